This design comes from an exercise in tuning for small area, a short achievable clock period and few clock cycles per item on the open sky130 flow, not from production work. Where RTL was checked, it was by simulation tests only, not by an equivalence proof against the original. Order is by start time. A run may have started before the one above it ended, and the first run may already hold edits. Not every run is shown, and edits may drop behaviour that the tests do not exercise. For runs 1, 5 to 12, 16 and 33, only the layout was checked, not whether the RTL still works. The clock port is modelled as an ideal driver, which makes a skipped or thinned clock tree look cheaper than it is; a real chip needs a root buffer or a tree. Power is estimated from default activity; no workload was simulated.

==> constraint.sdc <==
create_clock -name core_clock -period 4.0 [get_ports {ACLK}]
set_input_delay 0.8000 -clock core_clock [delete_from_list [all_inputs] [get_ports {ACLK}]]
set_output_delay 0.8000 -clock core_clock [all_outputs]
set_load 0.01 [all_outputs]
==> design.v <==
`timescale 1ns/1ns
`default_nettype none
package reg_bank_pkg;
    localparam logic [1:0] RESP_OKAY = 2'b00;
    localparam int BYTE_BITS  = 8;      
    localparam int WORD_SHIFT = 2;      
    typedef enum logic [1:0] {
        AW_IDLE = 2'd0,                 
        AW_PREP = 2'd1,                 
        AW_WAIT = 2'd2,                 
        AW_DONE = 2'd3                  
    } aw_state_t;
    typedef enum logic [2:0] {
        W_IDLE = 3'd0,                  
        W_PREP = 3'd1,                  
        W_WAIT = 3'd2,                  
        W_RESP = 3'd3,                  
        W_DONE = 3'd4                   
    } w_state_t;
    typedef enum logic [1:0] {
        R_IDLE = 2'd0,                  
        R_PREP = 2'd1,                  
        R_DATA = 2'd2,                  
        R_DONE = 2'd3                   
    } r_state_t;
endpackage
`default_nettype wire
`timescale 1ns/1ns
`default_nettype none
module reg_bank #(
    parameter int ADDR_WIDTH = 6,
    parameter int DATA_WIDTH = 32
) (
    input  wire                                            ACLK,
    input  wire                                            ARESET,
    input  logic                                           wr_en,
    input  logic [ADDR_WIDTH-reg_bank_pkg::WORD_SHIFT-1:0] wr_index,
    input  logic [DATA_WIDTH-1:0]                          wr_data,
    input  logic [DATA_WIDTH/reg_bank_pkg::BYTE_BITS-1:0]  wr_strb,
    input  logic [ADDR_WIDTH-reg_bank_pkg::WORD_SHIFT-1:0] rd_index,
    output logic [DATA_WIDTH-1:0]                          rd_data
);
    localparam int NUM_REGS  = 1 << (ADDR_WIDTH - reg_bank_pkg::WORD_SHIFT);   
    localparam int NUM_LANES = DATA_WIDTH / reg_bank_pkg::BYTE_BITS;
    logic [DATA_WIDTH-1:0] regs [NUM_REGS];
    logic [DATA_WIDTH-1:0] wr_mask;     
    always_comb begin
        for (int b = 0; b < NUM_LANES; b++) begin
            wr_mask[b*reg_bank_pkg::BYTE_BITS +: reg_bank_pkg::BYTE_BITS] = {reg_bank_pkg::BYTE_BITS{wr_strb[b]}};
        end
    end
    always_ff @(posedge ACLK) begin
        if (ARESET) begin
            for (int i = 0; i < NUM_REGS; i++) begin
                regs[i] <= '0;
            end
        end else if (wr_en) begin
            regs[wr_index] <= (wr_data & wr_mask) | (regs[wr_index] & ~wr_mask);
        end
    end
    assign rd_data = regs[rd_index];    
endmodule
`default_nettype wire
`timescale 1ns/1ns
`default_nettype none
module axil_write_ctrl #(
    parameter int ADDR_WIDTH = 6,
    parameter int DATA_WIDTH = 32
) (
    input  wire                                            ACLK,
    input  wire                                            ARESET,
    input  logic [ADDR_WIDTH-1:0]                          AWADDR,
    input  logic                                           AWVALID,
    output logic                                           AWREADY,
    input  logic [DATA_WIDTH-1:0]                          WDATA,
    input  logic [DATA_WIDTH/reg_bank_pkg::BYTE_BITS-1:0]  WSTRB,
    input  logic                                           WVALID,
    output logic                                           WREADY,
    output logic [1:0]                                     BRESP,
    output logic                                           BVALID,
    input  logic                                           BREADY,
    output logic                                           wr_en,
    output logic [ADDR_WIDTH-reg_bank_pkg::WORD_SHIFT-1:0] wr_index,
    output logic [DATA_WIDTH-1:0]                          wr_data,
    output logic [DATA_WIDTH/reg_bank_pkg::BYTE_BITS-1:0]  wr_strb
);
    reg_bank_pkg::aw_state_t aw_state, aw_next;
    reg_bank_pkg::w_state_t  w_state, w_next;
    logic aw_hs, w_hs;                  
    logic aw_hs_flag, w_hs_flag;        
    logic [ADDR_WIDTH-reg_bank_pkg::WORD_SHIFT-1:0] aw_index_q;
    logic [DATA_WIDTH-1:0]            w_data_q;
    logic [DATA_WIDTH/reg_bank_pkg::BYTE_BITS-1:0]  w_strb_q;
    assign AWREADY = (aw_state == reg_bank_pkg::AW_IDLE);
    assign WREADY  = (w_state == reg_bank_pkg::W_IDLE);
    assign aw_hs   = AWVALID & AWREADY;
    assign w_hs    = WVALID & WREADY;
    assign wr_en = aw_hs_flag & w_hs_flag;
    always_ff @(posedge ACLK) begin
        if (ARESET) begin
            aw_state <= reg_bank_pkg::AW_IDLE;
            w_state  <= reg_bank_pkg::W_IDLE;
        end else begin
            aw_state <= aw_next;
            w_state  <= w_next;
        end
    end
    always_comb begin
        aw_next = aw_state;
        case (aw_state)
            reg_bank_pkg::AW_IDLE: if (AWVALID) aw_next = reg_bank_pkg::AW_PREP;
            reg_bank_pkg::AW_PREP: aw_next = wr_en ? reg_bank_pkg::AW_DONE : reg_bank_pkg::AW_WAIT;   
            reg_bank_pkg::AW_WAIT: if (wr_en) aw_next = reg_bank_pkg::AW_DONE;
            reg_bank_pkg::AW_DONE: if (w_state == reg_bank_pkg::W_DONE) aw_next = reg_bank_pkg::AW_IDLE;
            default: aw_next = reg_bank_pkg::AW_IDLE;
        endcase
    end
    always_comb begin
        w_next = w_state;
        case (w_state)
            reg_bank_pkg::W_IDLE:  if (WVALID) w_next = reg_bank_pkg::W_PREP;
            reg_bank_pkg::W_PREP:  w_next = wr_en ? reg_bank_pkg::W_RESP : reg_bank_pkg::W_WAIT;      
            reg_bank_pkg::W_WAIT:  if (wr_en) w_next = reg_bank_pkg::W_RESP;
            reg_bank_pkg::W_RESP:  if (BREADY) w_next = reg_bank_pkg::W_DONE;           
            reg_bank_pkg::W_DONE:  w_next = reg_bank_pkg::W_IDLE;
            default: w_next = reg_bank_pkg::W_IDLE;
        endcase
    end
    always_ff @(posedge ACLK) begin
        if (ARESET) begin
            aw_hs_flag <= 1'b0;
            w_hs_flag  <= 1'b0;
        end else begin
            if (aw_hs) begin
                aw_hs_flag <= 1'b1;
            end else if (wr_en) begin
                aw_hs_flag <= 1'b0;
            end
            if (w_hs) begin
                w_hs_flag <= 1'b1;
            end else if (wr_en) begin
                w_hs_flag <= 1'b0;
            end
        end
    end
    always_ff @(posedge ACLK) begin
        if (aw_hs) begin
            aw_index_q <= AWADDR[ADDR_WIDTH-1:reg_bank_pkg::WORD_SHIFT];
        end
        if (w_hs) begin
            w_data_q <= WDATA;
            w_strb_q <= WSTRB;
        end
    end
    assign wr_index = aw_index_q;
    assign wr_data  = w_data_q;
    assign wr_strb  = w_strb_q;
    assign BVALID = (w_state == reg_bank_pkg::W_RESP);
    assign BRESP  = reg_bank_pkg::RESP_OKAY;          
endmodule
`default_nettype wire
`timescale 1ns/1ns
`default_nettype none
module axil_read_ctrl #(
    parameter int ADDR_WIDTH = 6,
    parameter int DATA_WIDTH = 32
) (
    input  wire                                            ACLK,
    input  wire                                            ARESET,
    input  logic [ADDR_WIDTH-1:0]                          ARADDR,
    input  logic                                           ARVALID,
    output logic                                           ARREADY,
    output logic [DATA_WIDTH-1:0]                          RDATA,
    output logic [1:0]                                     RRESP,
    output logic                                           RVALID,
    input  logic                                           RREADY,
    output logic [ADDR_WIDTH-reg_bank_pkg::WORD_SHIFT-1:0] rd_index,
    input  logic [DATA_WIDTH-1:0]                          rd_data
);
    reg_bank_pkg::r_state_t r_state, r_next;
    logic                             ar_hs;
    logic [ADDR_WIDTH-reg_bank_pkg::WORD_SHIFT-1:0] ar_index_q;   
    logic [DATA_WIDTH-1:0]            rdata_q;
    assign ARREADY = (r_state == reg_bank_pkg::R_IDLE);
    assign ar_hs   = ARVALID & ARREADY;
    always_ff @(posedge ACLK) begin
        if (ARESET) begin
            r_state <= reg_bank_pkg::R_IDLE;
        end else begin
            r_state <= r_next;
        end
    end
    always_comb begin
        r_next = r_state;
        case (r_state)
            reg_bank_pkg::R_IDLE:  if (ARVALID) r_next = reg_bank_pkg::R_PREP;
            reg_bank_pkg::R_PREP:  r_next = reg_bank_pkg::R_DATA;                  
            reg_bank_pkg::R_DATA:  if (RREADY) r_next = reg_bank_pkg::R_DONE;
            reg_bank_pkg::R_DONE:  r_next = reg_bank_pkg::R_IDLE;
            default: r_next = reg_bank_pkg::R_IDLE;
        endcase
    end
    always_ff @(posedge ACLK) begin
        if (ar_hs) begin
            ar_index_q <= ARADDR[ADDR_WIDTH-1:reg_bank_pkg::WORD_SHIFT];
        end
        if (r_state == reg_bank_pkg::R_PREP) begin
            rdata_q <= rd_data;
        end
    end
    assign rd_index = ar_index_q;
    assign RDATA    = rdata_q;
    assign RVALID   = (r_state == reg_bank_pkg::R_DATA);
    assign RRESP    = reg_bank_pkg::RESP_OKAY;
endmodule
`default_nettype wire
`timescale 1ns/1ns
`default_nettype none
module axil_reg_slave #(
    parameter int ADDR_WIDTH = 6,
    parameter int DATA_WIDTH = 32
) (
    input  wire                                            ACLK,
    input  wire                                            ARESET,
    input  logic [ADDR_WIDTH-1:0]                          AWADDR,
    input  logic                                           AWVALID,
    output logic                                           AWREADY,
    input  logic [DATA_WIDTH-1:0]                          WDATA,
    input  logic [DATA_WIDTH/reg_bank_pkg::BYTE_BITS-1:0]  WSTRB,
    input  logic                                           WVALID,
    output logic                                           WREADY,
    output logic [1:0]                                     BRESP,
    output logic                                           BVALID,
    input  logic                                           BREADY,
    input  logic [ADDR_WIDTH-1:0]                          ARADDR,
    input  logic                                           ARVALID,
    output logic                                           ARREADY,
    output logic [DATA_WIDTH-1:0]                          RDATA,
    output logic [1:0]                                     RRESP,
    output logic                                           RVALID,
    input  logic                                           RREADY
);
    logic                             wr_en;
    logic [ADDR_WIDTH-reg_bank_pkg::WORD_SHIFT-1:0] wr_index;
    logic [DATA_WIDTH-1:0]            wr_data;
    logic [DATA_WIDTH/reg_bank_pkg::BYTE_BITS-1:0]  wr_strb;
    logic [ADDR_WIDTH-reg_bank_pkg::WORD_SHIFT-1:0] rd_index;
    logic [DATA_WIDTH-1:0]            rd_data;
    axil_write_ctrl #(
        .ADDR_WIDTH (ADDR_WIDTH),
        .DATA_WIDTH (DATA_WIDTH)
    ) u_write_ctrl (
        .ACLK     (ACLK),
        .ARESET   (ARESET),
        .AWADDR   (AWADDR),
        .AWVALID  (AWVALID),
        .AWREADY  (AWREADY),
        .WDATA    (WDATA),
        .WSTRB    (WSTRB),
        .WVALID   (WVALID),
        .WREADY   (WREADY),
        .BRESP    (BRESP),
        .BVALID   (BVALID),
        .BREADY   (BREADY),
        .wr_en    (wr_en),
        .wr_index (wr_index),
        .wr_data  (wr_data),
        .wr_strb  (wr_strb)
    );
    axil_read_ctrl #(
        .ADDR_WIDTH (ADDR_WIDTH),
        .DATA_WIDTH (DATA_WIDTH)
    ) u_read_ctrl (
        .ACLK     (ACLK),
        .ARESET   (ARESET),
        .ARADDR   (ARADDR),
        .ARVALID  (ARVALID),
        .ARREADY  (ARREADY),
        .RDATA    (RDATA),
        .RRESP    (RRESP),
        .RVALID   (RVALID),
        .RREADY   (RREADY),
        .rd_index (rd_index),
        .rd_data  (rd_data)
    );
    reg_bank #(
        .ADDR_WIDTH (ADDR_WIDTH),
        .DATA_WIDTH (DATA_WIDTH)
    ) u_reg_bank (
        .ACLK     (ACLK),
        .ARESET   (ARESET),
        .wr_en    (wr_en),
        .wr_index (wr_index),
        .wr_data  (wr_data),
        .wr_strb  (wr_strb),
        .rd_index (rd_index),
        .rd_data  (rd_data)
    );
endmodule
`default_nettype wire
==> run.sh <==
#!/bin/bash
# synth_recipe.tcl (not shown) runs the flow's synth.tcl, then flattens the netlist and writes it again
# the make line also repeats each setting of config.mk as NAME=value (left out here)
make -C /OpenROAD-flow-scripts/flow DESIGN_CONFIG=/design/flow/config.mk WORK_HOME=/design/flow/orfs CLKGATE_MAP_FILE= SYNTH_SCRIPT=/design/flow/synth_recipe.tcl finish
==> config.mk <==
export PLATFORM = sky130hd
export DESIGN_NAME = axil_reg_slave
export DESIGN_NICKNAME = axil_reg_slave
export VERILOG_FILES = /design/flow/design.v
export SDC_FILE = /design/flow/constraint.sdc
export NUM_CORES = 4
export LEC_CHECK = 0
export CAP_MARGIN = 20
export CORE_MARGIN = 2
export CORE_UTILIZATION = 40
export SLEW_MARGIN = 20
==> results of run 1 <==
-- layout by cell type, fill, tap and decap left out, drive strengths merged --
cell type      instances
edfxtp               588
nor4                 500
mux2i                258
buf                  164
mux4                 160
a22oi                128
clkbuf                92
clkdlybuf4s50         87
a21oi                 67
nor2b                 37
clkinv                29
nand2b                22
nand2                 21
nor3                  17
nor2                  14
nand3                 13
dfxtp                 13
inv                   11
ha                     9
or2                    4
conb                   4
and2                   4
mux2                   3
clkinvlp               3
bufinv                 2
o21ai                  2
nand4bb                1
nand4b                 1
xor2                   1
a211oi                 1
or3b                   1
a222oi                 1
a311oi                 1
a221oi                 1
-- worst paths after layout --
check / cells past startpoint / slack [ps] / to / start
worst max-delay path: 7 / 1040 / u_reg_bank.regs[15][0]$_SDFFCE_PN0P_ / ARESET
worst min-delay path: 1 / 510 / u_write_ctrl.w_state[2]$_SDFFE_PP0P_ / u_write_ctrl.w_state[2]$_SDFFE_PP0P_
worst max register to register: 5 / 1120 / u_reg_bank.regs[14][7]$_SDFFCE_PN0P_ / flip-flop
worst min register to register: 1 / 510 / u_write_ctrl.w_state[2]$_SDFFE_PP0P_ / u_write_ctrl.w_state[2]$_SDFFE_PP0P_
-- cell type report --
cell class,instances,area share
flip-flops and latches,601,0.476
multi-input cells,1271,0.369
repair buffers,251,0.0608
clock buffers,92,0.0504
well taps,1080,0.0359
clock inverters,36,0.00678
inverters,9,0.000897
-- metal layers --
layer	routed length (um)	part of all wire
met4	2840	0.027
met2	52400	0.50
met5	0	0
met1	41900	0.40
met3	8410	0.080
-- worst reg2reg max path: stages, from the launching register on --
cell	delay, ps
dfxtp_4	690
buf_12	460
mux2i_1	370
a22oi_1	150
a21oi_2	780
nor4_1	130
-- per-stage QoR --
| step | hold WS (ps) | instances | total power [mW] | utilization | setup slack [ps] |
|---|---|---|---|---|---|
| floorplan | 459 | 2167 | 12.4 | - | 1370 |
| global placement | 476 | 3212 | 13.9 | 0.426 | 520 |
| detailed placement | 498 | 3212 | 14.0 | 0.426 | 479 |
| CTS | 507 | 3340 | 20.1 | 0.451 | 1120 |
| global route | 540 | 3340 | 20.8 | 0.451 | 926 |
| finish | 509 | 3340 | 20.1 | 0.451 | 1040 |
-- power by group through the flow --
stage,Sequential (mW),Combinational [mW],Clock (mW)
final,7.71,6.24,6.10
after global routing,7.76,6.57,6.45
after CTS,7.71,6.22,6.20
after detailed placement,7.84,6.21,0
after global placement,7.82,6.09,0
after floorplan,7.74,4.67,0
-- kinds of logic after synthesis --
family | count (synthesis)
AND/OR/NAND/NOR | 635
AO/OA/AOI/OAI | 201
other | 1
adder cells (fa/ha/maj) | 9
buffers and inverters | 295
XOR/XNOR | 1
flip-flops | 601
multiplexers | 421
-- state kept, by name, summed over array words and instances (netlist names), named ones only --
signal / count
u_write_ctrl.w_state: 3
u_read_ctrl.rdata_q: 32
u_read_ctrl.r_state: 2
u_write_ctrl.w_hs_flag: 1
u_write_ctrl.w_data_q: 32
u_write_ctrl.aw_index_q: 4
u_write_ctrl.w_strb_q: 4
u_write_ctrl.aw_state: 2
u_write_ctrl.aw_hs_flag: 1
u_read_ctrl.ar_index_q: 4
u_reg_bank.regs: 512
==> results.toml, run 1 <==
[drt]
drt_iter0_drc = 2328
avgRoutedWirePerCell_um = 31.6
vias_per_cell = 6.52
wl_mm = 106
ant_nets = 0
vias = 21800
first_pass_iters = 5
drc = 0

[clock_network]
worstSkewPairLatency_ps = 630
tritoncts = "built"
clockRootBuffer = "clkbuf_16"
htree_levels = 3
clock-sinks = 601
clock_path_buffers = 3
clk_pin_slew_ps = 60
cts_resized = 0
holdBufCountCts = 0
numCtsBuffers = 69
post_cts_buffers = 0

[sta]
final-setup-viol-count = 0
tns_ps = 0
min_period_ps = 2960
clock_skew_ps = 28.4
period_share = 0.741
tightest_slew_ps = 1060
max_freq_mhz = 337
maxSlewViolCount = 0
max_slew_margin = 0.293
hold_viol_final = 0
rsz0062_at_grt = "false"

[synthesis]
synth_xor_area_frac = 0.000261
synthDistinctLibCells = 41
yosysMostFrequentCell = "edfxtp_1"
synthCells = 2164
ys_warn_count = 3
synth.avg_cell_area_um2 = 15.5
synthAdderAreaFrac = 0.00335
synthTopCellsByArea = "edfxtp_1 53%, nor4_2 12%, mux4_2 11%"
synth_compound_area_frac = 0.0487
synth_mux_area_frac = 0.185
yosysSeqAreaShare = 0.533
synth_commonest_cells = "588 x edfxtp_1, 310 x nor4_2, 258 x mux2i_1"
synth-edff-count = 588
ys_ff_latch = 601
synth_top_area_frac = 0.525
netlist_area_um2 = 33600
synth_flop_cell = "edfxtp_1"
synth_area_leader_cell = "edfxtp_1"
ys_async_sr_fraction = 0
synth_comb_area_leader = "multiplexers"
synthSimpleGateAreaFrac = 0.173

[global_routing]
grt_max_degree = 66
met1_usage = 0.318
grt_pass1_wl_mm = 151
grt_pass1_vias = 22100
antenna_found_initial = 1
grt.met2_usage = 0.411
grt_overflow = 0
met3_usage = 0.0382
track_usage = 0.242
grt-busiest-layer = "met2"

[die]
die_w_um = 294
dieArea_um2 = 86400
fp.dieH_um = 294
core_area_um2 = 83400
initial_core_util = 0.403
rows = 106
pin_count = 96

[critical_path]
cp.arrival_ps = 3380
max_stage_delay_ps = 460
worstSetupEndpointType = "flip-flop"
crit_family = "simple AND/OR/NAND/NOR gates"
crit_required_ps = 4420
crit_top_cell = "buf_4"
path_buf_inv = 3
cp-start-kind = "input pin"
critPathSlowestCell = "clkdlybuf4s50_1"
worst-path-max-fanout = 17
critical_path.cell_chain = "clkdlybuf4s50_1, buf_4, nand4b_1, nor2_1, nand2_2, buf_4, nor4_1"
crit_type = "in -> reg"

[cells_and_area]
fill_cells = 7187
final_area_um2 = 37700
fin_nets = 2267
n_antenna_cell = 0
area_growth_pct = 12.0
seq_area_um2 = 17900
drive_gt1_frac = 0.377
multi_input_area_um2 = 13900

[power]
pwr-share-clk = 0.304
power.switching_mw = 6.92
peakVddDrop_mv = 0.385
p_leak_nw = 12.3
p_int_mw = 13.1
swShare = 0.345
comb_power_share = 0.311
p_seq_frac = 0.385
power_density_nw_per_um2 = 533

[run]
cap_violations = 0

[run_status]
status = "complete, no violations"

[placed_design]
dpl.hpwl_mm = 58.2
place_area_um2 = 35500
portBuffers = 87
globalplace.congestion = 0.780

[min_path]
hp-class = "reg -> reg"
==> inputs of run 2 (changes only) <==
==> design.v (replaced) <==
`timescale 1ns/1ns
`default_nettype none
package reg_bank_pkg;
    localparam logic [1:0] RESP_OKAY = 2'b00;
    localparam int BYTE_BITS  = 8;      
    localparam int WORD_SHIFT = 2;      
endpackage
`default_nettype wire
`timescale 1ns/1ns
`default_nettype none
module reg_bank #(
    parameter int ADDR_WIDTH = 6,
    parameter int DATA_WIDTH = 32
) (
    input  wire                                            ACLK,
    input  wire                                            ARESET,
    input  logic [DATA_WIDTH/reg_bank_pkg::BYTE_BITS-1:0]  wr_lane,    
    input  logic [ADDR_WIDTH-reg_bank_pkg::WORD_SHIFT-1:0] wr_index,
    input  logic [DATA_WIDTH-1:0]                          wr_data,
    input  logic [ADDR_WIDTH-reg_bank_pkg::WORD_SHIFT-1:0] rd_index,
    output logic [DATA_WIDTH-1:0]                          rd_data
);
    localparam int NUM_REGS  = 1 << (ADDR_WIDTH - reg_bank_pkg::WORD_SHIFT);
    localparam int NUM_LANES = DATA_WIDTH / reg_bank_pkg::BYTE_BITS;
    localparam int BB        = reg_bank_pkg::BYTE_BITS;
    logic [DATA_WIDTH-1:0] regs [NUM_REGS];
    always_ff @(posedge ACLK) begin
        for (int i = 0; i < NUM_REGS; i++) begin
            for (int b = 0; b < NUM_LANES; b++) begin
                if (ARESET || (wr_lane[b] && wr_index == i)) begin
                    regs[i][b*BB +: BB] <= ARESET ? '0 : wr_data[b*BB +: BB];
                end
            end
        end
    end
    always_comb begin
        rd_data = '0;
        for (int i = 0; i < NUM_REGS; i++) begin
            rd_data = rd_data | (regs[i] & {DATA_WIDTH{rd_index == i}});
        end
    end
endmodule
`default_nettype wire
`timescale 1ns/1ns
`default_nettype none
module axil_write_ctrl #(
    parameter int ADDR_WIDTH = 6,
    parameter int DATA_WIDTH = 32
) (
    input  wire                                            ACLK,
    input  wire                                            ARESET,
    input  logic [ADDR_WIDTH-1:0]                          AWADDR,
    input  logic                                           AWVALID,
    output logic                                           AWREADY,
    input  logic [DATA_WIDTH-1:0]                          WDATA,
    input  logic [DATA_WIDTH/reg_bank_pkg::BYTE_BITS-1:0]  WSTRB,
    input  logic                                           WVALID,
    output logic                                           WREADY,
    output logic [1:0]                                     BRESP,
    output logic                                           BVALID,
    input  logic                                           BREADY,
    output logic [DATA_WIDTH/reg_bank_pkg::BYTE_BITS-1:0]  wr_lane,
    output logic [ADDR_WIDTH-reg_bank_pkg::WORD_SHIFT-1:0] wr_index,
    output logic [DATA_WIDTH-1:0]                          wr_data
);
    localparam int IW = ADDR_WIDTH - reg_bank_pkg::WORD_SHIFT;
    logic          awready_q, wready_q, bvalid_q, bfull_q;
    logic          qv0, qv1;             
    logic [IW-1:0] q0, q1;               
    logic aw_hs, w_hs, b_hs;
    logic qv0_n, qv1_n, bvalid_n, bfull_n;
    assign aw_hs = AWVALID & awready_q;
    assign w_hs  = WVALID & wready_q;   
    assign b_hs  = bvalid_q & BREADY;
    always_comb begin
        qv0_n = (qv0 & ~w_hs) | qv1 | aw_hs;
        qv1_n = (qv1 & ~w_hs) | (aw_hs & qv0 & ~w_hs) | (aw_hs & qv1);
        case ({w_hs, b_hs})
            2'b10:   begin bvalid_n = 1'b1;     bfull_n = bvalid_q;          end
            2'b01:   begin bvalid_n = bfull_q;  bfull_n = 1'b0;              end
            default: begin bvalid_n = bvalid_q; bfull_n = bfull_q;           end
        endcase
    end
    always_ff @(posedge ACLK) begin
        if (ARESET) begin
            qv0       <= 1'b0;
            qv1       <= 1'b0;
            bvalid_q  <= 1'b0;
            bfull_q   <= 1'b0;
            awready_q <= 1'b1;
            wready_q  <= 1'b0;
        end else begin
            qv0       <= qv0_n;
            qv1       <= qv1_n;
            bvalid_q  <= bvalid_n;
            bfull_q   <= bfull_n;
            awready_q <= ~qv1_n;
            wready_q  <= qv0_n & ~bfull_n;
        end
    end
    always_ff @(posedge ACLK) begin
        if (w_hs || !qv0) begin
            q0 <= qv1 ? q1 : AWADDR[ADDR_WIDTH-1:reg_bank_pkg::WORD_SHIFT];
        end
        if (w_hs || !qv1) begin
            q1 <= AWADDR[ADDR_WIDTH-1:reg_bank_pkg::WORD_SHIFT];
        end
    end
    assign wr_lane  = WSTRB & {(DATA_WIDTH/reg_bank_pkg::BYTE_BITS){w_hs}};
    assign wr_index = q0;
    assign wr_data  = WDATA;
    assign AWREADY = awready_q;
    assign WREADY  = wready_q;
    assign BVALID  = bvalid_q;
    assign BRESP   = reg_bank_pkg::RESP_OKAY;
endmodule
`default_nettype wire
`timescale 1ns/1ns
`default_nettype none
module axil_read_ctrl #(
    parameter int ADDR_WIDTH = 6,
    parameter int DATA_WIDTH = 32
) (
    input  wire                                            ACLK,
    input  wire                                            ARESET,
    input  logic [ADDR_WIDTH-1:0]                          ARADDR,
    input  logic                                           ARVALID,
    output logic                                           ARREADY,
    output logic [DATA_WIDTH-1:0]                          RDATA,
    output logic [1:0]                                     RRESP,
    output logic                                           RVALID,
    input  logic                                           RREADY,
    output logic [ADDR_WIDTH-reg_bank_pkg::WORD_SHIFT-1:0] rd_index,
    input  logic [DATA_WIDTH-1:0]                          rd_data
);
    localparam int IW = ADDR_WIDTH - reg_bank_pkg::WORD_SHIFT;
    logic                  arready_q, rvalid_q;
    logic                  qv0, qv1;         
    logic [IW-1:0]         q0, q1;           
    logic [DATA_WIDTH-1:0] rdata_q;
    logic ar_hs, ld;
    logic qv0_n, qv1_n;
    assign ar_hs = ARVALID & arready_q;
    assign ld    = qv0 & (~rvalid_q | RREADY);    
    always_comb begin
        qv0_n = (qv0 & ~ld) | qv1 | ar_hs;
        qv1_n = (qv1 & ~ld) | (ar_hs & qv0 & ~ld);
    end
    always_ff @(posedge ACLK) begin
        if (ARESET) begin
            qv0       <= 1'b0;
            qv1       <= 1'b0;
            rvalid_q  <= 1'b0;
            arready_q <= 1'b1;
        end else begin
            qv0       <= qv0_n;
            qv1       <= qv1_n;
            rvalid_q  <= ld | (rvalid_q & ~RREADY);
            arready_q <= ~qv1_n;
        end
    end
    always_ff @(posedge ACLK) begin
        if (ld || !qv0) begin
            q0 <= qv1 ? q1 : ARADDR[ADDR_WIDTH-1:reg_bank_pkg::WORD_SHIFT];
        end
        if (ld || !qv1) begin
            q1 <= ARADDR[ADDR_WIDTH-1:reg_bank_pkg::WORD_SHIFT];
        end
        if (ld) begin
            rdata_q <= rd_data;
        end
    end
    assign rd_index = q0;
    assign RDATA    = rdata_q;
    assign RVALID   = rvalid_q;
    assign ARREADY  = arready_q;
    assign RRESP    = reg_bank_pkg::RESP_OKAY;
endmodule
`default_nettype wire
`timescale 1ns/1ns
`default_nettype none
module axil_reg_slave #(
    parameter int ADDR_WIDTH = 6,
    parameter int DATA_WIDTH = 32
) (
    input  wire                                            ACLK,
    input  wire                                            ARESET,
    input  logic [ADDR_WIDTH-1:0]                          AWADDR,
    input  logic                                           AWVALID,
    output logic                                           AWREADY,
    input  logic [DATA_WIDTH-1:0]                          WDATA,
    input  logic [DATA_WIDTH/reg_bank_pkg::BYTE_BITS-1:0]  WSTRB,
    input  logic                                           WVALID,
    output logic                                           WREADY,
    output logic [1:0]                                     BRESP,
    output logic                                           BVALID,
    input  logic                                           BREADY,
    input  logic [ADDR_WIDTH-1:0]                          ARADDR,
    input  logic                                           ARVALID,
    output logic                                           ARREADY,
    output logic [DATA_WIDTH-1:0]                          RDATA,
    output logic [1:0]                                     RRESP,
    output logic                                           RVALID,
    input  logic                                           RREADY
);
    logic [DATA_WIDTH/reg_bank_pkg::BYTE_BITS-1:0]  wr_lane;
    logic [ADDR_WIDTH-reg_bank_pkg::WORD_SHIFT-1:0] wr_index;
    logic [DATA_WIDTH-1:0]            wr_data;
    logic [ADDR_WIDTH-reg_bank_pkg::WORD_SHIFT-1:0] rd_index;
    logic [DATA_WIDTH-1:0]            rd_data;
    axil_write_ctrl #(
        .ADDR_WIDTH (ADDR_WIDTH),
        .DATA_WIDTH (DATA_WIDTH)
    ) u_write_ctrl (
        .ACLK     (ACLK),
        .ARESET   (ARESET),
        .AWADDR   (AWADDR),
        .AWVALID  (AWVALID),
        .AWREADY  (AWREADY),
        .WDATA    (WDATA),
        .WSTRB    (WSTRB),
        .WVALID   (WVALID),
        .WREADY   (WREADY),
        .BRESP    (BRESP),
        .BVALID   (BVALID),
        .BREADY   (BREADY),
        .wr_lane  (wr_lane),
        .wr_index (wr_index),
        .wr_data  (wr_data)
    );
    axil_read_ctrl #(
        .ADDR_WIDTH (ADDR_WIDTH),
        .DATA_WIDTH (DATA_WIDTH)
    ) u_read_ctrl (
        .ACLK     (ACLK),
        .ARESET   (ARESET),
        .ARADDR   (ARADDR),
        .ARVALID  (ARVALID),
        .ARREADY  (ARREADY),
        .RDATA    (RDATA),
        .RRESP    (RRESP),
        .RVALID   (RVALID),
        .RREADY   (RREADY),
        .rd_index (rd_index),
        .rd_data  (rd_data)
    );
    reg_bank #(
        .ADDR_WIDTH (ADDR_WIDTH),
        .DATA_WIDTH (DATA_WIDTH)
    ) u_reg_bank (
        .ACLK     (ACLK),
        .ARESET   (ARESET),
        .wr_lane  (wr_lane),
        .wr_index (wr_index),
        .wr_data  (wr_data),
        .rd_index (rd_index),
        .rd_data  (rd_data)
    );
endmodule
`default_nettype wire
==> run 2 against run 1 <==
- still clean
- flip-flop and latch count decreased by 31
- combinational power fell by about 80%
- via count down 44%
- maximum frequency decreased by 7.3%
- clock-buffer cell count decreased by 21
- synthesized cell count down 40%
- final cell count decreased by 35%
- first-iteration DRC count decreased by 45%
- clock skew shrank 4.6 ps
- sequential share of layout area is 19 points higher
- register-to-register slack worse by 320 ps
- total power shrank 34%
- critical path type is now reg -> reg
- critical endpoint is now u_read_ctrl.rdata_q[1]$_DFFE_PP_
==> results.toml, run 2 <==
[min_path]
hold_path_depth = 2
hp-class = "reg -> reg"
whs_endpoint = "u_write_ctrl.bfull_q$_SDFF_PP0_"
worstHoldStart = "u_write_ctrl.bfull_q$_SDFF_PP0_"

[critical_path]
crit_required_ps = 4480
worstSetupEndpointType = "flip-flop"
critPathSlowestCell = "edfxtp_1"
cp-start-kind = "flip-flop"
crit_type = "reg -> reg"
cp.arrival_ps = 3670
r2r-end = "u_read_ctrl.rdata_q[1]$_DFFE_PP_"
reg2reg_depth = 5
path_buf_inv = 1
crit_family = "flip-flops"
critical_path.cell_chain = "nor2b_2, buf_4, a22oi_1, o22ai_1, a211o_1"
worst-path-max-fanout = 19
r2r_slack_ps = 800
max_stage_delay_ps = 1050
r2r-start = "u_read_ctrl.q0[1]$_DFFE_PN_"

[clock_network]
post_cts_buffers = 0
clockRootBuffer = "clkbuf_16"
clock_path_buffers = 3
worstSkewPairLatency_ps = 610
clk_pin_slew_ps = 60
holdBufCountCts = 0
clock-sinks = 570
numCtsBuffers = 56
htree_levels = 2
tritoncts = "built"
cts_resized = 0

[power]
p_leak_nw = 8.89
peakVddDrop_mv = 0.336
power_density_nw_per_um2 = 522

[drt]
drt_iter0_drc = 1283
wl_mm = 54.2
first_pass_iters = 6
ant_nets = 0
avgRoutedWirePerCell_um = 25.1
vias = 12200
drc = 0
vias_per_cell = 5.66

[synthesis]
synth.avg_cell_area_um2 = 16.8
synthDistinctLibCells = 41
synth_top_area_frac = 0.766
ys_ff_latch = 570
synth_flop_cell = "edfxtp_1"
synth-edff-count = 560
yosysMostFrequentCell = "edfxtp_1"
synth_commonest_cells = "560 x edfxtp_1, 159 x a22oi_1, 63 x a221oi_1"
ys_warn_count = 4
synthTopCellsByArea = "edfxtp_1 77%, a22oi_1 5.4%, a221oi_1 2.5%"
yosysSeqAreaShare = 0.775
synth_area_leader_cell = "edfxtp_1"
synthCells = 1307
ys_async_sr_fraction = 0
netlist_area_um2 = 22000

[sta]
min_period_ps = 3200
maxSlewViolCount = 0
period_share = 0.800
max_freq_mhz = 313
rsz0062_at_grt = "false"
max_slew_margin = 0.218
holdWs_ps = 527
clock_skew_ps = 23.8
final-setup-viol-count = 0
hold_viol_final = 0
tns_ps = 0
tightest_slew_ps = 1160

[cells_and_area]
fill_cells = 4542
final_cell_mix = "560 x edfxtp_1, 159 x a22oi_1, 86 x clkdlybuf4s50_1"
fin_nets = 1481
largest_register_ffs = 512
n_antenna_cell = 0
multi_input_area_um2 = 4460
finalNonFillerCells = 2163
top_register = "u_reg_bank.regs"
final_common_cell = "edfxtp_1"
seq_area_um2 = 17000
top_regs = "u_reg_bank.regs: 512 flops, u_read_ctrl.rdata_q: 32 flops"
drive_gt1_frac = 0.142
area_growth_pct = 16.0

[global_routing]
grt_pass1_vias = 12200
grt_pass1_wl_mm = 79.0
track_usage = 0.190
grt_overflow = 0
antenna_found_initial = 1
grt_max_degree = 65

[die]
initial_core_util = 0.407
fp.dieH_um = 238
rows = 85
pin_count = 96
die_w_um = 238
core_area_um2 = 54000
dieArea_um2 = 56800

[placed_design]
portBuffers = 87
globalplace.congestion = 0.802
dpl.cell_count = 2062
dpl.hpwl_mm = 34.6

[run_status]
status = "complete, no violations"

[run]
cap_violations = 0
## run 2: final cells by class
class                   instances  share of cell area
inverters                       6            0.000884
multi-input cells             633               0.175
well taps                     696              0.0342
flip-flops and latches        570               0.668
clock inverters                30             0.00791
clock buffers                  71              0.0588
repair buffers                157              0.0552
## run 2: how the worst max path moves through the flow
stage | cells past startpoint | start | slack, ps | end
floorplan | 3 | RREADY | 1020 | u_read_ctrl.q1[0]$_DFFE_PP_
global placement | 5 | WVALID | 810 | u_reg_bank.regs[15][13]$_DFFE_PP_
detailed placement | 5 | WVALID | 780 | u_reg_bank.regs[15][25]$_DFFE_PP_
CTS | 5 | u_read_ctrl.q0[1]$_DFFE_PN_ | 930 | u_read_ctrl.rdata_q[1]$_DFFE_PP_
global route | 5 | u_read_ctrl.q0[1]$_DFFE_PN_ | 800 | u_read_ctrl.rdata_q[1]$_DFFE_PP_
finish | 5 | u_read_ctrl.q0[1]$_DFFE_PN_ | 800 | u_read_ctrl.rdata_q[1]$_DFFE_PP_
## run 2: where the power goes
part           internal [mW]  leakage [nW]  switching, mW
registers               7.02          5.75          0.136
logic                  0.433          2.30          0.788
clock network           2.77         0.843           2.16
## run 2: per-layer routing
layer | wire (um) | global-route usage | vias to the layer above
met1 | 22800 | 0.256 | 6142
met2 | 25900 | 0.310 | 491
met4 | 1340 | 0.0633 | 0
met5 | 0 | 0 | -
met3 | 4140 | 0.0396 | 91
li1 | - | - | 5522
## run 2: metrics by stage
stage | util | worst slack, ps | power, mW | cell area [um2]
after floorplan | - | 1020 | 7.95 | 22000
after global placement | 0.440 | 814 | 8.48 | 23800
after detailed placement | 0.440 | 784 | 8.51 | 23800
after CTS | 0.471 | 928 | 13.4 | 25500
after global routing | 0.472 | 801 | 13.7 | 25500
final | 0.472 | 802 | 13.3 | 25500
## run 2: logic make-up (layout without fill, tap and decap cells)
group,Yosys count,after routing,synth area share
multiplexers,41,41,0.0210
AND/OR/NAND/NOR,192,192,0.0436
adder cells (fa/ha/maj),2,2,0.00114
AO/OA/AOI/OAI,394,394,0.134
other,1,4,0.000171
buffers and inverters,107,264,0.0254
flip-flops,570,570,0.775
## run 2: tightest hold or removal path, cell delays in order, from the launching register on
cell and delay, ps:
dfxtp_1 330, a21oi_1 80, nor2_1 80
Testbench counts for the RTL of run 2, summed over its fixed seeds: cycles 3,216, items 6,400.
==> inputs of run 3 (changes only) <==
--- a/config.mk
+++ b/config.mk
@@ -10,2 +10,3 @@
 export CORE_UTILIZATION = 40
+export SETUP_SLACK_MARGIN = 1.5
 export SLEW_MARGIN = 20
==> run 3 against run 2 <==
- worst setup slack better by 810 ps
- combinational power up 5%
- sequential share of layout area down 1.3 points
- die area unchanged
- critical path depth stayed put
- register-to-register slack improved by 820 ps
- core utilization increased by 0.91 points
- synthesized cell count unchanged
- hold slack about the same
- non-clock buffer count up 21
- clock power is 12% higher
- maximum frequency increased by 34%
- highest routed layer unchanged
==> results.toml, run 3 <==
[sta]
hold_viol_final = 0
rsz0062_at_grt = "false"
clock_skew_ps = 23.9
maxSlewViolCount = 0
max_slew_margin = 0.290
max_freq_mhz = 419
tns_ps = 0
tightest_slew_ps = 1060
setup_ws_ps = 1610
period_share = 0.597
holdWs_ps = 527
min_period_ps = 2390
final-setup-viol-count = 0

[placed_design]
dpl.hpwl_mm = 34.2
globalplace.congestion = 0.793
portBuffers = 87
pre_cts_slack_ps = 731

[cells_and_area]
largest_register_ffs = 512
area_growth_pct = 18.2
top_register = "u_reg_bank.regs"
n_antenna_cell = 0
multi_input_area_um2 = 4510
final_cell_mix = "560 x edfxtp_1, 159 x a22oi_1, 89 x buf_4"
fill_cells = 4571
fin_nets = 1505
seq_area_um2 = 17000
drive_gt1_frac = 0.168
final_common_cell = "edfxtp_1"
top_regs = "u_reg_bank.regs: 512 flops, u_read_ctrl.rdata_q: 32 flops"

[die]
fp.dieH_um = 238
dieArea_um2 = 56800
initial_core_util = 0.407
die_w_um = 238
pin_count = 96
rows = 85
core_area_um2 = 54000

[synthesis]
synthCells = 1307
yosysMostFrequentCell = "edfxtp_1"
ys_ff_latch = 570
ys_warn_count = 4
synth_flop_cell = "edfxtp_1"
synth.avg_cell_area_um2 = 16.8
synth-edff-count = 560
synthTopCellsByArea = "edfxtp_1 77%, a22oi_1 5.4%, a221oi_1 2.5%"
synth_top_area_frac = 0.766
netlist_area_um2 = 22000
ys_async_sr_fraction = 0
synth_area_leader_cell = "edfxtp_1"
yosysSeqAreaShare = 0.775
synth_commonest_cells = "560 x edfxtp_1, 159 x a22oi_1, 63 x a221oi_1"
synthDistinctLibCells = 41

[drt]
drc = 0
vias_per_cell = 5.66
ant_nets = 0
first_pass_iters = 5
avgRoutedWirePerCell_um = 24.8
wl_mm = 54.3
drt_iter0_drc = 1216
vias = 12400

[power]
swShare = 0.226
power_density_nw_per_um2 = 537
comb_power_share = 0.092
p_leak_nw = 9.14
peakVddDrop_mv = 0.317
finalPower_mw = 13.9
pwr-share-clk = 0.395
p_int_mw = 10.8
p_seq_frac = 0.513
power.switching_mw = 3.15

[run]
cap_violations = 0

[critical_path]
cp.arrival_ps = 2660
cp-start-kind = "input pin"
crit_required_ps = 4280
worstSetupEndpointType = "flip-flop"
worst-path-max-fanout = 8
crit_type = "in -> reg"

[global_routing]
grt_pass1_wl_mm = 79.8
track_usage = 0.193
grt_pass1_vias = 12400
antenna_found_initial = 0
grt_overflow = 0
grt_max_degree = 83

[clock_network]
htree_levels = 2
holdBufCountCts = 0
clockRootBuffer = "clkbuf_16"
numCtsBuffers = 57
tritoncts = "built"
clk_pin_slew_ps = 60
clock-sinks = 570
worstSkewPairLatency_ps = 630
clock_path_buffers = 3

[min_path]
hp-class = "reg -> reg"

[run_status]
status = "complete, no violations"
==> run 3: cell count changes in the layout (fill, tap and decap cells not counted), sizes merged <==
cell	previous run	this run
and2	3	4
buf	71	92
bufinv	2	8
clkinvlp	1	2
inv	9	8
nor2	43	44
==> run 3: path summary, 6_finish.rpt <==
path | start | end | slack [ps] | depth (start not counted)
min reg2reg | u_write_ctrl.bfull_q$_SDFF_PP0_ | u_write_ctrl.bfull_q$_SDFF_PP0_ | 530 | 2
max | WVALID | u_reg_bank.regs[11][7]$_DFFE_PP_ | 1610 | 5
max reg2reg | u_write_ctrl.q0[3]$_DFFE_PN_ | u_reg_bank.regs[4][26]$_DFFE_PP_ | 1620 | 3
min | u_write_ctrl.bfull_q$_SDFF_PP0_ | u_write_ctrl.bfull_q$_SDFF_PP0_ | 530 | 2
==> run 3: critical path, stage by stage <==
cell and delay [ps]:
clkdlybuf4s50_1 660, nand2_1 160, inv_1 280, nand2_1 290
o21bai_2 460
==> run 3: what timing repair did <==
action                     in CTS  in global routing
gates resized for setup         5                  4
setup buffers                   5                  9
cloned                          2                  0
pin swaps                       2                  0
setup endpoints to repair      33                 53
==> run 3: stage by stage <==
| stage | instance area (um2) | std cells | util |
|---|---|---|---|
| after floorplan | 22000 | 1310 | - |
| after global placement | 23800 | 2069 | 0.441 |
| after detailed placement | 23800 | 2069 | 0.441 |
| after CTS | 25900 | 2183 | 0.479 |
| after global routing | 26000 | 2192 | 0.481 |
| final | 26000 | 2192 | 0.481 |
==> run 3: cell families after synthesis <==
group / Yosys count / share of synthesized area
buffers and inverters: 107 / 0.0254
multiplexers: 41 / 0.0210
flip-flops: 570 / 0.775
adder cells (fa/ha/maj): 2 / 0.00114
AO/OA/AOI/OAI: 394 / 0.134
AND/OR/NAND/NOR: 192 / 0.0436
other: 1 / 0.000171
==> run 3: cell type report <==
type	instances	area share
clock buffer	71	0.0605
clock inverter	36	0.0149
inverter	6	0.000867
multi-input combinational	635	0.174
sequential	570	0.655
tap	696	0.0335
timing repair buffer	178	0.0612
==> run 3: power by group through the flow <==
stage	Clock, mW	Sequential (mW)	Combinational [mW]
floorplan	0	7.25	0.701
global placement	0	7.26	1.22
detailed placement	0	7.28	1.23
CTS	5.59	7.15	1.26
global route	5.80	7.18	1.38
finish	5.51	7.14	1.28
==> run 3: metal layers <==
metal	wire length, um	global-route usage	vias to the layer above
met5	0	0	-
met4	1430	0.0648	0
met3	3730	0.0398	78
met2	26000	0.309	430
met1	23100	0.263	6316
li1	-	-	5581
==> inputs of run 4 (changes only) <==
--- a/config.mk
+++ b/config.mk
@@ -10,3 +10,3 @@
 export CORE_UTILIZATION = 40
-export SETUP_SLACK_MARGIN = 1.5
+export SETUP_SLACK_MARGIN = 2.2
 export SLEW_MARGIN = 20
==> run 4 against run 3 <==
- clock-buffer cell count down 7
- worst setup slack better by 260 ps
- synthesized cell count unchanged
- global-route usage up 1.6 points
==> results.toml, run 4 <==
[run_status]
status = "complete, no violations"

[synthesis]
synthTopCellsByArea = "edfxtp_1 77%, a22oi_1 5.4%, a221oi_1 2.5%"
synthCells = 1307
synth_top_area_frac = 0.766
ys_async_sr_fraction = 0
ys_ff_latch = 570
yosysMostFrequentCell = "edfxtp_1"
netlist_area_um2 = 22000
yosysSeqAreaShare = 0.775
synth_area_leader_cell = "edfxtp_1"
synthDistinctLibCells = 41
synth_commonest_cells = "560 x edfxtp_1, 159 x a22oi_1, 63 x a221oi_1"
synth-edff-count = 560
synth_flop_cell = "edfxtp_1"
ys_warn_count = 4
synth.avg_cell_area_um2 = 16.8

[critical_path]
crit_family = "compound AO/OA/AOI/OAI gates"
path_buf_inv = 2
worstSetupEndpointType = "flip-flop"
critPathSlowestCell = "edfxtp_1"
crit_type = "reg -> reg"
r2r-start = "u_read_ctrl.q0[2]$_DFFE_PN_"
r2r_slack_ps = 1880
crit_required_ps = 4340
reg2reg_depth = 6
r2r-end = "u_read_ctrl.rdata_q[23]$_DFFE_PP_"
cp-start-kind = "flip-flop"
critical_path.cell_chain = "buf_12, buf_6, or2_4, a221oi_2, nor2_1, a211o_1"
max_stage_delay_ps = 510
worst-path-max-fanout = 8
cp.arrival_ps = 2460

[drt]
wl_met3_mm = 5.21
wl_met1_mm = 25.7
route.met2.wl_mm = 30.3
drt_iter0_drc = 1479
wl_mm = 62.9
vias_per_cell = 5.89
vias = 13200
ant_nets = 0
drc = 0
first_pass_iters = 6
highest_layer = "met4"
avgRoutedWirePerCell_um = 28.1

[die]
pin_count = 96
initial_core_util = 0.407
fp.dieH_um = 238
dieArea_um2 = 56800
die_w_um = 238
core_area_um2 = 54000
rows = 85

[power]
pwr-share-clk = 0.366
peakVddDrop_mv = 0.309
power.switching_mw = 3.36
p_seq_frac = 0.510
comb_power_share = 0.124
power_density_nw_per_um2 = 498
swShare = 0.239
p_leak_nw = 9.91
p_int_mw = 10.7

[sta]
final-setup-viol-count = 0
period_share = 0.531
tns_ps = 0
hold_viol_final = 0
tightest_slew_ps = 973
max_slew_margin = 0.350
min_period_ps = 2120
max_freq_mhz = 471
rsz0062_at_grt = "true"
maxSlewViolCount = 0
clock_skew_ps = 20.6

[min_path]
whs_endpoint = "u_write_ctrl.bfull_q$_SDFF_PP0_"
worstHoldStart = "u_write_ctrl.bfull_q$_SDFF_PP0_"
hold_path_depth = 2
hp-class = "reg -> reg"

[clock_network]
numCtsBuffers = 56
clk_pin_slew_ps = 60
clock_path_buffers = 3
worstSkewPairLatency_ps = 600
tritoncts = "built"
htree_levels = 2
clockRootBuffer = "clkbuf_16"
clock-sinks = 570

[cells_and_area]
n_antenna_cell = 0
final_cell_mix = "560 x edfxtp_1, 122 x a22oi_1, 67 x buf_4"
final_area_um2 = 28200
top_regs = "u_reg_bank.regs: 512 flops, u_read_ctrl.rdata_q: 32 flops"
area_growth_pct = 28.5
largest_register_ffs = 512
fin_nets = 1557
final_common_cell = "edfxtp_1"
top_register = "u_reg_bank.regs"
drive_gt1_frac = 0.347

[global_routing]
grt_pass1_vias = 12600
grt_overflow = 0
track_usage = 0.209
antenna_found_initial = 0
grt_pass1_wl_mm = 85.9
grt_max_degree = 56

[run]
cap_violations = 0

[placed_design]
portBuffers = 87
dpl.hpwl_mm = 34.3
globalplace.congestion = 0.781
place_area_um2 = 24200
[run 4: kinds of logic (layout without fill, tap and decap cells)]
| logic type | Yosys count | count (layout) | share of synthesized area |
|---|---|---|---|
| buf+inv | 107 | 333 | 0.0254 |
| flops | 570 | 570 | 0.775 |
| other cells | 1 | 4 | 0.000171 |
| simple gates | 192 | 200 | 0.0436 |
| mux | 41 | 41 | 0.0210 |
| fa+ha+maj | 2 | 2 | 0.00114 |
| compound gates | 394 | 394 | 0.134 |
[run 4: worst min-delay path, stage by stage, from the launching register on]
cell	delay, ps
dfxtp_1	330
a21oi_1	80
nor2_1	70
[run 4: power groups by stage]
stage	registers, mW	clock network, mW	logic (mW)
after CTS	7.15	5.22	1.58
final	7.16	5.15	1.74
after detailed placement	7.29	0	1.28
after global routing	7.19	5.44	1.82
after floorplan	7.24	0	0.764
after global placement	7.27	0	1.26
[run 4: worst max-delay path by stage]
stage                                      startpoint                                end  slack [ps]  cells past startpoint
after floorplan                                RREADY        u_read_ctrl.q1[0]$_DFFE_PP_        2050                      3
after global placement                         WVALID   u_reg_bank.regs[7][17]$_DFFE_PP_         950                      5
after detailed placement                       WVALID   u_reg_bank.regs[7][17]$_DFFE_PP_         910                      5
after global routing      u_read_ctrl.q0[2]$_DFFE_PN_  u_read_ctrl.rdata_q[23]$_DFFE_PP_        1840                      6
final                     u_read_ctrl.q0[2]$_DFFE_PN_  u_read_ctrl.rdata_q[23]$_DFFE_PP_        1880                      6
after CTS                 u_read_ctrl.q0[2]$_DFFE_PN_   u_read_ctrl.rdata_q[5]$_DFFE_PP_        1910                      6
[run 4: metrics by stage]
step | std cells | total power, mW | hold slack (ps) | setup WS (ps) | util
after floorplan | 1310 | 8.01 | 468 | 2050 | -
final | 2240 | 14.1 | 512 | 1880 | 0.522
after detailed placement | 2046 | 8.57 | 500 | 912 | 0.448
after CTS | 2216 | 13.9 | 517 | 1910 | 0.507
after global placement | 2046 | 8.53 | 499 | 950 | 0.447
after global routing | 2240 | 14.5 | 561 | 1840 | 0.522
[run 4: what timing repair did]
| action | 4_1_cts | 5_1_grt |
|---|---|---|
| resized for setup | 315 | 97 |
| pin swaps | 52 | 55 |
| setup buffers | 55 | 14 |
| endpoints found under the setup margin | 732 | 433 |
| gates cloned | 13 | 10 |
| hold buffers | 0 | 0 |
[run 4: layer usage]
layer / GRT usage / up-vias
li1: - / 5697
met1: 0.289 / 6749
met2: 0.338 / 647
met3: 0.0353 / 95
met4: 0.0661 / 0
met5: 0 / -
[run 4: layout make-up]
class / instances / area (um2)
multi-input cells: 641 / 5950
repair buffers: 225 / 2570
clock inverters: 38 / 330
fillers: 4315 / 25800
clock buffers: 64 / 1450
flip-flops and latches: 570 / 17000
well taps: 696 / 871
inverters: 6 / 22.5
==> inputs of run 5 (changes only) <==
--- a/design.v
+++ b/design.v
@@ -19,3 +19,3 @@
     input  logic [DATA_WIDTH-1:0]                          wr_data,
-    input  logic [ADDR_WIDTH-reg_bank_pkg::WORD_SHIFT-1:0] rd_index,
+    input  logic [(1<<(ADDR_WIDTH-reg_bank_pkg::WORD_SHIFT))-1:0] rd_sel,   
     output logic [DATA_WIDTH-1:0]                          rd_data
@@ -38,3 +38,3 @@
         for (int i = 0; i < NUM_REGS; i++) begin
-            rd_data = rd_data | (regs[i] & {DATA_WIDTH{rd_index == i}});
+            rd_data = rd_data | (regs[i] & {DATA_WIDTH{rd_sel[i]}});
         end
@@ -132,3 +132,3 @@
     input  logic                                           RREADY,
-    output logic [ADDR_WIDTH-reg_bank_pkg::WORD_SHIFT-1:0] rd_index,
+    output logic [(1<<(ADDR_WIDTH-reg_bank_pkg::WORD_SHIFT))-1:0] rd_sel,
     input  logic [DATA_WIDTH-1:0]                          rd_data
@@ -140,2 +140,4 @@
     logic [DATA_WIDTH-1:0] rdata_q;
+    logic [IW-1:0]         q0_n;
+    logic [(1<<IW)-1:0]    sel_q;            
     logic ar_hs, ld;
@@ -161,5 +163,7 @@
     end
-    always_ff @(posedge ACLK) begin
-        if (ld || !qv0) begin
-            q0 <= qv1 ? q1 : ARADDR[ADDR_WIDTH-1:reg_bank_pkg::WORD_SHIFT];
+    assign q0_n = (ld || !qv0) ? (qv1 ? q1 : ARADDR[ADDR_WIDTH-1:reg_bank_pkg::WORD_SHIFT]) : q0;
+    always_ff @(posedge ACLK) begin
+        q0 <= q0_n;
+        for (int i = 0; i < (1<<IW); i++) begin
+            sel_q[i] <= (q0_n == i);
         end
@@ -172,3 +176,3 @@
     end
-    assign rd_index = q0;
+    assign rd_sel   = sel_q;
     assign RDATA    = rdata_q;
@@ -208,3 +212,3 @@
     logic [DATA_WIDTH-1:0]            wr_data;
-    logic [ADDR_WIDTH-reg_bank_pkg::WORD_SHIFT-1:0] rd_index;
+    logic [(1<<(ADDR_WIDTH-reg_bank_pkg::WORD_SHIFT))-1:0] rd_sel;
     logic [DATA_WIDTH-1:0]            rd_data;
@@ -243,3 +247,3 @@
         .RREADY   (RREADY),
-        .rd_index (rd_index),
+        .rd_sel   (rd_sel),
         .rd_data  (rd_data)
@@ -255,3 +259,3 @@
         .wr_data  (wr_data),
-        .rd_index (rd_index),
+        .rd_sel   (rd_sel),
         .rd_data  (rd_data)
==> run 5 against run 4 <==
- total power up 1.8%
- core utilization down 2.1 points
- clock-buffer cell count unchanged
- highest routed layer is now met5
- global-route usage down 1.1 points
- combinational power down 38%
- sequential power up 3%
- routed wire length down 11%
- flip-flop and latch count up 16
- critical endpoint is now RDATA[1]
- critical path type is now reg -> out
- register-to-register slack better by 230 ps
==> results.toml, run 5 <==
[synthesis]
synthDistinctLibCells = 40
synth.avg_cell_area_um2 = 18.6
ys_ff_latch = 586
yosysSeqAreaShare = 0.805
netlist_area_um2 = 21500
synthTopCellsByArea = "edfxtp_1 78%, a221oi_1 5.2%, a22o_1 5.2%"
synth-edff-count = 556
synth_flop_cell = "edfxtp_1"
synth_area_leader_cell = "edfxtp_1"
yosysMostFrequentCell = "edfxtp_1"
synth_top_area_frac = 0.777
ys_warn_count = 4
synth_commonest_cells = "556 x edfxtp_1, 128 x a221oi_1, 128 x a22o_1"
ys_async_sr_fraction = 0
synthCells = 1156

[die]
die_w_um = 236
dieArea_um2 = 55600
initial_core_util = 0.406
fp.dieH_um = 236
core_area_um2 = 52900
rows = 84
pin_count = 96

[cells_and_area]
drive_gt1_frac = 0.272
fin_nets = 1366
top_register = "u_reg_bank.regs"
final_cell_mix = "556 x edfxtp_1, 128 x a22o_1, 123 x a221oi_1"
largest_register_ffs = 512
final_common_cell = "edfxtp_1"
top_regs = "u_reg_bank.regs: 512 flops, u_read_ctrl.rdata_q: 32 flops, u_read_ctrl.sel_q: 16 flops"
area_growth_pct = 23.5
n_antenna_cell = 0

[power]
finalPower_mw = 14.3
p_seq_frac = 0.514
p_int_mw = 11.1
power_density_nw_per_um2 = 539
swShare = 0.221
p_leak_nw = 9.21
comb_power_share = 0.075
power.switching_mw = 3.16
peakVddDrop_mv = 0.352
pwr-share-clk = 0.411

[critical_path]
crit_family = "flip-flops"
critical_path.cell_chain = "buf_2"
max_stage_delay_ps = 380
worstSetupEndpointType = "output port"
cp-start-kind = "flip-flop"
crit_type = "reg -> out"
cp.arrival_ps = 1150
worstSetupPathDepth = 1
reg2reg_depth = 6
crit_required_ps = 3200
worst-path-max-fanout = 1
path_buf_inv = 1
critPathSlowestCell = "edfxtp_1"

[clock_network]
clock-sinks = 586
clk_pin_slew_ps = 60
holdBufCountCts = 0
numCtsBuffers = 57
tritoncts = "built"
htree_levels = 2
clockRootBuffer = "clkbuf_16"
worstSkewPairLatency_ps = 610
clock_path_buffers = 3

[placed_design]
portBuffers = 87
globalplace.congestion = 0.753
pre_cts_slack_ps = 752
dpl.hpwl_mm = 30.0

[drt]
drc = 0
avgRoutedWirePerCell_um = 27.3
first_pass_iters = 5
vias = 12000
ant_nets = 0
wl_mm = 55.9
vias_per_cell = 5.86
drt_iter0_drc = 1121

[global_routing]
grt_max_degree = 66
track_usage = 0.198
grt_overflow = 0
grt_pass1_vias = 12000
antenna_found_initial = 1
grt_pass1_wl_mm = 80.5

[sta]
min_period_ps = 1950
rsz0062_at_grt = "true"
tightest_slew_ps = 952
final-setup-viol-count = 0
period_share = 0.487
clock_skew_ps = 12.4
setup_ws_ps = 2050
hold_viol_final = 0
max_slew_margin = 0.364
max_freq_mhz = 513
tns_ps = 0
maxSlewViolCount = 0

[min_path]
hold_path_depth = 2
hp-class = "reg -> reg"

[run_status]
status = "complete, no violations"

[run]
cap_violations = 0
==> run 5: cell count changes after synthesis, sizes merged, moves of 34 or more <==
cell	change
a22oi	-143
a22o	+128
a221oi	+64
buf	-45
nand2	-37
mux2	-35
nor2	-34
==> run 5: cell type report <==
cell class              count  area, um2
fillers                  4229      26300
inverters                   3       13.8
multi-input cells         499       4700
well taps                 688        861
clock inverters            44        527
flip-flops and latches    586      17300
repair buffers            162       1520
clock buffers              64       1570
==> run 5: cell families after synthesis <==
group           Yosys count  synth area share
compound gates          350             0.136
fa+ha+maj                 2           0.00116
simple gates            133            0.0376
buf+inv                  75            0.0143
mux                       9           0.00582
flops                   586             0.805
other cells               1          0.000175
==> run 5: metrics by stage <==
| stage | utilization | cell area [um2] | hold WS, ps | cells |
|---|---|---|---|---|
| after floorplan | - | 22000 | 460 | 1159 |
| after global placement | 0.445 | 23500 | 477 | 1880 |
| after detailed placement | 0.445 | 23500 | 486 | 1880 |
| after CTS | 0.496 | 26200 | 529 | 2029 |
| after global routing | 0.502 | 26500 | 552 | 2046 |
| final | 0.502 | 26500 | 525 | 2046 |
==> run 5: layer usage <==
layer	part of all wire	vias up	track usage	wire (um)
met4	0.024	2	0.0660	1360
met2	0.48	459	0.315	26600
met1	0.43	6241	0.276	24000
met3	0.070	81	0.0354	3900
li1	-	5205	-	-
met5	0.00018	-	0	10
==> run 5: path summary, 6_finish.rpt <==
path	from	to	slack (ps)
worst max register to register	u_write_ctrl.q0[1]$_DFFE_PN_	u_reg_bank.regs[15][31]$_DFFE_PP_	2110
worst min-delay path	u_read_ctrl.q0[2]$_DFF_P_	u_read_ctrl.q0[2]$_DFF_P_	520
worst max-delay path	u_read_ctrl.rdata_q[1]$_DFFE_PP_	RDATA[1]	2050
worst min register to register	u_read_ctrl.q0[2]$_DFF_P_	u_read_ctrl.q0[2]$_DFF_P_	520
==> run 5: power groups by stage <==
| stage | Clock, mW | Sequential, mW | Combinational [mW] |
|---|---|---|---|
| 2_1_floorplan | 0 | 7.42 | 0.515 |
| 3_3_place_gp | 0 | 7.47 | 0.895 |
| 3_5_place_dp | 0 | 7.49 | 0.907 |
| 4_1_cts | 5.95 | 7.36 | 1.00 |
| 5_1_grt | 6.19 | 7.38 | 1.14 |
| 6_report | 5.87 | 7.35 | 1.08 |
==> run 5: repair_timing <==
action | CTS | global route
pin swaps | 16 | 17
setup endpoints to repair | 940 | 805
gates resized for setup | 224 | 51
cloned | 1 | 0
setup buffers | 40 | 17
==> inputs of run 6 (changes only) <==
--- a/config.mk
+++ b/config.mk
@@ -10,3 +10,3 @@
 export CORE_UTILIZATION = 40
-export SETUP_SLACK_MARGIN = 2.2
+export SETUP_SLACK_MARGIN = 2.6
 export SLEW_MARGIN = 20
==> run 6 against run 5 <==
- routed wire length grew 19%
- worst setup slack worse by 25 ps
- critical path depth did not move
- sequential power about the same
- first-iteration DRC count up 30%
- flip-flop and latch count unchanged
- cell area up 9.0%
- critical path type unchanged
==> results.toml, run 6 <==
[cells_and_area]
fill_cells = 3979
largest_register_ffs = 512
final_common_cell = "edfxtp_1"
top_regs = "u_reg_bank.regs: 512 flops, u_read_ctrl.rdata_q: 32 flops, u_read_ctrl.sel_q: 16 flops"
area_growth_pct = 34.6
fin_nets = 1449
top_register = "u_reg_bank.regs"
finalNonFillerCells = 2123
drive_gt1_frac = 0.402
n_antenna_cell = 0
final_cell_mix = "556 x edfxtp_1, 127 x a22o_1, 101 x a221oi_2"

[synthesis]
synthCells = 1156
synth_area_leader_cell = "edfxtp_1"
synth-edff-count = 556
synth_commonest_cells = "556 x edfxtp_1, 128 x a221oi_1, 128 x a22o_1"
synthDistinctLibCells = 40
yosysSeqAreaShare = 0.805
yosysMostFrequentCell = "edfxtp_1"
synth_top_area_frac = 0.777
synth.avg_cell_area_um2 = 18.6
ys_async_sr_fraction = 0
ys_ff_latch = 586
synthTopCellsByArea = "edfxtp_1 78%, a221oi_1 5.2%, a22o_1 5.2%"
synth_flop_cell = "edfxtp_1"
ys_warn_count = 4
netlist_area_um2 = 21500

[clock_network]
worstSkewPairLatency_ps = 610
clockRootBuffer = "clkbuf_16"
tritoncts = "built"
clock-sinks = 586
htree_levels = 2
holdBufCountCts = 0
clock_path_buffers = 3
numCtsBuffers = 56
clk_pin_slew_ps = 70

[global_routing]
grt_max_degree = 70
grt_pass1_vias = 12800
grt_pass1_wl_mm = 91.9
grt_overflow = 0
track_usage = 0.232
antenna_found_initial = 1

[power]
power.switching_mw = 3.26
pwr-share-clk = 0.371
p_seq_frac = 0.524
p_int_mw = 10.8
power_density_nw_per_um2 = 486
comb_power_share = 0.106
swShare = 0.232
p_leak_nw = 10.3
peakVddDrop_mv = 0.306

[critical_path]
critPathSlowestCell = "edfxtp_1"
cp.arrival_ps = 1170
crit_required_ps = 3200
crit_type = "reg -> out"
crit_family = "flip-flops"
worstSetupEndpointType = "output port"
worst-path-max-fanout = 1
path_buf_inv = 1
cp-start-kind = "flip-flop"
critical_path.cell_chain = "buf_2"
max_stage_delay_ps = 410

[placed_design]
globalplace.congestion = 0.750
dpl.cell_count = 1881
portBuffers = 87
dpl.hpwl_mm = 29.8

[die]
dieArea_um2 = 55600
fp.dieH_um = 236
pin_count = 96
rows = 84
core_area_um2 = 52900
initial_core_util = 0.406
die_w_um = 236

[min_path]
hp-class = "reg -> reg"

[drt]
avgRoutedWirePerCell_um = 31.4
wl_mm = 66.6
vias_per_cell = 6.12
drc = 0
vias = 13000
ant_nets = 0
drt_iter0_drc = 1461
first_pass_iters = 7

[sta]
max_freq_mhz = 507
maxSlewViolCount = 0
hold_viol_final = 0
rsz0062_at_grt = "true"
min_period_ps = 1970
clock_skew_ps = 16.4
max_slew_margin = 0.625
tightest_slew_ps = 563
final-setup-viol-count = 0
period_share = 0.493
tns_ps = 0

[run]
cap_violations = 0

[run_status]
status = "complete, no violations"
-- run 6: final timing paths --
| check | start | to | slack [ps] | cells after the start |
|---|---|---|---|---|
| worst min-delay path | u_read_ctrl.qv0$_SDFF_PP0_ | u_read_ctrl.rvalid_q$_SDFF_PP0_ | 520 | 2 |
| worst max-delay path | u_read_ctrl.rdata_q[5]$_DFFE_PP_ | RDATA[5] | 2030 | 1 |
| worst max register to register | u_write_ctrl.q0[3]$_DFFE_PN_ | u_reg_bank.regs[1][15]$_DFFE_PP_ | 2170 | 5 |
| worst min register to register | u_read_ctrl.qv0$_SDFF_PP0_ | u_read_ctrl.rvalid_q$_SDFF_PP0_ | 520 | 2 |
-- run 6: power groups by stage --
stage               Clock, mW  Combinational (mW)  Sequential (mW)
finish                   5.21                1.48             7.36
global route             5.46                1.54             7.39
CTS                      5.24                1.38             7.34
detailed placement          0                1.01             7.46
global placement            0               0.993             7.44
floorplan                   0               0.591             7.43
-- run 6: what timing repair did --
action / CTS / global route
gates cloned: 22 / 2
pin swaps: 99 / 52
gates resized for setup: 429 / 59
setup buffers: 98 / 19
hold endpoints to repair: 0 / 0
endpoints found under the setup margin: 1117 / 696
-- run 6: logic make-up (layout without fill, tap and decap cells) --
group | count (synthesis) | after routing | share of synthesized area
AND/OR/NAND/NOR | 133 | 136 | 0.0376
flip-flops | 586 | 586 | 0.805
buffers and inverters | 75 | 348 | 0.0143
adder cells (fa/ha/maj) | 2 | 2 | 0.00116
other | 1 | 4 | 0.000175
AO/OA/AOI/OAI | 350 | 350 | 0.136
multiplexers | 9 | 9 | 0.00582
-- run 6: metal layers --
metal	vias to the layer above	routed length [um]	track usage	share of wire
met4	2	2680	0.0984	0.040
met2	607	32500	0.385	0.49
met3	154	5310	0.0449	0.080
met5	-	13	0	0.00020
li1	5406	-	-	-
met1	6832	26100	0.301	0.39
-- run 6: layout make-up --
| cell class | count | area (um2) | area share |
|---|---|---|---|
| clock inverter | 31 | 287 | 0.00991 |
| clock buffer | 70 | 1500 | 0.0517 |
| inverter | 3 | 37.5 | 0.00130 |
| tap | 688 | 861 | 0.0298 |
| sequential | 586 | 17400 | 0.600 |
| multi-input combinational | 501 | 5840 | 0.202 |
| timing repair buffer | 244 | 3040 | 0.105 |
-- run 6: metrics by stage --
step	instance area (um2)	utilization	setup WS (ps)	hold WS (ps)	total power, mW
6_report	28900	0.547	2030	516	14.0
3_3_place_gp	24100	0.455	1250	492	8.43
4_1_cts	28500	0.538	2010	537	14.0
5_1_grt	28900	0.547	2010	529	14.4
2_1_floorplan	22700	-	2230	460	8.02
3_5_place_dp	24100	0.455	1260	492	8.46
==> inputs of run 7 (changes only) <==
==> flow/run.sh (new file) <==
#!/bin/bash
# Standard layout with the ports buffered by plain buffers instead of the
# delay cell buffer_ports picks by default.
set -euo pipefail
cp config.mk own_config.mk
cat flow/extra.mk >> own_config.mk
sed 's#DESIGN_CONFIG=\([^ ]*\)/config\.mk#DESIGN_CONFIG=\1/own_config.mk#' standard.sh > own_standard.sh
grep -q own_config.mk own_standard.sh
bash own_standard.sh > standard.log 2>&1
==> flow/extra.mk (new file) <==
export BUFFER_PORTS_ARGS = -buffer_cell sky130_fd_sc_hd__buf_2
==> standard.sh (new file) <==
#!/bin/bash
# synth_recipe.tcl (not shown) runs the flow's synth.tcl, then flattens the netlist and writes it again
# the make line also repeats each setting of config.mk as NAME=value (left out here)
make -C /OpenROAD-flow-scripts/flow DESIGN_CONFIG=/design/flow/config.mk WORK_HOME=/design/flow/orfs CLKGATE_MAP_FILE= SYNTH_SCRIPT=/design/flow/synth_recipe.tcl "${@:-finish}"
--- a/config.mk
+++ b/config.mk
@@ -10,3 +10,3 @@
 export CORE_UTILIZATION = 40
-export SETUP_SLACK_MARGIN = 2.6
+export SETUP_SLACK_MARGIN = 2.2
 export SLEW_MARGIN = 20
removed: run.sh
==> run 7 against run 6 <==
- still clean on timing, DRC and antenna
- global-route usage down 3.5 points
- sequential power about the same
- critical endpoint is now RDATA[31]
- hold slack worse by 140 ps
==> results.toml, run 7 <==
[drt]
ant_nets = 0
vias_per_cell = 5.87
vias = 12000
wl_met1_mm = 23.9
route.met2.wl_mm = 26.3
wl_mm = 56.3
wl_met3_mm = 4.89
drt_iter0_drc = 1158
first_pass_iters = 5
highest_layer = "met5"
drc = 0
avgRoutedWirePerCell_um = 27.5

[global_routing]
grt_max_degree = 64
grt_overflow = 0
antenna_found_initial = 3
grt_pass1_vias = 11800
grt_pass1_wl_mm = 80.3
track_usage = 0.198

[sta]
clock_skew_ps = 13.8
tightest_slew_ps = 1070
maxSlewViolCount = 0
min_period_ps = 1940
hold_viol_final = 0
max_slew_margin = 0.284
tns_ps = 0
period_share = 0.485
max_freq_mhz = 515
rsz0062_at_grt = "true"
final-setup-viol-count = 0
holdWs_ps = 381

[clock_network]
tritoncts = "built"
htree_levels = 2
clock-sinks = 586
numCtsBuffers = 57
clockRootBuffer = "clkbuf_16"
clk_pin_slew_ps = 60
clock_path_buffers = 3
worstSkewPairLatency_ps = 610

[run]
cap_violations = 0

[critical_path]
cp.arrival_ps = 1140
crit_required_ps = 3200
reg2reg_depth = 6
critPathSlowestCell = "edfxtp_1"
path_buf_inv = 1
crit_family = "flip-flops"
cp-start-kind = "flip-flop"
crit_type = "reg -> out"
worst-path-max-fanout = 1
max_stage_delay_ps = 390
r2r-start = "u_write_ctrl.q0[2]$_DFFE_PN_"
r2r-end = "u_reg_bank.regs[15][13]$_DFFE_PP_"
worstSetupEndpointType = "output port"
r2r_slack_ps = 2150
critical_path.cell_chain = "buf_2"

[synthesis]
synthCells = 1156
synth_flop_cell = "edfxtp_1"
ys_warn_count = 4
synthDistinctLibCells = 40
netlist_area_um2 = 21500
ys_ff_latch = 586
yosysSeqAreaShare = 0.805
synth_top_area_frac = 0.777
synth.avg_cell_area_um2 = 18.6
yosysMostFrequentCell = "edfxtp_1"
synth_commonest_cells = "556 x edfxtp_1, 128 x a221oi_1, 128 x a22o_1"
synthTopCellsByArea = "edfxtp_1 78%, a221oi_1 5.2%, a22o_1 5.2%"
ys_async_sr_fraction = 0
synth_area_leader_cell = "edfxtp_1"
synth-edff-count = 556

[min_path]
worstHoldStart = "ARADDR[5]"
hp-class = "in -> reg"
hold_path_depth = 1
whs_endpoint = "u_read_ctrl.q1[3]$_DFFE_PP_"

[cells_and_area]
finalNonFillerCells = 2046
fin_nets = 1367
top_register = "u_reg_bank.regs"
final_common_cell = "edfxtp_1"
final_cell_mix = "556 x edfxtp_1, 128 x a22o_1, 128 x a221oi_1"
final_area_um2 = 25900
top_regs = "u_reg_bank.regs: 512 flops, u_read_ctrl.rdata_q: 32 flops, u_read_ctrl.sel_q: 16 flops"
largest_register_ffs = 512
area_growth_pct = 20.6
n_antenna_cell = 0
drive_gt1_frac = 0.271

[power]
pwr-share-clk = 0.387
swShare = 0.222
power.switching_mw = 3.04
peakVddDrop_mv = 0.343
comb_power_share = 0.075
finalPower_mw = 13.7
power_density_nw_per_um2 = 528
p_leak_nw = 9.06
p_int_mw = 10.7
p_seq_frac = 0.538

[die]
initial_core_util = 0.406
core_area_um2 = 52900
die_w_um = 236
dieArea_um2 = 55600
fp.dieH_um = 236
rows = 84
pin_count = 96

[placed_design]
portBuffers = 87
dpl.cell_count = 1879
place_area_um2 = 23100
dpl.hpwl_mm = 29.5
globalplace.congestion = 0.766

[run_status]
status = "complete, no violations"
==> run 7: layout make-up <==
type | count | area, um2
Timing Repair Buffer | 163 | 1260
Inverter | 3 | 15.0
Fill cell | 4261 | 26900
Clock buffer | 80 | 1630
Sequential cell | 586 | 17300
Tap cell | 688 | 861
Multi-Input combinational cell | 499 | 4600
Clock inverter | 27 | 229
==> run 7: worst max path at each step <==
stage,cells past startpoint,from,endpoint
5_1_grt,1,u_read_ctrl.rdata_q[28]$_DFFE_PP_,RDATA[28]
6_report,1,u_read_ctrl.rdata_q[31]$_DFFE_PP_,RDATA[31]
4_1_cts,1,u_read_ctrl.rdata_q[7]$_DFFE_PP_,RDATA[7]
2_1_floorplan,4,WVALID,u_reg_bank.regs[11][0]$_DFFE_PP_
3_5_place_dp,3,ARESET,u_reg_bank.regs[7][12]$_DFFE_PP_
3_3_place_gp,3,ARESET,u_reg_bank.regs[7][12]$_DFFE_PP_
==> run 7: kinds of logic (layout without fill, tap and decap cells) <==
kind of cell	after synthesis	count (layout)	synth area share
and+or+nand+nor	133	134	0.0376
DFF	586	586	0.805
adders and majority gates	2	2	0.00116
AOI/OAI and AO/OA	350	350	0.136
buffers and inverters	75	273	0.0143
other	1	4	0.000175
muxes	9	9	0.00582
==> run 7: timing repair <==
action                                  CTS  global route
endpoints found under the setup margin  846           439
setup buffers                            40            19
resized for setup                        66            25
pin swaps                                16            15
hold buffers                              0             0
gates cloned                              0             1
==> run 7: metrics by stage <==
step / setup slack, ps / util
after floorplan: 2040 / -
after global placement: 1240 / 0.437
after detailed placement: 1190 / 0.437
after CTS: 2030 / 0.486
after global routing: 2030 / 0.490
final: 2060 / 0.490
==> run 7: layer usage <==
metal  vias up  GRT usage
li1       5213          -
met1      6188      0.278
met2       516      0.313
met3        97     0.0428
met4         6     0.0517
met5         -          0
==> run 7: power by group through the flow <==
stage                     registers (mW)  logic (mW)  clock network (mW)
final                               7.36        1.03                5.30
after global routing                7.39        1.10                5.62
after CTS                           7.35       0.985                5.37
after detailed placement            7.49       0.850                   0
after global placement              7.47       0.840                   0
after floorplan                     7.42       0.515                   0
==> inputs of run 8 (changes only) <==
==> run.sh (new file) <==
#!/bin/bash
# synth_recipe.tcl (not shown) runs the flow's synth.tcl, then flattens the netlist and writes it again
# the make line also repeats each setting of config.mk as NAME=value (left out here)
make -C /OpenROAD-flow-scripts/flow DESIGN_CONFIG=/design/flow/config.mk WORK_HOME=/design/flow/orfs CLKGATE_MAP_FILE= SYNTH_SCRIPT=/design/flow/synth_recipe.tcl finish
--- a/config.mk
+++ b/config.mk
@@ -10,2 +10,3 @@
 export CORE_UTILIZATION = 40
+export CTS_BUF_LIST = sky130_fd_sc_hd__clkbuf_4 sky130_fd_sc_hd__clkbuf_8
 export SETUP_SLACK_MARGIN = 2.2
removed: flow/run.sh
removed: flow/extra.mk
removed: standard.sh
==> run 8 against run 7 <==
- largest cell class unchanged
- critical path type unchanged
- non-clock buffer count up 10
- clock skew is 26 ps higher
- combinational power rose by 7%
- worst setup slack got worse by 57 ps
==> results.toml, run 8 <==
[clock_network]
clock-sinks = 586
clock_path_buffers = 3
worstSkewPairLatency_ps = 690
clk_pin_slew_ps = 60
clockRootBuffer = "clkbuf_8"
numCtsBuffers = 92
holdBufCountCts = 0
htree_levels = 3
tritoncts = "built"

[critical_path]
cp.arrival_ps = 1200
critical_path.cell_chain = "buf_2"
critPathSlowestCell = "edfxtp_1"
worstSetupEndpointType = "output port"
crit_type = "reg -> out"
max_stage_delay_ps = 380
r2r_slack_ps = 2080
path_buf_inv = 1
worst-path-max-fanout = 1
r2r-start = "u_write_ctrl.q0[1]$_DFFE_PN_"
crit_family = "flip-flops"
cp-start-kind = "flip-flop"
crit_required_ps = 3200
reg2reg_depth = 6
r2r-end = "u_reg_bank.regs[15][9]$_DFFE_PP_"

[global_routing]
grt_max_degree = 66
antenna_found_initial = 1
grt_overflow = 0
track_usage = 0.201
grt_pass1_wl_mm = 81.3
grt_pass1_vias = 12300

[power]
p_seq_frac = 0.545
p_leak_nw = 9.23
power.switching_mw = 3.11
peakVddDrop_mv = 0.269
pwr-share-clk = 0.373
power_density_nw_per_um2 = 512
p_int_mw = 10.4
finalPower_mw = 13.5
swShare = 0.230
comb_power_share = 0.081

[synthesis]
synthDistinctLibCells = 40
synth_area_leader_cell = "edfxtp_1"
synthTopCellsByArea = "edfxtp_1 78%, a221oi_1 5.2%, a22o_1 5.2%"
synth_top_area_frac = 0.777
synth.avg_cell_area_um2 = 18.6
synthCells = 1156
netlist_area_um2 = 21500
yosysMostFrequentCell = "edfxtp_1"
ys_ff_latch = 586
synth-edff-count = 556
synth_commonest_cells = "556 x edfxtp_1, 128 x a221oi_1, 128 x a22o_1"
ys_warn_count = 4
synth_flop_cell = "edfxtp_1"
ys_async_sr_fraction = 0
yosysSeqAreaShare = 0.805

[drt]
drc = 0
ant_nets = 0
drt_iter0_drc = 1174
vias_per_cell = 5.75
avgRoutedWirePerCell_um = 26.9
first_pass_iters = 5
wl_mm = 56.9
vias = 12200

[die]
initial_core_util = 0.406
dieArea_um2 = 55600
die_w_um = 236
pin_count = 96
core_area_um2 = 52900
fp.dieH_um = 236
rows = 84

[cells_and_area]
fin_nets = 1413
top_register = "u_reg_bank.regs"
drive_gt1_frac = 0.293
final_cell_mix = "556 x edfxtp_1, 128 x a22o_1, 124 x a221oi_1"
top_regs = "u_reg_bank.regs: 512 flops, u_read_ctrl.rdata_q: 32 flops, u_read_ctrl.sel_q: 16 flops"
final_common_cell = "edfxtp_1"
n_antenna_cell = 0
largest_register_ffs = 512
area_growth_pct = 22.7

[sta]
max_slew_margin = 0.295
period_share = 0.500
tightest_slew_ps = 1050
maxSlewViolCount = 0
rsz0062_at_grt = "true"
clock_skew_ps = 40.2
tns_ps = 0
min_period_ps = 2000
hold_viol_final = 0
max_freq_mhz = 500
final-setup-viol-count = 0

[placed_design]
portBuffers = 87
globalplace.congestion = 0.753
dpl.hpwl_mm = 30.0

[run_status]
status = "complete, no violations"

[min_path]
worstHoldStart = "u_read_ctrl.q0[2]$_DFF_P_"
hold_path_depth = 2
whs_endpoint = "u_read_ctrl.q0[2]$_DFF_P_"
hp-class = "reg -> reg"

[run]
cap_violations = 0
run 8: cell count changes in the layout (fill, tap and decap cells not counted), moves of 5 or more:
cell / before / now
clkbuf_8: 5 / 98
clkbuf_16: 60 / 0
buf_2: 81 / 32
clkdlybuf4s50_1: 0 / 48
clkbuf_4: 0 / 33
clkbuf_1: 15 / 0
buf_6: 18 / 25
clkinv_1: 12 / 17
nor2b_1: 21 / 16
nor2b_2: 13 / 18
run 8: cells by family after synthesis:
kind of cell / after synthesis / synth area share
other: 1 / 0.000175
buffers and inverters: 75 / 0.0143
AO/OA/AOI/OAI: 350 / 0.136
flip-flops: 586 / 0.805
AND/OR/NAND/NOR: 133 / 0.0376
multiplexers: 9 / 0.00582
adder cells (fa/ha/maj): 2 / 0.00116
run 8: timing repair:
item | CTS | global route
setup buffers | 38 | 29
setup endpoints to repair | 711 | 734
gates resized for setup | 210 | 56
pin swaps | 15 | 23
gates cloned | 1 | 1
run 8: final cells by class:
cell class                      count  area [um2]
Tap cell                          688         861
Clock inverter                     36         251
Clock buffer                      131        1600
Inverter                            3        13.8
Sequential cell                   586       17300
Multi-Input combinational cell    500        4670
Timing Repair Buffer              173        1640
Fill cell                        4255       26500
run 8: worst max path at each step:
stage / start / end / slack (ps) / depth (start not counted)
after floorplan: WVALID / u_reg_bank.regs[11][0]$_DFFE_PP_ / 2040 / 4
after global placement: WVALID / u_reg_bank.regs[7][12]$_DFFE_PP_ / 790 / 5
after detailed placement: WVALID / u_reg_bank.regs[7][13]$_DFFE_PP_ / 750 / 5
after CTS: u_read_ctrl.rdata_q[1]$_DFFE_PP_ / RDATA[1] / 1940 / 1
after global routing: u_read_ctrl.rdata_q[10]$_DFFE_PP_ / RDATA[10] / 1930 / 1
final: u_read_ctrl.rdata_q[1]$_DFFE_PP_ / RDATA[1] / 2000 / 1
run 8: metrics by stage:
step	std cells	utilization	cell area (um2)	hold slack, ps	setup WS [ps]
detailed placement	1880	0.445	23500	486	752
finish	2117	0.499	26400	530	2000
global placement	1880	0.445	23500	477	786
global route	2117	0.499	26400	552	1930
CTS	2086	0.490	25900	528	1940
floorplan	1159	-	22000	460	2040
run 8: metal layers:
metal / vias to the layer above / GRT usage / part of all wire
li1: 5318 / - / -
met1: 6319 / 0.280 / 0.44
met2: 469 / 0.320 / 0.48
met3: 71 / 0.0365 / 0.064
met4: 2 / 0.0672 / 0.019
met5: - / 0 / 0.00018
run 8: power groups by stage:
stage          clock network [mW]  registers, mW  logic (mW)
6_report                     5.04           7.37        1.10
2_1_floorplan                   0           7.42       0.515
3_5_place_dp                    0           7.49       0.907
5_1_grt                      5.41           7.39        1.17
4_1_cts                      5.13           7.36        1.00
3_3_place_gp                    0           7.47       0.895
==> inputs of run 9 (changes only) <==
==> flow/run.sh (new file) <==
#!/bin/bash
# Standard layout with the ports buffered by plain buffers instead of the
# delay cell buffer_ports picks by default.
set -euo pipefail
cp config.mk own_config.mk
cat flow/extra.mk >> own_config.mk
sed 's#DESIGN_CONFIG=\([^ ]*\)/config\.mk#DESIGN_CONFIG=\1/own_config.mk#' standard.sh > own_standard.sh
grep -q own_config.mk own_standard.sh
bash own_standard.sh > standard.log 2>&1
==> flow/extra.mk (new file) <==
export BUFFER_PORTS_ARGS = -buffer_cell sky130_fd_sc_hd__buf_2
==> standard.sh (new file) <==
#!/bin/bash
# synth_recipe.tcl (not shown) runs the flow's synth.tcl, then flattens the netlist and writes it again
# the make line also repeats each setting of config.mk as NAME=value (left out here)
make -C /OpenROAD-flow-scripts/flow DESIGN_CONFIG=/design/flow/config.mk WORK_HOME=/design/flow/orfs CLKGATE_MAP_FILE= SYNTH_SCRIPT=/design/flow/synth_recipe.tcl "${@:-finish}"
--- a/config.mk
+++ b/config.mk
@@ -10,3 +10,4 @@
 export CORE_UTILIZATION = 40
-export CTS_BUF_LIST = sky130_fd_sc_hd__clkbuf_4 sky130_fd_sc_hd__clkbuf_8
+export CTS_CLUSTER_DIAMETER = 150
+export CTS_CLUSTER_SIZE = 30
 export SETUP_SLACK_MARGIN = 2.2
removed: run.sh
==> run 9 against run 8 <==
- sequential power is essentially flat
- clock skew is 27 ps lower
- core utilization decreased by 2.9 points
- via count is 3.3% lower
- final cell count decreased by 6.2%
- hold slack worse by 130 ps
- non-clock buffer count fell by 6
- combinational power is 5% lower
- sequential share of layout area up 4.1 points
- total power fell by 16%
- register-to-register slack better by 60 ps
- largest cell class unchanged
==> results.toml, run 9 <==
[run_status]
status = "complete, no violations"

[critical_path]
critPathSlowestCell = "edfxtp_1"
r2r_slack_ps = 2140
crit_family = "flip-flops"
r2r-end = "u_reg_bank.regs[13][1]$_DFFE_PP_"
critical_path.cell_chain = "buf_2"
worstSetupEndpointType = "output port"
cp-start-kind = "flip-flop"
reg2reg_depth = 4
crit_type = "reg -> out"
r2r-start = "u_write_ctrl.q0[1]$_DFFE_PN_"
crit_required_ps = 3200
path_buf_inv = 1
cp.arrival_ps = 1130
worst-path-max-fanout = 1
max_stage_delay_ps = 400

[drt]
vias_per_cell = 5.94
wl_mm = 55.3
vias = 11800
avgRoutedWirePerCell_um = 27.9
route.met2.wl_mm = 26.3
drc = 0
drt_iter0_drc = 1275
highest_layer = "met5"
wl_met3_mm = 3.97
ant_nets = 0
wl_met1_mm = 24.1
first_pass_iters = 6

[sta]
maxSlewViolCount = 0
hold_viol_final = 0
setup_ws_ps = 2070
period_share = 0.482
tightest_slew_ps = 1110
clock_skew_ps = 13.6
rsz0062_at_grt = "true"
max_freq_mhz = 519
tns_ps = 0
max_slew_margin = 0.263
min_period_ps = 1930
final-setup-viol-count = 0

[cells_and_area]
largest_register_ffs = 512
top_register = "u_reg_bank.regs"
seq_area_um2 = 17300
top_regs = "u_reg_bank.regs: 512 flops, u_read_ctrl.rdata_q: 32 flops, u_read_ctrl.sel_q: 16 flops"
drive_gt1_frac = 0.247
fill_cells = 4373
final_cell_mix = "556 x edfxtp_1, 128 x a22o_1, 128 x a221oi_1"
fin_nets = 1337
final_common_cell = "edfxtp_1"
area_growth_pct = 15.5
final_area_um2 = 24800
multi_input_area_um2 = 4620

[die]
die_w_um = 236
core_area_um2 = 52900
dieArea_um2 = 55600
rows = 84
pin_count = 96
initial_core_util = 0.406
fp.dieH_um = 236

[clock_network]
htree_levels = 1
numCtsBuffers = 23
clock_path_buffers = 3
worstSkewPairLatency_ps = 570
tritoncts = "built"
clock-sinks = 586
clk_pin_slew_ps = 110
clockRootBuffer = "clkbuf_16"

[placed_design]
globalplace.congestion = 0.766
pre_cts_slack_ps = 1190
portBuffers = 87
dpl.hpwl_mm = 29.5
place_area_um2 = 23100

[synthesis]
synthTopCellsByArea = "edfxtp_1 78%, a221oi_1 5.2%, a22o_1 5.2%"
synthCells = 1156
synthDistinctLibCells = 40
ys_ff_latch = 586
yosysMostFrequentCell = "edfxtp_1"
ys_warn_count = 4
synth_flop_cell = "edfxtp_1"
synth-edff-count = 556
synth_commonest_cells = "556 x edfxtp_1, 128 x a221oi_1, 128 x a22o_1"
yosysSeqAreaShare = 0.805
synth_top_area_frac = 0.777
synth_area_leader_cell = "edfxtp_1"
ys_async_sr_fraction = 0
synth.avg_cell_area_um2 = 18.6
netlist_area_um2 = 21500

[min_path]
worstHoldStart = "ARADDR[5]"
whs_endpoint = "u_read_ctrl.q1[3]$_DFFE_PP_"
hp-class = "in -> reg"
hold_path_depth = 1

[global_routing]
grt_pass1_wl_mm = 78.5
grt_max_degree = 64
antenna_found_initial = 3
track_usage = 0.192
grt_pass1_vias = 11300
grt_overflow = 0

[power]
swShare = 0.230
p_leak_nw = 8.49
power.switching_mw = 2.59
comb_power_share = 0.092
peakVddDrop_mv = 0.266
p_seq_frac = 0.651
pwr-share-clk = 0.256
power_density_nw_per_um2 = 455
p_int_mw = 8.69

[run]
cap_violations = 0
==> run 9: cell counts after synthesis <==
No cell type changed its count.
==> run 9: how the worst max path moves through the flow <==
stage	startpoint	end	slack (ps)	cells past startpoint
6_report	u_read_ctrl.rdata_q[31]$_DFFE_PP_	RDATA[31]	2070	1
5_1_grt	u_read_ctrl.rdata_q[7]$_DFFE_PP_	RDATA[7]	2040	1
4_1_cts	u_read_ctrl.rdata_q[31]$_DFFE_PP_	RDATA[31]	2040	1
3_5_place_dp	ARESET	u_reg_bank.regs[7][12]$_DFFE_PP_	1190	3
3_3_place_gp	ARESET	u_reg_bank.regs[7][12]$_DFFE_PP_	1240	3
2_1_floorplan	WVALID	u_reg_bank.regs[11][0]$_DFFE_PP_	2040	4
==> run 9: metal layers <==
metal  GRT usage  vias to the layer above
met3      0.0238                       58
met5           0                        -
met4      0.0355                        6
li1            -                     5116
met2       0.312                      454
met1       0.282                     6149
==> run 9: cell families (layout without fill, tap and decap cells) <==
logic type | Yosys count | count (layout) | share of synthesized area
flops | 586 | 586 | 0.805
compound gates | 350 | 350 | 0.136
simple gates | 133 | 134 | 0.0376
buf+inv | 75 | 211 | 0.0143
mux | 9 | 9 | 0.00582
fa+ha+maj | 2 | 2 | 0.00116
other cells | 1 | 5 | 0.000175
==> run 9: repair_timing <==
item / 4_1_cts / 5_1_grt
hold buffers: 0 / 0
resized for setup: 66 / 40
setup buffers: 39 / 24
endpoints found under the setup margin: 909 / 614
pin swaps: 16 / 17
gates cloned: 0 / 1
==> run 9: area by class of cell <==
| cell class | count | area share |
|---|---|---|
| sequential | 586 | 0.698 |
| multi-input combinational | 499 | 0.186 |
| timing repair buffer | 167 | 0.0538 |
| tap | 688 | 0.0347 |
| clock buffer | 40 | 0.0258 |
| clock inverter | 1 | 0.000656 |
| inverter | 3 | 0.000605 |
| antenna | 1 | 0.000101 |
==> run 9: metrics by stage <==
stage | util | instances | hold WS (ps) | power, mW
finish | 0.469 | 1985 | 404 | 11.3
floorplan | - | 1159 | 460 | 7.94
CTS | 0.462 | 1959 | 392 | 11.3
detailed placement | 0.437 | 1879 | 493 | 8.34
global placement | 0.437 | 1879 | 475 | 8.31
global route | 0.469 | 1984 | 389 | 11.6
==> run 9: power groups by stage <==
stage	logic [mW]	registers [mW]	clock network [mW]
after floorplan	0.515	7.42	0
after global placement	0.840	7.47	0
after detailed placement	0.850	7.49	0
after CTS	0.975	7.34	2.94
after global routing	1.11	7.38	3.14
final	1.04	7.35	2.89
==> inputs of run 10 (changes only) <==
--- a/config.mk
+++ b/config.mk
@@ -9,3 +9,3 @@
 export CORE_MARGIN = 2
-export CORE_UTILIZATION = 40
+export CORE_UTILIZATION = 75
 export CTS_CLUSTER_DIAMETER = 150
==> run 10 against run 9 <==
- first-iteration DRC count grew 67%
- global-route usage up 17 points
- critical endpoint is now RDATA[10]
- largest power group unchanged
- synthesized cell count stayed put
- sequential power about the same
- critical path depth stayed put
- clock skew up 13 ps
- clock-buffer cell count unchanged
- flip-flop and latch count did not move
- hold slack better by 3.4 ps
- synthesized area unchanged
- via count increased by 8.5%
- largest cell class unchanged
- sequential share of layout area grew 1.7 points
==> results.toml, run 10 <==
[run_status]
status = "complete, no violations"

[cells_and_area]
largest_register_ffs = 512
n_antenna_cell = 0
drive_gt1_frac = 0.239
seq_area_um2 = 17300
area_growth_pct = 12.9
fin_nets = 1319
final_area_um2 = 24300
fill_cells = 1157
final_cell_mix = "556 x edfxtp_1, 128 x a22o_1, 125 x a221oi_1"
final_core_util = 0.866
top_regs = "u_reg_bank.regs: 512 flops, u_read_ctrl.rdata_q: 32 flops, u_read_ctrl.sel_q: 16 flops"
top_register = "u_reg_bank.regs"
multi_input_area_um2 = 4590
final_common_cell = "edfxtp_1"

[synthesis]
ys_async_sr_fraction = 0
synthDistinctLibCells = 40
netlist_area_um2 = 21500
synth.avg_cell_area_um2 = 18.6
yosysSeqAreaShare = 0.805
yosysMostFrequentCell = "edfxtp_1"
synthTopCellsByArea = "edfxtp_1 78%, a221oi_1 5.2%, a22o_1 5.2%"
synth_commonest_cells = "556 x edfxtp_1, 128 x a221oi_1, 128 x a22o_1"
synth_top_area_frac = 0.777
ys_ff_latch = 586
synth-edff-count = 556
ys_warn_count = 4
synth_flop_cell = "edfxtp_1"
synthCells = 1156
synth_area_leader_cell = "edfxtp_1"

[sta]
min_period_ps = 1990
final-setup-viol-count = 0
tns_ps = 0
maxSlewViolCount = 0
max_freq_mhz = 502
period_share = 0.498
hold_viol_final = 0
rsz0062_at_grt = "true"
tightest_slew_ps = 1030
clock_skew_ps = 26.7
holdWs_ps = 408
max_slew_margin = 0.315

[drt]
ant_nets = 0
wl_mm = 56.1
drt_iter0_drc = 2128
avgRoutedWirePerCell_um = 33.9
drc = 0
first_pass_iters = 5
vias_per_cell = 7.72
vias = 12800

[die]
core_area_um2 = 28000
die_w_um = 173
pin_count = 96
dieArea_um2 = 30000
fp.dieH_um = 173
rows = 61
initial_core_util = 0.767

[critical_path]
crit_family = "flip-flops"
worst-path-max-fanout = 1
critical_path.cell_chain = "buf_2"
crit_type = "reg -> out"
crit_required_ps = 3200
max_stage_delay_ps = 450
cp.arrival_ps = 1190
path_buf_inv = 1
worstSetupEndpointType = "output port"
cp-start-kind = "flip-flop"
critPathSlowestCell = "edfxtp_1"

[clock_network]
numCtsBuffers = 23
tritoncts = "built"
holdBufCountCts = 0
clk_pin_slew_ps = 110
worstSkewPairLatency_ps = 580
clock_path_buffers = 3
htree_levels = 1
clock-sinks = 586
clockRootBuffer = "clkbuf_16"

[global_routing]
grt_pass1_vias = 12400
grt_max_degree = 56
track_usage = 0.361
grt_pass1_wl_mm = 78.4
grt_overflow = 0
antenna_found_initial = 1

[placed_design]
portBuffers = 87
place_area_um2 = 22700
globalplace.congestion = 0.854
dpl.hpwl_mm = 29.9

[power]
p_leak_nw = 8.41
peakVddDrop_mv = 0.580
power_density_nw_per_um2 = 464

[min_path]
hp-class = "in -> reg"

[run]
cap_violations = 0
## run 10: cell counts after synthesis
Identical to the previous run, type by type.
## run 10: cell type report
| class | instances | area share |
|---|---|---|
| flip-flops and latches | 586 | 0.715 |
| inverters | 3 | 0.000464 |
| well taps | 378 | 0.0195 |
| clock inverters | 1 | 0.000671 |
| clock buffers | 40 | 0.0264 |
| multi-input cells | 499 | 0.189 |
| repair buffers | 149 | 0.0485 |
## run 10: what timing repair did
item | 4_1_cts | 5_1_grt
setup buffers | 33 | 8
resized for setup | 68 | 26
cloned | 0 | 1
setup endpoints to repair | 711 | 476
pin swaps | 15 | 4
## run 10: per-stage QoR
step	total power, mW	setup WS [ps]	instances
floorplan	7.94	2040	1159
global placement	8.26	1320	1573
detailed placement	8.32	1290	1573
CTS	11.1	2060	1647
global route	11.5	1990	1656
finish	11.2	2010	1656
## run 10: per-layer routing
layer | wire length (um) | global-route usage | vias up
met5 | 13 | 0 | -
met2 | 26800 | 0.568 | 1177
met4 | 2430 | 0.157 | 2
met1 | 19300 | 0.502 | 6335
met3 | 7510 | 0.0794 | 202
li1 | - | - | 5070
## run 10: cells by family after synthesis
family,share of synthesized area
and+or+nand+nor,0.0376
buffers and inverters,0.0143
AOI/OAI and AO/OA,0.136
other,0.000175
adders and majority gates,0.00116
muxes,0.00582
DFF,0.805
## run 10: path summary, 6_finish.rpt
kind                                     startpoint                                end  slack, ps  cells after the start
setup / recovery  u_read_ctrl.rdata_q[10]$_DFFE_PP_                          RDATA[10]       2010                      1
hold / removal                            ARADDR[5]        u_read_ctrl.q1[3]$_DFFE_PP_        410                      1
setup reg to reg      u_read_ctrl.sel_q[13]$_DFF_P_  u_read_ctrl.rdata_q[10]$_DFFE_PP_       2050                      4
hold reg to reg     u_write_ctrl.bfull_q$_SDFF_PP0_    u_write_ctrl.bfull_q$_SDFF_PP0_        530                      2
## run 10: where the power goes
group / total (mW) / internal [mW] / switching (mW)
Combinational: 1.01 / 0.364 / 0.644
Sequential: 7.38 / 7.18 / 0.206
Clock: 2.85 / 1.12 / 1.74
==> inputs of run 11 (changes only) <==
--- a/config.mk
+++ b/config.mk
@@ -9,3 +9,3 @@
 export CORE_MARGIN = 2
-export CORE_UTILIZATION = 75
+export CORE_UTILIZATION = 60
 export CTS_CLUSTER_DIAMETER = 150
==> run 11 against run 10 <==
- global-route usage shrank 7.1 points
- flip-flop and latch count is the same
- core utilization fell by 18 points
- maximum frequency rose by 3.1%
- combinational power decreased by 5%
- sequential power hardly changed
- cell area up 0.39%
- synthesized area unchanged
- via count shrank 6.7%
- hold slack gained 8.0 ps
- die area is 24% higher
- largest cell class unchanged
==> results.toml, run 11 <==
[placed_design]
globalplace.congestion = 0.779
dpl.hpwl_mm = 29.2
portBuffers = 87

[sta]
period_share = 0.483
max_slew_margin = 0.284
final-setup-viol-count = 0
maxSlewViolCount = 0
max_freq_mhz = 518
tightest_slew_ps = 1070
tns_ps = 0
clock_skew_ps = 19.4
hold_viol_final = 0
rsz0062_at_grt = "true"
min_period_ps = 1930

[critical_path]
worstSetupPathDepth = 1
crit_type = "reg -> out"
cp.arrival_ps = 1130
r2r-end = "u_reg_bank.regs[0][4]$_DFFE_PP_"
startpoint = "u_read_ctrl.rdata_q[19]$_DFFE_PP_"
path_buf_inv = 1
cp-start-kind = "flip-flop"
crit_required_ps = 3200
reg2reg_depth = 3
critPathSlowestCell = "edfxtp_1"
worstSetupEndpointType = "output port"
worst-path-max-fanout = 1
r2r_slack_ps = 2190
critical_path.cell_chain = "buf_2"
r2r-start = "u_write_ctrl.q0[0]$_DFFE_PN_"
max_stage_delay_ps = 410
crit_family = "flip-flops"
crit_end = "RDATA[19]"

[cells_and_area]
final_cell_mix = "556 x edfxtp_1, 128 x a22o_1, 125 x a221oi_1"
drive_gt1_frac = 0.252
fin_nets = 1319
largest_register_ffs = 512
n_antenna_cell = 0
top_regs = "u_reg_bank.regs: 512 flops, u_read_ctrl.rdata_q: 32 flops, u_read_ctrl.sel_q: 16 flops"
fill_cells = 2310
area_growth_pct = 13.3
top_register = "u_reg_bank.regs"
final_common_cell = "edfxtp_1"
final_core_util = 0.688

[drt]
vias = 11900
drt_iter0_drc = 1367
ant_nets = 0
first_pass_iters = 5
drc = 0
wl_mm = 55.4
avgRoutedWirePerCell_um = 31.9
vias_per_cell = 6.86

[synthesis]
synthCells = 1156
ys_warn_count = 4
synthDistinctLibCells = 40
synth_compound_area_frac = 0.136
synth-edff-count = 556
synthAdderAreaFrac = 0.00116
ys_ff_latch = 586
synth_flop_cell = "edfxtp_1"
synth.avg_cell_area_um2 = 18.6
synth_xor_area_frac = 0
synthTopCellsByArea = "edfxtp_1 78%, a221oi_1 5.2%, a22o_1 5.2%"
ys_async_sr_fraction = 0
netlist_area_um2 = 21500
synth_mux_area_frac = 0.00582
synth_area_leader_cell = "edfxtp_1"
synthSimpleGateAreaFrac = 0.0376
synth_comb_area_leader = "compound AO/OA/AOI/OAI gates"
yosysSeqAreaShare = 0.805
yosysMostFrequentCell = "edfxtp_1"
synth_commonest_cells = "556 x edfxtp_1, 128 x a221oi_1, 128 x a22o_1"
synth_top_area_frac = 0.777

[global_routing]
grt.met2_usage = 0.470
grt_pass1_vias = 11800
track_usage = 0.290
grt_max_degree = 71
grt-busiest-layer = "met2"
grt_pass1_wl_mm = 78.9
antenna_found_initial = 1
met3_usage = 0.0295
met1_usage = 0.432
grt_overflow = 0

[power]
power_density_nw_per_um2 = 461
p_leak_nw = 8.39
peakVddDrop_mv = 0.438

[min_path]
worstHoldStart = "ARADDR[5]"
hp-class = "in -> reg"

[run_status]
status = "complete, no violations"

[clock_network]
numCtsBuffers = 23
clock-sinks = 586
worstSkewPairLatency_ps = 570
clockRootBuffer = "clkbuf_16"
clock_path_buffers = 3
htree_levels = 1
tritoncts = "built"
clk_pin_slew_ps = 110

[die]
rows = 69
core_area_um2 = 35400
initial_core_util = 0.607
die_w_um = 193
fp.dieH_um = 193
pin_count = 96
dieArea_um2 = 37300

[run]
cap_violations = 0
[run 11: cell counts after synthesis]
No cell type changed its count.
[run 11: worst min path at each step]
| stage | depth (start not counted) | endpoint |
|---|---|---|
| after CTS | 1 | u_write_ctrl.q1[3]$_DFFE_PP_ |
| after floorplan | 2 | u_read_ctrl.rvalid_q$_SDFF_PP0_ |
| after global placement | 2 | u_read_ctrl.rvalid_q$_SDFF_PP0_ |
| final | 1 | u_read_ctrl.q1[3]$_DFFE_PP_ |
| after detailed placement | 2 | u_write_ctrl.bfull_q$_SDFF_PP0_ |
| after global routing | 1 | u_read_ctrl.q1[3]$_DFFE_PP_ |
[run 11: cell type report]
cell class,count,area (um2),area share
Timing Repair Buffer,149,1130,0.0464
Inverter,3,15.0,0.000617
Multi-Input combinational cell,499,4610,0.190
Clock inverter,1,16.3,0.000668
Clock buffer,39,636,0.0261
Tap cell,461,577,0.0237
Sequential cell,586,17400,0.713
[run 11: cells by family (layout without fill, tap and decap cells)]
| kind of cell | count (synthesis) | in the layout |
|---|---|---|
| simple gates | 133 | 134 |
| compound gates | 350 | 350 |
| other cells | 1 | 4 |
| buf+inv | 75 | 192 |
| fa+ha+maj | 2 | 2 |
| flops | 586 | 586 |
| mux | 9 | 9 |
[run 11: power breakdown]
group / switching (mW) / total [mW] / internal [mW]
combinational: 0.590 / 0.959 / 0.369
clock: 1.76 / 2.88 / 1.11
sequential: 0.225 / 7.40 / 7.17
[run 11: metal layers]
| metal | wire length (um) | share of wire |
|---|---|---|
| met1 | 23300 | 0.42 |
| met4 | 1410 | 0.025 |
| met5 | 16 | 0.00029 |
| met2 | 26800 | 0.48 |
| met3 | 3990 | 0.072 |
[run 11: per-stage QoR]
stage	power, mW	instances	cell area, um2	setup WS (ps)	hold slack, ps
after floorplan	7.94	1159	22000	2040	460
after global placement	8.29	1649	22800	1270	480
after detailed placement	8.33	1649	22800	1240	500
after CTS	11.2	1727	24200	2040	399
after global routing	11.5	1738	24300	2040	402
final	11.2	1738	24300	2070	416
[run 11: repair_timing]
action / in CTS / in global routing
setup endpoints to repair: 933 / 616
gates resized for setup: 72 / 26
pin swaps: 19 / 4
setup buffers: 38 / 10
hold buffers: 0 / 0
cloned: 0 / 1
==> inputs of run 12 (changes only) <==
--- a/design.v
+++ b/design.v
@@ -172,5 +172,3 @@
         end
-        if (ld) begin
-            rdata_q <= rd_data;
-        end
+        rdata_q <= (rd_data & {DATA_WIDTH{ld}}) | (rdata_q & {DATA_WIDTH{rvalid_q & ~RREADY}});
     end
--- a/config.mk
+++ b/config.mk
@@ -9,3 +9,3 @@
 export CORE_MARGIN = 2
-export CORE_UTILIZATION = 60
+export CORE_UTILIZATION = 40
 export CTS_CLUSTER_DIAMETER = 150
==> run 12 against run 11 <==
- critical path depth rose by 3
- clock power about the same
- worst setup slack improved by 51 ps
- via count did not move
- non-clock buffer count up 38
- largest cell class unchanged
==> results.toml, run 12 <==
[run_status]
status = "complete, no violations"

[clock_network]
clk_pin_slew_ps = 120
htree_levels = 1
clock_path_buffers = 3
tritoncts = "built"
numCtsBuffers = 23
clock-sinks = 586
clockRootBuffer = "clkbuf_16"
worstSkewPairLatency_ps = 580

[critical_path]
crit_required_ps = 4300
crit_type = "reg -> reg"
cp.arrival_ps = 2180
worstSetupEndpointType = "flip-flop"
worst-path-max-fanout = 8
cp-start-kind = "flip-flop"

[synthesis]
synth.avg_cell_area_um2 = 18.2
yosysMostFrequentCell = "edfxtp_1"
synth_flop_cell = "edfxtp_1"
synth_area_leader_cell = "edfxtp_1"
netlist_area_um2 = 21700
synth-edff-count = 524
ys_ff_latch = 586
ys_warn_count = 4
synthTopCellsByArea = "edfxtp_1 73%, a22o_1 6.3%, dfxtp_1 5.7%"
synth_commonest_cells = "524 x edfxtp_1, 157 x a22o_1, 128 x a221oi_1"
yosysSeqAreaShare = 0.782
ys_async_sr_fraction = 0
synth_top_area_frac = 0.725
synthDistinctLibCells = 43
synthCells = 1193

[power]
peakVddDrop_mv = 0.329
p_leak_nw = 8.82
power_density_nw_per_um2 = 450

[cells_and_area]
top_regs = "u_reg_bank.regs: 512 flops, u_read_ctrl.rdata_q: 32 flops, u_read_ctrl.sel_q: 16 flops"
top_register = "u_reg_bank.regs"
finalNonFillerCells = 2041
fin_nets = 1386
n_antenna_cell = 0
final_common_cell = "edfxtp_1"
drive_gt1_frac = 0.298
final_cell_mix = "524 x edfxtp_1, 157 x a22o_1, 102 x a221oi_1"
area_growth_pct = 15.8
fill_cells = 4445
largest_register_ffs = 512

[die]
core_area_um2 = 53700
initial_core_util = 0.404
fp.dieH_um = 237
rows = 85
pin_count = 96
dieArea_um2 = 56100
die_w_um = 237

[global_routing]
track_usage = 0.187
grt_pass1_wl_mm = 77.8
antenna_found_initial = 2
grt_pass1_vias = 11700
grt_max_degree = 90
grt_overflow = 0

[sta]
clock_skew_ps = 27.2
min_period_ps = 1880
final-setup-viol-count = 0
period_share = 0.470
tns_ps = 0
maxSlewViolCount = 0
tightest_slew_ps = 1050
hold_viol_final = 0
max_slew_margin = 0.300
rsz0062_at_grt = "true"
max_freq_mhz = 532

[min_path]
hp-class = "in -> reg"

[placed_design]
globalplace.congestion = 0.782
dpl.hpwl_mm = 33.0
dpl.cell_count = 1926
portBuffers = 87

[drt]
ant_nets = 0
drc = 0
first_pass_iters = 5
drt_iter0_drc = 1122
vias = 11900
vias_per_cell = 5.85
wl_mm = 53.1
avgRoutedWirePerCell_um = 26.0

[run]
cap_violations = 0
==> run 12: changes by cell type after synthesis, moves of 11 or more <==
cell | previous run | this run
a22o_1 | 128 | 157
a22oi_1 | 16 | 0
buf_2 | 2 | 16
buf_6 | 1 | 25
clkbuf_1 | 65 | 16
clkbuf_8 | 0 | 11
dfxtp_1 | 30 | 62
edfxtp_1 | 556 | 524
nor2_1 | 9 | 29
==> run 12: final timing paths <==
check	end	from	slack (ps)	cells past startpoint
worst max-delay path	u_reg_bank.regs[7][16]$_DFFE_PP_	u_write_ctrl.q0[0]$_DFFE_PN_	2120	4
worst min-delay path	u_write_ctrl.q1[0]$_DFFE_PP_	AWADDR[2]	400	1
worst max register to register	u_reg_bank.regs[7][16]$_DFFE_PP_	u_write_ctrl.q0[0]$_DFFE_PN_	2120	4
worst min register to register	u_read_ctrl.rdata_q[27]$_DFF_P_	u_read_ctrl.rdata_q[27]$_DFF_P_	500	1
==> run 12: routing by layer <==
metal	up-vias	GRT usage	wire length [um]
met5	-	0	0
met2	405	0.311	25900
met3	69	0.0234	3160
met4	0	0.0514	1340
li1	5238	-	-
met1	6219	0.259	22700
==> run 12: worst max-delay path: stages (launching register included) <==
cell      delay, ps
edfxtp_1        600
nand2_1         270
or2_4           400
o21bai_4        180
buf_12          150
==> run 12: report_power, final <==
part / total (mW) / internal (mW) / switching (mW)
Clock: 2.91 / 1.12 / 1.79
Combinational: 1.14 / 0.455 / 0.685
Sequential: 7.27 / 7.10 / 0.164
==> run 12: cell families after synthesis <==
logic type      synth area share
mux                      0.00496
buf+inv                   0.0315
simple gates              0.0342
fa+ha+maj                0.00115
compound gates             0.146
flops                      0.782
other cells             0.000173
==> run 12: final cells by class <==
class | instances | area, um2 | area share
clock inverters | 1 | 16.3 | 0.000647
repair buffers | 187 | 1690 | 0.0673
well taps | 696 | 871 | 0.0346
inverters | 7 | 30.0 | 0.00119
multi-input cells | 524 | 4840 | 0.193
flip-flops and latches | 586 | 17000 | 0.678
clock buffers | 40 | 639 | 0.0254
==> run 12: through the flow <==
step / util / setup slack, ps / cell area (um2) / power, mW / hold WS, ps
2_1_floorplan: - / 2080 / 21900 / 7.89 / 469
3_3_place_gp: 0.424 / 1280 / 22700 / 8.24 / 457
3_5_place_dp: 0.424 / 1260 / 22800 / 8.27 / 466
4_1_cts: 0.462 / 2120 / 24800 / 11.3 / 386
5_1_grt: 0.468 / 2090 / 25100 / 11.7 / 389
6_report: 0.468 / 2120 / 25100 / 11.3 / 401
==> run 12: timing repair <==
action / in CTS / in global routing
endpoints found under the setup margin: 981 / 459
hold buffers: 0 / 0
resized for setup: 211 / 34
setup buffers: 60 / 14
pin swaps: 21 / 15
==> inputs of run 13 (changes only) <==
--- a/design.v
+++ b/design.v
@@ -17,3 +17,3 @@
     input  logic [DATA_WIDTH/reg_bank_pkg::BYTE_BITS-1:0]  wr_lane,    
-    input  logic [ADDR_WIDTH-reg_bank_pkg::WORD_SHIFT-1:0] wr_index,
+    input  logic [(1<<(ADDR_WIDTH-reg_bank_pkg::WORD_SHIFT))-1:0] wr_sel,   
     input  logic [DATA_WIDTH-1:0]                          wr_data,
@@ -26,2 +26,6 @@
     logic [DATA_WIDTH-1:0] regs [NUM_REGS];
+    logic clr_q;
+    always_ff @(posedge ACLK) begin
+        clr_q <= ARESET;
+    end
     always_ff @(posedge ACLK) begin
@@ -29,4 +33,4 @@
             for (int b = 0; b < NUM_LANES; b++) begin
-                if (ARESET || (wr_lane[b] && wr_index == i)) begin
-                    regs[i][b*BB +: BB] <= ARESET ? '0 : wr_data[b*BB +: BB];
+                if (clr_q || (wr_lane[b] && wr_sel[i])) begin
+                    regs[i][b*BB +: BB] <= clr_q ? '0 : wr_data[b*BB +: BB];
                 end
@@ -62,3 +66,3 @@
     output logic [DATA_WIDTH/reg_bank_pkg::BYTE_BITS-1:0]  wr_lane,
-    output logic [ADDR_WIDTH-reg_bank_pkg::WORD_SHIFT-1:0] wr_index,
+    output logic [(1<<(ADDR_WIDTH-reg_bank_pkg::WORD_SHIFT))-1:0] wr_sel,   
     output logic [DATA_WIDTH-1:0]                          wr_data
@@ -69,2 +73,4 @@
     logic [IW-1:0] q0, q1;               
+    logic [IW-1:0]      q0_n;
+    logic [(1<<IW)-1:0] sel_q;           
     logic aw_hs, w_hs, b_hs;
@@ -100,5 +106,7 @@
     end
-    always_ff @(posedge ACLK) begin
-        if (w_hs || !qv0) begin
-            q0 <= qv1 ? q1 : AWADDR[ADDR_WIDTH-1:reg_bank_pkg::WORD_SHIFT];
+    assign q0_n = (w_hs || !qv0) ? (qv1 ? q1 : AWADDR[ADDR_WIDTH-1:reg_bank_pkg::WORD_SHIFT]) : q0;
+    always_ff @(posedge ACLK) begin
+        q0 <= q0_n;
+        for (int i = 0; i < (1<<IW); i++) begin
+            sel_q[i] <= (q0_n == i);
         end
@@ -109,3 +117,3 @@
     assign wr_lane  = WSTRB & {(DATA_WIDTH/reg_bank_pkg::BYTE_BITS){w_hs}};
-    assign wr_index = q0;
+    assign wr_sel   = sel_q;
     assign wr_data  = WDATA;
@@ -208,3 +216,3 @@
     logic [DATA_WIDTH/reg_bank_pkg::BYTE_BITS-1:0]  wr_lane;
-    logic [ADDR_WIDTH-reg_bank_pkg::WORD_SHIFT-1:0] wr_index;
+    logic [(1<<(ADDR_WIDTH-reg_bank_pkg::WORD_SHIFT))-1:0] wr_sel;
     logic [DATA_WIDTH-1:0]            wr_data;
@@ -229,3 +237,3 @@
         .wr_lane  (wr_lane),
-        .wr_index (wr_index),
+        .wr_sel   (wr_sel),
         .wr_data  (wr_data)
@@ -255,3 +263,3 @@
         .wr_lane  (wr_lane),
-        .wr_index (wr_index),
+        .wr_sel   (wr_sel),
         .wr_data  (wr_data),
--- a/config.mk
+++ b/config.mk
@@ -12,3 +12,3 @@
 export CTS_CLUSTER_SIZE = 30
-export SETUP_SLACK_MARGIN = 2.2
+export SETUP_SLACK_MARGIN = 2.4
 export SLEW_MARGIN = 20
==> run 13 against run 12 <==
- still clean
- global-route usage shrank 0.19 points
- synthesized area grew 1.1%
- final cell count grew 0.69%
- clock skew grew 10 ps
- sequential power grew 2.9%
- critical path depth shrank 3
- critical endpoint is now RDATA[23]
- largest power group unchanged
==> results.toml, run 13 <==
[global_routing]
grt_pass1_vias = 11700
grt_overflow = 0
antenna_found_initial = 0
track_usage = 0.185
grt_max_degree = 34
grt_pass1_wl_mm = 77.9

[critical_path]
max_stage_delay_ps = 380
cp.arrival_ps = 1080
crit_type = "reg -> out"
path_buf_inv = 1
crit_family = "flip-flops"
critical_path.cell_chain = "buf_6"
crit_required_ps = 3200
worst-path-max-fanout = 2
worstSetupEndpointType = "output port"
cp-start-kind = "flip-flop"
critPathSlowestCell = "dfxtp_4"

[sta]
final-setup-viol-count = 0
maxSlewViolCount = 0
max_slew_margin = 0.540
clock_skew_ps = 37.2
hold_viol_final = 0
holdWs_ps = 394
tightest_slew_ps = 687
tns_ps = 0
period_share = 0.470
rsz0062_at_grt = "true"
min_period_ps = 1880
max_freq_mhz = 532

[cells_and_area]
largest_register_ffs = 512
final_cell_mix = "520 x edfxtp_1, 158 x a22o_1, 98 x a221oi_2"
n_antenna_cell = 0
area_growth_pct = 18.9
top_regs = "u_reg_bank.regs: 512 flops, u_read_ctrl.rdata_q: 32 flops"
final_common_cell = "edfxtp_1"
seq_area_um2 = 17400
finalNonFillerCells = 2055
top_register = "u_reg_bank.regs"
drive_gt1_frac = 0.340
fin_nets = 1398
final_core_util = 0.483
multi_input_area_um2 = 5420
fill_cells = 4462

[die]
core_area_um2 = 54000
fp.dieH_um = 238
die_w_um = 238
rows = 85
initial_core_util = 0.406
pin_count = 96
dieArea_um2 = 56800

[drt]
drc = 0
drt_iter0_drc = 1192
first_pass_iters = 5
wl_mm = 54.8
ant_nets = 0
vias_per_cell = 5.81
avgRoutedWirePerCell_um = 26.7
vias = 11900

[power]
finalPower_mw = 11.6
p_leak_nw = 9.24
power_density_nw_per_um2 = 445
peakVddDrop_mv = 0.266

[min_path]
hp-class = "in -> reg"

[synthesis]
synth_area_leader_cell = "edfxtp_1"
synthDistinctLibCells = 36
synth_flop_cell = "edfxtp_1"
ys_warn_count = 4
synth_commonest_cells = "520 x edfxtp_1, 159 x a22o_1, 126 x a221oi_1"
ys_async_sr_fraction = 0
ys_ff_latch = 603
synthCells = 1229
yosysMostFrequentCell = "edfxtp_1"
yosysSeqAreaShare = 0.787
synthTopCellsByArea = "edfxtp_1 71%, dfxtp_1 7.6%, a22o_1 6.3%"
netlist_area_um2 = 21900
synth-edff-count = 520
synth.avg_cell_area_um2 = 17.9
synth_top_area_frac = 0.712

[placed_design]
dpl.hpwl_mm = 30.8
portBuffers = 87
globalplace.congestion = 0.747
dpl.cell_count = 1946

[clock_network]
tritoncts = "built"
clock_path_buffers = 3
clock-sinks = 603
clk_pin_slew_ps = 120
htree_levels = 1
holdBufCountCts = 0
numCtsBuffers = 24
worstSkewPairLatency_ps = 580
clockRootBuffer = "clkbuf_16"

[run_status]
status = "complete, no violations"

[run]
cap_violations = 0
-- run 13: changes by cell type in the layout (fill, tap and decap cells not counted), sizes merged, moves of 6 or more --
cell and delta:
a21o +20, buf -25, clkbuf +7, dfxtp +21
nor2 +17, nor3 -6, o21bai -20
-- run 13: power breakdown --
part           internal (mW)  total (mW)  switching (mW)
Clock                   1.21        3.07            1.85
Combinational          0.446        1.08           0.630
Sequential              7.27        7.48           0.215
-- run 13: worst paths after layout --
kind | start | endpoint | slack, ps | depth (start not counted)
setup reg to reg | u_read_ctrl.sel_q[3]$_DFF_P_ | u_read_ctrl.rdata_q[28]$_DFF_P_ | 2340 | 6
setup / recovery | u_read_ctrl.rdata_q[23]$_DFF_P_ | RDATA[23] | 2120 | 1
hold / removal | ARADDR[5] | u_read_ctrl.q1[3]$_DFFE_PP_ | 390 | 1
hold reg to reg | u_read_ctrl.rdata_q[11]$_DFF_P_ | u_read_ctrl.rdata_q[11]$_DFF_P_ | 490 | 1
-- run 13: final cells by class --
cell class / instances / area share
clock buffer: 43 / 0.0266
inverter: 9 / 0.00129
clock inverter: 1 / 0.00115
multi-input combinational: 537 / 0.208
sequential: 603 / 0.666
tap: 696 / 0.0334
timing repair buffer: 166 / 0.0644
-- run 13: kinds of logic (layout without fill, tap and decap cells) --
group	count (synthesis)	after routing	share of synthesized area
DFF	603	603	0.787
buffers and inverters	93	219	0.0250
adders and majority gates	2	2	0.00114
AOI/OAI and AO/OA	387	387	0.149
other	1	4	0.000171
and+or+nand+nor	131	132	0.0312
muxes	12	12	0.00570
-- run 13: metrics by stage --
step	worst slack, ps	area (um2)
global placement	1520	23300
detailed placement	1480	23300
finish	2120	26100
CTS	2100	25600
global route	2080	26100
floorplan	2290	22500
-- run 13: layer usage --
layer	up-vias	GRT usage	wire length (um)
li1	5317	-	-
met1	6292	0.258	24300
met2	290	0.312	27100
met3	40	0.0216	2400
met4	0	0.0432	1030
met5	-	0	0
-- run 13: timing repair --
item                                    in CTS  in global routing
resized for setup                          230                 64
endpoints found under the setup margin     929                205
gates cloned                                 1                  4
setup buffers                               50                 10
pin swaps                                   19                 38
Testbench counts for the RTL of run 13, summed over its fixed seeds: cycles 3,216, items 6,400.
==> inputs of run 14 (changes only) <==
--- a/config.mk
+++ b/config.mk
@@ -12,3 +12,3 @@
 export CTS_CLUSTER_SIZE = 30
-export SETUP_SLACK_MARGIN = 2.4
+export SETUP_SLACK_MARGIN = 2.2
 export SLEW_MARGIN = 20
==> run 14 against run 13 <==
- register-to-register slack got worse by 140 ps
- cell area fell by 4.4%
- non-clock buffer count shrank 20
- final cell count shrank 1.0%
- flip-flop and latch count unchanged
- via count down 0.39%
- routed wire length fell by 0.52%
- clock-buffer cell count is the same
- sequential share of layout area is 2.9 points higher
- first-iteration DRC count is 10% lower
- maximum frequency down 0.68%
- total power decreased by 1.1%
- largest power group unchanged
- highest routed layer unchanged
==> results.toml, run 14 <==
[run_status]
status = "complete, no violations"

[cells_and_area]
drive_gt1_frac = 0.255
top_register = "u_reg_bank.regs"
final_common_cell = "edfxtp_1"
n_antenna_cell = 0
finalNonFillerCells = 2034
largest_register_ffs = 512
final_area_um2 = 25000
area_growth_pct = 13.7
top_regs = "u_reg_bank.regs: 512 flops, u_read_ctrl.rdata_q: 32 flops"
final_cell_mix = "520 x edfxtp_1, 159 x a22o_1, 78 x a221oi_1"
fin_nets = 1377

[sta]
rsz0062_at_grt = "true"
min_period_ps = 1890
maxSlewViolCount = 0
tightest_slew_ps = 830
clock_skew_ps = 36.4
max_freq_mhz = 528
hold_viol_final = 0
max_slew_margin = 0.444
setup_ws_ps = 2110
final-setup-viol-count = 0
period_share = 0.473
tns_ps = 0

[power]
finalPower_mw = 11.5
pwr-share-clk = 0.265
p_int_mw = 8.85
power.switching_mw = 2.64
p_seq_frac = 0.651
power_density_nw_per_um2 = 460
p_leak_nw = 8.85
comb_power_share = 0.084
peakVddDrop_mv = 0.305
swShare = 0.230

[min_path]
hp-class = "in -> reg"

[drt]
wl_mm = 54.5
vias_per_cell = 5.85
drc = 0
drt_iter0_drc = 1067
vias = 11900
first_pass_iters = 5
ant_nets = 0
avgRoutedWirePerCell_um = 26.8

[global_routing]
grt_overflow = 0
grt_pass1_wl_mm = 78.2
grt_max_degree = 41
grt_pass1_vias = 11700
antenna_found_initial = 0
track_usage = 0.190

[synthesis]
ys_warn_count = 4
ys_async_sr_fraction = 0
synthDistinctLibCells = 36
synthTopCellsByArea = "edfxtp_1 71%, dfxtp_1 7.6%, a22o_1 6.3%"
yosysSeqAreaShare = 0.787
synthCells = 1229
ys_ff_latch = 603
synth.avg_cell_area_um2 = 17.9
synth-edff-count = 520
synth_flop_cell = "edfxtp_1"
synth_top_area_frac = 0.712
synth_area_leader_cell = "edfxtp_1"
synth_commonest_cells = "520 x edfxtp_1, 159 x a22o_1, 126 x a221oi_1"
netlist_area_um2 = 21900
yosysMostFrequentCell = "edfxtp_1"

[clock_network]
clock-sinks = 603
htree_levels = 1
clock_path_buffers = 3
numCtsBuffers = 24
clockRootBuffer = "clkbuf_16"
clk_pin_slew_ps = 110
tritoncts = "built"
worstSkewPairLatency_ps = 590
holdBufCountCts = 0

[critical_path]
max_stage_delay_ps = 400
r2r-end = "u_reg_bank.regs[15][26]$_DFFE_PP_"
worstSetupPathDepth = 1
path_buf_inv = 1
startpoint = "u_write_ctrl.wready_q$_SDFF_PP0_"
worst-path-max-fanout = 4
cp.arrival_ps = 1090
critPathSlowestCell = "dfxtp_4"
cp-start-kind = "flip-flop"
crit_end = "WREADY"
r2r_slack_ps = 2200
critical_path.cell_chain = "buf_6"
crit_required_ps = 3200
r2r-start = "u_write_ctrl.wready_q$_SDFF_PP0_"
worstSetupEndpointType = "output port"
crit_family = "flip-flops"
reg2reg_depth = 4
crit_type = "reg -> out"

[placed_design]
dpl.cell_count = 1962
place_area_um2 = 23300
portBuffers = 87
dpl.hpwl_mm = 33.2
pre_cts_slack_ps = 1330
globalplace.congestion = 0.779

[die]
core_area_um2 = 54000
die_w_um = 238
pin_count = 96
dieArea_um2 = 56800
fp.dieH_um = 238
initial_core_util = 0.406
rows = 85

[run]
cap_violations = 0
-- run 14: worst min-delay path by stage --
| stage | from | to | slack (ps) | cells past startpoint |
|---|---|---|---|---|
| floorplan | u_write_ctrl.bfull_q$_SDFF_PP0_ | u_write_ctrl.bfull_q$_SDFF_PP0_ | 470 | 2 |
| global placement | u_read_ctrl.rdata_q[29]$_DFF_P_ | u_read_ctrl.rdata_q[29]$_DFF_P_ | 460 | 1 |
| detailed placement | u_read_ctrl.rdata_q[17]$_DFF_P_ | u_read_ctrl.rdata_q[17]$_DFF_P_ | 460 | 1 |
| CTS | AWADDR[4] | u_write_ctrl.q1[2]$_DFFE_PP_ | 370 | 1 |
| global route | AWADDR[3] | u_write_ctrl.q1[1]$_DFFE_PP_ | 370 | 1 |
| finish | AWADDR[4] | u_write_ctrl.q1[2]$_DFFE_PP_ | 390 | 1 |
-- run 14: layout make-up --
type / count / area [um2]
multi-input cells: 536 / 4830
fillers: 4677 / 29100
flip-flops and latches: 603 / 17300
repair buffers: 146 / 1160
clock buffers: 43 / 693
well taps: 696 / 871
clock inverters: 1 / 30.0
inverters: 9 / 33.8
-- run 14: power by group through the flow --
stage,logic [mW],clock network (mW),registers [mW]
after floorplan,0.537,0,7.52
after global placement,0.833,0,7.58
after detailed placement,0.854,0,7.60
after CTS,0.952,3.10,7.47
after global routing,1.04,3.28,7.52
final,0.967,3.04,7.48
-- run 14: timing repair --
action	in CTS	in global routing
endpoints found under the setup margin	873	82
gates resized for setup	120	36
setup buffers	22	6
pin swaps	0	2
-- run 14: kinds of logic after synthesis --
| family | Yosys count | share of synthesized area |
|---|---|---|
| AO/OA/AOI/OAI | 387 | 0.149 |
| adder cells (fa/ha/maj) | 2 | 0.00114 |
| buffers and inverters | 93 | 0.0250 |
| flip-flops | 603 | 0.787 |
| multiplexers | 12 | 0.00570 |
| other | 1 | 0.000171 |
| AND/OR/NAND/NOR | 131 | 0.0312 |
-- run 14: stage by stage --
stage                util  hold slack (ps)
global route        0.462              371
detailed placement  0.432              460
CTS                 0.457              366
floorplan               -              468
finish              0.462              394
global placement    0.432              459
-- run 14: metal layers --
layer	global-route usage	vias to the layer above	share of wire
met5	0	-	0
met4	0.0487	0	0.022
met3	0.0249	60	0.049
met2	0.312	329	0.48
met1	0.268	6238	0.45
li1	-	5265	-
==> inputs of run 15 (changes only) <==
==> run.sh (new file) <==
#!/bin/bash
# synth_recipe.tcl (not shown) runs the flow's synth.tcl, then flattens the netlist and writes it again
# the make line also repeats each setting of config.mk as NAME=value (left out here)
make -C /OpenROAD-flow-scripts/flow DESIGN_CONFIG=/design/flow/config.mk WORK_HOME=/design/flow/orfs CLKGATE_MAP_FILE= SYNTH_SCRIPT=/design/flow/synth_recipe.tcl finish
removed: flow/run.sh
removed: flow/extra.mk
removed: standard.sh
==> run 15 against run 14 <==
- hold slack gained 98 ps
- via count up 0.38%
- final cell count increased by 1.2%
- clock-buffer cell count did not move
- worst setup slack improved by 20 ps
- sequential power is essentially flat
- global-route usage fell by 0.17 points
- combinational power up 4%
- cell area up 1.8%
- highest routed layer unchanged
- critical endpoint unchanged
==> results.toml, run 15 <==
[cells_and_area]
largest_register_ffs = 512
top_regs = "u_reg_bank.regs: 512 flops, u_read_ctrl.rdata_q: 32 flops"
final_core_util = 0.470
seq_area_um2 = 17300
n_antenna_cell = 0
top_register = "u_reg_bank.regs"
final_cell_mix = "520 x edfxtp_1, 159 x a22o_1, 80 x buf_4"
fin_nets = 1402
area_growth_pct = 15.8
final_common_cell = "edfxtp_1"
multi_input_area_um2 = 4880
drive_gt1_frac = 0.236
fill_cells = 4530

[placed_design]
portBuffers = 87
dpl.hpwl_mm = 33.6
pre_cts_slack_ps = 890
globalplace.congestion = 0.781

[synthesis]
synthCells = 1229
yosysMostFrequentCell = "edfxtp_1"
synth_top_area_frac = 0.712
synth_area_leader_cell = "edfxtp_1"
synth.avg_cell_area_um2 = 17.9
synthDistinctLibCells = 36
yosysSeqAreaShare = 0.787
synth_commonest_cells = "520 x edfxtp_1, 159 x a22o_1, 126 x a221oi_1"
synth-edff-count = 520
ys_async_sr_fraction = 0
netlist_area_um2 = 21900
ys_ff_latch = 603
ys_warn_count = 4
synthTopCellsByArea = "edfxtp_1 71%, dfxtp_1 7.6%, a22o_1 6.3%"
synth_flop_cell = "edfxtp_1"

[die]
pin_count = 96
initial_core_util = 0.406
rows = 85
die_w_um = 238
dieArea_um2 = 56800
core_area_um2 = 54000
fp.dieH_um = 238

[critical_path]
r2r-start = "u_read_ctrl.sel_q[4]$_DFF_P_"
crit_family = "flip-flops"
startpoint = "u_write_ctrl.wready_q$_SDFF_PP0_"
worstSetupEndpointType = "output port"
crit_type = "reg -> out"
critPathSlowestCell = "dfxtp_4"
critical_path.cell_chain = "buf_6"
worst-path-max-fanout = 2
max_stage_delay_ps = 370
cp.arrival_ps = 1070
cp-start-kind = "flip-flop"
path_buf_inv = 1
crit_required_ps = 3200

[sta]
max_freq_mhz = 534
maxSlewViolCount = 0
setup_ws_ps = 2130
final-setup-viol-count = 0
period_share = 0.468
hold_viol_final = 0
holdWs_ps = 493
rsz0062_at_grt = "true"
tightest_slew_ps = 722
max_slew_margin = 0.516
tns_ps = 0
min_period_ps = 1870
clock_skew_ps = 37.9

[clock_network]
clockRootBuffer = "clkbuf_16"
clock-sinks = 603
clk_pin_slew_ps = 110
tritoncts = "built"
holdBufCountCts = 0
numCtsBuffers = 24
clock_path_buffers = 3
worstSkewPairLatency_ps = 590
htree_levels = 1

[min_path]
hp-class = "reg -> reg"
worstHoldStart = "u_read_ctrl.rdata_q[26]$_DFF_P_"

[global_routing]
grt_max_degree = 39
antenna_found_initial = 0
track_usage = 0.188
grt_pass1_wl_mm = 78.9
grt_pass1_vias = 11900
grt_overflow = 0

[power]
power_density_nw_per_um2 = 453
finalPower_mw = 11.5
peakVddDrop_mv = 0.239
p_leak_nw = 8.93

[drt]
vias_per_cell = 5.80
wl_mm = 53.8
ant_nets = 0
avgRoutedWirePerCell_um = 26.1
first_pass_iters = 5
vias = 11900
drc = 0
drt_iter0_drc = 1209

[run_status]
status = "complete, no violations"

[run]
cap_violations = 0
==> run 15: through the flow <==
step / cell area (um2) / std cells
after floorplan: 22300 / 1232
after global placement: 23900 / 1986
after detailed placement: 23900 / 1986
after CTS: 25200 / 2052
after global routing: 25400 / 2059
final: 25400 / 2059
==> run 15: final cells by class <==
cell class	count	area share
Sequential cell	603	0.682
Clock buffer	43	0.0273
Multi-Input combinational cell	537	0.192
Inverter	9	0.00133
Tap cell	696	0.0343
Timing Repair Buffer	170	0.0617
Clock inverter	1	0.00118
==> run 15: worst register-to-register path, delay by kind of cell (launching register included) <==
family / cells / cell delay [ps]
simple gates: 1 / 210
compound gates: 3 / 880
buf+inv: 1 / 260
flops: 1 / 320
==> run 15: what timing repair did <==
| item | in CTS | in global routing |
|---|---|---|
| gates resized for setup | 283 | 39 |
| setup endpoints to repair | 873 | 191 |
| setup buffers | 22 | 6 |
| cloned | 0 | 1 |
| pin swaps | 2 | 3 |
==> run 15: power breakdown <==
group / internal, mW / total (mW) / leakage, nW / switching [mW]
Combinational: 0.412 / 1.01 / 2.59 / 0.596
Sequential: 7.27 / 7.48 / 6.00 / 0.215
Clock: 1.21 / 3.03 / 0.341 / 1.82
Total: 8.89 / 11.5 / 8.93 / 2.63
==> run 15: path summary, 6_finish.rpt <==
path | to | slack [ps] | cells past startpoint
max | WREADY | 2130 | 1
min | u_read_ctrl.rdata_q[26]$_DFF_P_ | 490 | 1
max reg2reg | u_read_ctrl.rdata_q[21]$_DFF_P_ | 2250 | 5
min reg2reg | u_read_ctrl.rdata_q[26]$_DFF_P_ | 490 | 1
==> run 15: logic make-up after synthesis <==
logic type      share of synthesized area
other cells                      0.000171
buf+inv                            0.0250
simple gates                       0.0312
fa+ha+maj                         0.00114
flops                               0.787
mux                               0.00570
compound gates                      0.149
==> run 15: layer usage <==
layer,up-vias,share of wire,GRT usage
met3,45,0.047,0.0170
met5,-,0,0
li1,5319,-,-
met2,312,0.49,0.316
met4,0,0.018,0.0417
met1,6261,0.45,0.268
==> inputs of run 16 (changes only) <==
--- a/design.v
+++ b/design.v
@@ -73,8 +73,9 @@
     logic [IW-1:0] q0, q1;               
-    logic [IW-1:0]      q0_n;
+    logic [IW-1:0]      q_src;
     logic [(1<<IW)-1:0] sel_q;           
+    logic               bvalid_o;        
     logic aw_hs, w_hs, b_hs;
     logic qv0_n, qv1_n, bvalid_n, bfull_n;
-    assign aw_hs = AWVALID & awready_q;
-    assign w_hs  = WVALID & wready_q;   
+    assign aw_hs = AWVALID & ~qv1;                  
+    assign w_hs  = WVALID & qv0 & ~bfull_q;         
     assign b_hs  = bvalid_q & BREADY;
@@ -94,2 +95,3 @@
             bvalid_q  <= 1'b0;
+            bvalid_o  <= 1'b0;
             bfull_q   <= 1'b0;
@@ -101,2 +103,3 @@
             bvalid_q  <= bvalid_n;
+            bvalid_o  <= w_hs | (bvalid_o & ~(BREADY & ~bfull_q));
             bfull_q   <= bfull_n;
@@ -106,7 +109,7 @@
     end
-    assign q0_n = (w_hs || !qv0) ? (qv1 ? q1 : AWADDR[ADDR_WIDTH-1:reg_bank_pkg::WORD_SHIFT]) : q0;
-    always_ff @(posedge ACLK) begin
-        q0 <= q0_n;
+    assign q_src = qv1 ? q1 : AWADDR[ADDR_WIDTH-1:reg_bank_pkg::WORD_SHIFT];
+    always_ff @(posedge ACLK) begin
+        q0 <= (w_hs || !qv0) ? q_src : q0;
         for (int i = 0; i < (1<<IW); i++) begin
-            sel_q[i] <= (q0_n == i);
+            sel_q[i] <= (w_hs || !qv0) ? (q_src == i) : (q0 == i);
         end
@@ -121,3 +124,3 @@
     assign WREADY  = wready_q;
-    assign BVALID  = bvalid_q;
+    assign BVALID  = bvalid_o;
     assign BRESP   = reg_bank_pkg::RESP_OKAY;
@@ -148,3 +151,4 @@
     logic [DATA_WIDTH-1:0] rdata_q;
-    logic [IW-1:0]         q0_n;
+    logic [IW-1:0]         q_src;
+    logic                  rvalid_o;         
     logic [(1<<IW)-1:0]    sel_q;            
@@ -152,3 +156,3 @@
     logic qv0_n, qv1_n;
-    assign ar_hs = ARVALID & arready_q;
+    assign ar_hs = ARVALID & ~qv1;                  
     assign ld    = qv0 & (~rvalid_q | RREADY);    
@@ -163,2 +167,3 @@
             rvalid_q  <= 1'b0;
+            rvalid_o  <= 1'b0;
             arready_q <= 1'b1;
@@ -168,2 +173,3 @@
             rvalid_q  <= ld | (rvalid_q & ~RREADY);
+            rvalid_o  <= ld | (rvalid_o & ~RREADY);
             arready_q <= ~qv1_n;
@@ -171,7 +177,7 @@
     end
-    assign q0_n = (ld || !qv0) ? (qv1 ? q1 : ARADDR[ADDR_WIDTH-1:reg_bank_pkg::WORD_SHIFT]) : q0;
-    always_ff @(posedge ACLK) begin
-        q0 <= q0_n;
+    assign q_src = qv1 ? q1 : ARADDR[ADDR_WIDTH-1:reg_bank_pkg::WORD_SHIFT];
+    always_ff @(posedge ACLK) begin
+        q0 <= (ld || !qv0) ? q_src : q0;
         for (int i = 0; i < (1<<IW); i++) begin
-            sel_q[i] <= (q0_n == i);
+            sel_q[i] <= (ld || !qv0) ? (q_src == i) : (q0 == i);
         end
@@ -184,3 +190,3 @@
     assign RDATA    = rdata_q;
-    assign RVALID   = rvalid_q;
+    assign RVALID   = rvalid_o;
     assign ARREADY  = arready_q;
==> run 16 against run 15 <==
- first-iteration DRC count decreased by 0.33%
- combinational power decreased by 7%
- via count increased by 0.90%
- total power decreased by 0.73%
- routed wire length increased by 0.18%
- clock power about the same
- worst setup slack got worse by 27 ps
- non-clock buffer count decreased by 12
- clock-buffer cell count unchanged
- sequential share of layout area increased by 0.14 points
==> results.toml, run 16 <==
[sta]
period_share = 0.475
tns_ps = 0
final-setup-viol-count = 0
max_freq_mhz = 526
hold_viol_final = 0
rsz0062_at_grt = "true"
max_slew_margin = 0.520
setup_ws_ps = 2100
clock_skew_ps = 31.4
maxSlewViolCount = 0
min_period_ps = 1900
tightest_slew_ps = 717

[synthesis]
synth_flop_cell = "edfxtp_1"
synth_compound_area_frac = 0.147
synthSimpleGateAreaFrac = 0.0321
ys_ff_latch = 605
yosysSeqAreaShare = 0.782
synth_xor_area_frac = 0
synth_commonest_cells = "528 x edfxtp_1, 157 x a22o_1, 124 x a221oi_1"
synth_area_leader_cell = "edfxtp_1"
synth_comb_area_leader = "compound AO/OA/AOI/OAI gates"
netlist_area_um2 = 22200
synthAdderAreaFrac = 0.00113
yosysMostFrequentCell = "edfxtp_1"
synthCells = 1243
ys_async_sr_fraction = 0
synth.avg_cell_area_um2 = 17.9
synth-edff-count = 528
synth_mux_area_frac = 0.00428
synthDistinctLibCells = 41
synth_top_area_frac = 0.713
synthTopCellsByArea = "edfxtp_1 71%, dfxtp_1 6.9%, a22o_1 6.2%"
ys_warn_count = 4

[cells_and_area]
drive_gt1_frac = 0.232
final_cell_mix = "528 x edfxtp_1, 157 x a22o_1, 84 x a221oi_1"
area_growth_pct = 14.8
top_regs = "u_reg_bank.regs: 512 flops, u_read_ctrl.rdata_q: 32 flops"
fill_cells = 4683
final_common_cell = "edfxtp_1"
top_register = "u_reg_bank.regs"
n_antenna_cell = 0
largest_register_ffs = 512
fin_nets = 1404
final_core_util = 0.464

[critical_path]
crit_required_ps = 3200
critPathSlowestCell = "dfxtp_4"
crit_type = "reg -> out"
max_stage_delay_ps = 380
r2r_slack_ps = 2230
r2r-start = "u_read_ctrl.sel_q[15]$_DFF_P_"
crit_family = "flip-flops"
worst-path-max-fanout = 2
critical_path.cell_chain = "buf_6"
cp-start-kind = "flip-flop"
path_buf_inv = 1
r2r-end = "u_read_ctrl.rdata_q[0]$_DFF_P_"
cp.arrival_ps = 1100
worstSetupEndpointType = "output port"
reg2reg_depth = 5

[drt]
drt_iter0_drc = 1205
vias = 12000
vias_per_cell = 5.70
first_pass_iters = 5
wl_mm = 53.9
avgRoutedWirePerCell_um = 25.5
ant_nets = 0
drc = 0

[clock_network]
numCtsBuffers = 24
htree_levels = 1
tritoncts = "built"
worstSkewPairLatency_ps = 580
clock-sinks = 605
clock_path_buffers = 3
holdBufCountCts = 0
clk_pin_slew_ps = 110
clockRootBuffer = "clkbuf_16"

[placed_design]
dpl.hpwl_mm = 32.8
portBuffers = 87
globalplace.congestion = 0.770
pre_cts_slack_ps = 826

[power]
peakVddDrop_mv = 0.357
power_density_nw_per_um2 = 448
p_leak_nw = 8.97
finalPower_mw = 11.4

[global_routing]
met1_usage = 0.262
antenna_found_initial = 0
grt_max_degree = 64
grt-busiest-layer = "met2"
grt_pass1_wl_mm = 77.1
track_usage = 0.184
grt.met2_usage = 0.302
met3_usage = 0.0220
grt_overflow = 0
grt_pass1_vias = 11900

[run]
cap_violations = 0

[die]
dieArea_um2 = 57500
core_area_um2 = 55000
die_w_um = 240
initial_core_util = 0.404
rows = 86
pin_count = 96
fp.dieH_um = 240

[min_path]
hp-class = "reg -> reg"
hold_path_depth = 1
whs_endpoint = "u_read_ctrl.rdata_q[12]$_DFF_P_"
worstHoldStart = "u_read_ctrl.rdata_q[12]$_DFF_P_"

[run_status]
status = "complete, no violations"
==> run 16: worst max-delay path by stage <==
stage                                                  end  depth (start not counted)  slack [ps]                       startpoint
after global placement    u_reg_bank.regs[10][8]$_DFFE_PP_                          6         890                           WVALID
after floorplan            u_reg_bank.regs[0][0]$_DFFE_PP_                          6        2200                           WVALID
after CTS                                        RDATA[31]                          1        2080  u_read_ctrl.rdata_q[31]$_DFF_P_
after global routing                             RDATA[31]                          1        2070  u_read_ctrl.rdata_q[31]$_DFF_P_
after detailed placement  u_reg_bank.regs[10][8]$_DFFE_PP_                          6         830                           WVALID
final                                            RDATA[31]                          1        2100  u_read_ctrl.rdata_q[31]$_DFF_P_
==> run 16: repair_timing <==
action | 4_1_cts | 5_1_grt
endpoints found under the setup margin | 662 | 80
gates cloned | 1 | 0
resized for setup | 284 | 40
pin swaps | 3 | 1
setup buffers | 18 | 3
==> run 16: cells by family (layout without fill, tap and decap cells) <==
logic type	Yosys count	after routing
mux	9	9
other cells	1	4
flops	605	605
simple gates	133	134
compound gates	387	387
fa+ha+maj	2	2
buf+inv	106	224
==> run 16: report_power, final <==
group	switching, mW	leakage (nW)	internal, mW
combinational	0.571	2.54	0.367
clock	1.85	0.341	1.21
sequential	0.174	6.08	7.27
total	2.59	8.97	8.85
==> run 16: per-stage QoR <==
step / area, um2 / hold WS (ps) / instances
6_report: 25500 / 489 / 2113
5_1_grt: 25500 / 505 / 2113
4_1_cts: 25300 / 495 / 2110
3_5_place_dp: 24100 / 467 / 2047
3_3_place_gp: 24100 / 467 / 2047
2_1_floorplan: 22600 / 478 / 1246
==> run 16: per-layer routing <==
| metal | wire, um | up-vias |
|---|---|---|
| met3 | 3030 | 63 |
| met4 | 1150 | 0 |
| li1 | - | 5319 |
| met1 | 23900 | 6279 |
| met2 | 25800 | 384 |
| met5 | 0 | - |
==> run 16: area by class of cell <==
| class | count | area, um2 | share of cell area |
|---|---|---|---|
| Clock inverter | 1 | 30.0 | 0.00118 |
| Inverter | 22 | 90.1 | 0.00353 |
| Clock buffer | 43 | 693 | 0.0272 |
| Timing Repair Buffer | 158 | 1490 | 0.0583 |
| Sequential cell | 605 | 17500 | 0.684 |
| Multi-Input combinational cell | 536 | 4840 | 0.189 |
| Tap cell | 748 | 936 | 0.0367 |
==> inputs of run 17 (changes only) <==
==> design.v: back to that of run 13 <==
--- a/config.mk
+++ b/config.mk
@@ -12,3 +12,3 @@
 export CTS_CLUSTER_SIZE = 30
-export SETUP_SLACK_MARGIN = 2.2
+export SETUP_SLACK_MARGIN = 2.0
 export SLEW_MARGIN = 20
==> run 17 against run 16 <==
- still clean
- register-to-register slack lost 170 ps
- non-clock buffer count fell by 16
- clock skew is 2.4 ps higher
- final cell count down 3.9%
- first-iteration DRC count barely moved
- clock power is essentially flat
- largest cell class unchanged
==> results.toml, run 17 <==
[run_status]
status = "complete, no violations"

[clock_network]
htree_levels = 1
clock_path_buffers = 3
clockRootBuffer = "clkbuf_16"
holdBufCountCts = 0
numCtsBuffers = 24
tritoncts = "built"
clock-sinks = 603
clk_pin_slew_ps = 110
worstSkewPairLatency_ps = 580

[critical_path]
crit_type = "reg -> out"
critical_path.cell_chain = "clkdlybuf4s15_1"
reg2reg_depth = 4
crit_required_ps = 3200
max_stage_delay_ps = 390
path_buf_inv = 1
critPathSlowestCell = "dfxtp_4"
r2r-end = "u_read_ctrl.rdata_q[18]$_DFF_P_"
r2r-start = "u_read_ctrl.sel_q[11]$_DFF_P_"
cp-start-kind = "flip-flop"
r2r_slack_ps = 2060
crit_family = "flip-flops"
worstSetupEndpointType = "output port"
worst-path-max-fanout = 5
cp.arrival_ps = 1220

[power]
p_int_mw = 8.81
p_seq_frac = 0.655
comb_power_share = 0.078
pwr-share-clk = 0.267
power_density_nw_per_um2 = 465
finalPower_mw = 11.4
peakVddDrop_mv = 0.324
p_leak_nw = 8.61
power.switching_mw = 2.58
swShare = 0.227

[drt]
drc = 0
first_pass_iters = 5
wl_met1_mm = 23.4
vias = 11700
drt_iter0_drc = 1204
wl_mm = 52.3
avgRoutedWirePerCell_um = 25.8
route.met2.wl_mm = 25.7
highest_layer = "met4"
ant_nets = 0
vias_per_cell = 5.77
wl_met3_mm = 2.60

[synthesis]
synth_top_area_frac = 0.712
yosysMostFrequentCell = "edfxtp_1"
synth_area_leader_cell = "edfxtp_1"
synth_commonest_cells = "520 x edfxtp_1, 159 x a22o_1, 126 x a221oi_1"
synth_flop_cell = "edfxtp_1"
netlist_area_um2 = 21900
ys_warn_count = 4
ys_async_sr_fraction = 0
synthCells = 1229
synthTopCellsByArea = "edfxtp_1 71%, dfxtp_1 7.6%, a22o_1 6.3%"
synth.avg_cell_area_um2 = 17.9
synth-edff-count = 520
ys_ff_latch = 603
synthDistinctLibCells = 36
yosysSeqAreaShare = 0.787

[sta]
min_period_ps = 2020
tightest_slew_ps = 1110
hold_viol_final = 0
tns_ps = 0
setup_ws_ps = 1980
clock_skew_ps = 33.8
rsz0062_at_grt = "true"
maxSlewViolCount = 0
max_freq_mhz = 496
final-setup-viol-count = 0
period_share = 0.504
holdWs_ps = 478
max_slew_margin = 0.260

[cells_and_area]
drive_gt1_frac = 0.150
fin_nets = 1373
top_regs = "u_reg_bank.regs: 512 flops, u_read_ctrl.rdata_q: 32 flops"
n_antenna_cell = 0
finalNonFillerCells = 2030
final_cell_mix = "520 x edfxtp_1, 159 x a22o_1, 121 x a221oi_1"
top_register = "u_reg_bank.regs"
area_growth_pct = 11.7
final_common_cell = "edfxtp_1"
largest_register_ffs = 512

[min_path]
hp-class = "reg -> reg"
worstHoldStart = "u_read_ctrl.rdata_q[6]$_DFF_P_"
hold_path_depth = 1
whs_endpoint = "u_read_ctrl.rdata_q[6]$_DFF_P_"

[placed_design]
globalplace.congestion = 0.768
dpl.cell_count = 1978
portBuffers = 87
pre_cts_slack_ps = 991
dpl.hpwl_mm = 33.2

[global_routing]
grt_pass1_wl_mm = 76.7
track_usage = 0.183
grt_pass1_vias = 11600
grt_overflow = 0
grt_max_degree = 34
antenna_found_initial = 1

[die]
pin_count = 96
initial_core_util = 0.406
core_area_um2 = 54000
rows = 85
die_w_um = 238
dieArea_um2 = 56800
fp.dieH_um = 238

[run]
cap_violations = 0
[run 17: changes by cell type after synthesis, moves of 7 or more]
| cell | delta |
|---|---|
| a31oi_1 | -10 |
| a32oi_1 | +8 |
| buf_6 | -10 |
| clkbuf_1 | +21 |
| edfxtp_1 | -8 |
| inv_1 | -7 |
| nor3_1 | -7 |
| o32a_1 | +8 |
[run 17: what timing repair did]
item                       4_1_cts  5_1_grt
setup buffers                    3        5
resized for setup              148       41
pin swaps                        0        0
setup endpoints to repair      612      425
gates cloned                     0        0
[run 17: worst max-delay path by stage]
stage	to	slack, ps	start	cells past startpoint
2_1_floorplan	u_reg_bank.regs[0][0]$_DFFE_PP_	2070	WSTRB[0]	4
3_3_place_gp	u_reg_bank.regs[1][11]$_DFFE_PP_	1020	WVALID	3
3_5_place_dp	u_reg_bank.regs[1][11]$_DFFE_PP_	990	WVALID	3
4_1_cts	WREADY	1860	u_write_ctrl.wready_q$_SDFF_PP0_	1
5_1_grt	WREADY	1920	u_write_ctrl.wready_q$_SDFF_PP0_	1
6_report	WREADY	1980	u_write_ctrl.wready_q$_SDFF_PP0_	1
[run 17: cell type report]
cell class              count  area [um2]
clock inverters             1        30.0
inverters                   9        33.8
multi-input cells         536        4260
fillers                  4640       29500
well taps                 696         871
flip-flops and latches    603       17300
clock buffers              43         693
repair buffers            142        1290
[run 17: cell families (layout without fill, tap and decap cells)]
family,Yosys count,in the layout,share of synthesized area
AND/OR/NAND/NOR,131,131,0.0312
buffers and inverters,93,195,0.0250
flip-flops,603,603,0.787
multiplexers,12,12,0.00570
AO/OA/AOI/OAI,387,387,0.149
adder cells (fa/ha/maj),2,2,0.00114
other,1,4,0.000171
[run 17: power by group through the flow]
stage / Combinational, mW / Clock (mW) / Sequential, mW
after global routing: 0.963 / 3.30 / 7.50
final: 0.890 / 3.04 / 7.46
after floorplan: 0.506 / 0 / 7.52
after detailed placement: 0.880 / 0 / 7.61
after global placement: 0.863 / 0 / 7.59
after CTS: 0.895 / 3.09 / 7.46
[run 17: per-stage QoR]
| stage | utilization | cell area [um2] |
|---|---|---|
| after floorplan | - | 22000 |
| after global placement | 0.436 | 23600 |
| after detailed placement | 0.436 | 23600 |
| after CTS | 0.453 | 24500 |
| after global routing | 0.454 | 24500 |
| final | 0.454 | 24500 |
[run 17: metal layers]
layer,track usage,vias to the layer above
li1,-,5253
met1,0.257,6110
met2,0.311,323
met3,0.0205,33
met4,0.0326,0
met5,0,-
Testbench counts for the RTL of run 17, summed over its fixed seeds: cycles 3,216, items 6,400.
==> inputs of run 18 (changes only) <==
--- a/config.mk
+++ b/config.mk
@@ -12,3 +12,3 @@
 export CTS_CLUSTER_SIZE = 30
-export SETUP_SLACK_MARGIN = 2.0
+export SETUP_SLACK_MARGIN = 2.1
 export SLEW_MARGIN = 20
==> run 18 against run 17 <==
- maximum frequency is 5.9% higher
- sequential power hardly changed
- hold slack worse by 1.5 ps
- non-clock buffer count is 13 higher
- clock power hardly changed
- clock skew hardly changed
- worst setup slack better by 110 ps
- flip-flop and latch count stayed put
- via count is 1.1% higher
- register-to-register slack better by 70 ps
- synthesized cell count stayed put
- critical endpoint is now u_reg_bank.regs[14][8]$_DFFE_PP_
- largest cell class unchanged
- largest power group unchanged
==> results.toml, run 18 <==
[critical_path]
startpoint = "WSTRB[1]"
crit_family = "buffers and inverters"
crit_end = "u_reg_bank.regs[14][8]$_DFFE_PP_"
worst-path-max-fanout = 8
crit_type = "in -> reg"
worstSetupPathDepth = 3
r2r-start = "u_read_ctrl.sel_q[0]$_DFF_P_"
crit_required_ps = 4260
reg2reg_depth = 4
r2r_slack_ps = 2130
r2r-end = "u_read_ctrl.rdata_q[22]$_DFF_P_"
critPathSlowestCell = "clkdlybuf4s50_1"
cp.arrival_ps = 2160
critical_path.cell_chain = "clkdlybuf4s50_1, and3_4, a21o_1"
cp-start-kind = "input pin"
worstSetupEndpointType = "flip-flop"
path_buf_inv = 1
max_stage_delay_ps = 660

[die]
core_area_um2 = 54000
initial_core_util = 0.406
pin_count = 96
fp.dieH_um = 238
die_w_um = 238
dieArea_um2 = 56800
rows = 85

[synthesis]
ys_ff_latch = 603
ys_async_sr_fraction = 0
synth_flop_cell = "edfxtp_1"
netlist_area_um2 = 21900
synth-edff-count = 520
ys_warn_count = 4
yosysSeqAreaShare = 0.787
synth_top_area_frac = 0.712
synthTopCellsByArea = "edfxtp_1 71%, dfxtp_1 7.6%, a22o_1 6.3%"
synth_area_leader_cell = "edfxtp_1"
synth_commonest_cells = "520 x edfxtp_1, 159 x a22o_1, 126 x a221oi_1"
yosysMostFrequentCell = "edfxtp_1"
synth.avg_cell_area_um2 = 17.9
synthCells = 1229
synthDistinctLibCells = 36

[global_routing]
track_usage = 0.185
grt_pass1_wl_mm = 77.4
grt_pass1_vias = 11800
antenna_found_initial = 1
grt_max_degree = 34
grt_overflow = 0

[clock_network]
tritoncts = "built"
holdBufCountCts = 0
clock_path_buffers = 3
htree_levels = 1
clock-sinks = 603
clk_pin_slew_ps = 110
worstSkewPairLatency_ps = 580
clockRootBuffer = "clkbuf_16"
numCtsBuffers = 24

[placed_design]
dpl.hpwl_mm = 33.2
dpl.cell_count = 1978
globalplace.congestion = 0.768
portBuffers = 87

[cells_and_area]
top_register = "u_reg_bank.regs"
finalNonFillerCells = 2044
final_common_cell = "edfxtp_1"
seq_area_um2 = 17300
largest_register_ffs = 512
area_growth_pct = 11.8
drive_gt1_frac = 0.168
fin_nets = 1387
multi_input_area_um2 = 4310
fill_cells = 4651
final_cell_mix = "520 x edfxtp_1, 159 x a22o_1, 113 x a221oi_1"
n_antenna_cell = 0
top_regs = "u_reg_bank.regs: 512 flops, u_read_ctrl.rdata_q: 32 flops"
final_core_util = 0.454

[drt]
drt_iter0_drc = 1238
vias = 11900
wl_mm = 53.3
vias_per_cell = 5.80
drc = 0
ant_nets = 0
avgRoutedWirePerCell_um = 26.1
first_pass_iters = 5

[sta]
maxSlewViolCount = 0
tns_ps = 0
rsz0062_at_grt = "true"
min_period_ps = 1910
max_slew_margin = 0.490
period_share = 0.476
hold_viol_final = 0
tightest_slew_ps = 762
clock_skew_ps = 33.3
final-setup-viol-count = 0
max_freq_mhz = 525

[run_status]
status = "complete, no violations"

[power]
power_density_nw_per_um2 = 465
p_leak_nw = 8.75
peakVddDrop_mv = 0.329

[run]
cap_violations = 0

[min_path]
hp-class = "reg -> reg"
worstHoldStart = "u_read_ctrl.rdata_q[16]$_DFF_P_"
==> run 18: cell counts after synthesis <==
No cell type changed its count.
==> run 18: kinds of logic (layout without fill, tap and decap cells) <==
| logic type | Yosys count | after routing | share of synthesized area |
|---|---|---|---|
| muxes | 12 | 12 | 0.00570 |
| buffers and inverters | 93 | 208 | 0.0250 |
| other | 1 | 4 | 0.000171 |
| AOI/OAI and AO/OA | 387 | 387 | 0.149 |
| adders and majority gates | 2 | 2 | 0.00114 |
| DFF | 603 | 603 | 0.787 |
| and+or+nand+nor | 131 | 132 | 0.0312 |
==> run 18: worst register-to-register path, cell delays in order, from the launching register on <==
cell	delay (ps)
dfxtp_2	550
buf_4	310
a221oi_1	420
nand4_1	240
a22o_1	270
==> run 18: repair_timing <==
action / 4_1_cts / 5_1_grt
cloned: 1 / 0
resized for setup: 220 / 23
pin swaps: 1 / 0
setup buffers: 18 / 3
endpoints found under the setup margin: 739 / 346
==> run 18: metal layers <==
metal  global-route usage  wire [um]  up-vias
met1                0.258      23600     6205
met2                0.315      26200      323
li1                     -          -     5284
met3               0.0202       2670       38
met4               0.0347        738        0
met5                    0          0        -
==> run 18: area by class of cell <==
cell class,count,share of cell area
Clock buffer,43,0.0283
Clock inverter,1,0.00122
Inverter,9,0.00138
Multi-Input combinational cell,537,0.175
Sequential cell,603,0.707
Tap cell,696,0.0355
Timing Repair Buffer,155,0.0511
==> run 18: worst min path at each step <==
| stage | end | slack [ps] | cells after the start |
|---|---|---|---|
| 6_report | u_read_ctrl.rdata_q[16]$_DFF_P_ | 480 | 1 |
| 5_1_grt | u_read_ctrl.rdata_q[13]$_DFF_P_ | 490 | 1 |
| 4_1_cts | u_read_ctrl.rdata_q[31]$_DFF_P_ | 480 | 1 |
| 3_5_place_dp | u_read_ctrl.rdata_q[19]$_DFF_P_ | 460 | 1 |
| 3_3_place_gp | u_read_ctrl.rdata_q[25]$_DFF_P_ | 470 | 1 |
| 2_1_floorplan | u_write_ctrl.bfull_q$_SDFF_PP0_ | 470 | 2 |
==> run 18: report_power, final <==
group	internal, mW	switching [mW]	leakage, nW
Sequential	7.26	0.199	6.00
Clock	1.21	1.83	0.341
Combinational	0.336	0.572	2.41
==> run 18: metrics by stage <==
stage	hold WS (ps)	power (mW)	setup slack [ps]	instance area, um2
after global routing	488	11.8	2040	24500
after global placement	467	8.45	1020	23600
after detailed placement	465	8.49	991	23600
after floorplan	468	8.03	2070	22000
after CTS	480	11.4	1820	24400
final	477	11.4	2090	24500
==> inputs of run 19 (changes only) <==
==> flow/run.sh (new file) <==
#!/bin/bash
# Standard layout with the ports buffered by plain buffers instead of the
# delay cell buffer_ports picks by default.
set -euo pipefail
cp config.mk own_config.mk
cat flow/extra.mk >> own_config.mk
sed 's#DESIGN_CONFIG=\([^ ]*\)/config\.mk#DESIGN_CONFIG=\1/own_config.mk#' standard.sh > own_standard.sh
grep -q own_config.mk own_standard.sh
bash own_standard.sh > standard.log 2>&1
==> flow/extra.mk (new file) <==
export BUFFER_PORTS_ARGS = -buffer_cell sky130_fd_sc_hd__buf_2
export CTS_ARGS = -sink_clustering_enable -repair_clock_nets -sink_clustering_size 30 -sink_clustering_max_diameter 150 -dont_use_dummy_load
==> standard.sh (new file) <==
#!/bin/bash
# synth_recipe.tcl (not shown) runs the flow's synth.tcl, then flattens the netlist and writes it again
# the make line also repeats each setting of config.mk as NAME=value (left out here)
make -C /OpenROAD-flow-scripts/flow DESIGN_CONFIG=/design/flow/config.mk WORK_HOME=/design/flow/orfs CLKGATE_MAP_FILE= SYNTH_SCRIPT=/design/flow/synth_recipe.tcl "${@:-finish}"
--- a/config.mk
+++ b/config.mk
@@ -9,6 +9,6 @@
 export CORE_MARGIN = 2
-export CORE_UTILIZATION = 40
+export CORE_UTILIZATION = 55
 export CTS_CLUSTER_DIAMETER = 150
 export CTS_CLUSTER_SIZE = 30
-export SETUP_SLACK_MARGIN = 2.1
+export SETUP_SLACK_MARGIN = 2.2
 export SLEW_MARGIN = 20
removed: run.sh
==> run 19 against run 18 <==
- clock skew is 34 ps higher
- still clean on timing, DRC and antenna
- combinational power is 2.4% higher
- synthesized area stayed put
- sequential power hardly changed
- core utilization is 17 points higher
- critical path type is now reg -> out
- largest power group unchanged
- cell area is 0.19% lower
- sequential share of layout area is 0.15 points higher
- global-route usage is 7.1 points higher
- routed wire length is 1.1% lower
- register-to-register slack better by 90 ps
- largest cell class unchanged
==> results.toml, run 19 <==
[cells_and_area]
fin_nets = 1366
multi_input_area_um2 = 4770
largest_register_ffs = 512
fill_cells = 2933
seq_area_um2 = 17400
final_cell_mix = "520 x edfxtp_1, 159 x a22o_1, 87 x a221oi_1"
final_common_cell = "edfxtp_1"
top_register = "u_reg_bank.regs"
n_antenna_cell = 0
top_regs = "u_reg_bank.regs: 512 flops, u_read_ctrl.rdata_q: 32 flops"
area_growth_pct = 11.6
drive_gt1_frac = 0.249

[clock_network]
tritoncts = "built"
htree_levels = 1
numCtsBuffers = 24
clk_pin_slew_ps = 110
clock-sinks = 603
clock_path_buffers = 3
clockRootBuffer = "clkbuf_16"
worstSkewPairLatency_ps = 570

[sta]
tns_ps = 0
final-setup-viol-count = 0
max_freq_mhz = 537
max_slew_margin = 0.487
clock_skew_ps = 67.4
rsz0062_at_grt = "true"
min_period_ps = 1860
hold_viol_final = 0
setup_ws_ps = 2140
tightest_slew_ps = 766
period_share = 0.465
maxSlewViolCount = 0

[drt]
ant_nets = 0
drt_iter0_drc = 1104
drc = 0
vias = 11700
wl_mm = 52.7
first_pass_iters = 6
avgRoutedWirePerCell_um = 28.8
vias_per_cell = 6.41

[die]
pin_count = 96
core_area_um2 = 39500
initial_core_util = 0.555
die_w_um = 204
dieArea_um2 = 41500
rows = 73
fp.dieH_um = 204

[synthesis]
synth_top_area_frac = 0.712
synthDistinctLibCells = 36
synth_flop_cell = "edfxtp_1"
synth_commonest_cells = "520 x edfxtp_1, 159 x a22o_1, 126 x a221oi_1"
netlist_area_um2 = 21900
ys_async_sr_fraction = 0
synth-edff-count = 520
synthCells = 1229
synthTopCellsByArea = "edfxtp_1 71%, dfxtp_1 7.6%, a22o_1 6.3%"
yosysSeqAreaShare = 0.787
yosysMostFrequentCell = "edfxtp_1"
ys_ff_latch = 603
ys_warn_count = 4
synth.avg_cell_area_um2 = 17.9
synth_area_leader_cell = "edfxtp_1"

[global_routing]
grt_max_degree = 35
grt_pass1_vias = 11500
grt_pass1_wl_mm = 76.2
antenna_found_initial = 0
track_usage = 0.255
grt_overflow = 0

[min_path]
hp-class = "in -> reg"

[power]
power_density_nw_per_um2 = 460
peakVddDrop_mv = 0.302
p_leak_nw = 8.71
finalPower_mw = 11.3

[placed_design]
dpl.hpwl_mm = 31.7
portBuffers = 87
pre_cts_slack_ps = 1470
globalplace.congestion = 0.788

[critical_path]
path_buf_inv = 1
crit_required_ps = 3200
crit_type = "reg -> out"
worstSetupEndpointType = "output port"
cp-start-kind = "flip-flop"
worst-path-max-fanout = 2
critPathSlowestCell = "dfxtp_2"
cp.arrival_ps = 1060
crit_family = "flip-flops"
critical_path.cell_chain = "buf_6"
max_stage_delay_ps = 380

[run]
cap_violations = 0

[run_status]
status = "complete, no violations"
run 19: cell counts after synthesis:
Identical to the previous run, type by type.
run 19: cell families (layout without fill, tap and decap cells):
group,Yosys count,after routing,share of synthesized area
flops,603,603,0.787
compound gates,387,387,0.149
simple gates,131,131,0.0312
buf+inv,93,168,0.0250
mux,12,12,0.00570
fa+ha+maj,2,2,0.00114
other cells,1,4,0.000171
run 19: layout make-up:
type                            instances  share of cell area
Sequential cell                       603               0.709
Timing Repair Buffer                  135              0.0437
Multi-Input combinational cell        536               0.195
Clock buffer                           24              0.0245
Tap cell                              525              0.0268
Inverter                                9             0.00138
run 19: metal layers:
| metal | share of wire | vias up | global-route usage |
|---|---|---|---|
| met4 | 0.020 | 0 | 0.0568 |
| met1 | 0.44 | 6088 | 0.373 |
| li1 | - | 5238 | - |
| met3 | 0.051 | 51 | 0.0273 |
| met2 | 0.49 | 365 | 0.420 |
| met5 | 0 | - | 0 |
run 19: path summary, 6_finish.rpt:
path                                   start                         endpoint  slack (ps)  cells after the start
max          u_read_ctrl.rdata_q[25]$_DFF_P_                        RDATA[25]        2140                      1
max reg2reg     u_read_ctrl.sel_q[7]$_DFF_P_  u_read_ctrl.rdata_q[23]$_DFF_P_        2220                      4
min                                ARADDR[3]      u_read_ctrl.q1[1]$_DFFE_PP_         400                      1
min reg2reg  u_read_ctrl.rdata_q[30]$_DFF_P_  u_read_ctrl.rdata_q[30]$_DFF_P_         490                      1
run 19: through the flow:
step                area [um2]  utilization  hold WS [ps]  cells
CTS                      24300        0.614           378   1828
global route             24500        0.619           374   1832
global placement         23100        0.584           456   1792
finish                   24500        0.619           397   1832
detailed placement       23100        0.584           460   1792
floorplan                22300            -           468   1232
run 19: what timing repair did:
action	4_1_cts	5_1_grt
hold buffers	0	0
endpoints found under the setup margin	794	71
setup buffers	12	3
gates cloned	0	0
gates resized for setup	126	23
run 19: report_power, final:
part,leakage (nW),internal (mW),total [mW],switching [mW]
clock,0.296,1.08,2.87,1.78
sequential,6.00,7.27,7.48,0.211
combinational,2.42,0.358,0.930,0.572
==> inputs of run 20 (changes only) <==
--- a/design.v
+++ b/design.v
@@ -75,6 +75,7 @@
     logic [(1<<IW)-1:0] sel_q;           
+    logic               bvalid_o;        
     logic aw_hs, w_hs, b_hs;
     logic qv0_n, qv1_n, bvalid_n, bfull_n;
-    assign aw_hs = AWVALID & awready_q;
-    assign w_hs  = WVALID & wready_q;   
+    assign aw_hs = AWVALID & ~qv1;                  
+    assign w_hs  = WVALID & qv0 & ~bfull_q;         
     assign b_hs  = bvalid_q & BREADY;
@@ -94,2 +95,3 @@
             bvalid_q  <= 1'b0;
+            bvalid_o  <= 1'b0;
             bfull_q   <= 1'b0;
@@ -101,2 +103,3 @@
             bvalid_q  <= bvalid_n;
+            bvalid_o  <= w_hs | (bvalid_o & ~(BREADY & ~bfull_q));
             bfull_q   <= bfull_n;
@@ -121,3 +124,3 @@
     assign WREADY  = wready_q;
-    assign BVALID  = bvalid_q;
+    assign BVALID  = bvalid_o;
     assign BRESP   = reg_bank_pkg::RESP_OKAY;
@@ -149,2 +152,3 @@
     logic [IW-1:0]         q0_n;
+    logic                  rvalid_o;         
     logic [(1<<IW)-1:0]    sel_q;            
@@ -152,3 +156,3 @@
     logic qv0_n, qv1_n;
-    assign ar_hs = ARVALID & arready_q;
+    assign ar_hs = ARVALID & ~qv1;                  
     assign ld    = qv0 & (~rvalid_q | RREADY);    
@@ -163,2 +167,3 @@
             rvalid_q  <= 1'b0;
+            rvalid_o  <= 1'b0;
             arready_q <= 1'b1;
@@ -168,2 +173,3 @@
             rvalid_q  <= ld | (rvalid_q & ~RREADY);
+            rvalid_o  <= ld | (rvalid_o & ~RREADY);
             arready_q <= ~qv1_n;
@@ -184,3 +190,3 @@
     assign RDATA    = rdata_q;
-    assign RVALID   = rvalid_q;
+    assign RVALID   = rvalid_o;
     assign ARREADY  = arready_q;
==> run 20 against run 19 <==
- cell area about the same
- first-iteration DRC count down 12%
- critical path depth unchanged
- flip-flop and latch count up 2
- via count up 0.40%
- synthesized area down 0.39%
- critical endpoint is now RDATA[22]
- largest cell class unchanged
- highest routed layer unchanged
==> results.toml, run 20 <==
[global_routing]
grt_pass1_vias = 11500
met3_usage = 0.0312
grt.met2_usage = 0.410
grt_pass1_wl_mm = 76.1
met1_usage = 0.380
antenna_found_initial = 0
grt-busiest-layer = "met2"
track_usage = 0.257
grt_overflow = 0
grt_max_degree = 35

[clock_network]
worstSkewPairLatency_ps = 580
clk_pin_slew_ps = 110
tritoncts = "built"
htree_levels = 1
numCtsBuffers = 24
clockRootBuffer = "clkbuf_16"
holdBufCountCts = 0
clock-sinks = 605
clock_path_buffers = 3

[sta]
clock_skew_ps = 68.8
period_share = 0.468
min_period_ps = 1870
max_freq_mhz = 534
final-setup-viol-count = 0
max_slew_margin = 0.407
rsz0062_at_grt = "true"
setup_ws_ps = 2130
hold_viol_final = 0
tightest_slew_ps = 889
tns_ps = 0
maxSlewViolCount = 0

[critical_path]
max_stage_delay_ps = 380
critPathSlowestCell = "dfxtp_2"
r2r-start = "u_read_ctrl.sel_q[9]$_DFF_P_"
crit_type = "reg -> out"
worst-path-max-fanout = 2
crit_family = "flip-flops"
worstSetupEndpointType = "output port"
r2r_slack_ps = 2230
cp-start-kind = "flip-flop"
critical_path.cell_chain = "buf_6"
r2r-end = "u_read_ctrl.rdata_q[12]$_DFF_P_"
cp.arrival_ps = 1070
crit_required_ps = 3200
reg2reg_depth = 5
path_buf_inv = 1

[die]
core_area_um2 = 39500
fp.dieH_um = 203
rows = 73
die_w_um = 203
dieArea_um2 = 41400
pin_count = 96
initial_core_util = 0.554

[run_status]
status = "complete, no violations"

[synthesis]
netlist_area_um2 = 21900
synth_top_area_frac = 0.714
ys_async_sr_fraction = 0
ys_warn_count = 4
ys_ff_latch = 605
synth_area_leader_cell = "edfxtp_1"
yosysMostFrequentCell = "edfxtp_1"
synth-edff-count = 520
synth.avg_cell_area_um2 = 17.7
synthCells = 1237
synthTopCellsByArea = "edfxtp_1 71%, dfxtp_1 7.8%, a22o_1 6.4%"
synthDistinctLibCells = 30
synth_flop_cell = "edfxtp_1"
yosysSeqAreaShare = 0.792
synth_commonest_cells = "520 x edfxtp_1, 160 x a22o_1, 129 x a221oi_1"

[drt]
avgRoutedWirePerCell_um = 28.9
drc = 0
drt_iter0_drc = 972
first_pass_iters = 5
ant_nets = 0
vias_per_cell = 6.39
vias = 11800
wl_mm = 53.2

[cells_and_area]
top_regs = "u_reg_bank.regs: 512 flops, u_read_ctrl.rdata_q: 32 flops"
n_antenna_cell = 0
final_cell_mix = "520 x edfxtp_1, 160 x a22o_1, 102 x a221oi_1"
top_register = "u_reg_bank.regs"
drive_gt1_frac = 0.239
fin_nets = 1379
final_area_um2 = 24500
area_growth_pct = 12.1
largest_register_ffs = 512
final_common_cell = "edfxtp_1"
finalNonFillerCells = 1845

[placed_design]
dpl.hpwl_mm = 31.6
globalplace.congestion = 0.775
place_area_um2 = 23200
pre_cts_slack_ps = 1290
portBuffers = 87
dpl.cell_count = 1806

[run]
cap_violations = 0

[min_path]
hold_path_depth = 1
worstHoldStart = "AWADDR[3]"
whs_endpoint = "u_write_ctrl.q1[1]$_DFFE_PP_"
hp-class = "in -> reg"

[power]
power_density_nw_per_um2 = 457
p_leak_nw = 8.67
peakVddDrop_mv = 0.355
run 20: cell types whose count changed after synthesis, sizes merged, moves of 2 or more:
cell    previous run  this run
clkbuf            38        52
buf               46        32
dfxtp             83        85
o21ai              1         3
nand2b             1         3
a21oi             11        13
run 20: worst register-to-register path, cell delays in order (launching register included):
cell      delay [ps]
dfxtp_1          310
buf_4            250
a22o_1           320
a221oi_1         390
nand4_1          170
a22o_1           230
run 20: power by group:
group,internal [mW],switching (mW)
registers,7.29,0.198
clock network,1.08,1.75
logic,0.343,0.543
total,8.71,2.49
run 20: repair_timing:
item                                   in CTS  in global routing
setup endpoints to repair                 843                183
resized for setup                         112                 24
setup buffers                              12                  2
endpoints found under the hold margin       0                  0
run 20: stage by stage:
stage	hold slack [ps]	total power, mW	util
CTS	389	11.2	0.617
global placement	455	8.38	0.588
finish	408	11.2	0.621
global route	392	11.5	0.621
floorplan	459	8.04	-
detailed placement	459	8.41	0.589
run 20: layer usage:
metal	share of wire	vias to the layer above
li1	-	5260
met1	0.44	6100
met3	0.057	69
met5	0	-
met2	0.47	360
met4	0.028	0
run 20: worst max path at each step:
stage | start | endpoint | cells past startpoint
after floorplan | WVALID | u_reg_bank.regs[0][0]$_DFFE_PP_ | 5
after global placement | WVALID | u_reg_bank.regs[12][2]$_DFFE_PP_ | 4
after detailed placement | WVALID | u_reg_bank.regs[12][2]$_DFFE_PP_ | 4
after CTS | u_write_ctrl.bfull_q$_SDFF_PP0_ | u_reg_bank.regs[11][7]$_DFFE_PP_ | 3
after global routing | u_read_ctrl.rdata_q[22]$_DFF_P_ | RDATA[22] | 1
final | u_read_ctrl.rdata_q[22]$_DFF_P_ | RDATA[22] | 1
run 20: logic make-up (layout without fill, tap and decap cells):
kind of cell	count (synthesis)	count (layout)	share of synthesized area
DFF	605	605	0.792
AOI/OAI and AO/OA	390	390	0.150
and+or+nand+nor	133	133	0.0321
buffers and inverters	94	174	0.0187
muxes	12	12	0.00572
adders and majority gates	2	2	0.00114
other	1	4	0.000172
run 20: final cells by class:
type	count	area, um2
fillers	2901	15000
repair buffers	140	1100
multi-input cells	541	4730
clock buffers	24	601
inverters	10	37.5
well taps	525	657
flip-flops and latches	605	17400
Testbench counts for the RTL of run 20, summed over its fixed seeds: cycles 3,216, items 6,400.
==> inputs of run 21 (changes only) <==
--- a/config.mk
+++ b/config.mk
@@ -9,6 +9,6 @@
 export CORE_MARGIN = 2
-export CORE_UTILIZATION = 55
+export CORE_UTILIZATION = 40
 export CTS_CLUSTER_DIAMETER = 150
 export CTS_CLUSTER_SIZE = 30
-export SETUP_SLACK_MARGIN = 2.2
+export SETUP_SLACK_MARGIN = 2.1
 export SLEW_MARGIN = 20
==> run 21 against run 20 <==
- first-iteration DRC count grew 16%
- global-route usage decreased by 6.7 points
- flip-flop and latch count unchanged
- routed wire length increased by 1.8%
- cell area is 0.80% lower
- die area is 37% higher
- synthesized cell count stayed put
- clock power is essentially flat
- critical path depth rose by 4
- maximum frequency about the same
- total power down 0.25%
- worst setup slack better by 1.1 ps
- critical path type is now reg -> reg
- largest cell class unchanged
==> results.toml, run 21 <==
[run_status]
status = "complete, no violations"

[sta]
tightest_slew_ps = 984
period_share = 0.468
setup_ws_ps = 2130
rsz0062_at_grt = "true"
final-setup-viol-count = 0
max_freq_mhz = 535
clock_skew_ps = 66.3
tns_ps = 0
max_slew_margin = 0.343
holdWs_ps = 406
hold_viol_final = 0
min_period_ps = 1870
maxSlewViolCount = 0

[clock_network]
clk_pin_slew_ps = 110
numCtsBuffers = 24
holdBufCountCts = 0
clock_path_buffers = 3
tritoncts = "built"
htree_levels = 1
clock-sinks = 605
worstSkewPairLatency_ps = 580
clockRootBuffer = "clkbuf_16"

[cells_and_area]
drive_gt1_frac = 0.202
final_area_um2 = 24300
final_core_util = 0.451
final_cell_mix = "520 x edfxtp_1, 160 x a22o_1, 109 x a221oi_1"
finalNonFillerCells = 2002
fin_nets = 1364
top_register = "u_reg_bank.regs"
final_common_cell = "edfxtp_1"
top_regs = "u_reg_bank.regs: 512 flops, u_read_ctrl.rdata_q: 32 flops"
area_growth_pct = 11.2
largest_register_ffs = 512

[placed_design]
place_area_um2 = 23400
globalplace.congestion = 0.769
dpl.hpwl_mm = 34.2
portBuffers = 87
dpl.cell_count = 1971
pre_cts_slack_ps = 1270

[synthesis]
synthDistinctLibCells = 30
synth_commonest_cells = "520 x edfxtp_1, 160 x a22o_1, 129 x a221oi_1"
ys_ff_latch = 605
ys_warn_count = 4
synth-edff-count = 520
yosysMostFrequentCell = "edfxtp_1"
synth_flop_cell = "edfxtp_1"
ys_async_sr_fraction = 0
yosysSeqAreaShare = 0.792
synth.avg_cell_area_um2 = 17.7
synth_top_area_frac = 0.714
synthCells = 1237
netlist_area_um2 = 21900
synthTopCellsByArea = "edfxtp_1 71%, dfxtp_1 7.8%, a22o_1 6.4%"
synth_area_leader_cell = "edfxtp_1"

[drt]
first_pass_iters = 5
vias = 11800
wl_mm = 54.2
drt_iter0_drc = 1127
ant_nets = 0
drc = 0
vias_per_cell = 5.88
avgRoutedWirePerCell_um = 27.1

[global_routing]
grt_pass1_vias = 11500
grt_max_degree = 33
grt_pass1_wl_mm = 78.2
antenna_found_initial = 0
grt_overflow = 0
track_usage = 0.190

[power]
power_density_nw_per_um2 = 460
peakVddDrop_mv = 0.266
p_leak_nw = 8.57
finalPower_mw = 11.2

[die]
dieArea_um2 = 56500
initial_core_util = 0.405
pin_count = 96
rows = 85
core_area_um2 = 53900
die_w_um = 238
fp.dieH_um = 238

[run]
cap_violations = 0

[critical_path]
cp-start-kind = "flip-flop"
worstSetupEndpointType = "flip-flop"
crit_type = "reg -> reg"
worst-path-max-fanout = 32
cp.arrival_ps = 2340
crit_required_ps = 4470
r2r_slack_ps = 2130

[min_path]
hp-class = "in -> reg"
run 21: cell counts after synthesis:
No cell type changed its count.
run 21: kinds of logic (layout without fill, tap and decap cells):
logic type                 after synthesis  in the layout  share of synthesized area
and+or+nand+nor                        133            133                     0.0321
muxes                                   12             12                    0.00572
buffers and inverters                   94            159                     0.0187
DFF                                    605            605                      0.792
AOI/OAI and AO/OA                      390            390                      0.150
adders and majority gates                2              2                    0.00114
other                                    1              5                   0.000172
run 21: area by class of cell:
| cell class | count | area [um2] |
|---|---|---|
| inverters | 10 | 37.5 |
| flip-flops and latches | 605 | 17300 |
| diodes | 1 | 2.50 |
| repair buffers | 125 | 793 |
| clock buffers | 24 | 601 |
| well taps | 696 | 871 |
| multi-input cells | 541 | 4650 |
| fillers | 4588 | 29600 |
run 21: timing repair:
item                                    4_1_cts  5_1_grt
pin swaps                                     0        1
resized for setup                            31       30
endpoints found under the setup margin      696       52
setup buffers                                 4        2
run 21: layer usage:
metal  vias up  wire [um]  global-route usage
li1       5234          -                   -
met1      6158      23800               0.266
met2       317      26000               0.311
met3        61       2930              0.0276
met4         0       1380              0.0497
met5         -          0                   0
run 21: worst paths after layout:
| path | end | startpoint | cells past startpoint |
|---|---|---|---|
| max | u_read_ctrl.rdata_q[20]$_DFF_P_ | u_read_ctrl.sel_q[7]$_DFF_P_ | 5 |
| min | u_read_ctrl.q1[3]$_DFFE_PP_ | ARADDR[5] | 1 |
| max reg2reg | u_read_ctrl.rdata_q[20]$_DFF_P_ | u_read_ctrl.sel_q[7]$_DFF_P_ | 5 |
| min reg2reg | u_read_ctrl.rdata_q[12]$_DFF_P_ | u_read_ctrl.rdata_q[12]$_DFF_P_ | 1 |
run 21: report_power, final:
part / switching (mW) / total, mW / leakage [nW] / internal, mW
logic: 0.557 / 0.852 / 2.29 / 0.295
registers: 0.180 / 7.46 / 5.99 / 7.28
clock network: 1.77 / 2.86 / 0.296 / 1.09
total: 2.51 / 11.2 / 8.57 / 8.66
run 21: worst max-delay path, cell delays in order, from the launching register on:
cell,delay (ps)
dfxtp_1,310
buf_4,250
a22o_1,260
a221oi_1,440
nand4_1,240
a22o_1,240
==> inputs of run 22 (changes only) <==
--- a/design.v
+++ b/design.v
@@ -75,7 +75,6 @@
     logic [(1<<IW)-1:0] sel_q;           
-    logic               bvalid_o;        
     logic aw_hs, w_hs, b_hs;
     logic qv0_n, qv1_n, bvalid_n, bfull_n;
-    assign aw_hs = AWVALID & ~qv1;                  
-    assign w_hs  = WVALID & qv0 & ~bfull_q;         
+    assign aw_hs = AWVALID & awready_q;
+    assign w_hs  = WVALID & wready_q;   
     assign b_hs  = bvalid_q & BREADY;
@@ -95,3 +94,2 @@
             bvalid_q  <= 1'b0;
-            bvalid_o  <= 1'b0;
             bfull_q   <= 1'b0;
@@ -103,3 +101,2 @@
             bvalid_q  <= bvalid_n;
-            bvalid_o  <= w_hs | (bvalid_o & ~(BREADY & ~bfull_q));
             bfull_q   <= bfull_n;
@@ -124,3 +121,3 @@
     assign WREADY  = wready_q;
-    assign BVALID  = bvalid_o;
+    assign BVALID  = bvalid_q;
     assign BRESP   = reg_bank_pkg::RESP_OKAY;
@@ -152,3 +149,2 @@
     logic [IW-1:0]         q0_n;
-    logic                  rvalid_o;         
     logic [(1<<IW)-1:0]    sel_q;            
@@ -156,3 +152,3 @@
     logic qv0_n, qv1_n;
-    assign ar_hs = ARVALID & ~qv1;                  
+    assign ar_hs = ARVALID & arready_q;
     assign ld    = qv0 & (~rvalid_q | RREADY);    
@@ -167,3 +163,2 @@
             rvalid_q  <= 1'b0;
-            rvalid_o  <= 1'b0;
             arready_q <= 1'b1;
@@ -173,3 +168,2 @@
             rvalid_q  <= ld | (rvalid_q & ~RREADY);
-            rvalid_o  <= ld | (rvalid_o & ~RREADY);
             arready_q <= ~qv1_n;
@@ -190,3 +184,3 @@
     assign RDATA    = rdata_q;
-    assign RVALID   = rvalid_o;
+    assign RVALID   = rvalid_q;
     assign ARREADY  = arready_q;
==> run 22 against run 21 <==
- worst setup slack got worse by 40 ps
- core utilization shrank 0.73 points
- die area rose by 0.39%
- clock skew increased by 5.6 ps
- synthesized area is 0.39% higher
- first-iteration DRC count is 12% higher
- synthesized cell count decreased by 0.65%
- register-to-register slack about the same
- critical path depth decreased by 4
- clock-buffer cell count is the same
- flip-flop and latch count shrank 2
- hold slack worse by 5.8 ps
==> results.toml, run 22 <==
[run_status]
status = "complete, no violations"

[placed_design]
dpl.hpwl_mm = 33.5
pre_cts_slack_ps = 1320
globalplace.congestion = 0.767
place_area_um2 = 23000
portBuffers = 87
dpl.cell_count = 1965

[cells_and_area]
largest_register_ffs = 512
fin_nets = 1358
top_register = "u_reg_bank.regs"
top_regs = "u_reg_bank.regs: 512 flops, u_read_ctrl.rdata_q: 32 flops"
finalNonFillerCells = 1996
drive_gt1_frac = 0.182
area_growth_pct = 9.15
final_common_cell = "edfxtp_1"
final_core_util = 0.443
final_area_um2 = 24000
final_cell_mix = "520 x edfxtp_1, 159 x a22o_1, 107 x a221oi_1"
fill_cells = 4647

[die]
core_area_um2 = 54000
fp.dieH_um = 238
rows = 85
die_w_um = 238
initial_core_util = 0.406
dieArea_um2 = 56800
pin_count = 96

[sta]
max_slew_margin = 0.307
maxSlewViolCount = 0
setup_ws_ps = 2090
min_period_ps = 1910
final-setup-viol-count = 0
rsz0062_at_grt = "true"
tns_ps = 0
clock_skew_ps = 71.9
holdWs_ps = 400
period_share = 0.478
tightest_slew_ps = 1040
max_freq_mhz = 523
hold_viol_final = 0

[critical_path]
critPathSlowestCell = "dfxtp_4"
crit_type = "reg -> out"
max_stage_delay_ps = 410
r2r_slack_ps = 2120
cp.arrival_ps = 1110
path_buf_inv = 1
cp-start-kind = "flip-flop"
worstSetupEndpointType = "output port"
worst-path-max-fanout = 6
crit_required_ps = 3200
crit_family = "flip-flops"
critical_path.cell_chain = "buf_6"

[clock_network]
htree_levels = 1
clock-sinks = 603
numCtsBuffers = 24
clk_pin_slew_ps = 110
clockRootBuffer = "clkbuf_16"
clock_path_buffers = 3
tritoncts = "built"
holdBufCountCts = 0
worstSkewPairLatency_ps = 590

[power]
p_leak_nw = 8.60
power_density_nw_per_um2 = 467
peakVddDrop_mv = 0.264
finalPower_mw = 11.2

[synthesis]
synthTopCellsByArea = "edfxtp_1 71%, dfxtp_1 7.6%, a22o_1 6.3%"
yosysMostFrequentCell = "edfxtp_1"
ys_warn_count = 4
synth_top_area_frac = 0.712
ys_async_sr_fraction = 0
ys_ff_latch = 603
synthDistinctLibCells = 36
yosysSeqAreaShare = 0.787
synth.avg_cell_area_um2 = 17.9
synth_flop_cell = "edfxtp_1"
netlist_area_um2 = 21900
synthCells = 1229
synth_area_leader_cell = "edfxtp_1"
synth_commonest_cells = "520 x edfxtp_1, 159 x a22o_1, 126 x a221oi_1"
synth-edff-count = 520

[global_routing]
track_usage = 0.187
grt_overflow = 0
grt_max_degree = 34
antenna_found_initial = 1
grt_pass1_vias = 11600
grt_pass1_wl_mm = 78.0

[drt]
wl_mm = 53.5
vias_per_cell = 5.89
first_pass_iters = 5
drt_iter0_drc = 1259
vias = 11800
drc = 0
avgRoutedWirePerCell_um = 26.8
ant_nets = 0

[min_path]
hp-class = "in -> reg"

[run]
cap_violations = 0
run 22: cell types whose count changed in the layout (fill, tap and decap cells not counted), sizes merged, moves of 2 or more:
cell	change
nand2b	-2
buf	+2
dfxtp	-2
a21oi	-2
o21ai	-2
run 22: where the power goes:
part / switching (mW) / internal (mW)
clock: 1.77 / 1.08
combinational: 0.560 / 0.286
sequential: 0.207 / 7.26
total: 2.54 / 8.64
run 22: area by class of cell:
class                   instances  area [um2]  share of cell area
diodes                          1        2.50            0.000104
clock buffers                  24         601              0.0251
inverters                       9        33.8             0.00141
multi-input cells             536        4310               0.180
flip-flops and latches        603       17300               0.724
well taps                     696         871              0.0364
repair buffers                127         798              0.0333
run 22: logic make-up after synthesis:
kind of cell,synth area share
AO/OA/AOI/OAI,0.149
flip-flops,0.787
adder cells (fa/ha/maj),0.00114
buffers and inverters,0.0250
AND/OR/NAND/NOR,0.0312
other,0.000171
multiplexers,0.00570
run 22: final timing paths:
kind / start / end / cells past startpoint
worst max register to register: u_read_ctrl.sel_q[15]$_DFF_P_ / u_read_ctrl.rdata_q[20]$_DFF_P_ / 5
worst max-delay path: u_write_ctrl.wready_q$_SDFF_PP0_ / WREADY / 1
worst min register to register: u_read_ctrl.rdata_q[27]$_DFF_P_ / u_read_ctrl.rdata_q[27]$_DFF_P_ / 1
worst min-delay path: ARADDR[5] / u_read_ctrl.q1[3]$_DFFE_PP_ / 1
run 22: worst reg2reg max path, stage by stage (launching register included):
cell and delay [ps]:
dfxtp_1 320, buf_4 260, a22o_1 300, a221oi_1 360, nand4_1 260, a22o_1 270
run 22: timing repair:
action / CTS / global route
gates resized for setup: 44 / 31
setup buffers: 3 / 3
pin swaps: 0 / 1
endpoints found under the setup margin: 757 / 107
run 22: per-layer routing:
metal / part of all wire / up-vias / global-route usage
li1: - / 5204 / -
met1: 0.44 / 6156 / 0.263
met2: 0.48 / 346 / 0.311
met3: 0.061 / 54 / 0.0267
met4: 0.017 / 2 / 0.0377
met5: 0.00024 / - / 0
Testbench counts for the RTL of run 22, summed over its fixed seeds: cycles 3,216, items 6,400.
==> inputs of run 23 (changes only) <==
--- a/design.v
+++ b/design.v
@@ -75,6 +75,7 @@
     logic [(1<<IW)-1:0] sel_q;           
+    logic               bvalid_o;        
     logic aw_hs, w_hs, b_hs;
     logic qv0_n, qv1_n, bvalid_n, bfull_n;
-    assign aw_hs = AWVALID & awready_q;
-    assign w_hs  = WVALID & wready_q;   
+    assign aw_hs = AWVALID & ~qv1;                  
+    assign w_hs  = WVALID & qv0 & ~bfull_q;         
     assign b_hs  = bvalid_q & BREADY;
@@ -94,2 +95,3 @@
             bvalid_q  <= 1'b0;
+            bvalid_o  <= 1'b0;
             bfull_q   <= 1'b0;
@@ -101,2 +103,3 @@
             bvalid_q  <= bvalid_n;
+            bvalid_o  <= w_hs | (bvalid_o & ~(BREADY & ~bfull_q));
             bfull_q   <= bfull_n;
@@ -121,3 +124,3 @@
     assign WREADY  = wready_q;
-    assign BVALID  = bvalid_q;
+    assign BVALID  = bvalid_o;
     assign BRESP   = reg_bank_pkg::RESP_OKAY;
@@ -149,2 +152,3 @@
     logic [IW-1:0]         q0_n;
+    logic                  rvalid_o;         
     logic [(1<<IW)-1:0]    sel_q;            
@@ -152,3 +156,3 @@
     logic qv0_n, qv1_n;
-    assign ar_hs = ARVALID & arready_q;
+    assign ar_hs = ARVALID & ~qv1;                  
     assign ld    = qv0 & (~rvalid_q | RREADY);    
@@ -163,2 +167,3 @@
             rvalid_q  <= 1'b0;
+            rvalid_o  <= 1'b0;
             arready_q <= 1'b1;
@@ -168,2 +173,3 @@
             rvalid_q  <= ld | (rvalid_q & ~RREADY);
+            rvalid_o  <= ld | (rvalid_o & ~RREADY);
             arready_q <= ~qv1_n;
@@ -184,3 +190,3 @@
     assign RDATA    = rdata_q;
-    assign RVALID   = rvalid_q;
+    assign RVALID   = rvalid_o;
     assign ARREADY  = arready_q;
==> flow/run.sh (replaced) <==
#!/bin/bash
# Standard layout with three changes: the ports are buffered by plain buffers
# instead of the delay cell buffer_ports picks by default, CTS adds no dummy
# loads, and the clock tree's root buffer is dropped after CTS (pre_cts.tcl).
set -euo pipefail
cp config.mk own_config.mk
cat flow/extra.mk >> own_config.mk
echo "export PRE_CTS_TCL = $(pwd)/flow/pre_cts.tcl" >> own_config.mk
echo "export FLOW_CLOCK_PORT = ACLK" >> own_config.mk
sed 's#DESIGN_CONFIG=\([^ ]*\)/config\.mk#DESIGN_CONFIG=\1/own_config.mk#' standard.sh > own_standard.sh
grep -q own_config.mk own_standard.sh
bash own_standard.sh > standard.log 2>&1
==> flow/pre_cts.tcl (new file) <==
proc drop_clock_root {} {
  set block [ord::get_db_block]
  set clk [$block findNet $::env(FLOW_CLOCK_PORT)]
  set roots {}
  foreach it [$clk getITerms] { if {[$it isInputSignal]} { lappend roots [$it getInst] } }
  if {[llength $roots] != 1} { puts "drop_clock_root: [llength $roots] roots, left as is"; return }
  set root [lindex $roots 0]
  set rootnet ""
  foreach it [$root getITerms] { if {[$it isOutputSignal]} { set rootnet [$it getNet] } }
  set loads {}
  foreach it [$rootnet getITerms] { if {[$it isInputSignal]} { lappend loads $it } }
  if {[llength $loads] > 4 || [llength [$rootnet getBTerms]] > 0} { puts "drop_clock_root: [llength $loads] loads, left as is"; return }
  foreach it $loads {
    if {![string match "*clkbuf*" [[[$it getInst] getMaster] getName]]} { puts "drop_clock_root: root drives a non-buffer, left as is"; return }
  }
  foreach it $loads { $it disconnect; $it connect $clk }
  puts "drop_clock_root: removed [$root getName], [llength $loads] buffers now on the clock port"
  odb::dbInst_destroy $root
  odb::dbNet_destroy $rootnet
}

rename clock_tree_synthesis orig_clock_tree_synthesis
proc clock_tree_synthesis {args} {
  orig_clock_tree_synthesis {*}$args
  drop_clock_root
}
--- a/config.mk
+++ b/config.mk
@@ -9,6 +9,6 @@
 export CORE_MARGIN = 2
-export CORE_UTILIZATION = 40
+export CORE_UTILIZATION = 55
 export CTS_CLUSTER_DIAMETER = 150
 export CTS_CLUSTER_SIZE = 30
-export SETUP_SLACK_MARGIN = 2.1
+export SETUP_SLACK_MARGIN = 2.35
 export SLEW_MARGIN = 20
==> run 23 against run 22 <==
- register-to-register slack better by 210 ps
- sequential share of layout area down 4.2 points
- via count is 4.5% higher
- global-route usage grew 7.5 points
- final cell count shrank 5.6%
- clock-buffer cell count decreased by 1
- flip-flop and latch count is 2 higher
- routed wire length up 6.2%
- largest cell class unchanged
- largest power group unchanged
==> results.toml, run 23 <==
[critical_path]
crit_family = "flip-flops"
r2r_slack_ps = 2330
cp-start-kind = "flip-flop"
worst-path-max-fanout = 2
path_buf_inv = 1
critPathSlowestCell = "dfxtp_4"
reg2reg_depth = 5
crit_required_ps = 3200
r2r-end = "u_reg_bank.regs[2][15]$_DFFE_PP_"
r2r-start = "u_write_ctrl.bfull_q$_SDFF_PP0_"
critical_path.cell_chain = "buf_6"
worstSetupEndpointType = "output port"
cp.arrival_ps = 940
worstSetupPathDepth = 1
crit_type = "reg -> out"
max_stage_delay_ps = 380

[sta]
rsz0062_at_grt = "true"
max_slew_margin = 0.436
tightest_slew_ps = 844
period_share = 0.434
min_period_ps = 1740
clock_skew_ps = 64.3
final-setup-viol-count = 0
hold_viol_final = 0
maxSlewViolCount = 0
max_freq_mhz = 576
tns_ps = 0

[power]
power.switching_mw = 2.54
p_int_mw = 8.73
peakVddDrop_mv = 0.324
power_density_nw_per_um2 = 441
comb_power_share = 0.090
p_leak_nw = 9.10
pwr-share-clk = 0.246
p_seq_frac = 0.665
swShare = 0.225

[synthesis]
yosysSeqAreaShare = 0.792
netlist_area_um2 = 21900
yosysMostFrequentCell = "edfxtp_1"
synth-edff-count = 520
synth_area_leader_cell = "edfxtp_1"
synth_commonest_cells = "520 x edfxtp_1, 160 x a22o_1, 129 x a221oi_1"
synthTopCellsByArea = "edfxtp_1 71%, dfxtp_1 7.8%, a22o_1 6.4%"
ys_warn_count = 4
synthDistinctLibCells = 30
synthCells = 1237
synth_top_area_frac = 0.714
synth.avg_cell_area_um2 = 17.7
ys_async_sr_fraction = 0
synth_flop_cell = "edfxtp_1"
ys_ff_latch = 605

[cells_and_area]
seq_area_um2 = 17400
fin_nets = 1418
final_cell_mix = "520 x edfxtp_1, 160 x a22o_1, 67 x a221oi_2"
finalNonFillerCells = 1884
fill_cells = 2831
largest_register_ffs = 512
n_antenna_cell = 0
multi_input_area_um2 = 5260
drive_gt1_frac = 0.309
top_regs = "u_reg_bank.regs: 512 flops, u_read_ctrl.rdata_q: 32 flops"
area_growth_pct = 16.9
top_register = "u_reg_bank.regs"
final_common_cell = "edfxtp_1"

[drt]
vias_per_cell = 6.53
wl_mm = 56.8
drc = 0
vias = 12300
ant_nets = 0
drt_iter0_drc = 1037
avgRoutedWirePerCell_um = 30.1
first_pass_iters = 5

[global_routing]
grt_overflow = 0
antenna_found_initial = 1
grt_max_degree = 35
track_usage = 0.262
grt_pass1_vias = 11600
grt_pass1_wl_mm = 77.8

[placed_design]
dpl.cell_count = 1807
globalplace.congestion = 0.753
portBuffers = 87
dpl.hpwl_mm = 32.0

[run_status]
status = "complete, no violations"

[die]
fp.dieH_um = 203
rows = 73
pin_count = 96
initial_core_util = 0.554
die_w_um = 203
dieArea_um2 = 41400
core_area_um2 = 39500

[clock_network]
clk_pin_slew_ps = 110
worstSkewPairLatency_ps = 450
clock-sinks = 605

[min_path]
hold_path_depth = 1
whs_endpoint = "u_read_ctrl.rdata_q[13]$_DFF_P_"
worstHoldStart = "u_read_ctrl.rdata_q[13]$_DFF_P_"
hp-class = "reg -> reg"

[run]
cap_violations = 0
-- run 23: layout make-up --
type,count,area share
flip-flops and latches,605,0.681
multi-input cells,545,0.206
repair buffers,176,0.0631
well taps,525,0.0257
clock buffers,23,0.0225
inverters,10,0.00147
-- run 23: cells by family (layout without fill, tap and decap cells) --
| family | after synthesis | count (layout) | synth area share |
|---|---|---|---|
| simple gates | 133 | 137 | 0.0321 |
| buf+inv | 94 | 209 | 0.0187 |
| other cells | 1 | 4 | 0.000172 |
| fa+ha+maj | 2 | 2 | 0.00114 |
| mux | 12 | 12 | 0.00572 |
| flops | 605 | 605 | 0.792 |
| compound gates | 390 | 390 | 0.150 |
-- run 23: worst reg2reg max path: cells and delay by family, from the launching register on --
kind	cells	cell delay [ps]
compound gates	1	170
buf+inv	2	290
flops	1	390
simple gates	2	520
-- run 23: how the worst max path moves through the flow --
| stage | start | end | slack [ps] |
|---|---|---|---|
| 2_1_floorplan | WVALID | u_reg_bank.regs[0][0]$_DFFE_PP_ | 2140 |
| 3_3_place_gp | WVALID | u_reg_bank.regs[14][4]$_DFFE_PP_ | 1320 |
| 3_5_place_dp | WVALID | u_reg_bank.regs[14][5]$_DFFE_PP_ | 1320 |
| 4_1_cts | u_read_ctrl.rdata_q[21]$_DFF_P_ | RDATA[21] | 2250 |
| 5_1_grt | u_read_ctrl.rdata_q[21]$_DFF_P_ | RDATA[21] | 2230 |
| 6_report | u_read_ctrl.rdata_q[21]$_DFF_P_ | RDATA[21] | 2260 |
-- run 23: metal layers --
metal | part of all wire | up-vias | global-route usage
met5 | 0 | - | 0
met4 | 0.030 | 0 | 0.0842
met3 | 0.066 | 82 | 0.0401
met2 | 0.48 | 449 | 0.413
met1 | 0.43 | 6404 | 0.380
li1 | - | 5360 | -
-- run 23: what timing repair did --
action,CTS,global route
endpoints found under the setup margin,895,384
hold buffers,0,0
pin swaps,3,8
setup buffers,22,27
gates resized for setup,186,66
cloned,1,4
-- run 23: power by group through the flow --
stage                     Combinational (mW)  Sequential (mW)  Clock [mW]
after CTS                              0.919             7.49        2.81
after floorplan                        0.502             7.54           0
after detailed placement               0.803             7.61           0
after global placement                 0.790             7.59           0
after global routing                    1.07             7.53        3.00
final                                   1.01             7.49        2.77
-- run 23: per-stage QoR --
step           area [um2]  utilization  hold WS (ps)  total power [mW]  setup slack, ps
2_1_floorplan       22300            -           459              8.04             2140
3_3_place_gp        23200        0.589           456              8.38             1320
3_5_place_dp        23200        0.589           461              8.42             1320
4_1_cts             24800        0.628           490              11.2             2250
5_1_grt             25500        0.647           503              11.6             2230
6_report            25500        0.647           488              11.3             2260
Testbench counts for the RTL of run 23, summed over its fixed seeds: cycles 3,216, items 6,400.
==> inputs of run 24 (changes only) <==
--- a/config.mk
+++ b/config.mk
@@ -12,3 +12,3 @@
 export CTS_CLUSTER_SIZE = 30
-export SETUP_SLACK_MARGIN = 2.35
+export SETUP_SLACK_MARGIN = 2.2
 export SLEW_MARGIN = 20
==> run 24 against run 23 <==
- sequential power about the same
- critical path depth is 4 higher
- via count decreased by 4.1%
- maximum frequency decreased by 3.6%
- critical endpoint is now u_read_ctrl.rdata_q[2]$_DFF_P_
- largest power group unchanged
- routed wire length fell by 6.5%
- still clean on timing, DRC and antenna
- critical path type is now reg -> reg
==> results.toml, run 24 <==
[sta]
min_period_ps = 1800
hold_viol_final = 0
period_share = 0.451
maxSlewViolCount = 0
clock_skew_ps = 68.1
tightest_slew_ps = 884
final-setup-viol-count = 0
rsz0062_at_grt = "false"
max_slew_margin = 0.410
tns_ps = 0
max_freq_mhz = 555

[global_routing]
grt_max_degree = 35
grt_pass1_vias = 11400
grt_overflow = 0
antenna_found_initial = 0
grt_pass1_wl_mm = 75.7
track_usage = 0.255

[drt]
vias = 11800
vias_per_cell = 6.38
drc = 0
wl_mm = 53.1
first_pass_iters = 5
ant_nets = 0
avgRoutedWirePerCell_um = 28.8
drt_iter0_drc = 971

[run]
cap_violations = 0

[cells_and_area]
final_core_util = 0.614
top_register = "u_reg_bank.regs"
area_growth_pct = 10.9
drive_gt1_frac = 0.219
final_common_cell = "edfxtp_1"
final_cell_mix = "520 x edfxtp_1, 160 x a22o_1, 101 x a221oi_1"
n_antenna_cell = 0
top_regs = "u_reg_bank.regs: 512 flops, u_read_ctrl.rdata_q: 32 flops"
largest_register_ffs = 512
fin_nets = 1381

[critical_path]
cp-start-kind = "flip-flop"
r2r-start = "u_read_ctrl.sel_q[4]$_DFF_P_"
worstSetupEndpointType = "flip-flop"
cp.arrival_ps = 2140
crit_required_ps = 4340
crit_type = "reg -> reg"
startpoint = "u_read_ctrl.sel_q[4]$_DFF_P_"
worst-path-max-fanout = 32

[power]
pwr-share-clk = 0.249
p_seq_frac = 0.675
power.switching_mw = 2.45
p_leak_nw = 8.63
p_int_mw = 8.62
swShare = 0.221
comb_power_share = 0.076
peakVddDrop_mv = 0.355
power_density_nw_per_um2 = 457

[synthesis]
synthCells = 1237
ys_warn_count = 4
synthDistinctLibCells = 30
ys_async_sr_fraction = 0
synth.avg_cell_area_um2 = 17.7
yosysMostFrequentCell = "edfxtp_1"
synth_commonest_cells = "520 x edfxtp_1, 160 x a22o_1, 129 x a221oi_1"
synth_area_leader_cell = "edfxtp_1"
synth_flop_cell = "edfxtp_1"
netlist_area_um2 = 21900
ys_ff_latch = 605
synth_top_area_frac = 0.714
yosysSeqAreaShare = 0.792
synthTopCellsByArea = "edfxtp_1 71%, dfxtp_1 7.8%, a22o_1 6.4%"
synth-edff-count = 520

[min_path]
hp-class = "reg -> reg"
worstHoldStart = "u_read_ctrl.rdata_q[2]$_DFF_P_"

[die]
dieArea_um2 = 41400
pin_count = 96
fp.dieH_um = 203
rows = 73
core_area_um2 = 39500
initial_core_util = 0.554
die_w_um = 203

[clock_network]
clk_pin_slew_ps = 110
clock-sinks = 605
worstSkewPairLatency_ps = 440

[placed_design]
dpl.hpwl_mm = 31.6
portBuffers = 87
globalplace.congestion = 0.775

[run_status]
status = "complete, no violations"
run 24: what timing repair did:
action | 4_1_cts | 5_1_grt
endpoints found under the hold margin | 0 | 0
endpoints found under the setup margin | 806 | 362
setup buffers | 2 | 15
pin swaps | 0 | 4
resized for setup | 43 | 29
hold buffers | 0 | 0
run 24: path summary, 6_finish.rpt:
check | cells after the start | slack, ps | to
min | 1 | 480 | u_read_ctrl.rdata_q[2]$_DFF_P_
max reg2reg | 5 | 2200 | u_read_ctrl.rdata_q[2]$_DFF_P_
min reg2reg | 1 | 480 | u_read_ctrl.rdata_q[2]$_DFF_P_
max | 5 | 2200 | u_read_ctrl.rdata_q[2]$_DFF_P_
run 24: logic make-up (layout without fill, tap and decap cells):
group	count (synthesis)	in the layout	synth area share
and+or+nand+nor	133	133	0.0321
buffers and inverters	94	176	0.0187
AOI/OAI and AO/OA	390	390	0.150
muxes	12	12	0.00572
DFF	605	605	0.792
adders and majority gates	2	2	0.00114
other	1	4	0.000172
run 24: worst max-delay path: stages (launching register included):
cell	delay, ps
dfxtp_1	320
buf_4	260
a22o_1	290
a221oi_2	350
nand4_1	230
a22o_1	240
run 24: per-stage QoR:
| step | cell area (um2) | total power [mW] | cells | setup WS (ps) | hold slack (ps) |
|---|---|---|---|---|---|
| 2_1_floorplan | 22300 | 8.04 | 1240 | 2140 | 459 |
| 3_3_place_gp | 23200 | 8.38 | 1806 | 1300 | 455 |
| 3_5_place_dp | 23200 | 8.41 | 1806 | 1290 | 459 |
| 4_1_cts | 24000 | 11.1 | 1831 | 2040 | 487 |
| 5_1_grt | 24200 | 11.4 | 1847 | 2200 | 503 |
| 6_report | 24200 | 11.1 | 1847 | 2200 | 482 |
run 24: power by group through the flow:
stage / registers (mW) / logic [mW] / clock network [mW]
final: 7.47 / 0.843 / 2.76
after global routing: 7.51 / 0.906 / 2.99
after CTS: 7.46 / 0.831 / 2.80
after detailed placement: 7.61 / 0.800 / 0
after global placement: 7.59 / 0.786 / 0
after floorplan: 7.54 / 0.500 / 0
run 24: final cells by class:
class | count | area [um2]
Sequential cell | 605 | 17300
Fill cell | 2949 | 15200
Clock buffer | 23 | 576
Tap cell | 525 | 657
Timing Repair Buffer | 143 | 901
Inverter | 10 | 37.5
Multi-Input combinational cell | 541 | 4730
run 24: metal layers:
layer | track usage | vias up | part of all wire
met3 | 0.0278 | 69 | 0.054
met5 | 0 | - | 0
met4 | 0.0660 | 0 | 0.028
met2 | 0.407 | 366 | 0.47
met1 | 0.379 | 6088 | 0.44
li1 | - | 5265 | -
==> inputs of run 25 (changes only) <==
--- a/config.mk
+++ b/config.mk
@@ -12,3 +12,3 @@
 export CTS_CLUSTER_SIZE = 30
-export SETUP_SLACK_MARGIN = 2.2
+export SETUP_SLACK_MARGIN = 2.1
 export SLEW_MARGIN = 20
==> run 25 against run 24 <==
- critical path depth unchanged
- clock skew is 3.4 ps lower
- flip-flop and latch count unchanged
- global-route usage fell by 0.094 points
- synthesized cell count did not move
==> results.toml, run 25 <==
[synthesis]
synth.avg_cell_area_um2 = 17.7
synth-edff-count = 520
synth_top_area_frac = 0.714
yosysSeqAreaShare = 0.792
synthCells = 1237
netlist_area_um2 = 21900
yosysMostFrequentCell = "edfxtp_1"
ys_async_sr_fraction = 0
ys_ff_latch = 605
synthTopCellsByArea = "edfxtp_1 71%, dfxtp_1 7.8%, a22o_1 6.4%"
synth_area_leader_cell = "edfxtp_1"
synthDistinctLibCells = 30
ys_warn_count = 4
synth_flop_cell = "edfxtp_1"
synth_commonest_cells = "520 x edfxtp_1, 160 x a22o_1, 129 x a221oi_1"

[critical_path]
critPathSlowestCell = "a221oi_1"
crit_type = "reg -> reg"
worstSetupEndpointType = "flip-flop"
cp-start-kind = "flip-flop"
worst-path-max-fanout = 32
max_stage_delay_ps = 450
crit_required_ps = 4340
cp.arrival_ps = 2200
r2r-start = "u_read_ctrl.sel_q[4]$_DFF_P_"
crit_top_cell = "a22o_1"
reg2reg_depth = 5
r2r-end = "u_read_ctrl.rdata_q[4]$_DFF_P_"
critical_path.cell_chain = "buf_4, a22o_1, a221oi_1, nand4_1, a22o_1"
r2r_slack_ps = 2140

[die]
initial_core_util = 0.554
core_area_um2 = 39500
pin_count = 96
rows = 73
fp.dieH_um = 203
die_w_um = 203
dieArea_um2 = 41400

[placed_design]
dpl.hpwl_mm = 31.2
portBuffers = 87
globalplace.congestion = 0.768
dpl.cell_count = 1801

[global_routing]
grt_max_degree = 35
grt_pass1_wl_mm = 75.4
antenna_found_initial = 0
grt_pass1_vias = 11100
track_usage = 0.254
grt_overflow = 0

[sta]
hold_viol_final = 0
tightest_slew_ps = 1120
tns_ps = 0
clock_skew_ps = 64.7
period_share = 0.464
max_freq_mhz = 539
min_period_ps = 1860
max_slew_margin = 0.253
rsz0062_at_grt = "false"
final-setup-viol-count = 0
maxSlewViolCount = 0
holdWs_ps = 488

[cells_and_area]
top_regs = "u_reg_bank.regs: 512 flops, u_read_ctrl.rdata_q: 32 flops"
drive_gt1_frac = 0.181
final_core_util = 0.607
area_growth_pct = 9.49
largest_register_ffs = 512
n_antenna_cell = 0
top_register = "u_reg_bank.regs"
final_common_cell = "edfxtp_1"
finalNonFillerCells = 1826
fin_nets = 1360
final_cell_mix = "520 x edfxtp_1, 160 x a22o_1, 119 x a221oi_1"

[power]
p_leak_nw = 8.49
power_density_nw_per_um2 = 462
peakVddDrop_mv = 0.331

[drt]
ant_nets = 0
avgRoutedWirePerCell_um = 28.8
drc = 0
drt_iter0_drc = 1050
first_pass_iters = 5
vias = 11800
wl_mm = 52.7
vias_per_cell = 6.46

[run_status]
status = "complete, no violations"

[run]
cap_violations = 0

[min_path]
hp-class = "reg -> reg"
whs_endpoint = "u_read_ctrl.rdata_q[0]$_DFF_P_"
hold_path_depth = 1
worstHoldStart = "u_read_ctrl.rdata_q[0]$_DFF_P_"

[clock_network]
worstSkewPairLatency_ps = 440
holdBufCountCts = 0
clock-sinks = 605
clk_pin_slew_ps = 110
-- run 25: cells by family (layout without fill, tap and decap cells) --
logic type,after synthesis,in the layout,share of synthesized area
simple gates,133,133,0.0321
mux,12,12,0.00572
compound gates,390,390,0.150
buf+inv,94,155,0.0187
other cells,1,4,0.000172
flops,605,605,0.792
fa+ha+maj,2,2,0.00114
-- run 25: stage by stage --
step / power [mW] / setup slack, ps / instance area (um2)
floorplan: 8.03 / 2100 / 22200
global placement: 8.38 / 1270 / 23200
detailed placement: 8.41 / 1260 / 23200
CTS: 11.1 / 2100 / 23900
global route: 11.4 / 2110 / 23900
finish: 11.1 / 2140 / 23900
-- run 25: cell type report --
class / instances / area (um2)
inverter: 10 / 37.5
tap: 525 / 657
sequential: 605 / 17300
timing repair buffer: 122 / 731
fill: 2987 / 15500
clock buffer: 23 / 576
multi-input combinational: 541 / 4600
-- run 25: metal layers --
layer  track usage  wire [um]  vias to the layer above  share of wire
li1              -          -                     5223              -
met1         0.386      23500                     6121           0.45
met2         0.404      25000                      384           0.47
met3        0.0244       3000                       59          0.057
met4        0.0540       1160                        0          0.022
met5             0          0                        -              0
-- run 25: worst max-delay path by stage --
stage | end | slack [ps] | cells after the start | start
floorplan | u_reg_bank.regs[0][0]$_DFFE_PP_ | 2100 | 5 | WVALID
global placement | u_reg_bank.regs[12][26]$_DFFE_PP_ | 1270 | 4 | WVALID
detailed placement | u_reg_bank.regs[12][26]$_DFFE_PP_ | 1260 | 4 | WVALID
CTS | u_read_ctrl.rdata_q[14]$_DFF_P_ | 2100 | 4 | u_read_ctrl.sel_q[8]$_DFF_P_
global route | u_read_ctrl.rdata_q[29]$_DFF_P_ | 2110 | 5 | u_read_ctrl.sel_q[10]$_DFF_P_
finish | u_read_ctrl.rdata_q[4]$_DFF_P_ | 2140 | 5 | u_read_ctrl.sel_q[4]$_DFF_P_
-- run 25: timing repair --
action,CTS,global route
resized for setup,22,14
endpoints found under the setup margin,749,92
pin swaps,0,0
setup buffers,2,0
hold endpoints to repair,0,0
-- run 25: where the power goes --
| group | switching, mW | internal (mW) | leakage (nW) |
|---|---|---|---|
| sequential | 0.186 | 7.28 | 5.98 |
| combinational | 0.534 | 0.284 | 2.22 |
| clock | 1.75 | 1.04 | 0.283 |
| total | 2.47 | 8.60 | 8.49 |
-- run 25: worst max-delay path: cells and delay by family (launching register included) --
kind,cells,cell delay [ps]
and+or+nand+nor,1,200
DFF,1,320
AOI/OAI and AO/OA,3,980
buffers and inverters,1,260
==> inputs of run 26 (changes only) <==
--- a/config.mk
+++ b/config.mk
@@ -9,6 +9,6 @@
 export CORE_MARGIN = 2
-export CORE_UTILIZATION = 55
+export CORE_UTILIZATION = 65
 export CTS_CLUSTER_DIAMETER = 150
 export CTS_CLUSTER_SIZE = 30
-export SETUP_SLACK_MARGIN = 2.1
+export SETUP_SLACK_MARGIN = 2.2
 export SLEW_MARGIN = 20
==> run 26 against run 25 <==
- first-iteration DRC count increased by 13%
- combinational power about the same
- critical path type unchanged
- cell area increased by 0.30%
- flip-flop and latch count unchanged
- sequential power about the same
==> results.toml, run 26 <==
[critical_path]
path_buf_inv = 1
worst-path-max-fanout = 32
critical_path.cell_chain = "buf_4, a22o_1, a221oi_1, nand4_1, a22o_1"
crit_required_ps = 4330
crit_type = "reg -> reg"
critPathSlowestCell = "a221oi_1"
worstSetupEndpointType = "flip-flop"
crit_top_cell = "a22o_1"
cp-start-kind = "flip-flop"
cp.arrival_ps = 2120
crit_family = "compound AO/OA/AOI/OAI gates"
max_stage_delay_ps = 440

[sta]
max_slew_margin = 0.261
tightest_slew_ps = 1110
period_share = 0.449
rsz0062_at_grt = "true"
final-setup-viol-count = 0
tns_ps = 0
min_period_ps = 1800
hold_viol_final = 0
clock_skew_ps = 77.5
maxSlewViolCount = 0
max_freq_mhz = 557

[synthesis]
yosysSeqAreaShare = 0.792
ys_ff_latch = 605
synthCells = 1237
synth.avg_cell_area_um2 = 17.7
netlist_area_um2 = 21900
yosysMostFrequentCell = "edfxtp_1"
synth-edff-count = 520
ys_warn_count = 4
synth_flop_cell = "edfxtp_1"
ys_async_sr_fraction = 0
synth_top_area_frac = 0.714
synth_area_leader_cell = "edfxtp_1"
synthDistinctLibCells = 30
synth_commonest_cells = "520 x edfxtp_1, 160 x a22o_1, 129 x a221oi_1"
synthTopCellsByArea = "edfxtp_1 71%, dfxtp_1 7.8%, a22o_1 6.4%"

[clock_network]
clk_pin_slew_ps = 110
holdBufCountCts = 0
worstSkewPairLatency_ps = 440
clock-sinks = 605

[placed_design]
globalplace.congestion = 0.796
place_area_um2 = 23100
portBuffers = 87
dpl.hpwl_mm = 31.1

[die]
die_w_um = 187
initial_core_util = 0.655
pin_count = 96
fp.dieH_um = 187
rows = 67
core_area_um2 = 33400
dieArea_um2 = 35100

[cells_and_area]
final_common_cell = "edfxtp_1"
final_area_um2 = 24000
final_cell_mix = "520 x edfxtp_1, 160 x a22o_1, 104 x a221oi_1"
area_growth_pct = 9.82
largest_register_ffs = 512
fill_cells = 2147
top_regs = "u_reg_bank.regs: 512 flops, u_read_ctrl.rdata_q: 32 flops"
drive_gt1_frac = 0.208
fin_nets = 1362
top_register = "u_reg_bank.regs"
n_antenna_cell = 0

[drt]
avgRoutedWirePerCell_um = 28.9
drc = 0
wl_mm = 50.6
vias = 11900
drt_iter0_drc = 1183
vias_per_cell = 6.78
first_pass_iters = 6
ant_nets = 0

[global_routing]
grt_pass1_vias = 11400
grt_max_degree = 35
grt_overflow = 0
antenna_found_initial = 0
grt_pass1_wl_mm = 73.6
track_usage = 0.288

[power]
power_density_nw_per_um2 = 459
p_leak_nw = 8.54
peakVddDrop_mv = 0.329

[min_path]
hp-class = "reg -> reg"

[run_status]
status = "complete, no violations"

[run]
cap_violations = 0
==> run 26: per-stage QoR <==
stage	std cells	utilization	setup WS (ps)	hold slack, ps	power, mW
6_report	1751	0.719	2200	484	11.0
4_1_cts	1749	0.715	1980	488	11.0
2_1_floorplan	1240	-	2140	459	8.04
3_3_place_gp	1724	0.691	1320	455	8.35
3_5_place_dp	1724	0.692	1270	461	8.39
5_1_grt	1751	0.719	2170	498	11.3
==> run 26: kinds of logic after synthesis <==
logic type               after synthesis  share of synthesized area
flip-flops                           605                      0.792
adder cells (fa/ha/maj)                2                    0.00114
AO/OA/AOI/OAI                        390                      0.150
multiplexers                          12                    0.00572
AND/OR/NAND/NOR                      133                     0.0321
buffers and inverters                 94                     0.0187
other                                  1                   0.000172
==> run 26: worst paths after layout <==
check | from | end | slack [ps] | cells past startpoint
worst max register to register | u_read_ctrl.sel_q[3]$_DFF_P_ | u_read_ctrl.rdata_q[29]$_DFF_P_ | 2200 | 5
worst max-delay path | u_read_ctrl.sel_q[3]$_DFF_P_ | u_read_ctrl.rdata_q[29]$_DFF_P_ | 2200 | 5
worst min register to register | u_read_ctrl.rdata_q[2]$_DFF_P_ | u_read_ctrl.rdata_q[2]$_DFF_P_ | 480 | 1
worst min-delay path | u_read_ctrl.rdata_q[2]$_DFF_P_ | u_read_ctrl.rdata_q[2]$_DFF_P_ | 480 | 1
==> run 26: report_power, final <==
group	switching (mW)	internal (mW)
logic	0.525	0.294
clock network	1.69	1.04
registers	0.196	7.28
==> run 26: cell type report <==
cell class              instances  area (um2)  area share
flip-flops and latches        605       17300       0.722
multi-input cells             541        4720       0.196
repair buffers                124         778      0.0324
clock buffers                  23         576      0.0240
well taps                     448         561      0.0234
inverters                      10        37.5     0.00156
==> run 26: layer usage <==
metal | vias up | wire length, um | GRT usage
li1 | 5222 | - | -
met1 | 6082 | 20800 | 0.430
met2 | 514 | 25000 | 0.472
met3 | 52 | 4070 | 0.0364
met4 | 0 | 806 | 0.0503
met5 | - | 0 | 0
==> run 26: repair_timing <==
item                                    4_1_cts  5_1_grt
pin swaps                                     0        1
endpoints found under the setup margin      811      190
gates cloned                                  0        0
setup buffers                                 2        2
gates resized for setup                      49       26
==> inputs of run 27 (changes only) <==
--- a/design.v
+++ b/design.v
@@ -75,7 +75,6 @@
     logic [(1<<IW)-1:0] sel_q;           
-    logic               bvalid_o;        
     logic aw_hs, w_hs, b_hs;
     logic qv0_n, qv1_n, bvalid_n, bfull_n;
-    assign aw_hs = AWVALID & ~qv1;                  
-    assign w_hs  = WVALID & qv0 & ~bfull_q;         
+    assign aw_hs = AWVALID & awready_q;
+    assign w_hs  = WVALID & wready_q;   
     assign b_hs  = bvalid_q & BREADY;
@@ -95,3 +94,2 @@
             bvalid_q  <= 1'b0;
-            bvalid_o  <= 1'b0;
             bfull_q   <= 1'b0;
@@ -103,3 +101,2 @@
             bvalid_q  <= bvalid_n;
-            bvalid_o  <= w_hs | (bvalid_o & ~(BREADY & ~bfull_q));
             bfull_q   <= bfull_n;
@@ -124,3 +121,3 @@
     assign WREADY  = wready_q;
-    assign BVALID  = bvalid_o;
+    assign BVALID  = bvalid_q;
     assign BRESP   = reg_bank_pkg::RESP_OKAY;
@@ -152,3 +149,2 @@
     logic [IW-1:0]         q0_n;
-    logic                  rvalid_o;         
     logic [(1<<IW)-1:0]    sel_q;            
@@ -156,3 +152,3 @@
     logic qv0_n, qv1_n;
-    assign ar_hs = ARVALID & ~qv1;                  
+    assign ar_hs = ARVALID & arready_q;
     assign ld    = qv0 & (~rvalid_q | RREADY);    
@@ -167,3 +163,2 @@
             rvalid_q  <= 1'b0;
-            rvalid_o  <= 1'b0;
             arready_q <= 1'b1;
@@ -173,3 +168,2 @@
             rvalid_q  <= ld | (rvalid_q & ~RREADY);
-            rvalid_o  <= ld | (rvalid_o & ~RREADY);
             arready_q <= ~qv1_n;
@@ -190,3 +184,3 @@
     assign RDATA    = rdata_q;
-    assign RVALID   = rvalid_o;
+    assign RVALID   = rvalid_q;
     assign ARREADY  = arready_q;
--- a/config.mk
+++ b/config.mk
@@ -9,3 +9,3 @@
 export CORE_MARGIN = 2
-export CORE_UTILIZATION = 65
+export CORE_UTILIZATION = 40
 export CTS_CLUSTER_DIAMETER = 150
==> run 27 against run 26 <==
- still clean on timing, DRC and antenna
- core utilization shrank 27 points
- synthesized area grew 0.39%
- critical path depth shrank 1
- sequential share of layout area shrank 1.5 points
- critical endpoint is now u_read_ctrl.rdata_q[16]$_DFF_P_
==> results.toml, run 27 <==
[run_status]
status = "complete, no violations"

[global_routing]
grt_pass1_wl_mm = 78.0
grt_overflow = 0
grt_max_degree = 41
antenna_found_initial = 0
track_usage = 0.189
grt_pass1_vias = 11500

[drt]
drt_iter0_drc = 1018
avgRoutedWirePerCell_um = 27.3
ant_nets = 0
drc = 0
vias_per_cell = 5.87
first_pass_iters = 5
wl_mm = 54.5
vias = 11700

[critical_path]
worst-path-max-fanout = 17
crit_type = "reg -> reg"
crit_required_ps = 4340
cp.arrival_ps = 2140
cp-start-kind = "flip-flop"
r2r_slack_ps = 2200
worstSetupEndpointType = "flip-flop"

[clock_network]
clk_pin_slew_ps = 110
worstSkewPairLatency_ps = 440
clock-sinks = 603

[sta]
min_period_ps = 1800
clock_skew_ps = 69.0
max_freq_mhz = 556
rsz0062_at_grt = "true"
hold_viol_final = 0
max_slew_margin = 0.461
tightest_slew_ps = 804
final-setup-viol-count = 0
maxSlewViolCount = 0
tns_ps = 0
period_share = 0.450

[die]
die_w_um = 238
pin_count = 96
dieArea_um2 = 56800
core_area_um2 = 54000
fp.dieH_um = 238
rows = 85
initial_core_util = 0.406

[synthesis]
ys_ff_latch = 603
synth.avg_cell_area_um2 = 17.9
synth_top_area_frac = 0.712
synthCells = 1229
synthDistinctLibCells = 36
yosysSeqAreaShare = 0.787
ys_warn_count = 4
ys_async_sr_fraction = 0
yosysMostFrequentCell = "edfxtp_1"
netlist_area_um2 = 21900
synthTopCellsByArea = "edfxtp_1 71%, dfxtp_1 7.6%, a22o_1 6.3%"
synth_commonest_cells = "520 x edfxtp_1, 159 x a22o_1, 126 x a221oi_1"
synth_flop_cell = "edfxtp_1"
synth_area_leader_cell = "edfxtp_1"
synth-edff-count = 520

[placed_design]
dpl.hpwl_mm = 33.2
portBuffers = 87
globalplace.congestion = 0.779

[cells_and_area]
n_antenna_cell = 0
largest_register_ffs = 512
drive_gt1_frac = 0.224
final_cell_mix = "520 x edfxtp_1, 159 x a22o_1, 86 x buf_2"
top_register = "u_reg_bank.regs"
final_common_cell = "edfxtp_1"
area_growth_pct = 11.5
fin_nets = 1358
fill_cells = 4678
top_regs = "u_reg_bank.regs: 512 flops, u_read_ctrl.rdata_q: 32 flops"

[power]
p_leak_nw = 8.66
comb_power_share = 0.082
power_density_nw_per_um2 = 456
finalPower_mw = 11.2
p_seq_frac = 0.669
power.switching_mw = 2.53
pwr-share-clk = 0.249
p_int_mw = 8.62
peakVddDrop_mv = 0.305
swShare = 0.227

[run]
cap_violations = 0

[min_path]
hp-class = "reg -> reg"
==> run 27: changes by cell type after synthesis, sizes merged, moves of 2 or more <==
cell / delta
nand2b: -2
a21oi: -2
clkbuf: -14
o21ai: -2
buf: +14
dfxtp: -2
==> run 27: cell type report <==
| type | instances | area, um2 | share of cell area |
|---|---|---|---|
| Tap cell | 696 | 871 | 0.0356 |
| Inverter | 9 | 33.8 | 0.00138 |
| Clock buffer | 23 | 576 | 0.0235 |
| Timing Repair Buffer | 128 | 817 | 0.0334 |
| Multi-Input combinational cell | 536 | 4870 | 0.199 |
| Sequential cell | 603 | 17300 | 0.707 |
==> run 27: path summary, 6_finish.rpt <==
kind                                       start                               to  depth (start not counted)
setup / recovery    u_read_ctrl.sel_q[2]$_DFF_P_  u_read_ctrl.rdata_q[16]$_DFF_P_                          4
hold / removal    u_read_ctrl.rdata_q[3]$_DFF_P_   u_read_ctrl.rdata_q[3]$_DFF_P_                          1
setup reg to reg    u_read_ctrl.sel_q[2]$_DFF_P_  u_read_ctrl.rdata_q[16]$_DFF_P_                          4
hold reg to reg   u_read_ctrl.rdata_q[3]$_DFF_P_   u_read_ctrl.rdata_q[3]$_DFF_P_                          1
==> run 27: worst max-delay path: stages (launching register included) <==
cell and delay (ps):
dfxtp_2 520, buf_4 310, a221oi_1 470, nand4_1 170, a22o_1 220
==> run 27: cell families after synthesis <==
kind of cell	synth area share
other	0.000171
buffers and inverters	0.0250
DFF	0.787
and+or+nand+nor	0.0312
AOI/OAI and AO/OA	0.149
muxes	0.00570
adders and majority gates	0.00114
==> run 27: what timing repair did <==
action / in CTS / in global routing
hold buffers: 0 / 0
endpoints found under the setup margin: 838 / 138
pin swaps: 0 / 2
resized for setup: 57 / 39
setup buffers: 3 / 7
==> run 27: power groups by stage <==
| stage | logic [mW] | clock network, mW | registers (mW) |
|---|---|---|---|
| 4_1_cts | 0.893 | 2.81 | 7.46 |
| 6_report | 0.917 | 2.77 | 7.46 |
| 2_1_floorplan | 0.537 | 0 | 7.52 |
| 3_5_place_dp | 0.854 | 0 | 7.60 |
| 5_1_grt | 0.991 | 2.99 | 7.50 |
| 3_3_place_gp | 0.833 | 0 | 7.58 |
==> run 27: stage by stage <==
stage	util	cell area, um2	setup WS, ps	cells	hold WS, ps
2_1_floorplan	-	22300	2260	1232	468
3_3_place_gp	0.432	23300	1420	1962	459
3_5_place_dp	0.432	23300	1330	1962	460
4_1_cts	0.447	24200	2120	1988	490
5_1_grt	0.453	24500	2170	1995	507
6_report	0.453	24500	2200	1995	477
==> run 27: metal layers <==
metal | GRT usage | up-vias | wire (um)
li1 | - | 5224 | -
met1 | 0.269 | 6079 | 24100
met2 | 0.311 | 347 | 26100
met3 | 0.0245 | 55 | 3210
met4 | 0.0420 | 0 | 1110
met5 | 0 | - | 0
Testbench counts for the RTL of run 27, summed over its fixed seeds: cycles 3,216, items 6,400.
==> inputs of run 28 (changes only) <==
--- a/config.mk
+++ b/config.mk
@@ -9,3 +9,3 @@
 export CORE_MARGIN = 2
-export CORE_UTILIZATION = 40
+export CORE_UTILIZATION = 55
 export CTS_CLUSTER_DIAMETER = 150
==> run 28 against run 27 <==
- still clean
- clock skew about the same
- via count decreased by 0.49%
- sequential share of layout area is 1.1 points higher
- global-route usage up 6.4 points
- critical path depth fell by 3
- routed wire length is 4.0% lower
- critical endpoint is now RDATA[25]
- highest routed layer unchanged
==> results.toml, run 28 <==
[sta]
maxSlewViolCount = 0
clock_skew_ps = 69.1
rsz0062_at_grt = "false"
max_freq_mhz = 558
min_period_ps = 1790
tightest_slew_ps = 759
tns_ps = 0
setup_ws_ps = 2210
hold_viol_final = 0
final-setup-viol-count = 0
max_slew_margin = 0.492
period_share = 0.448

[synthesis]
ys_ff_latch = 603
yosysSeqAreaShare = 0.787
ys_warn_count = 4
netlist_area_um2 = 21900
synthTopCellsByArea = "edfxtp_1 71%, dfxtp_1 7.6%, a22o_1 6.3%"
synth_commonest_cells = "520 x edfxtp_1, 159 x a22o_1, 126 x a221oi_1"
synth_flop_cell = "edfxtp_1"
synth_top_area_frac = 0.712
synth_area_leader_cell = "edfxtp_1"
synthDistinctLibCells = 36
ys_async_sr_fraction = 0
yosysMostFrequentCell = "edfxtp_1"
synth.avg_cell_area_um2 = 17.9
synth-edff-count = 520
synthCells = 1229

[die]
rows = 73
die_w_um = 204
dieArea_um2 = 41500
core_area_um2 = 39500
pin_count = 96
initial_core_util = 0.555
fp.dieH_um = 204

[drt]
avgRoutedWirePerCell_um = 28.8
drt_iter0_drc = 1065
vias_per_cell = 6.41
first_pass_iters = 7
wl_mm = 52.3
ant_nets = 0
drc = 0
vias = 11600

[power]
p_int_mw = 8.61
peakVddDrop_mv = 0.303
comb_power_share = 0.078
p_seq_frac = 0.671
power.switching_mw = 2.52
swShare = 0.227
pwr-share-clk = 0.251
power_density_nw_per_um2 = 462
p_leak_nw = 8.58

[global_routing]
track_usage = 0.253
grt_pass1_wl_mm = 75.6
antenna_found_initial = 0
grt_overflow = 0
grt_max_degree = 35
grt_pass1_vias = 11300

[critical_path]
crit_family = "flip-flops"
worstSetupEndpointType = "output port"
critical_path.cell_chain = "buf_2"
worst-path-max-fanout = 2
crit_type = "reg -> out"
critPathSlowestCell = "dfxtp_1"
crit_required_ps = 3200
max_stage_delay_ps = 410
cp-start-kind = "flip-flop"
path_buf_inv = 1
cp.arrival_ps = 990

[cells_and_area]
n_antenna_cell = 0
fin_nets = 1352
drive_gt1_frac = 0.215
largest_register_ffs = 512
final_cell_mix = "520 x edfxtp_1, 159 x a22o_1, 88 x a221oi_1"
final_common_cell = "edfxtp_1"
area_growth_pct = 9.80
top_register = "u_reg_bank.regs"
top_regs = "u_reg_bank.regs: 512 flops, u_read_ctrl.rdata_q: 32 flops"

[clock_network]
worstSkewPairLatency_ps = 430
clock-sinks = 603
holdBufCountCts = 0
clk_pin_slew_ps = 110

[run]
cap_violations = 0

[placed_design]
pre_cts_slack_ps = 1470
portBuffers = 87
globalplace.congestion = 0.788
dpl.hpwl_mm = 31.7

[run_status]
status = "complete, no violations"

[min_path]
hp-class = "reg -> reg"
-- run 28: final cells by class --
| class | instances | area, um2 |
|---|---|---|
| inverter | 9 | 33.8 |
| clock buffer | 23 | 576 |
| sequential | 603 | 17300 |
| multi-input combinational | 536 | 4780 |
| tap | 525 | 657 |
| timing repair buffer | 122 | 742 |
| fill | 2966 | 15500 |
-- run 28: path summary, 6_finish.rpt --
kind	endpoint	from	slack [ps]	cells past startpoint
worst max-delay path	RDATA[25]	u_read_ctrl.rdata_q[25]$_DFF_P_	2210	1
worst min-delay path	u_read_ctrl.rdata_q[30]$_DFF_P_	u_read_ctrl.rdata_q[30]$_DFF_P_	480	1
worst max register to register	u_read_ctrl.rdata_q[23]$_DFF_P_	u_read_ctrl.sel_q[7]$_DFF_P_	2220	4
worst min register to register	u_read_ctrl.rdata_q[30]$_DFF_P_	u_read_ctrl.rdata_q[30]$_DFF_P_	480	1
-- run 28: what timing repair did --
| item | 4_1_cts | 5_1_grt |
|---|---|---|
| endpoints found under the setup margin | 781 | 48 |
| setup buffers | 2 | 0 |
| gates resized for setup | 53 | 26 |
| hold endpoints to repair | 0 | 0 |
-- run 28: power groups by stage --
stage	Clock [mW]	Combinational, mW	Sequential (mW)
floorplan	0	0.537	7.52
global placement	0	0.818	7.58
detailed placement	0	0.834	7.60
CTS	2.81	0.868	7.46
global route	3.00	0.944	7.50
finish	2.79	0.873	7.47
-- run 28: logic make-up after synthesis --
family,synth area share
buffers and inverters,0.0250
flip-flops,0.787
adder cells (fa/ha/maj),0.00114
AO/OA/AOI/OAI,0.149
AND/OR/NAND/NOR,0.0312
other,0.000171
multiplexers,0.00570
-- run 28: through the flow --
step / area [um2] / utilization / hold WS [ps] / std cells / total power [mW]
after floorplan: 22300 / - / 468 / 1232 / 8.06
after global placement: 23100 / 0.584 / 456 / 1792 / 8.40
after detailed placement: 23100 / 0.584 / 460 / 1792 / 8.44
after CTS: 23900 / 0.605 / 490 / 1817 / 11.1
after global routing: 24100 / 0.609 / 500 / 1818 / 11.4
final: 24100 / 0.609 / 484 / 1818 / 11.1
-- run 28: layer usage --
metal	track usage	vias to the layer above	share of wire
met5	0	-	0
met4	0.0560	0	0.019
met3	0.0240	47	0.051
met2	0.416	357	0.49
met1	0.372	6040	0.44
li1	-	5204	-
==> inputs of run 29 (changes only) <==
--- a/design.v
+++ b/design.v
@@ -69,21 +69,24 @@
 );
-    localparam int IW = ADDR_WIDTH - reg_bank_pkg::WORD_SHIFT;
-    logic          awready_q, wready_q, bvalid_q, bfull_q;
-    logic          qv0, qv1;             
-    logic [IW-1:0] q0, q1;               
-    logic [IW-1:0]      q0_n;
-    logic [(1<<IW)-1:0] sel_q;           
-    logic aw_hs, w_hs, b_hs;
-    logic qv0_n, qv1_n, bvalid_n, bfull_n;
+    localparam int IW    = ADDR_WIDTH - reg_bank_pkg::WORD_SHIFT;
+    localparam int LANES = DATA_WIDTH / reg_bank_pkg::BYTE_BITS;
+    logic             aw_v, w_v;          
+    logic [IW-1:0]    aw_idx;
+    logic [DATA_WIDTH-1:0] w_data;
+    logic [LANES-1:0] w_strb;
+    logic             awready_q, wready_q, bvalid_q;
+    logic [1:0]       bc;                 
+    logic aw_hs, w_hs, b_hs, pend;
+    logic aw_v_n, w_v_n, pend_n;
+    logic [1:0] bc_n;
+    logic room_n;
+    assign pend  = aw_v & w_v;            
     assign aw_hs = AWVALID & awready_q;
-    assign w_hs  = WVALID & wready_q;   
+    assign w_hs  = WVALID & wready_q;
     assign b_hs  = bvalid_q & BREADY;
     always_comb begin
-        qv0_n = (qv0 & ~w_hs) | qv1 | aw_hs;
-        qv1_n = (qv1 & ~w_hs) | (aw_hs & qv0 & ~w_hs) | (aw_hs & qv1);
-        case ({w_hs, b_hs})
-            2'b10:   begin bvalid_n = 1'b1;     bfull_n = bvalid_q;          end
-            2'b01:   begin bvalid_n = bfull_q;  bfull_n = 1'b0;              end
-            default: begin bvalid_n = bvalid_q; bfull_n = bfull_q;           end
-        endcase
+        aw_v_n = aw_hs | (aw_v & ~pend);
+        w_v_n  = w_hs | (w_v & ~pend);
+        pend_n = aw_v_n & w_v_n;
+        bc_n   = bc + {1'b0, pend} - {1'b0, b_hs};
+        room_n = (bc_n == 2'd0) | ((bc_n == 2'd1) & ~pend_n);
     end
@@ -91,30 +94,33 @@
         if (ARESET) begin
-            qv0       <= 1'b0;
-            qv1       <= 1'b0;
+            aw_v      <= 1'b0;
+            w_v       <= 1'b0;
+            bc        <= 2'd0;
             bvalid_q  <= 1'b0;
-            bfull_q   <= 1'b0;
             awready_q <= 1'b1;
-            wready_q  <= 1'b0;
+            wready_q  <= 1'b1;
         end else begin
-            qv0       <= qv0_n;
-            qv1       <= qv1_n;
-            bvalid_q  <= bvalid_n;
-            bfull_q   <= bfull_n;
-            awready_q <= ~qv1_n;
-            wready_q  <= qv0_n & ~bfull_n;
-        end
-    end
-    assign q0_n = (w_hs || !qv0) ? (qv1 ? q1 : AWADDR[ADDR_WIDTH-1:reg_bank_pkg::WORD_SHIFT]) : q0;
-    always_ff @(posedge ACLK) begin
-        q0 <= q0_n;
+            aw_v      <= aw_v_n;
+            w_v       <= w_v_n;
+            bc        <= bc_n;
+            bvalid_q  <= (bc_n != 2'd0) | pend_n;
+            awready_q <= (~aw_v_n | pend_n) & room_n;
+            wready_q  <= (~w_v_n | pend_n) & room_n;
+        end
+    end
+    always_ff @(posedge ACLK) begin
+        if (aw_hs) begin
+            aw_idx <= AWADDR[ADDR_WIDTH-1:reg_bank_pkg::WORD_SHIFT];
+        end
+        if (w_hs) begin
+            w_data <= WDATA;
+            w_strb <= WSTRB;
+        end
+    end
+    always_comb begin
         for (int i = 0; i < (1<<IW); i++) begin
-            sel_q[i] <= (q0_n == i);
-        end
-        if (w_hs || !qv1) begin
-            q1 <= AWADDR[ADDR_WIDTH-1:reg_bank_pkg::WORD_SHIFT];
-        end
-    end
-    assign wr_lane  = WSTRB & {(DATA_WIDTH/reg_bank_pkg::BYTE_BITS){w_hs}};
-    assign wr_sel   = sel_q;
-    assign wr_data  = WDATA;
+            wr_sel[i] = (aw_idx == i);
+        end
+    end
+    assign wr_lane = w_strb & {LANES{pend}};
+    assign wr_data = w_data;
     assign AWREADY = awready_q;
@@ -149,2 +155,3 @@
     logic [IW-1:0]         q0_n;
+    logic                  rvalid_o;         
     logic [(1<<IW)-1:0]    sel_q;            
@@ -152,3 +159,3 @@
     logic qv0_n, qv1_n;
-    assign ar_hs = ARVALID & arready_q;
+    assign ar_hs = ARVALID & ~qv1;                  
     assign ld    = qv0 & (~rvalid_q | RREADY);    
@@ -163,2 +170,3 @@
             rvalid_q  <= 1'b0;
+            rvalid_o  <= 1'b0;
             arready_q <= 1'b1;
@@ -168,2 +176,3 @@
             rvalid_q  <= ld | (rvalid_q & ~RREADY);
+            rvalid_o  <= ld | (rvalid_o & ~RREADY);
             arready_q <= ~qv1_n;
@@ -184,3 +193,3 @@
     assign RDATA    = rdata_q;
-    assign RVALID   = rvalid_q;
+    assign RVALID   = rvalid_o;
     assign ARREADY  = arready_q;
==> run 29 against run 28 <==
- total power increased by 9.5%
- critical endpoint is now u_read_ctrl.rdata_q[23]$_DFF_P_
- clock power is essentially flat
- cell area grew 5.0%
- highest routed layer unchanged
- clock-buffer cell count is the same
==> results.toml, run 29 <==
[synthesis]
ys_warn_count = 4
synthCells = 1230
synthTopCellsByArea = "edfxtp_1 73%, a22o_1 6.0%, dfxtp_1 5.7%"
ys_async_sr_fraction = 0
yosysMostFrequentCell = "edfxtp_1"
synth_commonest_cells = "556 x edfxtp_1, 156 x a22o_1, 126 x a221oi_1"
synth.avg_cell_area_um2 = 18.5
synth-edff-count = 556
ys_ff_latch = 621
netlist_area_um2 = 22700
yosysSeqAreaShare = 0.791
synth_top_area_frac = 0.734
synth_flop_cell = "edfxtp_1"
synth_area_leader_cell = "edfxtp_1"
synthDistinctLibCells = 44

[global_routing]
antenna_found_initial = 0
met1_usage = 0.365
grt-busiest-layer = "met2"
grt_max_degree = 36
grt.met2_usage = 0.387
met3_usage = 0.0366
grt_overflow = 0
grt_pass1_vias = 11500
track_usage = 0.246
grt_pass1_wl_mm = 77.1

[power]
pwr-share-clk = 0.230
comb_power_share = 0.109
finalPower_mw = 12.2
power.switching_mw = 2.87
p_leak_nw = 8.93
power_density_nw_per_um2 = 482
p_seq_frac = 0.661
peakVddDrop_mv = 0.426
p_int_mw = 9.31
swShare = 0.236

[critical_path]
path_buf_inv = 0
critPathSlowestCell = "a221oi_1"
worst-path-max-fanout = 32
reg2reg_depth = 3
max_stage_delay_ps = 640
cp.arrival_ps = 2150
worstSetupPathDepth = 3
crit_family = "compound AO/OA/AOI/OAI gates"
cp-start-kind = "flip-flop"
crit_required_ps = 4330
worstSetupEndpointType = "flip-flop"
crit_type = "reg -> reg"
critical_path.cell_chain = "a221oi_1, nand4_1, a22o_1"

[die]
dieArea_um2 = 43000
core_area_um2 = 40800
fp.dieH_um = 207
die_w_um = 207
initial_core_util = 0.557
rows = 74
pin_count = 96

[sta]
tightest_slew_ps = 956
min_period_ps = 1820
hold_viol_final = 0
final-setup-viol-count = 0
rsz0062_at_grt = "true"
clock_skew_ps = 29.5
max_freq_mhz = 549
period_share = 0.455
maxSlewViolCount = 0
max_slew_margin = 0.363
tns_ps = 0

[cells_and_area]
final_cell_mix = "556 x edfxtp_1, 156 x a22o_1, 87 x buf_2"
final_common_cell = "edfxtp_1"
area_growth_pct = 11.3
fill_cells = 2936
drive_gt1_frac = 0.274
fin_nets = 1386
multi_input_area_um2 = 4980
final_area_um2 = 25300
finalNonFillerCells = 1859
n_antenna_cell = 0
largest_register_ffs = 512
top_regs = "u_reg_bank.regs: 512 flops, u_read_ctrl.rdata_q: 32 flops, u_write_ctrl.w_data: 32 flops"
top_register = "u_reg_bank.regs"
seq_area_um2 = 18000

[drt]
drc = 0
avgRoutedWirePerCell_um = 29.3
drt_iter0_drc = 1002
vias_per_cell = 6.47
vias = 12000
first_pass_iters = 5
wl_mm = 54.5
ant_nets = 0

[clock_network]
clk_pin_slew_ps = 110
worstSkewPairLatency_ps = 440
holdBufCountCts = 0
clock-sinks = 621

[placed_design]
globalplace.congestion = 0.805
dpl.hpwl_mm = 31.4
portBuffers = 87
place_area_um2 = 23400
dpl.cell_count = 1792

[min_path]
hold_path_depth = 1
hp-class = "reg -> reg"

[run]
cap_violations = 0

[run_status]
status = "complete, no violations"
run 29: worst paths after layout:
path | startpoint | slack (ps) | endpoint
worst max register to register | u_read_ctrl.sel_q[0]$_DFF_P_ | 2180 | u_read_ctrl.rdata_q[23]$_DFF_P_
worst min register to register | u_read_ctrl.rdata_q[28]$_DFF_P_ | 480 | u_read_ctrl.rdata_q[28]$_DFF_P_
worst min-delay path | u_read_ctrl.rdata_q[28]$_DFF_P_ | 480 | u_read_ctrl.rdata_q[28]$_DFF_P_
worst max-delay path | u_read_ctrl.sel_q[0]$_DFF_P_ | 2180 | u_read_ctrl.rdata_q[23]$_DFF_P_
run 29: area by class of cell:
cell class              count  area share
well taps                 532      0.0263
flip-flops and latches    621       0.712
clock buffers              23      0.0227
inverters                   7     0.00119
repair buffers            149      0.0405
multi-input cells         526       0.197
repair inverters            1    0.000297
run 29: cells by family (layout without fill, tap and decap cells):
logic type	Yosys count	in the layout	share of synthesized area
AOI/OAI and AO/OA	377	377	0.141
buffers and inverters	86	180	0.0307
DFF	621	621	0.791
and+or+nand+nor	135	135	0.0327
adders and majority gates	2	2	0.00110
xor gates and xnor gates	2	2	0.000770
other	1	4	0.000165
muxes	6	6	0.00275
run 29: layer usage:
metal,up-vias,wire length (um)
met5,-,0
met4,0,1330
met3,66,3410
met2,403,25800
met1,6265,23900
li1,5299,-
run 29: metrics by stage:
step           hold slack [ps]   util  setup slack (ps)
6_report                   484  0.620              2180
2_1_floorplan              479      -              2020
3_5_place_dp               459  0.574              1330
5_1_grt                    500  0.620              2140
3_3_place_gp               457  0.574              1370
4_1_cts                    487  0.611              2160
run 29: timing repair:
action,4_1_cts,5_1_grt
pin swaps,14,14
cloned,1,0
gates resized for setup,154,52
endpoints found under the setup margin,1030,500
setup buffers,30,13
run 29: power groups by stage:
| stage | Combinational (mW) | Clock, mW | Sequential (mW) |
|---|---|---|---|
| 3_5_place_dp | 1.08 | 0 | 8.20 |
| 4_1_cts | 1.26 | 2.84 | 8.04 |
| 6_report | 1.33 | 2.81 | 8.05 |
| 2_1_floorplan | 0.671 | 0 | 8.11 |
| 5_1_grt | 1.42 | 3.03 | 8.11 |
| 3_3_place_gp | 1.06 | 0 | 8.16 |
run 29: worst reg2reg max path, cell delays in order, from the launching register on:
cell	delay (ps)
dfxtp_2	630
a221oi_1	650
nand4_1	210
a22o_1	230
Testbench counts for the RTL of run 29, summed over its fixed seeds: cycles 3,216, items 6,400.
==> inputs of run 30 (changes only) <==
--- a/config.mk
+++ b/config.mk
@@ -12,3 +12,3 @@
 export CTS_CLUSTER_SIZE = 30
-export SETUP_SLACK_MARGIN = 2.2
+export SETUP_SLACK_MARGIN = 2.1
 export SLEW_MARGIN = 20
==> run 30 against run 29 <==
- still clean
- cell area decreased by 1.8%
- register-to-register slack got worse by 50 ps
- sequential share of layout area increased by 1.4 points
- flip-flop and latch count unchanged
- maximum frequency decreased by 2.4%
- routed wire length decreased by 3.0%
- final cell count decreased by 0.86%
- synthesized cell count unchanged
- largest cell class unchanged
- largest power group unchanged
- highest routed layer unchanged
==> results.toml, run 30 <==
[run_status]
status = "complete, no violations"

[power]
swShare = 0.233
p_leak_nw = 8.71
comb_power_share = 0.099
power.switching_mw = 2.81
power_density_nw_per_um2 = 486
peakVddDrop_mv = 0.365
finalPower_mw = 12.1
p_int_mw = 9.26
pwr-share-clk = 0.232
p_seq_frac = 0.669

[clock_network]
clk_pin_slew_ps = 110
clock-sinks = 621
holdBufCountCts = 0
worstSkewPairLatency_ps = 440

[synthesis]
synthDistinctLibCells = 44
netlist_area_um2 = 22700
synth.avg_cell_area_um2 = 18.5
yosysMostFrequentCell = "edfxtp_1"
ys_async_sr_fraction = 0
ys_warn_count = 4
synthTopCellsByArea = "edfxtp_1 73%, a22o_1 6.0%, dfxtp_1 5.7%"
synth_commonest_cells = "556 x edfxtp_1, 156 x a22o_1, 126 x a221oi_1"
ys_ff_latch = 621
synthCells = 1230
synth-edff-count = 556
synth_area_leader_cell = "edfxtp_1"
synth_flop_cell = "edfxtp_1"
yosysSeqAreaShare = 0.791
synth_top_area_frac = 0.734

[die]
dieArea_um2 = 43000
initial_core_util = 0.557
pin_count = 96
rows = 74
die_w_um = 207
core_area_um2 = 40800
fp.dieH_um = 207

[sta]
tightest_slew_ps = 1040
hold_viol_final = 0
final-setup-viol-count = 0
tns_ps = 0
max_slew_margin = 0.304
rsz0062_at_grt = "false"
clock_skew_ps = 24.9
max_freq_mhz = 536
holdWs_ps = 484
min_period_ps = 1870
period_share = 0.467
maxSlewViolCount = 0

[global_routing]
antenna_found_initial = 1
grt_pass1_vias = 11400
track_usage = 0.240
grt_pass1_wl_mm = 75.9
grt_overflow = 0
grt_max_degree = 49

[drt]
drc = 0
avgRoutedWirePerCell_um = 28.7
ant_nets = 0
drt_iter0_drc = 941
vias = 11900
wl_mm = 52.8
vias_per_cell = 6.44
first_pass_iters = 7

[cells_and_area]
drive_gt1_frac = 0.231
final_area_um2 = 24900
fin_nets = 1369
largest_register_ffs = 512
top_regs = "u_reg_bank.regs: 512 flops, u_read_ctrl.rdata_q: 32 flops, u_write_ctrl.w_data: 32 flops"
top_register = "u_reg_bank.regs"
final_common_cell = "edfxtp_1"
final_cell_mix = "556 x edfxtp_1, 156 x a22o_1, 121 x a221oi_1"
area_growth_pct = 9.30

[run]
cap_violations = 0

[placed_design]
portBuffers = 87
place_area_um2 = 23300
globalplace.congestion = 0.765
dpl.hpwl_mm = 30.7

[critical_path]
cp-start-kind = "flip-flop"
cp.arrival_ps = 2200
worst-path-max-fanout = 17
crit_type = "reg -> reg"
crit_required_ps = 4340
worstSetupEndpointType = "flip-flop"

[min_path]
hp-class = "reg -> reg"
==> run 30: per-stage QoR <==
stage	setup slack, ps	instances	utilization
after CTS	2000	1831	0.603
after global routing	2050	1842	0.609
final	2130	1843	0.609
after detailed placement	1350	1783	0.572
after floorplan	2020	1233	-
after global placement	1370	1783	0.571
==> run 30: final cells by class <==
type                            instances  area (um2)
Sequential cell                       621       18000
Fill cell                            2979       16000
Multi-Input combinational cell        526        4590
Timing Repair Buffer                  132         943
Tap cell                              532         666
Clock buffer                           23         576
Inverter                                7        30.0
Timing Repair inverter                  1        7.51
Antenna cell                            1        2.50
==> run 30: worst paths after layout <==
check,cells after the start,from,end,slack (ps)
max,4,u_read_ctrl.sel_q[11]$_DFF_P_,u_read_ctrl.rdata_q[9]$_DFF_P_,2130
min,1,u_read_ctrl.rdata_q[0]$_DFF_P_,u_read_ctrl.rdata_q[0]$_DFF_P_,480
max reg2reg,4,u_read_ctrl.sel_q[11]$_DFF_P_,u_read_ctrl.rdata_q[9]$_DFF_P_,2130
min reg2reg,1,u_read_ctrl.rdata_q[0]$_DFF_P_,u_read_ctrl.rdata_q[0]$_DFF_P_,480
==> run 30: repair_timing <==
item	4_1_cts	5_1_grt
setup buffers	24	11
resized for setup	111	27
pin swaps	14	5
cloned	1	0
setup endpoints to repair	1038	484
==> run 30: routing by layer <==
layer	wire length, um	GRT usage
met3	3090	0.0324
met4	1250	0.0613
met1	22900	0.349
met5	0	0
met2	25600	0.387
==> run 30: power groups by stage <==
stage / Sequential [mW] / Combinational (mW) / Clock (mW)
6_report: 8.07 / 1.19 / 2.81
5_1_grt: 8.13 / 1.28 / 3.04
4_1_cts: 8.08 / 1.14 / 2.85
3_5_place_dp: 8.25 / 0.998 / 0
3_3_place_gp: 8.22 / 0.980 / 0
2_1_floorplan: 8.11 / 0.665 / 0
==> run 30: cell families (layout without fill, tap and decap cells) <==
logic type | after synthesis | count (layout) | synth area share
other cells | 1 | 5 | 0.000165
mux | 6 | 6 | 0.00275
compound gates | 377 | 377 | 0.141
fa+ha+maj | 2 | 2 | 0.00110
simple gates | 135 | 135 | 0.0327
buf+inv | 86 | 163 | 0.0307
xor+xnor | 2 | 2 | 0.000770
flops | 621 | 621 | 0.791
==> run 30: critical path: stages (launching register included) <==
cell      delay [ps]
dfxtp_2          500
buf_4            290
a221oi_1         560
nand4_1          180
a22o_1           220
==> inputs of run 31 (changes only) <==
--- a/design.v
+++ b/design.v
@@ -76,4 +76,5 @@
     logic             awready_q, wready_q, bvalid_q;
+    logic             pend;               
     logic [1:0]       bc;                 
-    logic aw_hs, w_hs, b_hs, pend;
+    logic aw_hs, w_hs, b_hs;
     logic aw_v_n, w_v_n, pend_n;
@@ -81,3 +82,2 @@
     logic room_n;
-    assign pend  = aw_v & w_v;            
     assign aw_hs = AWVALID & awready_q;
@@ -97,2 +97,3 @@
             bc        <= 2'd0;
+            pend      <= 1'b0;
             bvalid_q  <= 1'b0;
@@ -104,2 +105,3 @@
             bc        <= bc_n;
+            pend      <= pend_n;
             bvalid_q  <= (bc_n != 2'd0) | pend_n;
--- a/config.mk
+++ b/config.mk
@@ -12,3 +12,3 @@
 export CTS_CLUSTER_SIZE = 30
-export SETUP_SLACK_MARGIN = 2.1
+export SETUP_SLACK_MARGIN = 2.2
 export SLEW_MARGIN = 20
==> run 31 against run 30 <==
- still clean
- core utilization grew 1.2 points
- via count grew 0.49%
- combinational power grew 4%
- routed wire length grew 0.69%
- sequential power is essentially flat
==> results.toml, run 31 <==
[run_status]
status = "complete, no violations"

[sta]
max_slew_margin = 0.327
setup_ws_ps = 2210
maxSlewViolCount = 0
min_period_ps = 1790
hold_viol_final = 0
max_freq_mhz = 559
final-setup-viol-count = 0
clock_skew_ps = 34.8
tightest_slew_ps = 1010
holdWs_ps = 485
rsz0062_at_grt = "true"
period_share = 0.447
tns_ps = 0

[critical_path]
r2r_slack_ps = 2210
crit_type = "reg -> reg"
worstSetupEndpointType = "flip-flop"
worst-path-max-fanout = 8
cp-start-kind = "flip-flop"
reg2reg_depth = 4
cp.arrival_ps = 1920
r2r-start = "u_write_ctrl.aw_idx[1]$_DFFE_PP_"
crit_required_ps = 4130
r2r-end = "u_reg_bank.regs[13][28]$_DFFE_PP_"

[clock_network]
clk_pin_slew_ps = 110
worstSkewPairLatency_ps = 440
clock-sinks = 622

[min_path]
whs_endpoint = "u_read_ctrl.rdata_q[26]$_DFF_P_"
worstHoldStart = "u_read_ctrl.rdata_q[26]$_DFF_P_"
hp-class = "reg -> reg"
hold_path_depth = 1

[global_routing]
grt_pass1_vias = 11500
grt_overflow = 0
track_usage = 0.248
grt_max_degree = 49
antenna_found_initial = 1
grt_pass1_wl_mm = 76.7

[die]
die_w_um = 206
dieArea_um2 = 42600
pin_count = 96
rows = 74
core_area_um2 = 40600
initial_core_util = 0.555
fp.dieH_um = 206

[power]
swShare = 0.235
p_leak_nw = 8.85
p_int_mw = 9.30
power.switching_mw = 2.85
pwr-share-clk = 0.234
comb_power_share = 0.102
peakVddDrop_mv = 0.315
p_seq_frac = 0.664
finalPower_mw = 12.1
power_density_nw_per_um2 = 482

[synthesis]
netlist_area_um2 = 22500
yosysMostFrequentCell = "edfxtp_1"
synthDistinctLibCells = 34
synth_commonest_cells = "556 x edfxtp_1, 160 x a22o_1, 128 x a221oi_1"
synth-edff-count = 556
ys_ff_latch = 622
synthTopCellsByArea = "edfxtp_1 74%, a22o_1 6.2%, dfxtp_1 5.9%"
synth_area_leader_cell = "edfxtp_1"
synthCells = 1231
synth_top_area_frac = 0.741
synth.avg_cell_area_um2 = 18.3
synth_flop_cell = "edfxtp_1"
yosysSeqAreaShare = 0.799
ys_warn_count = 4
ys_async_sr_fraction = 0

[drt]
avgRoutedWirePerCell_um = 28.8
drt_iter0_drc = 1094
wl_mm = 53.2
ant_nets = 0
drc = 0
vias = 11900
first_pass_iters = 5
vias_per_cell = 6.45

[placed_design]
dpl.cell_count = 1784
pre_cts_slack_ps = 1690
dpl.hpwl_mm = 30.6
globalplace.congestion = 0.739
portBuffers = 87

[cells_and_area]
area_growth_pct = 11.9
final_common_cell = "edfxtp_1"
fin_nets = 1376
top_regs = "u_reg_bank.regs: 512 flops, u_read_ctrl.rdata_q: 32 flops, u_write_ctrl.w_data: 32 flops"
multi_input_area_um2 = 4770
n_antenna_cell = 0
top_register = "u_reg_bank.regs"
largest_register_ffs = 512
seq_area_um2 = 18100
final_cell_mix = "556 x edfxtp_1, 160 x a22o_1, 113 x a221oi_1"
fill_cells = 2933
drive_gt1_frac = 0.241
finalNonFillerCells = 1849

[run]
cap_violations = 0
[run 31: cell count changes in the layout (fill, tap and decap cells not counted), sizes merged, moves of 3 or more]
cell,previous run,this run
and2,3,6
buf,132,138
and3,4,0
a21o,47,44
o21ai,3,0
[run 31: worst max-delay path, cell delays in order (launching register included)]
cell and delay (ps):
edfxtp_1 480, nand2b_2 290, or2_4 370, o21bai_4 180, buf_12 150
[run 31: repair_timing]
| item | in CTS | in global routing |
|---|---|---|
| endpoints found under the setup margin | 1056 | 613 |
| cloned | 1 | 0 |
| hold buffers | 0 | 0 |
| setup buffers | 26 | 15 |
| pin swaps | 15 | 11 |
| resized for setup | 119 | 63 |
[run 31: per-layer routing]
layer  vias to the layer above  track usage  wire [um]
met5                         -            0          0
met4                         0       0.0462       1050
met3                        48       0.0281       2860
met2                       345        0.412      26100
met1                      6273        0.360      23100
li1                       5265            -          -
[run 31: area by class of cell]
class / count / share of cell area
inverters: 8 / 0.00119
well taps: 532 / 0.0264
clock buffers: 23 / 0.0228
flip-flops and latches: 622 / 0.716
multi-input cells: 526 / 0.189
repair buffers: 138 / 0.0443
[run 31: how the worst max path moves through the flow]
stage,to,startpoint,cells after the start,slack (ps)
3_5_place_dp,u_write_ctrl.w_data[31]$_DFFE_PP_,WVALID,3,1690
2_1_floorplan,u_write_ctrl.bvalid_q$_SDFF_PP0_,BREADY,8,1980
3_3_place_gp,u_write_ctrl.w_data[31]$_DFFE_PP_,WVALID,3,1710
6_report,u_reg_bank.regs[13][28]$_DFFE_PP_,u_write_ctrl.aw_idx[1]$_DFFE_PP_,4,2210
5_1_grt,u_reg_bank.regs[2][5]$_DFFE_PP_,u_write_ctrl.aw_idx[0]$_DFFE_PP_,4,2160
4_1_cts,u_reg_bank.regs[7][16]$_DFFE_PP_,u_write_ctrl.aw_idx[3]$_DFFE_PP_,3,2040
[run 31: logic make-up (layout without fill, tap and decap cells)]
| family | after synthesis | count (layout) | synth area share |
|---|---|---|---|
| simple gates | 139 | 140 | 0.0335 |
| xor+xnor | 2 | 2 | 0.000777 |
| flops | 622 | 622 | 0.799 |
| mux | 6 | 6 | 0.00277 |
| buf+inv | 87 | 169 | 0.0229 |
| other cells | 1 | 4 | 0.000166 |
| compound gates | 372 | 372 | 0.140 |
| fa+ha+maj | 2 | 2 | 0.00111 |
[run 31: metrics by stage]
stage | utilization | instance area [um2]
final | 0.620 | 25200
after global routing | 0.620 | 25200
after CTS | 0.608 | 24700
after detailed placement | 0.575 | 23400
after global placement | 0.574 | 23400
after floorplan | - | 22600
[run 31: power by group through the flow]
stage | clock, mW | sequential (mW) | combinational, mW
after floorplan | 0 | 8.11 | 0.660
final | 2.84 | 8.07 | 1.24
after CTS | 2.88 | 8.06 | 1.15
after global placement | 0 | 8.20 | 0.986
after global routing | 3.07 | 8.13 | 1.33
after detailed placement | 0 | 8.23 | 1.01
Testbench counts for the RTL of run 31, summed over its fixed seeds: cycles 3,216, items 6,400.
==> inputs of run 32 (changes only) <==
--- a/config.mk
+++ b/config.mk
@@ -14 +14,2 @@
 export SLEW_MARGIN = 20
+export TNS_END_PERCENT = 10
==> run 32 against run 31 <==
- critical path depth down 1
- clock power about the same
- clock skew up 5.5 ps
- maximum frequency down 10%
- flip-flop and latch count unchanged
- hold slack worse by 7.3 ps
- still clean
- clock-buffer cell count unchanged
- synthesized cell count unchanged
- largest cell class unchanged
- synthesized area unchanged
- worst setup slack worse by 210 ps
==> results.toml, run 32 <==
[run_status]
status = "complete, no violations"

[critical_path]
critPathSlowestCell = "edfxtp_1"
r2r-start = "u_write_ctrl.aw_idx[0]$_DFFE_PP_"
crit_family = "flip-flops"
crit_type = "reg -> reg"
critical_path.cell_chain = "buf_4, nor3_2, a21o_1"
startpoint = "u_write_ctrl.aw_idx[0]$_DFFE_PP_"
worst-path-max-fanout = 8
cp.arrival_ps = 2100
path_buf_inv = 1
max_stage_delay_ps = 510
worstSetupEndpointType = "flip-flop"
cp-start-kind = "flip-flop"
crit_required_ps = 4100

[min_path]
hp-class = "reg -> reg"
worstHoldStart = "u_read_ctrl.rvalid_o$_SDFF_PP0_"

[sta]
tns_ps = 0
final-setup-viol-count = 0
max_freq_mhz = 502
setup_ws_ps = 2010
max_slew_margin = 0.298
clock_skew_ps = 40.3
hold_viol_final = 0
maxSlewViolCount = 0
rsz0062_at_grt = "true"
min_period_ps = 1990
period_share = 0.498
tightest_slew_ps = 1050

[synthesis]
yosysMostFrequentCell = "edfxtp_1"
yosysSeqAreaShare = 0.799
synth.avg_cell_area_um2 = 18.3
ys_async_sr_fraction = 0
ys_warn_count = 4
ys_ff_latch = 622
synth_top_area_frac = 0.741
synth_area_leader_cell = "edfxtp_1"
synth_flop_cell = "edfxtp_1"
synth_commonest_cells = "556 x edfxtp_1, 160 x a22o_1, 128 x a221oi_1"
synth-edff-count = 556
synthTopCellsByArea = "edfxtp_1 74%, a22o_1 6.2%, dfxtp_1 5.9%"
netlist_area_um2 = 22500
synthDistinctLibCells = 34
synthCells = 1231

[die]
pin_count = 96
fp.dieH_um = 206
initial_core_util = 0.555
dieArea_um2 = 42600
die_w_um = 206
core_area_um2 = 40600
rows = 74

[global_routing]
antenna_found_initial = 0
track_usage = 0.248
grt_max_degree = 35
grt_pass1_vias = 11600
grt_pass1_wl_mm = 76.5
grt_overflow = 0

[placed_design]
pre_cts_slack_ps = 1630
dpl.hpwl_mm = 31.4
place_area_um2 = 23400
globalplace.congestion = 0.766
portBuffers = 87

[power]
pwr-share-clk = 0.234
peakVddDrop_mv = 0.456
power_density_nw_per_um2 = 487
swShare = 0.234
p_leak_nw = 8.73
p_seq_frac = 0.667
power.switching_mw = 2.82
p_int_mw = 9.25
comb_power_share = 0.099

[cells_and_area]
drive_gt1_frac = 0.211
largest_register_ffs = 512
final_cell_mix = "556 x edfxtp_1, 160 x a22o_1, 119 x a221oi_1"
final_area_um2 = 24800
fin_nets = 1368
final_common_cell = "edfxtp_1"
area_growth_pct = 10.1
top_regs = "u_reg_bank.regs: 512 flops, u_read_ctrl.rdata_q: 32 flops, u_write_ctrl.w_data: 32 flops"
fill_cells = 2936
top_register = "u_reg_bank.regs"
n_antenna_cell = 0

[drt]
drt_iter0_drc = 1008
wl_mm = 53.0
vias = 11900
first_pass_iters = 5
ant_nets = 0
drc = 0
avgRoutedWirePerCell_um = 28.8
vias_per_cell = 6.47

[clock_network]
clk_pin_slew_ps = 110
worstSkewPairLatency_ps = 440
clock-sinks = 622
holdBufCountCts = 0

[run]
cap_violations = 0
==> run 32: cell count changes in the layout (fill, tap and decap cells not counted), moves of 5 or more <==
cell      before  now
a21o_1         0   17
a21o_4        16    0
a221oi_1     113  119
a221oi_2      15    9
buf_12        20   11
dfxtp_1       50   55
==> run 32: per-stage QoR <==
stage               power (mW)  utilization  hold slack (ps)  instances
CTS                       12.1        0.608              479       1840
finish                    12.1        0.611              477       1841
detailed placement        9.26        0.574              460       1789
floorplan                 8.76            -              479       1234
global route              12.5        0.611              499       1841
global placement          9.21        0.574              457       1789
==> run 32: power by group through the flow <==
| stage | registers, mW | logic [mW] | clock network (mW) |
|---|---|---|---|
| after global placement | 8.18 | 1.03 | 0 |
| final | 8.05 | 1.20 | 2.83 |
| after CTS | 8.05 | 1.19 | 2.85 |
| after global routing | 8.11 | 1.29 | 3.06 |
| after detailed placement | 8.21 | 1.05 | 0 |
| after floorplan | 8.11 | 0.654 | 0 |
==> run 32: worst paths after layout <==
| check | endpoint | slack [ps] | cells after the start |
|---|---|---|---|
| worst max-delay path | u_reg_bank.regs[12][9]$_DFFE_PP_ | 2010 | 3 |
| worst min-delay path | u_read_ctrl.rvalid_o$_SDFF_PP0_ | 480 | 2 |
| worst max register to register | u_reg_bank.regs[12][9]$_DFFE_PP_ | 2010 | 3 |
| worst min register to register | u_read_ctrl.rvalid_o$_SDFF_PP0_ | 480 | 2 |
==> run 32: what timing repair did <==
| item | 4_1_cts | 5_1_grt |
|---|---|---|
| cloned | 0 | 0 |
| pin swaps | 13 | 0 |
| setup endpoints to repair | 1048 | 830 |
| setup buffers | 28 | 0 |
| resized for setup | 104 | 17 |
==> run 32: cell type report <==
| cell class | count | area (um2) | share of cell area |
|---|---|---|---|
| Tap cell | 532 | 666 | 0.0268 |
| Multi-Input combinational cell | 525 | 4560 | 0.184 |
| Inverter | 8 | 30.0 | 0.00121 |
| Timing Repair Buffer | 131 | 943 | 0.0380 |
| Clock buffer | 23 | 576 | 0.0232 |
| Sequential cell | 622 | 18000 | 0.727 |
==> run 32: worst reg2reg max path: stages, from the launching register on <==
cell      delay, ps
edfxtp_1        510
buf_4           210
nor3_2          450
a21o_1          480
==> run 32: kinds of logic after synthesis <==
| group | Yosys count | synth area share |
|---|---|---|
| flip-flops | 622 | 0.799 |
| AO/OA/AOI/OAI | 372 | 0.140 |
| AND/OR/NAND/NOR | 139 | 0.0335 |
| buffers and inverters | 87 | 0.0229 |
| multiplexers | 6 | 0.00277 |
| adder cells (fa/ha/maj) | 2 | 0.00111 |
| XOR/XNOR | 2 | 0.000777 |
| other | 1 | 0.000166 |
==> run 32: routing by layer <==
layer / track usage / vias to the layer above / wire [um]
met5: 0 / - / 0
li1: - / 5240 / -
met1: 0.364 / 6272 / 22900
met2: 0.408 / 361 / 26200
met4: 0.0441 / 0 / 801
met3: 0.0304 / 42 / 3100
==> inputs of run 33 (changes only) <==
--- a/design.v
+++ b/design.v
@@ -34,3 +34,3 @@
                 if (clr_q || (wr_lane[b] && wr_sel[i])) begin
-                    regs[i][b*BB +: BB] <= clr_q ? '0 : wr_data[b*BB +: BB];
+                    regs[i][b*BB +: BB] <= wr_data[b*BB +: BB];
                 end
@@ -115,4 +115,8 @@
         end
+        if (ARESET) begin
+            w_data <= '0;
+        end else if (w_hs) begin
+            w_data <= WDATA;
+        end
         if (w_hs) begin
-            w_data <= WDATA;
             w_strb <= WSTRB;
--- a/config.mk
+++ b/config.mk
@@ -14,2 +14 @@
 export SLEW_MARGIN = 20
-export TNS_END_PERCENT = 10
==> run 33 against run 32 <==
- clock power hardly changed
- largest cell class unchanged
- highest routed layer unchanged
- core utilization up 0.23 points
- clock skew shrank 9.0 ps
- hold slack better by 3.9 ps
- flip-flop and latch count did not move
- critical endpoint is now u_reg_bank.regs[2][28]$_DFFE_PP_
==> results.toml, run 33 <==
[min_path]
hp-class = "reg -> reg"

[cells_and_area]
n_antenna_cell = 0
fill_cells = 3023
top_regs = "u_reg_bank.regs: 512 flops, u_read_ctrl.rdata_q: 32 flops, u_write_ctrl.w_data: 32 flops"
fin_nets = 1447
finalNonFillerCells = 1920
final_cell_mix = "524 x edfxtp_1, 159 x a22o_1, 115 x a221oi_1"
top_register = "u_reg_bank.regs"
final_common_cell = "edfxtp_1"
drive_gt1_frac = 0.208
final_area_um2 = 24900
area_growth_pct = 10.4
largest_register_ffs = 512

[power]
finalPower_mw = 12.3
power_density_nw_per_um2 = 493
peakVddDrop_mv = 0.373
p_leak_nw = 8.85

[clock_network]
clock-sinks = 622
clk_pin_slew_ps = 110
worstSkewPairLatency_ps = 450

[sta]
min_period_ps = 1880
tightest_slew_ps = 1030
holdWs_ps = 481
max_slew_margin = 0.313
final-setup-viol-count = 0
rsz0062_at_grt = "true"
clock_skew_ps = 31.3
max_freq_mhz = 532
tns_ps = 0
period_share = 0.470
hold_viol_final = 0
maxSlewViolCount = 0

[global_routing]
grt_pass1_vias = 11700
antenna_found_initial = 0
grt_max_degree = 65
grt_overflow = 0
grt_pass1_wl_mm = 76.5
track_usage = 0.249

[drt]
vias = 12300
avgRoutedWirePerCell_um = 27.7
wl_mm = 53.2
first_pass_iters = 5
ant_nets = 0
vias_per_cell = 6.41
drt_iter0_drc = 1165
drc = 0

[synthesis]
synth_flop_cell = "edfxtp_1"
synthSimpleGateAreaFrac = 0.0354
synth_xor_area_frac = 0.000776
synth-edff-count = 524
ys_warn_count = 4
synth.avg_cell_area_um2 = 17.4
synthCells = 1299
synth_area_leader_cell = "edfxtp_1"
yosysMostFrequentCell = "edfxtp_1"
ys_ff_latch = 622
synth_comb_area_leader = "compound AO/OA/AOI/OAI gates"
yosysSeqAreaShare = 0.784
synthAdderAreaFrac = 0.00111
synth_top_area_frac = 0.698
synthTopCellsByArea = "edfxtp_1 70%, dfxtp_1 8.7%, a22o_1 6.2%"
ys_async_sr_fraction = 0
netlist_area_um2 = 22600
synth_compound_area_frac = 0.148
synthDistinctLibCells = 41
synth_mux_area_frac = 0.00277
synth_commonest_cells = "524 x edfxtp_1, 159 x a22o_1, 125 x a221oi_1"

[placed_design]
place_area_um2 = 23300
globalplace.congestion = 0.760
dpl.hpwl_mm = 31.2
dpl.cell_count = 1856
portBuffers = 87

[critical_path]
critical_path.cell_chain = "buf_4, buf_4, nor3_4, a21o_2"
cp-start-kind = "flip-flop"
cp.arrival_ps = 1990
worst-path-max-fanout = 8
r2r_slack_ps = 2120
worstSetupEndpointType = "flip-flop"
crit_top_cell = "buf_4"
path_buf_inv = 2
max_stage_delay_ps = 540
crit_family = "flip-flops"
crit_type = "reg -> reg"
crit_required_ps = 4110
critPathSlowestCell = "edfxtp_1"

[die]
die_w_um = 207
fp.dieH_um = 207
initial_core_util = 0.555
core_area_um2 = 40600
dieArea_um2 = 42700
pin_count = 96
rows = 74

[run]
cap_violations = 0

[run_status]
status = "complete, no violations"
[run 33: cell types whose count changed after synthesis, sizes merged, moves of 9 or more]
cell,previous run,this run
a21oi,8,42
buf,36,50
clkbuf,43,34
dfxtp,66,98
edfxtp,556,524
nand2,12,74
nor2b,34,2
[run 33: power by group]
| part | switching (mW) | internal (mW) |
|---|---|---|
| logic | 0.720 | 0.453 |
| registers | 0.447 | 7.86 |
| clock network | 1.77 | 1.04 |
| total | 2.94 | 9.35 |
[run 33: per-layer routing]
metal / up-vias / part of all wire / GRT usage / wire (um)
met5: - / 0 / 0 / 0
met4: 0 / 0.017 / 0.0462 / 908
met3: 52 / 0.056 / 0.0282 / 2980
met2: 395 / 0.49 / 0.413 / 26100
met1: 6387 / 0.44 / 0.362 / 23100
li1: 5477 / - / - / -
[run 33: stage by stage]
stage / setup WS [ps] / utilization
6_report: 2120 / 0.613
5_1_grt: 2120 / 0.613
4_1_cts: 2040 / 0.604
3_5_place_dp: 1580 / 0.573
3_3_place_gp: 1610 / 0.573
2_1_floorplan: 1980 / -
[run 33: worst paths after layout]
check,depth (start not counted),start,end
max,4,u_write_ctrl.aw_idx[3]$_DFFE_PP_,u_reg_bank.regs[2][28]$_DFFE_PP_
min,1,u_read_ctrl.rdata_q[15]$_DFF_P_,u_read_ctrl.rdata_q[15]$_DFF_P_
max reg2reg,4,u_write_ctrl.aw_idx[3]$_DFFE_PP_,u_reg_bank.regs[2][28]$_DFFE_PP_
min reg2reg,1,u_read_ctrl.rdata_q[15]$_DFF_P_,u_read_ctrl.rdata_q[15]$_DFF_P_
[run 33: kinds of logic after synthesis]
family | count (synthesis)
other cells | 1
compound gates | 405
xor+xnor | 2
mux | 6
flops | 622
fa+ha+maj | 2
simple gates | 169
buf+inv | 92
[run 33: layout make-up]
cell class	instances	area, um2	area share
Clock buffer	23	576	0.0231
Inverter	8	30.0	0.00121
Multi-Input combinational cell	588	4870	0.195
Sequential cell	622	17700	0.712
Tap cell	532	666	0.0267
Timing Repair Buffer	147	1050	0.0420
[run 33: what timing repair did]
| item | 4_1_cts | 5_1_grt |
|---|---|---|
| endpoints found under the setup margin | 564 | 493 |
| hold buffers | 0 | 0 |
| gates resized for setup | 112 | 38 |
| setup buffers | 21 | 20 |
| pin swaps | 11 | 10 |
==> inputs of run 34 (changes only) <==
--- a/design.v
+++ b/design.v
@@ -34,3 +34,3 @@
                 if (clr_q || (wr_lane[b] && wr_sel[i])) begin
-                    regs[i][b*BB +: BB] <= wr_data[b*BB +: BB];
+                    regs[i][b*BB +: BB] <= clr_q ? '0 : wr_data[b*BB +: BB];
                 end
@@ -115,8 +115,4 @@
         end
-        if (ARESET) begin
-            w_data <= '0;
-        end else if (w_hs) begin
+        if (w_hs) begin
             w_data <= WDATA;
-        end
-        if (w_hs) begin
             w_strb <= WSTRB;
--- a/config.mk
+++ b/config.mk
@@ -9,3 +9,3 @@
 export CORE_MARGIN = 2
-export CORE_UTILIZATION = 55
+export CORE_UTILIZATION = 40
 export CTS_CLUSTER_DIAMETER = 150
==> run 34 against run 33 <==
- via count is 2.3% lower
- core utilization fell by 15 points
- hold slack improved by 3.8 ps
- synthesized area about the same
- clock-buffer cell count unchanged
- worst setup slack better by 71 ps
- combinational power rose by 13%
- critical path depth is the same
- sequential share of layout area down 0.94 points
- non-clock buffer count increased by 7
- largest power group unchanged
==> results.toml, run 34 <==
[run_status]
status = "complete, no violations"

[clock_network]
clock-sinks = 622
worstSkewPairLatency_ps = 460
clk_pin_slew_ps = 110

[critical_path]
startpoint = "u_write_ctrl.aw_idx[0]$_DFFE_PP_"
crit_end = "u_reg_bank.regs[14][2]$_DFFE_PP_"
crit_type = "reg -> reg"
cp-start-kind = "flip-flop"
critical_path.cell_chain = "nand2b_2, or2_4, o21bai_4, buf_12"
r2r_slack_ps = 2190
worstSetupEndpointType = "flip-flop"
crit_required_ps = 4140
r2r-start = "u_write_ctrl.aw_idx[0]$_DFFE_PP_"
reg2reg_depth = 4
r2r-end = "u_reg_bank.regs[14][2]$_DFFE_PP_"
worst-path-max-fanout = 8
critPathSlowestCell = "edfxtp_1"
cp.arrival_ps = 1950
max_stage_delay_ps = 460

[sta]
min_period_ps = 1810
hold_viol_final = 0
clock_skew_ps = 57.3
maxSlewViolCount = 0
final-setup-viol-count = 0
tightest_slew_ps = 785
max_freq_mhz = 553
tns_ps = 0
period_share = 0.452
rsz0062_at_grt = "true"
max_slew_margin = 0.474

[cells_and_area]
largest_register_ffs = 512
n_antenna_cell = 0
fin_nets = 1391
final_common_cell = "edfxtp_1"
drive_gt1_frac = 0.270
final_cell_mix = "556 x edfxtp_1, 160 x a22o_1, 87 x buf_2"
top_regs = "u_reg_bank.regs: 512 flops, u_read_ctrl.rdata_q: 32 flops, u_write_ctrl.w_data: 32 flops"
top_register = "u_reg_bank.regs"
fill_cells = 4683
area_growth_pct = 14.2
final_core_util = 0.459

[power]
p_int_mw = 9.32
swShare = 0.237
power.switching_mw = 2.90
p_seq_frac = 0.660
pwr-share-clk = 0.232
p_leak_nw = 8.98
peakVddDrop_mv = 0.310
comb_power_share = 0.108
power_density_nw_per_um2 = 475

[die]
initial_core_util = 0.402
core_area_um2 = 56100
pin_count = 96
rows = 87
die_w_um = 241
fp.dieH_um = 241
dieArea_um2 = 58300

[global_routing]
antenna_found_initial = 0
grt_overflow = 0
grt_pass1_vias = 11900
track_usage = 0.188
grt_pass1_wl_mm = 79.7
grt_max_degree = 38

[synthesis]
synthDistinctLibCells = 34
ys_warn_count = 4
yosysSeqAreaShare = 0.799
synthCells = 1231
synthTopCellsByArea = "edfxtp_1 74%, a22o_1 6.2%, dfxtp_1 5.9%"
netlist_area_um2 = 22500
synth_area_leader_cell = "edfxtp_1"
synth-edff-count = 556
synth_flop_cell = "edfxtp_1"
synth_top_area_frac = 0.741
yosysMostFrequentCell = "edfxtp_1"
ys_ff_latch = 622
ys_async_sr_fraction = 0
synth_commonest_cells = "556 x edfxtp_1, 160 x a22o_1, 128 x a221oi_1"
synth.avg_cell_area_um2 = 18.3

[placed_design]
dpl.hpwl_mm = 33.3
portBuffers = 87
globalplace.congestion = 0.762

[run]
cap_violations = 0

[drt]
vias = 12000
avgRoutedWirePerCell_um = 26.4
vias_per_cell = 5.76
wl_mm = 55.1
ant_nets = 0
drc = 0
first_pass_iters = 5
drt_iter0_drc = 1213

[min_path]
hold_path_depth = 1
hp-class = "reg -> reg"
## run 34: kinds of logic after synthesis
logic type / count (synthesis) / share of synthesized area
DFF: 622 / 0.799
and+or+nand+nor: 139 / 0.0335
xor gates and xnor gates: 2 / 0.000777
buffers and inverters: 87 / 0.0229
muxes: 6 / 0.00277
adders and majority gates: 2 / 0.00111
AOI/OAI and AO/OA: 372 / 0.140
other: 1 / 0.000166
## run 34: metrics by stage
step	power, mW	hold WS [ps]	std cells	area (um2)	worst slack, ps
floorplan	8.77	479	1234	22600	1980
global placement	9.22	456	2016	23700	1650
detailed placement	9.29	458	2017	23700	1570
CTS	12.2	492	2072	25300	2140
global route	12.6	492	2088	25700	2160
finish	12.2	485	2088	25700	2190
## run 34: area by class of cell
class / count / area (um2) / area share
sequential: 622 / 18100 / 0.702
multi-input combinational: 525 / 4910 / 0.191
timing repair buffer: 154 / 1200 / 0.0467
tap: 756 / 946 / 0.0368
clock buffer: 23 / 576 / 0.0224
inverter: 8 / 30.0 / 0.00117
## run 34: critical path: cells and delay by family (launching register included)
family | cells | cell delay, ps
AND/OR/NAND/NOR | 2 | 680
buffers and inverters | 1 | 160
flip-flops | 1 | 460
AO/OA/AOI/OAI | 1 | 180
## run 34: repair_timing
item,in CTS,in global routing
resized for setup,156,46
hold buffers,0,0
pin swaps,20,7
hold endpoints to repair,0,0
setup buffers,32,16
setup endpoints to repair,901,471
## run 34: layer usage
metal  routed length [um]  vias up  global-route usage
met2                26500      386               0.310
met4                 1440        0              0.0477
met1                24200     6280               0.265
li1                     -     5292                   -
met3                 2960       74              0.0240
met5                    0        -                   0
## run 34: power by group through the flow
stage / clock, mW / sequential, mW / combinational (mW)
final: 2.83 / 8.07 / 1.32
after CTS: 2.86 / 8.07 / 1.23
after floorplan: 0 / 8.11 / 0.660
after global routing: 3.08 / 8.12 / 1.42
after global placement: 0 / 8.19 / 1.03
after detailed placement: 0 / 8.23 / 1.06
## run 34: worst min-delay path by stage
stage / startpoint / end / slack [ps]
after floorplan: u_read_ctrl.q0[0]$_DFF_P_ / u_read_ctrl.q0[0]$_DFF_P_ / 480
after global placement: u_read_ctrl.rdata_q[0]$_DFF_P_ / u_read_ctrl.rdata_q[0]$_DFF_P_ / 460
after detailed placement: u_read_ctrl.rdata_q[25]$_DFF_P_ / u_read_ctrl.rdata_q[25]$_DFF_P_ / 460
after CTS: WDATA[0] / u_write_ctrl.w_data[0]$_DFFE_PP_ / 490
after global routing: WDATA[0] / u_write_ctrl.w_data[0]$_DFFE_PP_ / 490
final: u_read_ctrl.rdata_q[13]$_DFF_P_ / u_read_ctrl.rdata_q[13]$_DFF_P_ / 480
Testbench counts for the RTL of run 34, summed over its fixed seeds: cycles 3,216, items 6,400.
==> inputs of run 35 (changes only) <==
--- a/config.mk
+++ b/config.mk
@@ -9,3 +9,3 @@
 export CORE_MARGIN = 2
-export CORE_UTILIZATION = 40
+export CORE_UTILIZATION = 65
 export CTS_CLUSTER_DIAMETER = 150
==> run 35 against run 34 <==
- via count rose by 1.0%
- total power fell by 0.86%
- maximum frequency fell by 1.2%
- critical endpoint is now u_reg_bank.regs[4][16]$_DFFE_PP_
- hold slack got worse by 2.2 ps
- largest cell class unchanged
- non-clock buffer count fell by 10
- sequential power barely moved
- global-route usage rose by 10 points
- core utilization rose by 27 points
- still clean
- worst setup slack got worse by 23 ps
- largest power group unchanged
- die area fell by 38%
- highest routed layer unchanged
==> results.toml, run 35 <==
[run_status]
status = "complete, no violations"

[sta]
setup_ws_ps = 2170
tightest_slew_ps = 1100
holdWs_ps = 483
tns_ps = 0
final-setup-viol-count = 0
hold_viol_final = 0
rsz0062_at_grt = "true"
period_share = 0.458
max_slew_margin = 0.262
min_period_ps = 1830
max_freq_mhz = 546
maxSlewViolCount = 0
clock_skew_ps = 35.4

[cells_and_area]
drive_gt1_frac = 0.251
area_growth_pct = 11.4
fin_nets = 1381
top_register = "u_reg_bank.regs"
final_common_cell = "edfxtp_1"
final_cell_mix = "556 x edfxtp_1, 160 x a22o_1, 106 x a221oi_1"
n_antenna_cell = 0
fill_cells = 2088
top_regs = "u_reg_bank.regs: 512 flops, u_read_ctrl.rdata_q: 32 flops, u_write_ctrl.w_data: 32 flops"
largest_register_ffs = 512

[global_routing]
grt_overflow = 0
grt_pass1_wl_mm = 75.8
grt_pass1_vias = 11900
track_usage = 0.290
grt_max_degree = 35
antenna_found_initial = 0

[clock_network]
clock-sinks = 622
worstSkewPairLatency_ps = 450
holdBufCountCts = 0
clk_pin_slew_ps = 110

[power]
power_density_nw_per_um2 = 482
finalPower_mw = 12.1
p_leak_nw = 8.86
peakVddDrop_mv = 0.567

[critical_path]
cp.arrival_ps = 1980
critical_path.cell_chain = "nand2b_2, nor3_4, buf_4, a21o_2"
critPathSlowestCell = "edfxtp_1"
crit_required_ps = 4150
max_stage_delay_ps = 500
worst-path-max-fanout = 8
crit_family = "simple AND/OR/NAND/NOR gates"
reg2reg_depth = 4
crit_type = "reg -> reg"
r2r-end = "u_reg_bank.regs[4][16]$_DFFE_PP_"
path_buf_inv = 1
r2r_slack_ps = 2170
r2r-start = "u_write_ctrl.aw_idx[3]$_DFFE_PP_"
cp-start-kind = "flip-flop"
worstSetupEndpointType = "flip-flop"

[synthesis]
synthDistinctLibCells = 34
netlist_area_um2 = 22500
ys_ff_latch = 622
synth_top_area_frac = 0.741
synth-edff-count = 556
synth.avg_cell_area_um2 = 18.3
ys_async_sr_fraction = 0
yosysSeqAreaShare = 0.799
yosysMostFrequentCell = "edfxtp_1"
synth_commonest_cells = "556 x edfxtp_1, 160 x a22o_1, 128 x a221oi_1"
synthCells = 1231
synth_flop_cell = "edfxtp_1"
ys_warn_count = 4
synthTopCellsByArea = "edfxtp_1 74%, a22o_1 6.2%, dfxtp_1 5.9%"
synth_area_leader_cell = "edfxtp_1"

[drt]
wl_mm = 52.5
drc = 0
drt_iter0_drc = 1272
vias = 12200
ant_nets = 0
avgRoutedWirePerCell_um = 29.5
vias_per_cell = 6.84
first_pass_iters = 5

[die]
initial_core_util = 0.656
dieArea_um2 = 36200
rows = 68
core_area_um2 = 34400
fp.dieH_um = 190
pin_count = 96
die_w_um = 190

[run]
cap_violations = 0

[min_path]
hp-class = "reg -> reg"
hold_path_depth = 1
whs_endpoint = "u_read_ctrl.rdata_q[28]$_DFF_P_"
worstHoldStart = "u_read_ctrl.rdata_q[28]$_DFF_P_"

[placed_design]
pre_cts_slack_ps = 1640
portBuffers = 87
dpl.hpwl_mm = 30.2
globalplace.congestion = 0.790
## run 35: cell counts after synthesis
No cell type changed its count.
## run 35: power breakdown
group	total, mW	internal, mW	leakage (nW)	switching, mW
Sequential	8.08	7.81	6.19	0.275
Clock	2.79	1.04	0.283	1.75
Combinational	1.24	0.448	2.39	0.789
Total	12.1	9.30	8.86	2.82
## run 35: worst max path at each step
stage,start,end,cells past startpoint
6_report,u_write_ctrl.aw_idx[3]$_DFFE_PP_,u_reg_bank.regs[4][16]$_DFFE_PP_,4
5_1_grt,u_write_ctrl.aw_idx[2]$_DFFE_PP_,u_reg_bank.regs[12][15]$_DFFE_PP_,4
4_1_cts,u_write_ctrl.aw_idx[1]$_DFFE_PP_,u_reg_bank.regs[1][15]$_DFFE_PP_,3
3_5_place_dp,u_reg_bank.clr_q$_DFF_P_,u_reg_bank.regs[7][19]$_DFFE_PP_,2
3_3_place_gp,u_write_ctrl.aw_idx[2]$_DFFE_PP_,u_reg_bank.regs[11][4]$_DFFE_PP_,3
2_1_floorplan,BREADY,u_write_ctrl.bvalid_q$_SDFF_PP0_,8
## run 35: repair_timing
action,4_1_cts,5_1_grt
endpoints found under the setup margin,1025,540
pin swaps,12,7
resized for setup,132,46
setup buffers,28,20
## run 35: area by class of cell
class / count / area [um2] / share of cell area
inverter: 8 / 30.0 / 0.00120
sequential: 622 / 18100 / 0.719
multi-input combinational: 525 / 4800 / 0.191
timing repair buffer: 144 / 1070 / 0.0427
tap: 455 / 569 / 0.0227
clock buffer: 23 / 576 / 0.0229
## run 35: logic make-up (layout without fill, tap and decap cells)
group           Yosys count  count (layout)  synth area share
compound gates          372             372             0.140
xor+xnor                  2               2          0.000777
fa+ha+maj                 2               2           0.00111
other cells               1               4          0.000166
mux                       6               6           0.00277
simple gates            139             139            0.0335
buf+inv                  87             175            0.0229
flops                   622             622             0.799
## run 35: worst reg2reg max path, cell delays in order (launching register included)
cell      delay (ps)
edfxtp_1         500
nand2b_2         320
nor3_4           270
buf_4            190
a21o_2           250
## run 35: metrics by stage
step	util	cells	instance area, um2
6_report	0.730	1777	25100
5_1_grt	0.730	1777	25100
4_1_cts	0.718	1757	24700
3_5_place_dp	0.677	1706	23300
3_3_place_gp	0.677	1706	23300
2_1_floorplan	-	1234	22600
## run 35: routing by layer
layer	GRT usage	wire length [um]
met4	0.0841	1300
met1	0.416	21800
met2	0.476	26200
met3	0.0397	3150
met5	0	0
==> inputs of run 36 (changes only) <==
--- a/config.mk
+++ b/config.mk
@@ -9,6 +9,6 @@
 export CORE_MARGIN = 2
-export CORE_UTILIZATION = 65
+export CORE_UTILIZATION = 55
 export CTS_CLUSTER_DIAMETER = 150
 export CTS_CLUSTER_SIZE = 30
-export SETUP_SLACK_MARGIN = 2.2
+export SETUP_SLACK_MARGIN = 2.26
 export SLEW_MARGIN = 20
==> run 36 against run 35 <==
- synthesized area unchanged
- total power up 0.62%
- critical endpoint is now u_reg_bank.regs[13][13]$_DFFE_PP_
- hold slack worse by 8.1 ps
- critical path type unchanged
- non-clock buffer count increased by 5
- cell area grew 1.7%
- clock power barely moved
- sequential power barely moved
- die area rose by 18%
==> results.toml, run 36 <==
[run_status]
status = "complete, no violations"

[synthesis]
synth_mux_area_frac = 0.00277
ys_warn_count = 4
synth_top_area_frac = 0.741
synth_xor_area_frac = 0.000777
ys_async_sr_fraction = 0
synth_commonest_cells = "556 x edfxtp_1, 160 x a22o_1, 128 x a221oi_1"
yosysMostFrequentCell = "edfxtp_1"
synth-edff-count = 556
synthAdderAreaFrac = 0.00111
synth_compound_area_frac = 0.140
netlist_area_um2 = 22500
synth.avg_cell_area_um2 = 18.3
synthCells = 1231
synthDistinctLibCells = 34
yosysSeqAreaShare = 0.799
synthSimpleGateAreaFrac = 0.0335
synth_flop_cell = "edfxtp_1"
ys_ff_latch = 622
synth_area_leader_cell = "edfxtp_1"
synth_comb_area_leader = "compound AO/OA/AOI/OAI gates"
synthTopCellsByArea = "edfxtp_1 74%, a22o_1 6.2%, dfxtp_1 5.9%"

[critical_path]
cp-start-kind = "flip-flop"
r2r-start = "u_write_ctrl.aw_idx[1]$_DFFE_PP_"
crit_required_ps = 4150
r2r_slack_ps = 2260
worstSetupEndpointType = "flip-flop"
cp.arrival_ps = 1890
crit_type = "reg -> reg"
worst-path-max-fanout = 8
r2r-end = "u_reg_bank.regs[13][13]$_DFFE_PP_"
reg2reg_depth = 4

[power]
swShare = 0.233
power_density_nw_per_um2 = 477
comb_power_share = 0.106
p_leak_nw = 8.97
p_seq_frac = 0.663
pwr-share-clk = 0.231
p_int_mw = 9.35
power.switching_mw = 2.84
peakVddDrop_mv = 0.342
finalPower_mw = 12.2

[sta]
holdWs_ps = 475
rsz0062_at_grt = "true"
max_slew_margin = 0.375
min_period_ps = 1740
clock_skew_ps = 23.5
maxSlewViolCount = 0
tightest_slew_ps = 937
setup_ws_ps = 2260
final-setup-viol-count = 0
hold_viol_final = 0
period_share = 0.434
tns_ps = 0
max_freq_mhz = 576

[die]
die_w_um = 206
core_area_um2 = 40600
dieArea_um2 = 42600
fp.dieH_um = 206
pin_count = 96
initial_core_util = 0.555
rows = 74

[global_routing]
track_usage = 0.239
grt_pass1_wl_mm = 74.4
grt_max_degree = 43
grt_overflow = 0
grt_pass1_vias = 11400
antenna_found_initial = 1

[placed_design]
pre_cts_slack_ps = 1660
dpl.cell_count = 1783
dpl.hpwl_mm = 30.4
globalplace.congestion = 0.744
portBuffers = 87

[cells_and_area]
finalNonFillerCells = 1859
drive_gt1_frac = 0.284
largest_register_ffs = 512
fill_cells = 2889
area_growth_pct = 13.2
fin_nets = 1386
n_antenna_cell = 0
final_cell_mix = "556 x edfxtp_1, 160 x a22o_1, 97 x a221oi_1"
top_register = "u_reg_bank.regs"
top_regs = "u_reg_bank.regs: 512 flops, u_read_ctrl.rdata_q: 32 flops, u_write_ctrl.w_data: 32 flops"
final_common_cell = "edfxtp_1"

[clock_network]
holdBufCountCts = 0
worstSkewPairLatency_ps = 450
clock-sinks = 622
clk_pin_slew_ps = 110

[min_path]
whs_endpoint = "u_read_ctrl.rdata_q[11]$_DFF_P_"
hp-class = "reg -> reg"
hold_path_depth = 1
worstHoldStart = "u_read_ctrl.rdata_q[11]$_DFF_P_"

[run]
cap_violations = 0

[drt]
vias = 11800
drt_iter0_drc = 971
drc = 0
wl_mm = 51.3
first_pass_iters = 4
vias_per_cell = 6.36
avgRoutedWirePerCell_um = 27.6
ant_nets = 0
-- run 36: cell counts after synthesis --
Identical to the previous run, type by type.
-- run 36: layout make-up --
class | instances | area (um2) | area share
well taps | 532 | 666 | 0.0261
flip-flops and latches | 622 | 18100 | 0.709
multi-input cells | 525 | 4880 | 0.191
clock buffers | 23 | 576 | 0.0225
repair buffers | 149 | 1270 | 0.0498
inverters | 8 | 30.0 | 0.00118
-- run 36: cell families (layout without fill, tap and decap cells) --
group                      Yosys count  count (layout)
AOI/OAI and AO/OA                  372             372
xor gates and xnor gates             2               2
adders and majority gates            2               2
buffers and inverters               87             180
DFF                                622             622
muxes                                6               6
other                                1               4
and+or+nand+nor                    139             139
-- run 36: metal layers --
metal | global-route usage | vias up | share of wire
met4 | 0.0480 | 2 | 0.018
li1 | - | 5277 | -
met5 | 0 | - | 0.00016
met3 | 0.0192 | 49 | 0.046
met1 | 0.352 | 6189 | 0.44
met2 | 0.396 | 302 | 0.50
-- run 36: worst max-delay path by stage --
stage | start | endpoint | slack [ps] | depth (start not counted)
2_1_floorplan | BREADY | u_write_ctrl.bvalid_q$_SDFF_PP0_ | 1980 | 8
3_3_place_gp | u_write_ctrl.aw_idx[1]$_DFFE_PP_ | u_reg_bank.regs[0][28]$_DFFE_PP_ | 1670 | 2
3_5_place_dp | u_write_ctrl.aw_idx[0]$_DFFE_PP_ | u_reg_bank.regs[2][18]$_DFFE_PP_ | 1660 | 3
4_1_cts | u_write_ctrl.aw_idx[1]$_DFFE_PP_ | u_reg_bank.regs[1][27]$_DFFE_PP_ | 2110 | 3
5_1_grt | u_write_ctrl.aw_idx[2]$_DFFE_PP_ | u_reg_bank.regs[1][12]$_DFFE_PP_ | 2210 | 5
6_report | u_write_ctrl.aw_idx[1]$_DFFE_PP_ | u_reg_bank.regs[13][13]$_DFFE_PP_ | 2260 | 4
-- run 36: power groups by stage --
stage	Clock, mW	Sequential, mW	Combinational (mW)
final	2.82	8.08	1.29
after global routing	3.06	8.14	1.39
after CTS	2.87	8.07	1.18
after detailed placement	0	8.23	1.00
after global placement	0	8.20	0.984
after floorplan	0	8.11	0.662
-- run 36: what timing repair did --
action,4_1_cts,5_1_grt
pin swaps,17,12
setup endpoints to repair,1051,592
resized for setup,152,91
setup buffers,35,18
-- run 36: per-stage QoR --
stage | cell area [um2] | utilization
floorplan | 22600 | -
global placement | 23400 | 0.575
detailed placement | 23400 | 0.575
CTS | 24900 | 0.613
global route | 25500 | 0.628
finish | 25500 | 0.628
-- run 36: worst max-delay path, stage by stage, from the launching register on --
cell	delay, ps
edfxtp_1	520
nand2b_4	240
or2_4	350
o21bai_4	180
buf_12	150
==> inputs of run 37 (changes only) <==
--- a/config.mk
+++ b/config.mk
@@ -12,3 +12,3 @@
 export CTS_CLUSTER_SIZE = 30
-export SETUP_SLACK_MARGIN = 2.26
+export SETUP_SLACK_MARGIN = 2.32
 export SLEW_MARGIN = 20
==> run 37 against run 36 <==
- critical path type unchanged
- hold slack gained 13 ps
- core utilization increased by 1.8 points
- clock skew grew 11 ps
- still clean
- non-clock buffer count is 21 higher
- critical endpoint is now u_reg_bank.regs[0][21]$_DFFE_PP_
==> results.toml, run 37 <==
[critical_path]
crit_family = "flip-flops"
critical_path.cell_chain = "buf_4, nor4_4, buf_6, a21o_2"
critPathSlowestCell = "edfxtp_1"
r2r-start = "u_write_ctrl.aw_idx[1]$_DFFE_PP_"
max_stage_delay_ps = 520
worstSetupEndpointType = "flip-flop"
startpoint = "u_write_ctrl.aw_idx[1]$_DFFE_PP_"
crit_required_ps = 4150
path_buf_inv = 2
crit_type = "reg -> reg"
cp.arrival_ps = 1930
worst-path-max-fanout = 8
cp-start-kind = "flip-flop"

[synthesis]
ys_warn_count = 4
ys_ff_latch = 622
ys_async_sr_fraction = 0
netlist_area_um2 = 22500
synth_commonest_cells = "556 x edfxtp_1, 160 x a22o_1, 128 x a221oi_1"
synth_flop_cell = "edfxtp_1"
synth_top_area_frac = 0.741
synthCells = 1231
synth-edff-count = 556
synth.avg_cell_area_um2 = 18.3
synthTopCellsByArea = "edfxtp_1 74%, a22o_1 6.2%, dfxtp_1 5.9%"
synthDistinctLibCells = 34
yosysMostFrequentCell = "edfxtp_1"
yosysSeqAreaShare = 0.799
synth_area_leader_cell = "edfxtp_1"

[power]
p_seq_frac = 0.655
p_int_mw = 9.43
p_leak_nw = 9.25
swShare = 0.236
comb_power_share = 0.116
power.switching_mw = 2.92
power_density_nw_per_um2 = 471
pwr-share-clk = 0.229
peakVddDrop_mv = 0.376
finalPower_mw = 12.4

[cells_and_area]
top_regs = "u_reg_bank.regs: 512 flops, u_read_ctrl.rdata_q: 32 flops, u_write_ctrl.w_data: 32 flops"
finalNonFillerCells = 1881
n_antenna_cell = 0
final_core_util = 0.646
final_area_um2 = 26200
multi_input_area_um2 = 5120
final_common_cell = "edfxtp_1"
drive_gt1_frac = 0.311
final_cell_mix = "556 x edfxtp_1, 160 x a22o_1, 88 x a221oi_1"
largest_register_ffs = 512
top_register = "u_reg_bank.regs"
seq_area_um2 = 18100
fin_nets = 1408
fill_cells = 2780
area_growth_pct = 16.4

[sta]
max_freq_mhz = 560
hold_viol_final = 0
holdWs_ps = 487
final-setup-viol-count = 0
rsz0062_at_grt = "true"
max_slew_margin = 0.411
setup_ws_ps = 2210
clock_skew_ps = 34.2
maxSlewViolCount = 0
min_period_ps = 1790
period_share = 0.446
tns_ps = 0
tightest_slew_ps = 879

[drt]
first_pass_iters = 5
drc = 0
avgRoutedWirePerCell_um = 28.9
wl_mm = 54.3
vias_per_cell = 6.45
ant_nets = 0
vias = 12100
drt_iter0_drc = 975

[run]
cap_violations = 0

[placed_design]
pre_cts_slack_ps = 1510
portBuffers = 87
dpl.cell_count = 1780
place_area_um2 = 23300
globalplace.congestion = 0.751
dpl.hpwl_mm = 30.2

[die]
initial_core_util = 0.555
core_area_um2 = 40600
pin_count = 96
fp.dieH_um = 206
dieArea_um2 = 42600
rows = 74
die_w_um = 206

[global_routing]
grt_overflow = 0
grt_pass1_wl_mm = 76.1
track_usage = 0.247
grt_pass1_vias = 11700
antenna_found_initial = 0
grt_max_degree = 49

[clock_network]
clock-sinks = 622
clk_pin_slew_ps = 110
worstSkewPairLatency_ps = 460

[min_path]
worstHoldStart = "u_read_ctrl.rvalid_o$_SDFF_PP0_"
hp-class = "reg -> reg"

[run_status]
status = "complete, no violations"
[run 37: cell types whose count changed in the layout (fill, tap and decap cells not counted), sizes merged]
cell	change
buf	+21
nor2b	+1
[run 37: layer usage]
layer | vias up | track usage | routed length (um)
met5 | - | 0 | 0
met4 | 0 | 0.0449 | 1220
met3 | 59 | 0.0197 | 2530
met2 | 350 | 0.426 | 27300
met1 | 6387 | 0.350 | 23300
li1 | 5336 | - | -
[run 37: worst reg2reg max path: stages (launching register included)]
cell and delay, ps:
edfxtp_1 520, buf_4 200, nor4_4 290, buf_6 190, a21o_2 280
[run 37: area by class of cell]
type | instances | area share
sequential | 622 | 0.690
tap | 532 | 0.0254
multi-input combinational | 526 | 0.195
timing repair buffer | 170 | 0.0659
clock buffer | 23 | 0.0219
inverter | 8 | 0.00114
[run 37: worst paths after layout]
kind,end,depth (start not counted),slack (ps)
worst max register to register,u_reg_bank.regs[0][21]$_DFFE_PP_,4,2210
worst min register to register,u_read_ctrl.rvalid_o$_SDFF_PP0_,2,490
worst min-delay path,u_read_ctrl.rvalid_o$_SDFF_PP0_,2,490
worst max-delay path,u_reg_bank.regs[0][21]$_DFFE_PP_,4,2210
[run 37: cell families after synthesis]
kind of cell    after synthesis  share of synthesized area
mux                           6                    0.00277
compound gates              372                      0.140
xor+xnor                      2                   0.000777
other cells                   1                   0.000166
flops                       622                      0.799
buf+inv                      87                     0.0229
fa+ha+maj                     2                    0.00111
simple gates                139                     0.0335
[run 37: power groups by stage]
stage | sequential, mW | combinational, mW | clock, mW
2_1_floorplan | 8.11 | 0.663 | 0
3_3_place_gp | 8.21 | 0.973 | 0
3_5_place_dp | 8.24 | 0.991 | 0
4_1_cts | 8.08 | 1.29 | 2.88
5_1_grt | 8.15 | 1.52 | 3.06
6_report | 8.09 | 1.43 | 2.83
[run 37: repair_timing]
item / 4_1_cts / 5_1_grt
gates cloned: 0 / 1
setup buffers: 56 / 21
pin swaps: 26 / 24
resized for setup: 243 / 82
setup endpoints to repair: 1101 / 714
hold buffers: 0 / 0

==> static timing again, ports no longer ideal <==
Ports are ideal in the flow. The routed layouts listed here were re-timed in OpenROAD.
Step 1 sets driving cells, clkbuf_16 on the clock port and buf_2 on the other inputs (assumed; they add their load-dependent delay and slew).
Step 2 moves the port delays by t, midway between the first and last clock arrival at a register: inputs arrive t later, outputs are due t later. That takes back most of the time a late clock gives input paths.
a / b / c = ideal / step 1 / step 2; a / b = the first two.
run | t, ns | setup WS [ns] | clock arrival spread, ns
run 1 | 0.681 | 1.036 / 1.079 / 0.398 | 0.032 / 0.031
run 2 | 0.655 | 0.802 / 0.802 / 0.735 | 0.028 / 0.029
run 3 | 0.671 | 1.612 / 1.559 / 0.977 | 0.027 / 0.027
run 4 | 0.653 | 1.875 / 1.875 / 1.594 | 0.025 / 0.025
run 5 | 0.658 | 2.052 / 2.000 / 1.552 | 0.016 / 0.016
run 6 | 0.659 | 2.027 / 1.970 / 1.770 | 0.019 / 0.019
run 7 | 0.657 | 2.058 / 2.004 / 1.552 | 0.017 / 0.017
run 8 | 0.718 | 2.001 / 1.951 / 1.476 | 0.041 / 0.042
run 9 | 0.621 | 2.073 / 2.019 / 1.674 | 0.019 / 0.019
run 10 | 0.621 | 2.008 / 1.954 / 1.515 | 0.027 / 0.027
run 11 | 0.621 | 2.068 / 2.013 / 1.688 | 0.024 / 0.024
run 12 | 0.621 | 2.119 / 2.084 / 1.664 | 0.029 / 0.029
run 13 | 0.627 | 2.120 / 2.061 / 1.944 | 0.038 / 0.039
run 14 | 0.623 | 2.107 / 2.056 / 1.638 | 0.042 / 0.043
run 15 | 0.623 | 2.127 / 2.072 / 1.580 | 0.039 / 0.039
run 16 | 0.625 | 2.100 / 2.047 / 1.638 | 0.050 / 0.051
run 17 | 0.629 | 1.983 / 1.924 / 1.479 | 0.039 / 0.040
run 18 | 0.629 | 2.095 / 2.037 / 1.491 | 0.042 / 0.042
run 19 | 0.604 | 2.138 / 2.079 / 1.808 | 0.084 / 0.084
run 20 | 0.604 | 2.128 / 2.073 / 1.777 | 0.070 / 0.070
run 21 | 0.601 | 2.130 / 2.085 / 1.572 | 0.066 / 0.066
run 22 | 0.616 | 2.089 / 2.031 / 1.706 | 0.073 / 0.072
run 23 | 0.494 | 2.263 / 2.185 / 1.810 | 0.070 / 0.070
run 24 | 0.481 | 2.197 / 2.180 / 1.831 | 0.069 / 0.069
run 25 | 0.487 | 2.144 / 2.125 / 1.757 | 0.067 / 0.068
run 26 | 0.472 | 2.204 / 2.184 / 1.782 | 0.078 / 0.078
run 27 | 0.480 | 2.202 / 2.182 / 1.851 | 0.070 / 0.070
run 28 | 0.478 | 2.208 / 2.133 / 1.787 | 0.081 / 0.081
run 29 | 0.507 | 2.179 / 2.179 / 1.815 | 0.030 / 0.030
run 30 | 0.504 | 2.133 / 2.115 / 1.777 | 0.026 / 0.025
run 31 | 0.498 | 2.212 / 2.188 / 1.773 | 0.044 / 0.043
run 32 | 0.501 | 2.006 / 2.006 / 1.779 | 0.044 / 0.044
run 33 | 0.506 | 2.120 / 2.120 / 1.778 | 0.032 / 0.031
run 34 | 0.512 | 2.191 / 2.143 / 1.811 | 0.059 / 0.060
run 35 | 0.500 | 2.168 / 2.147 / 1.770 | 0.039 / 0.038
run 36 | 0.506 | 2.263 / 2.215 / 1.813 | 0.024 / 0.024
run 37 | 0.507 | 2.215 / 2.211 / 1.815 | 0.038 / 0.038
After both steps every run listed still meets setup and hold. For run 1, which loses most, drivers alone change the setup slack by +0.043 ns; drivers and shift together by -0.638 ns.
